Background: an optimization exercise with open tools, aiming at small area, a short achievable clock period and few clock cycles per item. Do not read the settings as production practice.
At most, simulation tests tie the RTL to the original design; equivalence was not proved.
Runs are listed by start time; runs that overlapped did not see each other's results, and the first one shown may already differ from the original design.
Some runs may be left out. An edit can pass the tests and still lose a function that they never use.
For runs 3 to 11, 15, 17 to 19 and 29, only the layout was checked, not whether the RTL still works.
Power figures rest on the tool's default switching activity, not on a simulated workload.

--- flow/run.sh ---
#!/bin/bash
# synth_recipe.tcl (not shown) runs the flow's synth.tcl, then flattens the netlist and writes it again
# the make line also repeats each setting of config.mk as NAME=value (left out here)
make -C /OpenROAD-flow-scripts/flow DESIGN_CONFIG=/design/flow/config.mk WORK_HOME=/design/flow/orfs CLKGATE_MAP_FILE= SYNTH_SCRIPT=/design/flow/synth_recipe.tcl finish
--- flow/config.mk ---
export PLATFORM = sky130hd
export DESIGN_NAME = display_test_pattern_generator
export DESIGN_NICKNAME = display_test_pattern_generator
export VERILOG_FILES = /design/flow/design.v
export SDC_FILE = /design/flow/constraint.sdc
export NUM_CORES = 4
export LEC_CHECK = 0
export CAP_MARGIN = 20
export CORE_MARGIN = 2
export CORE_UTILIZATION = 40
export SLEW_MARGIN = 20
--- flow/constraint.sdc ---
create_clock -name core_clock -period 7.5 [get_ports {clk}]
set_input_delay 1.5000 -clock core_clock [delete_from_list [all_inputs] [get_ports {clk}]]
set_output_delay 1.5000 -clock core_clock [all_outputs]
set_load 0.01 [all_outputs]
--- flow/design.v ---
`default_nettype none
package dtpg_pkg;
  localparam int MAX_DIM   = 1024;
  localparam int DIM_W     = 11;
  localparam int COORD_W   = 10;
  localparam int COLOR_W   = 16;
  localparam int STRIDE_W  = 12;
  localparam int ADDR_W    = 21;
  localparam int PROD_W    = COORD_W + STRIDE_W;
  localparam int DIV_NUM_W = 18;
  localparam int DIV_DEN_W = 10;
  localparam int DIV_REM_W = DIV_DEN_W;
  localparam int DIV_CNT_W = 5;
  localparam int CFG_IDX_W = 3;
  localparam int CFG_DAT_W = 16;
  localparam int BAR_IDX_W = 3;
  localparam logic [1:0] MODE_SOLID    = 2'd0;
  localparam logic [1:0] MODE_GRADIENT = 2'd1;
  localparam logic [1:0] MODE_BARS     = 2'd2;
  localparam logic [CFG_IDX_W-1:0] REG_MODE   = 3'd0;
  localparam logic [CFG_IDX_W-1:0] REG_SOLID  = 3'd1;
  localparam logic [CFG_IDX_W-1:0] REG_WIDTH  = 3'd2;
  localparam logic [CFG_IDX_W-1:0] REG_HEIGHT = 3'd3;
  localparam logic [CFG_IDX_W-1:0] REG_STRIDE = 3'd4;
  typedef enum logic [2:0] {
    ST_IDLE,
    ST_CALC0,
    ST_WAIT0,
    ST_CALC1,
    ST_WAIT1,
    ST_EMIT
  } state_t;
  typedef enum logic [1:0] {
    DIV_RED,
    DIV_GREEN,
    DIV_BAR
  } div_sel_t;
  typedef struct packed {
    logic     load;
    logic     div_start;
    div_sel_t div_sel;
    logic     cap_first;
    logic     cap_second;
    logic     emit;
  } ctrl_cmd_t;
  typedef struct packed {
    logic [1:0] mode;
    logic       div_busy;
    logic       div_done;
    logic       out_free;
  } dp_sts_t;
  function automatic logic [COLOR_W-1:0] bar_color(input logic [BAR_IDX_W-1:0] idx);
    case (idx)
      3'd0:    bar_color = 16'hf800;
      3'd1:    bar_color = 16'h07e0;
      3'd2:    bar_color = 16'h001f;
      3'd3:    bar_color = 16'hffe0;
      3'd4:    bar_color = 16'hf81f;
      3'd5:    bar_color = 16'h07ff;
      3'd6:    bar_color = 16'hffff;
      default: bar_color = 16'h0000;
    endcase
  endfunction
endpackage
`default_nettype wire
`default_nettype none
import dtpg_pkg::*;
module dtpg_div (
  input  wire logic                           clk,
  input  wire logic                           rst_n,
  input  wire logic                           start,
  input  wire logic [dtpg_pkg::DIV_NUM_W-1:0] num,
  input  wire logic [dtpg_pkg::DIV_DEN_W-1:0] den,
  output logic                                busy,
  output logic                                done,
  output logic [dtpg_pkg::DIV_NUM_W-1:0]      quo
);
  logic                 busy_r, busy_nxt;
  logic                 done_r, done_nxt;
  logic [DIV_CNT_W-1:0] cnt_r, cnt_nxt;
  logic [DIV_NUM_W-1:0] num_r, num_nxt;
  logic [DIV_DEN_W-1:0] den_r, den_nxt;
  logic [DIV_REM_W-1:0] rem_r, rem_nxt;
  logic [DIV_REM_W:0]   rem_sh;
  logic [DIV_REM_W:0]   rem_diff;
  logic                 q_bit;
  always_comb begin
    rem_sh   = {rem_r, num_r[DIV_NUM_W-1]};
    rem_diff = rem_sh - {1'b0, den_r};
    q_bit    = (rem_sh >= {1'b0, den_r});
    busy_nxt = busy_r;
    done_nxt = 1'b0;
    cnt_nxt  = cnt_r;
    num_nxt  = num_r;
    den_nxt  = den_r;
    rem_nxt  = rem_r;
    if (start) begin
      busy_nxt = 1'b1;
      cnt_nxt  = '0;
      num_nxt  = num;
      den_nxt  = den;
      rem_nxt  = '0;
    end else if (busy_r) begin
      num_nxt = {num_r[DIV_NUM_W-2:0], q_bit};
      rem_nxt = q_bit ? rem_diff[DIV_REM_W-1:0] : rem_sh[DIV_REM_W-1:0];
      cnt_nxt = cnt_r + 1'b1;
      if (cnt_r == DIV_CNT_W'(DIV_NUM_W - 1)) begin
        busy_nxt = 1'b0;
        done_nxt = 1'b1;
      end
    end
  end
  always_ff @(posedge clk) begin
    if (!rst_n) begin
      busy_r <= 1'b0;
      done_r <= 1'b0;
      cnt_r  <= '0;
    end else begin
      busy_r <= busy_nxt;
      done_r <= done_nxt;
      cnt_r  <= cnt_nxt;
    end
    num_r <= num_nxt;
    den_r <= den_nxt;
    rem_r <= rem_nxt;
  end
  assign busy = busy_r;
  assign done = done_r;
  assign quo  = num_r;
endmodule
`default_nettype wire
`default_nettype none
import dtpg_pkg::*;
module dtpg_ctrl (
  input  wire logic                clk,
  input  wire logic                rst_n,
  input  wire logic                in_tvalid,
  output logic                     in_tready,
  input  dtpg_pkg::dp_sts_t   sts,
  output dtpg_pkg::ctrl_cmd_t      cmd
);
  dtpg_pkg::state_t state_r, state_nxt;
  always_ff @(posedge clk) begin
    if (!rst_n) begin
      state_r <= ST_IDLE;
    end else begin
      state_r <= state_nxt;
    end
  end
  always_comb begin
    state_nxt      = state_r;
    cmd            = '0;
    cmd.div_sel    = DIV_BAR;
    in_tready      = 1'b0;
    case (state_r)
      ST_IDLE: begin
        in_tready = 1'b1;
        if (in_tvalid) begin
          cmd.load  = 1'b1;
          state_nxt = ST_CALC0;
        end
      end
      ST_CALC0: begin
        case (sts.mode)
          MODE_GRADIENT: begin
            cmd.div_start = 1'b1;
            cmd.div_sel   = DIV_RED;
            state_nxt     = ST_WAIT0;
          end
          MODE_BARS: begin
            cmd.div_start = 1'b1;
            cmd.div_sel   = DIV_BAR;
            state_nxt     = ST_WAIT0;
          end
          default: state_nxt = ST_EMIT;
        endcase
      end
      ST_WAIT0: begin
        if (sts.div_done) begin
          cmd.cap_first = 1'b1;
          state_nxt     = (sts.mode == MODE_GRADIENT) ? ST_CALC1 : ST_EMIT;
        end
      end
      ST_CALC1: begin
        cmd.div_start = 1'b1;
        cmd.div_sel   = DIV_GREEN;
        state_nxt     = ST_WAIT1;
      end
      ST_WAIT1: begin
        if (sts.div_done) begin
          cmd.cap_second = 1'b1;
          state_nxt      = ST_EMIT;
        end
      end
      ST_EMIT: begin
        if (sts.out_free) begin
          cmd.emit  = 1'b1;
          state_nxt = ST_IDLE;
        end
      end
      default: state_nxt = ST_IDLE;
    endcase
  end
endmodule
`default_nettype wire
`default_nettype none
import dtpg_pkg::*;
module dtpg_dp (
  input  wire logic                           clk,
  input  wire logic                           rst_n,
  input  wire logic                           cfg_we,
  input  wire logic [dtpg_pkg::CFG_IDX_W-1:0] cfg_index,
  input  wire logic [dtpg_pkg::CFG_DAT_W-1:0] cfg_wdata,
  input  wire logic                           in_restart,
  input  dtpg_pkg::ctrl_cmd_t            cmd,
  output dtpg_pkg::dp_sts_t                   sts,
  output logic                                out_tvalid,
  input  wire logic                           out_tready,
  output logic [63:0]                         out_tdata,
  output logic                                out_tlast
);
  logic [1:0]          mode_r;
  logic [COLOR_W-1:0]  solid_r;
  logic [DIM_W-1:0]    fw_r, fh_r;
  logic [STRIDE_W-1:0] stride_r;
  logic [COORD_W-1:0]  col_r, col_nxt, row_r, row_nxt;
  logic [COORD_W-1:0]  x_r, x_nxt, y_r, y_nxt;
  logic [DIV_NUM_W-1:0] res0_r, res1_r;
  logic                out_valid_r, out_valid_nxt;
  logic [COLOR_W-1:0]  color_out_r;
  logic [COORD_W-1:0]  col_out_r, row_out_r;
  logic [ADDR_W-1:0]   addr_out_r;
  logic                last_out_r;
  logic [DIM_W-1:0]    w, h, w_m1, h_m1;
  logic [DIM_W-1:0]    col_pre, row_pre, col_a, row_a, row_b, x_inc, row_inc;
  logic [7:0]          bw;
  logic [DIV_NUM_W-1:0] div_num, x_ext, y_ext;
  logic [DIV_DEN_W-1:0] div_den;
  logic                div_busy, div_done;
  logic [DIV_NUM_W-1:0] div_quo;
  logic [7:0]          red, green, blue;
  logic [BAR_IDX_W-1:0] bar_idx;
  logic [COLOR_W-1:0]  color;
  logic [PROD_W-1:0]   prod, addr_full;
  logic                last;
  always_comb begin
    if (fw_r == '0)                  w = DIM_W'(1);
    else if (fw_r > DIM_W'(MAX_DIM)) w = DIM_W'(MAX_DIM);
    else                             w = fw_r;
    if (fh_r == '0)                  h = DIM_W'(1);
    else if (fh_r > DIM_W'(MAX_DIM)) h = DIM_W'(MAX_DIM);
    else                             h = fh_r;
    w_m1 = w - 1'b1;
    h_m1 = h - 1'b1;
    bw   = (w[DIM_W-1:3] == '0) ? 8'd1 : w[DIM_W-1:3];
  end
  always_comb begin
    col_pre = in_restart ? '0 : {1'b0, col_r};
    row_pre = in_restart ? '0 : {1'b0, row_r};
    if (col_pre >= w) begin
      col_a = '0;
      row_a = row_pre + 1'b1;
    end else begin
      col_a = col_pre;
      row_a = row_pre;
    end
    row_b   = (row_a >= h) ? '0 : row_a;
    x_inc   = col_a + 1'b1;
    row_inc = row_b + 1'b1;
    x_nxt   = x_r;
    y_nxt   = y_r;
    col_nxt = col_r;
    row_nxt = row_r;
    if (cmd.load) begin
      x_nxt = col_a[COORD_W-1:0];
      y_nxt = row_b[COORD_W-1:0];
      if (x_inc >= w) begin
        col_nxt = '0;
        row_nxt = (row_inc >= h) ? '0 : row_inc[COORD_W-1:0];
      end else begin
        col_nxt = x_inc[COORD_W-1:0];
        row_nxt = row_b[COORD_W-1:0];
      end
    end
  end
  always_comb begin
    x_ext = DIV_NUM_W'(x_r);
    y_ext = DIV_NUM_W'(y_r);
    case (cmd.div_sel)
      DIV_RED: begin
        div_num = (x_ext << 8) - x_ext;
        div_den = w_m1[DIV_DEN_W-1:0];
      end
      DIV_GREEN: begin
        div_num = (y_ext << 8) - y_ext;
        div_den = h_m1[DIV_DEN_W-1:0];
      end
      default: begin
        div_num = x_ext;
        div_den = DIV_DEN_W'(bw);
      end
    endcase
  end
  dtpg_div u_div (
    .clk   (clk),
    .rst_n (rst_n),
    .start (cmd.div_start),
    .num   (div_num),
    .den   (div_den),
    .busy  (div_busy),
    .done  (div_done),
    .quo   (div_quo)
  );
  always_comb begin
    if (w == DIM_W'(1))       red = 8'd0;
    else if (res0_r > 18'd255) red = 8'hff;
    else                       red = res0_r[7:0];
    if (h == DIM_W'(1))       green = 8'd0;
    else if (res1_r > 18'd255) green = 8'hff;
    else                       green = res1_r[7:0];
    blue    = 8'hff - red;
    bar_idx = (res0_r > 18'd7) ? 3'd7 : res0_r[BAR_IDX_W-1:0];
    case (mode_r)
      MODE_GRADIENT: color = {red[7:3], green[7:2], blue[7:3]};
      MODE_BARS:     color = dtpg_pkg::bar_color(bar_idx);
      default:       color = solid_r;
    endcase
    prod      = y_r * stride_r;
    addr_full = prod + PROD_W'(x_r);
    last      = ({1'b0, x_r} == w_m1) && ({1'b0, y_r} == h_m1);
  end
  always_comb begin
    out_valid_nxt = out_valid_r;
    if (cmd.emit)        out_valid_nxt = 1'b1;
    else if (out_tready) out_valid_nxt = 1'b0;
  end
  always_ff @(posedge clk) begin
    if (!rst_n) begin
      mode_r      <= MODE_SOLID;
      solid_r     <= 16'h001f;
      fw_r        <= 11'd320;
      fh_r        <= 11'd240;
      stride_r    <= 12'd320;
      col_r       <= '0;
      row_r       <= '0;
      out_valid_r <= 1'b0;
    end else begin
      if (cfg_we) begin
        case (cfg_index)
          REG_MODE:   mode_r   <= cfg_wdata[1:0];
          REG_SOLID:  solid_r  <= cfg_wdata;
          REG_WIDTH:  fw_r     <= cfg_wdata[DIM_W-1:0];
          REG_HEIGHT: fh_r     <= cfg_wdata[DIM_W-1:0];
          REG_STRIDE: stride_r <= cfg_wdata[STRIDE_W-1:0];
          default:    ;
        endcase
      end
      col_r       <= col_nxt;
      row_r       <= row_nxt;
      out_valid_r <= out_valid_nxt;
    end
    x_r <= x_nxt;
    y_r <= y_nxt;
    if (cmd.cap_first)  res0_r <= div_quo;
    if (cmd.cap_second) res1_r <= div_quo;
    if (cmd.emit) begin
      color_out_r <= color;
      col_out_r   <= x_r;
      row_out_r   <= y_r;
      addr_out_r  <= addr_full[ADDR_W-1:0];
      last_out_r  <= last;
    end
  end
  assign sts.mode     = mode_r;
  assign sts.div_busy = div_busy;
  assign sts.div_done = div_done;
  assign sts.out_free = !out_valid_r || out_tready;
  assign out_tvalid = out_valid_r;
  assign out_tdata  = {7'd0, addr_out_r, row_out_r, col_out_r, color_out_r};
  assign out_tlast  = last_out_r;
endmodule
`default_nettype wire
`default_nettype none
import dtpg_pkg::*;
module display_test_pattern_generator (
  input  wire logic                           clk,
  input  wire logic                           rst_n,
  input  wire logic                           cfg_we,
  input  wire logic [dtpg_pkg::CFG_IDX_W-1:0] cfg_index,
  input  wire logic [dtpg_pkg::CFG_DAT_W-1:0] cfg_wdata,
  input  wire logic                           in_tvalid,
  output logic                                in_tready,
  input  wire logic [7:0]                     in_tdata,    
  output logic                                out_tvalid,
  input  wire logic                           out_tready,
  output logic [63:0]                         out_tdata,
  output logic                                out_tlast    
);
  dtpg_pkg::ctrl_cmd_t cmd;
  dtpg_pkg::dp_sts_t   sts;
  dtpg_ctrl u_ctrl (
    .clk       (clk),
    .rst_n     (rst_n),
    .in_tvalid (in_tvalid),
    .in_tready (in_tready),
    .sts       (sts),
    .cmd       (cmd)
  );
  dtpg_dp u_dp (
    .clk        (clk),
    .rst_n      (rst_n),
    .cfg_we     (cfg_we),
    .cfg_index  (cfg_index),
    .cfg_wdata  (cfg_wdata),
    .in_restart (in_tdata[0]),
    .cmd        (cmd),
    .sts        (sts),
    .out_tvalid (out_tvalid),
    .out_tready (out_tready),
    .out_tdata  (out_tdata),
    .out_tlast  (out_tlast)
  );
endmodule
`default_nettype wire
==> results of run 1 <==
## through the flow
step                hold slack, ps  area, um2
global route                   478      19200
detailed placement             448      18300
finish                         457      19200
global placement               439      18300
floorplan                      424      16800
CTS                            456      19200
## kinds of logic after synthesis
| group | count (synthesis) | synth area share, % |
|---|---|---|
| and+or+nand+nor | 629 | 17.8 |
| buffers and inverters | 254 | 5.96 |
| xor gates and xnor gates | 106 | 5.55 |
| adders and majority gates | 217 | 20.2 |
| muxes | 16 | 0.994 |
| DFF | 233 | 36.2 |
| other | 1 | 0.0224 |
| AOI/OAI and AO/OA | 355 | 13.3 |
## synthesized netlist by cell type (all sizes together) (16+ instances only)
cell and instances:
a21oi 125, xnor2 74, inv 159, ha 129
xor2 32, nor3 41, buf 17, o21ai 79
and2 57, nor2 99, edfxtp 140, fa 88
dfxtp 93, clkbuf 78, nand4 16, nand2 274
nand3 40, o22ai 22, nor2b 35
## layout make-up
class,instances,area [um2],area share [%]
Tap cell,532,666,3.46
Inverter,159,597,3.10
Clock inverter,12,101,0.526
Sequential cell,233,6070,31.5
Multi-Input combinational cell,1330,9730,50.6
Timing Repair Buffer,144,1290,6.71
Clock buffer,37,796,4.13
## metal layers
layer / wire, um / vias up / GRT usage [%] / part of all wire [%]
met4: 1270 / 0 / 6.06 / 2.7
met2: 22000 / 455 / 35.7 / 47
li1: - / 6406 / - / -
met1: 21000 / 6573 / 29.9 / 44
met5: 0 / - / 0 / 0
met3: 2940 / 81 / 2.69 / 6.2
## worst max path at each step
| stage | cells after the start | slack, ps | end | start |
|---|---|---|---|---|
| after floorplan | 30 | 130 | u_dp.row_r[6]$_SDFFE_PN0P_ | in_tdata[0] |
| after global placement | 28 | 20 | u_dp.row_r[6]$_SDFFE_PN0P_ | in_tdata[0] |
| after detailed placement | 28 | -80 | u_dp.row_r[6]$_SDFFE_PN0P_ | in_tdata[0] |
| after CTS | 28 | 490 | u_dp.row_r[6]$_SDFFE_PN0P_ | in_tdata[0] |
| after global routing | 29 | 20 | u_dp.row_r[6]$_SDFFE_PN0P_ | in_tdata[0] |
| final | 28 | 470 | u_dp.row_r[6]$_SDFFE_PN0P_ | in_tdata[0] |
## worst max-delay path: cells and delay by family
kind / cells / cell delay, ps
buffers and inverters: 3 / 850
adder cells (fa/ha/maj): 4 / 980
AND/OR/NAND/NOR: 7 / 1490
AO/OA/AOI/OAI: 14 / 2690
## what timing repair did
action / 4_1_cts / 5_1_grt
gates resized for setup: 0 / 2
setup endpoints to repair: 0 / 2
endpoints found under the hold margin: 0 / 0
hold buffers: 0 / 0
## placed cells by master, fill, tap and decap left out, types with 7 or more instances in the layout
master,instances
sky130_fd_sc_hd__nand2_1,274
sky130_fd_sc_hd__nand3_1,39
sky130_fd_sc_hd__clkdlybuf4s50_1,84
sky130_fd_sc_hd__a22oi_1,8
sky130_fd_sc_hd__ha_1,129
sky130_fd_sc_hd__edfxtp_1,140
sky130_fd_sc_hd__a21o_1,13
sky130_fd_sc_hd__o21ai_1,8
sky130_fd_sc_hd__buf_4,60
sky130_fd_sc_hd__nand4_1,16
sky130_fd_sc_hd__o211ai_1,7
sky130_fd_sc_hd__nor2b_1,34
sky130_fd_sc_hd__inv_1,156
sky130_fd_sc_hd__o21ai_0,69
sky130_fd_sc_hd__nor2_1,97
sky130_fd_sc_hd__xor2_1,32
sky130_fd_sc_hd__clkinv_2,8
sky130_fd_sc_hd__nor3_1,39
sky130_fd_sc_hd__nand2b_1,8
sky130_fd_sc_hd__and2_1,57
sky130_fd_sc_hd__a211oi_1,8
sky130_fd_sc_hd__mux2i_1,11
sky130_fd_sc_hd__fa_1,88
sky130_fd_sc_hd__a31oi_1,12
sky130_fd_sc_hd__xnor2_1,74
sky130_fd_sc_hd__or3_1,8
sky130_fd_sc_hd__o21a_1,8
sky130_fd_sc_hd__conb_1,7
sky130_fd_sc_hd__clkbuf_16,29
sky130_fd_sc_hd__dfxtp_1,93
sky130_fd_sc_hd__a21oi_1,124
sky130_fd_sc_hd__a221oi_1,11
sky130_fd_sc_hd__o22ai_1,22
sky130_fd_sc_hd__nor4_1,15
sky130_fd_sc_hd__a2bb2oi_1,11
sky130_fd_sc_hd__and3_1,9
## power by group through the flow
stage | clock network, uW | registers [uW] | logic (uW)
floorplan | 0 | 1510 | 710
global placement | 0 | 1560 | 901
detailed placement | 0 | 1560 | 917
CTS | 1350 | 1530 | 923
global route | 1410 | 1540 | 1050
finish | 1330 | 1530 | 932
## flip-flops by register name, summed over array words and instances, names as in the netlist, 10 cells and up
register,cells
u_dp.x_r,10
u_dp.y_r,10
u_dp.u_div.den_r,10
u_dp.fw_r,11
u_dp.row_r,10
u_dp.fh_r,11
u_dp.u_div.num_r,18
u_dp.col_r,10
u_dp.res0_r,18
u_dp.color_out_r,16
u_dp.res1_r,16
u_dp.col_out_r,10
u_dp.u_div.rem_r,10
u_dp.stride_r,12
u_dp.row_out_r,10
u_dp.solid_r,16
u_dp.addr_out_r,21
==> impl_metrics.json, run 1 <==
{
  "worstHoldPathType": "reg2reg",
  "synth_area_per_inst_um2": 9.24,
  "maximum_single_stage_delay_on_the_critical_path_ps": 570,
  "seqPwrFrac_pct": 40.4,
  "grt_max_degree": 59,
  "p_comb_share_pct": 24.6,
  "power_density_mw_per_mm2": 197,
  "detailed_route_wire_length_um": 47100,
  "syn_to_final_growth_pct": 15.0,
  "grt_use_total_pct": 21.6,
  "clock_sinks": 233,
  "worst_r2r_path_depth": 31,
  "grt_setup_unrepaired": "false",
  "postCtsSetupRepairBufs": 0,
  "p_leak_uw": 0.00798,
  "synth_enable_flop_cells": 140,
  "drc_errors": 0,
  "worstMarginPinSlew_ps": 920,
  "dieHeight_um": 209,
  "drtPass1Iterations": 5,
  "run_status": "no timing/DRC/antenna violations",
  "power.share.switching_pct": 30.7,
  "placed_cells_incl_taps": 2397,
  "critPathArrivalTime_ps": 7540,
  "start_util_pct": 40.7,
  "synth_area_leader_cell": "sky130_fd_sc_hd__edfxtp_1",
  "slew_violations": 0,
  "post_synth_inst_count": 1811,
  "setup_viols_final": 0,
  "finalHoldViolCount": 0,
  "finalCoreUtilization_pct": 46.8,
  "fin_setup_tns_ps": 0,
  "antenna_cells_inserted": 0,
  "timing.critical_path.slowest_stage_cell": "sky130_fd_sc_hd__clkdlybuf4s50_1",
  "power.clock.fraction_pct": 35.0,
  "p_sw_uw": 1160,
  "setup_ws_post_layout_ps": 475,
  "regToRegEndpoint": "u_dp.row_r[6]$_SDFFE_PN0P_",
  "final_antenna_net_count": 0,
  "worstPathMaxFanout": 10,
  "regToRegStartpoint": "u_dp.fw_r[5]$_SDFFE_PN0P_",
  "synth_ff_type": "sky130_fd_sc_hd__edfxtp_1",
  "hpwl_um": 35600,
  "drv_cap": 0,
  "internal-power_uw": 2630,
  "post-layout-total-power_uw": 3790,
  "yosysWarnings": 3,
  "ctsHtreeMaxLevel": 1,
  "final_cells": 2447,
  "synth.cell_area_mm2": 0.0167,
  "cts.clk_slew.worst_paths_ps": 60,
  "grt_antenna_before_repair": 0,
  "buffer_ports.inserted": 84,
  "die_w_um": 209,
  "achievable-frequency_ghz": 0.142,
  "cp-end-kind": "flop",
  "dr.first_iter.drc_count": 1140,
  "via_count_of_the_first_global_routing_pass": 13356,
  "total_gr_overflow": 0,
  "fillerInstances": 3897,
  "design.final.nets": 2144,
  "wire_length_of_the_first_global_routing_pass_um": 74300,
  "clock-skew-final_ps": 14.9,
  "worst_setup_path_type": "in2reg",
  "placer_s_final_routability_congestion_estimate": 0.913,
  "holdPathEnd": "u_dp.solid_r[13]$_SDFFE_PN0P_",
  "worst_ir_drop_vdd_v": 0.000132,
  "placeableCoreArea_mm2": 0.0411,
  "r2r_slack_ps": 760,
  "max-slew-margin-rel_pct": 38.7,
  "routed-via-count": 13515,
  "pre_cts_ws_ps": -80.7,
  "number_of_synthesized_register_bits": 233,
  "postSynth.asyncResetShare_pct": 0,
  "clock_tree.buffer_depth": 3,
  "num_io_pins": 99,
  "cp_data_required_time_ps": 8020,
  "worstHoldStart": "u_dp.solid_r[13]$_SDFFE_PN0P_",
  "dominant_cells_by_area_after_synthesis": "sky130_fd_sc_hd__edfxtp_1 25%, sky130_fd_sc_hd__dfxtp_1 11%, sky130_fd_sc_hd__fa_1 11%",
  "path_common_cell": "sky130_fd_sc_hd__ha_1",
  "fin_crit_sh_pct": 93.7,
  "sequential_to_total_area_share_from_yosys_stat_pct": 36.2,
  "finalCriticalPeriod_ps": 7030,
  "route.detailed.wl_per_inst_um": 19.3,
  "viasPerCell": 5.52,
  "final_layout_size_suffix_gt1_share_pct": 6.89,
  "dieArea_mm2": 0.0435,
  "clock-root-buffer": "sky130_fd_sc_hd__clkbuf_16",
  "synthDominantCellAreaShare_pct": 25.1,
  "cts_made_buffers": 27,
  "synth_cell_types": 80,
  "whs_path_depth": 2,
  "setup.worst_path.start_class": "primary input",
  "clock_latency_of_the_later_clocked_register_in_the_worst_skew_pair_ps": 570,
  "row_count": 74,
  "tritoncts": "built"
}
Testbench counts, summed over its fixed seeds: cycles 801,824, items 29,696.
==> inputs of run 2 (changes only) <==
==> flow/design.v (replaced) <==
`default_nettype none
package dtpg_pkg;
  localparam int MAX_DIM   = 1024;
  localparam int DIM_W     = 11;
  localparam int COORD_W   = 10;
  localparam int COLOR_W   = 16;
  localparam int STRIDE_W  = 12;
  localparam int ADDR_W    = 21;
  localparam int CFG_IDX_W = 3;
  localparam int CFG_DAT_W = 16;
  localparam int BAR_IDX_W = 3;
  localparam int BAR_CNT_W = 7;
  localparam logic [CFG_IDX_W-1:0] REG_MODE   = 3'd0;
  localparam logic [CFG_IDX_W-1:0] REG_SOLID  = 3'd1;
  localparam logic [CFG_IDX_W-1:0] REG_WIDTH  = 3'd2;
  localparam logic [CFG_IDX_W-1:0] REG_HEIGHT = 3'd3;
  localparam logic [CFG_IDX_W-1:0] REG_STRIDE = 3'd4;
  localparam logic [2:0] SQ_IDLE = 3'd0;   
  localparam logic [2:0] SQ_CLR  = 3'd1;   
  localparam logic [2:0] SQ_QR   = 3'd2;   
  localparam logic [2:0] SQ_NORM = 3'd3;   
  localparam logic [2:0] SQ_XS   = 3'd4;   
  function automatic logic [COLOR_W-1:0] bar_color(input logic [BAR_IDX_W-1:0] idx);
    case (idx)
      3'd0:    bar_color = 16'hf800;
      3'd1:    bar_color = 16'h07e0;
      3'd2:    bar_color = 16'h001f;
      3'd3:    bar_color = 16'hffe0;
      3'd4:    bar_color = 16'hf81f;
      3'd5:    bar_color = 16'h07ff;
      3'd6:    bar_color = 16'hffff;
      default: bar_color = 16'h0000;
    endcase
  endfunction
endpackage
`default_nettype wire
`default_nettype none
module dtpg_div #(
  parameter int QW = 8,
  parameter int RW = 10
) (
  input  wire logic          clk,
  input  wire logic          clr,
  input  wire logic          dbl,
  input  wire logic          step,
  input  wire logic          cin,
  input  wire logic          ld_step,
  input  wire logic [RW-1:0] d,
  output logic      [QW-1:0] q
);
  logic [QW-1:0] q_r, sq_r, bq, q_n;
  logic [RW-1:0] r_r, sr_r, br, r_n;
  logic [RW:0]   sum;
  logic [RW+1:0] diff;
  logic          ge;
  always_comb begin
    bq   = dbl ? q_r : sq_r;
    br   = dbl ? r_r : sr_r;
    sum  = {1'b0, r_r} + {1'b0, br} + {{RW{1'b0}}, cin};
    diff = {1'b0, sum} - {2'b00, d};
    ge   = !diff[RW+1];
    r_n  = ge ? diff[RW-1:0] : sum[RW-1:0];
    q_n  = q_r + bq + {{(QW-1){1'b0}}, ge};
  end
  always_ff @(posedge clk) begin
    if (clr) begin
      q_r <= '0;
      r_r <= '0;
    end else if (dbl || step) begin
      q_r <= q_n;
      r_r <= r_n;
    end
    if (ld_step) begin
      sq_r <= q_n;
      sr_r <= r_n;
    end
  end
  assign q = q_r;
endmodule
`default_nettype wire
`default_nettype none
import dtpg_pkg::*;
module dtpg_ctrl (
  input  wire logic                  clk,
  input  wire logic                  rst_n,
  input  wire logic                  cfg_we,
  input  wire logic [CFG_IDX_W-1:0]  cfg_index,
  input  wire logic                  in_tvalid,
  output logic                       in_tready,
  input  wire logic                  in_restart,
  input  wire logic                  out_free,
  output logic                       emit,        
  output logic                       emit_rst,    
  output logic [2:0]                 sq,          
  output logic [4:0]                 sq_cnt
);
  logic       v0_r, v1_r, e0_r, e1_r;
  logic       push;
  logic [2:0] sq_r;
  logic [4:0] cnt_r;
  logic       head_rst;
  assign in_tready = !v1_r;
  assign push      = in_tvalid && !v1_r;
  assign head_rst  = v0_r && e0_r;
  assign emit      = (sq_r == SQ_IDLE) && v0_r && out_free;
  assign emit_rst  = e0_r;
  always_ff @(posedge clk) begin
    if (!rst_n) begin
      v0_r <= 1'b0;
      v1_r <= 1'b0;
    end else begin
      if (emit) begin
        v0_r <= v1_r || push;
        v1_r <= 1'b0;
      end else if (push) begin
        v0_r <= 1'b1;
        v1_r <= v0_r;
      end
    end
    if (emit) begin
      e0_r <= v1_r ? e1_r : in_restart;
    end else if (push && !v0_r) begin
      e0_r <= in_restart;
    end
    if (push) e1_r <= in_restart;
  end
  always_ff @(posedge clk) begin
    if (!rst_n) begin
      sq_r  <= SQ_CLR;
      cnt_r <= '0;
    end else if (cfg_we && (cfg_index == REG_WIDTH || cfg_index == REG_HEIGHT)) begin
      sq_r  <= SQ_CLR;
      cnt_r <= '0;
    end else if (cfg_we && cfg_index == REG_STRIDE && (sq_r == SQ_IDLE || sq_r == SQ_XS)) begin
      sq_r  <= SQ_NORM;
      cnt_r <= '0;
    end else begin
      case (sq_r)
        SQ_CLR: begin
          sq_r  <= SQ_QR;
          cnt_r <= '0;
        end
        SQ_QR: begin
          cnt_r <= cnt_r + 1'b1;
          if (cnt_r == 5'd7) sq_r <= SQ_NORM;
        end
        SQ_NORM: begin
          cnt_r <= '0;
          sq_r  <= head_rst ? SQ_IDLE : SQ_XS;
        end
        SQ_XS: begin
          cnt_r <= cnt_r + 1'b1;
          if (head_rst || cnt_r == 5'd19) sq_r <= SQ_IDLE;
        end
        default: ;
      endcase
    end
  end
  assign sq     = sq_r;
  assign sq_cnt = cnt_r;
endmodule
`default_nettype wire
`default_nettype none
import dtpg_pkg::*;
module dtpg_dp (
  input  wire logic                  clk,
  input  wire logic                  rst_n,
  input  wire logic                  cfg_we,
  input  wire logic [CFG_IDX_W-1:0]  cfg_index,
  input  wire logic [CFG_DAT_W-1:0]  cfg_wdata,
  input  wire logic                  emit,
  input  wire logic                  emit_rst,
  input  wire logic [2:0]            sq,
  input  wire logic [4:0]            sq_cnt,
  output logic                       out_tvalid,
  input  wire logic                  out_tready,
  output logic                       out_free,
  output logic [63:0]                out_tdata,
  output logic                       out_tlast
);
  logic [1:0]           mode_r;
  logic [COLOR_W-1:0]   solid_r;
  logic [COORD_W-1:0]   wm1_r, hm1_r;
  logic [STRIDE_W-1:0]  stride_r;
  logic [COORD_W-1:0]   wr_m1;
  always_comb begin
    if (cfg_wdata[DIM_W-1:0] == '0)                wr_m1 = '0;
    else if (cfg_wdata[DIM_W-1:0] > DIM_W'(MAX_DIM)) wr_m1 = COORD_W'(MAX_DIM - 1);
    else                                           wr_m1 = cfg_wdata[COORD_W-1:0] - 1'b1;
  end
  always_ff @(posedge clk) begin
    if (!rst_n) begin
      mode_r   <= 2'd0;
      solid_r  <= 16'h001f;
      wm1_r    <= 10'd319;
      hm1_r    <= 10'd239;
      stride_r <= 12'd320;
    end else if (cfg_we) begin
      case (cfg_index)
        REG_MODE:   mode_r   <= cfg_wdata[1:0];
        REG_SOLID:  solid_r  <= cfg_wdata;
        REG_WIDTH:  wm1_r    <= wr_m1;
        REG_HEIGHT: hm1_r    <= wr_m1;
        REG_STRIDE: stride_r <= cfg_wdata[STRIDE_W-1:0];
        default:    ;
      endcase
    end
  end
  logic [BAR_CNT_W-1:0] bwm1;
  logic [COORD_W-1:0]   wm1_m7;
  always_comb begin
    wm1_m7 = wm1_r - 10'd7;
    bwm1   = (wm1_r < 10'd7) ? '0 : wm1_m7[COORD_W-1:3];
  end
  logic in_clr, in_qr, in_norm, in_xs, xs_a, xs_b, xbit, ybit;
  logic [3:0] bit_idx;
  assign in_clr  = (sq == SQ_CLR);
  assign in_qr   = (sq == SQ_QR);
  assign in_norm = (sq == SQ_NORM);
  assign in_xs   = (sq == SQ_XS);
  assign xs_a    = in_xs && !sq_cnt[0];
  assign xs_b    = in_xs &&  sq_cnt[0];
  assign bit_idx = 4'd9 - sq_cnt[4:1];
  logic [COORD_W-1:0] x_r, y_r;
  logic               fresh_r, valid_r;
  logic               eol, eof, upd, adv, kill;
  logic [COORD_W:0]   y_inc;
  logic               xwrap, ywrap;
  assign xbit  = x_r[bit_idx];
  assign ybit  = y_r[bit_idx];
  assign eol   = (x_r == wm1_r);
  assign eof   = (y_r == hm1_r);
  assign upd   = emit || cfg_we;
  assign adv   = upd && !fresh_r;      
  assign kill  = emit && emit_rst;     
  assign y_inc = {1'b0, y_r} + 1'b1;
  assign xwrap = (x_r > wm1_r);
  assign ywrap = xwrap ? (y_inc > {1'b0, hm1_r}) : (y_r > hm1_r);
  always_ff @(posedge clk) begin
    if (!rst_n) begin
      x_r     <= '0;
      y_r     <= '0;
      fresh_r <= 1'b1;
      valid_r <= 1'b0;
    end else begin
      if (kill) begin
        x_r <= '0;
        y_r <= '0;
      end else if (adv) begin
        x_r <= eol ? '0 : x_r + 1'b1;
        if (eol) y_r <= eof ? '0 : y_inc[COORD_W-1:0];
      end else if (in_norm) begin
        if (xwrap) x_r <= '0;
        if (ywrap) y_r <= '0;
        else if (xwrap) y_r <= y_inc[COORD_W-1:0];
      end
      if (cfg_we)     fresh_r <= 1'b1;
      else if (emit)  fresh_r <= 1'b0;
      if (emit)            valid_r <= 1'b1;
      else if (out_tready) valid_r <= 1'b0;
    end
  end
  logic [7:0] rq, gq;
  dtpg_div #(.QW(8), .RW(COORD_W)) u_red (
    .clk     (clk),
    .clr     (kill || (adv && eol) || in_clr || in_norm),
    .dbl     (in_qr || xs_a),
    .step    ((adv && !eol) || (xs_b && xbit)),
    .cin     (in_qr),
    .ld_step (in_qr),
    .d       (wm1_r),
    .q       (rq)
  );
  dtpg_div #(.QW(8), .RW(COORD_W)) u_green (
    .clk     (clk),
    .clr     (kill || (adv && eol && eof) || in_clr || in_norm),
    .dbl     (in_qr || xs_a),
    .step    ((adv && eol && !eof) || (xs_b && ybit)),
    .cin     (in_qr),
    .ld_step (in_qr),
    .d       (hm1_r),
    .q       (gq)
  );
  logic [BAR_IDX_W-1:0] bq_r;
  logic [BAR_CNT_W-1:0] bc_r;
  logic [BAR_CNT_W:0]   bsum, bdiff;
  logic                 bge;
  always_comb begin
    bsum  = xs_a ? {bc_r, xbit} : {1'b0, bc_r} + 1'b1;
    bge   = (bsum > {1'b0, bwm1});
    bdiff = bsum - {1'b0, bwm1} - 1'b1;
  end
  always_ff @(posedge clk) begin
    if (kill || (adv && eol) || in_norm) begin
      bq_r <= '0;
      bc_r <= '0;
    end else if (adv || xs_a) begin
      bc_r <= bge ? bdiff[BAR_CNT_W-1:0] : bsum[BAR_CNT_W-1:0];
      if (xs_a)             bq_r <= bq_r[2] ? 3'd7 : {bq_r[1:0], bge};
      else if (bq_r != 3'd7) bq_r <= bq_r + {2'b00, bge};
    end
  end
  logic [ADDR_W-1:0] rb_r, rb_a, rb_b;
  always_comb begin
    rb_a = xs_a ? {rb_r[ADDR_W-2:0], 1'b0} : rb_r;
    rb_b = (xs_a && !ybit) ? '0 : ADDR_W'(stride_r);
  end
  always_ff @(posedge clk) begin
    if (kill || (adv && eol && eof) || in_norm) rb_r <= '0;
    else if ((adv && eol) || xs_a)             rb_r <= rb_a + rb_b;
  end
  logic [4:0]          red5;
  logic [5:0]          grn6;
  logic [COLOR_W-1:0]  color;
  logic [ADDR_W-1:0]   addr;
  always_comb begin
    red5 = (wm1_r == '0) ? 5'd0 : rq[7:3];
    grn6 = (hm1_r == '0) ? 6'd0 : gq[7:2];
    case (mode_r)
      2'd1:    color = {red5, grn6, ~red5};
      2'd2:    color = dtpg_pkg::bar_color(bq_r);
      default: color = solid_r;
    endcase
    addr = rb_r + ADDR_W'(x_r);
  end
  assign out_free   = !valid_r || out_tready;
  assign out_tvalid = valid_r;
  assign out_tdata  = {7'd0, addr, y_r, x_r, color};
  assign out_tlast  = eol && eof;
endmodule
`default_nettype wire
`default_nettype none
import dtpg_pkg::*;
module display_test_pattern_generator (
  input  wire logic                           clk,
  input  wire logic                           rst_n,
  input  wire logic                           cfg_we,
  input  wire logic [dtpg_pkg::CFG_IDX_W-1:0] cfg_index,
  input  wire logic [dtpg_pkg::CFG_DAT_W-1:0] cfg_wdata,
  input  wire logic                           in_tvalid,
  output logic                                in_tready,
  input  wire logic [7:0]                     in_tdata,    
  output logic                                out_tvalid,
  input  wire logic                           out_tready,
  output logic [63:0]                         out_tdata,
  output logic                                out_tlast    
);
  logic       out_free, emit, emit_rst;
  logic [2:0] sq;
  logic [4:0] sq_cnt;
  dtpg_ctrl u_ctrl (
    .clk        (clk),
    .rst_n      (rst_n),
    .cfg_we     (cfg_we),
    .cfg_index  (cfg_index),
    .in_tvalid  (in_tvalid),
    .in_tready  (in_tready),
    .in_restart (in_tdata[0]),
    .out_free   (out_free),
    .emit       (emit),
    .emit_rst   (emit_rst),
    .sq         (sq),
    .sq_cnt     (sq_cnt)
  );
  dtpg_dp u_dp (
    .clk        (clk),
    .rst_n      (rst_n),
    .cfg_we     (cfg_we),
    .cfg_index  (cfg_index),
    .cfg_wdata  (cfg_wdata),
    .emit       (emit),
    .emit_rst   (emit_rst),
    .sq         (sq),
    .sq_cnt     (sq_cnt),
    .out_tvalid (out_tvalid),
    .out_tready (out_tready),
    .out_free   (out_free),
    .out_tdata  (out_tdata),
    .out_tlast  (out_tlast)
  );
endmodule
`default_nettype wire
==> run 2 against run 1 <==
Design area decreased by 19%. Area after synthesis fell by 17%. Critical path type is now reg2reg. Total power rose by 3.6%. Critical path depth fell by 1. Still clean on timing, DRC and antenna. Clock skew increased by 3.8 ps. Global-route usage is 1.5 points lower. Core utilization decreased by 1.2 points. Synthesized cell count down 8.5%.
==> impl_metrics.json, run 2 <==
{
  "fillerInstances": 3319,
  "placed_cells_incl_taps": 2145,
  "synth_area_per_inst_um2": 8.34,
  "num_io_pins": 99,
  "routed-via-count": 11910,
  "placeableCoreArea_mm2": 0.0343,
  "resized_cells_post_cts": 0,
  "final_layout_size_suffix_gt1_share_pct": 6.68,
  "buffer_ports.inserted": 84,
  "worstHoldPathType": "reg2reg",
  "cts_made_buffers": 17,
  "postSynth.asyncResetShare_pct": 0,
  "ctsHtreeMaxLevel": 4,
  "antenna_cells_inserted": 0,
  "route.detailed.wl_per_inst_um": 16.5,
  "synthMostInstantiatedCell": "sky130_fd_sc_hd__nand2_1",
  "run_status": "no timing/DRC/antenna violations",
  "dr.first_iter.drc_count": 766,
  "design.final.nets": 1876,
  "worst_hold_slack_after_final_layout_ps": 457,
  "clock_latency_of_the_later_clocked_register_in_the_worst_skew_pair_ps": 460,
  "grt_use_total_pct": 20.1,
  "largest_reg_by_ff_count": "u_dp.rb_r",
  "via_count_of_the_first_global_routing_pass": 10926,
  "number_of_synthesized_register_bits": 187,
  "worstMarginPinSlew_ps": 948,
  "cp_data_required_time_ps": 7890,
  "dieHeight_um": 190,
  "mostFrequentLayoutCells": "230 x sky130_fd_sc_hd__nand2_1, 154 x sky130_fd_sc_hd__a21oi_1, 149 x sky130_fd_sc_hd__dfxtp_1",
  "p_leak_uw": 0.00657,
  "final_antenna_net_count": 0,
  "finalCoreUtilization_pct": 45.6,
  "viasPerCell": 5.47,
  "postCtsSetupRepairBufs": 0,
  "met3RoutedLength_um": 1590,
  "finalHoldViolCount": 0,
  "post-layout-total-power_uw": 3930,
  "postCtsHoldBufs": 0,
  "hpwl_um": 27000,
  "drtPass1Iterations": 5,
  "slew_violations": 0,
  "worst_ir_drop_vdd_v": 0.000158,
  "final_cells": 2177,
  "synth_area_leader_cell": "sky130_fd_sc_hd__dfxtp_1",
  "achievable-frequency_ghz": 0.160,
  "setup.worst_path.start_class": "flop",
  "largest_register_ffs": 21,
  "synthDominantCellAreaShare_pct": 21.6,
  "synth_enable_flop_cells": 38,
  "detailed_route_wirelength_on_metal2_um": 16300,
  "setup_viols_final": 0,
  "tritoncts": "built",
  "sequential_to_total_area_share_from_yosys_stat_pct": 29.8,
  "wl_met1_um": 17200,
  "total_gr_overflow": 0,
  "grt_max_degree": 44,
  "fin_setup_tns_ps": 0,
  "clock-skew-final_ps": 18.8,
  "highest-signal-layer": "met4",
  "clock-root-buffer": "sky130_fd_sc_hd__clkbuf_16",
  "mostFrequentLayoutCell": "sky130_fd_sc_hd__nand2_1",
  "grt_antenna_before_repair": 0,
  "start_util_pct": 40.3,
  "synth_cell_types": 77,
  "placer_s_final_routability_congestion_estimate": 0.909,
  "yosysWarnings": 3,
  "drc_errors": 0,
  "drv_cap": 0,
  "row_count": 68,
  "wire_length_of_the_first_global_routing_pass_um": 57900,
  "synth_commonest_cells": "230 x sky130_fd_sc_hd__nand2_1, 154 x sky130_fd_sc_hd__a21oi_1, 149 x sky130_fd_sc_hd__dfxtp_1, 123 x sky130_fd_sc_hd__nor2_1, 122 x sky130_fd_sc_hd__ha_1",
  "syn_to_final_growth_pct": 13.1,
  "clock_tree.buffer_depth": 2,
  "max-slew-margin-rel_pct": 36.5,
  "fin_crit_sh_pct": 83.3,
  "worst_setup_path_type": "reg2reg",
  "dieArea_mm2": 0.0360,
  "cts.clk_slew.worst_paths_ps": 80,
  "synth_ff_type": "sky130_fd_sc_hd__dfxtp_1",
  "post_synth_inst_count": 1657,
  "reg_top3": "u_dp.rb_r: 21 flops, u_dp.solid_r: 16 flops, u_dp.stride_r: 12 flops",
  "dominant_cells_by_area_after_synthesis": "sky130_fd_sc_hd__dfxtp_1 22%, sky130_fd_sc_hd__ha_1 11%, sky130_fd_sc_hd__edfxtp_1 8.3%",
  "clock_sinks": 187,
  "cp-end-kind": "flop",
  "grt_setup_unrepaired": "false",
  "worstPathMaxFanout": 37,
  "finalCriticalPeriod_ps": 6250,
  "synth.cell_area_mm2": 0.0138,
  "power_density_mw_per_mm2": 251,
  "die_w_um": 190,
  "critPathArrivalTime_ps": 6640,
  "detailed_route_wire_length_um": 35900
}
-- run 2: cell count changes after synthesis, moves of 37 or more --
cell | previous run | this run
sky130_fd_sc_hd__and2_1 | 57 | 5
sky130_fd_sc_hd__inv_1 | 157 | 75
sky130_fd_sc_hd__dfxtp_1 | 93 | 149
sky130_fd_sc_hd__mux2_2 | 4 | 41
sky130_fd_sc_hd__mux2i_1 | 11 | 56
sky130_fd_sc_hd__fa_1 | 88 | 13
sky130_fd_sc_hd__edfxtp_1 | 140 | 38
sky130_fd_sc_hd__nand2_1 | 274 | 230
-- run 2: final timing paths --
path	startpoint	endpoint	slack, ps	cells past startpoint
setup / recovery	u_ctrl.sq_r[1]$_SDFFE_PP0P_	u_dp.u_green.q_r[6]$_SDFFE_PP0P_	1250	27
hold / removal	u_dp.solid_r[14]$_SDFFE_PN0P_	u_dp.solid_r[14]$_SDFFE_PN0P_	460	2
setup reg to reg	u_ctrl.sq_r[1]$_SDFFE_PP0P_	u_dp.u_green.q_r[6]$_SDFFE_PP0P_	1250	27
hold reg to reg	u_dp.solid_r[14]$_SDFFE_PN0P_	u_dp.solid_r[14]$_SDFFE_PN0P_	460	2
-- run 2: metal layers --
metal / vias to the layer above / GRT usage, %
met4: 0 / 6.11
met3: 52 / 2.73
met5: - / 0
li1: 5995 / -
met2: 280 / 32.5
met1: 5583 / 27.9
-- run 2: power by group --
group	switching [uW]	internal [uW]	total, uW
sequential	104	1210	1310
combinational	906	768	1670
clock	460	480	940
total	1470	2460	3930
-- run 2: cells by family (layout without fill, tap and decap cells) --
family,Yosys count,count (layout),share of synthesized area [%]
muxes,101,101,8.05
AOI/OAI and AO/OA,391,391,17.5
xor gates and xnor gates,107,107,6.78
DFF,187,187,29.8
adders and majority gates,136,136,13.0
other,1,7,0.0271
buffers and inverters,147,206,4.51
and+or+nand+nor,587,587,20.3
-- run 2: critical path, cell delays in order, from the launching register on --
cell,delay [ps]
sky130_fd_sc_hd__dfxtp_1,310
sky130_fd_sc_hd__buf_4,190
sky130_fd_sc_hd__nand2b_1,160
sky130_fd_sc_hd__nor2_4,160
sky130_fd_sc_hd__buf_4,510
sky130_fd_sc_hd__inv_1,220
sky130_fd_sc_hd__fa_1,490
sky130_fd_sc_hd__inv_1,90
sky130_fd_sc_hd__fa_1,230
sky130_fd_sc_hd__a211oi_1,120
sky130_fd_sc_hd__o21bai_1,150
sky130_fd_sc_hd__a21oi_1,100
sky130_fd_sc_hd__xnor2_1,150
sky130_fd_sc_hd__ha_1,230
sky130_fd_sc_hd__nor4_1,300
sky130_fd_sc_hd__a32oi_1,200
sky130_fd_sc_hd__a41o_1,290
sky130_fd_sc_hd__nor2_1,250
sky130_fd_sc_hd__inv_1,90
sky130_fd_sc_hd__fa_1,410
sky130_fd_sc_hd__fa_1,420
sky130_fd_sc_hd__a21o_1,200
sky130_fd_sc_hd__a21oi_1,220
sky130_fd_sc_hd__o21bai_1,90
sky130_fd_sc_hd__a21oi_1,180
sky130_fd_sc_hd__xnor2_1,170
sky130_fd_sc_hd__mux2i_1,110
sky130_fd_sc_hd__nor2_1,90
-- run 2: stage by stage --
step | setup WS (ps) | cell area, um2
final | 1250 | 15600
after global placement | 1350 | 15000
after global routing | 715 | 15600
after floorplan | 480 | 13800
after detailed placement | 1280 | 15000
after CTS | 1250 | 15600
-- run 2: cell type report --
class	instances	area [um2]	area share, %
Inverter	75	282	1.80
Clock inverter	14	166	1.06
Timing Repair Buffer	99	953	6.10
Multi-Input combinational cell	1329	9110	58.3
Tap cell	455	569	3.64
Sequential cell	187	4120	26.4
Clock buffer	18	429	2.75
Testbench counts for the RTL of run 2, summed over its fixed seeds: cycles 30,016, items 29,696.
==> inputs of run 3 (changes only) <==
==> flow/design.v (replaced) <==
`default_nettype none
package dtpg_pkg;
  localparam int MAX_DIM   = 1024;
  localparam int DIM_W     = 11;
  localparam int COORD_W   = 10;
  localparam int COLOR_W   = 16;
  localparam int STRIDE_W  = 12;
  localparam int ADDR_W    = 21;
  localparam int CFG_IDX_W = 3;
  localparam int CFG_DAT_W = 16;
  localparam int BAR_IDX_W = 3;
  localparam int BAR_CNT_W = 7;
  localparam logic [CFG_IDX_W-1:0] REG_MODE   = 3'd0;
  localparam logic [CFG_IDX_W-1:0] REG_SOLID  = 3'd1;
  localparam logic [CFG_IDX_W-1:0] REG_WIDTH  = 3'd2;
  localparam logic [CFG_IDX_W-1:0] REG_HEIGHT = 3'd3;
  localparam logic [CFG_IDX_W-1:0] REG_STRIDE = 3'd4;
  typedef struct packed {
    logic       qr;     
    logic       rp;     
    logic       norm;   
    logic       xs_a;   
    logic       xs_b;   
    logic       addx;   
    logic [3:0] bidx;   
  } seq_t;
  function automatic logic [COLOR_W-1:0] bar_color(input logic [BAR_IDX_W-1:0] idx);
    case (idx)
      3'd0:    bar_color = 16'hf800;
      3'd1:    bar_color = 16'h07e0;
      3'd2:    bar_color = 16'h001f;
      3'd3:    bar_color = 16'hffe0;
      3'd4:    bar_color = 16'hf81f;
      3'd5:    bar_color = 16'h07ff;
      3'd6:    bar_color = 16'hffff;
      default: bar_color = 16'h0000;
    endcase
  endfunction
endpackage
`default_nettype wire
`default_nettype none
module dtpg_div #(
  parameter int QW = 8,
  parameter int RW = 10
) (
  input  wire logic          clk,
  input  wire logic          clr,
  input  wire logic          dbl,
  input  wire logic          step,
  input  wire logic          rp,
  input  wire logic          cin,
  input  wire logic [RW-1:0] d,
  output logic      [QW-1:0] q
);
  logic [QW-1:0] q_r, sq_r, q_n, qa, qb;
  logic [RW-1:0] r_r, sr_r, r_n, s1;
  logic [RW:0]   srd_r, x2, s2;
  logic          c2, ge;
  always_comb begin
    s1 = r_r + sr_r;
    if (dbl) begin
      x2 = {2'b11, ~d[RW-1:1]};
      c2 = !(d[0] && !cin);
    end else if (rp) begin
      x2 = {1'b1, ~d};
      c2 = 1'b1;
    end else begin
      x2 = srd_r;
      c2 = 1'b0;
    end
    s2 = {1'b0, r_r} + x2 + {{RW{1'b0}}, c2};
    ge = !s2[RW];
    qa = q_r + sq_r;
    qb = q_r + sq_r + 1'b1;
    if (dbl) begin
      r_n = ge ? {s2[RW-2:0], cin ^ d[0]} : {r_r[RW-2:0], cin};
      q_n = {q_r[QW-2:0], ge};
    end else begin
      r_n = ge ? s2[RW-1:0] : s1;
      q_n = ge ? qb : qa;
    end
  end
  always_ff @(posedge clk) begin
    if (clr) begin
      q_r <= '0;
      r_r <= '0;
    end else if (dbl || step) begin
      q_r <= q_n;
      r_r <= r_n;
    end
    if (rp) begin
      sq_r  <= q_r;
      sr_r  <= r_r;
      srd_r <= s2;
    end
  end
  assign q = q_r;
endmodule
`default_nettype wire
`default_nettype none
import dtpg_pkg::*;
module dtpg_ctrl (
  input  wire logic                  clk,
  input  wire logic                  rst_n,
  input  wire logic                  cfg_we,
  input  wire logic [CFG_IDX_W-1:0]  cfg_index,
  input  wire logic                  in_tvalid,
  output logic                       in_tready,
  input  wire logic                  in_restart,
  input  wire logic                  out_free,
  output logic                       emit,        
  output logic                       emit_rst,    
  output dtpg_pkg::seq_t             seq
);
  logic       v0_r, v1_r, e0_r, e1_r;
  logic       push, head_rst;
  logic       wr_dim, wr_stride;
  logic       idle_r, qr_r, rp_r, norm_r, xs_r, addx_r;
  logic [4:0] cnt_r;
  assign in_tready = !v1_r;
  assign push      = in_tvalid && !v1_r;
  assign head_rst  = v0_r && e0_r;
  assign emit      = idle_r && v0_r && out_free;
  assign emit_rst  = e0_r;
  always_ff @(posedge clk) begin
    if (!rst_n) begin
      v0_r <= 1'b0;
      v1_r <= 1'b0;
    end else begin
      if (emit) begin
        v0_r <= v1_r || push;
        v1_r <= 1'b0;
      end else if (push) begin
        v0_r <= 1'b1;
        v1_r <= v0_r;
      end
    end
    if (emit) begin
      e0_r <= v1_r ? e1_r : in_restart;
    end else if (push && !v0_r) begin
      e0_r <= in_restart;
    end
    if (push) e1_r <= in_restart;
  end
  assign wr_dim    = cfg_we && (cfg_index == REG_WIDTH || cfg_index == REG_HEIGHT);
  assign wr_stride = cfg_we && (cfg_index == REG_STRIDE) && !qr_r && !rp_r;
  always_ff @(posedge clk) begin
    if (!rst_n || wr_dim) begin
      {idle_r, qr_r, rp_r, norm_r, xs_r, addx_r} <= 6'b010000;
      cnt_r <= 5'd7;
    end else if (wr_stride) begin
      {idle_r, qr_r, rp_r, norm_r, xs_r, addx_r} <= 6'b000100;
    end else begin
      if (qr_r) begin
        cnt_r <= cnt_r - 1'b1;
        if (cnt_r == 5'd0) begin
          qr_r <= 1'b0;
          rp_r <= 1'b1;
        end
      end
      if (rp_r) begin
        rp_r   <= 1'b0;
        idle_r <= head_rst;
        norm_r <= !head_rst;
      end
      if (norm_r) begin
        norm_r <= 1'b0;
        idle_r <= head_rst;
        xs_r   <= !head_rst;
        cnt_r  <= 5'd19;
      end
      if (xs_r) begin
        cnt_r <= cnt_r - 1'b1;
        if (head_rst) begin
          xs_r   <= 1'b0;
          idle_r <= 1'b1;
        end else if (cnt_r == 5'd0) begin
          xs_r   <= 1'b0;
          addx_r <= 1'b1;
        end
      end
      if (addx_r) begin
        addx_r <= 1'b0;
        idle_r <= 1'b1;
      end
    end
  end
  always_comb begin
    seq.qr   = qr_r;
    seq.rp   = rp_r;
    seq.norm = norm_r;
    seq.xs_a = xs_r && cnt_r[0];
    seq.xs_b = xs_r && !cnt_r[0];
    seq.addx = addx_r;
    seq.bidx = cnt_r[4:1];
  end
endmodule
`default_nettype wire
`default_nettype none
import dtpg_pkg::*;
module dtpg_dp (
  input  wire logic                  clk,
  input  wire logic                  rst_n,
  input  wire logic                  cfg_we,
  input  wire logic [CFG_IDX_W-1:0]  cfg_index,
  input  wire logic [CFG_DAT_W-1:0]  cfg_wdata,
  input  wire logic                  emit,
  input  wire logic                  emit_rst,
  input  dtpg_pkg::seq_t             seq,
  output logic                       out_tvalid,
  input  wire logic                  out_tready,
  output logic                       out_free,
  output logic [63:0]                out_tdata,
  output logic                       out_tlast
);
  logic [1:0]           mode_r;
  logic [COLOR_W-1:0]   solid_r;
  logic [COORD_W-1:0]   wm1_r, hm1_r;
  logic [STRIDE_W-1:0]  stride_r;
  logic [COORD_W-1:0]   wr_m1;
  logic                 wr_dim;
  always_comb begin
    if (cfg_wdata[DIM_W-1:0] == '0) wr_m1 = '0;
    else if (cfg_wdata[COORD_W])    wr_m1 = COORD_W'(MAX_DIM - 1);
    else                            wr_m1 = cfg_wdata[COORD_W-1:0] - 1'b1;
  end
  assign wr_dim = cfg_we && (cfg_index == REG_WIDTH || cfg_index == REG_HEIGHT);
  always_ff @(posedge clk) begin
    if (!rst_n) begin
      mode_r   <= 2'd0;
      solid_r  <= 16'h001f;
      wm1_r    <= 10'd319;
      hm1_r    <= 10'd239;
      stride_r <= 12'd320;
    end else if (cfg_we) begin
      case (cfg_index)
        REG_MODE:   mode_r   <= cfg_wdata[1:0];
        REG_SOLID:  solid_r  <= cfg_wdata;
        REG_WIDTH:  wm1_r    <= wr_m1;
        REG_HEIGHT: hm1_r    <= wr_m1;
        REG_STRIDE: stride_r <= cfg_wdata[STRIDE_W-1:0];
        default:    ;
      endcase
    end
  end
  logic [BAR_CNT_W-1:0] bwm1;
  logic [COORD_W-1:0]   wm1_m7;
  always_comb begin
    wm1_m7 = wm1_r - 10'd7;
    bwm1   = (wm1_r < 10'd7) ? '0 : wm1_m7[COORD_W-1:3];
  end
  logic [COORD_W-1:0] x_r, y_r, x_n, y_n;
  logic               eol_r, eof_r, fresh_r, valid_r;
  logic               upd, adv, kill, xbit, ybit;
  logic [COORD_W:0]   y_inc;
  logic               xwrap, ywrap;
  assign xbit  = x_r[seq.bidx];
  assign ybit  = y_r[seq.bidx];
  assign upd   = emit || cfg_we;
  assign adv   = upd && !fresh_r;      
  assign kill  = emit && emit_rst;     
  assign y_inc = {1'b0, y_r} + 1'b1;
  assign xwrap = (x_r > wm1_r);
  assign ywrap = xwrap ? (y_inc > {1'b0, hm1_r}) : (y_r > hm1_r);
  always_comb begin
    x_n = x_r;
    y_n = y_r;
    if (kill) begin
      x_n = '0;
      y_n = '0;
    end else if (adv) begin
      x_n = eol_r ? '0 : x_r + 1'b1;
      if (eol_r) y_n = eof_r ? '0 : y_inc[COORD_W-1:0];
    end else if (seq.norm) begin
      if (xwrap) x_n = '0;
      if (ywrap) y_n = '0;
      else if (xwrap) y_n = y_inc[COORD_W-1:0];
    end
  end
  always_ff @(posedge clk) begin
    if (!rst_n) begin
      x_r     <= '0;
      y_r     <= '0;
      eol_r   <= 1'b0;
      eof_r   <= 1'b0;
      fresh_r <= 1'b1;
      valid_r <= 1'b0;
    end else begin
      x_r   <= x_n;
      y_r   <= y_n;
      eol_r <= (x_n == wm1_r);
      eof_r <= (y_n == hm1_r);
      if (cfg_we)     fresh_r <= 1'b1;
      else if (emit)  fresh_r <= 1'b0;
      if (emit)            valid_r <= 1'b1;
      else if (out_tready) valid_r <= 1'b0;
    end
  end
  logic [7:0] rq, gq;
  dtpg_div #(.QW(8), .RW(COORD_W)) u_red (
    .clk  (clk),
    .clr  (!rst_n || wr_dim || kill || (adv && eol_r) || seq.norm),
    .dbl  (seq.qr || seq.xs_a),
    .step ((adv && !eol_r) || (seq.xs_b && xbit)),
    .rp   (seq.rp),
    .cin  (seq.qr),
    .d    (wm1_r),
    .q    (rq)
  );
  dtpg_div #(.QW(8), .RW(COORD_W)) u_green (
    .clk  (clk),
    .clr  (!rst_n || wr_dim || kill || (adv && eol_r && eof_r) || seq.norm),
    .dbl  (seq.qr || seq.xs_a),
    .step ((adv && eol_r && !eof_r) || (seq.xs_b && ybit)),
    .rp   (seq.rp),
    .cin  (seq.qr),
    .d    (hm1_r),
    .q    (gq)
  );
  logic [BAR_IDX_W-1:0] bq_r;
  logic [BAR_CNT_W-1:0] bc_r;
  logic [BAR_CNT_W+1:0] bt;
  logic                 beq, bge;
  always_comb begin
    beq = (bc_r == bwm1);
    bt  = {1'b0, bc_r, xbit} - {2'b00, bwm1} - 1'b1;
    bge = !bt[BAR_CNT_W+1];
  end
  always_ff @(posedge clk) begin
    if (kill || (adv && eol_r) || seq.norm) begin
      bq_r <= '0;
      bc_r <= '0;
    end else if (seq.xs_a) begin
      bc_r <= bge ? bt[BAR_CNT_W-1:0] : {bc_r[BAR_CNT_W-2:0], xbit};
      bq_r <= bq_r[2] ? 3'd7 : {bq_r[1:0], bge};
    end else if (adv) begin
      bc_r <= beq ? '0 : bc_r + 1'b1;
      if (bq_r != 3'd7) bq_r <= bq_r + {2'b00, beq};
    end
  end
  logic [ADDR_W-1:0] rb_r, addr_r, rb_a, rb_b, rb_s;
  always_comb begin
    rb_a = seq.xs_a ? {rb_r[ADDR_W-2:0], 1'b0} : rb_r;
    if (seq.addx)                rb_b = ADDR_W'(x_r);
    else if (seq.xs_a && !ybit)  rb_b = '0;
    else                         rb_b = ADDR_W'(stride_r);
    rb_s = rb_a + rb_b;
  end
  always_ff @(posedge clk) begin
    if (kill || (adv && eol_r && eof_r) || seq.norm) rb_r <= '0;
    else if ((adv && eol_r) || seq.xs_a)            rb_r <= rb_s;
    if (kill || (adv && eol_r && eof_r))  addr_r <= '0;
    else if ((adv && eol_r) || seq.addx)  addr_r <= rb_s;
    else if (adv)                         addr_r <= addr_r + 1'b1;
  end
  logic [4:0]          red5;
  logic [5:0]          grn6;
  logic [COLOR_W-1:0]  color;
  always_comb begin
    red5 = (wm1_r == '0) ? 5'd0 : rq[7:3];
    grn6 = (hm1_r == '0) ? 6'd0 : gq[7:2];
    case (mode_r)
      2'd1:    color = {red5, grn6, ~red5};
      2'd2:    color = dtpg_pkg::bar_color(bq_r);
      default: color = solid_r;
    endcase
  end
  assign out_free   = !valid_r || out_tready;
  assign out_tvalid = valid_r;
  assign out_tdata  = {7'd0, addr_r, y_r, x_r, color};
  assign out_tlast  = eol_r && eof_r;
endmodule
`default_nettype wire
`default_nettype none
import dtpg_pkg::*;
module display_test_pattern_generator (
  input  wire logic                           clk,
  input  wire logic                           rst_n,
  input  wire logic                           cfg_we,
  input  wire logic [dtpg_pkg::CFG_IDX_W-1:0] cfg_index,
  input  wire logic [dtpg_pkg::CFG_DAT_W-1:0] cfg_wdata,
  input  wire logic                           in_tvalid,
  output logic                                in_tready,
  input  wire logic [7:0]                     in_tdata,    
  output logic                                out_tvalid,
  input  wire logic                           out_tready,
  output logic [63:0]                         out_tdata,
  output logic                                out_tlast    
);
  logic           out_free, emit, emit_rst;
  dtpg_pkg::seq_t seq;
  dtpg_ctrl u_ctrl (
    .clk        (clk),
    .rst_n      (rst_n),
    .cfg_we     (cfg_we),
    .cfg_index  (cfg_index),
    .in_tvalid  (in_tvalid),
    .in_tready  (in_tready),
    .in_restart (in_tdata[0]),
    .out_free   (out_free),
    .emit       (emit),
    .emit_rst   (emit_rst),
    .seq        (seq)
  );
  dtpg_dp u_dp (
    .clk        (clk),
    .rst_n      (rst_n),
    .cfg_we     (cfg_we),
    .cfg_index  (cfg_index),
    .cfg_wdata  (cfg_wdata),
    .emit       (emit),
    .emit_rst   (emit_rst),
    .seq        (seq),
    .out_tvalid (out_tvalid),
    .out_tready (out_tready),
    .out_free   (out_free),
    .out_tdata  (out_tdata),
    .out_tlast  (out_tlast)
  );
endmodule
`default_nettype wire
--- a/flow/config.mk
+++ b/flow/config.mk
@@ -5,7 +5,9 @@
 export SDC_FILE = /design/flow/constraint.sdc
 export NUM_CORES = 4
 export LEC_CHECK = 0
+export ABC_CLOCK_PERIOD_IN_PS = 3500
 export CAP_MARGIN = 20
 export CORE_MARGIN = 2
 export CORE_UTILIZATION = 40
+export SETUP_SLACK_MARGIN = 3.5
 export SLEW_MARGIN = 20
==> run 3 against run 2 <==
Sequential share of layout area shrank 0.71 points. Area after synthesis grew 27%. Non-clock buffer count grew 70. Hold slack gained 8.3 ps. Critical endpoint is now u_dp.addr_r[18]$_SDFFE_PP0P_. Largest cell class unchanged.
==> impl_metrics.json, run 3 <==
{
  "reg_top3": "u_dp.addr_r: 21 flops, u_dp.rb_r: 21 flops, u_dp.solid_r: 16 flops",
  "global_route.peak_usage_layer": "met2",
  "die_w_um": 214,
  "clock_sinks": 235,
  "clock_tree.buffer_depth": 3,
  "detailed_route_wire_length_um": 56100,
  "drc_errors": 0,
  "placed_cells_incl_taps": 2825,
  "final_cells": 2946,
  "worst_setup_path_type": "reg2reg",
  "tritoncts": "built",
  "hpwl_um": 39300,
  "finalHoldViolCount": 0,
  "run_status": "no timing/DRC/antenna violations",
  "worst_r2r_path_depth": 18,
  "worstHoldStart": "u_dp.solid_r[12]$_SDFFE_PN0P_",
  "regArea_mm2": 0.00539,
  "critical_path.cell_chain": "buf_8, mux4_2, nand2_2, a21o_4, a21oi_4, a22o_1, ha_2, inv_2, fa_2, nor2b_1, o21a_1, o21ai_2, a211o_1, nand3_2, and2_4, nand3_2, a211o_1, a2111oi_2",
  "cp_data_required_time_ps": 7970,
  "routed-via-count": 17225,
  "number_of_buffers_and_inverters_on_the_critical_path": 2,
  "use_met2_pct": 39.6,
  "worst_hold_slack_after_final_layout_ps": 466,
  "setup_ws_post_layout_ps": 3510,
  "setup_viols_final": 0,
  "max-slew-margin-rel_pct": 35.5,
  "clock-skew-final_ps": 39.0,
  "worst_ir_drop_vdd_v": 0.000191,
  "design.final.nets": 2493,
  "critPathArrivalTime_ps": 4460,
  "cts.clk_slew.worst_paths_ps": 60,
  "clock-root-buffer": "sky130_fd_sc_hd__clkbuf_16",
  "whs_path_depth": 2,
  "final_antenna_net_count": 0,
  "post_synth_inst_count": 2266,
  "buffer_ports.inserted": 84,
  "ctsHtreeMaxLevel": 1,
  "viasPerCell": 5.85,
  "cp-end-kind": "flop",
  "row_count": 76,
  "placer_s_final_routability_congestion_estimate": 0.954,
  "r2r_slack_ps": 3510,
  "worstMarginPinSlew_ps": 963,
  "mostFrequentLayoutCell": "sky130_fd_sc_hd__nand2_1",
  "synth_ff_type": "sky130_fd_sc_hd__dfxtp_1",
  "worstPathMaxFanout": 5,
  "route.detailed.wl_per_inst_um": 19.0,
  "finalCriticalPeriod_ps": 3990,
  "critical_path.top_delay_family": "compound AO/OA/AOI/OAI gates",
  "synth_area_leader_cell": "sky130_fd_sc_hd__dfxtp_1",
  "regToRegEndpoint": "u_dp.addr_r[18]$_SDFFE_PP0P_",
  "fillerInstances": 4282,
  "synth_cell_types": 94,
  "yosysWarnings": 3,
  "synth_enable_flop_cells": 60,
  "achievable-frequency_ghz": 0.251,
  "grt_setup_unrepaired": "true",
  "postSynth.asyncResetShare_pct": 0,
  "globalRouteMet3Util_pct": 3.50,
  "antenna_cells_inserted": 0,
  "num_io_pins": 99,
  "sequential_to_total_area_share_from_yosys_stat_pct": 30.2,
  "p_leak_uw": 0.00823,
  "dieHeight_um": 214,
  "start_util_pct": 40.7,
  "fin_crit_sh_pct": 53.2,
  "timing.critical_path.slowest_stage_cell": "sky130_fd_sc_hd__dfxtp_4",
  "pre_cts_ws_ps": 2050,
  "total_gr_overflow": 0,
  "cts_made_buffers": 30,
  "synthMostInstantiatedCell": "sky130_fd_sc_hd__nand2_1",
  "drtPass1Iterations": 6,
  "wire_length_of_the_first_global_routing_pass_um": 86800,
  "grt_antenna_before_repair": 0,
  "grt_max_degree": 72,
  "dieArea_mm2": 0.0456,
  "synthDominantCellAreaShare_pct": 19.9,
  "dominant_cells_by_area_after_synthesis": "sky130_fd_sc_hd__dfxtp_1 20%, sky130_fd_sc_hd__edfxtp_1 10%, sky130_fd_sc_hd__ha_1 8.1%",
  "mostFrequentLayoutCells": "327 x sky130_fd_sc_hd__nand2_1, 224 x sky130_fd_sc_hd__a21oi_1, 188 x sky130_fd_sc_hd__nor2_1",
  "synth.cell_area_mm2": 0.0176,
  "holdPathEnd": "u_dp.solid_r[12]$_SDFFE_PN0P_",
  "power_density_mw_per_mm2": 185,
  "setup.worst_path.start_class": "flop",
  "worstHoldPathType": "reg2reg",
  "gr-usage-met1_pct": 32.5,
  "grt_use_total_pct": 23.9,
  "number_of_synthesized_register_bits": 235,
  "finalInstanceArea_mm2": 0.0210,
  "syn_to_final_growth_pct": 19.4,
  "maximum_single_stage_delay_on_the_critical_path_ps": 360,
  "dpl_cell_area_mm2": 0.0188,
  "placeableCoreArea_mm2": 0.0432,
  "via_count_of_the_first_global_routing_pass": 15992,
  "synth_commonest_cells": "334 x sky130_fd_sc_hd__nand2_1, 229 x sky130_fd_sc_hd__a21oi_1, 194 x sky130_fd_sc_hd__nor2_1, 175 x sky130_fd_sc_hd__dfxtp_1, 116 x sky130_fd_sc_hd__o21ai_0",
  "drv_cap": 0,
  "dr.first_iter.drc_count": 1643,
  "multi_input_logic_area_mm2": 0.0119,
  "fin_setup_tns_ps": 0,
  "synth_area_per_inst_um2": 7.75,
  "regToRegStartpoint": "u_ctrl.cnt_r[1]$_SDFFE_PP1P_",
  "final_layout_size_suffix_gt1_share_pct": 12.3,
  "clock_latency_of_the_later_clocked_register_in_the_worst_skew_pair_ps": 600,
  "slew_violations": 0
}
==> run 3: cell count changes in the layout (fill, tap and decap cells not counted), moves of 41 or more <==
cell	previous run	this run
sky130_fd_sc_hd__buf_4	15	76
sky130_fd_sc_hd__o21ai_0	72	113
sky130_fd_sc_hd__nand2_1	230	327
sky130_fd_sc_hd__a21oi_1	154	224
sky130_fd_sc_hd__nor2_1	121	188
sky130_fd_sc_hd__mux2i_1	56	14
==> run 3: how the worst max path moves through the flow <==
stage | to | from | cells after the start
global placement | u_dp.u_green.q_r[2]$_SDFFE_PP0P_ | out_tready | 9
floorplan | u_dp.u_green.r_r[1]$_SDFFE_PP0P_ | u_ctrl.rp_r$_SDFF_PP0_ | 17
finish | u_dp.addr_r[18]$_SDFFE_PP0P_ | u_ctrl.cnt_r[1]$_SDFFE_PP1P_ | 18
CTS | u_dp.addr_r[18]$_SDFFE_PP0P_ | u_ctrl.cnt_r[1]$_SDFFE_PP1P_ | 17
global route | u_dp.addr_r[18]$_SDFFE_PP0P_ | u_ctrl.cnt_r[1]$_SDFFE_PP1P_ | 18
detailed placement | u_dp.u_green.q_r[4]$_SDFFE_PP0P_ | out_tready | 10
==> run 3: logic make-up (layout without fill, tap and decap cells) <==
| logic type | after synthesis | count (layout) | share of synthesized area [%] |
|---|---|---|---|
| and+or+nand+nor | 887 | 888 | 24.0 |
| DFF | 235 | 235 | 30.2 |
| xor gates and xnor gates | 104 | 104 | 5.19 |
| adders and majority gates | 124 | 124 | 9.26 |
| muxes | 26 | 26 | 2.01 |
| other | 1 | 7 | 0.0214 |
| AOI/OAI and AO/OA | 665 | 667 | 24.3 |
| buffers and inverters | 224 | 310 | 5.04 |
==> run 3: area by class of cell <==
type                    count  area share, %
clock inverters             7          0.465
clock buffers              49           4.40
multi-input cells        1816           56.8
well taps                 585           3.49
inverters                  85           1.58
flip-flops and latches    235           25.7
repair buffers            169           7.58
==> run 3: power breakdown <==
group / total, uW / leakage [uW] / switching, uW / internal, uW
Combinational: 908 / 0.00578 / 508 / 400
Sequential: 1470 / 0.00195 / 94.6 / 1370
Clock: 1500 / 0.000503 / 596 / 905
Total: 3880 / 0.00823 / 1200 / 2680
==> run 3: tightest hold or removal path: stages, from the launching register on <==
cell                       delay (ps)
sky130_fd_sc_hd__dfxtp_1          310
sky130_fd_sc_hd__nand2_1           40
sky130_fd_sc_hd__a21boi_0          60
==> run 3: timing repair <==
action                     4_1_cts  5_1_grt
setup buffers                   36       25
setup endpoints to repair       92       58
hold buffers                     0        0
gates resized for setup        117       58
pin swaps                       23       25
cloned                           2        2
==> run 3: metrics by stage <==
step                      total power (uW)  utilization, %
after floorplan                       2110               -
after CTS                             3850            47.6
final                                 3880            48.6
after detailed placement              2310            43.6
after global routing                  4070            48.6
after global placement                2290            43.6
==> run 3: per-layer routing <==
| metal | share of wire (%) | vias to the layer above | wire [um] |
|---|---|---|---|
| met5 | 0 | - | 0 |
| met4 | 2.3 | 0 | 1310 |
| met3 | 7.2 | 87 | 4040 |
| met2 | 46 | 594 | 25800 |
| met1 | 45 | 8188 | 24900 |
| li1 | - | 8356 | - |
==> inputs of run 4 (changes only) <==
--- a/flow/config.mk
+++ b/flow/config.mk
@@ -5,9 +5,7 @@
 export SDC_FILE = /design/flow/constraint.sdc
 export NUM_CORES = 4
 export LEC_CHECK = 0
-export ABC_CLOCK_PERIOD_IN_PS = 3500
 export CAP_MARGIN = 20
 export CORE_MARGIN = 2
 export CORE_UTILIZATION = 40
-export SETUP_SLACK_MARGIN = 3.5
 export SLEW_MARGIN = 20
==> run 4 against run 3 <==
Area after synthesis unchanged. Largest power group is now sequential cells. Largest cell class unchanged. Wire length shrank 2.9%. Core utilization shrank 2.9 points. Clock power shrank 7%. Sequential power barely moved. Via count is 2.1% lower. Setup slack worse by 1300 ps. First-iteration DRC count decreased by 14%. Clock-buffer cell count increased by 1. Highest routed layer unchanged. Hold slack lost 3.6 ps. Critical path depth fell by 1.
==> impl_metrics.json, run 4 <==
{
  "synth_ff_type": "sky130_fd_sc_hd__dfxtp_1",
  "synth_commonest_cells": "334 x sky130_fd_sc_hd__nand2_1, 229 x sky130_fd_sc_hd__a21oi_1, 194 x sky130_fd_sc_hd__nor2_1, 175 x sky130_fd_sc_hd__dfxtp_1, 116 x sky130_fd_sc_hd__o21ai_0",
  "row_count": 76,
  "placed_cells_incl_taps": 2825,
  "synth_area_per_inst_um2": 7.75,
  "sequential_to_total_area_share_from_yosys_stat_pct": 30.2,
  "worst_setup_path_type": "reg2reg",
  "postSynth.asyncResetShare_pct": 0,
  "buffer_ports.inserted": 84,
  "timing.critical_path.slowest_stage_cell": "sky130_fd_sc_hd__dfxtp_1",
  "setup_viols_final": 0,
  "run_status": "no timing/DRC/antenna violations",
  "max-slew-margin-rel_pct": 19.3,
  "synth_enable_flop_cells": 60,
  "worstHoldPathType": "reg2reg",
  "setup_ws_post_layout_ps": 2240,
  "clock_sinks": 235,
  "regToRegStartpoint": "u_dp.y_r[0]$_SDFF_PN0_",
  "regArea_mm2": 0.00531,
  "maximum_single_stage_delay_on_the_critical_path_ps": 750,
  "clock-root-buffer": "sky130_fd_sc_hd__clkbuf_16",
  "synth.cell_area_mm2": 0.0176,
  "drv_cap": 0,
  "placeableCoreArea_mm2": 0.0432,
  "setup.worst_path.start": "u_dp.y_r[0]$_SDFF_PN0_",
  "clock-skew-final_ps": 15.7,
  "finalCriticalPeriod_ps": 5260,
  "clock_latency_of_the_later_clocked_register_in_the_worst_skew_pair_ps": 580,
  "p_leak_uw": 0.00762,
  "fin_setup_tns_ps": 0,
  "dieArea_mm2": 0.0456,
  "detailed_route_wire_length_um": 54400,
  "ctsHtreeMaxLevel": 1,
  "cp_data_required_time_ps": 7950,
  "total_gr_overflow": 0,
  "mostFrequentLayoutCell": "sky130_fd_sc_hd__nand2_1",
  "grt_setup_unrepaired": "false",
  "viasPerCell": 5.86,
  "post_synth_inst_count": 2266,
  "cp-end-kind": "flop",
  "dominant_cells_by_area_after_synthesis": "sky130_fd_sc_hd__dfxtp_1 20%, sky130_fd_sc_hd__edfxtp_1 10%, sky130_fd_sc_hd__ha_1 8.1%",
  "critical_path.top_delay_family": "compound AO/OA/AOI/OAI gates",
  "clock_tree.buffer_depth": 3,
  "final_cells": 2880,
  "cts.clk_slew.worst_paths_ps": 60,
  "synth_cell_types": 94,
  "number_of_synthesized_register_bits": 235,
  "design.final.nets": 2428,
  "reg_top3": "u_dp.addr_r: 21 flops, u_dp.rb_r: 21 flops, u_dp.solid_r: 16 flops",
  "multi_input_logic_area_mm2": 0.0114,
  "slew_violations": 0,
  "grt_use_total_pct": 23.7,
  "die_w_um": 214,
  "hpwl_um": 39900,
  "post-layout-total-power_uw": 3680,
  "wire_length_of_the_first_global_routing_pass_um": 86600,
  "final_layout_size_suffix_gt1_share_pct": 4.97,
  "worst_ir_drop_vdd_v": 0.000168,
  "synthDominantCellAreaShare_pct": 19.9,
  "via_count_of_the_first_global_routing_pass": 15880,
  "cts_made_buffers": 30,
  "antenna_cells_inserted": 0,
  "placer_s_final_routability_congestion_estimate": 0.950,
  "critical_path.cell_chain": "mux4_2, a221oi_1, a21o_1, a21oi_1, a22o_1, ha_1, inv_1, fa_1, nor2b_1, o21a_1, o21ai_1, a211o_1, nand3_1, and2_0, nand3_1, a211o_1, a2111oi_0",
  "synth_area_leader_cell": "sky130_fd_sc_hd__dfxtp_1",
  "finalHoldViolCount": 0,
  "drc_errors": 0,
  "pre_cts_ws_ps": 2180,
  "fillerInstances": 4330,
  "worstHoldStart": "u_dp.stride_r[2]$_SDFFE_PN0P_",
  "postCtsSetupRepairBufs": 0,
  "dieHeight_um": 214,
  "fin_crit_sh_pct": 70.2,
  "postCtsHoldBufs": 0,
  "final_antenna_net_count": 0,
  "mostFrequentLayoutCells": "334 x sky130_fd_sc_hd__nand2_1, 229 x sky130_fd_sc_hd__a21oi_1, 192 x sky130_fd_sc_hd__nor2_1",
  "worstMarginPinSlew_ps": 1200,
  "achievable-frequency_ghz": 0.190,
  "routed-via-count": 16869,
  "worstPathMaxFanout": 13,
  "grt_max_degree": 69,
  "synthMostInstantiatedCell": "sky130_fd_sc_hd__nand2_1",
  "start_util_pct": 40.7,
  "power_density_mw_per_mm2": 187,
  "grt_antenna_before_repair": 0,
  "syn_to_final_growth_pct": 12.3,
  "number_of_buffers_and_inverters_on_the_critical_path": 1,
  "drtPass1Iterations": 5,
  "setup.worst_path.start_class": "flop",
  "yosysWarnings": 3,
  "route.detailed.wl_per_inst_um": 18.9,
  "critPathArrivalTime_ps": 5720,
  "dr.first_iter.drc_count": 1407,
  "num_io_pins": 99,
  "resized_cells_post_cts": 0,
  "tritoncts": "built"
}
run 4: worst min-delay path, delay by kind of cell (launching register included):
family           cells  cell delay (ps)
AO/OA/AOI/OAI        1               60
AND/OR/NAND/NOR      1               40
flip-flops           1              310
run 4: routing by layer:
metal | GRT usage [%] | share of wire (%)
met2 | 39.2 | 46
met4 | 6.87 | 2.5
met1 | 32.7 | 46
met3 | 2.75 | 5.7
met5 | 0 | 0
run 4: final timing paths:
kind	endpoint	cells past startpoint	slack, ps
hold / removal	u_dp.stride_r[2]$_SDFFE_PN0P_	2	460
setup reg to reg	u_dp.addr_r[18]$_SDFFE_PP0P_	17	2240
hold reg to reg	u_dp.stride_r[2]$_SDFFE_PN0P_	2	460
setup / recovery	u_dp.addr_r[18]$_SDFFE_PP0P_	17	2240
run 4: layout make-up:
class                   count  area share (%)
flip-flops and latches    235            26.9
inverters                  85            1.62
well taps                 585            3.71
clock buffers              50            4.60
multi-input cells        1813            57.9
clock inverters             5           0.121
repair buffers            107            5.11
run 4: cell families (layout without fill, tap and decap cells):
logic type,count (synthesis),in the layout,share of synthesized area (%)
and+or+nand+nor,887,887,24.0
xor gates and xnor gates,104,104,5.19
AOI/OAI and AO/OA,665,665,24.3
DFF,235,235,30.2
other,1,7,0.0214
muxes,26,26,2.01
buffers and inverters,224,247,5.04
adders and majority gates,124,124,9.26
run 4: report_power, final:
part	switching (uW)	internal (uW)
clock network	577	814
logic	471	353
registers	90.9	1380
run 4: metrics by stage:
stage               cell area (um2)  hold slack, ps  utilization, %
finish                        19700             462            45.7
global route                  19700             485            45.7
CTS                           19700             466            45.7
detailed placement            18800             458            43.5
global placement              18800             450            43.5
floorplan                     17600             437               -
==> inputs of run 5 (changes only) <==
--- a/flow/design.v
+++ b/flow/design.v
@@ -22,7 +22,7 @@
     logic       xs_a;   
     logic       xs_b;   
     logic       addx;   
-    logic [3:0] bidx;   
+    logic [3:0] bidx_n;   
   } seq_t;
   function automatic logic [COLOR_W-1:0] bar_color(input logic [BAR_IDX_W-1:0] idx);
     case (idx)
@@ -50,7 +50,8 @@
   input  wire logic          rp,
   input  wire logic          cin,
   input  wire logic [RW-1:0] d,
-  output logic      [QW-1:0] q
+  output logic      [QW-1:0] q,
+  output logic      [QW-1:0] q_d      
 );
   logic [QW-1:0] q_r, sq_r, q_n, qa, qb;
   logic [RW-1:0] r_r, sr_r, r_n, s1;
@@ -80,12 +81,16 @@
       q_n = ge ? qb : qa;
     end
   end
+  always_comb begin
+    if (clr)               q_d = '0;
+    else if (dbl || step)  q_d = q_n;
+    else                   q_d = q_r;
+  end
   always_ff @(posedge clk) begin
+    q_r <= q_d;
     if (clr) begin
-      q_r <= '0;
       r_r <= '0;
     end else if (dbl || step) begin
-      q_r <= q_n;
       r_r <= r_n;
     end
     if (rp) begin
@@ -116,7 +121,7 @@
   logic       push, head_rst;
   logic       wr_dim, wr_stride;
   logic       idle_r, qr_r, rp_r, norm_r, xs_r, addx_r;
-  logic [4:0] cnt_r;
+  logic [4:0] cnt_r, cnt_n;
   assign in_tready = !v1_r;
   assign push      = in_tvalid && !v1_r;
   assign head_rst  = v0_r && e0_r;
@@ -144,19 +149,23 @@
   end
   assign wr_dim    = cfg_we && (cfg_index == REG_WIDTH || cfg_index == REG_HEIGHT);
   assign wr_stride = cfg_we && (cfg_index == REG_STRIDE) && !qr_r && !rp_r;
+  always_comb begin
+    cnt_n = cnt_r;
+    if (!rst_n || wr_dim)          cnt_n = 5'd7;
+    else if (wr_stride)            cnt_n = cnt_r;
+    else if (norm_r)               cnt_n = 5'd20;
+    else if (qr_r || xs_r)         cnt_n = cnt_r - 1'b1;
+  end
   always_ff @(posedge clk) begin
+    cnt_r <= cnt_n;
     if (!rst_n || wr_dim) begin
       {idle_r, qr_r, rp_r, norm_r, xs_r, addx_r} <= 6'b010000;
-      cnt_r <= 5'd7;
     end else if (wr_stride) begin
       {idle_r, qr_r, rp_r, norm_r, xs_r, addx_r} <= 6'b000100;
     end else begin
-      if (qr_r) begin
-        cnt_r <= cnt_r - 1'b1;
-        if (cnt_r == 5'd0) begin
-          qr_r <= 1'b0;
-          rp_r <= 1'b1;
-        end
+      if (qr_r && cnt_r == 5'd0) begin
+        qr_r <= 1'b0;
+        rp_r <= 1'b1;
       end
       if (rp_r) begin
         rp_r   <= 1'b0;
@@ -167,10 +176,8 @@
         norm_r <= 1'b0;
         idle_r <= head_rst;
         xs_r   <= !head_rst;
-        cnt_r  <= 5'd19;
       end
       if (xs_r) begin
-        cnt_r <= cnt_r - 1'b1;
         if (head_rst) begin
           xs_r   <= 1'b0;
           idle_r <= 1'b1;
@@ -192,7 +199,7 @@
     seq.xs_a = xs_r && cnt_r[0];
     seq.xs_b = xs_r && !cnt_r[0];
     seq.addx = addx_r;
-    seq.bidx = cnt_r[4:1];
+    seq.bidx_n = cnt_n[4:1];
   end
 endmodule
 `default_nettype wire
@@ -250,12 +257,13 @@
     bwm1   = (wm1_r < 10'd7) ? '0 : wm1_m7[COORD_W-1:3];
   end
   logic [COORD_W-1:0] x_r, y_r, x_n, y_n;
-  logic               eol_r, eof_r, fresh_r, valid_r;
+  logic               eol_r, eof_r, last_r, fresh_r, valid_r;
+  logic               xbit_r, ybit_r;
   logic               upd, adv, kill, xbit, ybit;
   logic [COORD_W:0]   y_inc;
   logic               xwrap, ywrap;
-  assign xbit  = x_r[seq.bidx];
-  assign ybit  = y_r[seq.bidx];
+  assign xbit  = xbit_r;
+  assign ybit  = ybit_r;
   assign upd   = emit || cfg_we;
   assign adv   = upd && !fresh_r;      
   assign kill  = emit && emit_rst;     
@@ -283,20 +291,26 @@
       y_r     <= '0;
       eol_r   <= 1'b0;
       eof_r   <= 1'b0;
+      last_r  <= 1'b0;
       fresh_r <= 1'b1;
       valid_r <= 1'b0;
     end else begin
       x_r   <= x_n;
       y_r   <= y_n;
-      eol_r <= (x_n == wm1_r);
-      eof_r <= (y_n == hm1_r);
+      eol_r  <= (x_n == wm1_r);
+      eof_r  <= (y_n == hm1_r);
+      last_r <= (x_n == wm1_r) && (y_n == hm1_r);
       if (cfg_we)     fresh_r <= 1'b1;
       else if (emit)  fresh_r <= 1'b0;
       if (emit)            valid_r <= 1'b1;
       else if (out_tready) valid_r <= 1'b0;
     end
   end
-  logic [7:0] rq, gq;
+  always_ff @(posedge clk) begin
+    xbit_r <= (seq.bidx_n < 4'd10) && x_r[seq.bidx_n];
+    ybit_r <= (seq.bidx_n < 4'd10) && y_r[seq.bidx_n];
+  end
+  logic [7:0] rq, gq, rq_d, gq_d;
   dtpg_div #(.QW(8), .RW(COORD_W)) u_red (
     .clk  (clk),
     .clr  (!rst_n || wr_dim || kill || (adv && eol_r) || seq.norm),
@@ -305,7 +319,8 @@
     .rp   (seq.rp),
     .cin  (seq.qr),
     .d    (wm1_r),
-    .q    (rq)
+    .q    (rq),
+    .q_d  (rq_d)
   );
   dtpg_div #(.QW(8), .RW(COORD_W)) u_green (
     .clk  (clk),
@@ -315,7 +330,8 @@
     .rp   (seq.rp),
     .cin  (seq.qr),
     .d    (hm1_r),
-    .q    (gq)
+    .q    (gq),
+    .q_d  (gq_d)
   );
   logic [BAR_IDX_W-1:0] bq_r;
   logic [BAR_CNT_W-1:0] bc_r;
@@ -326,16 +342,21 @@
     bt  = {1'b0, bc_r, xbit} - {2'b00, bwm1} - 1'b1;
     bge = !bt[BAR_CNT_W+1];
   end
+  logic [BAR_IDX_W-1:0] bq_d;
+  always_comb begin
+    bq_d = bq_r;
+    if (kill || (adv && eol_r) || seq.norm) bq_d = '0;
+    else if (seq.xs_a)                      bq_d = bq_r[2] ? 3'd7 : {bq_r[1:0], bge};
+    else if (adv && bq_r != 3'd7)           bq_d = bq_r + {2'b00, beq};
+  end
   always_ff @(posedge clk) begin
+    bq_r <= bq_d;
     if (kill || (adv && eol_r) || seq.norm) begin
-      bq_r <= '0;
       bc_r <= '0;
     end else if (seq.xs_a) begin
       bc_r <= bge ? bt[BAR_CNT_W-1:0] : {bc_r[BAR_CNT_W-2:0], xbit};
-      bq_r <= bq_r[2] ? 3'd7 : {bq_r[1:0], bge};
     end else if (adv) begin
       bc_r <= beq ? '0 : bc_r + 1'b1;
-      if (bq_r != 3'd7) bq_r <= bq_r + {2'b00, beq};
     end
   end
   logic [ADDR_W-1:0] rb_r, addr_r, rb_a, rb_b, rb_s;
@@ -355,20 +376,21 @@
   end
   logic [4:0]          red5;
   logic [5:0]          grn6;
-  logic [COLOR_W-1:0]  color;
+  logic [COLOR_W-1:0]  color, color_r;
   always_comb begin
-    red5 = (wm1_r == '0) ? 5'd0 : rq[7:3];
-    grn6 = (hm1_r == '0) ? 6'd0 : gq[7:2];
+    red5 = (wm1_r == '0) ? 5'd0 : rq_d[7:3];
+    grn6 = (hm1_r == '0) ? 6'd0 : gq_d[7:2];
     case (mode_r)
       2'd1:    color = {red5, grn6, ~red5};
-      2'd2:    color = dtpg_pkg::bar_color(bq_r);
+      2'd2:    color = dtpg_pkg::bar_color(bq_d);
       default: color = solid_r;
     endcase
   end
+  always_ff @(posedge clk) color_r <= color;
   assign out_free   = !valid_r || out_tready;
   assign out_tvalid = valid_r;
-  assign out_tdata  = {7'd0, addr_r, y_r, x_r, color};
-  assign out_tlast  = eol_r && eof_r;
+  assign out_tdata  = {7'd0, addr_r, y_r, x_r, color_r};
+  assign out_tlast  = last_r;
 endmodule
 `default_nettype wire
 `default_nettype none
--- a/flow/config.mk
+++ b/flow/config.mk
@@ -5,7 +5,9 @@
 export SDC_FILE = /design/flow/constraint.sdc
 export NUM_CORES = 4
 export LEC_CHECK = 0
+export ABC_CLOCK_PERIOD_IN_PS = 3000
 export CAP_MARGIN = 20
 export CORE_MARGIN = 2
 export CORE_UTILIZATION = 40
+export SETUP_SLACK_MARGIN = 4.2
 export SLEW_MARGIN = 20
==> run 5 against run 4 <==
Still clean. Total power increased by 8.6%. Synthesized cell count decreased by 2.8%. Register-to-register slack improved by 1400 ps. Critical path depth increased by 2. Sequential share of layout area decreased by 1.9 points. Die area increased by 1.1%. Combinational power increased by 7.0%. First-iteration DRC count decreased by 3.8%. Global-route usage increased by 2.2 points. Critical path type unchanged. Highest routed layer unchanged.
==> impl_metrics.json, run 5 <==
{
  "post_synth_inst_count": 2202,
  "start_util_pct": 40.3,
  "grt_setup_unrepaired": "true",
  "run_status": "no timing/DRC/antenna violations",
  "power_density_mw_per_mm2": 173,
  "wire_length_of_the_first_global_routing_pass_um": 96000,
  "p_comb_share_pct": 22.1,
  "power.share.switching_pct": 29.1,
  "maximum_single_stage_delay_on_the_critical_path_ps": 560,
  "synth.cell_area_mm2": 0.0178,
  "detailed_route_wire_length_um": 63300,
  "fin_crit_sh_pct": 51.8,
  "clock_sinks": 254,
  "critical_path.top_delay_family": "simple AND/OR/NAND/NOR gates",
  "finalInstanceArea_mm2": 0.0231,
  "met3RoutedLength_um": 4380,
  "number_of_buffers_and_inverters_on_the_critical_path": 2,
  "reg_top3": "u_dp.addr_r: 21 flops, u_dp.rb_r: 21 flops",
  "synth_area_per_inst_um2": 8.06,
  "setup_viols_final": 0,
  "buffer_ports.inserted": 84,
  "fillerInstances": 4050,
  "tritoncts": "built",
  "placer_s_final_routability_congestion_estimate": 0.933,
  "worst_setup_path_type": "reg2reg",
  "viasPerCell": 5.95,
  "grt_antenna_before_repair": 0,
  "antenna_cells_inserted": 0,
  "clock-skew-final_ps": 17.2,
  "regToRegStartpoint": "u_dp.wm1_r[5]$_SDFFE_PN1P_",
  "synth_commonest_cells": "284 x sky130_fd_sc_hd__nand2_1, 233 x sky130_fd_sc_hd__a21oi_1, 207 x sky130_fd_sc_hd__nor2_1, 194 x sky130_fd_sc_hd__dfxtp_1, 113 x sky130_fd_sc_hd__ha_1",
  "dpl_cell_area_mm2": 0.0192,
  "clock-root-buffer": "sky130_fd_sc_hd__clkbuf_16",
  "power.clock.fraction_pct": 39.5,
  "syn_to_final_growth_pct": 30.1,
  "finalCriticalPeriod_ps": 3890,
  "clock_tree.buffer_depth": 3,
  "grt_use_total_pct": 26.0,
  "dr.first_iter.drc_count": 1354,
  "dieHeight_um": 215,
  "achievable-frequency_ghz": 0.257,
  "synth_cell_types": 88,
  "setup.worst_path.start": "u_dp.wm1_r[5]$_SDFFE_PN1P_",
  "mostFrequentLayoutCells": "260 x sky130_fd_sc_hd__nand2_1, 209 x sky130_fd_sc_hd__a21oi_1, 191 x sky130_fd_sc_hd__nor2_1",
  "synth_area_leader_cell": "sky130_fd_sc_hd__dfxtp_1",
  "mostFrequentLayoutCell": "sky130_fd_sc_hd__nand2_1",
  "design.final.nets": 2527,
  "max-slew-margin-rel_pct": 30.9,
  "hpwl_um": 40700,
  "slew_violations": 0,
  "critPathArrivalTime_ps": 4400,
  "setup.worst_path.start_class": "flop",
  "p_sw_uw": 1160,
  "cts.clk_slew.worst_paths_ps": 60,
  "synthMostInstantiatedCell": "sky130_fd_sc_hd__nand2_1",
  "grt_max_degree": 39,
  "synth_ff_type": "sky130_fd_sc_hd__dfxtp_1",
  "cp-end-kind": "flop",
  "cp_data_required_time_ps": 8010,
  "internal-power_uw": 2830,
  "die_w_um": 215,
  "wl_met1_um": 27100,
  "detailed_route_wirelength_on_metal2_um": 29500,
  "number_of_synthesized_register_bits": 254,
  "critical_path.cell_chain": "or2_4, or4_4, xnor2_2, a21oi_1, mux2i_1, a21oi_1, or3_4, inv_4, ha_4, ha_4, nand2_4, nor4_4, mux2i_1, nor2b_4, nand2_1, xor2_1, a21oi_2, buf_4, a221oi_2",
  "postCtsHoldBufs": 0,
  "drtPass1Iterations": 6,
  "fin_setup_tns_ps": 0,
  "synth_enable_flop_cells": 60,
  "drc_errors": 0,
  "final_antenna_net_count": 0,
  "final_layout_size_suffix_gt1_share_pct": 22.9,
  "worstPathMaxFanout": 5,
  "yosysWarnings": 3,
  "synthDominantCellAreaShare_pct": 21.9,
  "postSynth.asyncResetShare_pct": 0,
  "drv_cap": 0,
  "worst_ir_drop_vdd_v": 0.000152,
  "finalHoldViolCount": 0,
  "worstHoldStart": "u_dp.solid_r[12]$_SDFFE_PN0P_",
  "dieArea_mm2": 0.0461,
  "dominant_cells_by_area_after_synthesis": "sky130_fd_sc_hd__dfxtp_1 22%, sky130_fd_sc_hd__edfxtp_1 10%, sky130_fd_sc_hd__ha_1 8.0%",
  "routed-via-count": 17782,
  "placeableCoreArea_mm2": 0.0440,
  "route.detailed.wl_per_inst_um": 21.2,
  "timing.critical_path.slowest_stage_cell": "sky130_fd_sc_hd__or4_4",
  "total_gr_overflow": 0,
  "seqPwrFrac_pct": 38.4,
  "p_leak_uw": 0.00901,
  "via_count_of_the_first_global_routing_pass": 17007,
  "ctsHtreeMaxLevel": 1,
  "num_io_pins": 99,
  "sequential_to_total_area_share_from_yosys_stat_pct": 32.0,
  "cts_made_buffers": 30,
  "worstMarginPinSlew_ps": 1040,
  "row_count": 77,
  "clock_latency_of_the_later_clocked_register_in_the_worst_skew_pair_ps": 600,
  "highest-signal-layer": "met4",
  "worstHoldPathType": "reg2reg"
}
run 5: cell types whose count changed in the layout (fill, tap and decap cells not counted), sizes merged, moves of 17 or more:
cell,previous run,this run
a21boi,31,7
nand2,335,287
nand3,55,38
o21ai,128,106
buf,24,178
dfxtp,175,194
run 5: kinds of logic after synthesis:
group           share of synthesized area (%)
mux                                      4.22
compound gates                           21.9
other cells                            0.0211
simple gates                             21.8
buf+inv                                  4.93
flops                                    32.0
xor+xnor                                 6.02
fa+ha+maj                                9.09
run 5: what timing repair did:
| action | CTS | global route |
|---|---|---|
| pin swaps | 85 | 103 |
| endpoints found under the setup margin | 151 | 101 |
| setup buffers | 109 | 47 |
| gates cloned | 7 | 2 |
| resized for setup | 239 | 146 |
run 5: power groups by stage:
| stage | Combinational (uW) | Sequential (uW) | Clock [uW] |
|---|---|---|---|
| global placement | 640 | 1570 | 0 |
| global route | 959 | 1540 | 1640 |
| floorplan | 530 | 1540 | 0 |
| detailed placement | 662 | 1570 | 0 |
| CTS | 823 | 1530 | 1600 |
| finish | 883 | 1540 | 1580 |
run 5: final timing paths:
kind | cells past startpoint | slack (ps) | endpoint
setup / recovery | 19 | 3610 | u_dp.color_r[7]$_DFF_P_
hold / removal | 2 | 460 | u_dp.solid_r[12]$_SDFFE_PN0P_
setup reg to reg | 19 | 3610 | u_dp.color_r[7]$_DFF_P_
hold reg to reg | 2 | 460 | u_dp.solid_r[12]$_SDFFE_PN0P_
run 5: worst min-delay path, cell delays in order (launching register included):
cell and delay, ps:
sky130_fd_sc_hd__dfxtp_1 310, sky130_fd_sc_hd__nand2_1 50, sky130_fd_sc_hd__a21oi_1 50
run 5: layout make-up:
class	instances	area [um2]	area share (%)
Sequential cell	254	5790	25.1
Inverter	85	342	1.48
Multi-Input combinational cell	1739	12700	55.0
Tap cell	592	741	3.21
Clock buffer	46	913	3.95
Timing Repair Buffer	262	2460	10.7
Clock inverter	10	153	0.661
run 5: layer usage:
metal	global-route usage [%]	up-vias
li1	-	8313
met1	34.1	8620
met2	43.7	699
met3	3.34	150
met4	9.54	0
met5	0	-
run 5: metrics by stage:
stage / hold WS (ps) / cells / total power, uW / util (%) / setup slack (ps)
floorplan: 432 / 2208 / 2070 / - / 3400
global placement: 443 / 2767 / 2210 / 43.7 / 2050
detailed placement: 447 / 2767 / 2230 / 43.7 / 2010
CTS: 456 / 2939 / 3960 / 50.1 / 3580
global route: 478 / 2988 / 4150 / 52.5 / 3490
finish: 458 / 2988 / 4000 / 52.5 / 3610
==> inputs of run 6 (changes only) <==
--- a/flow/config.mk
+++ b/flow/config.mk
@@ -5,9 +5,9 @@
 export SDC_FILE = /design/flow/constraint.sdc
 export NUM_CORES = 4
 export LEC_CHECK = 0
-export ABC_CLOCK_PERIOD_IN_PS = 3000
+export ABC_CLOCK_PERIOD_IN_PS = 2800
 export CAP_MARGIN = 20
 export CORE_MARGIN = 2
 export CORE_UTILIZATION = 40
-export SETUP_SLACK_MARGIN = 4.2
+export SETUP_SLACK_MARGIN = 4.6
 export SLEW_MARGIN = 20
==> run 6 against run 5 <==
Still clean. Total power up 2.9%. Wire length is 3.5% higher. Flip-flop and latch count unchanged.
==> impl_metrics.json, run 6 <==
{
  "syn_to_final_growth_pct": 39.3,
  "design.final.nets": 2612,
  "setup_viols_final": 0,
  "tritoncts": "built",
  "worstMarginPinSlew_ps": 1180,
  "synthDominantCellAreaShare_pct": 21.9,
  "achievable-frequency_ghz": 0.254,
  "reg_top3": "u_dp.addr_r: 21 flops, u_dp.rb_r: 21 flops",
  "synth_commonest_cells": "284 x sky130_fd_sc_hd__nand2_1, 233 x sky130_fd_sc_hd__a21oi_1, 207 x sky130_fd_sc_hd__nor2_1, 194 x sky130_fd_sc_hd__dfxtp_1, 113 x sky130_fd_sc_hd__ha_1",
  "post_synth_inst_count": 2202,
  "finalCriticalPeriod_ps": 3940,
  "slew_violations": 0,
  "grt_max_degree": 40,
  "regToRegEndpoint": "u_dp.color_r[7]$_DFF_P_",
  "fillerInstances": 3841,
  "routed-via-count": 18321,
  "dieArea_mm2": 0.0461,
  "placer_s_final_routability_congestion_estimate": 0.927,
  "sequential_to_total_area_share_from_yosys_stat_pct": 32.0,
  "drc_errors": 0,
  "power_density_mw_per_mm2": 166,
  "fin_crit_sh_pct": 52.6,
  "cp-end-kind": "flop",
  "critPathArrivalTime_ps": 4440,
  "finalHoldViolCount": 0,
  "grt_setup_unrepaired": "true",
  "clock_tree.buffer_depth": 3,
  "cts.clk_slew.worst_paths_ps": 60,
  "max-slew-margin-rel_pct": 21.5,
  "buffer_ports.inserted": 84,
  "worst_ir_drop_vdd_v": 0.000191,
  "route.detailed.wl_per_inst_um": 21.3,
  "grt_antenna_before_repair": 2,
  "clock_sinks": 254,
  "finalCoreUtilization_pct": 56.2,
  "critPathCapture": "u_dp.color_r[7]$_DFF_P_",
  "clock-root-buffer": "sky130_fd_sc_hd__clkbuf_16",
  "via_count_of_the_first_global_routing_pass": 17418,
  "wire_length_of_the_first_global_routing_pass_um": 98400,
  "viasPerCell": 5.96,
  "multi_input_logic_area_mm2": 0.0134,
  "worst_setup_path_type": "reg2reg",
  "total_gr_overflow": 0,
  "r2r_slack_ps": 3560,
  "synth_ff_type": "sky130_fd_sc_hd__dfxtp_1",
  "area_fraction_in_compound_gates_after_synthesis_pct": 21.9,
  "synthXorXnorAreaFrac_pct": 6.02,
  "synth_enable_flop_cells": 60,
  "p_leak_uw": 0.0101,
  "dr.first_iter.drc_count": 1780,
  "worst_hold_slack_after_final_layout_ps": 455,
  "synth_comb_area_leader": "compound AO/OA/AOI/OAI gates",
  "final_antenna_net_count": 0,
  "synthMostInstantiatedCell": "sky130_fd_sc_hd__nand2_1",
  "postSynth.asyncResetShare_pct": 0,
  "final_cells": 3075,
  "hpwl_um": 40500,
  "clock-skew-final_ps": 14.3,
  "regArea_mm2": 0.00585,
  "worst_r2r_path_depth": 20,
  "postCtsHoldBufs": 0,
  "num_io_pins": 99,
  "placeableCoreArea_mm2": 0.0440,
  "synth_simple_gate_area_share_pct": 21.8,
  "cts_made_buffers": 31,
  "drv_cap": 0,
  "die_w_um": 215,
  "yosysWarnings": 3,
  "row_count": 77,
  "run_status": "no timing/DRC/antenna violations",
  "dominant_cells_by_area_after_synthesis": "sky130_fd_sc_hd__dfxtp_1 22%, sky130_fd_sc_hd__edfxtp_1 10%, sky130_fd_sc_hd__ha_1 8.0%",
  "ctsHtreeMaxLevel": 1,
  "synth-adder-area-share_pct": 9.09,
  "synth_cell_types": 88,
  "clock_latency_of_the_later_clocked_register_in_the_worst_skew_pair_ps": 590,
  "final_layout_size_suffix_gt1_share_pct": 29.8,
  "synth_area_leader_cell": "sky130_fd_sc_hd__dfxtp_1",
  "placed_cells_incl_taps": 2759,
  "mostFrequentLayoutCells": "249 x sky130_fd_sc_hd__nand2_1, 198 x sky130_fd_sc_hd__a21oi_1, 187 x sky130_fd_sc_hd__buf_4",
  "detailed_route_wire_length_um": 65500,
  "number_of_synthesized_register_bits": 254,
  "worstHoldPathType": "reg2reg",
  "setup.worst_path.start": "u_dp.wm1_r[5]$_SDFFE_PN1P_",
  "drtPass1Iterations": 6,
  "regToRegStartpoint": "u_dp.wm1_r[5]$_SDFFE_PN1P_",
  "cp_data_required_time_ps": 8000,
  "start_util_pct": 40.3,
  "setup.worst_path.start_class": "flop",
  "muxShareOfSynthArea_pct": 4.22,
  "mostFrequentLayoutCell": "sky130_fd_sc_hd__nand2_1",
  "synth_area_per_inst_um2": 8.06,
  "synth.cell_area_mm2": 0.0178,
  "dieHeight_um": 215,
  "worstPathMaxFanout": 5,
  "grt_use_total_pct": 26.5,
  "fin_setup_tns_ps": 0
}
-- run 6: cell counts after synthesis --
Identical to the previous run, type by type.
-- run 6: stage by stage --
| step | power (uW) | instance area (um2) | setup WS, ps |
|---|---|---|---|
| finish | 4110 | 24700 | 3560 |
| global route | 4270 | 24700 | 3360 |
| CTS | 4030 | 23400 | 3520 |
| detailed placement | 2230 | 19500 | 2090 |
| global placement | 2220 | 19500 | 2080 |
| floorplan | 2080 | 18700 | 3400 |
-- run 6: how the worst min path moves through the flow --
stage | to | slack (ps) | start | depth (start not counted)
2_1_floorplan | u_dp.stride_r[10]$_SDFFE_PN0P_ | 430 | u_dp.stride_r[10]$_SDFFE_PN0P_ | 2
3_3_place_gp | u_dp.solid_r[6]$_SDFFE_PN0P_ | 440 | u_dp.solid_r[6]$_SDFFE_PN0P_ | 2
3_5_place_dp | u_dp.stride_r[2]$_SDFFE_PN0P_ | 450 | u_dp.stride_r[2]$_SDFFE_PN0P_ | 2
4_1_cts | u_dp.stride_r[2]$_SDFFE_PN0P_ | 460 | u_dp.stride_r[2]$_SDFFE_PN0P_ | 2
5_1_grt | u_dp.solid_r[12]$_SDFFE_PN0P_ | 470 | u_dp.solid_r[12]$_SDFFE_PN0P_ | 2
6_report | u_dp.stride_r[4]$_SDFFE_PN0P_ | 460 | u_dp.stride_r[4]$_SDFFE_PN0P_ | 2
-- run 6: repair_timing --
action / 4_1_cts / 5_1_grt
endpoints found under the hold margin: 0 / 0
setup buffers: 179 / 66
pin swaps: 121 / 127
gates resized for setup: 429 / 171
gates cloned: 9 / 3
endpoints found under the setup margin: 251 / 142
-- run 6: cells by family (layout without fill, tap and decap cells) --
family,Yosys count,in the layout
DFF,254,254
AOI/OAI and AO/OA,611,612
other,1,8
adders and majority gates,123,123
xor gates and xnor gates,122,122
muxes,53,53
and+or+nand+nor,815,822
buffers and inverters,223,489
-- run 6: worst max-delay path: stages, from the launching register on --
cell,delay (ps)
sky130_fd_sc_hd__dfxtp_4,360
sky130_fd_sc_hd__or2_4,250
sky130_fd_sc_hd__or4_4,560
sky130_fd_sc_hd__xnor2_2,150
sky130_fd_sc_hd__a21oi_1,80
sky130_fd_sc_hd__mux2i_1,180
sky130_fd_sc_hd__a21oi_2,90
sky130_fd_sc_hd__or3_4,350
sky130_fd_sc_hd__inv_2,70
sky130_fd_sc_hd__ha_4,120
sky130_fd_sc_hd__ha_4,130
sky130_fd_sc_hd__nand2_4,40
sky130_fd_sc_hd__nor4_4,160
sky130_fd_sc_hd__mux2i_1,250
sky130_fd_sc_hd__nor2b_4,170
sky130_fd_sc_hd__nand2_1,80
sky130_fd_sc_hd__xor2_1,220
sky130_fd_sc_hd__a21oi_2,100
sky130_fd_sc_hd__buf_4,180
sky130_fd_sc_hd__nor2b_1,120
sky130_fd_sc_hd__a221oi_1,200
-- run 6: cell type report --
type,instances,area share (%)
timing repair buffer,346,13.3
sequential,254,23.6
antenna,1,0.0101
clock inverter,11,0.602
clock buffer,47,4.00
multi-input combinational,1739,54.0
inverter,85,1.42
tap,592,3.00
-- run 6: routing by layer --
layer | routed length (um) | up-vias | track usage, %
met5 | 11 | - | 0
met4 | 2620 | 2 | 9.47
met3 | 4880 | 187 | 4.05
met2 | 30500 | 764 | 43.6
met1 | 27500 | 8875 | 35.3
li1 | - | 8493 | -
-- run 6: where the power goes --
group	switching, uW	total [uW]	internal (uW)
combinational	474	923	449
sequential	75.7	1530	1460
clock	645	1660	1010
==> inputs of run 7 (changes only) <==
--- a/flow/design.v
+++ b/flow/design.v
@@ -21,6 +21,7 @@
     logic       norm;   
     logic       xs_a;   
     logic       xs_b;   
+    logic       dbl;    
     logic       addx;   
     logic [3:0] bidx_n;   
   } seq_t;
@@ -59,16 +60,10 @@
   logic          c2, ge;
   always_comb begin
     s1 = r_r + sr_r;
-    if (dbl) begin
-      x2 = {2'b11, ~d[RW-1:1]};
-      c2 = !(d[0] && !cin);
-    end else if (rp) begin
-      x2 = {1'b1, ~d};
-      c2 = 1'b1;
-    end else begin
-      x2 = srd_r;
-      c2 = 1'b0;
-    end
+    x2 = ({(RW+1){dbl}} & {2'b11, ~d[RW-1:1]}) |
+         ({(RW+1){rp}}  & {1'b1, ~d}) |
+         ({(RW+1){!dbl && !rp}} & srd_r);
+    c2 = dbl ? !(d[0] && !cin) : rp;
     s2 = {1'b0, r_r} + x2 + {{RW{1'b0}}, c2};
     ge = !s2[RW];
     qa = q_r + sq_r;
@@ -149,56 +144,63 @@
   end
   assign wr_dim    = cfg_we && (cfg_index == REG_WIDTH || cfg_index == REG_HEIGHT);
   assign wr_stride = cfg_we && (cfg_index == REG_STRIDE) && !qr_r && !rp_r;
+  logic idle_n, qr_n, rp_n, norm_n, xs_n, addx_n;
   always_comb begin
+    {idle_n, qr_n, rp_n, norm_n, xs_n, addx_n} = {idle_r, qr_r, rp_r, norm_r, xs_r, addx_r};
     cnt_n = cnt_r;
-    if (!rst_n || wr_dim)          cnt_n = 5'd7;
-    else if (wr_stride)            cnt_n = cnt_r;
-    else if (norm_r)               cnt_n = 5'd20;
-    else if (qr_r || xs_r)         cnt_n = cnt_r - 1'b1;
-  end
-  always_ff @(posedge clk) begin
-    cnt_r <= cnt_n;
     if (!rst_n || wr_dim) begin
-      {idle_r, qr_r, rp_r, norm_r, xs_r, addx_r} <= 6'b010000;
+      {idle_n, qr_n, rp_n, norm_n, xs_n, addx_n} = 6'b010000;
+      cnt_n = 5'd7;
     end else if (wr_stride) begin
-      {idle_r, qr_r, rp_r, norm_r, xs_r, addx_r} <= 6'b000100;
+      {idle_n, qr_n, rp_n, norm_n, xs_n, addx_n} = 6'b000100;
     end else begin
+      if (qr_r || xs_r) cnt_n = cnt_r - 1'b1;
       if (qr_r && cnt_r == 5'd0) begin
-        qr_r <= 1'b0;
-        rp_r <= 1'b1;
+        qr_n = 1'b0;
+        rp_n = 1'b1;
       end
       if (rp_r) begin
-        rp_r   <= 1'b0;
-        idle_r <= head_rst;
-        norm_r <= !head_rst;
+        rp_n   = 1'b0;
+        idle_n = head_rst;
+        norm_n = !head_rst;
       end
       if (norm_r) begin
-        norm_r <= 1'b0;
-        idle_r <= head_rst;
-        xs_r   <= !head_rst;
+        norm_n = 1'b0;
+        idle_n = head_rst;
+        xs_n   = !head_rst;
+        cnt_n  = 5'd20;
       end
       if (xs_r) begin
         if (head_rst) begin
-          xs_r   <= 1'b0;
-          idle_r <= 1'b1;
+          xs_n   = 1'b0;
+          idle_n = 1'b1;
         end else if (cnt_r == 5'd0) begin
-          xs_r   <= 1'b0;
-          addx_r <= 1'b1;
+          xs_n   = 1'b0;
+          addx_n = 1'b1;
         end
       end
       if (addx_r) begin
-        addx_r <= 1'b0;
-        idle_r <= 1'b1;
+        addx_n = 1'b0;
+        idle_n = 1'b1;
       end
     end
   end
+  logic xsa_r, xsb_r, dbl_r;
+  always_ff @(posedge clk) begin
+    cnt_r <= cnt_n;
+    {idle_r, qr_r, rp_r, norm_r, xs_r, addx_r} <= {idle_n, qr_n, rp_n, norm_n, xs_n, addx_n};
+    xsa_r <= xs_n && cnt_n[0];
+    xsb_r <= xs_n && !cnt_n[0];
+    dbl_r <= qr_n || (xs_n && cnt_n[0]);
+  end
   always_comb begin
-    seq.qr   = qr_r;
-    seq.rp   = rp_r;
-    seq.norm = norm_r;
-    seq.xs_a = xs_r && cnt_r[0];
-    seq.xs_b = xs_r && !cnt_r[0];
-    seq.addx = addx_r;
+    seq.qr     = qr_r;
+    seq.rp     = rp_r;
+    seq.norm   = norm_r;
+    seq.xs_a   = xsa_r;
+    seq.xs_b   = xsb_r;
+    seq.dbl    = dbl_r;
+    seq.addx   = addx_r;
     seq.bidx_n = cnt_n[4:1];
   end
 endmodule
@@ -252,10 +254,8 @@
   end
   logic [BAR_CNT_W-1:0] bwm1;
   logic [COORD_W-1:0]   wm1_m7;
-  always_comb begin
-    wm1_m7 = wm1_r - 10'd7;
-    bwm1   = (wm1_r < 10'd7) ? '0 : wm1_m7[COORD_W-1:3];
-  end
+  assign wm1_m7 = wm1_r - 10'd7;
+  always_ff @(posedge clk) bwm1 <= (wm1_r < 10'd7) ? '0 : wm1_m7[COORD_W-1:3];
   logic [COORD_W-1:0] x_r, y_r, x_n, y_n;
   logic               eol_r, eof_r, last_r, fresh_r, valid_r;
   logic               xbit_r, ybit_r;
@@ -314,7 +314,7 @@
   dtpg_div #(.QW(8), .RW(COORD_W)) u_red (
     .clk  (clk),
     .clr  (!rst_n || wr_dim || kill || (adv && eol_r) || seq.norm),
-    .dbl  (seq.qr || seq.xs_a),
+    .dbl  (seq.dbl),
     .step ((adv && !eol_r) || (seq.xs_b && xbit)),
     .rp   (seq.rp),
     .cin  (seq.qr),
@@ -325,7 +325,7 @@
   dtpg_div #(.QW(8), .RW(COORD_W)) u_green (
     .clk  (clk),
     .clr  (!rst_n || wr_dim || kill || (adv && eol_r && eof_r) || seq.norm),
-    .dbl  (seq.qr || seq.xs_a),
+    .dbl  (seq.dbl),
     .step ((adv && eol_r && !eof_r) || (seq.xs_b && ybit)),
     .rp   (seq.rp),
     .cin  (seq.qr),
--- a/flow/config.mk
+++ b/flow/config.mk
@@ -5,9 +5,9 @@
 export SDC_FILE = /design/flow/constraint.sdc
 export NUM_CORES = 4
 export LEC_CHECK = 0
-export ABC_CLOCK_PERIOD_IN_PS = 2800
+export ABC_CLOCK_PERIOD_IN_PS = 3000
 export CAP_MARGIN = 20
 export CORE_MARGIN = 2
 export CORE_UTILIZATION = 40
-export SETUP_SLACK_MARGIN = 4.6
+export SETUP_SLACK_MARGIN = 4.2
 export SLEW_MARGIN = 20
==> run 7 against run 6 <==
Clock power is 2% lower. Core utilization fell by 4.2 points. Flip-flop and latch count up 10. Total power is 2.1% higher. Cell count shrank 5.5%. Critical path type unchanged. Design area fell by 7.7%. Hold slack better by 2.7 ps. Clock skew decreased by 1.6 ps. Sequential share of layout area grew 2.5 points. Maximum frequency up 1.9%. Critical endpoint is now u_dp.color_r[14]$_DFF_P_. Die area is 0.26% lower. Wire length down 11%.
==> impl_metrics.json, run 7 <==
{
  "finalCriticalPeriod_ps": 3870,
  "wire_length_of_the_first_global_routing_pass_um": 90500,
  "grt_max_degree": 39,
  "placer_s_final_routability_congestion_estimate": 0.924,
  "synth_comb_area_leader": "compound AO/OA/AOI/OAI gates",
  "clock_latency_of_the_later_clocked_register_in_the_worst_skew_pair_ps": 590,
  "final_layout_size_suffix_gt1_share_pct": 21.8,
  "max-slew-margin-rel_pct": 32.4,
  "pre_cts_ws_ps": 2070,
  "fin_crit_sh_pct": 51.6,
  "setup.worst_path.start_class": "flop",
  "drc_errors": 0,
  "synth_area_per_inst_um2": 8.38,
  "clock_sinks": 264,
  "final_cells": 2906,
  "achievable-frequency_ghz": 0.258,
  "total_gr_overflow": 0,
  "p_leak_uw": 0.00909,
  "placeableCoreArea_mm2": 0.0439,
  "fin_setup_tns_ps": 0,
  "worstHoldPathType": "reg2reg",
  "seqPwrFrac_pct": 38.4,
  "clock-skew-final_ps": 12.7,
  "num_io_pins": 99,
  "finalInstanceArea_mm2": 0.0228,
  "row_count": 77,
  "clock-root-buffer": "sky130_fd_sc_hd__clkbuf_16",
  "muxShareOfSynthArea_pct": 5.65,
  "dominant_cells_by_area_after_synthesis": "sky130_fd_sc_hd__dfxtp_1 23%, sky130_fd_sc_hd__edfxtp_1 10%, sky130_fd_sc_hd__ha_1 8.0%",
  "drtPass1Iterations": 7,
  "clock_tree.buffer_depth": 3,
  "post_synth_inst_count": 2113,
  "worstPathMaxFanout": 5,
  "run_status": "no timing/DRC/antenna violations",
  "synth_enable_flop_cells": 60,
  "synthXorXnorAreaFrac_pct": 5.89,
  "critPathArrivalTime_ps": 4330,
  "placed_cells_incl_taps": 2698,
  "fillerInstances": 4078,
  "via_count_of_the_first_global_routing_pass": 16398,
  "synthMostInstantiatedCell": "sky130_fd_sc_hd__nand2_1",
  "worstMarginPinSlew_ps": 1010,
  "sequential_to_total_area_share_from_yosys_stat_pct": 33.2,
  "synth_ff_type": "sky130_fd_sc_hd__dfxtp_1",
  "number_of_synthesized_register_bits": 264,
  "setup_viols_final": 0,
  "postSynth.asyncResetShare_pct": 0,
  "synth-adder-area-share_pct": 9.11,
  "dpl_cell_area_mm2": 0.0193,
  "tritoncts": "built",
  "area_fraction_in_compound_gates_after_synthesis_pct": 21.5,
  "yosysWarnings": 3,
  "buffer_ports.inserted": 84,
  "worst_ir_drop_vdd_v": 0.000210,
  "detailed_route_wire_length_um": 58400,
  "worst_setup_path_type": "reg2reg",
  "dieHeight_um": 214,
  "synthDominantCellAreaShare_pct": 23.1,
  "reg_top3": "u_dp.addr_r: 21 flops, u_dp.rb_r: 21 flops",
  "dr.first_iter.drc_count": 1353,
  "power_density_mw_per_mm2": 184,
  "start_util_pct": 40.3,
  "design.final.nets": 2444,
  "viasPerCell": 5.80,
  "grt_setup_unrepaired": "true",
  "mostFrequentLayoutCell": "sky130_fd_sc_hd__nand2_1",
  "p_comb_share_pct": 23.0,
  "setup_ws_post_layout_ps": 3630,
  "synth_commonest_cells": "257 x sky130_fd_sc_hd__nand2_1, 204 x sky130_fd_sc_hd__dfxtp_1, 189 x sky130_fd_sc_hd__a21oi_1, 176 x sky130_fd_sc_hd__nor2_1, 113 x sky130_fd_sc_hd__ha_1",
  "synth_simple_gate_area_share_pct": 19.4,
  "cts.clk_slew.worst_paths_ps": 60,
  "power.clock.fraction_pct": 38.6,
  "synth.cell_area_mm2": 0.0177,
  "drv_cap": 0,
  "die_w_um": 214,
  "power.share.switching_pct": 29.0,
  "cts_made_buffers": 31,
  "routed-via-count": 16848,
  "synth_area_leader_cell": "sky130_fd_sc_hd__dfxtp_1",
  "finalHoldViolCount": 0,
  "p_sw_uw": 1220,
  "cp-end-kind": "flop",
  "synth_cell_types": 98,
  "dieArea_mm2": 0.0460,
  "syn_to_final_growth_pct": 28.9,
  "route.detailed.wl_per_inst_um": 20.1,
  "grt_antenna_before_repair": 1,
  "hpwl_um": 39200,
  "final_antenna_net_count": 0,
  "grt_use_total_pct": 24.4,
  "internal-power_uw": 2980,
  "antenna_cells_inserted": 0,
  "cp_data_required_time_ps": 7970,
  "mostFrequentLayoutCells": "248 x sky130_fd_sc_hd__nand2_1, 174 x sky130_fd_sc_hd__dfxtp_1, 164 x sky130_fd_sc_hd__a21oi_1",
  "ctsHtreeMaxLevel": 1,
  "slew_violations": 0
}
-- run 7: worst paths after layout --
kind	endpoint	cells after the start	slack (ps)	from
setup / recovery	u_dp.color_r[14]$_DFF_P_	18	3630	u_ctrl.dbl_r$_DFF_P_
hold / removal	u_dp.stride_r[3]$_SDFFE_PN0P_	2	460	u_dp.stride_r[3]$_SDFFE_PN0P_
setup reg to reg	u_dp.color_r[14]$_DFF_P_	18	3630	u_ctrl.dbl_r$_DFF_P_
hold reg to reg	u_dp.stride_r[3]$_SDFFE_PN0P_	2	460	u_dp.stride_r[3]$_SDFFE_PN0P_
-- run 7: critical path: stages (launching register included) --
cell,delay [ps]
sky130_fd_sc_hd__dfxtp_4,350
sky130_fd_sc_hd__buf_12,130
sky130_fd_sc_hd__clkinvlp_4,90
sky130_fd_sc_hd__buf_6,100
sky130_fd_sc_hd__o22ai_2,60
sky130_fd_sc_hd__a21oi_2,140
sky130_fd_sc_hd__fa_2,240
sky130_fd_sc_hd__inv_2,40
sky130_fd_sc_hd__fa_2,370
sky130_fd_sc_hd__a21oi_4,210
sky130_fd_sc_hd__o2111ai_4,160
sky130_fd_sc_hd__a2111o_1,480
sky130_fd_sc_hd__a311oi_2,340
sky130_fd_sc_hd__nor4b_4,270
sky130_fd_sc_hd__xnor2_1,120
sky130_fd_sc_hd__nor2_2,140
sky130_fd_sc_hd__a2bb2oi_4,220
sky130_fd_sc_hd__nor2b_1,70
sky130_fd_sc_hd__o22a_1,180
-- run 7: cells by family after synthesis --
family,Yosys count
AO/OA/AOI/OAI,574
other,1
buffers and inverters,234
XOR/XNOR,119
AND/OR/NAND/NOR,721
adder cells (fa/ha/maj),123
multiplexers,77
flip-flops,264
-- run 7: repair_timing --
item | in CTS | in global routing
hold buffers | 0 | 0
setup buffers | 116 | 27
setup endpoints to repair | 160 | 86
gates resized for setup | 222 | 94
cloned | 6 | 1
pin swaps | 67 | 74
-- run 7: cell type report --
class                           count  area (um2)  share of cell area, %
Clock buffer                       45         963                   4.22
Clock inverter                     13         135                  0.592
Inverter                          111         427                   1.87
Multi-Input combinational cell   1622       12100                   53.0
Sequential cell                   264        5960                   26.1
Tap cell                          592         741                   3.24
Timing Repair Buffer              258        2500                   11.0
Timing Repair inverter              1        7.51                 0.0329
-- run 7: power groups by stage --
stage          registers [uW]  logic [uW]  clock network [uW]
2_1_floorplan            1620         605                   0
3_3_place_gp             1640         732                   0
3_5_place_dp             1650         754                   0
4_1_cts                  1610         878                1640
5_1_grt                  1620        1060                1700
6_report                 1610         965                1620
-- run 7: per-stage QoR --
stage / power [uW] / hold slack [ps] / utilization, %
4_1_cts: 4130 / 458 / 50.5
6_report: 4200 / 458 / 52.0
2_1_floorplan: 2220 / 425 / -
3_3_place_gp: 2370 / 445 / 44.0
5_1_grt: 4380 / 475 / 52.0
3_5_place_dp: 2400 / 447 / 44.0
-- run 7: routing by layer --
metal,vias to the layer above,track usage [%],routed length (um)
met5,-,0,13
met4,2,9.47,2240
met3,151,4.55,3910
met2,571,39.7,26700
met1,8113,32.2,25600
li1,8011,-,-
==> inputs of run 8 (changes only) <==
--- a/flow/config.mk
+++ b/flow/config.mk
@@ -5,9 +5,9 @@
 export SDC_FILE = /design/flow/constraint.sdc
 export NUM_CORES = 4
 export LEC_CHECK = 0
-export ABC_CLOCK_PERIOD_IN_PS = 3000
+export ABC_CLOCK_PERIOD_IN_PS = 3500
 export CAP_MARGIN = 20
 export CORE_MARGIN = 2
 export CORE_UTILIZATION = 40
-export SETUP_SLACK_MARGIN = 4.2
+export SETUP_SLACK_MARGIN = 3.5
 export SLEW_MARGIN = 20
==> run 8 against run 7 <==
Total power decreased by 4.6%. Design area decreased by 7.9%. Sequential share of layout area increased by 2.0 points. Maximum frequency decreased by 3.5%. Critical endpoint is now u_dp.color_r[0]$_DFF_P_.
==> impl_metrics.json, run 8 <==
{
  "run_status": "no timing/DRC/antenna violations",
  "postSynth.asyncResetShare_pct": 0,
  "cp-end-kind": "flop",
  "finalHoldViolCount": 0,
  "synth_simple_gate_area_share_pct": 19.4,
  "grt_setup_unrepaired": "true",
  "fin_setup_tns_ps": 0,
  "ctsHtreeMaxLevel": 1,
  "drc_errors": 0,
  "path_common_cell": "sky130_fd_sc_hd__buf_6",
  "total_gr_overflow": 0,
  "yosysWarnings": 3,
  "start_util_pct": 40.3,
  "worstMarginPinSlew_ps": 1090,
  "mostFrequentLayoutCell": "sky130_fd_sc_hd__nand2_1",
  "postCtsHoldBufs": 0,
  "syn_to_final_growth_pct": 18.7,
  "clock-skew-final_ps": 26.7,
  "worstHoldPathType": "reg2reg",
  "fin_crit_sh_pct": 53.4,
  "route.detailed.wl_per_inst_um": 19.7,
  "critical_path.top_delay_family": "simple AND/OR/NAND/NOR gates",
  "clock_sinks": 264,
  "r2r_slack_ps": 3660,
  "synth-adder-area-share_pct": 9.11,
  "max-slew-margin-rel_pct": 26.9,
  "maximum_single_stage_delay_on_the_critical_path_ps": 430,
  "finalCoreUtilization_pct": 47.8,
  "hpwl_um": 39200,
  "synth_cell_types": 98,
  "mostFrequentLayoutCells": "253 x sky130_fd_sc_hd__nand2_1, 189 x sky130_fd_sc_hd__dfxtp_1, 180 x sky130_fd_sc_hd__a21oi_1",
  "worstPathMaxFanout": 15,
  "dominant_cells_by_area_after_synthesis": "sky130_fd_sc_hd__dfxtp_1 23%, sky130_fd_sc_hd__edfxtp_1 10%, sky130_fd_sc_hd__ha_1 8.0%",
  "synth_commonest_cells": "257 x sky130_fd_sc_hd__nand2_1, 204 x sky130_fd_sc_hd__dfxtp_1, 189 x sky130_fd_sc_hd__a21oi_1, 176 x sky130_fd_sc_hd__nor2_1, 113 x sky130_fd_sc_hd__ha_1",
  "regToRegStartpoint": "u_ctrl.dbl_r$_DFF_P_",
  "clock_tree.buffer_depth": 3,
  "design.final.nets": 2338,
  "grt_use_total_pct": 22.9,
  "finalInstanceArea_mm2": 0.0210,
  "final_antenna_net_count": 0,
  "num_io_pins": 99,
  "placed_cells_incl_taps": 2695,
  "dpl_cell_area_mm2": 0.0190,
  "worst_ir_drop_vdd_v": 0.000214,
  "detailed_route_wire_length_um": 55100,
  "via_count_of_the_first_global_routing_pass": 15361,
  "placer_s_final_routability_congestion_estimate": 0.915,
  "clock_latency_of_the_later_clocked_register_in_the_worst_skew_pair_ps": 600,
  "cp_data_required_time_ps": 7950,
  "synth_comb_area_leader": "compound AO/OA/AOI/OAI gates",
  "post_synth_inst_count": 2113,
  "whs_path_depth": 2,
  "antenna_cells_inserted": 0,
  "tritoncts": "built",
  "worst_r2r_path_depth": 18,
  "synth.cell_area_mm2": 0.0177,
  "row_count": 77,
  "slew_violations": 0,
  "sequential_to_total_area_share_from_yosys_stat_pct": 33.2,
  "final_layout_size_suffix_gt1_share_pct": 12.6,
  "synthMostInstantiatedCell": "sky130_fd_sc_hd__nand2_1",
  "power_density_mw_per_mm2": 191,
  "dr.first_iter.drc_count": 1433,
  "drv_cap": 0,
  "muxShareOfSynthArea_pct": 5.65,
  "final_cells": 2800,
  "setup.worst_path.start_class": "primary input",
  "finalCriticalPeriod_ps": 4010,
  "placeableCoreArea_mm2": 0.0439,
  "drtPass1Iterations": 5,
  "cts.clk_slew.worst_paths_ps": 60,
  "die_w_um": 214,
  "regToRegEndpoint": "u_dp.color_r[3]$_DFF_P_",
  "viasPerCell": 5.82,
  "worst_hold_slack_after_final_layout_ps": 444,
  "critPathArrivalTime_ps": 4460,
  "reg_top3": "u_dp.addr_r: 21 flops, u_dp.rb_r: 21 flops",
  "synth_area_per_inst_um2": 8.38,
  "dieHeight_um": 214,
  "number_of_synthesized_register_bits": 264,
  "synth_area_leader_cell": "sky130_fd_sc_hd__dfxtp_1",
  "grt_max_degree": 63,
  "critical_path.cell_chain": "clkdlybuf4s50_1, nand2b_2, a21oi_1, buf_6, nor2_2, buf_6, nand2_1, o22ai_1, or3_4, mux2_2, a211oi_4, and2b_2, a221oi_1",
  "p_leak_uw": 0.00820,
  "timing.critical_path.slowest_stage_cell": "sky130_fd_sc_hd__or3_4",
  "synthXorXnorAreaFrac_pct": 5.89,
  "achievable-frequency_ghz": 0.250,
  "wire_length_of_the_first_global_routing_pass_um": 85200,
  "worstHoldStart": "u_dp.solid_r[15]$_SDFFE_PN0P_",
  "grt_antenna_before_repair": 0,
  "number_of_buffers_and_inverters_on_the_critical_path": 3,
  "synthDominantCellAreaShare_pct": 23.1,
  "holdPathEnd": "u_dp.color_r[15]$_DFF_P_",
  "clock-root-buffer": "sky130_fd_sc_hd__clkbuf_16",
  "dieArea_mm2": 0.0460,
  "synth_ff_type": "sky130_fd_sc_hd__dfxtp_1",
  "cts_made_buffers": 31,
  "synth_enable_flop_cells": 60,
  "buffer_ports.inserted": 84,
  "setup_viols_final": 0,
  "routed-via-count": 16294,
  "worst_setup_path_type": "in2reg",
  "area_fraction_in_compound_gates_after_synthesis_pct": 21.5
}
[run 8: cell types whose count changed in the layout (fill, tap and decap cells not counted), moves of 8 or more]
cell / delta
sky130_fd_sc_hd__buf_4: -75
sky130_fd_sc_hd__buf_6: -24
sky130_fd_sc_hd__o21ai_0: +17
sky130_fd_sc_hd__a21oi_1: +16
sky130_fd_sc_hd__clkdlybuf4s50_1: +16
sky130_fd_sc_hd__dfxtp_1: +15
sky130_fd_sc_hd__a21oi_2: -13
sky130_fd_sc_hd__dfxtp_4: -10
sky130_fd_sc_hd__nor2_1: +10
sky130_fd_sc_hd__o21ai_2: -8
[run 8: layout make-up]
class	count	area (um2)
fillers	4231	22900
multi-input cells	1622	11300
flip-flops and latches	264	5920
repair buffers	152	1510
clock buffers	47	1000
well taps	592	741
inverters	111	423
clock inverters	11	80.1
repair inverters	1	7.51
[run 8: metal layers]
layer | part of all wire [%] | GRT usage, % | up-vias
li1 | - | - | 7817
met1 | 45 | 31.3 | 7815
met2 | 46 | 37.3 | 567
met3 | 6.2 | 3.35 | 95
met4 | 2.8 | 7.48 | 0
met5 | 0 | 0 | -
[run 8: worst max path at each step]
stage	slack, ps	startpoint	depth (start not counted)	end
after floorplan	3370	u_ctrl.rp_r$_SDFF_PP0_	15	u_dp.u_green.r_r[9]$_SDFFE_PP0N_
after global placement	2070	cfg_we	11	u_dp.last_r$_SDFF_PN0_
after detailed placement	2010	cfg_we	11	u_dp.last_r$_SDFF_PN0_
after CTS	3410	out_tready	12	u_dp.last_r$_SDFF_PN0_
after global routing	3410	out_tready	13	u_dp.color_r[0]$_DFF_P_
final	3490	out_tready	13	u_dp.color_r[0]$_DFF_P_
[run 8: through the flow]
step	setup WS (ps)	power, uW
floorplan	3370	2220
global placement	2070	2370
detailed placement	2010	2390
CTS	3410	4010
global route	3410	4170
finish	3490	4010
[run 8: report_power, final]
part	switching [uW]	internal, uW
Combinational	416	392
Sequential	85.2	1530
Clock	661	922
[run 8: timing repair]
item | in CTS | in global routing
setup endpoints to repair | 79 | 44
cloned | 2 | 3
resized for setup | 62 | 55
pin swaps | 11 | 22
setup buffers | 10 | 32
[run 8: worst register-to-register path: cells and delay by family (launching register included)]
family	cells	cell delay (ps)
buffers and inverters	5	420
XOR/XNOR	1	110
flip-flops	1	360
adder cells (fa/ha/maj)	2	650
AO/OA/AOI/OAI	8	1820
AND/OR/NAND/NOR	2	420
[run 8: kinds of logic (layout without fill, tap and decap cells)]
family | after synthesis | count (layout)
flip-flops | 264 | 264
other | 1 | 7
XOR/XNOR | 119 | 119
AO/OA/AOI/OAI | 574 | 574
adder cells (fa/ha/maj) | 123 | 123
multiplexers | 77 | 77
AND/OR/NAND/NOR | 721 | 722
buffers and inverters | 234 | 322
==> inputs of run 9 (changes only) <==
--- a/flow/design.v
+++ b/flow/design.v
@@ -57,14 +57,14 @@
   logic [QW-1:0] q_r, sq_r, q_n, qa, qb;
   logic [RW-1:0] r_r, sr_r, r_n, s1;
   logic [RW:0]   srd_r, x2, s2;
-  logic          c2, ge;
+  logic          c2, ge, co1, co2;
+  dtpg_add #(.N(RW))   u_s1 (.a(r_r), .b(sr_r), .ci(1'b0), .s(s1), .co(co1));
+  dtpg_add #(.N(RW+1)) u_s2 (.a({1'b0, r_r}), .b(x2), .ci(c2), .s(s2), .co(co2));
   always_comb begin
-    s1 = r_r + sr_r;
     x2 = ({(RW+1){dbl}} & {2'b11, ~d[RW-1:1]}) |
          ({(RW+1){rp}}  & {1'b1, ~d}) |
          ({(RW+1){!dbl && !rp}} & srd_r);
     c2 = dbl ? !(d[0] && !cin) : rp;
-    s2 = {1'b0, r_r} + x2 + {{RW{1'b0}}, c2};
     ge = !s2[RW];
     qa = q_r + sq_r;
     qb = q_r + sq_r + 1'b1;
@@ -98,6 +98,42 @@
 endmodule
 `default_nettype wire
 `default_nettype none
+module dtpg_add #(
+  parameter int N = 11
+) (
+  input  wire logic [N-1:0] a,
+  input  wire logic [N-1:0] b,
+  input  wire logic         ci,
+  output logic      [N-1:0] s,
+  output logic              co
+);
+  localparam int L = $clog2(N);
+  logic [N-1:0] g [0:L];
+  logic [N-1:0] p [0:L];
+  logic [N-1:0] h;
+  always_comb begin
+    h    = a ^ b;
+    g[0] = a & b;
+    p[0] = h;
+    g[0][0] = (a[0] & b[0]) | (h[0] & ci);
+    for (int l = 1; l <= L; l++) begin
+      for (int i = 0; i < N; i++) begin
+        if (i >= (1 << (l - 1))) begin
+          g[l][i] = g[l-1][i] | (p[l-1][i] & g[l-1][i - (1 << (l - 1))]);
+          p[l][i] = p[l-1][i] & p[l-1][i - (1 << (l - 1))];
+        end else begin
+          g[l][i] = g[l-1][i];
+          p[l][i] = p[l-1][i];
+        end
+      end
+    end
+    s[0] = h[0] ^ ci;
+    for (int i = 1; i < N; i++) s[i] = h[i] ^ g[L][i-1];
+    co = g[L][N-1];
+  end
+endmodule
+`default_nettype wire
+`default_nettype none
 import dtpg_pkg::*;
 module dtpg_ctrl (
   input  wire logic                  clk,
@@ -313,7 +349,7 @@
   logic [7:0] rq, gq, rq_d, gq_d;
   dtpg_div #(.QW(8), .RW(COORD_W)) u_red (
     .clk  (clk),
-    .clr  (!rst_n || wr_dim || kill || (adv && eol_r) || seq.norm),
+    .clr  (!rst_n || wr_dim || kill || (adv && eol_r) || seq.norm || (wm1_r == '0)),
     .dbl  (seq.dbl),
     .step ((adv && !eol_r) || (seq.xs_b && xbit)),
     .rp   (seq.rp),
@@ -324,7 +360,7 @@
   );
   dtpg_div #(.QW(8), .RW(COORD_W)) u_green (
     .clk  (clk),
-    .clr  (!rst_n || wr_dim || kill || (adv && eol_r && eof_r) || seq.norm),
+    .clr  (!rst_n || wr_dim || kill || (adv && eol_r && eof_r) || seq.norm || (hm1_r == '0)),
     .dbl  (seq.dbl),
     .step ((adv && eol_r && !eof_r) || (seq.xs_b && ybit)),
     .rp   (seq.rp),
@@ -365,8 +401,9 @@
     if (seq.addx)                rb_b = ADDR_W'(x_r);
     else if (seq.xs_a && !ybit)  rb_b = '0;
     else                         rb_b = ADDR_W'(stride_r);
-    rb_s = rb_a + rb_b;
   end
+  logic rb_co;
+  dtpg_add #(.N(ADDR_W)) u_rb (.a(rb_a), .b(rb_b), .ci(1'b0), .s(rb_s), .co(rb_co));
   always_ff @(posedge clk) begin
     if (kill || (adv && eol_r && eof_r) || seq.norm) rb_r <= '0;
     else if ((adv && eol_r) || seq.xs_a)            rb_r <= rb_s;
@@ -374,22 +411,20 @@
     else if ((adv && eol_r) || seq.addx)  addr_r <= rb_s;
     else if (adv)                         addr_r <= addr_r + 1'b1;
   end
-  logic [4:0]          red5;
-  logic [5:0]          grn6;
-  logic [COLOR_W-1:0]  color, color_r;
-  always_comb begin
-    red5 = (wm1_r == '0) ? 5'd0 : rq_d[7:3];
-    grn6 = (hm1_r == '0) ? 6'd0 : gq_d[7:2];
-    case (mode_r)
-      2'd1:    color = {red5, grn6, ~red5};
-      2'd2:    color = dtpg_pkg::bar_color(bq_d);
-      default: color = solid_r;
-    endcase
+  logic                is_grad, is_bar, is_solid;
+  logic [COLOR_W-1:0]  color, pal;
+  always_comb begin
+    is_grad  = (mode_r == 2'd1);
+    is_bar   = (mode_r == 2'd2);
+    is_solid = !is_grad && !is_bar;
+    pal      = dtpg_pkg::bar_color(bq_r);
+    color    = ({COLOR_W{is_grad}}  & {rq[7:3], gq[7:2], ~rq[7:3]}) |
+               ({COLOR_W{is_bar}}   & pal) |
+               ({COLOR_W{is_solid}} & solid_r);
   end
-  always_ff @(posedge clk) color_r <= color;
   assign out_free   = !valid_r || out_tready;
   assign out_tvalid = valid_r;
-  assign out_tdata  = {7'd0, addr_r, y_r, x_r, color_r};
+  assign out_tdata  = {7'd0, addr_r, y_r, x_r, color};
   assign out_tlast  = last_r;
 endmodule
 `default_nettype wire
--- a/flow/config.mk
+++ b/flow/config.mk
@@ -5,9 +5,9 @@
 export SDC_FILE = /design/flow/constraint.sdc
 export NUM_CORES = 4
 export LEC_CHECK = 0
-export ABC_CLOCK_PERIOD_IN_PS = 3500
+export ABC_CLOCK_PERIOD_IN_PS = 3000
 export CAP_MARGIN = 20
 export CORE_MARGIN = 2
 export CORE_UTILIZATION = 40
-export SETUP_SLACK_MARGIN = 3.5
+export SETUP_SLACK_MARGIN = 4.2
 export SLEW_MARGIN = 20
==> run 9 against run 8 <==
Still clean. Area after synthesis shrank 1.6%. Combinational power grew 27%. Cell count grew 5.8%. Critical path depth shrank 1. Critical endpoint is now u_dp.last_r$_SDFF_PN0_. Highest routed layer is now met5.
==> impl_metrics.json, run 9 <==
{
  "grt_use_total_pct": 25.6,
  "via_count_of_the_first_global_routing_pass": 16716,
  "row_count": 76,
  "placer_s_final_routability_congestion_estimate": 0.912,
  "synthXorXnorAreaFrac_pct": 6.13,
  "grt_setup_unrepaired": "true",
  "synth_commonest_cells": "318 x sky130_fd_sc_hd__nand2_1, 203 x sky130_fd_sc_hd__a21oi_1, 188 x sky130_fd_sc_hd__dfxtp_1, 167 x sky130_fd_sc_hd__nor2_1, 128 x sky130_fd_sc_hd__o21ai_0",
  "dominant_cells_by_area_after_synthesis": "sky130_fd_sc_hd__dfxtp_1 22%, sky130_fd_sc_hd__edfxtp_1 10%, sky130_fd_sc_hd__ha_1 8.1%",
  "viasPerCell": 5.88,
  "synth.cell_area_mm2": 0.0174,
  "dieArea_mm2": 0.0452,
  "mostFrequentLayoutCell": "sky130_fd_sc_hd__nand2_1",
  "worst_ir_drop_vdd_v": 0.000164,
  "tritoncts": "built",
  "placeableCoreArea_mm2": 0.0431,
  "regToRegStartpoint": "u_dp.y_r[1]$_SDFF_PN0_",
  "r2r_slack_ps": 3930,
  "cts_made_buffers": 30,
  "worstHoldStart": "u_dp.solid_r[5]$_SDFFE_PN0P_",
  "grt_max_degree": 50,
  "finalHoldViolCount": 0,
  "synth_enable_flop_cells": 60,
  "dpl_cell_area_mm2": 0.0189,
  "run_status": "no timing/DRC/antenna violations",
  "area_fraction_in_compound_gates_after_synthesis_pct": 22.9,
  "die_w_um": 213,
  "worst_r2r_path_depth": 16,
  "sequential_to_total_area_share_from_yosys_stat_pct": 31.9,
  "synthMostInstantiatedCell": "sky130_fd_sc_hd__nand2_1",
  "dr.first_iter.drc_count": 1606,
  "finalCriticalPeriod_ps": 3730,
  "post_synth_inst_count": 2186,
  "max-slew-margin-rel_pct": 44.0,
  "whs_path_depth": 2,
  "hpwl_um": 39700,
  "worstMarginPinSlew_ps": 840,
  "multi_input_logic_area_mm2": 0.0123,
  "clock-skew-final_ps": 12.4,
  "clock_tree.buffer_depth": 3,
  "regToRegEndpoint": "u_dp.last_r$_SDFF_PN0_",
  "syn_to_final_growth_pct": 29.6,
  "slew_violations": 0,
  "regArea_mm2": 0.00567,
  "synth_area_leader_cell": "sky130_fd_sc_hd__dfxtp_1",
  "final_antenna_net_count": 0,
  "achievable-frequency_ghz": 0.268,
  "holdPathEnd": "u_dp.solid_r[5]$_SDFFE_PN0P_",
  "total_gr_overflow": 0,
  "yosysWarnings": 12,
  "postSynth.asyncResetShare_pct": 0,
  "synth_comb_area_leader": "compound AO/OA/AOI/OAI gates",
  "cp_data_required_time_ps": 8020,
  "muxShareOfSynthArea_pct": 3.17,
  "setup.worst_path.start_class": "primary input",
  "drc_errors": 0,
  "critPathArrivalTime_ps": 4250,
  "reg_top3": "u_dp.addr_r: 21 flops, u_dp.rb_r: 21 flops, u_dp.solid_r: 16 flops",
  "clock-root-buffer": "sky130_fd_sc_hd__clkbuf_16",
  "mostFrequentLayoutCells": "305 x sky130_fd_sc_hd__nand2_1, 168 x sky130_fd_sc_hd__a21oi_1, 148 x sky130_fd_sc_hd__nor2_1",
  "fillerInstances": 4024,
  "design.final.nets": 2511,
  "synth_simple_gate_area_share_pct": 21.2,
  "routed-via-count": 17419,
  "cp-end-kind": "flop",
  "ctsHtreeMaxLevel": 1,
  "detailed_route_wire_length_um": 60300,
  "synth_cell_types": 81,
  "dieHeight_um": 213,
  "synth-adder-area-share_pct": 9.26,
  "clock_latency_of_the_later_clocked_register_in_the_worst_skew_pair_ps": 590,
  "worstHoldPathType": "reg2reg",
  "power_density_mw_per_mm2": 176,
  "antenna_cells_inserted": 0,
  "p_leak_uw": 0.00899,
  "cts.clk_slew.worst_paths_ps": 60,
  "synth_ff_type": "sky130_fd_sc_hd__dfxtp_1",
  "clock_sinks": 248,
  "route.detailed.wl_per_inst_um": 20.3,
  "postCtsHoldBufs": 0,
  "worstPathMaxFanout": 5,
  "synthDominantCellAreaShare_pct": 21.6,
  "worst_setup_path_type": "in2reg",
  "setup_viols_final": 0,
  "post-layout-total-power_uw": 3980,
  "grt_antenna_before_repair": 1,
  "finalInstanceArea_mm2": 0.0226,
  "fin_setup_tns_ps": 0,
  "wire_length_of_the_first_global_routing_pass_um": 91900,
  "number_of_synthesized_register_bits": 248,
  "drtPass1Iterations": 5,
  "synth_area_per_inst_um2": 7.97,
  "final_layout_size_suffix_gt1_share_pct": 22.8,
  "buffer_ports.inserted": 84,
  "drv_cap": 0,
  "num_io_pins": 99,
  "fin_crit_sh_pct": 49.8,
  "start_util_pct": 40.5
}
## run 9: cell types whose count changed after synthesis, moves of 16 or more
cell / change
sky130_fd_sc_hd__inv_1: -18
sky130_fd_sc_hd__mux2i_1: -23
sky130_fd_sc_hd__and3_1: +20
sky130_fd_sc_hd__o21ai_0: +28
sky130_fd_sc_hd__clkbuf_1: +21
sky130_fd_sc_hd__a22oi_1: +19
sky130_fd_sc_hd__nand2_1: +61
sky130_fd_sc_hd__dfxtp_1: -16
## run 9: report_power, final
group / internal (uW) / switching, uW / leakage (uW)
combinational: 487 / 544 / 0.00646
sequential: 1440 / 80.2 / 0.00207
clock: 806 / 627 / 0.000457
total: 2730 / 1250 / 0.00899
## run 9: kinds of logic after synthesis
group                      after synthesis
and+or+nand+nor                        793
AOI/OAI and AO/OA                      622
DFF                                    248
buffers and inverters                  232
adders and majority gates              123
xor gates and xnor gates               122
muxes                                   45
other                                    1
## run 9: layout make-up
type	count	share of cell area (%)
repair buffers	264	11.5
clock inverters	12	0.421
multi-input cells	1717	54.3
inverters	93	1.65
well taps	585	3.24
flip-flops and latches	248	25.1
repair inverters	2	0.0886
clock buffers	42	3.70
## run 9: critical path: stages
cell,delay [ps]
sky130_fd_sc_hd__buf_6,90
sky130_fd_sc_hd__nand2b_4,170
sky130_fd_sc_hd__and3_4,200
sky130_fd_sc_hd__o21a_4,200
sky130_fd_sc_hd__buf_12,120
sky130_fd_sc_hd__o21ai_2,40
sky130_fd_sc_hd__or4b_4,450
sky130_fd_sc_hd__or4_4,500
sky130_fd_sc_hd__or4_4,440
sky130_fd_sc_hd__nor4_4,150
sky130_fd_sc_hd__o2111ai_2,200
sky130_fd_sc_hd__nor3b_2,180
## run 9: how the worst max path moves through the flow
stage                             end  slack [ps]  depth (start not counted)        from
2_1_floorplan  u_dp.last_r$_SDFF_PN0_        3320                         13  out_tready
3_3_place_gp   u_dp.last_r$_SDFF_PN0_        2120                         10      cfg_we
3_5_place_dp   u_dp.last_r$_SDFF_PN0_        2080                         10      cfg_we
4_1_cts        u_dp.last_r$_SDFF_PN0_        3570                         12  out_tready
5_1_grt        u_dp.last_r$_SDFF_PN0_        3670                         12  out_tready
6_report       u_dp.last_r$_SDFF_PN0_        3770                         12  out_tready
## run 9: layer usage
metal	track usage, %	wire (um)	vias up
met4	10.2	2630	2
li1	-	-	8273
met2	43.4	28300	632
met3	3.57	3460	182
met5	0	16	-
met1	33.0	25900	8330
## run 9: stage by stage
step | setup WS, ps | instances | hold WS (ps) | utilization [%]
2_1_floorplan | 3320 | 2192 | 432 | -
3_3_place_gp | 2120 | 2747 | 443 | 43.8
3_5_place_dp | 2080 | 2747 | 446 | 43.8
4_1_cts | 3570 | 2910 | 454 | 49.7
5_1_grt | 3670 | 2963 | 478 | 52.4
6_report | 3770 | 2963 | 454 | 52.4
## run 9: timing repair
item	in CTS	in global routing
endpoints found under the setup margin	148	96
setup buffers	97	48
resized for setup	259	182
gates cloned	12	5
pin swaps	52	89
==> inputs of run 10 (changes only) <==
--- a/flow/config.mk
+++ b/flow/config.mk
@@ -5,9 +5,9 @@
 export SDC_FILE = /design/flow/constraint.sdc
 export NUM_CORES = 4
 export LEC_CHECK = 0
-export ABC_CLOCK_PERIOD_IN_PS = 3000
+export ABC_CLOCK_PERIOD_IN_PS = 2500
 export CAP_MARGIN = 20
 export CORE_MARGIN = 2
 export CORE_UTILIZATION = 40
-export SETUP_SLACK_MARGIN = 4.2
+export SETUP_SLACK_MARGIN = 4.6
 export SLEW_MARGIN = 20
==> run 10 against run 9 <==
Cell count up 1.5%. Combinational power about the same. Highest routed layer unchanged. Critical path depth decreased by 1. Hold slack improved by 1.4 ps. Sequential share of layout area fell by 0.95 points. Synthesized cell count unchanged. Clock skew increased by 26 ps. Still clean. Wire length is 5.1% higher. Die area unchanged. Clock power grew 12%. Design area grew 4.6%. Global-route usage up 0.64 points.
==> impl_metrics.json, run 10 <==
{
  "placeableCoreArea_mm2": 0.0431,
  "post-layout-total-power_uw": 4140,
  "clock_tree.buffer_depth": 3,
  "critical_path.top_delay_family": "simple AND/OR/NAND/NOR gates",
  "num_io_pins": 99,
  "drtPass1Iterations": 5,
  "sequential_to_total_area_share_from_yosys_stat_pct": 31.9,
  "placed_cells_incl_taps": 2742,
  "final_layout_size_suffix_gt1_share_pct": 27.9,
  "timing.critical_path.slowest_stage_cell": "sky130_fd_sc_hd__or4_4",
  "regArea_mm2": 0.00571,
  "grt_max_degree": 53,
  "multi_input_logic_area_mm2": 0.0128,
  "internal-power_uw": 2880,
  "seqPwrFrac_pct": 36.5,
  "via_count_of_the_first_global_routing_pass": 16943,
  "clock_latency_of_the_later_clocked_register_in_the_worst_skew_pair_ps": 600,
  "die_w_um": 213,
  "power.clock.fraction_pct": 38.7,
  "setup_viols_final": 0,
  "finalHoldViolCount": 0,
  "r2r_slack_ps": 3860,
  "finalCriticalPeriod_ps": 3680,
  "finalInstanceArea_mm2": 0.0236,
  "dr.first_iter.drc_count": 1455,
  "synth_enable_flop_cells": 60,
  "whs_path_depth": 2,
  "worst_setup_path_type": "in2reg",
  "mostFrequentLayoutCells": "299 x sky130_fd_sc_hd__nand2_1, 164 x sky130_fd_sc_hd__a21oi_1, 156 x sky130_fd_sc_hd__buf_4",
  "p_comb_share_pct": 24.7,
  "placer_s_final_routability_congestion_estimate": 0.921,
  "worstMarginPinSlew_ps": 820,
  "drv_cap": 0,
  "viasPerCell": 5.94,
  "cp_data_required_time_ps": 8000,
  "final_antenna_net_count": 0,
  "detailed_route_wire_length_um": 63400,
  "start_util_pct": 40.5,
  "run_status": "no timing/DRC/antenna violations",
  "hpwl_um": 39600,
  "reg_top3": "u_dp.addr_r: 21 flops, u_dp.rb_r: 21 flops, u_dp.solid_r: 16 flops",
  "power.share.switching_pct": 30.4,
  "critPathArrivalTime_ps": 4180,
  "number_of_buffers_and_inverters_on_the_critical_path": 1,
  "row_count": 76,
  "synth_area_leader_cell": "sky130_fd_sc_hd__dfxtp_1",
  "p_sw_uw": 1260,
  "slew_violations": 0,
  "design.final.nets": 2553,
  "postCtsHoldBufs": 0,
  "worst_r2r_path_depth": 12,
  "synth_ff_type": "sky130_fd_sc_hd__dfxtp_1",
  "synth_commonest_cells": "318 x sky130_fd_sc_hd__nand2_1, 203 x sky130_fd_sc_hd__a21oi_1, 188 x sky130_fd_sc_hd__dfxtp_1, 167 x sky130_fd_sc_hd__nor2_1, 128 x sky130_fd_sc_hd__o21ai_0",
  "total_gr_overflow": 0,
  "post_synth_inst_count": 2186,
  "cts_made_buffers": 30,
  "synth.cell_area_mm2": 0.0174,
  "mostFrequentLayoutCell": "sky130_fd_sc_hd__nand2_1",
  "yosysWarnings": 12,
  "postSynth.asyncResetShare_pct": 0,
  "tritoncts": "built",
  "routed-via-count": 17855,
  "fin_setup_tns_ps": 0,
  "worstHoldPathType": "reg2reg",
  "cts.clk_slew.worst_paths_ps": 60,
  "path_common_cell": "sky130_fd_sc_hd__or4_4",
  "cp-end-kind": "flop",
  "power_density_mw_per_mm2": 175,
  "worst_ir_drop_vdd_v": 0.000185,
  "critical_path.cell_chain": "buf_6, nand2b_4, and3_4, o21a_4, o21ai_2, or4b_4, or4_4, or4_4, nor4_4, o2111ai_2, nor3b_2",
  "antenna_cells_inserted": 0,
  "ctsHtreeMaxLevel": 1,
  "number_of_synthesized_register_bits": 248,
  "synth_area_per_inst_um2": 7.97,
  "wire_length_of_the_first_global_routing_pass_um": 94300,
  "setup.worst_path.start_class": "primary input",
  "cell_depth_of_the_worst_setup_path": 11,
  "grt_antenna_before_repair": 1,
  "fin_crit_sh_pct": 49.1,
  "final_cells": 3007,
  "clock-skew-final_ps": 38.2,
  "syn_to_final_growth_pct": 35.6,
  "grt_use_total_pct": 26.3,
  "route.detailed.wl_per_inst_um": 21.1,
  "achievable-frequency_ghz": 0.272,
  "max-slew-margin-rel_pct": 44.9,
  "drc_errors": 0,
  "clock_sinks": 248,
  "maximum_single_stage_delay_on_the_critical_path_ps": 490,
  "synthMostInstantiatedCell": "sky130_fd_sc_hd__nand2_1",
  "dominant_cells_by_area_after_synthesis": "sky130_fd_sc_hd__dfxtp_1 22%, sky130_fd_sc_hd__edfxtp_1 10%, sky130_fd_sc_hd__ha_1 8.1%",
  "synth_cell_types": 81,
  "synthDominantCellAreaShare_pct": 21.6,
  "worstPathMaxFanout": 6,
  "fillerInstances": 3894,
  "buffer_ports.inserted": 84,
  "dieHeight_um": 213,
  "clock-root-buffer": "sky130_fd_sc_hd__clkbuf_16",
  "p_leak_uw": 0.00959,
  "grt_setup_unrepaired": "true",
  "dieArea_mm2": 0.0452,
  "dpl_cell_area_mm2": 0.0190
}
==> run 10: cell counts after synthesis <==
Identical to the previous run, type by type.
==> run 10: repair_timing <==
item                       CTS  global route
pin swaps                   76           123
gates cloned                 4            11
setup buffers              119            75
resized for setup          375           256
setup endpoints to repair  240           136
==> run 10: final timing paths <==
kind                                    to                          start
min          u_dp.stride_r[0]$_SDFFE_PN0P_  u_dp.stride_r[0]$_SDFFE_PN0P_
max reg2reg         u_dp.last_r$_SDFF_PN0_     u_dp.wm1_r[5]$_SDFFE_PN1P_
max                 u_dp.last_r$_SDFF_PN0_                     out_tready
min reg2reg  u_dp.stride_r[0]$_SDFFE_PN0P_  u_dp.stride_r[0]$_SDFFE_PN0P_
==> run 10: power groups by stage <==
stage / Combinational [uW] / Clock (uW) / Sequential, uW
6_report: 1020 / 1600 / 1510
5_1_grt: 1120 / 1680 / 1520
4_1_cts: 810 / 1630 / 1510
3_5_place_dp: 751 / 0 / 1540
3_3_place_gp: 733 / 0 / 1540
2_1_floorplan: 653 / 0 / 1510
==> run 10: metrics by stage <==
| step | util, % | hold slack [ps] | setup WS [ps] |
|---|---|---|---|
| floorplan | - | 432 | 3320 |
| global placement | 44.1 | 443 | 1900 |
| detailed placement | 44.2 | 446 | 2090 |
| CTS | 50.7 | 457 | 3650 |
| global route | 54.9 | 482 | 3740 |
| finish | 54.9 | 455 | 3820 |
==> run 10: worst register-to-register path, cell delays in order, from the launching register on <==
cell	delay, ps
sky130_fd_sc_hd__dfxtp_4	400
sky130_fd_sc_hd__inv_1	100
sky130_fd_sc_hd__ha_1	320
sky130_fd_sc_hd__a21oi_1	180
sky130_fd_sc_hd__o21ai_2	120
sky130_fd_sc_hd__a2111o_1	560
sky130_fd_sc_hd__a31oi_4	230
sky130_fd_sc_hd__nor3_1	110
sky130_fd_sc_hd__a2111o_1	430
sky130_fd_sc_hd__or4_4	530
sky130_fd_sc_hd__nor4_4	160
sky130_fd_sc_hd__o2111ai_2	200
sky130_fd_sc_hd__nor3b_2	200
==> run 10: per-layer routing <==
metal  global-route usage, %  wire (um)
met5                       0         13
met4                    10.1       2620
met3                    3.32       3930
met2                    43.6      29700
met1                    34.8      27100
==> run 10: layout make-up <==
cell class / count / share of cell area [%]
inverters: 93 / 1.60
multi-input cells: 1718 / 54.4
well taps: 585 / 3.10
clock buffers: 44 / 3.83
repair inverters: 2 / 0.0953
clock inverters: 12 / 0.789
repair buffers: 305 / 12.1
flip-flops and latches: 248 / 24.2
==> run 10: cells by family (layout without fill, tap and decap cells) <==
| kind of cell | count (synthesis) | in the layout | share of synthesized area, % |
|---|---|---|---|
| compound gates | 622 | 623 | 22.9 |
| xor+xnor | 122 | 122 | 6.13 |
| fa+ha+maj | 123 | 123 | 9.26 |
| buf+inv | 232 | 456 | 5.33 |
| flops | 248 | 248 | 31.9 |
| mux | 45 | 45 | 3.17 |
| other cells | 1 | 7 | 0.0215 |
| simple gates | 793 | 798 | 21.2 |
==> inputs of run 11 (changes only) <==
--- a/flow/design.v
+++ b/flow/design.v
@@ -51,11 +51,10 @@
   input  wire logic          rp,
   input  wire logic          cin,
   input  wire logic [RW-1:0] d,
-  output logic      [QW-1:0] q,
-  output logic      [QW-1:0] q_d      
+  output logic      [QW-1:0] q
 );
-  logic [QW-1:0] q_r, sq_r, q_n, qa, qb;
-  logic [RW-1:0] r_r, sr_r, r_n, s1;
+  logic [QW-1:0] q_r, sq_r, q_n, qa, qb, q_hi, q_lo, q_d;
+  logic [RW-1:0] r_r, sr_r, r_n, s1, r_hi, r_lo;
   logic [RW:0]   srd_r, x2, s2;
   logic          c2, ge, co1, co2;
   dtpg_add #(.N(RW))   u_s1 (.a(r_r), .b(sr_r), .ci(1'b0), .s(s1), .co(co1));
@@ -68,13 +67,12 @@
     ge = !s2[RW];
     qa = q_r + sq_r;
     qb = q_r + sq_r + 1'b1;
-    if (dbl) begin
-      r_n = ge ? {s2[RW-2:0], cin ^ d[0]} : {r_r[RW-2:0], cin};
-      q_n = {q_r[QW-2:0], ge};
-    end else begin
-      r_n = ge ? s2[RW-1:0] : s1;
-      q_n = ge ? qb : qa;
-    end
+    r_hi = dbl ? {s2[RW-2:0], cin ^ d[0]} : s2[RW-1:0];
+    r_lo = dbl ? {r_r[RW-2:0], cin} : s1;
+    q_hi = dbl ? {q_r[QW-2:0], 1'b1} : qb;
+    q_lo = dbl ? {q_r[QW-2:0], 1'b0} : qa;
+    r_n  = ge ? r_hi : r_lo;
+    q_n  = ge ? q_hi : q_lo;
   end
   always_comb begin
     if (clr)               q_d = '0;
@@ -313,7 +311,7 @@
       x_n = '0;
       y_n = '0;
     end else if (adv) begin
-      x_n = eol_r ? '0 : x_r + 1'b1;
+      x_n = eol_r ? '0 : x_inc;
       if (eol_r) y_n = eof_r ? '0 : y_inc[COORD_W-1:0];
     end else if (seq.norm) begin
       if (xwrap) x_n = '0;
@@ -321,6 +319,26 @@
       else if (xwrap) y_n = y_inc[COORD_W-1:0];
     end
   end
+  logic [COORD_W-1:0] x_inc;
+  logic               w_is1, h_is1, eq_x, eq_xp1, eq_y, eq_yp1, eol_n, eof_n;
+  always_comb begin
+    x_inc  = x_r + 1'b1;
+    w_is1  = (wm1_r == '0);
+    h_is1  = (hm1_r == '0);
+    eq_x   = (x_r == wm1_r);
+    eq_xp1 = (x_inc == wm1_r);
+    eq_y   = (y_r == hm1_r);
+    eq_yp1 = (y_inc[COORD_W-1:0] == hm1_r);
+    if (kill)          eol_n = w_is1;
+    else if (adv)      eol_n = eol_r ? w_is1 : eq_xp1;
+    else if (seq.norm) eol_n = xwrap ? w_is1 : eq_x;
+    else               eol_n = eq_x;
+    if (kill)                eof_n = h_is1;
+    else if (adv && eol_r)   eof_n = eof_r ? h_is1 : eq_yp1;
+    else if (adv)            eof_n = eq_y;
+    else if (seq.norm)       eof_n = ywrap ? h_is1 : xwrap ? eq_yp1 : eq_y;
+    else                     eof_n = eq_y;
+  end
   always_ff @(posedge clk) begin
     if (!rst_n) begin
       x_r     <= '0;
@@ -333,9 +351,9 @@
     end else begin
       x_r   <= x_n;
       y_r   <= y_n;
-      eol_r  <= (x_n == wm1_r);
-      eof_r  <= (y_n == hm1_r);
-      last_r <= (x_n == wm1_r) && (y_n == hm1_r);
+      eol_r  <= eol_n;
+      eof_r  <= eof_n;
+      last_r <= eol_n && eof_n;
       if (cfg_we)     fresh_r <= 1'b1;
       else if (emit)  fresh_r <= 1'b0;
       if (emit)            valid_r <= 1'b1;
@@ -346,28 +364,26 @@
     xbit_r <= (seq.bidx_n < 4'd10) && x_r[seq.bidx_n];
     ybit_r <= (seq.bidx_n < 4'd10) && y_r[seq.bidx_n];
   end
-  logic [7:0] rq, gq, rq_d, gq_d;
+  logic [7:0] rq, gq;
   dtpg_div #(.QW(8), .RW(COORD_W)) u_red (
     .clk  (clk),
-    .clr  (!rst_n || wr_dim || kill || (adv && eol_r) || seq.norm || (wm1_r == '0)),
+    .clr  (!rst_n || wr_dim || kill || (adv && eol_r) || seq.norm || w_is1),
     .dbl  (seq.dbl),
     .step ((adv && !eol_r) || (seq.xs_b && xbit)),
     .rp   (seq.rp),
     .cin  (seq.qr),
     .d    (wm1_r),
-    .q    (rq),
-    .q_d  (rq_d)
+    .q    (rq)
   );
   dtpg_div #(.QW(8), .RW(COORD_W)) u_green (
     .clk  (clk),
-    .clr  (!rst_n || wr_dim || kill || (adv && eol_r && eof_r) || seq.norm || (hm1_r == '0)),
+    .clr  (!rst_n || wr_dim || kill || (adv && eol_r && eof_r) || seq.norm || h_is1),
     .dbl  (seq.dbl),
     .step ((adv && eol_r && !eof_r) || (seq.xs_b && ybit)),
     .rp   (seq.rp),
     .cin  (seq.qr),
     .d    (hm1_r),
-    .q    (gq),
-    .q_d  (gq_d)
+    .q    (gq)
   );
   logic [BAR_IDX_W-1:0] bq_r;
   logic [BAR_CNT_W-1:0] bc_r;
--- a/flow/config.mk
+++ b/flow/config.mk
@@ -5,9 +5,9 @@
 export SDC_FILE = /design/flow/constraint.sdc
 export NUM_CORES = 4
 export LEC_CHECK = 0
-export ABC_CLOCK_PERIOD_IN_PS = 2500
+export ABC_CLOCK_PERIOD_IN_PS = 3000
 export CAP_MARGIN = 20
 export CORE_MARGIN = 2
 export CORE_UTILIZATION = 40
-export SETUP_SLACK_MARGIN = 4.6
+export SETUP_SLACK_MARGIN = 3.0
 export SLEW_MARGIN = 20
==> run 11 against run 10 <==
Synthesized cell count fell by 9.8%. Highest routed layer unchanged. Area after synthesis fell by 6.0%. Maximum frequency fell by 16%. Critical endpoint is now u_dp.u_green.r_r[0]$_SDFFE_PP0P_. Still clean.
==> impl_metrics.json, run 11 <==
{
  "route.detailed.wl_per_inst_um": 18.1,
  "finalCriticalPeriod_ps": 4400,
  "worst_ir_drop_vdd_v": 0.000193,
  "synthDominantCellAreaShare_pct": 23.0,
  "buffer_ports.inserted": 84,
  "mostFrequentLayoutCell": "sky130_fd_sc_hd__nand2_1",
  "worst_hold_slack_after_final_layout_ps": 465,
  "worst_setup_path_type": "in2reg",
  "die_w_um": 206,
  "cp-end-kind": "flop",
  "synth_cell_types": 82,
  "final_antenna_net_count": 0,
  "wire_length_of_the_first_global_routing_pass_um": 72800,
  "cts.clk_slew.worst_paths_ps": 60,
  "power_density_mw_per_mm2": 194,
  "postSynth.asyncResetShare_pct": 0,
  "fin_crit_sh_pct": 58.7,
  "detailed_route_wire_length_um": 46500,
  "total_gr_overflow": 0,
  "run_status": "no timing/DRC/antenna violations",
  "grt_use_total_pct": 21.4,
  "drc_errors": 0,
  "reg_top3": "u_dp.addr_r: 21 flops, u_dp.rb_r: 21 flops, u_dp.solid_r: 16 flops",
  "achievable-frequency_ghz": 0.227,
  "worstMarginPinSlew_ps": 1130,
  "cts_made_buffers": 31,
  "slew_violations": 0,
  "routed-via-count": 14447,
  "synth_area_per_inst_um2": 8.31,
  "timing.critical_path.slowest_stage_cell": "sky130_fd_sc_hd__or3_2",
  "cp_data_required_time_ps": 8020,
  "number_of_synthesized_register_bits": 248,
  "placeableCoreArea_mm2": 0.0406,
  "fin_setup_tns_ps": 0,
  "synthMostInstantiatedCell": "sky130_fd_sc_hd__nand2_1",
  "global_route.peak_usage_layer": "met2",
  "worstHoldPathType": "reg2reg",
  "num_io_pins": 99,
  "syn_to_final_growth_pct": 14.4,
  "hpwl_um": 33900,
  "yosysWarnings": 12,
  "drtPass1Iterations": 5,
  "max-slew-margin-rel_pct": 24.3,
  "clock-root-buffer": "sky130_fd_sc_hd__clkbuf_16",
  "design.final.nets": 2163,
  "worstPathMaxFanout": 21,
  "final_layout_size_suffix_gt1_share_pct": 6.89,
  "gr-usage-met1_pct": 27.9,
  "sequential_to_total_area_share_from_yosys_stat_pct": 34.0,
  "use_met2_pct": 36.0,
  "placer_s_final_routability_congestion_estimate": 0.857,
  "clock_sinks": 248,
  "tritoncts": "built",
  "critical_path.cell_chain": "clkdlybuf4s50_1, nand2b_1, nor2b_1, o211a_2, a21oi_1, nand2b_2, or3_2, a221oi_1, o21a_1",
  "synth.cell_area_mm2": 0.0164,
  "critPathArrivalTime_ps": 4920,
  "synth_ff_type": "sky130_fd_sc_hd__dfxtp_1",
  "synth_enable_flop_cells": 60,
  "antenna_cells_inserted": 0,
  "grt_antenna_before_repair": 2,
  "globalRouteMet3Util_pct": 2.85,
  "grt_setup_unrepaired": "true",
  "postCtsHoldBufs": 0,
  "dieArea_mm2": 0.0426,
  "setup_viols_final": 0,
  "mostFrequentLayoutCells": "256 x sky130_fd_sc_hd__nand2_1, 184 x sky130_fd_sc_hd__dfxtp_1, 149 x sky130_fd_sc_hd__a21oi_1",
  "ctsHtreeMaxLevel": 1,
  "maximum_single_stage_delay_on_the_critical_path_ps": 760,
  "post_synth_inst_count": 1971,
  "viasPerCell": 5.64,
  "via_count_of_the_first_global_routing_pass": 13697,
  "row_count": 74,
  "dominant_cells_by_area_after_synthesis": "sky130_fd_sc_hd__dfxtp_1 23%, sky130_fd_sc_hd__edfxtp_1 11%, sky130_fd_sc_hd__ha_1 8.7%",
  "clock_latency_of_the_later_clocked_register_in_the_worst_skew_pair_ps": 570,
  "grt_max_degree": 63,
  "drv_cap": 0,
  "setup.worst_path.start_class": "primary input",
  "synth_commonest_cells": "256 x sky130_fd_sc_hd__nand2_1, 188 x sky130_fd_sc_hd__dfxtp_1, 149 x sky130_fd_sc_hd__a21oi_1, 127 x sky130_fd_sc_hd__nor2_1, 114 x sky130_fd_sc_hd__ha_1",
  "synth_area_leader_cell": "sky130_fd_sc_hd__dfxtp_1",
  "dieHeight_um": 206,
  "clock_tree.buffer_depth": 3,
  "finalHoldViolCount": 0,
  "clock-skew-final_ps": 12.5,
  "dr.first_iter.drc_count": 954,
  "start_util_pct": 40.3,
  "p_leak_uw": 0.00753
}
==> run 11: cell types whose count changed in the layout (fill, tap and decap cells not counted), sizes merged, moves of 39 or more <==
cell           previous run  this run
a21oi                   204       149
buf                     237        23
clkdlybuf4s50            10        83
dlygate4sd2              40         0
nand2                   320       256
nor2                    168       129
==> run 11: report_power, final <==
group / switching, uW / internal (uW) / leakage, uW
clock: 643 / 877 / 0.000510
sequential: 72.9 / 1430 / 0.00208
combinational: 352 / 264 / 0.00495
total: 1070 / 2570 / 0.00753
==> run 11: metal layers <==
layer	routed length, um	part of all wire, %	up-vias
met5	11	0.024	-
met4	1710	3.7	2
met3	1960	4.2	88
met2	21600	47	304
met1	21200	46	6865
li1	-	-	7188
==> run 11: critical path: cells and delay by family <==
| family | cells | cell delay [ps] |
|---|---|---|
| AND/OR/NAND/NOR | 4 | 1580 |
| AO/OA/AOI/OAI | 4 | 1430 |
| buffers and inverters | 1 | 390 |
==> run 11: kinds of logic after synthesis <==
logic type               count (synthesis)  share of synthesized area (%)
AO/OA/AOI/OAI                          554                           22.0
XOR/XNOR                               120                           6.41
adder cells (fa/ha/maj)                124                           9.93
buffers and inverters                  206                           5.06
flip-flops                             248                           34.0
multiplexers                            52                           3.46
other                                    1                         0.0229
AND/OR/NAND/NOR                        666                           19.2
==> run 11: path summary, 6_finish.rpt <==
path	from	to	slack, ps	depth (start not counted)
worst min register to register	u_dp.rb_r[1]$_SDFFE_PP0P_	u_dp.rb_r[1]$_SDFFE_PP0P_	470	2
worst min-delay path	u_dp.rb_r[1]$_SDFFE_PP0P_	u_dp.rb_r[1]$_SDFFE_PP0P_	470	2
worst max-delay path	out_tready	u_dp.u_green.r_r[0]$_SDFFE_PP0P_	3100	9
worst max register to register	u_ctrl.qr_r$_DFF_P_	u_dp.u_red.q_r[5]$_SDFFE_PP0P_	3200	15
==> run 11: area by class of cell <==
class | count | area (um2)
clock inverter | 17 | 158
tap | 532 | 666
inverter | 95 | 365
timing repair buffer | 106 | 1030
sequential | 248 | 5580
fill | 3956 | 21900
multi-input combinational | 1525 | 10100
clock buffer | 40 | 882
==> run 11: stage by stage <==
step	std cells	total power [uW]	setup WS (ps)	cell area, um2	utilization [%]
global placement	2497	2110	2280	17600	43.2
floorplan	1977	1980	3070	16400	-
global route	2563	3810	2870	18700	46.1
CTS	2554	3660	3060	18600	45.8
finish	2563	3640	3100	18700	46.1
detailed placement	2497	2130	2280	17600	43.2
==> run 11: timing repair <==
action                                 CTS  global route
resized for setup                        6            17
endpoints found under the hold margin    0             0
setup buffers                            0             7
setup endpoints to repair               14            30
cloned                                   0             2
pin swaps                                0             2
==> inputs of run 12 (changes only) <==
--- a/flow/design.v
+++ b/flow/design.v
@@ -105,7 +105,7 @@
   output logic      [N-1:0] s,
   output logic              co
 );
-  localparam int L = $clog2(N);
+  localparam int L = (N <= 2) ? 1 : (N <= 4) ? 2 : (N <= 8) ? 3 : (N <= 16) ? 4 : 5;
   logic [N-1:0] g [0:L];
   logic [N-1:0] p [0:L];
   logic [N-1:0] h;
==> run 12 against run 11 <==
Critical endpoint unchanged. Clock skew is the same. Clock power is essentially flat. Critical path depth is the same. Clock-buffer cell count is the same. Global-route usage is the same. Via count is the same. Critical path type unchanged. Non-clock buffer count is the same.
==> impl_metrics.json, run 12 <==
{
  "fin_crit_sh_pct": 58.7,
  "die_w_um": 206,
  "dieArea_mm2": 0.0426,
  "cts_made_buffers": 31,
  "hpwl_um": 33900,
  "synth_commonest_cells": "256 x sky130_fd_sc_hd__nand2_1, 188 x sky130_fd_sc_hd__dfxtp_1, 149 x sky130_fd_sc_hd__a21oi_1, 127 x sky130_fd_sc_hd__nor2_1, 114 x sky130_fd_sc_hd__ha_1",
  "synth_area_per_inst_um2": 8.31,
  "p_leak_uw": 0.00753,
  "fin_setup_tns_ps": 0,
  "drv_cap": 0,
  "antenna_cells_inserted": 0,
  "slew_violations": 0,
  "synth_cell_types": 82,
  "worstHoldStart": "u_dp.rb_r[1]$_SDFFE_PP0P_",
  "grt_antenna_before_repair": 2,
  "clock_sinks": 248,
  "whs_path_depth": 2,
  "grt_max_degree": 63,
  "worstMarginPinSlew_ps": 1130,
  "total_gr_overflow": 0,
  "p_comb_share_pct": 16.9,
  "finalHoldViolCount": 0,
  "synth_enable_flop_cells": 60,
  "achievable-frequency_ghz": 0.227,
  "route.detailed.wl_per_inst_um": 18.1,
  "regToRegStartpoint": "u_ctrl.qr_r$_DFF_P_",
  "post_synth_inst_count": 1971,
  "final_cells": 2563,
  "sequential_to_total_area_share_from_yosys_stat_pct": 34.0,
  "clock_tree.buffer_depth": 3,
  "p_sw_uw": 1070,
  "clock_latency_of_the_later_clocked_register_in_the_worst_skew_pair_ps": 570,
  "power.clock.fraction_pct": 41.8,
  "worst_r2r_path_depth": 15,
  "mostFrequentLayoutCells": "256 x sky130_fd_sc_hd__nand2_1, 184 x sky130_fd_sc_hd__dfxtp_1, 149 x sky130_fd_sc_hd__a21oi_1",
  "r2r_slack_ps": 3200,
  "detailed_route_wire_length_um": 46500,
  "synthDominantCellAreaShare_pct": 23.0,
  "worstHoldPathType": "reg2reg",
  "drc_errors": 0,
  "dominant_cells_by_area_after_synthesis": "sky130_fd_sc_hd__dfxtp_1 23%, sky130_fd_sc_hd__edfxtp_1 11%, sky130_fd_sc_hd__ha_1 8.7%",
  "num_io_pins": 99,
  "worstPathMaxFanout": 21,
  "dieHeight_um": 206,
  "placed_cells_incl_taps": 2497,
  "power.share.switching_pct": 29.3,
  "design.final.nets": 2163,
  "drtPass1Iterations": 5,
  "grt_setup_unrepaired": "true",
  "worst_setup_path_type": "in2reg",
  "finalCoreUtilization_pct": 46.1,
  "worst_ir_drop_vdd_v": 0.000193,
  "cts.clk_slew.worst_paths_ps": 60,
  "power_density_mw_per_mm2": 194,
  "synth_ff_type": "sky130_fd_sc_hd__dfxtp_1",
  "setup.worst_path.start_class": "primary input",
  "final_layout_size_suffix_gt1_share_pct": 6.89,
  "fillerInstances": 3956,
  "synth_area_leader_cell": "sky130_fd_sc_hd__dfxtp_1",
  "placer_s_final_routability_congestion_estimate": 0.857,
  "start_util_pct": 40.3,
  "clock-skew-final_ps": 12.5,
  "seqPwrFrac_pct": 41.3,
  "yosysWarnings": 12,
  "wire_length_of_the_first_global_routing_pass_um": 72800,
  "internal-power_uw": 2570,
  "tritoncts": "built",
  "synth.cell_area_mm2": 0.0164,
  "final_antenna_net_count": 0,
  "row_count": 74,
  "mostFrequentLayoutCell": "sky130_fd_sc_hd__nand2_1",
  "routed-via-count": 14447,
  "setup_viols_final": 0,
  "syn_to_final_growth_pct": 14.4,
  "cp_data_required_time_ps": 8020,
  "setup.worst_path.start": "out_tready",
  "finalCriticalPeriod_ps": 4400,
  "placeableCoreArea_mm2": 0.0406,
  "viasPerCell": 5.64,
  "postSynth.asyncResetShare_pct": 0,
  "grt_use_total_pct": 21.4,
  "regToRegEndpoint": "u_dp.u_red.q_r[5]$_SDFFE_PP0P_",
  "ctsHtreeMaxLevel": 1,
  "cp-end-kind": "flop",
  "via_count_of_the_first_global_routing_pass": 13697,
  "holdPathEnd": "u_dp.rb_r[1]$_SDFFE_PP0P_",
  "number_of_synthesized_register_bits": 248,
  "run_status": "no timing/DRC/antenna violations",
  "max-slew-margin-rel_pct": 24.3,
  "synthMostInstantiatedCell": "sky130_fd_sc_hd__nand2_1",
  "dr.first_iter.drc_count": 954,
  "reg_top3": "u_dp.addr_r: 21 flops, u_dp.rb_r: 21 flops, u_dp.solid_r: 16 flops",
  "buffer_ports.inserted": 84,
  "clock-root-buffer": "sky130_fd_sc_hd__clkbuf_16",
  "critPathArrivalTime_ps": 4920
}
-- run 12: metal layers --
metal | GRT usage, % | share of wire, % | wire, um | up-vias
met5 | 0 | 0.024 | 11 | -
met4 | 7.53 | 3.7 | 1710 | 2
met3 | 2.85 | 4.2 | 1960 | 88
li1 | - | - | - | 7188
met2 | 36.0 | 47 | 21600 | 304
met1 | 27.9 | 46 | 21200 | 6865
-- run 12: per-stage QoR --
step	power (uW)	setup slack [ps]	instance area (um2)	hold WS, ps
floorplan	1980	3070	16400	437
global placement	2110	2280	17600	448
detailed placement	2130	2280	17600	459
CTS	3660	3060	18600	467
global route	3810	2870	18700	485
finish	3640	3100	18700	465
-- run 12: layout make-up --
cell class	instances	area [um2]	share of cell area (%)
Inverter	95	365	1.95
Sequential cell	248	5580	29.8
Timing Repair Buffer	106	1030	5.49
Clock buffer	40	882	4.71
Clock inverter	17	158	0.841
Multi-Input combinational cell	1525	10100	53.7
Tap cell	532	666	3.55
-- run 12: worst max-delay path by stage --
stage,to,depth (start not counted)
5_1_grt,u_dp.u_green.r_r[0]$_SDFFE_PP0P_,9
3_3_place_gp,u_dp.u_green.r_r[0]$_SDFFE_PP0P_,9
2_1_floorplan,u_dp.u_red.q_r[7]$_SDFFE_PP0P_,15
6_report,u_dp.u_green.r_r[0]$_SDFFE_PP0P_,9
4_1_cts,u_dp.u_red.q_r[5]$_SDFFE_PP0P_,16
3_5_place_dp,u_dp.u_green.r_r[0]$_SDFFE_PP0P_,9
-- run 12: critical path, stage by stage --
cell	delay, ps
sky130_fd_sc_hd__clkdlybuf4s50_1	390
sky130_fd_sc_hd__nand2b_1	170
sky130_fd_sc_hd__nor2b_1	210
sky130_fd_sc_hd__o211a_2	430
sky130_fd_sc_hd__a21oi_1	550
sky130_fd_sc_hd__nand2b_2	440
sky130_fd_sc_hd__or3_2	760
sky130_fd_sc_hd__a221oi_1	300
sky130_fd_sc_hd__o21a_1	150
-- run 12: cells by family (layout without fill, tap and decap cells) --
group,after synthesis,after routing,share of synthesized area (%)
compound gates,554,554,22.0
xor+xnor,120,120,6.41
fa+ha+maj,124,124,9.93
buf+inv,206,258,5.06
flops,248,248,34.0
mux,52,52,3.46
other cells,1,7,0.0229
simple gates,666,668,19.2
-- run 12: what timing repair did --
action / CTS / global route
resized for setup: 6 / 17
cloned: 0 / 2
hold buffers: 0 / 0
setup buffers: 0 / 7
setup endpoints to repair: 14 / 30
pin swaps: 0 / 2
-- run 12: power by group through the flow --
| stage | clock network [uW] | registers, uW | logic (uW) |
|---|---|---|---|
| final | 1520 | 1500 | 615 |
| after detailed placement | 0 | 1530 | 595 |
| after CTS | 1550 | 1500 | 601 |
| after floorplan | 0 | 1500 | 475 |
| after global routing | 1600 | 1510 | 693 |
| after global placement | 0 | 1530 | 579 |
Testbench counts for the RTL of run 12, summed over its fixed seeds: cycles 29,984, items 29,696.
==> inputs of run 13 (changes only) <==
--- a/flow/config.mk
+++ b/flow/config.mk
@@ -9,5 +9,5 @@
 export CAP_MARGIN = 20
 export CORE_MARGIN = 2
 export CORE_UTILIZATION = 40
-export SETUP_SLACK_MARGIN = 3.0
+export SETUP_SLACK_MARGIN = 4.6
 export SLEW_MARGIN = 20
==> run 13 against run 12 <==
Still clean on timing, DRC and antenna. Combinational power rose by 51%. Via count rose by 9.3%. Clock-buffer cell count rose by 4. Die area did not move. Register-to-register slack improved by 720 ps. First-iteration DRC count rose by 27%. Maximum frequency rose by 23%. Critical endpoint is now u_dp.u_green.q_r[7]$_SDFFE_PP0P_.
==> impl_metrics.json, run 13 <==
{
  "run_status": "no timing/DRC/antenna violations",
  "synth_enable_flop_cells": 60,
  "drc_errors": 0,
  "globalRouteMet3Util_pct": 3.52,
  "clock_tree.buffer_depth": 3,
  "critical_path.cell_chain": "buf_6, nor2_4, buf_6, buf_6, a21o_1, fa_2, fa_2, nor2b_4, o2111ai_4, a31oi_4, mux2i_2, or2_4, buf_12, nand4_4, nor4_4, xnor2_1, a211oi_2",
  "worst_setup_path_type": "reg2reg",
  "slew_violations": 0,
  "sequential_to_total_area_share_from_yosys_stat_pct": 34.0,
  "clock-skew-final_ps": 13.3,
  "clock_latency_of_the_later_clocked_register_in_the_worst_skew_pair_ps": 580,
  "fin_setup_tns_ps": 0,
  "gr-usage-met1_pct": 32.6,
  "critPathArrivalTime_ps": 4040,
  "wire_length_of_the_first_global_routing_pass_um": 83200,
  "tritoncts": "built",
  "clock_sinks": 248,
  "total_gr_overflow": 0,
  "ctsHtreeMaxLevel": 1,
  "cts.clk_slew.worst_paths_ps": 60,
  "power_density_mw_per_mm2": 175,
  "fillerInstances": 3559,
  "num_io_pins": 99,
  "number_of_synthesized_register_bits": 248,
  "routed-via-count": 15790,
  "cp_data_required_time_ps": 7960,
  "design.final.nets": 2350,
  "worst_ir_drop_vdd_v": 0.000177,
  "via_count_of_the_first_global_routing_pass": 15008,
  "mostFrequentLayoutCell": "sky130_fd_sc_hd__nand2_1",
  "mostFrequentLayoutCells": "220 x sky130_fd_sc_hd__nand2_1, 142 x sky130_fd_sc_hd__dfxtp_1, 122 x sky130_fd_sc_hd__buf_4",
  "r2r_slack_ps": 3920,
  "worst_hold_slack_after_final_layout_ps": 468,
  "worstMarginPinSlew_ps": 1070,
  "yosysWarnings": 12,
  "buffer_ports.inserted": 84,
  "worstPathMaxFanout": 5,
  "placeableCoreArea_mm2": 0.0406,
  "achievable-frequency_ghz": 0.280,
  "dr.first_iter.drc_count": 1211,
  "grt_antenna_before_repair": 3,
  "worstHoldPathType": "reg2reg",
  "dieHeight_um": 206,
  "setup.worst_path.start_class": "flop",
  "max-slew-margin-rel_pct": 28.1,
  "grt_use_total_pct": 24.5,
  "maximum_single_stage_delay_on_the_critical_path_ps": 400,
  "placer_s_final_routability_congestion_estimate": 0.821,
  "route.detailed.wl_per_inst_um": 19.6,
  "hpwl_um": 34300,
  "reg_top3": "u_dp.addr_r: 21 flops, u_dp.rb_r: 21 flops, u_dp.solid_r: 16 flops",
  "grt_max_degree": 61,
  "synth_commonest_cells": "256 x sky130_fd_sc_hd__nand2_1, 188 x sky130_fd_sc_hd__dfxtp_1, 149 x sky130_fd_sc_hd__a21oi_1, 127 x sky130_fd_sc_hd__nor2_1, 114 x sky130_fd_sc_hd__ha_1",
  "synthDominantCellAreaShare_pct": 23.0,
  "clock-root-buffer": "sky130_fd_sc_hd__clkbuf_16",
  "detailed_route_wire_length_um": 53900,
  "synth_area_leader_cell": "sky130_fd_sc_hd__dfxtp_1",
  "use_met2_pct": 40.4,
  "synth_ff_type": "sky130_fd_sc_hd__dfxtp_1",
  "dominant_cells_by_area_after_synthesis": "sky130_fd_sc_hd__dfxtp_1 23%, sky130_fd_sc_hd__edfxtp_1 11%, sky130_fd_sc_hd__ha_1 8.7%",
  "final_antenna_net_count": 0,
  "die_w_um": 206,
  "timing.critical_path.slowest_stage_cell": "sky130_fd_sc_hd__fa_2",
  "finalCriticalPeriod_ps": 3580,
  "p_leak_uw": 0.00922,
  "post_synth_inst_count": 1971,
  "syn_to_final_growth_pct": 37.0,
  "setup_viols_final": 0,
  "cts_made_buffers": 30,
  "fin_crit_sh_pct": 47.7,
  "synth_cell_types": 82,
  "cp-end-kind": "flop",
  "final_layout_size_suffix_gt1_share_pct": 28.1,
  "synth.cell_area_mm2": 0.0164,
  "grt_setup_unrepaired": "true",
  "postSynth.asyncResetShare_pct": 0,
  "global_route.peak_usage_layer": "met2",
  "drv_cap": 0,
  "drtPass1Iterations": 5,
  "start_util_pct": 40.3,
  "dieArea_mm2": 0.0426,
  "viasPerCell": 5.74,
  "finalHoldViolCount": 0,
  "synth_area_per_inst_um2": 8.31,
  "synthMostInstantiatedCell": "sky130_fd_sc_hd__nand2_1",
  "path_common_cell": "sky130_fd_sc_hd__buf_6",
  "row_count": 74
}
[run 13: cell counts after synthesis]
Identical to the previous run, type by type.
[run 13: final cells by class]
cell class                 instances  area [um2]  area share [%]
multi-input combinational       1527       11700            52.3
sequential                       248        5680            25.3
timing repair buffer             291        2960            13.2
clock buffer                      44         886            3.95
tap                              532         666            2.97
inverter                          95         384            1.71
clock inverter                    12         113           0.502
timing repair inverter             1        8.76          0.0390
antenna                            2        5.00          0.0223
[run 13: routing by layer]
layer	wire (um)	up-vias	share of wire, %
li1	-	7575	-
met2	25600	457	48
met5	12	-	0.022
met1	23600	7646	44
met3	2960	110	5.5
met4	1720	2	3.2
[run 13: path summary, 6_finish.rpt]
path,startpoint,end,depth (start not counted)
min reg2reg,u_dp.solid_r[15]$_SDFFE_PN0P_,u_dp.solid_r[15]$_SDFFE_PN0P_,2
min,u_dp.solid_r[15]$_SDFFE_PN0P_,u_dp.solid_r[15]$_SDFFE_PN0P_,2
max,u_ctrl.dbl_r$_DFF_P_,u_dp.u_green.q_r[7]$_SDFFE_PP0P_,17
max reg2reg,u_ctrl.dbl_r$_DFF_P_,u_dp.u_green.q_r[7]$_SDFFE_PP0P_,17
[run 13: power by group]
group | switching (uW) | internal (uW) | total (uW) | leakage, uW
Combinational | 474 | 456 | 929 | 0.00663
Clock | 607 | 884 | 1490 | 0.000495
Sequential | 75.5 | 1430 | 1500 | 0.00209
Total | 1160 | 2770 | 3920 | 0.00922
[run 13: metrics by stage]
step	power, uW	utilization, %	std cells	area [um2]	worst slack [ps]
6_report	3920	55.2	2752	22400	3920
5_1_grt	4090	55.2	2750	22400	3810
4_1_cts	3820	52.5	2699	21300	3880
3_5_place_dp	2150	44.4	2491	18000	2510
3_3_place_gp	2130	44.4	2490	18000	2530
2_1_floorplan	2020	-	1977	17200	3640
[run 13: worst max-delay path: cells and delay by family (launching register included)]
family | cells | cell delay (ps)
compound gates | 4 | 630
fa+ha+maj | 2 | 780
flops | 1 | 360
mux | 1 | 250
xor+xnor | 1 | 170
buf+inv | 4 | 440
simple gates | 5 | 790
[run 13: timing repair]
item                       4_1_cts  5_1_grt
setup endpoints to repair      227      134
gates cloned                    12        2
resized for setup              443      159
hold buffers                     0        0
setup buffers                  140       49
pin swaps                      124      104
[run 13: cells by family after synthesis]
kind of cell               share of synthesized area, %
DFF                                                34.0
AOI/OAI and AO/OA                                  22.0
muxes                                              3.46
xor gates and xnor gates                           6.41
adders and majority gates                          9.93
and+or+nand+nor                                    19.2
other                                            0.0229
buffers and inverters                              5.06
==> inputs of run 14 (changes only) <==
--- a/flow/config.mk
+++ b/flow/config.mk
@@ -5,9 +5,9 @@
 export SDC_FILE = /design/flow/constraint.sdc
 export NUM_CORES = 4
 export LEC_CHECK = 0
-export ABC_CLOCK_PERIOD_IN_PS = 3000
+export ABC_CLOCK_PERIOD_IN_PS = 2500
 export CAP_MARGIN = 20
 export CORE_MARGIN = 2
 export CORE_UTILIZATION = 40
-export SETUP_SLACK_MARGIN = 4.6
+export SETUP_SLACK_MARGIN = 4.2
 export SLEW_MARGIN = 20
==> run 14 against run 13 <==
Still clean on timing, DRC and antenna. Via count fell by 2.3%. Synthesized cell count did not move. Design area fell by 7.2%. Wire length fell by 3.5%. Clock power rose by 12%. Sequential power barely moved. Global-route usage fell by 0.86 points. Area after synthesis did not move. Maximum frequency rose by 2.1%. Die area did not move. Non-clock buffer count fell by 84. Combinational power fell by 11%. Critical endpoint is now u_dp.u_green.q_r[5]$_SDFFE_PP0P_. Highest routed layer is now met4.
==> impl_metrics.json, run 14 <==
{
  "setup.worst_path.start_class": "flop",
  "grt_setup_unrepaired": "true",
  "viasPerCell": 5.78,
  "finalHoldViolCount": 0,
  "placed_cells_incl_taps": 2493,
  "number_of_buffers_and_inverters_on_the_critical_path": 4,
  "run_status": "no timing/DRC/antenna violations",
  "number_of_synthesized_register_bits": 248,
  "fin_setup_tns_ps": 0,
  "synth.cell_area_mm2": 0.0164,
  "finalCriticalPeriod_ps": 3500,
  "route.detailed.wl_per_inst_um": 19.5,
  "drv_cap": 0,
  "fillerInstances": 3774,
  "synth_ff_type": "sky130_fd_sc_hd__dfxtp_1",
  "worst_r2r_path_depth": 17,
  "clock-skew-final_ps": 25.3,
  "routed-via-count": 15430,
  "hpwl_um": 33800,
  "worst_hold_slack_after_final_layout_ps": 467,
  "worstMarginPinSlew_ps": 808,
  "post_synth_inst_count": 1971,
  "total_gr_overflow": 0,
  "dieArea_mm2": 0.0426,
  "slew_violations": 0,
  "dr.first_iter.drc_count": 1113,
  "p_leak_uw": 0.00843,
  "critical_path.top_delay_family": "compound AO/OA/AOI/OAI gates",
  "drtPass1Iterations": 5,
  "setup.worst_path.start": "u_ctrl.rp_r$_SDFF_PP0_",
  "num_io_pins": 99,
  "buffer_ports.inserted": 84,
  "cts_made_buffers": 31,
  "mostFrequentLayoutCell": "sky130_fd_sc_hd__nand2_1",
  "yosysWarnings": 12,
  "die_w_um": 206,
  "tritoncts": "built",
  "worstPathMaxFanout": 4,
  "mostFrequentLayoutCells": "246 x sky130_fd_sc_hd__nand2_1, 159 x sky130_fd_sc_hd__dfxtp_1, 139 x sky130_fd_sc_hd__a21oi_1",
  "cp-end-kind": "flop",
  "clock_sinks": 248,
  "sequential_to_total_area_share_from_yosys_stat_pct": 34.0,
  "critPathArrivalTime_ps": 4020,
  "syn_to_final_growth_pct": 27.1,
  "wire_length_of_the_first_global_routing_pass_um": 80000,
  "highest-signal-layer": "met4",
  "grt_max_degree": 61,
  "clock_latency_of_the_later_clocked_register_in_the_worst_skew_pair_ps": 610,
  "synth_commonest_cells": "256 x sky130_fd_sc_hd__nand2_1, 188 x sky130_fd_sc_hd__dfxtp_1, 149 x sky130_fd_sc_hd__a21oi_1, 127 x sky130_fd_sc_hd__nor2_1, 114 x sky130_fd_sc_hd__ha_1",
  "grt_use_total_pct": 23.6,
  "worstHoldPathType": "reg2reg",
  "cts.clk_slew.worst_paths_ps": 70,
  "regToRegEndpoint": "u_dp.u_green.q_r[5]$_SDFFE_PP0P_",
  "synth_cell_types": 82,
  "r2r_slack_ps": 4000,
  "maximum_single_stage_delay_on_the_critical_path_ps": 410,
  "max-slew-margin-rel_pct": 45.9,
  "whs_path_depth": 2,
  "start_util_pct": 40.3,
  "synth_enable_flop_cells": 60,
  "via_count_of_the_first_global_routing_pass": 14514,
  "worstHoldStart": "u_dp.rb_r[1]$_SDFFE_PP0P_",
  "worst_ir_drop_vdd_v": 0.000179,
  "clock-root-buffer": "sky130_fd_sc_hd__clkbuf_16",
  "critical_path.cell_chain": "buf_6, nor2_4, buf_4, a21o_1, fa_2, fa_2, nor2b_4, o2111ai_4, a31oi_4, mux2i_2, or2_4, buf_12, nand4_4, buf_6, nor2_4, xor2_1, a211oi_1",
  "holdPathEnd": "u_dp.rb_r[1]$_SDFFE_PP0P_",
  "wl_met1_um": 23000,
  "placer_s_final_routability_congestion_estimate": 0.873,
  "detailed_route_wirelength_on_metal2_um": 24200,
  "cp_data_required_time_ps": 8020,
  "grt_antenna_before_repair": 1,
  "final_antenna_net_count": 0,
  "row_count": 74,
  "setup_viols_final": 0,
  "synthMostInstantiatedCell": "sky130_fd_sc_hd__nand2_1",
  "placeableCoreArea_mm2": 0.0406,
  "achievable-frequency_ghz": 0.286,
  "clock_tree.buffer_depth": 3,
  "drc_errors": 0,
  "cell_depth_of_the_worst_setup_path": 17,
  "worst_setup_path_type": "reg2reg",
  "met3RoutedLength_um": 3140,
  "final_layout_size_suffix_gt1_share_pct": 19.6,
  "fin_crit_sh_pct": 46.7,
  "design.final.nets": 2270,
  "postSynth.asyncResetShare_pct": 0,
  "reg_top3": "u_dp.addr_r: 21 flops, u_dp.rb_r: 21 flops, u_dp.solid_r: 16 flops",
  "power_density_mw_per_mm2": 192,
  "synth_area_leader_cell": "sky130_fd_sc_hd__dfxtp_1",
  "synth_area_per_inst_um2": 8.31,
  "timing.critical_path.slowest_stage_cell": "sky130_fd_sc_hd__fa_2",
  "detailed_route_wire_length_um": 52000,
  "synthDominantCellAreaShare_pct": 23.0,
  "ctsHtreeMaxLevel": 1,
  "dominant_cells_by_area_after_synthesis": "sky130_fd_sc_hd__dfxtp_1 23%, sky130_fd_sc_hd__edfxtp_1 11%, sky130_fd_sc_hd__ha_1 8.7%",
  "final_cells": 2671,
  "regToRegStartpoint": "u_ctrl.rp_r$_SDFF_PP0_",
  "dieHeight_um": 206
}
[run 14: changes by cell type in the layout (fill, tap and decap cells not counted), sizes merged, moves of 2 or more]
cell,change
buf,-90
bufinv,+2
clkbuf,-8
clkdlybuf4s15,-6
clkdlybuf4s50,+52
clkinv,-3
clkinvlp,+5
dlygate4sd2,-40
dlymetal6s2s,+2
inv,+3
[run 14: report_power, final]
| group | internal (uW) | switching, uW | total (uW) | leakage [uW] |
|---|---|---|---|---|
| registers | 1430 | 76.1 | 1510 | 0.00209 |
| logic | 383 | 442 | 825 | 0.00579 |
| clock network | 996 | 669 | 1670 | 0.000552 |
| total | 2810 | 1190 | 4000 | 0.00843 |
[run 14: worst max path at each step]
stage                                             endpoint
final                     u_dp.u_green.q_r[5]$_SDFFE_PP0P_
after global placement    u_dp.u_green.r_r[0]$_SDFFE_PP0P_
after CTS                                     out_tdata[2]
after detailed placement  u_dp.u_green.r_r[0]$_SDFFE_PP0P_
after floorplan             u_dp.u_red.q_r[5]$_SDFFE_PP0P_
after global routing      u_dp.u_green.q_r[5]$_SDFFE_PP0P_
[run 14: stage by stage]
stage	cell area [um2]	worst slack [ps]	power [uW]	util, %
3_3_place_gp	17700	2300	2130	43.5
2_1_floorplan	16700	3640	2020	-
6_report	20800	4000	4000	51.2
3_5_place_dp	17700	2270	2150	43.6
5_1_grt	20800	3840	4150	51.2
4_1_cts	20000	4000	3900	49.2
[run 14: layout make-up]
class | instances | area, um2 | area share (%)
Clock inverter | 19 | 241 | 1.16
Timing Repair Buffer | 207 | 2010 | 9.66
Antenna cell | 1 | 2.50 | 0.0120
Multi-Input combinational cell | 1530 | 11000 | 52.8
Timing Repair inverter | 1 | 11.3 | 0.0541
Sequential cell | 248 | 5630 | 27.0
Inverter | 95 | 380 | 1.83
Clock buffer | 38 | 896 | 4.30
Tap cell | 532 | 666 | 3.20
[run 14: cell families (layout without fill, tap and decap cells)]
kind of cell | Yosys count | count (layout) | synth area share (%)
simple gates | 666 | 671 | 19.2
compound gates | 554 | 556 | 22.0
flops | 248 | 248 | 34.0
buf+inv | 206 | 360 | 5.06
fa+ha+maj | 124 | 124 | 9.93
xor+xnor | 120 | 120 | 6.41
mux | 52 | 52 | 3.46
other cells | 1 | 8 | 0.0229
[run 14: worst reg2reg max path, stage by stage (launching register included)]
cell and delay [ps]:
sky130_fd_sc_hd__dfxtp_4 380, sky130_fd_sc_hd__buf_6 110, sky130_fd_sc_hd__nor2_4 60, sky130_fd_sc_hd__buf_4 150
sky130_fd_sc_hd__a21o_1 170, sky130_fd_sc_hd__fa_2 380, sky130_fd_sc_hd__fa_2 410, sky130_fd_sc_hd__nor2b_4 170
sky130_fd_sc_hd__o2111ai_4 160, sky130_fd_sc_hd__a31oi_4 240, sky130_fd_sc_hd__mux2i_2 240, sky130_fd_sc_hd__or2_4 200
sky130_fd_sc_hd__buf_12 120, sky130_fd_sc_hd__nand4_4 90, sky130_fd_sc_hd__buf_6 170, sky130_fd_sc_hd__nor2_4 80
sky130_fd_sc_hd__xor2_1 80, sky130_fd_sc_hd__a211oi_1 220
[run 14: what timing repair did]
item,CTS,global route
resized for setup,208,114
setup buffers,63,45
endpoints found under the setup margin,147,100
gates cloned,7,4
pin swaps,44,66
hold buffers,0,0
[run 14: per-layer routing]
metal	vias to the layer above	track usage [%]
met5	-	0
met4	0	7.47
met3	116	3.42
met2	501	39.3
met1	7389	31.5
li1	7424	-
==> inputs of run 15 (changes only) <==
--- a/flow/design.v
+++ b/flow/design.v
@@ -18,6 +18,7 @@
   typedef struct packed {
     logic       qr;     
     logic       rp;     
+    logic       rp2;    
     logic       norm;   
     logic       xs_a;   
     logic       xs_b;   
@@ -49,6 +50,7 @@
   input  wire logic          dbl,
   input  wire logic          step,
   input  wire logic          rp,
+  input  wire logic          rp2,
   input  wire logic          cin,
   input  wire logic [RW-1:0] d,
   output logic      [QW-1:0] q
@@ -60,10 +62,8 @@
   dtpg_add #(.N(RW))   u_s1 (.a(r_r), .b(sr_r), .ci(1'b0), .s(s1), .co(co1));
   dtpg_add #(.N(RW+1)) u_s2 (.a({1'b0, r_r}), .b(x2), .ci(c2), .s(s2), .co(co2));
   always_comb begin
-    x2 = ({(RW+1){dbl}} & {2'b11, ~d[RW-1:1]}) |
-         ({(RW+1){rp}}  & {1'b1, ~d}) |
-         ({(RW+1){!dbl && !rp}} & srd_r);
-    c2 = dbl ? !(d[0] && !cin) : rp;
+    x2 = dbl ? {2'b11, ~d[RW-1:1]} : srd_r;
+    c2 = dbl ? !(d[0] && !cin) : rp2;
     ge = !s2[RW];
     qa = q_r + sq_r;
     qb = q_r + sq_r + 1'b1;
@@ -89,6 +89,8 @@
     if (rp) begin
       sq_r  <= q_r;
       sr_r  <= r_r;
+      srd_r <= {1'b1, ~d};
+    end else if (rp2) begin
       srd_r <= s2;
     end
   end
@@ -149,7 +151,7 @@
   logic       v0_r, v1_r, e0_r, e1_r;
   logic       push, head_rst;
   logic       wr_dim, wr_stride;
-  logic       idle_r, qr_r, rp_r, norm_r, xs_r, addx_r;
+  logic       idle_r, qr_r, rp_r, rp2_r, norm_r, xs_r, addx_r;
   logic [4:0] cnt_r, cnt_n;
   assign in_tready = !v1_r;
   assign push      = in_tvalid && !v1_r;
@@ -177,16 +179,16 @@
     if (push) e1_r <= in_restart;
   end
   assign wr_dim    = cfg_we && (cfg_index == REG_WIDTH || cfg_index == REG_HEIGHT);
-  assign wr_stride = cfg_we && (cfg_index == REG_STRIDE) && !qr_r && !rp_r;
-  logic idle_n, qr_n, rp_n, norm_n, xs_n, addx_n;
+  assign wr_stride = cfg_we && (cfg_index == REG_STRIDE) && !qr_r && !rp_r && !rp2_r;
+  logic idle_n, qr_n, rp_n, rp2_n, norm_n, xs_n, addx_n;
   always_comb begin
-    {idle_n, qr_n, rp_n, norm_n, xs_n, addx_n} = {idle_r, qr_r, rp_r, norm_r, xs_r, addx_r};
+    {idle_n, qr_n, rp_n, rp2_n, norm_n, xs_n, addx_n} = {idle_r, qr_r, rp_r, rp2_r, norm_r, xs_r, addx_r};
     cnt_n = cnt_r;
     if (!rst_n || wr_dim) begin
-      {idle_n, qr_n, rp_n, norm_n, xs_n, addx_n} = 6'b010000;
+      {idle_n, qr_n, rp_n, rp2_n, norm_n, xs_n, addx_n} = 7'b0100000;
       cnt_n = 5'd7;
     end else if (wr_stride) begin
-      {idle_n, qr_n, rp_n, norm_n, xs_n, addx_n} = 6'b000100;
+      {idle_n, qr_n, rp_n, rp2_n, norm_n, xs_n, addx_n} = 7'b0000100;
     end else begin
       if (qr_r || xs_r) cnt_n = cnt_r - 1'b1;
       if (qr_r && cnt_r == 5'd0) begin
@@ -194,7 +196,11 @@
         rp_n = 1'b1;
       end
       if (rp_r) begin
-        rp_n   = 1'b0;
+        rp_n  = 1'b0;
+        rp2_n = 1'b1;
+      end
+      if (rp2_r) begin
+        rp2_n  = 1'b0;
         idle_n = head_rst;
         norm_n = !head_rst;
       end
@@ -222,7 +228,7 @@
   logic xsa_r, xsb_r, dbl_r;
   always_ff @(posedge clk) begin
     cnt_r <= cnt_n;
-    {idle_r, qr_r, rp_r, norm_r, xs_r, addx_r} <= {idle_n, qr_n, rp_n, norm_n, xs_n, addx_n};
+    {idle_r, qr_r, rp_r, rp2_r, norm_r, xs_r, addx_r} <= {idle_n, qr_n, rp_n, rp2_n, norm_n, xs_n, addx_n};
     xsa_r <= xs_n && cnt_n[0];
     xsb_r <= xs_n && !cnt_n[0];
     dbl_r <= qr_n || (xs_n && cnt_n[0]);
@@ -230,6 +236,7 @@
   always_comb begin
     seq.qr     = qr_r;
     seq.rp     = rp_r;
+    seq.rp2    = rp2_r;
     seq.norm   = norm_r;
     seq.xs_a   = xsa_r;
     seq.xs_b   = xsb_r;
@@ -371,6 +378,7 @@
     .dbl  (seq.dbl),
     .step ((adv && !eol_r) || (seq.xs_b && xbit)),
     .rp   (seq.rp),
+    .rp2  (seq.rp2),
     .cin  (seq.qr),
     .d    (wm1_r),
     .q    (rq)
@@ -381,6 +389,7 @@
     .dbl  (seq.dbl),
     .step ((adv && eol_r && !eof_r) || (seq.xs_b && ybit)),
     .rp   (seq.rp),
+    .rp2  (seq.rp2),
     .cin  (seq.qr),
     .d    (hm1_r),
     .q    (gq)
--- a/flow/config.mk
+++ b/flow/config.mk
@@ -5,7 +5,6 @@
 export SDC_FILE = /design/flow/constraint.sdc
 export NUM_CORES = 4
 export LEC_CHECK = 0
-export ABC_CLOCK_PERIOD_IN_PS = 2500
 export CAP_MARGIN = 20
 export CORE_MARGIN = 2
 export CORE_UTILIZATION = 40
==> run 15 against run 14 <==
Critical path type is now reg2out. Flip-flop and latch count is 1 higher. Cell count grew 1.6%. Maximum frequency increased by 2.4%. Combinational power up 55%. Synthesized cell count up 0.76%. Core utilization barely moved.
==> impl_metrics.json, run 15 <==
{
  "run_status": "no timing/DRC/antenna violations",
  "multi_input_logic_area_mm2": 0.0115,
  "design.final.nets": 2307,
  "number_of_synthesized_register_bits": 249,
  "synth_ff_type": "sky130_fd_sc_hd__dfxtp_1",
  "clock-skew-final_ps": 29.6,
  "synth_cell_types": 95,
  "hpwl_um": 33900,
  "postCtsHoldBufs": 0,
  "clock_latency_of_the_later_clocked_register_in_the_worst_skew_pair_ps": 550,
  "route.detailed.wl_per_inst_um": 19.2,
  "sequential_to_total_area_share_from_yosys_stat_pct": 33.2,
  "cp-end-kind": "output port",
  "wire_length_of_the_first_global_routing_pass_um": 79300,
  "mostFrequentLayoutCells": "217 x sky130_fd_sc_hd__nand2_1, 170 x sky130_fd_sc_hd__dfxtp_1, 143 x sky130_fd_sc_hd__a21oi_1",
  "clock-root-buffer": "sky130_fd_sc_hd__clkbuf_16",
  "power_density_mw_per_mm2": 208,
  "drtPass1Iterations": 7,
  "pre_cts_ws_ps": 1920,
  "reg_top3": "u_dp.addr_r: 21 flops, u_dp.rb_r: 21 flops, u_dp.solid_r: 16 flops",
  "finalHoldViolCount": 0,
  "fin_crit_sh_pct": 45.6,
  "placeableCoreArea_mm2": 0.0417,
  "max-slew-margin-rel_pct": 36.5,
  "synthDominantCellAreaShare_pct": 22.8,
  "slew_violations": 0,
  "setup_viols_final": 0,
  "post-layout-total-power_uw": 4450,
  "fin_setup_tns_ps": 0,
  "clock_sinks": 249,
  "cp_data_required_time_ps": 6000,
  "synthMostInstantiatedCell": "sky130_fd_sc_hd__nand2_1",
  "internal-power_uw": 3080,
  "worst_setup_path_type": "reg2out",
  "r2r_slack_ps": 4150,
  "synth_area_leader_cell": "sky130_fd_sc_hd__dfxtp_1",
  "num_io_pins": 99,
  "post_synth_inst_count": 1986,
  "power.share.switching_pct": 30.6,
  "worstMarginPinSlew_ps": 953,
  "worstPathMaxFanout": 5,
  "worstHoldPathType": "reg2reg",
  "cts_made_buffers": 34,
  "total_gr_overflow": 0,
  "grt_use_total_pct": 22.5,
  "synth_commonest_cells": "234 x sky130_fd_sc_hd__nand2_1, 191 x sky130_fd_sc_hd__dfxtp_1, 156 x sky130_fd_sc_hd__a21oi_1, 135 x sky130_fd_sc_hd__nor2_1, 114 x sky130_fd_sc_hd__ha_1",
  "regArea_mm2": 0.00562,
  "ctsHtreeMaxLevel": 2,
  "setup_ws_post_layout_ps": 4080,
  "grt_setup_unrepaired": "true",
  "viasPerCell": 5.73,
  "synth_area_per_inst_um2": 8.45,
  "buffer_ports.inserted": 84,
  "dr.first_iter.drc_count": 1170,
  "critical_path.cell_chain": "inv_4, ha_4, buf_12, buf_6, a221o_1, buf_2",
  "drv_cap": 0,
  "worst_hold_slack_after_final_layout_ps": 466,
  "timing.critical_path.slowest_stage_cell": "sky130_fd_sc_hd__dfxtp_4",
  "grt_antenna_before_repair": 0,
  "yosysWarnings": 12,
  "postSynth.asyncResetShare_pct": 0,
  "cts.clk_slew.worst_paths_ps": 60,
  "grt_max_degree": 61,
  "synth.cell_area_mm2": 0.0168,
  "p_leak_uw": 0.00857,
  "start_util_pct": 40.3,
  "antenna_cells_inserted": 0,
  "final_antenna_net_count": 0,
  "row_count": 75,
  "final_layout_size_suffix_gt1_share_pct": 21.4,
  "worst_ir_drop_vdd_v": 0.000159,
  "dieHeight_um": 209,
  "drc_errors": 0,
  "detailed_route_wire_length_um": 52100,
  "clock_tree.buffer_depth": 3,
  "syn_to_final_growth_pct": 27.3,
  "placer_s_final_routability_congestion_estimate": 0.891,
  "power.clock.fraction_pct": 36.5,
  "dominant_cells_by_area_after_synthesis": "sky130_fd_sc_hd__dfxtp_1 23%, sky130_fd_sc_hd__edfxtp_1 10%, sky130_fd_sc_hd__ha_1 8.5%",
  "critPathArrivalTime_ps": 1920,
  "via_count_of_the_first_global_routing_pass": 14719,
  "maximum_single_stage_delay_on_the_critical_path_ps": 380,
  "mostFrequentLayoutCell": "sky130_fd_sc_hd__nand2_1",
  "finalCriticalPeriod_ps": 3420,
  "tritoncts": "built",
  "achievable-frequency_ghz": 0.292,
  "setup.worst_path.start_class": "flop",
  "dieArea_mm2": 0.0436,
  "routed-via-count": 15564,
  "p_comb_share_pct": 28.8,
  "seqPwrFrac_pct": 34.7,
  "p_sw_uw": 1360,
  "synth_enable_flop_cells": 58,
  "die_w_um": 209,
  "fillerInstances": 3873
}
## run 15: critical path: cells and delay by family, from the launching register on
family / cells / cell delay (ps)
buffers and inverters: 4 / 440
DFF: 1 / 380
AOI/OAI and AO/OA: 1 / 310
adders and majority gates: 1 / 240
## run 15: final timing paths
path | from | end | cells past startpoint
max | u_dp.mode_r[0]$_SDFFE_PN0P_ | out_tdata[10] | 6
min | u_dp.solid_r[15]$_SDFFE_PN0P_ | u_dp.solid_r[15]$_SDFFE_PN0P_ | 2
max reg2reg | u_ctrl.dbl_r$_DFF_P_ | u_dp.u_red.r_r[9]$_SDFFE_PP0P_ | 15
min reg2reg | u_dp.solid_r[15]$_SDFFE_PN0P_ | u_dp.solid_r[15]$_SDFFE_PN0P_ | 2
## run 15: cells by family (layout without fill, tap and decap cells)
family	Yosys count	count (layout)	share of synthesized area, %
AOI/OAI and AO/OA	533	533	20.8
xor gates and xnor gates	123	123	6.53
adders and majority gates	124	124	9.69
buffers and inverters	186	363	4.47
DFF	249	249	33.2
muxes	90	90	5.73
other	1	7	0.0223
and+or+nand+nor	680	686	19.6
## run 15: routing by layer
| layer | GRT usage, % | wire [um] |
|---|---|---|
| met1 | 29.5 | 23200 |
| met3 | 3.20 | 2700 |
| met2 | 37.1 | 24300 |
| met5 | 0 | 0 |
| met4 | 9.90 | 1940 |
## run 15: cell type report
class / instances / share of cell area [%]
multi-input cells: 1563 / 53.9
flip-flops and latches: 249 / 26.3
repair buffers: 218 / 9.72
clock buffers: 51 / 4.81
well taps: 539 / 3.16
inverters: 84 / 1.63
clock inverters: 9 / 0.428
repair inverters: 1 / 0.0410
## run 15: through the flow
step | instance area (um2) | utilization [%] | cells
6_report | 21400 | 51.3 | 2714
5_1_grt | 21400 | 51.3 | 2714
4_1_cts | 20300 | 48.7 | 2647
3_5_place_dp | 18100 | 43.4 | 2522
3_3_place_gp | 18100 | 43.4 | 2522
2_1_floorplan | 17000 | - | 1992
## run 15: repair_timing
item | CTS | global route
setup buffers | 59 | 60
pin swaps | 40 | 81
gates cloned | 6 | 7
gates resized for setup | 210 | 121
endpoints found under the hold margin | 0 | 0
setup endpoints to repair | 152 | 92
## run 15: power groups by stage
stage | registers [uW] | logic, uW | clock network [uW]
detailed placement | 1570 | 903 | 0
CTS | 1540 | 1070 | 1660
floorplan | 1540 | 741 | 0
global placement | 1570 | 881 | 0
finish | 1550 | 1280 | 1620
global route | 1550 | 1390 | 1700
==> inputs of run 16 (changes only) <==
==> flow/design.v: back to that of run 12 <==
--- a/flow/config.mk
+++ b/flow/config.mk
@@ -8,5 +8,5 @@
 export CAP_MARGIN = 20
 export CORE_MARGIN = 2
 export CORE_UTILIZATION = 40
-export SETUP_SLACK_MARGIN = 4.2
+export SETUP_SLACK_MARGIN = 3.9
 export SLEW_MARGIN = 20
==> run 16 against run 15 <==
Core utilization shrank 2.7 points. Total power shrank 15%. Global-route usage grew 0.54 points. Critical path type unchanged.
==> impl_metrics.json, run 16 <==
{
  "route.detailed.wl_per_inst_um": 19.1,
  "clock-skew-final_ps": 35.6,
  "grt_max_degree": 64,
  "power_density_mw_per_mm2": 192,
  "drtPass1Iterations": 5,
  "finalCoreUtilization_pct": 48.6,
  "critPathCapture": "out_tdata[10]",
  "worstPathMaxFanout": 6,
  "worst_ir_drop_vdd_v": 0.000157,
  "die_w_um": 206,
  "clock_sinks": 248,
  "clock_latency_of_the_later_clocked_register_in_the_worst_skew_pair_ps": 590,
  "post_synth_inst_count": 1971,
  "detailed_route_wire_length_um": 49700,
  "mostFrequentLayoutCells": "248 x sky130_fd_sc_hd__nand2_1, 173 x sky130_fd_sc_hd__dfxtp_1, 141 x sky130_fd_sc_hd__a21oi_1",
  "worstHoldPathType": "reg2reg",
  "cp_data_required_time_ps": 6000,
  "design.final.nets": 2199,
  "number_of_synthesized_register_bits": 248,
  "total_gr_overflow": 0,
  "synth_ff_type": "sky130_fd_sc_hd__dfxtp_1",
  "yosysWarnings": 12,
  "tritoncts": "built",
  "placeableCoreArea_mm2": 0.0406,
  "slew_violations": 0,
  "synthMostInstantiatedCell": "sky130_fd_sc_hd__nand2_1",
  "syn_to_final_growth_pct": 20.5,
  "cts_made_buffers": 30,
  "setup.worst_path.start": "u_dp.mode_r[0]$_SDFFE_PN0P_",
  "grt_antenna_before_repair": 0,
  "worst_setup_path_type": "reg2out",
  "postSynth.asyncResetShare_pct": 0,
  "fin_setup_tns_ps": 0,
  "p_leak_uw": 0.00792,
  "clock-root-buffer": "sky130_fd_sc_hd__clkbuf_16",
  "dominant_cells_by_area_after_synthesis": "sky130_fd_sc_hd__dfxtp_1 23%, sky130_fd_sc_hd__edfxtp_1 11%, sky130_fd_sc_hd__ha_1 8.7%",
  "hpwl_um": 34200,
  "critPathArrivalTime_ps": 2140,
  "cts.clk_slew.worst_paths_ps": 60,
  "dieHeight_um": 206,
  "r2r_slack_ps": 3890,
  "num_io_pins": 99,
  "synthDominantCellAreaShare_pct": 23.0,
  "drv_cap": 0,
  "finalHoldViolCount": 0,
  "fin_crit_sh_pct": 48.5,
  "grt_use_total_pct": 23.1,
  "placer_s_final_routability_congestion_estimate": 0.866,
  "synth_area_leader_cell": "sky130_fd_sc_hd__dfxtp_1",
  "drc_errors": 0,
  "regToRegEndpoint": "u_dp.u_red.q_r[5]$_SDFFE_PP0P_",
  "antenna_cells_inserted": 0,
  "via_count_of_the_first_global_routing_pass": 14215,
  "setup_viols_final": 0,
  "final_layout_size_suffix_gt1_share_pct": 12.8,
  "grt_setup_unrepaired": "true",
  "final_antenna_net_count": 0,
  "clock_tree.buffer_depth": 3,
  "buffer_ports.inserted": 84,
  "synth_area_per_inst_um2": 8.31,
  "synth_cell_types": 82,
  "cp-end-kind": "output port",
  "worst_r2r_path_depth": 15,
  "ctsHtreeMaxLevel": 1,
  "max-slew-margin-rel_pct": 27.9,
  "sequential_to_total_area_share_from_yosys_stat_pct": 34.0,
  "run_status": "no timing/DRC/antenna violations",
  "reg_top3": "u_dp.addr_r: 21 flops, u_dp.rb_r: 21 flops, u_dp.solid_r: 16 flops",
  "setup.worst_path.start_class": "flop",
  "mostFrequentLayoutCell": "sky130_fd_sc_hd__nand2_1",
  "achievable-frequency_ghz": 0.275,
  "postCtsHoldBufs": 0,
  "viasPerCell": 5.73,
  "worstMarginPinSlew_ps": 1070,
  "synth.cell_area_mm2": 0.0164,
  "start_util_pct": 40.3,
  "row_count": 74,
  "finalCriticalPeriod_ps": 3640,
  "routed-via-count": 14875,
  "dieArea_mm2": 0.0426,
  "synth_commonest_cells": "256 x sky130_fd_sc_hd__nand2_1, 188 x sky130_fd_sc_hd__dfxtp_1, 149 x sky130_fd_sc_hd__a21oi_1, 127 x sky130_fd_sc_hd__nor2_1, 114 x sky130_fd_sc_hd__ha_1",
  "worstHoldStart": "u_dp.solid_r[10]$_SDFFE_PN0P_",
  "dr.first_iter.drc_count": 1093,
  "wire_length_of_the_first_global_routing_pass_um": 78000,
  "synth_enable_flop_cells": 60,
  "regToRegStartpoint": "u_ctrl.rp_r$_SDFF_PP0_"
}
run 16: routing by layer:
| metal | wire [um] | vias up | part of all wire (%) | track usage (%) |
|---|---|---|---|---|
| li1 | - | 7270 | - | - |
| met1 | 22000 | 7101 | 44 | 30.4 |
| met2 | 23200 | 394 | 47 | 38.6 |
| met3 | 2310 | 110 | 4.7 | 2.49 |
| met4 | 2150 | 0 | 4.3 | 9.13 |
| met5 | 0 | - | 0 | 0 |
run 16: worst min path at each step:
stage / endpoint / depth (start not counted)
floorplan: u_dp.rb_r[0]$_SDFFE_PP0P_ / 2
global placement: u_dp.solid_r[2]$_SDFFE_PN1P_ / 2
detailed placement: u_dp.solid_r[10]$_SDFFE_PN0P_ / 2
CTS: u_dp.solid_r[10]$_SDFFE_PN0P_ / 2
global route: u_dp.stride_r[11]$_SDFFE_PN0P_ / 2
finish: u_dp.solid_r[10]$_SDFFE_PN0P_ / 2
run 16: timing repair:
item	4_1_cts	5_1_grt
setup buffers	22	23
pin swaps	16	25
gates resized for setup	108	62
hold endpoints to repair	0	0
gates cloned	4	1
setup endpoints to repair	108	79
run 16: cell families (layout without fill, tap and decap cells):
kind of cell    Yosys count  count (layout)  synth area share (%)
compound gates          554             554                  22.0
xor+xnor                120             120                  6.41
fa+ha+maj               124             124                  9.93
buf+inv                 206             292                  5.06
flops                   248             248                  34.0
mux                      52              52                  3.46
other cells               1               7                0.0229
simple gates            666             669                  19.2
run 16: critical path: stages, from the launching register on:
cell                            delay [ps]
sky130_fd_sc_hd__dfxtp_2               330
sky130_fd_sc_hd__inv_2                  50
sky130_fd_sc_hd__ha_4                  230
sky130_fd_sc_hd__buf_4                 160
sky130_fd_sc_hd__buf_4                 170
sky130_fd_sc_hd__a221o_1               320
sky130_fd_sc_hd__dlygate4sd2_1         290
run 16: layout make-up:
cell class	count	area, um2
clock buffers	43	882
clock inverters	12	184
fillers	3854	20900
inverters	95	378
multi-input cells	1526	10600
flip-flops and latches	248	5600
well taps	532	666
repair buffers	142	1470
run 16: stage by stage:
stage | setup WS (ps) | power, uW | hold WS, ps | instance area, um2 | cells
final | 3860 | 3800 | 465 | 19800 | 2598
after global routing | 3760 | 3960 | 489 | 19800 | 2598
after CTS | 3850 | 3790 | 467 | 19300 | 2574
after detailed placement | 2230 | 2150 | 459 | 17600 | 2493
after global placement | 2290 | 2130 | 451 | 17600 | 2493
after floorplan | 3640 | 2020 | 437 | 16500 | 1977
run 16: power by group:
| group | internal [uW] | switching [uW] |
|---|---|---|
| Combinational | 324 | 389 |
| Clock | 956 | 623 |
| Sequential | 1430 | 74.5 |
Testbench counts for the RTL of run 16, summed over its fixed seeds: cycles 29,984, items 29,696.
==> inputs of run 17 (changes only) <==
==> flow/design.v: back to that of run 15 <==
--- a/flow/config.mk
+++ b/flow/config.mk
@@ -8,5 +8,5 @@
 export CAP_MARGIN = 20
 export CORE_MARGIN = 2
 export CORE_UTILIZATION = 40
-export SETUP_SLACK_MARGIN = 3.9
+export SETUP_SLACK_MARGIN = 3.8
 export SLEW_MARGIN = 20
==> run 17 against run 16 <==
Sequential share of layout area is 0.13 points higher. Wire length down 4.5%. Register-to-register slack better by 70 ps. Non-clock buffer count down 17. Maximum frequency increased by 0.92%. Area after synthesis increased by 2.4%. Critical path type is now in2reg. Flip-flop and latch count rose by 1. Highest routed layer unchanged. Critical path depth up 2.
==> impl_metrics.json, run 17 <==
{
  "run_status": "no timing/DRC/antenna violations",
  "synth-adder-area-share_pct": 9.69,
  "placeableCoreArea_mm2": 0.0417,
  "worstMarginPinSlew_ps": 1050,
  "grt_use_total_pct": 21.3,
  "critPathArrivalTime_ps": 4050,
  "placed_cells_incl_taps": 2526,
  "dpl_cell_area_mm2": 0.0180,
  "postCtsHoldBufs": 0,
  "fillerInstances": 4073,
  "worstPathMaxFanout": 14,
  "reg_top3": "u_dp.addr_r: 21 flops, u_dp.rb_r: 21 flops, u_dp.solid_r: 16 flops",
  "total_gr_overflow": 0,
  "row_count": 75,
  "synth_ff_type": "sky130_fd_sc_hd__dfxtp_1",
  "synthMostInstantiatedCell": "sky130_fd_sc_hd__nand2_1",
  "power_density_mw_per_mm2": 203,
  "cp_data_required_time_ps": 7950,
  "p_leak_uw": 0.00774,
  "syn_to_final_growth_pct": 16.9,
  "area_fraction_in_compound_gates_after_synthesis_pct": 20.8,
  "synth_commonest_cells": "234 x sky130_fd_sc_hd__nand2_1, 191 x sky130_fd_sc_hd__dfxtp_1, 156 x sky130_fd_sc_hd__a21oi_1, 135 x sky130_fd_sc_hd__nor2_1, 114 x sky130_fd_sc_hd__ha_1",
  "drv_cap": 0,
  "finalHoldViolCount": 0,
  "ctsHtreeMaxLevel": 1,
  "route.detailed.wl_per_inst_um": 18.2,
  "muxShareOfSynthArea_pct": 5.73,
  "worstHoldPathType": "reg2reg",
  "critPathCapture": "u_dp.u_red.r_r[1]$_SDFFE_PP0P_",
  "synth_enable_flop_cells": 58,
  "final_cells": 2611,
  "synth_simple_gate_area_share_pct": 19.6,
  "worst_setup_path_type": "in2reg",
  "power.share.switching_pct": 30.7,
  "placer_s_final_routability_congestion_estimate": 0.876,
  "yosysWarnings": 12,
  "synth_cell_types": 95,
  "number_of_synthesized_register_bits": 249,
  "detailed_route_wire_length_um": 47400,
  "max-slew-margin-rel_pct": 30.3,
  "viasPerCell": 5.69,
  "synth_area_per_inst_um2": 8.45,
  "post_synth_inst_count": 1986,
  "clock_tree.buffer_depth": 3,
  "synth.cell_area_mm2": 0.0168,
  "grt_max_degree": 62,
  "internal-power_uw": 2770,
  "setup.worst_path.start": "out_tready",
  "drc_errors": 0,
  "p_comb_share_pct": 24.9,
  "regToRegEndpoint": "u_dp.u_red.r_r[0]$_SDFFE_PP0P_",
  "mostFrequentLayoutCells": "228 x sky130_fd_sc_hd__nand2_1, 178 x sky130_fd_sc_hd__dfxtp_1, 153 x sky130_fd_sc_hd__a21oi_1",
  "clock-skew-final_ps": 13.1,
  "grt_setup_unrepaired": "true",
  "sequential_to_total_area_share_from_yosys_stat_pct": 33.2,
  "start_util_pct": 40.3,
  "synthXorXnorAreaFrac_pct": 6.53,
  "hpwl_um": 33700,
  "dr.first_iter.drc_count": 906,
  "synth_comb_area_leader": "compound AO/OA/AOI/OAI gates",
  "routed-via-count": 14845,
  "cts.clk_slew.worst_paths_ps": 60,
  "slew_violations": 0,
  "cp-end-kind": "flop",
  "dominant_cells_by_area_after_synthesis": "sky130_fd_sc_hd__dfxtp_1 23%, sky130_fd_sc_hd__edfxtp_1 10%, sky130_fd_sc_hd__ha_1 8.5%",
  "final_antenna_net_count": 0,
  "num_io_pins": 99,
  "fin_crit_sh_pct": 48.1,
  "die_w_um": 209,
  "setup.worst_path.start_class": "primary input",
  "via_count_of_the_first_global_routing_pass": 14367,
  "finalCriticalPeriod_ps": 3610,
  "drtPass1Iterations": 5,
  "clock_latency_of_the_later_clocked_register_in_the_worst_skew_pair_ps": 580,
  "mostFrequentLayoutCell": "sky130_fd_sc_hd__nand2_1",
  "design.final.nets": 2204,
  "dieArea_mm2": 0.0436,
  "achievable-frequency_ghz": 0.277,
  "final_layout_size_suffix_gt1_share_pct": 11.0,
  "seqPwrFrac_pct": 38.7,
  "synthDominantCellAreaShare_pct": 22.8,
  "postSynth.asyncResetShare_pct": 0,
  "worst_r2r_path_depth": 15,
  "finalInstanceArea_mm2": 0.0196,
  "setup_viols_final": 0,
  "fin_setup_tns_ps": 0,
  "power.clock.fraction_pct": 36.4,
  "r2r_slack_ps": 3960,
  "clock-root-buffer": "sky130_fd_sc_hd__clkbuf_16",
  "p_sw_uw": 1220,
  "synth_area_leader_cell": "sky130_fd_sc_hd__dfxtp_1",
  "cts_made_buffers": 30,
  "dieHeight_um": 209,
  "buffer_ports.inserted": 84,
  "worst_ir_drop_vdd_v": 0.000141,
  "grt_antenna_before_repair": 1,
  "clock_sinks": 249,
  "tritoncts": "built",
  "finalCoreUtilization_pct": 47.1,
  "wire_length_of_the_first_global_routing_pass_um": 76100,
  "regToRegStartpoint": "u_ctrl.dbl_r$_DFF_P_",
  "worst_hold_slack_after_final_layout_ps": 464
}
[run 17: power groups by stage]
stage | clock network, uW | logic [uW] | registers [uW]
2_1_floorplan | 0 | 714 | 1540
6_report | 1450 | 994 | 1540
3_5_place_dp | 0 | 890 | 1570
3_3_place_gp | 0 | 868 | 1570
5_1_grt | 1550 | 1100 | 1550
4_1_cts | 1490 | 966 | 1540
[run 17: what timing repair did]
| action | CTS | global route |
|---|---|---|
| setup endpoints to repair | 109 | 67 |
| pin swaps | 4 | 12 |
| cloned | 1 | 0 |
| gates resized for setup | 67 | 41 |
| setup buffers | 17 | 11 |
[run 17: area by class of cell]
| type | count | area, um2 | area share, % |
|---|---|---|---|
| antenna | 1 | 2.50 | 0.0128 |
| clock buffer | 48 | 932 | 4.75 |
| clock inverter | 7 | 51.3 | 0.261 |
| inverter | 84 | 319 | 1.63 |
| multi-input combinational | 1558 | 10800 | 55.3 |
| sequential | 249 | 5590 | 28.5 |
| tap | 539 | 674 | 3.44 |
| timing repair buffer | 125 | 1210 | 6.15 |
[run 17: worst min path at each step]
| stage | from | slack (ps) | depth (start not counted) | end |
|---|---|---|---|---|
| floorplan | u_dp.rb_r[0]$_SDFFE_PP0P_ | 440 | 2 | u_dp.rb_r[0]$_SDFFE_PP0P_ |
| global placement | u_dp.solid_r[5]$_SDFFE_PN0P_ | 450 | 2 | u_dp.solid_r[5]$_SDFFE_PN0P_ |
| detailed placement | u_dp.rb_r[5]$_SDFFE_PP0P_ | 460 | 2 | u_dp.rb_r[5]$_SDFFE_PP0P_ |
| CTS | u_dp.solid_r[5]$_SDFFE_PN0P_ | 470 | 2 | u_dp.solid_r[5]$_SDFFE_PN0P_ |
| global route | u_dp.solid_r[7]$_SDFFE_PN0P_ | 490 | 2 | u_dp.solid_r[7]$_SDFFE_PN0P_ |
| finish | u_dp.solid_r[5]$_SDFFE_PN0P_ | 460 | 2 | u_dp.solid_r[5]$_SDFFE_PN0P_ |
[run 17: metrics by stage]
step | total power (uW) | setup WS, ps
global route | 4200 | 3790
detailed placement | 2460 | 1860
finish | 3990 | 3890
CTS | 4000 | 3780
global placement | 2440 | 1940
floorplan | 2250 | 3800
[run 17: cell families after synthesis]
group	Yosys count
and+or+nand+nor	680
adders and majority gates	124
buffers and inverters	186
AOI/OAI and AO/OA	533
muxes	90
other	1
xor gates and xnor gates	123
DFF	249
[run 17: per-layer routing]
| metal | GRT usage, % | part of all wire (%) |
|---|---|---|
| met5 | 0 | 0 |
| met4 | 6.72 | 2.6 |
| met3 | 3.13 | 5.1 |
| met2 | 35.9 | 47 |
| met1 | 28.0 | 45 |
[run 17: critical path, cell delays in order]
cell and delay (ps):
sky130_fd_sc_hd__clkdlybuf4s50_1 500, sky130_fd_sc_hd__nand2b_1 250, sky130_fd_sc_hd__a21oi_4 130, sky130_fd_sc_hd__or3_1 570
sky130_fd_sc_hd__and2_2 420, sky130_fd_sc_hd__nor2_4 280, sky130_fd_sc_hd__a21boi_0 310, sky130_fd_sc_hd__a2111oi_2 80
==> inputs of run 18 (changes only) <==
--- a/flow/config.mk
+++ b/flow/config.mk
@@ -8,5 +8,6 @@
 export CAP_MARGIN = 20
 export CORE_MARGIN = 2
 export CORE_UTILIZATION = 40
-export SETUP_SLACK_MARGIN = 3.8
+export SETUP_SLACK_MARGIN = 4.2
 export SLEW_MARGIN = 20
+export TNS_END_PERCENT = 5
==> run 18 against run 17 <==
Still clean. Critical path depth is 2 higher. Die area unchanged. Clock skew up 15 ps. Design area grew 3.7%. Via count grew 1.4%. Clock-buffer cell count is 2 lower. Non-clock buffer count grew 33. Synthesized cell count unchanged. First-iteration DRC count up 4.4%. Critical path type unchanged. Highest routed layer unchanged.
==> impl_metrics.json, run 18 <==
{
  "run_status": "no timing/DRC/antenna violations",
  "synth_area_leader_cell": "sky130_fd_sc_hd__dfxtp_1",
  "synth.cell_area_mm2": 0.0168,
  "routed-via-count": 15046,
  "setup.worst_path.start_class": "primary input",
  "setup_viols_final": 0,
  "synthDominantCellAreaShare_pct": 22.8,
  "final_antenna_net_count": 0,
  "number_of_synthesized_register_bits": 249,
  "regToRegStartpoint": "u_ctrl.dbl_r$_DFF_P_",
  "cts_made_buffers": 30,
  "die_w_um": 209,
  "achievable-frequency_ghz": 0.288,
  "detailed_route_wire_length_um": 48900,
  "row_count": 75,
  "num_io_pins": 99,
  "p_comb_share_pct": 26.3,
  "finalHoldViolCount": 0,
  "synth_commonest_cells": "234 x sky130_fd_sc_hd__nand2_1, 191 x sky130_fd_sc_hd__dfxtp_1, 156 x sky130_fd_sc_hd__a21oi_1, 135 x sky130_fd_sc_hd__nor2_1, 114 x sky130_fd_sc_hd__ha_1",
  "worstMarginPinSlew_ps": 1030,
  "dr.first_iter.drc_count": 946,
  "mostFrequentLayoutCells": "227 x sky130_fd_sc_hd__nand2_1, 169 x sky130_fd_sc_hd__dfxtp_1, 146 x sky130_fd_sc_hd__a21oi_1",
  "r2r_slack_ps": 4080,
  "power.share.switching_pct": 30.5,
  "worst_ir_drop_vdd_v": 0.000168,
  "total_gr_overflow": 0,
  "fin_crit_sh_pct": 46.3,
  "worst_setup_path_type": "in2reg",
  "wire_length_of_the_first_global_routing_pass_um": 76800,
  "p_leak_uw": 0.00813,
  "antenna_cells_inserted": 0,
  "drv_cap": 0,
  "grt_use_total_pct": 21.6,
  "drc_errors": 0,
  "power_density_mw_per_mm2": 205,
  "area_fraction_in_compound_gates_after_synthesis_pct": 20.8,
  "muxShareOfSynthArea_pct": 5.73,
  "synth_ff_type": "sky130_fd_sc_hd__dfxtp_1",
  "worstHoldPathType": "reg2reg",
  "clock_latency_of_the_later_clocked_register_in_the_worst_skew_pair_ps": 590,
  "buffer_ports.inserted": 84,
  "drtPass1Iterations": 7,
  "postCtsHoldBufs": 0,
  "finalCoreUtilization_pct": 48.9,
  "critPathCapture": "u_dp.ybit_r$_DFF_P_",
  "ctsHtreeMaxLevel": 1,
  "mostFrequentLayoutCell": "sky130_fd_sc_hd__nand2_1",
  "cp_data_required_time_ps": 7950,
  "synth_cell_types": 95,
  "synthMostInstantiatedCell": "sky130_fd_sc_hd__nand2_1",
  "worstPathMaxFanout": 13,
  "design.final.nets": 2239,
  "slew_violations": 0,
  "setup.worst_path.start": "cfg_we",
  "grt_setup_unrepaired": "true",
  "synth-adder-area-share_pct": 9.69,
  "hpwl_um": 33700,
  "clock_tree.buffer_depth": 3,
  "finalCriticalPeriod_ps": 3470,
  "viasPerCell": 5.69,
  "p_sw_uw": 1280,
  "synth_area_per_inst_um2": 8.45,
  "dieArea_mm2": 0.0436,
  "final_layout_size_suffix_gt1_share_pct": 15.0,
  "worst_hold_slack_after_final_layout_ps": 465,
  "sequential_to_total_area_share_from_yosys_stat_pct": 33.2,
  "synth_comb_area_leader": "compound AO/OA/AOI/OAI gates",
  "clock_sinks": 249,
  "syn_to_final_growth_pct": 21.3,
  "cts.clk_slew.worst_paths_ps": 60,
  "start_util_pct": 40.3,
  "clock-skew-final_ps": 28.6,
  "synth_enable_flop_cells": 58,
  "grt_max_degree": 62,
  "route.detailed.wl_per_inst_um": 18.5,
  "fin_setup_tns_ps": 0,
  "reg_top3": "u_dp.addr_r: 21 flops, u_dp.rb_r: 21 flops, u_dp.solid_r: 16 flops",
  "power.clock.fraction_pct": 36.8,
  "post_synth_inst_count": 1986,
  "clock-root-buffer": "sky130_fd_sc_hd__clkbuf_16",
  "via_count_of_the_first_global_routing_pass": 14452,
  "dominant_cells_by_area_after_synthesis": "sky130_fd_sc_hd__dfxtp_1 23%, sky130_fd_sc_hd__edfxtp_1 10%, sky130_fd_sc_hd__ha_1 8.5%",
  "post-layout-total-power_uw": 4180,
  "placeableCoreArea_mm2": 0.0417,
  "max-slew-margin-rel_pct": 31.4,
  "internal-power_uw": 2900,
  "placer_s_final_routability_congestion_estimate": 0.875,
  "yosysWarnings": 12,
  "synthXorXnorAreaFrac_pct": 6.53,
  "grt_antenna_before_repair": 0,
  "critPathArrivalTime_ps": 3920,
  "dieHeight_um": 209,
  "regToRegEndpoint": "u_dp.u_red.r_r[0]$_SDFFE_PP0P_",
  "cp-end-kind": "flop",
  "synth_simple_gate_area_share_pct": 19.6,
  "postSynth.asyncResetShare_pct": 0,
  "seqPwrFrac_pct": 36.8,
  "worst_r2r_path_depth": 14,
  "tritoncts": "built"
}
## run 18: timing repair
| item | 4_1_cts | 5_1_grt |
|---|---|---|
| pin swaps | 14 | 33 |
| gates cloned | 3 | 3 |
| setup buffers | 32 | 28 |
| setup endpoints to repair | 148 | 133 |
| resized for setup | 117 | 81 |
## run 18: critical path, cell delays in order
cell and delay, ps:
sky130_fd_sc_hd__clkdlybuf4s50_1 460, sky130_fd_sc_hd__buf_4 200, sky130_fd_sc_hd__nand4bb_4 250, sky130_fd_sc_hd__or3_4 440, sky130_fd_sc_hd__a21oi_2 250, sky130_fd_sc_hd__nand2_2 200
sky130_fd_sc_hd__mux2i_1 220, sky130_fd_sc_hd__mux2i_1 100, sky130_fd_sc_hd__mux2i_1 170, sky130_fd_sc_hd__o22ai_1 100
## run 18: logic make-up (layout without fill, tap and decap cells)
group | Yosys count | after routing
simple gates | 680 | 682
compound gates | 533 | 533
flops | 249 | 249
buf+inv | 186 | 299
fa+ha+maj | 124 | 124
xor+xnor | 123 | 123
mux | 90 | 90
other cells | 1 | 7
## run 18: stage by stage
stage               worst slack (ps)  area, um2  std cells
floorplan                       4020      17000       1992
global placement                1940      18000       2524
detailed placement              1910      18000       2524
CTS                             3980      19800       2615
global route                    3950      20400       2646
finish                          4030      20400       2646
## run 18: metal layers
metal  GRT usage (%)  up-vias  wire [um]
li1                -     7355          -
met5               0        -          0
met3            2.83       81       2420
met2            36.5      399      23100
met4            7.00        0       1330
met1            28.5     7211      22100
## run 18: area by class of cell
type | count | area [um2]
timing repair buffer | 158 | 1560
multi-input combinational | 1559 | 11100
tap | 539 | 674
inverter | 84 | 335
clock buffer | 46 | 968
fill | 3991 | 21300
sequential | 249 | 5620
clock inverter | 10 | 86.3
timing repair inverter | 1 | 8.76
## run 18: worst min path at each step
stage	startpoint	to	slack [ps]	cells after the start
2_1_floorplan	u_dp.rb_r[0]$_SDFFE_PP0P_	u_dp.rb_r[0]$_SDFFE_PP0P_	440	2
3_3_place_gp	u_dp.rb_r[5]$_SDFFE_PP0P_	u_dp.rb_r[5]$_SDFFE_PP0P_	450	2
3_5_place_dp	u_dp.solid_r[10]$_SDFFE_PN0P_	u_dp.solid_r[10]$_SDFFE_PN0P_	460	2
4_1_cts	u_dp.solid_r[14]$_SDFFE_PN0P_	u_dp.solid_r[14]$_SDFFE_PN0P_	470	2
5_1_grt	u_dp.stride_r[3]$_SDFFE_PN0P_	u_dp.stride_r[3]$_SDFFE_PN0P_	490	2
6_report	u_dp.solid_r[14]$_SDFFE_PN0P_	u_dp.solid_r[14]$_SDFFE_PN0P_	470	2
## run 18: power groups by stage
stage	Combinational, uW	Clock (uW)	Sequential [uW]
after global placement	874	0	1570
after floorplan	733	0	1540
after CTS	1060	1580	1540
after global routing	1210	1630	1550
final	1100	1540	1540
after detailed placement	897	0	1570
==> inputs of run 19 (changes only) <==
--- a/flow/config.mk
+++ b/flow/config.mk
@@ -7,7 +7,6 @@
 export LEC_CHECK = 0
 export CAP_MARGIN = 20
 export CORE_MARGIN = 2
-export CORE_UTILIZATION = 40
-export SETUP_SLACK_MARGIN = 4.2
+export CORE_UTILIZATION = 65
+export SETUP_SLACK_MARGIN = 3.8
 export SLEW_MARGIN = 20
-export TNS_END_PERCENT = 5
==> run 19 against run 18 <==
Still clean on timing, DRC and antenna. Wire length shrank 4.9%. Maximum frequency shrank 5.0%. Clock skew is 12 ps lower. Combinational power shrank 5%. First-iteration DRC count grew 73%. Global-route usage increased by 12 points. Register-to-register slack got worse by 160 ps. Design area fell by 4.9%. Non-clock buffer count decreased by 38. Cell count shrank 9.5%. Sequential power about the same. Largest cell class unchanged.
==> impl_metrics.json, run 19 <==
{
  "run_status": "no timing/DRC/antenna violations",
  "postCtsHoldBufs": 0,
  "synth_cell_types": 95,
  "worstMarginPinSlew_ps": 1110,
  "r2r_slack_ps": 3920,
  "slew_violations": 0,
  "setup_viols_final": 0,
  "wire_length_of_the_first_global_routing_pass_um": 73300,
  "met3RoutedLength_um": 3120,
  "cts.clk_slew.worst_paths_ps": 60,
  "clock_tree.buffer_depth": 3,
  "mostFrequentLayoutCells": "230 x sky130_fd_sc_hd__nand2_1, 177 x sky130_fd_sc_hd__dfxtp_1, 153 x sky130_fd_sc_hd__a21oi_1",
  "antenna_cells_inserted": 0,
  "clock_sinks": 249,
  "regToRegEndpoint": "u_dp.last_r$_SDFF_PN0_",
  "worstPathMaxFanout": 7,
  "viasPerCell": 6.38,
  "drv_cap": 0,
  "syn_to_final_growth_pct": 15.4,
  "tritoncts": "built",
  "start_util_pct": 66.5,
  "drc_errors": 0,
  "design.final.nets": 2198,
  "grt_setup_unrepaired": "true",
  "hpwl_um": 32500,
  "clock_latency_of_the_later_clocked_register_in_the_worst_skew_pair_ps": 560,
  "post-layout-total-power_uw": 4120,
  "max-slew-margin-rel_pct": 25.8,
  "synth_enable_flop_cells": 58,
  "fin_setup_tns_ps": 0,
  "post_synth_inst_count": 1986,
  "worst_ir_drop_vdd_v": 0.000213,
  "setup_ws_post_layout_ps": 3850,
  "fin_crit_sh_pct": 48.7,
  "dominant_cells_by_area_after_synthesis": "sky130_fd_sc_hd__dfxtp_1 23%, sky130_fd_sc_hd__edfxtp_1 10%, sky130_fd_sc_hd__ha_1 8.5%",
  "worstHoldStart": "u_dp.solid_r[12]$_SDFFE_PN0P_",
  "synth_commonest_cells": "234 x sky130_fd_sc_hd__nand2_1, 191 x sky130_fd_sc_hd__dfxtp_1, 156 x sky130_fd_sc_hd__a21oi_1, 135 x sky130_fd_sc_hd__nor2_1, 114 x sky130_fd_sc_hd__ha_1",
  "grt_antenna_before_repair": 0,
  "num_io_pins": 99,
  "drtPass1Iterations": 6,
  "highest-signal-layer": "met4",
  "cp_data_required_time_ps": 6000,
  "fillerInstances": 1828,
  "cp-end-kind": "output port",
  "detailed_route_wirelength_on_metal2_um": 21600,
  "p_leak_uw": 0.00777,
  "total_gr_overflow": 0,
  "synth_ff_type": "sky130_fd_sc_hd__dfxtp_1",
  "critPathArrivalTime_ps": 2150,
  "clock-root-buffer": "sky130_fd_sc_hd__clkbuf_16",
  "wl_met1_um": 19700,
  "worst_setup_path_type": "reg2out",
  "number_of_synthesized_register_bits": 249,
  "placeableCoreArea_mm2": 0.0253,
  "holdPathEnd": "u_dp.solid_r[12]$_SDFFE_PN0P_",
  "synth_area_per_inst_um2": 8.45,
  "dr.first_iter.drc_count": 1640,
  "routed-via-count": 15278,
  "mostFrequentLayoutCell": "sky130_fd_sc_hd__nand2_1",
  "detailed_route_wire_length_um": 46500,
  "yosysWarnings": 12,
  "synth.cell_area_mm2": 0.0168,
  "route.detailed.wl_per_inst_um": 19.4,
  "grt_max_degree": 61,
  "placer_s_final_routability_congestion_estimate": 0.929,
  "row_count": 58,
  "buffer_ports.inserted": 84,
  "synthDominantCellAreaShare_pct": 22.8,
  "reg_top3": "u_dp.addr_r: 21 flops, u_dp.rb_r: 21 flops, u_dp.solid_r: 16 flops",
  "final_layout_size_suffix_gt1_share_pct": 10.7,
  "synth_area_leader_cell": "sky130_fd_sc_hd__dfxtp_1",
  "dieArea_mm2": 0.0271,
  "postSynth.asyncResetShare_pct": 0,
  "worstHoldPathType": "reg2reg",
  "final_antenna_net_count": 0,
  "regToRegStartpoint": "u_dp.y_r[1]$_SDFFE_PP0P_",
  "die_w_um": 165,
  "finalCriticalPeriod_ps": 3650,
  "dieHeight_um": 165,
  "finalCoreUtilization_pct": 76.7,
  "grt_use_total_pct": 33.6,
  "cts_made_buffers": 29,
  "final_cells": 2395,
  "whs_path_depth": 2,
  "achievable-frequency_ghz": 0.274,
  "placed_cells_incl_taps": 2313,
  "ctsHtreeMaxLevel": 1,
  "worst_r2r_path_depth": 15,
  "synthMostInstantiatedCell": "sky130_fd_sc_hd__nand2_1",
  "pre_cts_ws_ps": 1950,
  "sequential_to_total_area_share_from_yosys_stat_pct": 33.2,
  "via_count_of_the_first_global_routing_pass": 14418,
  "setup.worst_path.start_class": "flop",
  "clock-skew-final_ps": 16.9,
  "power_density_mw_per_mm2": 213,
  "finalHoldViolCount": 0
}
[run 19: how the worst max path moves through the flow]
stage	startpoint	endpoint	slack, ps	cells past startpoint
3_3_place_gp	cfg_we	u_dp.u_green.r_r[1]$_SDFFE_PP0P_	2010	8
5_1_grt	out_tready	u_dp.u_green.r_r[1]$_SDFFE_PP0P_	3770	9
4_1_cts	cfg_we	u_dp.u_green.r_r[1]$_SDFFE_PP0P_	3740	8
6_report	u_dp.bq_r[0]$_SDFFE_PP0P_	out_tdata[2]	3850	4
3_5_place_dp	cfg_we	u_dp.u_green.r_r[1]$_SDFFE_PP0P_	1950	8
2_1_floorplan	u_ctrl.dbl_r$_DFF_P_	u_dp.u_green.q_r[2]$_SDFFE_PP0P_	3800	15
[run 19: final cells by class]
class | instances | area [um2] | share of cell area, %
Clock buffer | 42 | 877 | 4.53
Clock inverter | 12 | 168 | 0.866
Inverter | 84 | 319 | 1.65
Multi-Input combinational cell | 1558 | 10800 | 55.8
Sequential cell | 249 | 5590 | 28.9
Tap cell | 330 | 413 | 2.13
Timing Repair Buffer | 120 | 1180 | 6.11
[run 19: kinds of logic (layout without fill, tap and decap cells)]
| logic type | Yosys count | count (layout) | share of synthesized area, % |
|---|---|---|---|
| AOI/OAI and AO/OA | 533 | 533 | 20.8 |
| xor gates and xnor gates | 123 | 123 | 6.53 |
| adders and majority gates | 124 | 124 | 9.69 |
| buffers and inverters | 186 | 258 | 4.47 |
| DFF | 249 | 249 | 33.2 |
| muxes | 90 | 90 | 5.73 |
| other | 1 | 7 | 0.0223 |
| and+or+nand+nor | 680 | 681 | 19.6 |
[run 19: timing repair]
action / CTS / global route
pin swaps: 4 / 7
endpoints found under the setup margin: 98 / 92
gates resized for setup: 63 / 39
setup buffers: 14 / 12
gates cloned: 1 / 1
[run 19: power breakdown]
group / switching (uW) / internal (uW)
Sequential: 91.4 / 1450
Combinational: 556 / 479
Clock: 592 / 948
Total: 1240 / 2880
[run 19: critical path, stage by stage, from the launching register on]
cell                              delay, ps
sky130_fd_sc_hd__dfxtp_2                450
sky130_fd_sc_hd__nand2_1                160
sky130_fd_sc_hd__o211a_4                200
sky130_fd_sc_hd__a221o_1                290
sky130_fd_sc_hd__clkdlybuf4s50_1        500
[run 19: through the flow]
| stage | area (um2) | hold slack (ps) |
|---|---|---|
| floorplan | 16800 | 437 |
| global placement | 17700 | 451 |
| detailed placement | 17700 | 459 |
| CTS | 19100 | 470 |
| global route | 19400 | 494 |
| finish | 19400 | 465 |
[run 19: layer usage]
| metal | vias up | global-route usage, % |
|---|---|---|
| met3 | 138 | 4.42 |
| met2 | 612 | 55.1 |
| met1 | 7252 | 44.0 |
| met5 | - | 0 |
| li1 | 7276 | - |
| met4 | 0 | 15.9 |
==> inputs of run 20 (changes only) <==
--- a/flow/design.v
+++ b/flow/design.v
@@ -66,7 +66,7 @@
     c2 = dbl ? !(d[0] && !cin) : rp2;
     ge = !s2[RW];
     qa = q_r + sq_r;
-    qb = q_r + sq_r + 1'b1;
+    qb = qa + 1'b1;
     r_hi = dbl ? {s2[RW-2:0], cin ^ d[0]} : s2[RW-1:0];
     r_lo = dbl ? {r_r[RW-2:0], cin} : s1;
     q_hi = dbl ? {q_r[QW-2:0], 1'b1} : qb;
@@ -420,21 +420,21 @@
       bc_r <= beq ? '0 : bc_r + 1'b1;
     end
   end
-  logic [ADDR_W-1:0] rb_r, addr_r, rb_a, rb_b, rb_s;
+  logic [ADDR_W-1:0]  addr_r, ad_a, ad_b, ad_s;
+  logic [STRIDE_W:0]  delta_r;
+  logic               ad_co;
+  always_ff @(posedge clk) delta_r <= {1'b0, stride_r} - {3'b000, wm1_r};
   always_comb begin
-    rb_a = seq.xs_a ? {rb_r[ADDR_W-2:0], 1'b0} : rb_r;
-    if (seq.addx)                rb_b = ADDR_W'(x_r);
-    else if (seq.xs_a && !ybit)  rb_b = '0;
-    else                         rb_b = ADDR_W'(stride_r);
+    ad_a = seq.xs_a ? {addr_r[ADDR_W-2:0], 1'b0} : addr_r;
+    if (seq.addx)      ad_b = ADDR_W'(x_r);
+    else if (seq.xs_a) ad_b = ybit ? ADDR_W'(stride_r) : '0;
+    else if (eol_r)    ad_b = {{(ADDR_W-STRIDE_W-1){delta_r[STRIDE_W]}}, delta_r};
+    else               ad_b = ADDR_W'(1);
   end
-  logic rb_co;
-  dtpg_add #(.N(ADDR_W)) u_rb (.a(rb_a), .b(rb_b), .ci(1'b0), .s(rb_s), .co(rb_co));
+  dtpg_add #(.N(ADDR_W)) u_ad (.a(ad_a), .b(ad_b), .ci(1'b0), .s(ad_s), .co(ad_co));
   always_ff @(posedge clk) begin
-    if (kill || (adv && eol_r && eof_r) || seq.norm) rb_r <= '0;
-    else if ((adv && eol_r) || seq.xs_a)            rb_r <= rb_s;
-    if (kill || (adv && eol_r && eof_r))  addr_r <= '0;
-    else if ((adv && eol_r) || seq.addx)  addr_r <= rb_s;
-    else if (adv)                         addr_r <= addr_r + 1'b1;
+    if (kill || (adv && eol_r && eof_r) || seq.norm) addr_r <= '0;
+    else if (adv || seq.xs_a || seq.addx)           addr_r <= ad_s;
   end
   logic                is_grad, is_bar, is_solid;
   logic [COLOR_W-1:0]  color, pal;
--- a/flow/config.mk
+++ b/flow/config.mk
@@ -7,6 +7,6 @@
 export LEC_CHECK = 0
 export CAP_MARGIN = 20
 export CORE_MARGIN = 2
-export CORE_UTILIZATION = 65
+export CORE_UTILIZATION = 40
 export SETUP_SLACK_MARGIN = 3.8
 export SLEW_MARGIN = 20
==> run 20 against run 19 <==
Non-clock buffer count up 11. Clock power shrank 5%. Design area down 1.3%. Die area increased by 55%. Combinational power down about 30%. Clock skew is 9.5 ps higher. Sequential share of layout area fell by 0.46 points. Still clean on timing, DRC and antenna. Setup slack better by 9.9 ps. Sequential power decreased by 5%. Critical endpoint is now out_tdata[5]. First-iteration DRC count fell by 41%.
==> impl_metrics.json, run 20 <==
{
  "run_status": "no timing/DRC/antenna violations",
  "via_count_of_the_first_global_routing_pass": 13388,
  "num_io_pins": 99,
  "sequential_to_total_area_share_from_yosys_stat_pct": 33.4,
  "clock-root-buffer": "sky130_fd_sc_hd__clkbuf_16",
  "worstPathMaxFanout": 10,
  "critPathArrivalTime_ps": 2140,
  "routed-via-count": 14033,
  "hpwl_um": 32200,
  "grt_antenna_before_repair": 0,
  "mostFrequentLayoutCell": "sky130_fd_sc_hd__nand2_1",
  "synth_area_leader_cell": "sky130_fd_sc_hd__dfxtp_1",
  "placeableCoreArea_mm2": 0.0398,
  "drv_cap": 0,
  "grt_setup_unrepaired": "true",
  "reg_top3": "u_dp.addr_r: 21 flops, u_dp.solid_r: 16 flops, u_dp.delta_r: 13 flops",
  "cts.clk_slew.worst_paths_ps": 60,
  "synthMostInstantiatedCell": "sky130_fd_sc_hd__nand2_1",
  "cp_data_required_time_ps": 6000,
  "gr-usage-met1_pct": 28.0,
  "synth_commonest_cells": "213 x sky130_fd_sc_hd__nand2_1, 183 x sky130_fd_sc_hd__dfxtp_1, 130 x sky130_fd_sc_hd__a21oi_1, 130 x sky130_fd_sc_hd__ha_1, 115 x sky130_fd_sc_hd__nor2_1",
  "p_leak_uw": 0.00797,
  "global_route.peak_usage_layer": "met2",
  "postSynth.asyncResetShare_pct": 0,
  "post-layout-total-power_uw": 3660,
  "route.detailed.wl_per_inst_um": 18.1,
  "fin_setup_tns_ps": 0,
  "design.final.nets": 2114,
  "syn_to_final_growth_pct": 18.1,
  "dr.first_iter.drc_count": 963,
  "clock_latency_of_the_later_clocked_register_in_the_worst_skew_pair_ps": 580,
  "clock_sinks": 241,
  "finalHoldViolCount": 0,
  "synth_enable_flop_cells": 58,
  "achievable-frequency_ghz": 0.274,
  "dieHeight_um": 205,
  "largest_reg_by_ff_count": "u_dp.addr_r",
  "finalCriticalPeriod_ps": 3640,
  "worst_setup_path_type": "reg2out",
  "dpl_cell_area_mm2": 0.0174,
  "cp-end-kind": "output port",
  "use_met2_pct": 34.7,
  "grt_use_total_pct": 20.9,
  "power_density_mw_per_mm2": 192,
  "number_of_synthesized_register_bits": 241,
  "synth_area_per_inst_um2": 8.68,
  "buffer_ports.inserted": 84,
  "worstHoldPathType": "reg2reg",
  "finalInstanceArea_mm2": 0.0191,
  "yosysWarnings": 12,
  "synth_ff_type": "sky130_fd_sc_hd__dfxtp_1",
  "mostFrequentLayoutCells": "212 x sky130_fd_sc_hd__nand2_1, 172 x sky130_fd_sc_hd__dfxtp_1, 129 x sky130_fd_sc_hd__a21oi_1",
  "dominant_cells_by_area_after_synthesis": "sky130_fd_sc_hd__dfxtp_1 23%, sky130_fd_sc_hd__edfxtp_1 11%, sky130_fd_sc_hd__ha_1 10%",
  "worst_ir_drop_vdd_v": 0.000214,
  "setup_viols_final": 0,
  "tritoncts": "built",
  "detailed_route_wire_length_um": 44900,
  "postCtsHoldBufs": 0,
  "max-slew-margin-rel_pct": 30.1,
  "grt_max_degree": 64,
  "cts_made_buffers": 29,
  "clock_tree.buffer_depth": 3,
  "drc_errors": 0,
  "final_layout_size_suffix_gt1_share_pct": 10.7,
  "setup.worst_path.start_class": "flop",
  "row_count": 73,
  "synth.cell_area_mm2": 0.0162,
  "synth_cell_types": 80,
  "globalRouteMet3Util_pct": 2.70,
  "ctsHtreeMaxLevel": 1,
  "start_util_pct": 40.6,
  "slew_violations": 0,
  "wire_length_of_the_first_global_routing_pass_um": 70800,
  "fin_crit_sh_pct": 48.6,
  "die_w_um": 205,
  "total_gr_overflow": 0,
  "final_antenna_net_count": 0,
  "clock-skew-final_ps": 26.5,
  "synthDominantCellAreaShare_pct": 22.6,
  "drtPass1Iterations": 5,
  "viasPerCell": 5.64,
  "r2r_slack_ps": 3960,
  "antenna_cells_inserted": 0,
  "post_synth_inst_count": 1865,
  "worstMarginPinSlew_ps": 1040,
  "dieArea_mm2": 0.0421,
  "largest_register_ffs": 21,
  "placer_s_final_routability_congestion_estimate": 0.854
}
run 20: layout make-up:
type,instances,area [um2]
Clock buffer,44,916
Timing Repair Buffer,131,1360
Inverter,96,380
Tap cell,525,657
Sequential cell,241,5430
Multi-Input combinational cell,1442,10300
Clock inverter,9,78.8
Fill cell,3806,20700
run 20: per-layer routing:
| layer | share of wire (%) | vias up |
|---|---|---|
| met2 | 46 | 331 |
| met5 | 0 | - |
| met1 | 46 | 6694 |
| met4 | 3.0 | 0 |
| li1 | - | 6928 |
| met3 | 5.0 | 80 |
run 20: kinds of logic (layout without fill, tap and decap cells):
logic type | count (synthesis) | count (layout) | share of synthesized area, %
AND/OR/NAND/NOR | 584 | 584 | 17.5
other | 1 | 7 | 0.0232
adder cells (fa/ha/maj) | 141 | 141 | 11.4
buffers and inverters | 188 | 280 | 4.62
AO/OA/AOI/OAI | 507 | 507 | 20.9
XOR/XNOR | 117 | 117 | 6.38
flip-flops | 241 | 241 | 33.4
multiplexers | 86 | 86 | 5.74
run 20: path summary, 6_finish.rpt:
path,start,endpoint,cells after the start
worst min-delay path,u_dp.solid_r[13]$_SDFFE_PN0P_,u_dp.solid_r[13]$_SDFFE_PN0P_,2
worst min register to register,u_dp.solid_r[13]$_SDFFE_PN0P_,u_dp.solid_r[13]$_SDFFE_PN0P_,2
worst max register to register,u_ctrl.dbl_r$_DFF_P_,u_dp.u_green.r_r[9]$_SDFFE_PP0P_,13
worst max-delay path,u_dp.mode_r[0]$_SDFFE_PN0P_,out_tdata[5],5
run 20: power breakdown:
group | total (uW) | switching (uW) | internal, uW
Combinational | 728 | 377 | 351
Sequential | 1470 | 74.1 | 1400
Clock | 1460 | 586 | 875
Total | 3660 | 1040 | 2630
run 20: worst max-delay path: stages (launching register included):
cell	delay, ps
sky130_fd_sc_hd__dfxtp_1	370
sky130_fd_sc_hd__inv_1	100
sky130_fd_sc_hd__ha_4	290
sky130_fd_sc_hd__buf_4	180
sky130_fd_sc_hd__a221o_1	330
sky130_fd_sc_hd__dlygate4sd2_1	300
run 20: through the flow:
stage          setup slack (ps)  hold slack [ps]  std cells  util (%)
2_1_floorplan              3820              442       1871         -
3_3_place_gp               2700              455       2400      43.7
3_5_place_dp               2640              459       2400      43.7
4_1_cts                    3800              479       2467      47.2
5_1_grt                    3790              498       2488      48.0
6_report                   3860              471       2488      48.0
run 20: what timing repair did:
action / in CTS / in global routing
pin swaps: 5 / 13
cloned: 2 / 2
endpoints found under the setup margin: 73 / 53
setup buffers: 12 / 18
gates resized for setup: 65 / 28
Testbench counts for the RTL of run 20, summed over its fixed seeds: cycles 30,016, items 29,696.
==> inputs of run 21 (changes only) <==
--- a/flow/config.mk
+++ b/flow/config.mk
@@ -8,5 +8,6 @@
 export CAP_MARGIN = 20
 export CORE_MARGIN = 2
 export CORE_UTILIZATION = 40
-export SETUP_SLACK_MARGIN = 3.8
+export SETUP_SLACK_MARGIN = 4.2
 export SLEW_MARGIN = 20
+export TNS_END_PERCENT = 5
==> run 21 against run 20 <==
Combinational power shrank 1%. Largest power group is now clock. Core utilization grew 1.2 points. Sequential share of layout area shrank 0.58 points. Area after synthesis stayed put. Critical endpoint is now out_tdata[13]. Highest routed layer unchanged. Critical path depth up 1. Wire length up 2.1%. Global-route usage rose by 0.77 points. Total power grew 1.1%.
==> impl_metrics.json, run 21 <==
{
  "number_of_synthesized_register_bits": 241,
  "antenna_cells_inserted": 0,
  "routed-via-count": 14216,
  "max-slew-margin-rel_pct": 36.4,
  "holdPathEnd": "u_dp.solid_r[14]$_SDFFE_PN0P_",
  "num_io_pins": 99,
  "slew_violations": 0,
  "synth_area_leader_cell": "sky130_fd_sc_hd__dfxtp_1",
  "clock_tree.buffer_depth": 3,
  "critical_path.cell_chain": "inv_2, and3_1, o21ai_4, buf_6, nand2_1, dlygate4sd2_1",
  "grt_max_degree": 64,
  "final_antenna_net_count": 0,
  "drv_cap": 0,
  "p_comb_share_pct": 19.4,
  "critical_path.top_delay_family": "buffers and inverters",
  "worst_ir_drop_vdd_v": 0.000167,
  "fillerInstances": 3777,
  "synthDominantCellAreaShare_pct": 22.6,
  "final_layout_size_suffix_gt1_share_pct": 14.4,
  "detailed_route_wire_length_um": 45900,
  "r2r_slack_ps": 4140,
  "placer_s_final_routability_congestion_estimate": 0.868,
  "critPathArrivalTime_ps": 1950,
  "buffer_ports.inserted": 84,
  "setup.worst_path.start": "u_dp.bq_r[2]$_SDFFE_PP0P_",
  "achievable-frequency_ghz": 0.290,
  "yosysWarnings": 12,
  "row_count": 73,
  "internal-power_uw": 2660,
  "p_leak_uw": 0.00812,
  "fin_crit_sh_pct": 46.0,
  "grt_antenna_before_repair": 0,
  "timing.critical_path.slowest_stage_cell": "sky130_fd_sc_hd__dfxtp_2",
  "total_gr_overflow": 0,
  "post_synth_inst_count": 1865,
  "placeableCoreArea_mm2": 0.0398,
  "grt_setup_unrepaired": "true",
  "clock_latency_of_the_later_clocked_register_in_the_worst_skew_pair_ps": 570,
  "fin_setup_tns_ps": 0,
  "wire_length_of_the_first_global_routing_pass_um": 73300,
  "postSynth.asyncResetShare_pct": 0,
  "p_sw_uw": 1040,
  "global_route.peak_usage_layer": "met2",
  "largest_reg_by_ff_count": "u_dp.addr_r",
  "ctsHtreeMaxLevel": 1,
  "finalCriticalPeriod_ps": 3450,
  "synth_cell_types": 80,
  "synth_commonest_cells": "213 x sky130_fd_sc_hd__nand2_1, 183 x sky130_fd_sc_hd__dfxtp_1, 130 x sky130_fd_sc_hd__a21oi_1, 130 x sky130_fd_sc_hd__ha_1, 115 x sky130_fd_sc_hd__nor2_1",
  "finalHoldViolCount": 0,
  "drtPass1Iterations": 7,
  "dominant_cells_by_area_after_synthesis": "sky130_fd_sc_hd__dfxtp_1 23%, sky130_fd_sc_hd__edfxtp_1 11%, sky130_fd_sc_hd__ha_1 10%",
  "synth_enable_flop_cells": 58,
  "use_met2_pct": 36.1,
  "worstHoldPathType": "reg2reg",
  "gr-usage-met1_pct": 28.6,
  "clock-root-buffer": "sky130_fd_sc_hd__clkbuf_16",
  "run_status": "no timing/DRC/antenna violations",
  "mostFrequentLayoutCells": "212 x sky130_fd_sc_hd__nand2_1, 163 x sky130_fd_sc_hd__dfxtp_1, 126 x sky130_fd_sc_hd__a21oi_1",
  "synth.cell_area_mm2": 0.0162,
  "largest_register_ffs": 21,
  "reg_top3": "u_dp.addr_r: 21 flops, u_dp.solid_r: 16 flops, u_dp.delta_r: 13 flops",
  "power.share.switching_pct": 28.2,
  "worstMarginPinSlew_ps": 951,
  "power.clock.fraction_pct": 40.8,
  "maximum_single_stage_delay_on_the_critical_path_ps": 370,
  "setup.worst_path.start_class": "flop",
  "synthMostInstantiatedCell": "sky130_fd_sc_hd__nand2_1",
  "dr.first_iter.drc_count": 904,
  "worstHoldStart": "u_dp.solid_r[14]$_SDFFE_PN0P_",
  "start_util_pct": 40.6,
  "design.final.nets": 2136,
  "worstPathMaxFanout": 5,
  "mostFrequentLayoutCell": "sky130_fd_sc_hd__nand2_1",
  "cp_data_required_time_ps": 6000,
  "worst_setup_path_type": "reg2out",
  "cts_made_buffers": 30,
  "worst_r2r_path_depth": 16,
  "route.detailed.wl_per_inst_um": 18.3,
  "tritoncts": "built",
  "dieArea_mm2": 0.0421,
  "synth_ff_type": "sky130_fd_sc_hd__dfxtp_1",
  "setup_viols_final": 0,
  "whs_path_depth": 2,
  "regToRegStartpoint": "u_dp.eol_r$_SDFF_PN0_",
  "viasPerCell": 5.66,
  "drc_errors": 0,
  "sequential_to_total_area_share_from_yosys_stat_pct": 33.4,
  "clock-skew-final_ps": 8.87,
  "number_of_buffers_and_inverters_on_the_critical_path": 3,
  "finalCoreUtilization_pct": 49.2,
  "syn_to_final_growth_pct": 21.0,
  "power_density_mw_per_mm2": 189,
  "synth_area_per_inst_um2": 8.68,
  "seqPwrFrac_pct": 39.8,
  "die_w_um": 205,
  "cp-end-kind": "output port",
  "hpwl_um": 32500,
  "regToRegEndpoint": "u_dp.addr_r[14]$_SDFFE_PP0P_",
  "dieHeight_um": 205,
  "cts.clk_slew.worst_paths_ps": 60,
  "globalRouteMet3Util_pct": 2.85,
  "clock_sinks": 241,
  "via_count_of_the_first_global_routing_pass": 13738,
  "grt_use_total_pct": 21.6
}
run 21: cell counts after synthesis:
Identical to the previous run, type by type.
run 21: cells by family (layout without fill, tap and decap cells):
| logic type | after synthesis | count (layout) | synth area share, % |
|---|---|---|---|
| fa+ha+maj | 141 | 141 | 11.4 |
| flops | 241 | 241 | 33.4 |
| xor+xnor | 117 | 117 | 6.38 |
| buf+inv | 188 | 302 | 4.62 |
| simple gates | 584 | 584 | 17.5 |
| compound gates | 507 | 507 | 20.9 |
| other cells | 1 | 7 | 0.0232 |
| mux | 86 | 86 | 5.74 |
run 21: worst max path at each step:
stage                                      to  cells past startpoint
2_1_floorplan             u_dp.ybit_r$_DFF_P_                      9
3_3_place_gp   u_dp.u_red.r_r[6]$_SDFFE_PP0P_                      9
3_5_place_dp   u_dp.u_red.r_r[6]$_SDFFE_PP0P_                      9
4_1_cts                         out_tdata[10]                      6
5_1_grt          u_dp.addr_r[14]$_SDFFE_PP0P_                     16
6_report                        out_tdata[13]                      6
run 21: repair_timing:
item                                    4_1_cts  5_1_grt
gates resized for setup                     138       58
hold buffers                                  0        0
endpoints found under the setup margin       96      122
setup buffers                                31       18
gates cloned                                  5        2
pin swaps                                    22       27
run 21: area by class of cell:
class	instances	area, um2	area share [%]
clock inverter	5	55.1	0.281
sequential	241	5450	27.8
timing repair buffer	151	1500	7.67
tap	525	657	3.36
timing repair inverter	1	8.76	0.0447
multi-input combinational	1442	10500	53.9
clock buffer	49	978	5.00
inverter	96	379	1.94
run 21: worst register-to-register path, stage by stage (launching register included):
cell	delay, ps
sky130_fd_sc_hd__dfxtp_4	360
sky130_fd_sc_hd__nor3b_4	160
sky130_fd_sc_hd__clkdlybuf4s15_2	230
sky130_fd_sc_hd__a222oi_1	290
sky130_fd_sc_hd__inv_1	80
sky130_fd_sc_hd__ha_2	390
sky130_fd_sc_hd__nand3_1	120
sky130_fd_sc_hd__o41ai_2	380
sky130_fd_sc_hd__a21oi_2	70
sky130_fd_sc_hd__buf_4	140
sky130_fd_sc_hd__buf_4	130
sky130_fd_sc_hd__o21ai_0	330
sky130_fd_sc_hd__a21o_1	190
sky130_fd_sc_hd__a21oi_1	80
sky130_fd_sc_hd__xnor2_1	140
sky130_fd_sc_hd__nand2_1	60
sky130_fd_sc_hd__a21oi_1	130
run 21: per-stage QoR:
stage	hold slack [ps]	power (uW)	area, um2	std cells	setup WS (ps)
floorplan	442	1970	16200	1871	3850
global placement	453	2120	17400	2400	2780
detailed placement	458	2140	17400	2400	2710
CTS	466	3720	19100	2490	4050
global route	501	3890	19600	2510	3870
finish	463	3700	19600	2510	4050
run 21: metal layers:
layer,part of all wire (%),wire length (um)
met3,4.6,2110
met5,0,0
met1,45,20700
met2,47,21500
met4,3.4,1550
run 21: power groups by stage:
stage / clock network (uW) / logic [uW] / registers (uW)
global route: 1600 / 804 / 1480
floorplan: 0 / 492 / 1480
detailed placement: 0 / 639 / 1500
CTS: 1540 / 709 / 1470
finish: 1510 / 718 / 1470
global placement: 0 / 623 / 1500
==> inputs of run 22 (changes only) <==
--- a/flow/design.v
+++ b/flow/design.v
@@ -233,6 +233,8 @@
     xsb_r <= xs_n && !cnt_n[0];
     dbl_r <= qr_n || (xs_n && cnt_n[0]);
   end
+  logic [4:0] cnt_dec;
+  assign cnt_dec = cnt_r - 1'b1;
   always_comb begin
     seq.qr     = qr_r;
     seq.rp     = rp_r;
@@ -242,7 +244,7 @@
     seq.xs_b   = xsb_r;
     seq.dbl    = dbl_r;
     seq.addx   = addx_r;
-    seq.bidx_n = cnt_n[4:1];
+    seq.bidx_n = norm_r ? 4'd10 : cnt_dec[4:1];
   end
 endmodule
 `default_nettype wire
@@ -298,7 +300,7 @@
   assign wm1_m7 = wm1_r - 10'd7;
   always_ff @(posedge clk) bwm1 <= (wm1_r < 10'd7) ? '0 : wm1_m7[COORD_W-1:3];
   logic [COORD_W-1:0] x_r, y_r, x_n, y_n;
-  logic               eol_r, eof_r, last_r, fresh_r, valid_r;
+  logic               eol_r, eof_r, fresh_r, valid_r;
   logic               xbit_r, ybit_r;
   logic               upd, adv, kill, xbit, ybit;
   logic [COORD_W:0]   y_inc;
@@ -352,7 +354,6 @@
       y_r     <= '0;
       eol_r   <= 1'b0;
       eof_r   <= 1'b0;
-      last_r  <= 1'b0;
       fresh_r <= 1'b1;
       valid_r <= 1'b0;
     end else begin
@@ -360,7 +361,6 @@
       y_r   <= y_n;
       eol_r  <= eol_n;
       eof_r  <= eof_n;
-      last_r <= eol_n && eof_n;
       if (cfg_we)     fresh_r <= 1'b1;
       else if (emit)  fresh_r <= 1'b0;
       if (emit)            valid_r <= 1'b1;
@@ -450,7 +450,7 @@
   assign out_free   = !valid_r || out_tready;
   assign out_tvalid = valid_r;
   assign out_tdata  = {7'd0, addr_r, y_r, x_r, color};
-  assign out_tlast  = last_r;
+  assign out_tlast  = eol_r && eof_r;
 endmodule
 `default_nettype wire
 `default_nettype none
--- a/flow/config.mk
+++ b/flow/config.mk
@@ -8,6 +8,6 @@
 export CAP_MARGIN = 20
 export CORE_MARGIN = 2
 export CORE_UTILIZATION = 40
-export SETUP_SLACK_MARGIN = 4.2
+export SETUP_SLACK_MARGIN = 4.6
 export SLEW_MARGIN = 20
 export TNS_END_PERCENT = 5
==> run 22 against run 21 <==
Clock skew up 5.5 ps. Total power up 5.1%. Core utilization up 1.2 points.
==> impl_metrics.json, run 22 <==
{
  "run_status": "no timing/DRC/antenna violations",
  "dominant_cells_by_area_after_synthesis": "sky130_fd_sc_hd__dfxtp_1 22%, sky130_fd_sc_hd__edfxtp_1 11%, sky130_fd_sc_hd__ha_1 10%",
  "start_util_pct": 40.3,
  "grt_setup_unrepaired": "true",
  "timing.critical_path.slowest_stage_cell": "sky130_fd_sc_hd__or3_4",
  "design.final.nets": 2204,
  "clock_latency_of_the_later_clocked_register_in_the_worst_skew_pair_ps": 570,
  "synth_enable_flop_cells": 58,
  "number_of_synthesized_register_bits": 240,
  "tritoncts": "built",
  "maximum_single_stage_delay_on_the_critical_path_ps": 440,
  "achievable-frequency_ghz": 0.299,
  "placed_cells_incl_taps": 2420,
  "routed-via-count": 14765,
  "setup_viols_final": 0,
  "clock_sinks": 240,
  "regArea_mm2": 0.00545,
  "buffer_ports.inserted": 84,
  "fillerInstances": 3732,
  "hpwl_um": 33800,
  "finalCriticalPeriod_ps": 3350,
  "number_of_buffers_and_inverters_on_the_critical_path": 1,
  "finalHoldViolCount": 0,
  "syn_to_final_growth_pct": 25.1,
  "synthMostInstantiatedCell": "sky130_fd_sc_hd__nand2_1",
  "reg_top3": "u_dp.addr_r: 21 flops, u_dp.solid_r: 16 flops, u_dp.delta_r: 13 flops",
  "dieArea_mm2": 0.0424,
  "placeableCoreArea_mm2": 0.0406,
  "synth.cell_area_mm2": 0.0163,
  "synth_commonest_cells": "216 x sky130_fd_sc_hd__nand2_1, 182 x sky130_fd_sc_hd__dfxtp_1, 131 x sky130_fd_sc_hd__ha_1, 115 x sky130_fd_sc_hd__a21oi_1, 110 x sky130_fd_sc_hd__nor2_1",
  "synth_cell_types": 77,
  "worst_hold_slack_after_final_layout_ps": 467,
  "clock-root-buffer": "sky130_fd_sc_hd__clkbuf_16",
  "grt_max_degree": 64,
  "final_layout_size_suffix_gt1_share_pct": 20.8,
  "post-layout-total-power_uw": 3890,
  "total_gr_overflow": 0,
  "route.detailed.wl_per_inst_um": 19.1,
  "critical_path.cell_chain": "clkinv_8, mux2_2, ha_4, nor2b_2, o31a_1, o211a_1, o211a_4, or3_4, and2_4, mux2_4, a221oi_2",
  "critical_path.top_delay_family": "compound AO/OA/AOI/OAI gates",
  "final_cells": 2584,
  "cts_made_buffers": 29,
  "fin_setup_tns_ps": 0,
  "worstMarginPinSlew_ps": 940,
  "yosysWarnings": 12,
  "drv_cap": 0,
  "cp_data_required_time_ps": 7980,
  "dr.first_iter.drc_count": 1323,
  "critPathArrivalTime_ps": 3820,
  "grt_use_total_pct": 23.2,
  "mostFrequentLayoutCell": "sky130_fd_sc_hd__nand2_1",
  "sequential_to_total_area_share_from_yosys_stat_pct": 33.0,
  "grt_antenna_before_repair": 0,
  "drc_errors": 0,
  "dieHeight_um": 206,
  "synth_area_leader_cell": "sky130_fd_sc_hd__dfxtp_1",
  "worst_setup_path_type": "reg2reg",
  "post_synth_inst_count": 1874,
  "worstPathMaxFanout": 10,
  "die_w_um": 206,
  "worstHoldPathType": "reg2reg",
  "row_count": 74,
  "antenna_cells_inserted": 0,
  "multi_input_logic_area_mm2": 0.0111,
  "drtPass1Iterations": 6,
  "power_density_mw_per_mm2": 191,
  "setup_ws_post_layout_ps": 4150,
  "p_leak_uw": 0.00851,
  "cp-end-kind": "flop",
  "worst_ir_drop_vdd_v": 0.000159,
  "slew_violations": 0,
  "postCtsHoldBufs": 0,
  "ctsHtreeMaxLevel": 1,
  "cts.clk_slew.worst_paths_ps": 60,
  "setup.worst_path.start_class": "flop",
  "synth_area_per_inst_um2": 8.71,
  "wire_length_of_the_first_global_routing_pass_um": 78500,
  "viasPerCell": 5.71,
  "num_io_pins": 99,
  "via_count_of_the_first_global_routing_pass": 14247,
  "clock-skew-final_ps": 14.4,
  "clock_tree.buffer_depth": 3,
  "placer_s_final_routability_congestion_estimate": 0.844,
  "synth_ff_type": "sky130_fd_sc_hd__dfxtp_1",
  "postSynth.asyncResetShare_pct": 0,
  "largest_register_ffs": 21,
  "max-slew-margin-rel_pct": 36.8,
  "largest_reg_by_ff_count": "u_dp.addr_r",
  "synthDominantCellAreaShare_pct": 22.3,
  "final_antenna_net_count": 0,
  "mostFrequentLayoutCells": "203 x sky130_fd_sc_hd__nand2_1, 153 x sky130_fd_sc_hd__dfxtp_1, 118 x sky130_fd_sc_hd__ha_1",
  "fin_crit_sh_pct": 44.6,
  "detailed_route_wire_length_um": 49500,
  "pre_cts_ws_ps": 2550
}
-- run 22: timing repair --
action                     CTS  global route
pin swaps                   56            29
setup endpoints to repair  203           200
cloned                       8             1
setup buffers               69            33
gates resized for setup    248            51
-- run 22: worst min-delay path, cell delays in order, from the launching register on --
cell	delay (ps)
sky130_fd_sc_hd__dfxtp_1	310
sky130_fd_sc_hd__nand2_1	40
sky130_fd_sc_hd__a21boi_0	60
-- run 22: path summary, 6_finish.rpt --
path	from	to	slack (ps)	cells after the start
min	u_dp.solid_r[13]$_SDFFE_PN0P_	u_dp.solid_r[13]$_SDFFE_PN0P_	470	2
max reg2reg	u_ctrl.dbl_r$_DFF_P_	u_dp.u_green.r_r[1]$_SDFFE_PP0P_	4150	11
max	u_ctrl.dbl_r$_DFF_P_	u_dp.u_green.r_r[1]$_SDFFE_PP0P_	4150	11
min reg2reg	u_dp.solid_r[13]$_SDFFE_PN0P_	u_dp.solid_r[13]$_SDFFE_PN0P_	470	2
-- run 22: kinds of logic (layout without fill, tap and decap cells) --
group	Yosys count	after routing	share of synthesized area [%]
and+or+nand+nor	606	608	18.0
xor gates and xnor gates	114	116	6.12
other	1	7	0.0230
AOI/OAI and AO/OA	495	495	20.4
buffers and inverters	182	350	4.47
muxes	94	94	6.63
adders and majority gates	142	142	11.4
DFF	240	240	33.0
-- run 22: per-stage QoR --
| step | util (%) | instance area (um2) |
|---|---|---|
| after global placement | 43.4 | 17600 |
| after CTS | 49.3 | 20000 |
| final | 50.4 | 20400 |
| after detailed placement | 43.5 | 17600 |
| after global routing | 50.4 | 20400 |
| after floorplan | - | 16500 |
-- run 22: routing by layer --
metal | GRT usage, % | share of wire, % | vias to the layer above
li1 | - | - | 7177
met1 | 30.5 | 45 | 7137
met2 | 39.8 | 48 | 372
met3 | 2.66 | 4.6 | 79
met4 | 6.96 | 2.6 | 0
met5 | 0 | 0 | -
-- run 22: cell type report --
cell class / count / area share (%)
clock buffers: 37 / 4.26
clock inverters: 16 / 0.698
inverters: 96 / 1.86
multi-input cells: 1462 / 54.4
flip-flops and latches: 240 / 26.7
well taps: 532 / 3.26
repair buffers: 200 / 8.77
repair inverters: 1 / 0.0306
-- run 22: power breakdown --
part / internal (uW) / leakage [uW] / switching (uW) / total, uW
Sequential: 1400 / 0.00202 / 90.8 / 1490
Clock: 888 / 0.000502 / 602 / 1490
Combinational: 444 / 0.00599 / 467 / 910
Total: 2730 / 0.00851 / 1160 / 3890
Testbench counts for the RTL of run 22, summed over its fixed seeds: cycles 30,016, items 29,696.
==> inputs of run 23 (changes only) <==
--- a/flow/config.mk
+++ b/flow/config.mk
@@ -8,6 +8,8 @@
 export CAP_MARGIN = 20
 export CORE_MARGIN = 2
 export CORE_UTILIZATION = 40
-export SETUP_SLACK_MARGIN = 4.6
+export CTS_BUF_LIST = sky130_fd_sc_hd__clkbuf_4 sky130_fd_sc_hd__clkbuf_8
+export CTS_CLUSTER_SIZE = 30
+export SETUP_SLACK_MARGIN = 4.2
 export SLEW_MARGIN = 20
 export TNS_END_PERCENT = 5
==> run 23 against run 22 <==
Clock power decreased by 8%. Via count decreased by 0.54%. Wire length shrank 1.9%. Global-route usage shrank 0.83 points. Maximum frequency fell by 1.3%. First-iteration DRC count is 6.9% lower. Clock-buffer cell count increased by 35. Sequential share of layout area up 0.68 points. Clock skew rose by 19 ps.
==> impl_metrics.json, run 23 <==
{
  "synth_cell_types": 77,
  "cp_data_required_time_ps": 6000,
  "synth_area_per_inst_um2": 8.71,
  "grt_max_degree": 64,
  "maximum_single_stage_delay_on_the_critical_path_ps": 340,
  "synth_ff_type": "sky130_fd_sc_hd__dfxtp_1",
  "multi_input_logic_area_mm2": 0.0109,
  "hpwl_um": 34000,
  "number_of_buffers_and_inverters_on_the_critical_path": 3,
  "placeableCoreArea_mm2": 0.0406,
  "cp-end-kind": "output port",
  "post_synth_inst_count": 1874,
  "placer_s_final_routability_congestion_estimate": 0.855,
  "max-slew-margin-rel_pct": 29.7,
  "antenna_cells_inserted": 0,
  "finalInstanceArea_mm2": 0.0199,
  "clock_sinks": 240,
  "reg_top3": "u_dp.addr_r: 21 flops, u_dp.solid_r: 16 flops, u_dp.delta_r: 13 flops",
  "clock_tree.buffer_depth": 3,
  "setup.worst_path.start_class": "flop",
  "largest_register_ffs": 21,
  "slew_violations": 0,
  "routed-via-count": 14685,
  "largest_reg_by_ff_count": "u_dp.addr_r",
  "critical_path.top_delay_family": "buffers and inverters",
  "worstHoldStart": "u_dp.solid_r[12]$_SDFFE_PN0P_",
  "dr.first_iter.drc_count": 1232,
  "run_status": "no timing/DRC/antenna violations",
  "drc_errors": 0,
  "design.final.nets": 2188,
  "grt_use_total_pct": 22.4,
  "worstMarginPinSlew_ps": 1050,
  "power_density_mw_per_mm2": 188,
  "number_of_synthesized_register_bits": 240,
  "clock-root-buffer": "sky130_fd_sc_hd__clkbuf_8",
  "syn_to_final_growth_pct": 21.8,
  "buffer_ports.inserted": 84,
  "final_cells": 2584,
  "cts.clk_slew.worst_paths_ps": 60,
  "finalHoldViolCount": 0,
  "fin_setup_tns_ps": 0,
  "dpl_cell_area_mm2": 0.0176,
  "route.detailed.wl_per_inst_um": 18.8,
  "drv_cap": 0,
  "wire_length_of_the_first_global_routing_pass_um": 75600,
  "ctsHtreeMaxLevel": 2,
  "tritoncts": "built",
  "die_w_um": 206,
  "via_count_of_the_first_global_routing_pass": 13890,
  "synth_area_leader_cell": "sky130_fd_sc_hd__dfxtp_1",
  "mostFrequentLayoutCells": "206 x sky130_fd_sc_hd__nand2_1, 161 x sky130_fd_sc_hd__dfxtp_1, 124 x sky130_fd_sc_hd__ha_1",
  "synth_enable_flop_cells": 58,
  "finalCriticalPeriod_ps": 3390,
  "dieArea_mm2": 0.0424,
  "yosysWarnings": 12,
  "mostFrequentLayoutCell": "sky130_fd_sc_hd__nand2_1",
  "clock-skew-final_ps": 33.7,
  "worstHoldPathType": "reg2reg",
  "synthMostInstantiatedCell": "sky130_fd_sc_hd__nand2_1",
  "drtPass1Iterations": 6,
  "setup.worst_path.start": "u_dp.mode_r[0]$_SDFFE_PN0P_",
  "postSynth.asyncResetShare_pct": 0,
  "worst_setup_path_type": "reg2out",
  "dieHeight_um": 206,
  "row_count": 74,
  "grt_antenna_before_repair": 0,
  "final_layout_size_suffix_gt1_share_pct": 18.8,
  "synth.cell_area_mm2": 0.0163,
  "viasPerCell": 5.68,
  "synth_commonest_cells": "216 x sky130_fd_sc_hd__nand2_1, 182 x sky130_fd_sc_hd__dfxtp_1, 131 x sky130_fd_sc_hd__ha_1, 115 x sky130_fd_sc_hd__a21oi_1, 110 x sky130_fd_sc_hd__nor2_1",
  "worstPathMaxFanout": 8,
  "detailed_route_wire_length_um": 48500,
  "timing.critical_path.slowest_stage_cell": "sky130_fd_sc_hd__a221o_1",
  "start_util_pct": 40.3,
  "postCtsHoldBufs": 0,
  "worst_ir_drop_vdd_v": 0.000117,
  "regArea_mm2": 0.00544,
  "cts_made_buffers": 46,
  "clock_latency_of_the_later_clocked_register_in_the_worst_skew_pair_ps": 620,
  "finalCoreUtilization_pct": 49.0,
  "critical_path.cell_chain": "buf_4, ha_4, buf_8, a221o_1, buf_2",
  "fillerInstances": 3825,
  "regToRegStartpoint": "u_ctrl.dbl_r$_DFF_P_",
  "worst_hold_slack_after_final_layout_ps": 473,
  "dominant_cells_by_area_after_synthesis": "sky130_fd_sc_hd__dfxtp_1 22%, sky130_fd_sc_hd__edfxtp_1 11%, sky130_fd_sc_hd__ha_1 10%",
  "placed_cells_incl_taps": 2420,
  "critPathArrivalTime_ps": 1890,
  "fin_crit_sh_pct": 45.2,
  "sequential_to_total_area_share_from_yosys_stat_pct": 33.0,
  "num_io_pins": 99,
  "final_antenna_net_count": 0,
  "achievable-frequency_ghz": 0.295,
  "grt_setup_unrepaired": "true",
  "p_leak_uw": 0.00830,
  "synthDominantCellAreaShare_pct": 22.3,
  "setup_viols_final": 0,
  "total_gr_overflow": 0
}
run 23: logic make-up (layout without fill, tap and decap cells):
group / after synthesis / count (layout) / synth area share (%)
compound gates: 495 / 495 / 20.4
xor+xnor: 114 / 115 / 6.12
fa+ha+maj: 142 / 142 / 11.4
buf+inv: 182 / 352 / 4.47
flops: 240 / 240 / 33.0
mux: 94 / 94 / 6.63
other cells: 1 / 7 / 0.0230
simple gates: 606 / 607 / 18.0
run 23: metrics by stage:
stage | power, uW | setup slack (ps)
2_1_floorplan | 2120 | 4000
3_3_place_gp | 2300 | 2650
3_5_place_dp | 2320 | 2550
4_1_cts | 3730 | 4030
5_1_grt | 3930 | 4020
6_report | 3740 | 4110
run 23: path summary, 6_finish.rpt:
kind,end,slack [ps],cells after the start
max reg2reg,u_dp.u_green.r_r[1]$_SDFFE_PP0P_,4130,12
min,u_dp.solid_r[12]$_SDFFE_PN0P_,470,2
max,out_tdata[3],4110,5
min reg2reg,u_dp.solid_r[12]$_SDFFE_PN0P_,470,2
run 23: where the power goes:
group,total (uW),internal [uW],leakage [uW],switching (uW)
Clock,1370,769,0.000522,605
Sequential,1490,1400,0.00202,87.2
Combinational,878,428,0.00576,449
run 23: cell type report:
class                      instances  area share, %
clock buffer                      72           4.57
clock inverter                    14          0.308
inverter                          96           1.91
multi-input combinational       1460           54.7
sequential                       240           27.4
tap                              532           3.35
timing repair buffer             169           7.73
timing repair inverter             1         0.0440
run 23: worst min-delay path: stages (launching register included):
cell,delay (ps)
sky130_fd_sc_hd__dfxtp_1,310
sky130_fd_sc_hd__nand2_1,50
sky130_fd_sc_hd__a21boi_0,70
run 23: repair_timing:
| item | 4_1_cts | 5_1_grt |
|---|---|---|
| endpoints found under the setup margin | 122 | 134 |
| pin swaps | 25 | 39 |
| setup buffers | 28 | 44 |
| cloned | 5 | 1 |
| endpoints found under the hold margin | 0 | 0 |
| gates resized for setup | 173 | 65 |
run 23: per-layer routing:
layer / part of all wire, % / vias to the layer above / global-route usage (%)
li1: - / 7138 / -
met1: 45 / 7066 / 29.4
met2: 47 / 387 / 37.2
met3: 4.7 / 94 / 3.20
met4: 3.1 / 0 / 8.27
met5: 0 / - / 0
==> inputs of run 24 (changes only) <==
==> flow/flow/run.sh (new file) <==
#!/bin/bash
# Standard layout (standard synthesis unchanged), with the port buffers made from plain
# buffers instead of the delay cells buffer_ports picks by default.
set -e
export BUFFER_PORTS_ARGS="-buffer_cell sky130_fd_sc_hd__buf_2"
bash standard.sh > standard.log 2>&1
==> flow/standard.sh (new file) <==
#!/bin/bash
# synth_recipe.tcl (not shown) runs the flow's synth.tcl, then flattens the netlist and writes it again
# the make line also repeats each setting of config.mk as NAME=value (left out here)
make -C /OpenROAD-flow-scripts/flow DESIGN_CONFIG=/design/flow/config.mk WORK_HOME=/design/flow/orfs CLKGATE_MAP_FILE= SYNTH_SCRIPT=/design/flow/synth_recipe.tcl "${@:-finish}"
--- a/flow/config.mk
+++ b/flow/config.mk
@@ -8,8 +8,6 @@
 export CAP_MARGIN = 20
 export CORE_MARGIN = 2
 export CORE_UTILIZATION = 40
-export CTS_BUF_LIST = sky130_fd_sc_hd__clkbuf_4 sky130_fd_sc_hd__clkbuf_8
-export CTS_CLUSTER_SIZE = 30
 export SETUP_SLACK_MARGIN = 4.2
 export SLEW_MARGIN = 20
 export TNS_END_PERCENT = 5
removed: flow/run.sh
==> run 24 against run 23 <==
Via count is 2.4% lower. Register-to-register slack barely moved. Clock skew is 5.1 ps lower. Synthesized cell count did not move. Largest cell class unchanged. Largest power group unchanged.
==> impl_metrics.json, run 24 <==
{
  "fin_crit_sh_pct": 45.1,
  "placed_cells_incl_taps": 2420,
  "clock_latency_of_the_later_clocked_register_in_the_worst_skew_pair_ps": 590,
  "final_antenna_net_count": 0,
  "regToRegEndpoint": "u_dp.addr_r[18]$_SDFFE_PP0P_",
  "finalCriticalPeriod_ps": 3380,
  "viasPerCell": 5.71,
  "clock-root-buffer": "sky130_fd_sc_hd__clkbuf_16",
  "sequential_to_total_area_share_from_yosys_stat_pct": 33.0,
  "wl_met1_um": 21500,
  "drv_cap": 0,
  "number_of_synthesized_register_bits": 240,
  "clock_sinks": 240,
  "worst_setup_path_type": "reg2out",
  "largest_reg_by_ff_count": "u_dp.addr_r",
  "p_comb_share_pct": 22.1,
  "slew_violations": 0,
  "max-slew-margin-rel_pct": 28.8,
  "antenna_cells_inserted": 0,
  "buffer_ports.inserted": 84,
  "setup.worst_path.start_class": "flop",
  "synthMostInstantiatedCell": "sky130_fd_sc_hd__nand2_1",
  "row_count": 74,
  "timing.critical_path.slowest_stage_cell": "sky130_fd_sc_hd__dfxtp_2",
  "critical_path.top_delay_family": "flip-flops",
  "critPathArrivalTime_ps": 1880,
  "largest_register_ffs": 21,
  "worst_ir_drop_vdd_v": 0.000161,
  "clock_tree.buffer_depth": 3,
  "num_io_pins": 99,
  "regToRegStartpoint": "u_dp.eol_r$_SDFF_PN0_",
  "design.final.nets": 2130,
  "holdPathEnd": "u_dp.solid_r[12]$_SDFFE_PN0P_",
  "power_density_mw_per_mm2": 197,
  "synth_ff_type": "sky130_fd_sc_hd__dfxtp_1",
  "p_sw_uw": 1120,
  "critical_path.cell_chain": "inv_1, ha_4, and2_4, a221o_1, buf_2",
  "synth.cell_area_mm2": 0.0163,
  "cts_made_buffers": 29,
  "postCtsHoldBufs": 0,
  "syn_to_final_growth_pct": 16.9,
  "cp_data_required_time_ps": 6000,
  "yosysWarnings": 12,
  "final_cells": 2511,
  "die_w_um": 206,
  "power.share.switching_pct": 29.7,
  "final_layout_size_suffix_gt1_share_pct": 17.5,
  "synth_cell_types": 77,
  "dieArea_mm2": 0.0424,
  "mostFrequentLayoutCells": "214 x sky130_fd_sc_hd__nand2_1, 162 x sky130_fd_sc_hd__dfxtp_1, 124 x sky130_fd_sc_hd__ha_1",
  "synth_area_leader_cell": "sky130_fd_sc_hd__dfxtp_1",
  "dominant_cells_by_area_after_synthesis": "sky130_fd_sc_hd__dfxtp_1 22%, sky130_fd_sc_hd__edfxtp_1 11%, sky130_fd_sc_hd__ha_1 10%",
  "mostFrequentLayoutCell": "sky130_fd_sc_hd__nand2_1",
  "worstMarginPinSlew_ps": 1060,
  "power.clock.fraction_pct": 38.3,
  "maximum_single_stage_delay_on_the_critical_path_ps": 350,
  "drtPass1Iterations": 5,
  "number_of_buffers_and_inverters_on_the_critical_path": 2,
  "detailed_route_wirelength_on_metal2_um": 22700,
  "synth_enable_flop_cells": 58,
  "synth_area_per_inst_um2": 8.71,
  "worstPathMaxFanout": 6,
  "r2r_slack_ps": 4120,
  "routed-via-count": 14333,
  "route.detailed.wl_per_inst_um": 19.0,
  "start_util_pct": 40.3,
  "grt_setup_unrepaired": "true",
  "worstHoldStart": "u_dp.solid_r[12]$_SDFFE_PN0P_",
  "total_gr_overflow": 0,
  "setup_viols_final": 0,
  "wire_length_of_the_first_global_routing_pass_um": 75400,
  "drc_errors": 0,
  "internal-power_uw": 2640,
  "synth_commonest_cells": "216 x sky130_fd_sc_hd__nand2_1, 182 x sky130_fd_sc_hd__dfxtp_1, 131 x sky130_fd_sc_hd__ha_1, 115 x sky130_fd_sc_hd__a21oi_1, 110 x sky130_fd_sc_hd__nor2_1",
  "seqPwrFrac_pct": 39.7,
  "via_count_of_the_first_global_routing_pass": 13870,
  "placeableCoreArea_mm2": 0.0406,
  "placer_s_final_routability_congestion_estimate": 0.877,
  "detailed_route_wire_length_um": 47800,
  "cp-end-kind": "output port",
  "grt_antenna_before_repair": 0,
  "finalCoreUtilization_pct": 47.0,
  "post_synth_inst_count": 1874,
  "p_leak_uw": 0.00812,
  "finalHoldViolCount": 0,
  "highest-signal-layer": "met4",
  "whs_path_depth": 2,
  "achievable-frequency_ghz": 0.296,
  "tritoncts": "built",
  "met3RoutedLength_um": 1990,
  "worstHoldPathType": "reg2reg",
  "synthDominantCellAreaShare_pct": 22.3,
  "dieHeight_um": 206,
  "grt_max_degree": 64,
  "hpwl_um": 33800,
  "dr.first_iter.drc_count": 970,
  "worst_r2r_path_depth": 13,
  "postSynth.asyncResetShare_pct": 0,
  "cts.clk_slew.worst_paths_ps": 60,
  "reg_top3": "u_dp.addr_r: 21 flops, u_dp.solid_r: 16 flops, u_dp.delta_r: 13 flops",
  "run_status": "no timing/DRC/antenna violations",
  "grt_use_total_pct": 22.2,
  "fin_setup_tns_ps": 0,
  "ctsHtreeMaxLevel": 1,
  "clock-skew-final_ps": 28.6
}
[run 24: metrics by stage]
step | hold WS [ps] | cell area (um2) | total power [uW] | setup WS, ps
2_1_floorplan | 442 | 16500 | 2120 | 4000
3_3_place_gp | 453 | 17200 | 2280 | 2820
3_5_place_dp | 460 | 17200 | 2300 | 2720
4_1_cts | 468 | 18900 | 3780 | 4110
5_1_grt | 499 | 19100 | 3940 | 3980
6_report | 462 | 19100 | 3760 | 4120
[run 24: power groups by stage]
| stage | clock network [uW] | logic (uW) | registers, uW |
|---|---|---|---|
| CTS | 1460 | 824 | 1490 |
| global route | 1520 | 925 | 1500 |
| finish | 1440 | 831 | 1490 |
| detailed placement | 0 | 780 | 1520 |
| global placement | 0 | 762 | 1520 |
| floorplan | 0 | 635 | 1490 |
[run 24: metal layers]
metal / track usage, % / up-vias
met5: 0 / -
met4: 7.93 / 0
met3: 2.68 / 79
met2: 38.0 / 324
met1: 28.8 / 6920
li1: - / 7010
[run 24: how the worst max path moves through the flow]
stage | startpoint | end | slack [ps] | depth (start not counted)
after floorplan | u_ctrl.dbl_r$_DFF_P_ | u_dp.u_green.r_r[1]$_SDFFE_PP0P_ | 4000 | 17
after global placement | out_tready | u_dp.u_green.r_r[8]$_SDFFE_PP0P_ | 2820 | 10
after detailed placement | out_tready | u_dp.u_green.r_r[8]$_SDFFE_PP0P_ | 2720 | 10
after CTS | u_dp.eol_r$_SDFF_PN0_ | u_dp.addr_r[18]$_SDFFE_PP0P_ | 4110 | 13
after global routing | u_dp.y_r[0]$_SDFFE_PP0P_ | u_dp.y_r[2]$_SDFFE_PP0P_ | 3980 | 13
final | u_dp.mode_r[0]$_SDFFE_PN0P_ | out_tdata[9] | 4120 | 5
[run 24: repair_timing]
item                       CTS  global route
setup buffers               21             9
setup endpoints to repair   95            96
pin swaps                   22            24
gates resized for setup     95            32
cloned                       6             1
[run 24: cell type report]
| class | count | area (um2) |
|---|---|---|
| inverter | 96 | 373 |
| timing repair buffer | 129 | 903 |
| fill | 3860 | 21500 |
| sequential | 240 | 5440 |
| clock inverter | 7 | 90.1 |
| timing repair inverter | 1 | 6.26 |
| multi-input combinational | 1459 | 10700 |
| tap | 532 | 666 |
| clock buffer | 47 | 865 |
[run 24: cell families after synthesis]
logic type / synth area share [%]
AOI/OAI and AO/OA: 20.4
muxes: 6.63
and+or+nand+nor: 18.0
adders and majority gates: 11.4
xor gates and xnor gates: 6.12
DFF: 33.0
buffers and inverters: 4.47
other: 0.0230
[run 24: worst register-to-register path, delay by kind of cell, from the launching register on]
kind                     cells  cell delay [ps]
AO/OA/AOI/OAI                6             1640
XOR/XNOR                     1              180
adder cells (fa/ha/maj)      1              430
buffers and inverters        2              350
flip-flops                   1              370
AND/OR/NAND/NOR              3              350
==> inputs of run 25 (changes only) <==
==> flow/run.sh (new file) <==
#!/bin/bash
# synth_recipe.tcl (not shown) runs the flow's synth.tcl, then flattens the netlist and writes it again
# the make line also repeats each setting of config.mk as NAME=value (left out here)
make -C /OpenROAD-flow-scripts/flow DESIGN_CONFIG=/design/flow/config.mk WORK_HOME=/design/flow/orfs CLKGATE_MAP_FILE= SYNTH_SCRIPT=/design/flow/synth_recipe.tcl finish
removed: flow/flow/run.sh
removed: flow/standard.sh
==> run 25 against run 24 <==
Hold slack better by 10 ps. Clock power is 4% lower. Cell count up 1.7%. First-iteration DRC count is 22% higher. Clock skew down 10 ps. Critical path depth unchanged. Synthesized cell count unchanged. Register-to-register slack gained 50 ps. Clock-buffer cell count shrank 9. Flip-flop and latch count unchanged. Die area unchanged. Critical endpoint is now out_tdata[5].
==> impl_metrics.json, run 25 <==
{
  "row_count": 74,
  "finalCriticalPeriod_ps": 3390,
  "syn_to_final_growth_pct": 21.8,
  "clock-skew-final_ps": 18.2,
  "setup_viols_final": 0,
  "clock_latency_of_the_later_clocked_register_in_the_worst_skew_pair_ps": 570,
  "cts.clk_slew.worst_paths_ps": 60,
  "pre_cts_ws_ps": 2550,
  "final_antenna_net_count": 0,
  "buffer_ports.inserted": 84,
  "via_count_of_the_first_global_routing_pass": 13726,
  "final_cells": 2553,
  "number_of_synthesized_register_bits": 240,
  "dominant_cells_by_area_after_synthesis": "sky130_fd_sc_hd__dfxtp_1 22%, sky130_fd_sc_hd__edfxtp_1 11%, sky130_fd_sc_hd__ha_1 10%",
  "achievable-frequency_ghz": 0.295,
  "synthDominantCellAreaShare_pct": 22.3,
  "final_layout_size_suffix_gt1_share_pct": 17.9,
  "design.final.nets": 2172,
  "clock-root-buffer": "sky130_fd_sc_hd__clkbuf_16",
  "placeableCoreArea_mm2": 0.0406,
  "clock_tree.buffer_depth": 3,
  "placer_s_final_routability_congestion_estimate": 0.855,
  "largest_reg_by_ff_count": "u_dp.addr_r",
  "hpwl_um": 34000,
  "power_density_mw_per_mm2": 188,
  "clock_sinks": 240,
  "total_gr_overflow": 0,
  "drv_cap": 0,
  "dr.first_iter.drc_count": 1182,
  "dieHeight_um": 206,
  "tritoncts": "built",
  "detailed_route_wire_length_um": 48300,
  "worstMarginPinSlew_ps": 1010,
  "mostFrequentLayoutCell": "sky130_fd_sc_hd__nand2_1",
  "ctsHtreeMaxLevel": 1,
  "postSynth.asyncResetShare_pct": 0,
  "multi_input_logic_area_mm2": 0.0109,
  "routed-via-count": 14615,
  "setup.worst_path.start_class": "flop",
  "num_io_pins": 99,
  "setup_ws_post_layout_ps": 4110,
  "synth_area_leader_cell": "sky130_fd_sc_hd__dfxtp_1",
  "synth_cell_types": 77,
  "yosysWarnings": 12,
  "viasPerCell": 5.72,
  "cts_made_buffers": 29,
  "fin_crit_sh_pct": 45.2,
  "critPathArrivalTime_ps": 1890,
  "synth_enable_flop_cells": 58,
  "max-slew-margin-rel_pct": 32.1,
  "fillerInstances": 3783,
  "grt_antenna_before_repair": 0,
  "antenna_cells_inserted": 0,
  "grt_setup_unrepaired": "true",
  "finalCoreUtilization_pct": 49.0,
  "dpl_cell_area_mm2": 0.0176,
  "placed_cells_incl_taps": 2420,
  "mostFrequentLayoutCells": "205 x sky130_fd_sc_hd__nand2_1, 162 x sky130_fd_sc_hd__dfxtp_1, 124 x sky130_fd_sc_hd__ha_1",
  "slew_violations": 0,
  "fin_setup_tns_ps": 0,
  "grt_use_total_pct": 22.0,
  "sequential_to_total_area_share_from_yosys_stat_pct": 33.0,
  "p_leak_uw": 0.00827,
  "reg_top3": "u_dp.addr_r: 21 flops, u_dp.solid_r: 16 flops, u_dp.delta_r: 13 flops",
  "worstHoldPathType": "reg2reg",
  "drc_errors": 0,
  "regArea_mm2": 0.00545,
  "synthMostInstantiatedCell": "sky130_fd_sc_hd__nand2_1",
  "grt_max_degree": 64,
  "dieArea_mm2": 0.0424,
  "cp-end-kind": "output port",
  "run_status": "no timing/DRC/antenna violations",
  "start_util_pct": 40.3,
  "postCtsHoldBufs": 0,
  "synth_commonest_cells": "216 x sky130_fd_sc_hd__nand2_1, 182 x sky130_fd_sc_hd__dfxtp_1, 131 x sky130_fd_sc_hd__ha_1, 115 x sky130_fd_sc_hd__a21oi_1, 110 x sky130_fd_sc_hd__nor2_1",
  "drtPass1Iterations": 6,
  "finalInstanceArea_mm2": 0.0199,
  "worstPathMaxFanout": 6,
  "die_w_um": 206,
  "finalHoldViolCount": 0,
  "synth_ff_type": "sky130_fd_sc_hd__dfxtp_1",
  "route.detailed.wl_per_inst_um": 18.9,
  "largest_register_ffs": 21,
  "synth.cell_area_mm2": 0.0163,
  "post_synth_inst_count": 1874,
  "worst_setup_path_type": "reg2out",
  "worst_ir_drop_vdd_v": 0.000122,
  "synth_area_per_inst_um2": 8.71,
  "wire_length_of_the_first_global_routing_pass_um": 75000,
  "cp_data_required_time_ps": 6000
}
[run 25: changes by cell type in the layout (fill, tap and decap cells not counted), sizes merged, moves of 3 or more]
cell,previous run,this run
clkbuf,47,41
clkdlybuf4s15,1,4
clkdlybuf4s50,0,65
clkinv,3,14
buf,124,92
[run 25: critical path: stages, from the launching register on]
cell and delay [ps]:
sky130_fd_sc_hd__dfxtp_4 360, sky130_fd_sc_hd__inv_2 50, sky130_fd_sc_hd__ha_4 180, sky130_fd_sc_hd__and2_4 200, sky130_fd_sc_hd__a221o_1 290, sky130_fd_sc_hd__clkdlybuf4s15_2 230
[run 25: area by class of cell]
cell class,instances,area share (%)
clock buffers,38,4.18
clock inverters,16,0.484
inverters,96,1.90
multi-input cells,1462,55.0
flip-flops and latches,240,27.4
well taps,532,3.35
repair buffers,168,7.67
repair inverters,1,0.0315
[run 25: power breakdown]
group / internal (uW) / switching, uW
sequential: 1400 / 90.5
combinational: 426 / 449
clock: 780 / 597
[run 25: timing repair]
| item | 4_1_cts | 5_1_grt |
|---|---|---|
| setup endpoints to repair | 122 | 134 |
| gates resized for setup | 169 | 71 |
| setup buffers | 21 | 50 |
| cloned | 5 | 3 |
| pin swaps | 19 | 32 |
[run 25: worst paths after layout]
kind                            startpoint                             end  slack (ps)  depth (start not counted)
max            u_dp.mode_r[0]$_SDFFE_PN0P_                    out_tdata[5]        4110                          5
max reg2reg            u_ctrl.qr_r$_DFF_P_  u_dp.u_red.r_r[0]$_SDFFE_PP0P_        4170                         13
min reg2reg  u_dp.solid_r[15]$_SDFFE_PN0P_   u_dp.solid_r[15]$_SDFFE_PN0P_         470                          2
min          u_dp.solid_r[15]$_SDFFE_PN0P_   u_dp.solid_r[15]$_SDFFE_PN0P_         470                          2
[run 25: logic make-up (layout without fill, tap and decap cells)]
kind of cell / count (synthesis) / count (layout) / share of synthesized area (%)
compound gates: 495 / 495 / 20.4
xor+xnor: 114 / 116 / 6.12
fa+ha+maj: 142 / 142 / 11.4
buf+inv: 182 / 319 / 4.47
flops: 240 / 240 / 33.0
mux: 94 / 94 / 6.63
other cells: 1 / 7 / 0.0230
simple gates: 606 / 608 / 18.0
[run 25: per-stage QoR]
step / power [uW] / hold slack (ps)
global route: 3920 / 493
floorplan: 2120 / 442
finish: 3740 / 473
CTS: 3720 / 473
global placement: 2300 / 458
detailed placement: 2320 / 460
[run 25: layer usage]
layer | part of all wire [%] | track usage (%) | wire, um | vias to the layer above
met3 | 4.7 | 2.74 | 2250 | 72
met5 | 0 | 0 | 0 | -
met4 | 2.3 | 5.84 | 1100 | 0
met1 | 45 | 29.4 | 21900 | 7023
li1 | - | - | - | 7115
met2 | 48 | 37.4 | 23000 | 405
==> inputs of run 26 (changes only) <==
==> flow/flow/run.sh (new file) <==
#!/bin/bash
# Standard layout (standard synthesis unchanged), with the port buffers made from plain
# buffers instead of the delay cells buffer_ports picks by default.
set -e
export BUFFER_PORTS_ARGS="-buffer_cell sky130_fd_sc_hd__buf_2"
bash standard.sh > standard.log 2>&1
==> flow/standard.sh (new file) <==
#!/bin/bash
# synth_recipe.tcl (not shown) runs the flow's synth.tcl, then flattens the netlist and writes it again
# the make line also repeats each setting of config.mk as NAME=value (left out here)
make -C /OpenROAD-flow-scripts/flow DESIGN_CONFIG=/design/flow/config.mk WORK_HOME=/design/flow/orfs CLKGATE_MAP_FILE= SYNTH_SCRIPT=/design/flow/synth_recipe.tcl "${@:-finish}"
--- a/flow/config.mk
+++ b/flow/config.mk
@@ -8,6 +8,6 @@
 export CAP_MARGIN = 20
 export CORE_MARGIN = 2
 export CORE_UTILIZATION = 40
-export SETUP_SLACK_MARGIN = 4.2
+export SETUP_SLACK_MARGIN = 4.0
 export SLEW_MARGIN = 20
 export TNS_END_PERCENT = 5
removed: flow/run.sh
==> run 26 against run 25 <==
Register-to-register slack got worse by 130 ps. Hold slack got worse by 6.7 ps. Die area unchanged. Global-route usage shrank 0.45 points. Sequential share of layout area grew 1.4 points. Via count down 2.6%. Total power up 3.8%. Setup slack got worse by 160 ps. Design area is 5.3% lower. Clock skew up 3.5 ps. Combinational power is 7.1% lower. Largest power group is now clock.
==> impl_metrics.json, run 26 <==
{
  "die_w_um": 206,
  "drc_errors": 0,
  "critical_path.top_delay_family": "flip-flops",
  "max-slew-margin-rel_pct": 33.8,
  "clock_tree.buffer_depth": 3,
  "synth_comb_area_leader": "compound AO/OA/AOI/OAI gates",
  "via_count_of_the_first_global_routing_pass": 13719,
  "timing.critical_path.slowest_stage_cell": "sky130_fd_sc_hd__dfxtp_2",
  "total_gr_overflow": 0,
  "p_leak_uw": 0.00802,
  "synth_enable_flop_cells": 58,
  "slew_violations": 0,
  "final_antenna_net_count": 0,
  "mostFrequentLayoutCells": "214 x sky130_fd_sc_hd__nand2_1, 169 x sky130_fd_sc_hd__dfxtp_1, 127 x sky130_fd_sc_hd__ha_1",
  "dr.first_iter.drc_count": 846,
  "synthMostInstantiatedCell": "sky130_fd_sc_hd__nand2_1",
  "finalHoldViolCount": 0,
  "placeableCoreArea_mm2": 0.0406,
  "number_of_synthesized_register_bits": 240,
  "mostFrequentLayoutCell": "sky130_fd_sc_hd__nand2_1",
  "clock-root-buffer": "sky130_fd_sc_hd__clkbuf_16",
  "synth_simple_gate_area_share_pct": 18.0,
  "antenna_cells_inserted": 0,
  "cts_made_buffers": 29,
  "dieHeight_um": 206,
  "detailed_route_wire_length_um": 46700,
  "number_of_buffers_and_inverters_on_the_critical_path": 1,
  "fin_crit_sh_pct": 47.3,
  "critical_path.cell_chain": "nand2_1, xnor2_1, and2_1, a221o_1, buf_2",
  "yosysWarnings": 12,
  "synth-adder-area-share_pct": 11.4,
  "hpwl_um": 33900,
  "postCtsHoldBufs": 0,
  "viasPerCell": 5.71,
  "maximum_single_stage_delay_on_the_critical_path_ps": 390,
  "setup_viols_final": 0,
  "placer_s_final_routability_congestion_estimate": 0.858,
  "fin_setup_tns_ps": 0,
  "cp-end-kind": "output port",
  "reg_top3": "u_dp.addr_r: 21 flops, u_dp.solid_r: 16 flops, u_dp.delta_r: 13 flops",
  "synth_area_per_inst_um2": 8.71,
  "finalCoreUtilization_pct": 46.4,
  "drv_cap": 0,
  "synth_commonest_cells": "216 x sky130_fd_sc_hd__nand2_1, 182 x sky130_fd_sc_hd__dfxtp_1, 131 x sky130_fd_sc_hd__ha_1, 115 x sky130_fd_sc_hd__a21oi_1, 110 x sky130_fd_sc_hd__nor2_1",
  "routed-via-count": 14236,
  "worstHoldPathType": "reg2reg",
  "worst_setup_path_type": "reg2out",
  "worst_ir_drop_vdd_v": 0.000153,
  "finalInstanceArea_mm2": 0.0188,
  "tritoncts": "built",
  "postSynth.asyncResetShare_pct": 0,
  "cp_data_required_time_ps": 6000,
  "worstMarginPinSlew_ps": 991,
  "area_fraction_in_compound_gates_after_synthesis_pct": 20.4,
  "synthDominantCellAreaShare_pct": 22.3,
  "grt_use_total_pct": 21.5,
  "r2r_slack_ps": 4040,
  "wire_length_of_the_first_global_routing_pass_um": 73500,
  "drtPass1Iterations": 5,
  "final_layout_size_suffix_gt1_share_pct": 16.1,
  "muxShareOfSynthArea_pct": 6.63,
  "achievable-frequency_ghz": 0.282,
  "finalCriticalPeriod_ps": 3550,
  "synth_cell_types": 77,
  "synth.cell_area_mm2": 0.0163,
  "clock-skew-final_ps": 21.7,
  "start_util_pct": 40.3,
  "grt_max_degree": 64,
  "route.detailed.wl_per_inst_um": 18.7,
  "clock_sinks": 240,
  "design.final.nets": 2114,
  "largest_reg_by_ff_count": "u_dp.addr_r",
  "synth_ff_type": "sky130_fd_sc_hd__dfxtp_1",
  "run_status": "no timing/DRC/antenna violations",
  "setup.worst_path.start_class": "flop",
  "pre_cts_ws_ps": 2680,
  "regArea_mm2": 0.00541,
  "post_synth_inst_count": 1874,
  "largest_register_ffs": 21,
  "critPathArrivalTime_ps": 2050,
  "multi_input_logic_area_mm2": 0.0106,
  "clock_latency_of_the_later_clocked_register_in_the_worst_skew_pair_ps": 580,
  "synthXorXnorAreaFrac_pct": 6.12,
  "row_count": 74,
  "synth_area_leader_cell": "sky130_fd_sc_hd__dfxtp_1",
  "grt_setup_unrepaired": "true",
  "grt_antenna_before_repair": 0,
  "num_io_pins": 99,
  "cts.clk_slew.worst_paths_ps": 60,
  "power_density_mw_per_mm2": 206,
  "ctsHtreeMaxLevel": 1,
  "worstPathMaxFanout": 8,
  "sequential_to_total_area_share_from_yosys_stat_pct": 33.0,
  "dominant_cells_by_area_after_synthesis": "sky130_fd_sc_hd__dfxtp_1 22%, sky130_fd_sc_hd__edfxtp_1 11%, sky130_fd_sc_hd__ha_1 10%",
  "dieArea_mm2": 0.0424,
  "syn_to_final_growth_pct": 15.3,
  "dpl_cell_area_mm2": 0.0172,
  "setup_ws_post_layout_ps": 3950,
  "buffer_ports.inserted": 84,
  "fillerInstances": 3898
}
-- run 26: cell count changes in the layout (fill, tap and decap cells not counted), sizes merged, moves of 3 or more --
cell,change
buf,+20
bufbuf,-3
bufinv,+6
clkdlybuf4s15,-4
clkdlybuf4s50,-65
clkinv,-8
-- run 26: timing repair --
action,4_1_cts,5_1_grt
setup endpoints to repair,75,76
pin swaps,5,11
setup buffers,12,5
gates cloned,1,2
resized for setup,41,41
-- run 26: cell families after synthesis --
group                      after synthesis
and+or+nand+nor                        606
adders and majority gates              142
buffers and inverters                  182
muxes                                   94
AOI/OAI and AO/OA                      495
other                                    1
DFF                                    240
xor gates and xnor gates               114
-- run 26: area by class of cell --
| class | instances | area share, % |
|---|---|---|
| repair buffers | 114 | 3.77 |
| clock inverters | 15 | 1.24 |
| multi-input cells | 1459 | 56.2 |
| inverters | 96 | 1.98 |
| flip-flops and latches | 240 | 28.8 |
| clock buffers | 39 | 4.48 |
| well taps | 532 | 3.54 |
-- run 26: worst paths after layout --
path                                      start                       endpoint  depth (start not counted)
setup / recovery      u_dp.bq_r[2]$_SDFFE_PP0P_                   out_tdata[9]                          5
hold / removal    u_dp.solid_r[14]$_SDFFE_PN0P_  u_dp.solid_r[14]$_SDFFE_PN0P_                          2
setup reg to reg           u_ctrl.xsa_r$_DFF_P_   u_dp.addr_r[16]$_SDFFE_PP0P_                         13
hold reg to reg   u_dp.solid_r[14]$_SDFFE_PN0P_  u_dp.solid_r[14]$_SDFFE_PN0P_                          2
-- run 26: where the power goes --
part	switching (uW)	internal (uW)
sequential	90.0	1400
clock	589	991
combinational	439	374
-- run 26: metal layers --
metal  GRT usage [%]  wire [um]  up-vias
li1                -          -     7010
met1            27.8      21200     6856
met2            36.9      22200      289
met3            2.76       1780       81
met4            7.32       1490        0
met5               0          0        -
-- run 26: metrics by stage --
stage,power (uW),hold slack (ps),instances
after floorplan,2120,442,1880
after global placement,2280,453,2421
after detailed placement,2300,460,2421
after CTS,3900,470,2488
after global routing,4060,497,2495
final,3890,466,2495
-- run 26: worst register-to-register path: cells and delay by family (launching register included) --
kind	cells	cell delay [ps]
adders and majority gates	1	380
DFF	1	420
buffers and inverters	3	430
and+or+nand+nor	2	480
AOI/OAI and AO/OA	7	1690
==> inputs of run 27 (changes only) <==
--- a/flow/flow/run.sh
+++ b/flow/flow/run.sh
@@ -3,4 +3,5 @@
 # buffers instead of the delay cells buffer_ports picks by default.
 set -e
 export BUFFER_PORTS_ARGS="-buffer_cell sky130_fd_sc_hd__buf_2"
+export CTS_ARGS="-sink_clustering_enable -repair_clock_nets -dont_use_dummy_load"
 bash standard.sh > standard.log 2>&1
--- a/flow/config.mk
+++ b/flow/config.mk
@@ -8,6 +8,6 @@
 export CAP_MARGIN = 20
 export CORE_MARGIN = 2
 export CORE_UTILIZATION = 40
-export SETUP_SLACK_MARGIN = 4.0
+export SETUP_SLACK_MARGIN = 4.2
 export SLEW_MARGIN = 20
 export TNS_END_PERCENT = 5
==> run 27 against run 26 <==
Cell count down 0.16%. Critical endpoint is now out_tdata[7]. Still clean. Register-to-register slack better by 70 ps. Sequential power barely moved.
==> impl_metrics.json, run 27 <==
{
  "max-slew-margin-rel_pct": 25.6,
  "timing.critical_path.slowest_stage_cell": "sky130_fd_sc_hd__dfxtp_2",
  "drc_errors": 0,
  "largest_register_ffs": 21,
  "syn_to_final_growth_pct": 15.4,
  "final_layout_size_suffix_gt1_share_pct": 16.8,
  "worst_r2r_path_depth": 14,
  "synth_cell_types": 77,
  "clock-skew-final_ps": 47.0,
  "grt_setup_unrepaired": "true",
  "worstHoldStart": "u_dp.solid_r[14]$_SDFFE_PN0P_",
  "post_synth_inst_count": 1874,
  "dieHeight_um": 206,
  "antenna_cells_inserted": 0,
  "fin_crit_sh_pct": 45.2,
  "worst_setup_path_type": "reg2out",
  "use_met2_pct": 37.2,
  "multi_input_logic_area_mm2": 0.0107,
  "setup.worst_path.start_class": "flop",
  "mostFrequentLayoutCells": "214 x sky130_fd_sc_hd__nand2_1, 163 x sky130_fd_sc_hd__dfxtp_1, 125 x sky130_fd_sc_hd__ha_1",
  "run_status": "no timing/DRC/antenna violations",
  "largest_reg_by_ff_count": "u_dp.addr_r",
  "total_gr_overflow": 0,
  "placer_s_final_routability_congestion_estimate": 0.877,
  "yosysWarnings": 12,
  "regToRegStartpoint": "u_dp.eol_r$_SDFF_PN0_",
  "gr-usage-met1_pct": 28.6,
  "power_density_mw_per_mm2": 188,
  "design.final.nets": 2135,
  "setup_viols_final": 0,
  "dieArea_mm2": 0.0424,
  "regToRegEndpoint": "u_dp.addr_r[14]$_SDFFE_PP0P_",
  "p_leak_uw": 0.00801,
  "hpwl_um": 33800,
  "dominant_cells_by_area_after_synthesis": "sky130_fd_sc_hd__dfxtp_1 22%, sky130_fd_sc_hd__edfxtp_1 11%, sky130_fd_sc_hd__ha_1 10%",
  "route.detailed.wl_per_inst_um": 19.0,
  "routed-via-count": 14222,
  "synth_area_per_inst_um2": 8.71,
  "wire_length_of_the_first_global_routing_pass_um": 74700,
  "drv_cap": 0,
  "global_route.peak_usage_layer": "met2",
  "die_w_um": 206,
  "finalCoreUtilization_pct": 46.4,
  "start_util_pct": 40.3,
  "cp_data_required_time_ps": 6000,
  "maximum_single_stage_delay_on_the_critical_path_ps": 400,
  "clock_tree.buffer_depth": 3,
  "detailed_route_wire_length_um": 47200,
  "synthDominantCellAreaShare_pct": 22.3,
  "synth_ff_type": "sky130_fd_sc_hd__dfxtp_1",
  "postSynth.asyncResetShare_pct": 0,
  "synth_area_leader_cell": "sky130_fd_sc_hd__dfxtp_1",
  "grt_antenna_before_repair": 0,
  "cts.clk_slew.worst_paths_ps": 50,
  "worst_ir_drop_vdd_v": 0.000159,
  "postCtsHoldBufs": 0,
  "r2r_slack_ps": 4110,
  "holdPathEnd": "u_dp.solid_r[14]$_SDFFE_PN0P_",
  "regArea_mm2": 0.00543,
  "mostFrequentLayoutCell": "sky130_fd_sc_hd__nand2_1",
  "final_antenna_net_count": 0,
  "buffer_ports.inserted": 84,
  "fin_setup_tns_ps": 0,
  "worstMarginPinSlew_ps": 1110,
  "row_count": 74,
  "grt_use_total_pct": 22.0,
  "worstPathMaxFanout": 8,
  "clock_latency_of_the_later_clocked_register_in_the_worst_skew_pair_ps": 580,
  "clock-root-buffer": "sky130_fd_sc_hd__clkbuf_16",
  "critical_path.cell_chain": "nand2_1, xnor2_1, and2_4, a221o_1, buf_2",
  "finalCriticalPeriod_ps": 3390,
  "achievable-frequency_ghz": 0.295,
  "synthMostInstantiatedCell": "sky130_fd_sc_hd__nand2_1",
  "ctsHtreeMaxLevel": 1,
  "slew_violations": 0,
  "grt_max_degree": 64,
  "sequential_to_total_area_share_from_yosys_stat_pct": 33.0,
  "dr.first_iter.drc_count": 977,
  "synth.cell_area_mm2": 0.0163,
  "drtPass1Iterations": 5,
  "number_of_synthesized_register_bits": 240,
  "worstHoldPathType": "reg2reg",
  "viasPerCell": 5.71,
  "fillerInstances": 3882,
  "cp-end-kind": "output port",
  "placeableCoreArea_mm2": 0.0406,
  "cts_made_buffers": 29,
  "finalHoldViolCount": 0,
  "tritoncts": "built",
  "reg_top3": "u_dp.addr_r: 21 flops, u_dp.solid_r: 16 flops, u_dp.delta_r: 13 flops",
  "synth_enable_flop_cells": 58,
  "synth_commonest_cells": "216 x sky130_fd_sc_hd__nand2_1, 182 x sky130_fd_sc_hd__dfxtp_1, 131 x sky130_fd_sc_hd__ha_1, 115 x sky130_fd_sc_hd__a21oi_1, 110 x sky130_fd_sc_hd__nor2_1",
  "num_io_pins": 99,
  "clock_sinks": 240,
  "via_count_of_the_first_global_routing_pass": 13803,
  "whs_path_depth": 2,
  "globalRouteMet3Util_pct": 2.93,
  "critPathArrivalTime_ps": 1890
}
## run 27: cell counts after synthesis
No cell type changed its count.
## run 27: per-layer routing
metal / part of all wire, % / up-vias
met5: 0 / -
met4: 3.7 / 0
met3: 4.5 / 93
met2: 47 / 339
met1: 45 / 6794
li1: - / 6996
## run 27: logic make-up (layout without fill, tap and decap cells)
| logic type | Yosys count | in the layout | synth area share (%) |
|---|---|---|---|
| compound gates | 495 | 495 | 20.4 |
| xor+xnor | 114 | 115 | 6.12 |
| fa+ha+maj | 142 | 142 | 11.4 |
| buf+inv | 182 | 259 | 4.47 |
| flops | 240 | 240 | 33.0 |
| mux | 94 | 94 | 6.63 |
| other cells | 1 | 7 | 0.0230 |
| simple gates | 606 | 607 | 18.0 |
## run 27: worst max-delay path by stage
| stage | startpoint | to | slack (ps) | cells past startpoint |
|---|---|---|---|---|
| after detailed placement | out_tready | u_dp.u_green.r_r[8]$_SDFFE_PP0P_ | 2720 | 10 |
| after floorplan | u_ctrl.dbl_r$_DFF_P_ | u_dp.u_green.r_r[1]$_SDFFE_PP0P_ | 4000 | 17 |
| after global routing | u_dp.y_r[0]$_SDFFE_PP0P_ | u_dp.y_r[2]$_SDFFE_PP0P_ | 3980 | 13 |
| final | u_dp.bq_r[2]$_SDFFE_PP0P_ | out_tdata[7] | 4110 | 5 |
| after global placement | out_tready | u_dp.u_green.r_r[8]$_SDFFE_PP0P_ | 2820 | 10 |
| after CTS | u_dp.y_r[1]$_SDFFE_PP0P_ | u_dp.y_r[7]$_SDFFE_PP0P_ | 4090 | 13 |
## run 27: per-stage QoR
stage | std cells | setup WS (ps) | hold WS, ps | area [um2] | total power (uW)
floorplan | 1880 | 4000 | 442 | 16500 | 2120
global placement | 2420 | 2820 | 453 | 17200 | 2280
detailed placement | 2420 | 2720 | 460 | 17200 | 2300
CTS | 2472 | 4090 | 466 | 18600 | 3540
global route | 2491 | 3980 | 498 | 18800 | 3730
finish | 2491 | 4110 | 462 | 18800 | 3550
## run 27: report_power, final
group | internal (uW) | leakage [uW] | switching, uW
Sequential | 1400 | 0.00202 | 89.8
Clock | 670 | 0.000357 | 527
Combinational | 405 | 0.00564 | 453
## run 27: layout make-up
cell class	instances	share of cell area, %
Clock buffer	29	3.85
Inverter	96	1.99
Multi-Input combinational cell	1460	56.8
Sequential cell	240	28.8
Tap cell	532	3.53
Timing Repair Buffer	133	4.97
Timing Repair inverter	1	0.0465
## run 27: repair_timing
action / 4_1_cts / 5_1_grt
setup buffers: 17 / 18
gates cloned: 6 / 1
setup endpoints to repair: 97 / 97
pin swaps: 17 / 20
gates resized for setup: 87 / 24
## run 27: critical path: cells and delay by family (launching register included)
kind	cells	cell delay [ps]
simple gates	2	320
xor+xnor	1	150
flops	1	400
compound gates	1	320
buf+inv	1	160
==> inputs of run 28 (changes only) <==
--- a/flow/config.mk
+++ b/flow/config.mk
@@ -8,6 +8,6 @@
 export CAP_MARGIN = 20
 export CORE_MARGIN = 2
 export CORE_UTILIZATION = 40
-export SETUP_SLACK_MARGIN = 4.2
+export SETUP_SLACK_MARGIN = 4.4
 export SLEW_MARGIN = 20
 export TNS_END_PERCENT = 5
==> run 28 against run 27 <==
Clock power barely moved. Cell count up 1.1%. Core utilization is 0.92 points higher. Largest power group unchanged. Flip-flop and latch count did not move. Non-clock buffer count up 28. Still clean. Critical path depth unchanged. Die area unchanged. Sequential share of layout area down 0.49 points. Critical endpoint is now out_tdata[10].
==> impl_metrics.json, run 28 <==
{
  "dr.first_iter.drc_count": 1143,
  "synth_enable_flop_cells": 58,
  "fin_setup_tns_ps": 0,
  "grt_max_degree": 64,
  "hpwl_um": 33800,
  "clock_sinks": 240,
  "clock-skew-final_ps": 49.3,
  "drtPass1Iterations": 5,
  "ctsHtreeMaxLevel": 1,
  "final_cells": 2518,
  "row_count": 74,
  "number_of_synthesized_register_bits": 240,
  "total_gr_overflow": 0,
  "slew_violations": 0,
  "placer_s_final_routability_congestion_estimate": 0.846,
  "dpl_cell_area_mm2": 0.0172,
  "drc_errors": 0,
  "finalInstanceArea_mm2": 0.0192,
  "clock-root-buffer": "sky130_fd_sc_hd__clkbuf_16",
  "max-slew-margin-rel_pct": 24.7,
  "gr-usage-met1_pct": 28.8,
  "clock_tree.buffer_depth": 3,
  "dominant_cells_by_area_after_synthesis": "sky130_fd_sc_hd__dfxtp_1 22%, sky130_fd_sc_hd__edfxtp_1 11%, sky130_fd_sc_hd__ha_1 10%",
  "num_io_pins": 99,
  "detailed_route_wire_length_um": 47800,
  "setup.worst_path.start": "u_dp.bq_r[1]$_SDFFE_PP0P_",
  "pre_cts_ws_ps": 3010,
  "critPathArrivalTime_ps": 1850,
  "die_w_um": 206,
  "number_of_buffers_and_inverters_on_the_critical_path": 1,
  "global_route.peak_usage_layer": "met2",
  "maximum_single_stage_delay_on_the_critical_path_ps": 380,
  "dieArea_mm2": 0.0424,
  "regToRegStartpoint": "u_ctrl.dbl_r$_DFF_P_",
  "run_status": "no timing/DRC/antenna violations",
  "use_met2_pct": 37.4,
  "cp-end-kind": "output port",
  "post_synth_inst_count": 1874,
  "mostFrequentLayoutCell": "sky130_fd_sc_hd__nand2_1",
  "dieHeight_um": 206,
  "tritoncts": "built",
  "synth_cell_types": 77,
  "setup_viols_final": 0,
  "worstHoldStart": "u_dp.solid_r[13]$_SDFFE_PN0P_",
  "worst_ir_drop_vdd_v": 0.000176,
  "synth_area_per_inst_um2": 8.71,
  "grt_use_total_pct": 22.0,
  "p_leak_uw": 0.00818,
  "clock_latency_of_the_later_clocked_register_in_the_worst_skew_pair_ps": 570,
  "syn_to_final_growth_pct": 17.7,
  "postCtsHoldBufs": 0,
  "cts.clk_slew.worst_paths_ps": 50,
  "synthMostInstantiatedCell": "sky130_fd_sc_hd__nand2_1",
  "synth_commonest_cells": "216 x sky130_fd_sc_hd__nand2_1, 182 x sky130_fd_sc_hd__dfxtp_1, 131 x sky130_fd_sc_hd__ha_1, 115 x sky130_fd_sc_hd__a21oi_1, 110 x sky130_fd_sc_hd__nor2_1",
  "fillerInstances": 3857,
  "critical_path.top_delay_family": "flip-flops",
  "design.final.nets": 2162,
  "cts_made_buffers": 29,
  "reg_top3": "u_dp.addr_r: 21 flops, u_dp.solid_r: 16 flops, u_dp.delta_r: 13 flops",
  "yosysWarnings": 12,
  "via_count_of_the_first_global_routing_pass": 13572,
  "globalRouteMet3Util_pct": 2.73,
  "timing.critical_path.slowest_stage_cell": "sky130_fd_sc_hd__dfxtp_4",
  "worstMarginPinSlew_ps": 1130,
  "worstHoldPathType": "reg2reg",
  "finalCriticalPeriod_ps": 3350,
  "start_util_pct": 40.3,
  "worstPathMaxFanout": 7,
  "antenna_cells_inserted": 0,
  "achievable-frequency_ghz": 0.299,
  "worst_setup_path_type": "reg2out",
  "synth_ff_type": "sky130_fd_sc_hd__dfxtp_1",
  "buffer_ports.inserted": 84,
  "mostFrequentLayoutCells": "211 x sky130_fd_sc_hd__nand2_1, 160 x sky130_fd_sc_hd__dfxtp_1, 121 x sky130_fd_sc_hd__ha_1",
  "placeableCoreArea_mm2": 0.0406,
  "synthDominantCellAreaShare_pct": 22.3,
  "setup_ws_post_layout_ps": 4150,
  "sequential_to_total_area_share_from_yosys_stat_pct": 33.0,
  "route.detailed.wl_per_inst_um": 19.0,
  "finalHoldViolCount": 0,
  "wire_length_of_the_first_global_routing_pass_um": 74500,
  "final_antenna_net_count": 0,
  "viasPerCell": 5.74,
  "synth.cell_area_mm2": 0.0163,
  "final_layout_size_suffix_gt1_share_pct": 19.1,
  "synth_area_leader_cell": "sky130_fd_sc_hd__dfxtp_1",
  "placed_cells_incl_taps": 2421,
  "critical_path.cell_chain": "nand2_1, xnor2_1, and2_4, a221o_1, buf_2",
  "largest_reg_by_ff_count": "u_dp.addr_r",
  "drv_cap": 0,
  "routed-via-count": 14463,
  "largest_register_ffs": 21,
  "power_density_mw_per_mm2": 184,
  "grt_antenna_before_repair": 0,
  "grt_setup_unrepaired": "true",
  "postSynth.asyncResetShare_pct": 0,
  "setup.worst_path.start_class": "flop",
  "fin_crit_sh_pct": 44.7,
  "cp_data_required_time_ps": 6000
}
-- run 28: worst register-to-register path: stages (launching register included) --
cell,delay [ps]
sky130_fd_sc_hd__dfxtp_4,400
sky130_fd_sc_hd__clkinv_8,90
sky130_fd_sc_hd__buf_4,150
sky130_fd_sc_hd__mux2_2,280
sky130_fd_sc_hd__ha_1,220
sky130_fd_sc_hd__or3_1,420
sky130_fd_sc_hd__o211a_1,270
sky130_fd_sc_hd__o211a_4,270
sky130_fd_sc_hd__or3_4,430
sky130_fd_sc_hd__and2_4,200
sky130_fd_sc_hd__mux2_4,300
sky130_fd_sc_hd__a221oi_2,220
-- run 28: metal layers --
metal | share of wire, % | up-vias | wire (um)
met5 | 0 | - | 0
met4 | 3.0 | 0 | 1440
met3 | 4.5 | 80 | 2160
met2 | 48 | 368 | 22800
met1 | 45 | 6960 | 21400
li1 | - | 7055 | -
-- run 28: worst paths after layout --
path                            depth (start not counted)  slack, ps                          endpoint
worst max-delay path                                    5       4150                     out_tdata[10]
worst max register to register                         11       4180  u_dp.u_green.r_r[1]$_SDFFE_PP0P_
worst min-delay path                                    2        470     u_dp.solid_r[13]$_SDFFE_PN0P_
worst min register to register                          2        470     u_dp.solid_r[13]$_SDFFE_PN0P_
-- run 28: repair_timing --
item                                   in CTS  in global routing
setup endpoints to repair                 105                106
cloned                                      6                  0
pin swaps                                  32                 27
setup buffers                              34                 28
endpoints found under the hold margin       0                  0
resized for setup                         115                 32
-- run 28: cell type report --
| class | count | area (um2) | area share (%) |
|---|---|---|---|
| repair buffers | 161 | 1170 | 6.08 |
| multi-input cells | 1459 | 10800 | 56.3 |
| clock buffers | 29 | 726 | 3.78 |
| flip-flops and latches | 240 | 5440 | 28.3 |
| well taps | 532 | 666 | 3.47 |
| inverters | 96 | 380 | 1.98 |
| repair inverters | 1 | 6.26 | 0.0326 |
-- run 28: cell families (layout without fill, tap and decap cells) --
family                   after synthesis  in the layout  share of synthesized area [%]
flip-flops                           240            240                           33.0
AO/OA/AOI/OAI                        495            495                           20.4
adder cells (fa/ha/maj)              142            142                           11.4
XOR/XNOR                             114            115                           6.12
buffers and inverters                182            287                           4.47
AND/OR/NAND/NOR                      606            606                           18.0
multiplexers                          94             94                           6.63
other                                  1              7                         0.0230
-- run 28: stage by stage --
stage               total power [uW]  utilization, %  hold WS, ps
finish                          3540            47.4          471
CTS                             3540            46.5          475
global placement                2280            42.4          453
detailed placement              2300            42.4          461
floorplan                       2120               -          442
global route                    3710            47.4          494
-- run 28: report_power, final --
| part | switching [uW] | internal [uW] | leakage (uW) |
|---|---|---|---|
| Combinational | 444 | 403 | 0.00580 |
| Clock | 527 | 671 | 0.000357 |
| Sequential | 90.9 | 1400 | 0.00202 |
==> inputs of run 29 (changes only) <==
--- a/flow/design.v
+++ b/flow/design.v
@@ -298,7 +298,7 @@
   logic [BAR_CNT_W-1:0] bwm1;
   logic [COORD_W-1:0]   wm1_m7;
   assign wm1_m7 = wm1_r - 10'd7;
-  always_ff @(posedge clk) bwm1 <= (wm1_r < 10'd7) ? '0 : wm1_m7[COORD_W-1:3];
+  assign bwm1 = (wm1_r < 10'd7) ? '0 : wm1_m7[COORD_W-1:3];
   logic [COORD_W-1:0] x_r, y_r, x_n, y_n;
   logic               eol_r, eof_r, fresh_r, valid_r;
   logic               xbit_r, ybit_r;
--- a/flow/config.mk
+++ b/flow/config.mk
@@ -8,6 +8,6 @@
 export CAP_MARGIN = 20
 export CORE_MARGIN = 2
 export CORE_UTILIZATION = 40
-export SETUP_SLACK_MARGIN = 4.4
+export SETUP_SLACK_MARGIN = 4.2
 export SLEW_MARGIN = 20
 export TNS_END_PERCENT = 5
==> run 29 against run 28 <==
Still clean on timing, DRC and antenna. Core utilization shrank 0.59 points. Critical path depth grew 10. Non-clock buffer count shrank 10. Wire length shrank 1.6%. Area after synthesis shrank 1.1%. Flip-flop and latch count shrank 7. Clock-buffer cell count is the same.
==> impl_metrics.json, run 29 <==
{
  "cts.clk_slew.worst_paths_ps": 60,
  "pre_cts_ws_ps": 2790,
  "timing.critical_path.slowest_stage_cell": "sky130_fd_sc_hd__or4_1",
  "use_met2_pct": 36.1,
  "fin_crit_sh_pct": 47.2,
  "final_layout_size_suffix_gt1_share_pct": 17.3,
  "max-slew-margin-rel_pct": 36.3,
  "reg_top3": "u_dp.addr_r: 21 flops, u_dp.solid_r: 16 flops, u_dp.delta_r: 13 flops",
  "grt_max_degree": 61,
  "holdPathEnd": "u_dp.solid_r[12]$_SDFFE_PN0P_",
  "finalCriticalPeriod_ps": 3540,
  "gr-usage-met1_pct": 29.7,
  "regToRegEndpoint": "u_dp.u_red.q_r[4]$_SDFFE_PP0P_",
  "synthMostInstantiatedCell": "sky130_fd_sc_hd__nand2_1",
  "path_common_cell": "sky130_fd_sc_hd__buf_12",
  "start_util_pct": 40.5,
  "synthDominantCellAreaShare_pct": 21.7,
  "number_of_buffers_and_inverters_on_the_critical_path": 4,
  "drtPass1Iterations": 7,
  "wire_length_of_the_first_global_routing_pass_um": 74300,
  "clock_latency_of_the_later_clocked_register_in_the_worst_skew_pair_ps": 570,
  "worst_r2r_path_depth": 15,
  "postSynth.asyncResetShare_pct": 0,
  "achievable-frequency_ghz": 0.282,
  "largest_reg_by_ff_count": "u_dp.addr_r",
  "route.detailed.wl_per_inst_um": 18.9,
  "final_antenna_net_count": 0,
  "worstPathMaxFanout": 8,
  "setup.worst_path.start_class": "flop",
  "worst_ir_drop_vdd_v": 0.000147,
  "post_synth_inst_count": 1873,
  "row_count": 73,
  "finalCoreUtilization_pct": 46.8,
  "placer_s_final_routability_congestion_estimate": 0.875,
  "placeableCoreArea_mm2": 0.0398,
  "p_comb_share_pct": 28.7,
  "post-layout-total-power_uw": 3720,
  "dieHeight_um": 205,
  "clock_tree.buffer_depth": 3,
  "drv_cap": 0,
  "synth.cell_area_mm2": 0.0161,
  "clock-root-buffer": "sky130_fd_sc_hd__clkbuf_16",
  "fillerInstances": 3860,
  "via_count_of_the_first_global_routing_pass": 13800,
  "synth_enable_flop_cells": 58,
  "dominant_cells_by_area_after_synthesis": "sky130_fd_sc_hd__dfxtp_1 22%, sky130_fd_sc_hd__edfxtp_1 11%, sky130_fd_sc_hd__ha_1 10%",
  "regToRegStartpoint": "u_ctrl.dbl_r$_DFF_P_",
  "regArea_mm2": 0.00530,
  "syn_to_final_growth_pct": 15.3,
  "power.clock.fraction_pct": 31.9,
  "multi_input_logic_area_mm2": 0.0105,
  "worst_hold_slack_after_final_layout_ps": 453,
  "worstHoldStart": "u_dp.solid_r[12]$_SDFFE_PN0P_",
  "viasPerCell": 5.76,
  "synth_area_per_inst_um2": 8.62,
  "mostFrequentLayoutCell": "sky130_fd_sc_hd__nand2_1",
  "mostFrequentLayoutCells": "221 x sky130_fd_sc_hd__nand2_1, 155 x sky130_fd_sc_hd__dfxtp_1, 132 x sky130_fd_sc_hd__a21oi_1",
  "dr.first_iter.drc_count": 859,
  "p_sw_uw": 1180,
  "clock_sinks": 233,
  "globalRouteMet3Util_pct": 3.28,
  "synth_cell_types": 87,
  "critical_path.top_delay_family": "adder cells",
  "detailed_route_wire_length_um": 47100,
  "die_w_um": 205,
  "whs_path_depth": 2,
  "postCtsHoldBufs": 0,
  "setup_ws_post_layout_ps": 3960,
  "hpwl_um": 33000,
  "p_leak_uw": 0.00774,
  "buffer_ports.inserted": 84,
  "finalHoldViolCount": 0,
  "ctsHtreeMaxLevel": 1,
  "total_gr_overflow": 0,
  "internal-power_uw": 2540,
  "tritoncts": "built",
  "largest_register_ffs": 21,
  "setup_viols_final": 0,
  "slew_violations": 0,
  "drc_errors": 0,
  "maximum_single_stage_delay_on_the_critical_path_ps": 410,
  "power.share.switching_pct": 31.7,
  "critical_path.cell_chain": "clkinvlp_4, buf_12, buf_12, mux2i_2, fa_2, fa_2, nor2b_2, o2111ai_2, a31oi_4, a31oi_4, buf_12, xnor2_4, nand4_1, or4_1, a31oi_1",
  "yosysWarnings": 12,
  "design.final.nets": 2141,
  "critPathArrivalTime_ps": 4020,
  "sequential_to_total_area_share_from_yosys_stat_pct": 32.5,
  "num_io_pins": 99,
  "number_of_synthesized_register_bits": 233,
  "power_density_mw_per_mm2": 200,
  "grt_antenna_before_repair": 3,
  "fin_setup_tns_ps": 0,
  "routed-via-count": 14352,
  "global_route.peak_usage_layer": "met2",
  "cp_data_required_time_ps": 7970,
  "worst_setup_path_type": "reg2reg",
  "synth_ff_type": "sky130_fd_sc_hd__dfxtp_1",
  "r2r_slack_ps": 3960,
  "seqPwrFrac_pct": 39.4,
  "cp-end-kind": "flop",
  "cts_made_buffers": 29,
  "worstMarginPinSlew_ps": 953,
  "worstHoldPathType": "reg2reg",
  "clock-skew-final_ps": 40.9,
  "grt_setup_unrepaired": "true",
  "synth_commonest_cells": "221 x sky130_fd_sc_hd__nand2_1, 175 x sky130_fd_sc_hd__dfxtp_1, 136 x sky130_fd_sc_hd__a21oi_1, 134 x sky130_fd_sc_hd__nor2_1, 131 x sky130_fd_sc_hd__ha_1",
  "run_status": "no timing/DRC/antenna violations",
  "grt_use_total_pct": 22.1,
  "synth_area_leader_cell": "sky130_fd_sc_hd__dfxtp_1",
  "dieArea_mm2": 0.0420
}
[run 29: layout make-up]
class | instances | area share (%)
repair buffers | 151 | 5.84
well taps | 525 | 3.53
inverters | 91 | 1.87
clock buffers | 29 | 3.90
multi-input cells | 1461 | 56.3
flip-flops and latches | 233 | 28.5
diodes | 3 | 0.0403
[run 29: worst register-to-register path: cells and delay by family, from the launching register on]
| family | cells | cell delay (ps) |
|---|---|---|
| AO/OA/AOI/OAI | 4 | 670 |
| XOR/XNOR | 1 | 220 |
| adder cells (fa/ha/maj) | 2 | 780 |
| buffers and inverters | 4 | 540 |
| flip-flops | 1 | 370 |
| multiplexers | 1 | 150 |
| AND/OR/NAND/NOR | 3 | 700 |
[run 29: worst max-delay path by stage]
stage               slack (ps)                                to            startpoint  depth (start not counted)
floorplan                 4090              u_ctrl.dbl_r$_DFF_P_                cfg_we                          7
detailed placement        2790    u_dp.u_red.q_r[3]$_SDFFE_PP0P_            out_tready                         10
global placement          2800    u_dp.u_red.r_r[9]$_SDFFE_PP0P_            out_tready                         10
finish                    3960    u_dp.u_red.q_r[4]$_SDFFE_PP0P_  u_ctrl.dbl_r$_DFF_P_                         15
global route              3820    u_dp.u_red.q_r[4]$_SDFFE_PP0P_  u_ctrl.dbl_r$_DFF_P_                         15
CTS                       3980  u_dp.u_green.q_r[7]$_SDFFE_PP0P_  u_ctrl.dbl_r$_DFF_P_                         15
[run 29: repair_timing]
item / CTS / global route
pin swaps: 18 / 18
resized for setup: 69 / 49
endpoints found under the setup margin: 105 / 100
cloned: 3 / 3
setup buffers: 32 / 19
[run 29: metrics by stage]
stage | area [um2] | std cells
2_1_floorplan | 16300 | 1879
3_3_place_gp | 16900 | 2403
3_5_place_dp | 16900 | 2403
4_1_cts | 18200 | 2467
5_1_grt | 18600 | 2493
6_report | 18600 | 2493
[run 29: metal layers]
| layer | routed length (um) | part of all wire [%] |
|---|---|---|
| met1 | 21700 | 46 |
| met2 | 21400 | 45 |
| met3 | 2670 | 5.7 |
| met4 | 1320 | 2.8 |
| met5 | 0 | 0 |
[run 29: cells by family (layout without fill, tap and decap cells)]
group	after synthesis	after routing	synth area share [%]
AND/OR/NAND/NOR	614	614	18.3
AO/OA/AOI/OAI	504	504	20.9
flip-flops	233	233	32.5
buffers and inverters	186	271	5.09
adder cells (fa/ha/maj)	142	142	11.5
XOR/XNOR	116	117	6.34
multiplexers	77	77	5.41
other	1	10	0.0232
[run 29: power groups by stage]
stage	Clock, uW	Combinational, uW	Sequential (uW)
finish	1190	1070	1460
global route	1260	1180	1480
CTS	1220	1000	1460
detailed placement	0	831	1490
global placement	0	809	1490
floorplan	0	668	1460
==> inputs of run 30 (changes only) <==
--- a/flow/design.v
+++ b/flow/design.v
@@ -298,7 +298,7 @@
   logic [BAR_CNT_W-1:0] bwm1;
   logic [COORD_W-1:0]   wm1_m7;
   assign wm1_m7 = wm1_r - 10'd7;
-  assign bwm1 = (wm1_r < 10'd7) ? '0 : wm1_m7[COORD_W-1:3];
+  always_ff @(posedge clk) bwm1 <= (wm1_r < 10'd7) ? '0 : wm1_m7[COORD_W-1:3];
   logic [COORD_W-1:0] x_r, y_r, x_n, y_n;
   logic               eol_r, eof_r, fresh_r, valid_r;
   logic               xbit_r, ybit_r;
--- a/flow/config.mk
+++ b/flow/config.mk
@@ -7,7 +7,7 @@
 export LEC_CHECK = 0
 export CAP_MARGIN = 20
 export CORE_MARGIN = 2
-export CORE_UTILIZATION = 40
+export CORE_UTILIZATION = 60
 export SETUP_SLACK_MARGIN = 4.2
 export SLEW_MARGIN = 20
 export TNS_END_PERCENT = 5
==> run 30 against run 29 <==
Combinational power decreased by about 20%. Non-clock buffer count is 1 lower. Clock skew rose by 15 ps. Largest cell class unchanged. Core utilization up 23 points. Area after synthesis is 1.1% higher.
==> impl_metrics.json, run 30 <==
{
  "run_status": "no timing/DRC/antenna violations",
  "finalCoreUtilization_pct": 70.1,
  "synth_area_leader_cell": "sky130_fd_sc_hd__dfxtp_1",
  "synthMostInstantiatedCell": "sky130_fd_sc_hd__nand2_1",
  "multi_input_logic_area_mm2": 0.0108,
  "p_leak_uw": 0.00808,
  "clock_sinks": 240,
  "number_of_synthesized_register_bits": 240,
  "drv_cap": 0,
  "setup.worst_path.start_class": "flop",
  "synth_ff_type": "sky130_fd_sc_hd__dfxtp_1",
  "r2r_slack_ps": 4140,
  "worst_r2r_path_depth": 13,
  "num_io_pins": 99,
  "row_count": 60,
  "placeableCoreArea_mm2": 0.0268,
  "start_util_pct": 60.9,
  "dominant_cells_by_area_after_synthesis": "sky130_fd_sc_hd__dfxtp_1 22%, sky130_fd_sc_hd__edfxtp_1 11%, sky130_fd_sc_hd__ha_1 10%",
  "worstMarginPinSlew_ps": 1100,
  "clock_latency_of_the_later_clocked_register_in_the_worst_skew_pair_ps": 570,
  "detailed_route_wire_length_um": 45700,
  "grt_use_total_pct": 30.3,
  "post_synth_inst_count": 1874,
  "fillerInstances": 2126,
  "dpl_cell_area_mm2": 0.0170,
  "clock_tree.buffer_depth": 3,
  "finalHoldViolCount": 0,
  "antenna_cells_inserted": 0,
  "clock-root-buffer": "sky130_fd_sc_hd__clkbuf_16",
  "synth_area_per_inst_um2": 8.71,
  "synthDominantCellAreaShare_pct": 22.3,
  "worstHoldStart": "u_dp.solid_r[8]$_SDFFE_PN0P_",
  "finalInstanceArea_mm2": 0.0188,
  "cp_data_required_time_ps": 6000,
  "dieArea_mm2": 0.0285,
  "ctsHtreeMaxLevel": 1,
  "yosysWarnings": 12,
  "fin_setup_tns_ps": 0,
  "sequential_to_total_area_share_from_yosys_stat_pct": 33.0,
  "wire_length_of_the_first_global_routing_pass_um": 70000,
  "syn_to_final_growth_pct": 15.1,
  "synth_cell_types": 77,
  "regToRegStartpoint": "u_ctrl.dbl_r$_DFF_P_",
  "dieHeight_um": 169,
  "mostFrequentLayoutCell": "sky130_fd_sc_hd__nand2_1",
  "hpwl_um": 31500,
  "die_w_um": 169,
  "grt_antenna_before_repair": 0,
  "placed_cells_incl_taps": 2229,
  "drtPass1Iterations": 8,
  "synth_commonest_cells": "216 x sky130_fd_sc_hd__nand2_1, 182 x sky130_fd_sc_hd__dfxtp_1, 131 x sky130_fd_sc_hd__ha_1, 115 x sky130_fd_sc_hd__a21oi_1, 110 x sky130_fd_sc_hd__nor2_1",
  "worstPathMaxFanout": 8,
  "drc_errors": 0,
  "critPathArrivalTime_ps": 1890,
  "clock-skew-final_ps": 56.3,
  "max-slew-margin-rel_pct": 26.2,
  "via_count_of_the_first_global_routing_pass": 13492,
  "final_cells": 2315,
  "cts.clk_slew.worst_paths_ps": 60,
  "fin_crit_sh_pct": 45.2,
  "design.final.nets": 2150,
  "regArea_mm2": 0.00543,
  "worst_setup_path_type": "reg2out",
  "setup.worst_path.start": "u_dp.bq_r[2]$_SDFFE_PP0P_",
  "worst_ir_drop_vdd_v": 0.000150,
  "slew_violations": 0,
  "synth_enable_flop_cells": 58,
  "buffer_ports.inserted": 84,
  "setup_viols_final": 0,
  "cts_made_buffers": 28,
  "reg_top3": "u_dp.addr_r: 21 flops, u_dp.solid_r: 16 flops, u_dp.delta_r: 13 flops",
  "grt_max_degree": 64,
  "finalCriticalPeriod_ps": 3390,
  "dr.first_iter.drc_count": 1187,
  "viasPerCell": 6.29,
  "grt_setup_unrepaired": "true",
  "postCtsHoldBufs": 0,
  "post-layout-total-power_uw": 3500,
  "routed-via-count": 14569,
  "route.detailed.wl_per_inst_um": 19.7,
  "synth.cell_area_mm2": 0.0163,
  "tritoncts": "built",
  "cp-end-kind": "output port",
  "largest_reg_by_ff_count": "u_dp.addr_r",
  "postSynth.asyncResetShare_pct": 0,
  "worstHoldPathType": "reg2reg",
  "final_layout_size_suffix_gt1_share_pct": 18.4,
  "critPathCapture": "out_tdata[10]",
  "largest_register_ffs": 21,
  "placer_s_final_routability_congestion_estimate": 0.858,
  "achievable-frequency_ghz": 0.295,
  "final_antenna_net_count": 0,
  "regToRegEndpoint": "u_dp.u_green.r_r[1]$_SDFFE_PP0P_",
  "power_density_mw_per_mm2": 186,
  "total_gr_overflow": 0,
  "mostFrequentLayoutCells": "211 x sky130_fd_sc_hd__nand2_1, 165 x sky130_fd_sc_hd__dfxtp_1, 123 x sky130_fd_sc_hd__ha_1"
}
==> run 30: per-stage QoR <==
stage          setup WS [ps]  hold WS [ps]
2_1_floorplan           4000           442
6_report                4110           465
3_3_place_gp            2940           452
4_1_cts                 4070           466
3_5_place_dp            2830           458
5_1_grt                 4040           495
==> run 30: worst min-delay path by stage <==
stage                                              end  slack [ps]  depth (start not counted)
after detailed placement  u_dp.solid_r[8]$_SDFFE_PN0P_         460                          2
after global routing      u_dp.solid_r[5]$_SDFFE_PN0P_         500                          2
after floorplan           u_dp.solid_r[2]$_SDFFE_PN1P_         440                          2
final                     u_dp.solid_r[8]$_SDFFE_PN0P_         470                          2
after CTS                 u_dp.solid_r[8]$_SDFFE_PN0P_         470                          2
after global placement    u_dp.solid_r[6]$_SDFFE_PN0P_         450                          2
==> run 30: cells by family (layout without fill, tap and decap cells) <==
group                      after synthesis  count (layout)  synth area share, %
DFF                                    240             240                 33.0
muxes                                   94              94                 6.63
buffers and inverters                  182             275                 4.47
AOI/OAI and AO/OA                      495             495                 20.4
other                                    1               7               0.0230
adders and majority gates              142             142                 11.4
and+or+nand+nor                        606             606                 18.0
xor gates and xnor gates               114             115                 6.12
==> run 30: worst max-delay path, stage by stage (launching register included) <==
cell and delay (ps):
sky130_fd_sc_hd__dfxtp_2 400, sky130_fd_sc_hd__nand2_1 100, sky130_fd_sc_hd__xnor2_1 180, sky130_fd_sc_hd__and2_4 230, sky130_fd_sc_hd__a221o_1 310, sky130_fd_sc_hd__buf_2 160
==> run 30: layout make-up <==
class | instances | share of cell area (%)
repair inverters | 1 | 0.0466
well taps | 341 | 2.27
multi-input cells | 1459 | 57.3
flip-flops and latches | 240 | 28.9
clock buffers | 28 | 3.73
repair buffers | 150 | 5.69
inverters | 96 | 2.02
==> run 30: repair_timing <==
item,CTS,global route
pin swaps,15,31
gates cloned,3,3
gates resized for setup,77,64
setup buffers,17,35
endpoints found under the setup margin,84,85
==> run 30: power breakdown <==
| part | internal, uW | switching [uW] |
|---|---|---|
| logic | 404 | 449 |
| clock network | 648 | 505 |
| registers | 1400 | 88.6 |
==> run 30: layer usage <==
| layer | up-vias | track usage (%) | part of all wire, % |
|---|---|---|---|
| li1 | 7038 | - | - |
| met1 | 6985 | 41.3 | 45 |
| met2 | 467 | 50.2 | 47 |
| met3 | 79 | 3.27 | 5.4 |
| met4 | 0 | 10.1 | 2.5 |
| met5 | - | 0 | 0 |
Testbench counts for the RTL of run 30, summed over its fixed seeds: cycles 30,016, items 29,696.
==> inputs of run 31 (changes only) <==
--- a/flow/config.mk
+++ b/flow/config.mk
@@ -7,7 +7,8 @@
 export LEC_CHECK = 0
 export CAP_MARGIN = 20
 export CORE_MARGIN = 2
-export CORE_UTILIZATION = 60
+export CORE_UTILIZATION = 40
+export PLACE_DENSITY_LB_ADDON = 0.2
 export SETUP_SLACK_MARGIN = 4.2
 export SLEW_MARGIN = 20
 export TNS_END_PERCENT = 5
==> run 31 against run 30 <==
Combinational power down 2.3%. Still clean on timing, DRC and antenna. Critical path type unchanged. Area after synthesis stayed put. Global-route usage is 8.4 points lower.
==> impl_metrics.json, run 31 <==
{
  "run_status": "no timing/DRC/antenna violations",
  "fin_setup_tns_ps": 0,
  "finalCoreUtilization_pct": 46.6,
  "synth_commonest_cells": "216 x sky130_fd_sc_hd__nand2_1, 182 x sky130_fd_sc_hd__dfxtp_1, 131 x sky130_fd_sc_hd__ha_1, 115 x sky130_fd_sc_hd__a21oi_1, 110 x sky130_fd_sc_hd__nor2_1",
  "max-slew-margin-rel_pct": 31.2,
  "power_density_mw_per_mm2": 186,
  "worstMarginPinSlew_ps": 1020,
  "via_count_of_the_first_global_routing_pass": 13624,
  "dpl_cell_area_mm2": 0.0172,
  "fillerInstances": 3890,
  "dr.first_iter.drc_count": 969,
  "synthDominantCellAreaShare_pct": 22.3,
  "p_leak_uw": 0.00804,
  "buffer_ports.inserted": 84,
  "hpwl_um": 33800,
  "viasPerCell": 5.67,
  "ctsHtreeMaxLevel": 1,
  "worstPathMaxFanout": 7,
  "worst_r2r_path_depth": 12,
  "row_count": 74,
  "start_util_pct": 40.3,
  "placed_cells_incl_taps": 2419,
  "achievable-frequency_ghz": 0.296,
  "power.share.switching_pct": 29.9,
  "dieHeight_um": 206,
  "p_sw_uw": 1050,
  "final_antenna_net_count": 0,
  "largest_reg_by_ff_count": "u_dp.addr_r",
  "worst_setup_path_type": "reg2out",
  "grt_setup_unrepaired": "true",
  "clock-root-buffer": "sky130_fd_sc_hd__clkbuf_16",
  "design.final.nets": 2149,
  "synth_ff_type": "sky130_fd_sc_hd__dfxtp_1",
  "sequential_to_total_area_share_from_yosys_stat_pct": 33.0,
  "grt_antenna_before_repair": 0,
  "wire_length_of_the_first_global_routing_pass_um": 74700,
  "cp-end-kind": "output port",
  "drc_errors": 0,
  "placeableCoreArea_mm2": 0.0406,
  "setup_viols_final": 0,
  "final_layout_size_suffix_gt1_share_pct": 18.1,
  "worst_hold_slack_after_final_layout_ps": 467,
  "clock_latency_of_the_later_clocked_register_in_the_worst_skew_pair_ps": 570,
  "whs_path_depth": 2,
  "reg_top3": "u_dp.addr_r: 21 flops, u_dp.solid_r: 16 flops, u_dp.delta_r: 13 flops",
  "grt_max_degree": 64,
  "postSynth.asyncResetShare_pct": 0,
  "placer_s_final_routability_congestion_estimate": 0.868,
  "tritoncts": "built",
  "dominant_cells_by_area_after_synthesis": "sky130_fd_sc_hd__dfxtp_1 22%, sky130_fd_sc_hd__edfxtp_1 11%, sky130_fd_sc_hd__ha_1 10%",
  "antenna_cells_inserted": 0,
  "synth_enable_flop_cells": 58,
  "worst_ir_drop_vdd_v": 0.000128,
  "postCtsHoldBufs": 0,
  "finalHoldViolCount": 0,
  "mostFrequentLayoutCell": "sky130_fd_sc_hd__nand2_1",
  "cp_data_required_time_ps": 6000,
  "critical_path.cell_chain": "nor2b_1, xnor2_1, nand2_1, nand2_1, buf_2",
  "post_synth_inst_count": 1874,
  "setup.worst_path.start_class": "flop",
  "mostFrequentLayoutCells": "212 x sky130_fd_sc_hd__nand2_1, 161 x sky130_fd_sc_hd__dfxtp_1, 127 x sky130_fd_sc_hd__ha_1",
  "path_common_cell": "sky130_fd_sc_hd__nand2_1",
  "timing.critical_path.slowest_stage_cell": "sky130_fd_sc_hd__dfxtp_4",
  "largest_register_ffs": 21,
  "route.detailed.wl_per_inst_um": 18.8,
  "slew_violations": 0,
  "cts.clk_slew.worst_paths_ps": 60,
  "fin_crit_sh_pct": 45.0,
  "synth.cell_area_mm2": 0.0163,
  "grt_use_total_pct": 21.9,
  "internal-power_uw": 2470,
  "cts_made_buffers": 29,
  "num_io_pins": 99,
  "critPathArrivalTime_ps": 1880,
  "clock-skew-final_ps": 42.0,
  "drtPass1Iterations": 5,
  "number_of_synthesized_register_bits": 240,
  "final_cells": 2505,
  "die_w_um": 206,
  "synthMostInstantiatedCell": "sky130_fd_sc_hd__nand2_1",
  "finalInstanceArea_mm2": 0.0189,
  "detailed_route_wire_length_um": 47000,
  "seqPwrFrac_pct": 42.4,
  "clock_tree.buffer_depth": 3,
  "routed-via-count": 14195,
  "power.clock.fraction_pct": 33.9,
  "yosysWarnings": 12,
  "clock_sinks": 240,
  "synth_cell_types": 77,
  "finalCriticalPeriod_ps": 3380,
  "worstHoldPathType": "reg2reg",
  "syn_to_final_growth_pct": 15.7,
  "maximum_single_stage_delay_on_the_critical_path_ps": 360,
  "synth_area_leader_cell": "sky130_fd_sc_hd__dfxtp_1",
  "drv_cap": 0,
  "dieArea_mm2": 0.0424,
  "synth_area_per_inst_um2": 8.71,
  "total_gr_overflow": 0,
  "p_comb_share_pct": 23.7
}
[run 31: routing by layer]
layer / GRT usage [%] / share of wire [%]
met4: 5.48 / 2.3
met5: 0 / 0
met1: 29.8 / 47
met2: 37.0 / 47
met3: 2.25 / 3.4
[run 31: what timing repair did]
item                       4_1_cts  5_1_grt
hold endpoints to repair         0        0
cloned                           4        0
setup buffers                   23       30
resized for setup               90       45
setup endpoints to repair      107       86
pin swaps                       18       22
[run 31: cell families (layout without fill, tap and decap cells)]
logic type | after synthesis | count (layout) | share of synthesized area (%)
AOI/OAI and AO/OA | 495 | 495 | 20.4
xor gates and xnor gates | 114 | 115 | 6.12
adders and majority gates | 142 | 142 | 11.4
buffers and inverters | 182 | 274 | 4.47
DFF | 240 | 240 | 33.0
muxes | 94 | 94 | 6.63
other | 1 | 7 | 0.0230
and+or+nand+nor | 606 | 606 | 18.0
[run 31: worst paths after layout]
path | slack [ps] | start | end
worst min register to register | 470 | u_dp.solid_r[6]$_SDFFE_PN0P_ | u_dp.solid_r[6]$_SDFFE_PN0P_
worst max-delay path | 4120 | u_dp.bq_r[1]$_SDFFE_PP0P_ | out_tdata[11]
worst max register to register | 4160 | u_ctrl.dbl_r$_DFF_P_ | u_dp.u_red.r_r[0]$_SDFFE_PP0P_
worst min-delay path | 470 | u_dp.solid_r[6]$_SDFFE_PN0P_ | u_dp.solid_r[6]$_SDFFE_PN0P_
[run 31: critical path, delay by kind of cell (launching register included)]
family        cells  cell delay (ps)
simple gates      3              520
buf+inv           1              130
flops             1              360
xor+xnor          1              330
[run 31: area by class of cell]
class	instances	area (um2)	area share, %
multi-input cells	1459	10700	56.7
flip-flops and latches	240	5440	28.8
repair buffers	148	957	5.07
clock buffers	29	726	3.84
well taps	532	666	3.53
inverters	96	378	2.00
repair inverters	1	8.76	0.0464
[run 31: power groups by stage]
stage                     Clock (uW)  Sequential, uW  Combinational [uW]
final                           1190            1490                 832
after global placement             0            1520                 763
after detailed placement           0            1520                 779
after floorplan                    0            1490                 635
after global routing            1260            1500                 928
after CTS                       1220            1490                 804
[run 31: through the flow]
| step | worst slack, ps | total power (uW) |
|---|---|---|
| floorplan | 4000 | 2120 |
| global placement | 2710 | 2280 |
| detailed placement | 2660 | 2300 |
| CTS | 4100 | 3520 |
| global route | 4000 | 3690 |
| finish | 4120 | 3510 |
==> inputs of run 32 (changes only) <==
--- a/flow/config.mk
+++ b/flow/config.mk
@@ -8,7 +8,7 @@
 export CAP_MARGIN = 20
 export CORE_MARGIN = 2
 export CORE_UTILIZATION = 40
-export PLACE_DENSITY_LB_ADDON = 0.2
+export PLACE_DENSITY_LB_ADDON = 0.35
 export SETUP_SLACK_MARGIN = 4.2
 export SLEW_MARGIN = 20
 export TNS_END_PERCENT = 5
==> run 32 against run 31 <==
Die area stayed put. Clock power about the same. Sequential share of layout area shrank 0.18 points. Wire length is 0.74% higher. Setup slack improved by 3.6 ps. Hold slack worse by 2.7 ps. Non-clock buffer count is 2 lower. Global-route usage is essentially flat. Highest routed layer unchanged.
==> impl_metrics.json, run 32 <==
{
  "synth_enable_flop_cells": 58,
  "worst_hold_slack_after_final_layout_ps": 464,
  "finalCoreUtilization_pct": 46.8,
  "synth_area_per_inst_um2": 8.71,
  "multi_input_logic_area_mm2": 0.0108,
  "synth.cell_area_mm2": 0.0163,
  "internal-power_uw": 2460,
  "die_w_um": 206,
  "worstMarginPinSlew_ps": 1040,
  "grt_max_degree": 64,
  "regArea_mm2": 0.00543,
  "synthDominantCellAreaShare_pct": 22.3,
  "grt_use_total_pct": 21.9,
  "sequential_to_total_area_share_from_yosys_stat_pct": 33.0,
  "finalHoldViolCount": 0,
  "start_util_pct": 40.3,
  "worst_setup_path_type": "reg2out",
  "regToRegStartpoint": "u_ctrl.dbl_r$_DFF_P_",
  "tritoncts": "built",
  "finalCriticalPeriod_ps": 3370,
  "dieArea_mm2": 0.0424,
  "fillerInstances": 3893,
  "cts.clk_slew.worst_paths_ps": 50,
  "slew_violations": 0,
  "max-slew-margin-rel_pct": 30.3,
  "reg_top3": "u_dp.addr_r: 21 flops, u_dp.solid_r: 16 flops, u_dp.delta_r: 13 flops",
  "dieHeight_um": 206,
  "worst_ir_drop_vdd_v": 0.000141,
  "p_comb_share_pct": 24.6,
  "power.share.switching_pct": 30.1,
  "drtPass1Iterations": 8,
  "drc_errors": 0,
  "postSynth.asyncResetShare_pct": 0,
  "setup_ws_post_layout_ps": 4130,
  "synth_cell_types": 77,
  "cts_made_buffers": 28,
  "placer_s_final_routability_congestion_estimate": 0.872,
  "viasPerCell": 5.82,
  "grt_setup_unrepaired": "true",
  "synth_commonest_cells": "216 x sky130_fd_sc_hd__nand2_1, 182 x sky130_fd_sc_hd__dfxtp_1, 131 x sky130_fd_sc_hd__ha_1, 115 x sky130_fd_sc_hd__a21oi_1, 110 x sky130_fd_sc_hd__nor2_1",
  "design.final.nets": 2146,
  "routed-via-count": 14555,
  "placed_cells_incl_taps": 2420,
  "r2r_slack_ps": 4140,
  "clock_tree.buffer_depth": 3,
  "power_density_mw_per_mm2": 186,
  "grt_antenna_before_repair": 0,
  "largest_reg_by_ff_count": "u_dp.addr_r",
  "dominant_cells_by_area_after_synthesis": "sky130_fd_sc_hd__dfxtp_1 22%, sky130_fd_sc_hd__edfxtp_1 11%, sky130_fd_sc_hd__ha_1 10%",
  "ctsHtreeMaxLevel": 1,
  "clock_latency_of_the_later_clocked_register_in_the_worst_skew_pair_ps": 560,
  "worstHoldPathType": "reg2reg",
  "fin_setup_tns_ps": 0,
  "setup.worst_path.start_class": "flop",
  "antenna_cells_inserted": 0,
  "synth_ff_type": "sky130_fd_sc_hd__dfxtp_1",
  "power.clock.fraction_pct": 33.0,
  "seqPwrFrac_pct": 42.4,
  "mostFrequentLayoutCell": "sky130_fd_sc_hd__nand2_1",
  "clock-root-buffer": "sky130_fd_sc_hd__clkbuf_16",
  "syn_to_final_growth_pct": 16.1,
  "wire_length_of_the_first_global_routing_pass_um": 74900,
  "setup_viols_final": 0,
  "synth_area_leader_cell": "sky130_fd_sc_hd__dfxtp_1",
  "worstPathMaxFanout": 5,
  "worst_r2r_path_depth": 14,
  "p_sw_uw": 1060,
  "critPathArrivalTime_ps": 1870,
  "pre_cts_ws_ps": 2960,
  "largest_register_ffs": 21,
  "via_count_of_the_first_global_routing_pass": 13770,
  "row_count": 74,
  "whs_path_depth": 2,
  "total_gr_overflow": 0,
  "cp-end-kind": "output port",
  "num_io_pins": 99,
  "number_of_synthesized_register_bits": 240,
  "hpwl_um": 33800,
  "postCtsHoldBufs": 0,
  "route.detailed.wl_per_inst_um": 18.9,
  "clock_sinks": 240,
  "run_status": "no timing/DRC/antenna violations",
  "regToRegEndpoint": "u_dp.u_green.r_r[0]$_SDFFE_PP0P_",
  "mostFrequentLayoutCells": "210 x sky130_fd_sc_hd__nand2_1, 165 x sky130_fd_sc_hd__dfxtp_1, 126 x sky130_fd_sc_hd__ha_1",
  "drv_cap": 0,
  "post_synth_inst_count": 1874,
  "holdPathEnd": "u_dp.solid_r[14]$_SDFFE_PN0P_",
  "synthMostInstantiatedCell": "sky130_fd_sc_hd__nand2_1",
  "placeableCoreArea_mm2": 0.0406,
  "final_layout_size_suffix_gt1_share_pct": 18.1,
  "p_leak_uw": 0.00807,
  "clock-skew-final_ps": 49.9,
  "buffer_ports.inserted": 84,
  "final_cells": 2502,
  "achievable-frequency_ghz": 0.297,
  "yosysWarnings": 12,
  "fin_crit_sh_pct": 45.0,
  "worstHoldStart": "u_dp.solid_r[14]$_SDFFE_PN0P_",
  "cp_data_required_time_ps": 6000,
  "detailed_route_wire_length_um": 47300,
  "final_antenna_net_count": 0,
  "dr.first_iter.drc_count": 1098
}
==> run 32: worst max path at each step <==
| stage | start | end | slack [ps] | depth (start not counted) |
|---|---|---|---|---|
| final | u_dp.mode_r[0]$_SDFFE_PN0P_ | out_tdata[3] | 4130 | 5 |
| after global routing | u_ctrl.dbl_r$_DFF_P_ | u_dp.u_green.r_r[5]$_SDFFE_PP0P_ | 4020 | 14 |
| after CTS | u_ctrl.dbl_r$_DFF_P_ | u_dp.u_red.r_r[0]$_SDFFE_PP0P_ | 4100 | 12 |
| after detailed placement | out_tready | u_dp.u_green.r_r[8]$_SDFFE_PP0P_ | 2960 | 8 |
| after global placement | out_tready | u_dp.u_green.r_r[8]$_SDFFE_PP0P_ | 3030 | 8 |
| after floorplan | u_ctrl.dbl_r$_DFF_P_ | u_dp.u_green.r_r[1]$_SDFFE_PP0P_ | 4000 | 17 |
==> run 32: routing by layer <==
layer,up-vias,share of wire [%],global-route usage (%)
li1,7034,-,-
met1,7055,44,29.1
met2,388,48,37.5
met3,78,5.0,2.38
met4,0,2.6,5.89
met5,-,0,0
==> run 32: cells by family (layout without fill, tap and decap cells) <==
| kind of cell | after synthesis | in the layout | share of synthesized area [%] |
|---|---|---|---|
| multiplexers | 94 | 94 | 6.63 |
| buffers and inverters | 182 | 271 | 4.47 |
| other | 1 | 7 | 0.0230 |
| AO/OA/AOI/OAI | 495 | 495 | 20.4 |
| AND/OR/NAND/NOR | 606 | 606 | 18.0 |
| flip-flops | 240 | 240 | 33.0 |
| adder cells (fa/ha/maj) | 142 | 142 | 11.4 |
| XOR/XNOR | 114 | 115 | 6.12 |
==> run 32: metrics by stage <==
stage               cell area, um2  total power, uW
finish                       19000             3520
detailed placement           17200             2300
global route                 19000             3690
CTS                          18500             3490
global placement             17200             2270
floorplan                    16500             2120
==> run 32: critical path, cell delays in order, from the launching register on <==
cell,delay [ps]
sky130_fd_sc_hd__dfxtp_2,340
sky130_fd_sc_hd__inv_1,80
sky130_fd_sc_hd__ha_4,200
sky130_fd_sc_hd__o211a_4,200
sky130_fd_sc_hd__a221o_1,320
sky130_fd_sc_hd__buf_2,160
==> run 32: cell type report <==
type | count | area share [%]
inverters | 96 | 2.00
flip-flops and latches | 240 | 28.6
repair buffers | 146 | 5.19
clock buffers | 28 | 3.70
well taps | 532 | 3.51
repair inverters | 1 | 0.0462
multi-input cells | 1459 | 56.9
==> run 32: repair_timing <==
action,4_1_cts,5_1_grt
hold endpoints to repair,0,0
gates cloned,4,0
pin swaps,17,34
resized for setup,93,47
setup endpoints to repair,80,97
setup buffers,22,27
==> run 32: power groups by stage <==
stage | logic (uW) | clock network (uW) | registers (uW)
after global placement | 757 | 0 | 1510
after detailed placement | 779 | 0 | 1520
after CTS | 826 | 1180 | 1490
after global routing | 955 | 1230 | 1500
final | 865 | 1160 | 1490
after floorplan | 635 | 0 | 1490
==> inputs of run 33 (changes only) <==
--- a/flow/config.mk
+++ b/flow/config.mk
@@ -7,8 +7,8 @@
 export LEC_CHECK = 0
 export CAP_MARGIN = 20
 export CORE_MARGIN = 2
-export CORE_UTILIZATION = 40
-export PLACE_DENSITY_LB_ADDON = 0.35
+export CORE_UTILIZATION = 60
+export PLACE_DENSITY_LB_ADDON = 0.2
 export SETUP_SLACK_MARGIN = 4.2
 export SLEW_MARGIN = 20
 export TNS_END_PERCENT = 5
==> run 33 against run 32 <==
Via count increased by 2.8%. Area after synthesis unchanged. Sequential power about the same. Register-to-register slack about the same. Flip-flop and latch count unchanged. Largest cell class unchanged.
==> impl_metrics.json, run 33 <==
{
  "run_status": "no timing/DRC/antenna violations",
  "dpl_cell_area_mm2": 0.0169,
  "clock_latency_of_the_later_clocked_register_in_the_worst_skew_pair_ps": 550,
  "worstHoldPathType": "reg2reg",
  "internal-power_uw": 2480,
  "synth_ff_type": "sky130_fd_sc_hd__dfxtp_1",
  "hpwl_um": 31800,
  "p_leak_uw": 0.00811,
  "p_comb_share_pct": 25.4,
  "clock_tree.buffer_depth": 3,
  "tritoncts": "built",
  "clock-skew-final_ps": 18.7,
  "power.share.switching_pct": 30.1,
  "holdPathEnd": "u_dp.solid_r[5]$_SDFFE_PN0P_",
  "multi_input_logic_area_mm2": 0.0108,
  "drtPass1Iterations": 6,
  "synth_commonest_cells": "216 x sky130_fd_sc_hd__nand2_1, 182 x sky130_fd_sc_hd__dfxtp_1, 131 x sky130_fd_sc_hd__ha_1, 115 x sky130_fd_sc_hd__a21oi_1, 110 x sky130_fd_sc_hd__nor2_1",
  "fin_crit_sh_pct": 45.1,
  "worst_ir_drop_vdd_v": 0.000171,
  "via_count_of_the_first_global_routing_pass": 14040,
  "seqPwrFrac_pct": 42.1,
  "drc_errors": 0,
  "mostFrequentLayoutCell": "sky130_fd_sc_hd__nand2_1",
  "critical_path.top_delay_family": "flip-flops",
  "drv_cap": 0,
  "number_of_synthesized_register_bits": 240,
  "synthDominantCellAreaShare_pct": 22.3,
  "row_count": 60,
  "worstHoldStart": "u_dp.solid_r[5]$_SDFFE_PN0P_",
  "regToRegStartpoint": "u_ctrl.dbl_r$_DFF_P_",
  "power_density_mw_per_mm2": 188,
  "largest_register_ffs": 21,
  "total_gr_overflow": 0,
  "maximum_single_stage_delay_on_the_critical_path_ps": 390,
  "cts.clk_slew.worst_paths_ps": 50,
  "final_antenna_net_count": 0,
  "num_io_pins": 99,
  "reg_top3": "u_dp.addr_r: 21 flops, u_dp.solid_r: 16 flops, u_dp.delta_r: 13 flops",
  "cp_data_required_time_ps": 6000,
  "regToRegEndpoint": "u_dp.u_green.r_r[3]$_SDFFE_PP0P_",
  "detailed_route_wire_length_um": 46400,
  "dr.first_iter.drc_count": 1310,
  "number_of_buffers_and_inverters_on_the_critical_path": 1,
  "synthMostInstantiatedCell": "sky130_fd_sc_hd__nand2_1",
  "worstPathMaxFanout": 7,
  "mostFrequentLayoutCells": "210 x sky130_fd_sc_hd__nand2_1, 162 x sky130_fd_sc_hd__dfxtp_1, 123 x sky130_fd_sc_hd__ha_1",
  "synth_area_per_inst_um2": 8.71,
  "achievable-frequency_ghz": 0.296,
  "placeableCoreArea_mm2": 0.0268,
  "clock_sinks": 240,
  "synth_cell_types": 77,
  "finalCoreUtilization_pct": 70.4,
  "critical_path.cell_chain": "nand2_1, xnor2_2, and2_4, a221o_1, buf_2",
  "worstMarginPinSlew_ps": 1060,
  "start_util_pct": 60.9,
  "clock-root-buffer": "sky130_fd_sc_hd__clkbuf_16",
  "syn_to_final_growth_pct": 15.5,
  "routed-via-count": 14966,
  "r2r_slack_ps": 4130,
  "placer_s_final_routability_congestion_estimate": 0.899,
  "grt_antenna_before_repair": 0,
  "finalInstanceArea_mm2": 0.0189,
  "wire_length_of_the_first_global_routing_pass_um": 72200,
  "grt_use_total_pct": 31.1,
  "p_sw_uw": 1060,
  "largest_reg_by_ff_count": "u_dp.addr_r",
  "final_layout_size_suffix_gt1_share_pct": 19.3,
  "critPathArrivalTime_ps": 1880,
  "setup.worst_path.start_class": "flop",
  "yosysWarnings": 12,
  "power.clock.fraction_pct": 32.5,
  "cts_made_buffers": 28,
  "synth_area_leader_cell": "sky130_fd_sc_hd__dfxtp_1",
  "viasPerCell": 6.44,
  "synth.cell_area_mm2": 0.0163,
  "slew_violations": 0,
  "grt_max_degree": 64,
  "pre_cts_ws_ps": 2730,
  "setup_ws_post_layout_ps": 4120,
  "regArea_mm2": 0.00544,
  "max-slew-margin-rel_pct": 28.9,
  "cp-end-kind": "output port",
  "whs_path_depth": 2,
  "dieArea_mm2": 0.0285,
  "route.detailed.wl_per_inst_um": 20.0,
  "dominant_cells_by_area_after_synthesis": "sky130_fd_sc_hd__dfxtp_1 22%, sky130_fd_sc_hd__edfxtp_1 11%, sky130_fd_sc_hd__ha_1 10%",
  "fillerInstances": 2035,
  "worst_r2r_path_depth": 13,
  "fin_setup_tns_ps": 0,
  "postSynth.asyncResetShare_pct": 0,
  "die_w_um": 169,
  "design.final.nets": 2160,
  "finalCriticalPeriod_ps": 3380,
  "finalHoldViolCount": 0,
  "timing.critical_path.slowest_stage_cell": "sky130_fd_sc_hd__dfxtp_2",
  "ctsHtreeMaxLevel": 1,
  "sequential_to_total_area_share_from_yosys_stat_pct": 33.0,
  "worst_setup_path_type": "reg2out",
  "buffer_ports.inserted": 84,
  "grt_setup_unrepaired": "true",
  "antenna_cells_inserted": 0,
  "post-layout-total-power_uw": 3540,
  "setup_viols_final": 0,
  "synth_enable_flop_cells": 58,
  "dieHeight_um": 169,
  "postCtsHoldBufs": 0,
  "post_synth_inst_count": 1874
}
run 33: cell counts after synthesis:
No cell type changed its count.
run 33: tightest hold or removal path: cells and delay by family (launching register included):
family | cells | cell delay, ps
AND/OR/NAND/NOR | 1 | 50
flip-flops | 1 | 300
AO/OA/AOI/OAI | 1 | 60
run 33: repair_timing:
item / CTS / global route
setup buffers: 37 / 26
endpoints found under the setup margin: 86 / 88
pin swaps: 11 / 37
cloned: 4 / 3
hold endpoints to repair: 0 / 0
gates resized for setup: 70 / 86
run 33: kinds of logic (layout without fill, tap and decap cells):
logic type / Yosys count / count (layout) / share of synthesized area [%]
AO/OA/AOI/OAI: 495 / 495 / 20.4
XOR/XNOR: 114 / 115 / 6.12
adder cells (fa/ha/maj): 142 / 142 / 11.4
buffers and inverters: 182 / 284 / 4.47
flip-flops: 240 / 240 / 33.0
multiplexers: 94 / 94 / 6.63
other: 1 / 7 / 0.0230
AND/OR/NAND/NOR: 606 / 607 / 18.0
run 33: per-layer routing:
layer | track usage [%] | part of all wire, %
met1 | 41.3 | 42
met2 | 50.2 | 46
met3 | 5.00 | 7.9
met4 | 13.8 | 4.4
met5 | 0 | 0
run 33: worst max path at each step:
stage,from,endpoint,slack [ps],cells after the start
floorplan,u_ctrl.dbl_r$_DFF_P_,u_dp.u_green.r_r[1]$_SDFFE_PP0P_,4000,17
CTS,u_ctrl.xsa_r$_DFF_P_,u_dp.addr_r[18]$_SDFFE_PP0P_,4020,13
global route,u_ctrl.dbl_r$_DFF_P_,u_dp.u_red.r_r[0]$_SDFFE_PP0P_,4030,12
global placement,out_tready,u_dp.u_green.r_r[8]$_SDFFE_PP0P_,2900,9
detailed placement,out_tready,u_dp.u_green.r_r[8]$_SDFFE_PP0P_,2730,9
finish,u_dp.bq_r[1]$_SDFFE_PP0P_,out_tdata[5],4120,5
run 33: through the flow:
stage          hold slack, ps  std cells
2_1_floorplan             442       1880
3_5_place_dp              460       2227
3_3_place_gp              453       2227
5_1_grt                   491       2325
6_report                  467       2325
4_1_cts                   467       2296
run 33: layout make-up:
class	instances	share of cell area [%]
inverter	96	1.99
timing repair inverter	2	0.0929
multi-input combinational	1460	57.3
clock buffer	28	3.72
sequential	240	28.8
tap	341	2.26
timing repair buffer	158	5.77
run 33: power by group through the flow:
stage	combinational (uW)	clock, uW	sequential [uW]
2_1_floorplan	635	0	1490
3_5_place_dp	775	0	1510
6_report	898	1150	1490
3_3_place_gp	753	0	1510
5_1_grt	982	1210	1500
4_1_cts	833	1160	1490

[separate check: timing with driven ports]
The flow's constraints put no driver on any port. The routed layouts listed below were extracted and timed again, unchanged, in two steps. Step 1 (the two cells are an assumption about what drives the block):
set clk [get_ports {clk}]
set_driving_cell -lib_cell sky130_fd_sc_hd__clkbuf_16 $clk
set_driving_cell -lib_cell sky130_fd_sc_hd__buf_2 [delete_from_list [all_inputs] $clk]
Step 2, shift: input delay + t, output delay - t, t = (earliest + latest rising clock arrival at the registers) / 2. This alone moves slack from input paths to output paths. Three values: ideal ports, drivers, drivers and shift; two values: the first two.
run	t, ns	setup WS [ns]	clock arrival spread, ns	worst slew at a driven data input, ns	cell pins on the clock port's net
run 1	0.619	0.475 / 0.503 / -0.116	0.015 / 0.015	0.06	1
run 2	0.504	1.252 / 1.252 / 1.252	0.022 / 0.021	0.03	1
run 3	0.633	3.509 / 3.509 / 3.034	0.040 / 0.039	0.05	1
run 4	0.621	2.236 / 2.236 / 2.223	0.018 / 0.017	0.05	1
run 5	0.651	3.612 / 3.612 / 3.193	0.018 / 0.018	0.05	1
run 6	0.639	3.559 / 3.559 / 3.244	0.016 / 0.016	0.06	1
run 7	0.645	3.631 / 3.631 / 3.331	0.013 / 0.013	0.04	1
run 8	0.648	3.493 / 3.529 / 2.881	0.027 / 0.026	0.04	1
run 9	0.641	3.767 / 3.794 / 3.153	0.014 / 0.013	0.08	1
run 10	0.643	3.819 / 3.847 / 3.204	0.039 / 0.039	0.07	1
run 11	0.624	3.096 / 3.132 / 2.508	0.015 / 0.014	0.07	1
run 12	0.624	3.096 / 3.132 / 2.508	0.015 / 0.014	0.07	1
run 13	0.633	3.924 / 3.924 / 3.653	0.015 / 0.015	0.07	1
run 14	0.648	3.998 / 3.981 / 3.588	0.026 / 0.026	0.10	1
run 15	0.593	4.081 / 4.023 / 3.655	0.030 / 0.029	0.04	1
run 16	0.634	3.861 / 3.803 / 3.340	0.038 / 0.038	0.06	1
run 17	0.629	3.894 / 3.854 / 3.291	0.013 / 0.013	0.04	1
run 18	0.625	4.028 / 3.986 / 3.434	0.031 / 0.031	0.04	1
run 19	0.607	3.846 / 3.792 / 3.299	0.021 / 0.021	0.07	1
run 20	0.619	3.856 / 3.800 / 3.330	0.027 / 0.027	0.06	1
run 21	0.621	4.051 / 3.998 / 3.469	0.011 / 0.011	0.07	1
run 22	0.616	4.152 / 4.112 / 3.589	0.015 / 0.014	0.05	1
run 23	0.649	4.109 / 4.058 / 3.528	0.034 / 0.035	0.04	1
run 24	0.626	4.117 / 4.063 / 3.526	0.029 / 0.030	0.04	1
run 25	0.619	4.111 / 4.054 / 3.560	0.019 / 0.019	0.04	1
run 26	0.625	3.949 / 3.891 / 3.470	0.022 / 0.022	0.04	1
run 27	0.614	4.108 / 4.052 / 3.547	0.047 / 0.048	0.04	1
run 28	0.601	4.151 / 4.098 / 3.594	0.049 / 0.049	0.04	1
run 29	0.605	3.960 / 3.934 / 3.403	0.041 / 0.041	0.09	1
run 30	0.588	4.108 / 4.058 / 3.648	0.056 / 0.056	0.05	1
run 31	0.602	4.125 / 4.070 / 3.642	0.042 / 0.042	0.07	1
run 32	0.593	4.128 / 4.073 / 3.589	0.052 / 0.052	0.06	1
run 33	0.588	4.116 / 4.066 / 3.611	0.022 / 0.022	0.05	1
With both steps, setup timing fails in run 1, where it was met with ideal ports. The setup slack of run 10, which loses most, moves by +0.028 ns with the drivers and by -0.615 ns with both steps.
